Background: an optimization exercise with open tools, aiming at small area, a short achievable clock period and few clock cycles. Do not read the settings as production practice.
RTL that was checked went through simulation tests only; none was proved equivalent to the original.
Order is by start time. A run may have started before the one above it ended, and the first run may already hold edits.
Some runs may be left out. An edit can pass the tests and still lose a function that they never use.
For runs 1 to 3, 5 to 7, 9 and 10, only the layout was checked, not whether the RTL still works.

==> design.v <==
`timescale 1ns/1ps
module qm_merge_engine (
    input  logic [31:0] f,        
    output logic [31:0] row_nz,   
    input  logic [31:0] row_oh,   
    output logic [31:0] row,      
    input  logic [4:0]  cmask,    
    input  logic [4:0]  cval,
    output logic        ess       
);
    wire t1 = f[0] & f[1];
    wire t2 = f[2] & f[3];
    wire t3 = f[4] & f[5];
    wire t4 = f[6] & f[7];
    wire t5 = f[8] & f[9];
    wire t6 = f[10] & f[11];
    wire t7 = f[12] & f[13];
    wire t8 = f[14] & f[15];
    wire t9 = f[16] & f[17];
    wire t10 = f[18] & f[19];
    wire t11 = f[20] & f[21];
    wire t12 = f[22] & f[23];
    wire t13 = f[24] & f[25];
    wire t14 = f[26] & f[27];
    wire t15 = f[28] & f[29];
    wire t16 = f[30] & f[31];
    wire t17 = f[0] & f[2];
    wire t18 = f[1] & f[3];
    wire t19 = f[4] & f[6];
    wire t20 = f[5] & f[7];
    wire t21 = f[8] & f[10];
    wire t22 = f[9] & f[11];
    wire t23 = f[12] & f[14];
    wire t24 = f[13] & f[15];
    wire t25 = f[16] & f[18];
    wire t26 = f[17] & f[19];
    wire t27 = f[20] & f[22];
    wire t28 = f[21] & f[23];
    wire t29 = f[24] & f[26];
    wire t30 = f[25] & f[27];
    wire t31 = f[28] & f[30];
    wire t32 = f[29] & f[31];
    wire t33 = t17 & t18;
    wire t34 = t19 & t20;
    wire t35 = t21 & t22;
    wire t36 = t23 & t24;
    wire t37 = t25 & t26;
    wire t38 = t27 & t28;
    wire t39 = t29 & t30;
    wire t40 = t31 & t32;
    wire t41 = f[0] & f[4];
    wire t42 = f[1] & f[5];
    wire t43 = f[2] & f[6];
    wire t44 = f[3] & f[7];
    wire t45 = f[8] & f[12];
    wire t46 = f[9] & f[13];
    wire t47 = f[10] & f[14];
    wire t48 = f[11] & f[15];
    wire t49 = f[16] & f[20];
    wire t50 = f[17] & f[21];
    wire t51 = f[18] & f[22];
    wire t52 = f[19] & f[23];
    wire t53 = f[24] & f[28];
    wire t54 = f[25] & f[29];
    wire t55 = f[26] & f[30];
    wire t56 = f[27] & f[31];
    wire t57 = t41 & t42;
    wire t58 = t43 & t44;
    wire t59 = t45 & t46;
    wire t60 = t47 & t48;
    wire t61 = t49 & t50;
    wire t62 = t51 & t52;
    wire t63 = t53 & t54;
    wire t64 = t55 & t56;
    wire t65 = t41 & t43;
    wire t66 = t42 & t44;
    wire t67 = t45 & t47;
    wire t68 = t46 & t48;
    wire t69 = t49 & t51;
    wire t70 = t50 & t52;
    wire t71 = t53 & t55;
    wire t72 = t54 & t56;
    wire t73 = t65 & t66;
    wire t74 = t67 & t68;
    wire t75 = t69 & t70;
    wire t76 = t71 & t72;
    wire t77 = f[0] & f[8];
    wire t78 = f[1] & f[9];
    wire t79 = f[2] & f[10];
    wire t80 = f[3] & f[11];
    wire t81 = f[4] & f[12];
    wire t82 = f[5] & f[13];
    wire t83 = f[6] & f[14];
    wire t84 = f[7] & f[15];
    wire t85 = f[16] & f[24];
    wire t86 = f[17] & f[25];
    wire t87 = f[18] & f[26];
    wire t88 = f[19] & f[27];
    wire t89 = f[20] & f[28];
    wire t90 = f[21] & f[29];
    wire t91 = f[22] & f[30];
    wire t92 = f[23] & f[31];
    wire t93 = t77 & t78;
    wire t94 = t79 & t80;
    wire t95 = t81 & t82;
    wire t96 = t83 & t84;
    wire t97 = t85 & t86;
    wire t98 = t87 & t88;
    wire t99 = t89 & t90;
    wire t100 = t91 & t92;
    wire t101 = t77 & t79;
    wire t102 = t78 & t80;
    wire t103 = t81 & t83;
    wire t104 = t82 & t84;
    wire t105 = t85 & t87;
    wire t106 = t86 & t88;
    wire t107 = t89 & t91;
    wire t108 = t90 & t92;
    wire t109 = t101 & t102;
    wire t110 = t103 & t104;
    wire t111 = t105 & t106;
    wire t112 = t107 & t108;
    wire t113 = t77 & t81;
    wire t114 = t78 & t82;
    wire t115 = t79 & t83;
    wire t116 = t80 & t84;
    wire t117 = t85 & t89;
    wire t118 = t86 & t90;
    wire t119 = t87 & t91;
    wire t120 = t88 & t92;
    wire t121 = t113 & t114;
    wire t122 = t115 & t116;
    wire t123 = t117 & t118;
    wire t124 = t119 & t120;
    wire t125 = t113 & t115;
    wire t126 = t114 & t116;
    wire t127 = t117 & t119;
    wire t128 = t118 & t120;
    wire t129 = t125 & t126;
    wire t130 = t127 & t128;
    wire t131 = f[0] & f[16];
    wire t132 = f[1] & f[17];
    wire t133 = f[2] & f[18];
    wire t134 = f[3] & f[19];
    wire t135 = f[4] & f[20];
    wire t136 = f[5] & f[21];
    wire t137 = f[6] & f[22];
    wire t138 = f[7] & f[23];
    wire t139 = f[8] & f[24];
    wire t140 = f[9] & f[25];
    wire t141 = f[10] & f[26];
    wire t142 = f[11] & f[27];
    wire t143 = f[12] & f[28];
    wire t144 = f[13] & f[29];
    wire t145 = f[14] & f[30];
    wire t146 = f[15] & f[31];
    wire t147 = t131 & t132;
    wire t148 = t133 & t134;
    wire t149 = t135 & t136;
    wire t150 = t137 & t138;
    wire t151 = t139 & t140;
    wire t152 = t141 & t142;
    wire t153 = t143 & t144;
    wire t154 = t145 & t146;
    wire t155 = t131 & t133;
    wire t156 = t132 & t134;
    wire t157 = t135 & t137;
    wire t158 = t136 & t138;
    wire t159 = t139 & t141;
    wire t160 = t140 & t142;
    wire t161 = t143 & t145;
    wire t162 = t144 & t146;
    wire t163 = t155 & t156;
    wire t164 = t157 & t158;
    wire t165 = t159 & t160;
    wire t166 = t161 & t162;
    wire t167 = t131 & t135;
    wire t168 = t132 & t136;
    wire t169 = t133 & t137;
    wire t170 = t134 & t138;
    wire t171 = t139 & t143;
    wire t172 = t140 & t144;
    wire t173 = t141 & t145;
    wire t174 = t142 & t146;
    wire t175 = t167 & t168;
    wire t176 = t169 & t170;
    wire t177 = t171 & t172;
    wire t178 = t173 & t174;
    wire t179 = t167 & t169;
    wire t180 = t168 & t170;
    wire t181 = t171 & t173;
    wire t182 = t172 & t174;
    wire t183 = t179 & t180;
    wire t184 = t181 & t182;
    wire t185 = t131 & t139;
    wire t186 = t132 & t140;
    wire t187 = t133 & t141;
    wire t188 = t134 & t142;
    wire t189 = t135 & t143;
    wire t190 = t136 & t144;
    wire t191 = t137 & t145;
    wire t192 = t138 & t146;
    wire t193 = t185 & t186;
    wire t194 = t187 & t188;
    wire t195 = t189 & t190;
    wire t196 = t191 & t192;
    wire t197 = t185 & t187;
    wire t198 = t186 & t188;
    wire t199 = t189 & t191;
    wire t200 = t190 & t192;
    wire t201 = t197 & t198;
    wire t202 = t199 & t200;
    wire t203 = t185 & t189;
    wire t204 = t186 & t190;
    wire t205 = t187 & t191;
    wire t206 = t188 & t192;
    wire t207 = t203 & t204;
    wire t208 = t205 & t206;
    wire t209 = t203 & t205;
    wire t210 = t204 & t206;
    wire t211 = t209 & t210;
    wire t212 = f[0] & ~(t1 | t17 | t41 | t77 | t131);
    wire t213 = f[1] & ~(t1 | t18 | t42 | t78 | t132);
    wire t214 = f[2] & ~(t2 | t17 | t43 | t79 | t133);
    wire t215 = f[3] & ~(t2 | t18 | t44 | t80 | t134);
    wire t216 = f[4] & ~(t3 | t19 | t41 | t81 | t135);
    wire t217 = f[5] & ~(t3 | t20 | t42 | t82 | t136);
    wire t218 = f[6] & ~(t4 | t19 | t43 | t83 | t137);
    wire t219 = f[7] & ~(t4 | t20 | t44 | t84 | t138);
    wire t220 = f[8] & ~(t5 | t21 | t45 | t77 | t139);
    wire t221 = f[9] & ~(t5 | t22 | t46 | t78 | t140);
    wire t222 = f[10] & ~(t6 | t21 | t47 | t79 | t141);
    wire t223 = f[11] & ~(t6 | t22 | t48 | t80 | t142);
    wire t224 = f[12] & ~(t7 | t23 | t45 | t81 | t143);
    wire t225 = f[13] & ~(t7 | t24 | t46 | t82 | t144);
    wire t226 = f[14] & ~(t8 | t23 | t47 | t83 | t145);
    wire t227 = f[15] & ~(t8 | t24 | t48 | t84 | t146);
    wire t228 = f[16] & ~(t9 | t25 | t49 | t85 | t131);
    wire t229 = f[17] & ~(t9 | t26 | t50 | t86 | t132);
    wire t230 = f[18] & ~(t10 | t25 | t51 | t87 | t133);
    wire t231 = f[19] & ~(t10 | t26 | t52 | t88 | t134);
    wire t232 = f[20] & ~(t11 | t27 | t49 | t89 | t135);
    wire t233 = f[21] & ~(t11 | t28 | t50 | t90 | t136);
    wire t234 = f[22] & ~(t12 | t27 | t51 | t91 | t137);
    wire t235 = f[23] & ~(t12 | t28 | t52 | t92 | t138);
    wire t236 = f[24] & ~(t13 | t29 | t53 | t85 | t139);
    wire t237 = f[25] & ~(t13 | t30 | t54 | t86 | t140);
    wire t238 = f[26] & ~(t14 | t29 | t55 | t87 | t141);
    wire t239 = f[27] & ~(t14 | t30 | t56 | t88 | t142);
    wire t240 = f[28] & ~(t15 | t31 | t53 | t89 | t143);
    wire t241 = f[29] & ~(t15 | t32 | t54 | t90 | t144);
    wire t242 = f[30] & ~(t16 | t31 | t55 | t91 | t145);
    wire t243 = f[31] & ~(t16 | t32 | t56 | t92 | t146);
    wire t244 = t1 & ~(t33 | t57 | t93 | t147);
    wire t245 = t2 & ~(t33 | t58 | t94 | t148);
    wire t246 = t3 & ~(t34 | t57 | t95 | t149);
    wire t247 = t4 & ~(t34 | t58 | t96 | t150);
    wire t248 = t5 & ~(t35 | t59 | t93 | t151);
    wire t249 = t6 & ~(t35 | t60 | t94 | t152);
    wire t250 = t7 & ~(t36 | t59 | t95 | t153);
    wire t251 = t8 & ~(t36 | t60 | t96 | t154);
    wire t252 = t9 & ~(t37 | t61 | t97 | t147);
    wire t253 = t10 & ~(t37 | t62 | t98 | t148);
    wire t254 = t11 & ~(t38 | t61 | t99 | t149);
    wire t255 = t12 & ~(t38 | t62 | t100 | t150);
    wire t256 = t13 & ~(t39 | t63 | t97 | t151);
    wire t257 = t14 & ~(t39 | t64 | t98 | t152);
    wire t258 = t15 & ~(t40 | t63 | t99 | t153);
    wire t259 = t16 & ~(t40 | t64 | t100 | t154);
    wire t260 = t17 & ~(t33 | t65 | t101 | t155);
    wire t261 = t18 & ~(t33 | t66 | t102 | t156);
    wire t262 = t19 & ~(t34 | t65 | t103 | t157);
    wire t263 = t20 & ~(t34 | t66 | t104 | t158);
    wire t264 = t21 & ~(t35 | t67 | t101 | t159);
    wire t265 = t22 & ~(t35 | t68 | t102 | t160);
    wire t266 = t23 & ~(t36 | t67 | t103 | t161);
    wire t267 = t24 & ~(t36 | t68 | t104 | t162);
    wire t268 = t25 & ~(t37 | t69 | t105 | t155);
    wire t269 = t26 & ~(t37 | t70 | t106 | t156);
    wire t270 = t27 & ~(t38 | t69 | t107 | t157);
    wire t271 = t28 & ~(t38 | t70 | t108 | t158);
    wire t272 = t29 & ~(t39 | t71 | t105 | t159);
    wire t273 = t30 & ~(t39 | t72 | t106 | t160);
    wire t274 = t31 & ~(t40 | t71 | t107 | t161);
    wire t275 = t32 & ~(t40 | t72 | t108 | t162);
    wire t276 = t33 & ~(t73 | t109 | t163);
    wire t277 = t34 & ~(t73 | t110 | t164);
    wire t278 = t35 & ~(t74 | t109 | t165);
    wire t279 = t36 & ~(t74 | t110 | t166);
    wire t280 = t37 & ~(t75 | t111 | t163);
    wire t281 = t38 & ~(t75 | t112 | t164);
    wire t282 = t39 & ~(t76 | t111 | t165);
    wire t283 = t40 & ~(t76 | t112 | t166);
    wire t284 = t41 & ~(t57 | t65 | t113 | t167);
    wire t285 = t42 & ~(t57 | t66 | t114 | t168);
    wire t286 = t43 & ~(t58 | t65 | t115 | t169);
    wire t287 = t44 & ~(t58 | t66 | t116 | t170);
    wire t288 = t45 & ~(t59 | t67 | t113 | t171);
    wire t289 = t46 & ~(t59 | t68 | t114 | t172);
    wire t290 = t47 & ~(t60 | t67 | t115 | t173);
    wire t291 = t48 & ~(t60 | t68 | t116 | t174);
    wire t292 = t49 & ~(t61 | t69 | t117 | t167);
    wire t293 = t50 & ~(t61 | t70 | t118 | t168);
    wire t294 = t51 & ~(t62 | t69 | t119 | t169);
    wire t295 = t52 & ~(t62 | t70 | t120 | t170);
    wire t296 = t53 & ~(t63 | t71 | t117 | t171);
    wire t297 = t54 & ~(t63 | t72 | t118 | t172);
    wire t298 = t55 & ~(t64 | t71 | t119 | t173);
    wire t299 = t56 & ~(t64 | t72 | t120 | t174);
    wire t300 = t57 & ~(t73 | t121 | t175);
    wire t301 = t58 & ~(t73 | t122 | t176);
    wire t302 = t59 & ~(t74 | t121 | t177);
    wire t303 = t60 & ~(t74 | t122 | t178);
    wire t304 = t61 & ~(t75 | t123 | t175);
    wire t305 = t62 & ~(t75 | t124 | t176);
    wire t306 = t63 & ~(t76 | t123 | t177);
    wire t307 = t64 & ~(t76 | t124 | t178);
    wire t308 = t65 & ~(t73 | t125 | t179);
    wire t309 = t66 & ~(t73 | t126 | t180);
    wire t310 = t67 & ~(t74 | t125 | t181);
    wire t311 = t68 & ~(t74 | t126 | t182);
    wire t312 = t69 & ~(t75 | t127 | t179);
    wire t313 = t70 & ~(t75 | t128 | t180);
    wire t314 = t71 & ~(t76 | t127 | t181);
    wire t315 = t72 & ~(t76 | t128 | t182);
    wire t316 = t73 & ~(t129 | t183);
    wire t317 = t74 & ~(t129 | t184);
    wire t318 = t75 & ~(t130 | t183);
    wire t319 = t76 & ~(t130 | t184);
    wire t320 = t77 & ~(t93 | t101 | t113 | t185);
    wire t321 = t78 & ~(t93 | t102 | t114 | t186);
    wire t322 = t79 & ~(t94 | t101 | t115 | t187);
    wire t323 = t80 & ~(t94 | t102 | t116 | t188);
    wire t324 = t81 & ~(t95 | t103 | t113 | t189);
    wire t325 = t82 & ~(t95 | t104 | t114 | t190);
    wire t326 = t83 & ~(t96 | t103 | t115 | t191);
    wire t327 = t84 & ~(t96 | t104 | t116 | t192);
    wire t328 = t85 & ~(t97 | t105 | t117 | t185);
    wire t329 = t86 & ~(t97 | t106 | t118 | t186);
    wire t330 = t87 & ~(t98 | t105 | t119 | t187);
    wire t331 = t88 & ~(t98 | t106 | t120 | t188);
    wire t332 = t89 & ~(t99 | t107 | t117 | t189);
    wire t333 = t90 & ~(t99 | t108 | t118 | t190);
    wire t334 = t91 & ~(t100 | t107 | t119 | t191);
    wire t335 = t92 & ~(t100 | t108 | t120 | t192);
    wire t336 = t93 & ~(t109 | t121 | t193);
    wire t337 = t94 & ~(t109 | t122 | t194);
    wire t338 = t95 & ~(t110 | t121 | t195);
    wire t339 = t96 & ~(t110 | t122 | t196);
    wire t340 = t97 & ~(t111 | t123 | t193);
    wire t341 = t98 & ~(t111 | t124 | t194);
    wire t342 = t99 & ~(t112 | t123 | t195);
    wire t343 = t100 & ~(t112 | t124 | t196);
    wire t344 = t101 & ~(t109 | t125 | t197);
    wire t345 = t102 & ~(t109 | t126 | t198);
    wire t346 = t103 & ~(t110 | t125 | t199);
    wire t347 = t104 & ~(t110 | t126 | t200);
    wire t348 = t105 & ~(t111 | t127 | t197);
    wire t349 = t106 & ~(t111 | t128 | t198);
    wire t350 = t107 & ~(t112 | t127 | t199);
    wire t351 = t108 & ~(t112 | t128 | t200);
    wire t352 = t109 & ~(t129 | t201);
    wire t353 = t110 & ~(t129 | t202);
    wire t354 = t111 & ~(t130 | t201);
    wire t355 = t112 & ~(t130 | t202);
    wire t356 = t113 & ~(t121 | t125 | t203);
    wire t357 = t114 & ~(t121 | t126 | t204);
    wire t358 = t115 & ~(t122 | t125 | t205);
    wire t359 = t116 & ~(t122 | t126 | t206);
    wire t360 = t117 & ~(t123 | t127 | t203);
    wire t361 = t118 & ~(t123 | t128 | t204);
    wire t362 = t119 & ~(t124 | t127 | t205);
    wire t363 = t120 & ~(t124 | t128 | t206);
    wire t364 = t121 & ~(t129 | t207);
    wire t365 = t122 & ~(t129 | t208);
    wire t366 = t123 & ~(t130 | t207);
    wire t367 = t124 & ~(t130 | t208);
    wire t368 = t125 & ~(t129 | t209);
    wire t369 = t126 & ~(t129 | t210);
    wire t370 = t127 & ~(t130 | t209);
    wire t371 = t128 & ~(t130 | t210);
    wire t372 = t129 & ~(t211);
    wire t373 = t130 & ~(t211);
    wire t374 = t131 & ~(t147 | t155 | t167 | t185);
    wire t375 = t132 & ~(t147 | t156 | t168 | t186);
    wire t376 = t133 & ~(t148 | t155 | t169 | t187);
    wire t377 = t134 & ~(t148 | t156 | t170 | t188);
    wire t378 = t135 & ~(t149 | t157 | t167 | t189);
    wire t379 = t136 & ~(t149 | t158 | t168 | t190);
    wire t380 = t137 & ~(t150 | t157 | t169 | t191);
    wire t381 = t138 & ~(t150 | t158 | t170 | t192);
    wire t382 = t139 & ~(t151 | t159 | t171 | t185);
    wire t383 = t140 & ~(t151 | t160 | t172 | t186);
    wire t384 = t141 & ~(t152 | t159 | t173 | t187);
    wire t385 = t142 & ~(t152 | t160 | t174 | t188);
    wire t386 = t143 & ~(t153 | t161 | t171 | t189);
    wire t387 = t144 & ~(t153 | t162 | t172 | t190);
    wire t388 = t145 & ~(t154 | t161 | t173 | t191);
    wire t389 = t146 & ~(t154 | t162 | t174 | t192);
    wire t390 = t147 & ~(t163 | t175 | t193);
    wire t391 = t148 & ~(t163 | t176 | t194);
    wire t392 = t149 & ~(t164 | t175 | t195);
    wire t393 = t150 & ~(t164 | t176 | t196);
    wire t394 = t151 & ~(t165 | t177 | t193);
    wire t395 = t152 & ~(t165 | t178 | t194);
    wire t396 = t153 & ~(t166 | t177 | t195);
    wire t397 = t154 & ~(t166 | t178 | t196);
    wire t398 = t155 & ~(t163 | t179 | t197);
    wire t399 = t156 & ~(t163 | t180 | t198);
    wire t400 = t157 & ~(t164 | t179 | t199);
    wire t401 = t158 & ~(t164 | t180 | t200);
    wire t402 = t159 & ~(t165 | t181 | t197);
    wire t403 = t160 & ~(t165 | t182 | t198);
    wire t404 = t161 & ~(t166 | t181 | t199);
    wire t405 = t162 & ~(t166 | t182 | t200);
    wire t406 = t163 & ~(t183 | t201);
    wire t407 = t164 & ~(t183 | t202);
    wire t408 = t165 & ~(t184 | t201);
    wire t409 = t166 & ~(t184 | t202);
    wire t410 = t167 & ~(t175 | t179 | t203);
    wire t411 = t168 & ~(t175 | t180 | t204);
    wire t412 = t169 & ~(t176 | t179 | t205);
    wire t413 = t170 & ~(t176 | t180 | t206);
    wire t414 = t171 & ~(t177 | t181 | t203);
    wire t415 = t172 & ~(t177 | t182 | t204);
    wire t416 = t173 & ~(t178 | t181 | t205);
    wire t417 = t174 & ~(t178 | t182 | t206);
    wire t418 = t175 & ~(t183 | t207);
    wire t419 = t176 & ~(t183 | t208);
    wire t420 = t177 & ~(t184 | t207);
    wire t421 = t178 & ~(t184 | t208);
    wire t422 = t179 & ~(t183 | t209);
    wire t423 = t180 & ~(t183 | t210);
    wire t424 = t181 & ~(t184 | t209);
    wire t425 = t182 & ~(t184 | t210);
    wire t426 = t183 & ~(t211);
    wire t427 = t184 & ~(t211);
    wire t428 = t185 & ~(t193 | t197 | t203);
    wire t429 = t186 & ~(t193 | t198 | t204);
    wire t430 = t187 & ~(t194 | t197 | t205);
    wire t431 = t188 & ~(t194 | t198 | t206);
    wire t432 = t189 & ~(t195 | t199 | t203);
    wire t433 = t190 & ~(t195 | t200 | t204);
    wire t434 = t191 & ~(t196 | t199 | t205);
    wire t435 = t192 & ~(t196 | t200 | t206);
    wire t436 = t193 & ~(t201 | t207);
    wire t437 = t194 & ~(t201 | t208);
    wire t438 = t195 & ~(t202 | t207);
    wire t439 = t196 & ~(t202 | t208);
    wire t440 = t197 & ~(t201 | t209);
    wire t441 = t198 & ~(t201 | t210);
    wire t442 = t199 & ~(t202 | t209);
    wire t443 = t200 & ~(t202 | t210);
    wire t444 = t201 & ~(t211);
    wire t445 = t202 & ~(t211);
    wire t446 = t203 & ~(t207 | t209);
    wire t447 = t204 & ~(t207 | t210);
    wire t448 = t205 & ~(t208 | t209);
    wire t449 = t206 & ~(t208 | t210);
    wire t450 = t207 & ~(t211);
    wire t451 = t208 & ~(t211);
    wire t452 = t209 & ~(t211);
    wire t453 = t210 & ~(t211);
    assign row_nz[0] = t212 | t213 | t214 | t215 | t216 | t217 | t218 | t219 | t220 | t221 | t222 | t223 | t224 | t225 | t226 | t227 | t228 | t229 | t230 | t231 | t232 | t233 | t234 | t235 | t236 | t237 | t238 | t239 | t240 | t241 | t242 | t243;
    assign row_nz[1] = t244 | t245 | t246 | t247 | t248 | t249 | t250 | t251 | t252 | t253 | t254 | t255 | t256 | t257 | t258 | t259;
    assign row_nz[2] = t260 | t261 | t262 | t263 | t264 | t265 | t266 | t267 | t268 | t269 | t270 | t271 | t272 | t273 | t274 | t275;
    assign row_nz[3] = t276 | t277 | t278 | t279 | t280 | t281 | t282 | t283;
    assign row_nz[4] = t284 | t285 | t286 | t287 | t288 | t289 | t290 | t291 | t292 | t293 | t294 | t295 | t296 | t297 | t298 | t299;
    assign row_nz[5] = t300 | t301 | t302 | t303 | t304 | t305 | t306 | t307;
    assign row_nz[6] = t308 | t309 | t310 | t311 | t312 | t313 | t314 | t315;
    assign row_nz[7] = t316 | t317 | t318 | t319;
    assign row_nz[8] = t320 | t321 | t322 | t323 | t324 | t325 | t326 | t327 | t328 | t329 | t330 | t331 | t332 | t333 | t334 | t335;
    assign row_nz[9] = t336 | t337 | t338 | t339 | t340 | t341 | t342 | t343;
    assign row_nz[10] = t344 | t345 | t346 | t347 | t348 | t349 | t350 | t351;
    assign row_nz[11] = t352 | t353 | t354 | t355;
    assign row_nz[12] = t356 | t357 | t358 | t359 | t360 | t361 | t362 | t363;
    assign row_nz[13] = t364 | t365 | t366 | t367;
    assign row_nz[14] = t368 | t369 | t370 | t371;
    assign row_nz[15] = t372 | t373;
    assign row_nz[16] = t374 | t375 | t376 | t377 | t378 | t379 | t380 | t381 | t382 | t383 | t384 | t385 | t386 | t387 | t388 | t389;
    assign row_nz[17] = t390 | t391 | t392 | t393 | t394 | t395 | t396 | t397;
    assign row_nz[18] = t398 | t399 | t400 | t401 | t402 | t403 | t404 | t405;
    assign row_nz[19] = t406 | t407 | t408 | t409;
    assign row_nz[20] = t410 | t411 | t412 | t413 | t414 | t415 | t416 | t417;
    assign row_nz[21] = t418 | t419 | t420 | t421;
    assign row_nz[22] = t422 | t423 | t424 | t425;
    assign row_nz[23] = t426 | t427;
    assign row_nz[24] = t428 | t429 | t430 | t431 | t432 | t433 | t434 | t435;
    assign row_nz[25] = t436 | t437 | t438 | t439;
    assign row_nz[26] = t440 | t441 | t442 | t443;
    assign row_nz[27] = t444 | t445;
    assign row_nz[28] = t446 | t447 | t448 | t449;
    assign row_nz[29] = t450 | t451;
    assign row_nz[30] = t452 | t453;
    assign row_nz[31] = t211;
    assign row[0] = (row_oh[0] & t212) | (row_oh[1] & t244) | (row_oh[2] & t260) | (row_oh[3] & t276) | (row_oh[4] & t284) | (row_oh[5] & t300) | (row_oh[6] & t308) | (row_oh[7] & t316) | (row_oh[8] & t320) | (row_oh[9] & t336) | (row_oh[10] & t344) | (row_oh[11] & t352) | (row_oh[12] & t356) | (row_oh[13] & t364) | (row_oh[14] & t368) | (row_oh[15] & t372) | (row_oh[16] & t374) | (row_oh[17] & t390) | (row_oh[18] & t398) | (row_oh[19] & t406) | (row_oh[20] & t410) | (row_oh[21] & t418) | (row_oh[22] & t422) | (row_oh[23] & t426) | (row_oh[24] & t428) | (row_oh[25] & t436) | (row_oh[26] & t440) | (row_oh[27] & t444) | (row_oh[28] & t446) | (row_oh[29] & t450) | (row_oh[30] & t452) | (row_oh[31] & t211);
    assign row[1] = (row_oh[0] & t213) | (row_oh[2] & t261) | (row_oh[4] & t285) | (row_oh[6] & t309) | (row_oh[8] & t321) | (row_oh[10] & t345) | (row_oh[12] & t357) | (row_oh[14] & t369) | (row_oh[16] & t375) | (row_oh[18] & t399) | (row_oh[20] & t411) | (row_oh[22] & t423) | (row_oh[24] & t429) | (row_oh[26] & t441) | (row_oh[28] & t447) | (row_oh[30] & t453);
    assign row[2] = (row_oh[0] & t214) | (row_oh[1] & t245) | (row_oh[4] & t286) | (row_oh[5] & t301) | (row_oh[8] & t322) | (row_oh[9] & t337) | (row_oh[12] & t358) | (row_oh[13] & t365) | (row_oh[16] & t376) | (row_oh[17] & t391) | (row_oh[20] & t412) | (row_oh[21] & t419) | (row_oh[24] & t430) | (row_oh[25] & t437) | (row_oh[28] & t448) | (row_oh[29] & t451);
    assign row[3] = (row_oh[0] & t215) | (row_oh[4] & t287) | (row_oh[8] & t323) | (row_oh[12] & t359) | (row_oh[16] & t377) | (row_oh[20] & t413) | (row_oh[24] & t431) | (row_oh[28] & t449);
    assign row[4] = (row_oh[0] & t216) | (row_oh[1] & t246) | (row_oh[2] & t262) | (row_oh[3] & t277) | (row_oh[8] & t324) | (row_oh[9] & t338) | (row_oh[10] & t346) | (row_oh[11] & t353) | (row_oh[16] & t378) | (row_oh[17] & t392) | (row_oh[18] & t400) | (row_oh[19] & t407) | (row_oh[24] & t432) | (row_oh[25] & t438) | (row_oh[26] & t442) | (row_oh[27] & t445);
    assign row[5] = (row_oh[0] & t217) | (row_oh[2] & t263) | (row_oh[8] & t325) | (row_oh[10] & t347) | (row_oh[16] & t379) | (row_oh[18] & t401) | (row_oh[24] & t433) | (row_oh[26] & t443);
    assign row[6] = (row_oh[0] & t218) | (row_oh[1] & t247) | (row_oh[8] & t326) | (row_oh[9] & t339) | (row_oh[16] & t380) | (row_oh[17] & t393) | (row_oh[24] & t434) | (row_oh[25] & t439);
    assign row[7] = (row_oh[0] & t219) | (row_oh[8] & t327) | (row_oh[16] & t381) | (row_oh[24] & t435);
    assign row[8] = (row_oh[0] & t220) | (row_oh[1] & t248) | (row_oh[2] & t264) | (row_oh[3] & t278) | (row_oh[4] & t288) | (row_oh[5] & t302) | (row_oh[6] & t310) | (row_oh[7] & t317) | (row_oh[16] & t382) | (row_oh[17] & t394) | (row_oh[18] & t402) | (row_oh[19] & t408) | (row_oh[20] & t414) | (row_oh[21] & t420) | (row_oh[22] & t424) | (row_oh[23] & t427);
    assign row[9] = (row_oh[0] & t221) | (row_oh[2] & t265) | (row_oh[4] & t289) | (row_oh[6] & t311) | (row_oh[16] & t383) | (row_oh[18] & t403) | (row_oh[20] & t415) | (row_oh[22] & t425);
    assign row[10] = (row_oh[0] & t222) | (row_oh[1] & t249) | (row_oh[4] & t290) | (row_oh[5] & t303) | (row_oh[16] & t384) | (row_oh[17] & t395) | (row_oh[20] & t416) | (row_oh[21] & t421);
    assign row[11] = (row_oh[0] & t223) | (row_oh[4] & t291) | (row_oh[16] & t385) | (row_oh[20] & t417);
    assign row[12] = (row_oh[0] & t224) | (row_oh[1] & t250) | (row_oh[2] & t266) | (row_oh[3] & t279) | (row_oh[16] & t386) | (row_oh[17] & t396) | (row_oh[18] & t404) | (row_oh[19] & t409);
    assign row[13] = (row_oh[0] & t225) | (row_oh[2] & t267) | (row_oh[16] & t387) | (row_oh[18] & t405);
    assign row[14] = (row_oh[0] & t226) | (row_oh[1] & t251) | (row_oh[16] & t388) | (row_oh[17] & t397);
    assign row[15] = (row_oh[0] & t227) | (row_oh[16] & t389);
    assign row[16] = (row_oh[0] & t228) | (row_oh[1] & t252) | (row_oh[2] & t268) | (row_oh[3] & t280) | (row_oh[4] & t292) | (row_oh[5] & t304) | (row_oh[6] & t312) | (row_oh[7] & t318) | (row_oh[8] & t328) | (row_oh[9] & t340) | (row_oh[10] & t348) | (row_oh[11] & t354) | (row_oh[12] & t360) | (row_oh[13] & t366) | (row_oh[14] & t370) | (row_oh[15] & t373);
    assign row[17] = (row_oh[0] & t229) | (row_oh[2] & t269) | (row_oh[4] & t293) | (row_oh[6] & t313) | (row_oh[8] & t329) | (row_oh[10] & t349) | (row_oh[12] & t361) | (row_oh[14] & t371);
    assign row[18] = (row_oh[0] & t230) | (row_oh[1] & t253) | (row_oh[4] & t294) | (row_oh[5] & t305) | (row_oh[8] & t330) | (row_oh[9] & t341) | (row_oh[12] & t362) | (row_oh[13] & t367);
    assign row[19] = (row_oh[0] & t231) | (row_oh[4] & t295) | (row_oh[8] & t331) | (row_oh[12] & t363);
    assign row[20] = (row_oh[0] & t232) | (row_oh[1] & t254) | (row_oh[2] & t270) | (row_oh[3] & t281) | (row_oh[8] & t332) | (row_oh[9] & t342) | (row_oh[10] & t350) | (row_oh[11] & t355);
    assign row[21] = (row_oh[0] & t233) | (row_oh[2] & t271) | (row_oh[8] & t333) | (row_oh[10] & t351);
    assign row[22] = (row_oh[0] & t234) | (row_oh[1] & t255) | (row_oh[8] & t334) | (row_oh[9] & t343);
    assign row[23] = (row_oh[0] & t235) | (row_oh[8] & t335);
    assign row[24] = (row_oh[0] & t236) | (row_oh[1] & t256) | (row_oh[2] & t272) | (row_oh[3] & t282) | (row_oh[4] & t296) | (row_oh[5] & t306) | (row_oh[6] & t314) | (row_oh[7] & t319);
    assign row[25] = (row_oh[0] & t237) | (row_oh[2] & t273) | (row_oh[4] & t297) | (row_oh[6] & t315);
    assign row[26] = (row_oh[0] & t238) | (row_oh[1] & t257) | (row_oh[4] & t298) | (row_oh[5] & t307);
    assign row[27] = (row_oh[0] & t239) | (row_oh[4] & t299);
    assign row[28] = (row_oh[0] & t240) | (row_oh[1] & t258) | (row_oh[2] & t274) | (row_oh[3] & t283);
    assign row[29] = (row_oh[0] & t241) | (row_oh[2] & t275);
    assign row[30] = (row_oh[0] & t242) | (row_oh[1] & t259);
    assign row[31] = (row_oh[0] & t243);
    assign ess = ((cmask[0] | (~cval[0] & ~f[1])) & (cmask[1] | (~cval[1] & ~f[2])) & (cmask[2] | (~cval[2] & ~f[4])) & (cmask[3] | (~cval[3] & ~f[8])) & (cmask[4] | (~cval[4] & ~f[16]))) |
        ((cmask[0] | (cval[0] & ~f[0])) & (cmask[1] | (~cval[1] & ~f[3])) & (cmask[2] | (~cval[2] & ~f[5])) & (cmask[3] | (~cval[3] & ~f[9])) & (cmask[4] | (~cval[4] & ~f[17]))) |
        ((cmask[0] | (~cval[0] & ~f[3])) & (cmask[1] | (cval[1] & ~f[0])) & (cmask[2] | (~cval[2] & ~f[6])) & (cmask[3] | (~cval[3] & ~f[10])) & (cmask[4] | (~cval[4] & ~f[18]))) |
        ((cmask[0] | (cval[0] & ~f[2])) & (cmask[1] | (cval[1] & ~f[1])) & (cmask[2] | (~cval[2] & ~f[7])) & (cmask[3] | (~cval[3] & ~f[11])) & (cmask[4] | (~cval[4] & ~f[19]))) |
        ((cmask[0] | (~cval[0] & ~f[5])) & (cmask[1] | (~cval[1] & ~f[6])) & (cmask[2] | (cval[2] & ~f[0])) & (cmask[3] | (~cval[3] & ~f[12])) & (cmask[4] | (~cval[4] & ~f[20]))) |
        ((cmask[0] | (cval[0] & ~f[4])) & (cmask[1] | (~cval[1] & ~f[7])) & (cmask[2] | (cval[2] & ~f[1])) & (cmask[3] | (~cval[3] & ~f[13])) & (cmask[4] | (~cval[4] & ~f[21]))) |
        ((cmask[0] | (~cval[0] & ~f[7])) & (cmask[1] | (cval[1] & ~f[4])) & (cmask[2] | (cval[2] & ~f[2])) & (cmask[3] | (~cval[3] & ~f[14])) & (cmask[4] | (~cval[4] & ~f[22]))) |
        ((cmask[0] | (cval[0] & ~f[6])) & (cmask[1] | (cval[1] & ~f[5])) & (cmask[2] | (cval[2] & ~f[3])) & (cmask[3] | (~cval[3] & ~f[15])) & (cmask[4] | (~cval[4] & ~f[23]))) |
        ((cmask[0] | (~cval[0] & ~f[9])) & (cmask[1] | (~cval[1] & ~f[10])) & (cmask[2] | (~cval[2] & ~f[12])) & (cmask[3] | (cval[3] & ~f[0])) & (cmask[4] | (~cval[4] & ~f[24]))) |
        ((cmask[0] | (cval[0] & ~f[8])) & (cmask[1] | (~cval[1] & ~f[11])) & (cmask[2] | (~cval[2] & ~f[13])) & (cmask[3] | (cval[3] & ~f[1])) & (cmask[4] | (~cval[4] & ~f[25]))) |
        ((cmask[0] | (~cval[0] & ~f[11])) & (cmask[1] | (cval[1] & ~f[8])) & (cmask[2] | (~cval[2] & ~f[14])) & (cmask[3] | (cval[3] & ~f[2])) & (cmask[4] | (~cval[4] & ~f[26]))) |
        ((cmask[0] | (cval[0] & ~f[10])) & (cmask[1] | (cval[1] & ~f[9])) & (cmask[2] | (~cval[2] & ~f[15])) & (cmask[3] | (cval[3] & ~f[3])) & (cmask[4] | (~cval[4] & ~f[27]))) |
        ((cmask[0] | (~cval[0] & ~f[13])) & (cmask[1] | (~cval[1] & ~f[14])) & (cmask[2] | (cval[2] & ~f[8])) & (cmask[3] | (cval[3] & ~f[4])) & (cmask[4] | (~cval[4] & ~f[28]))) |
        ((cmask[0] | (cval[0] & ~f[12])) & (cmask[1] | (~cval[1] & ~f[15])) & (cmask[2] | (cval[2] & ~f[9])) & (cmask[3] | (cval[3] & ~f[5])) & (cmask[4] | (~cval[4] & ~f[29]))) |
        ((cmask[0] | (~cval[0] & ~f[15])) & (cmask[1] | (cval[1] & ~f[12])) & (cmask[2] | (cval[2] & ~f[10])) & (cmask[3] | (cval[3] & ~f[6])) & (cmask[4] | (~cval[4] & ~f[30]))) |
        ((cmask[0] | (cval[0] & ~f[14])) & (cmask[1] | (cval[1] & ~f[13])) & (cmask[2] | (cval[2] & ~f[11])) & (cmask[3] | (cval[3] & ~f[7])) & (cmask[4] | (~cval[4] & ~f[31]))) |
        ((cmask[0] | (~cval[0] & ~f[17])) & (cmask[1] | (~cval[1] & ~f[18])) & (cmask[2] | (~cval[2] & ~f[20])) & (cmask[3] | (~cval[3] & ~f[24])) & (cmask[4] | (cval[4] & ~f[0]))) |
        ((cmask[0] | (cval[0] & ~f[16])) & (cmask[1] | (~cval[1] & ~f[19])) & (cmask[2] | (~cval[2] & ~f[21])) & (cmask[3] | (~cval[3] & ~f[25])) & (cmask[4] | (cval[4] & ~f[1]))) |
        ((cmask[0] | (~cval[0] & ~f[19])) & (cmask[1] | (cval[1] & ~f[16])) & (cmask[2] | (~cval[2] & ~f[22])) & (cmask[3] | (~cval[3] & ~f[26])) & (cmask[4] | (cval[4] & ~f[2]))) |
        ((cmask[0] | (cval[0] & ~f[18])) & (cmask[1] | (cval[1] & ~f[17])) & (cmask[2] | (~cval[2] & ~f[23])) & (cmask[3] | (~cval[3] & ~f[27])) & (cmask[4] | (cval[4] & ~f[3]))) |
        ((cmask[0] | (~cval[0] & ~f[21])) & (cmask[1] | (~cval[1] & ~f[22])) & (cmask[2] | (cval[2] & ~f[16])) & (cmask[3] | (~cval[3] & ~f[28])) & (cmask[4] | (cval[4] & ~f[4]))) |
        ((cmask[0] | (cval[0] & ~f[20])) & (cmask[1] | (~cval[1] & ~f[23])) & (cmask[2] | (cval[2] & ~f[17])) & (cmask[3] | (~cval[3] & ~f[29])) & (cmask[4] | (cval[4] & ~f[5]))) |
        ((cmask[0] | (~cval[0] & ~f[23])) & (cmask[1] | (cval[1] & ~f[20])) & (cmask[2] | (cval[2] & ~f[18])) & (cmask[3] | (~cval[3] & ~f[30])) & (cmask[4] | (cval[4] & ~f[6]))) |
        ((cmask[0] | (cval[0] & ~f[22])) & (cmask[1] | (cval[1] & ~f[21])) & (cmask[2] | (cval[2] & ~f[19])) & (cmask[3] | (~cval[3] & ~f[31])) & (cmask[4] | (cval[4] & ~f[7]))) |
        ((cmask[0] | (~cval[0] & ~f[25])) & (cmask[1] | (~cval[1] & ~f[26])) & (cmask[2] | (~cval[2] & ~f[28])) & (cmask[3] | (cval[3] & ~f[16])) & (cmask[4] | (cval[4] & ~f[8]))) |
        ((cmask[0] | (cval[0] & ~f[24])) & (cmask[1] | (~cval[1] & ~f[27])) & (cmask[2] | (~cval[2] & ~f[29])) & (cmask[3] | (cval[3] & ~f[17])) & (cmask[4] | (cval[4] & ~f[9]))) |
        ((cmask[0] | (~cval[0] & ~f[27])) & (cmask[1] | (cval[1] & ~f[24])) & (cmask[2] | (~cval[2] & ~f[30])) & (cmask[3] | (cval[3] & ~f[18])) & (cmask[4] | (cval[4] & ~f[10]))) |
        ((cmask[0] | (cval[0] & ~f[26])) & (cmask[1] | (cval[1] & ~f[25])) & (cmask[2] | (~cval[2] & ~f[31])) & (cmask[3] | (cval[3] & ~f[19])) & (cmask[4] | (cval[4] & ~f[11]))) |
        ((cmask[0] | (~cval[0] & ~f[29])) & (cmask[1] | (~cval[1] & ~f[30])) & (cmask[2] | (cval[2] & ~f[24])) & (cmask[3] | (cval[3] & ~f[20])) & (cmask[4] | (cval[4] & ~f[12]))) |
        ((cmask[0] | (cval[0] & ~f[28])) & (cmask[1] | (~cval[1] & ~f[31])) & (cmask[2] | (cval[2] & ~f[25])) & (cmask[3] | (cval[3] & ~f[21])) & (cmask[4] | (cval[4] & ~f[13]))) |
        ((cmask[0] | (~cval[0] & ~f[31])) & (cmask[1] | (cval[1] & ~f[28])) & (cmask[2] | (cval[2] & ~f[26])) & (cmask[3] | (cval[3] & ~f[22])) & (cmask[4] | (cval[4] & ~f[14]))) |
        ((cmask[0] | (cval[0] & ~f[30])) & (cmask[1] | (cval[1] & ~f[29])) & (cmask[2] | (cval[2] & ~f[27])) & (cmask[3] | (cval[3] & ~f[23])) & (cmask[4] | (cval[4] & ~f[15])));
endmodule
`timescale 1ns/1ps
module qm_top (
    input  logic        clk,
    input  logic        rst_n,
    input  logic        psel,
    input  logic        penable,
    input  logic        pwrite,
    input  logic [11:0] paddr,
    input  logic [31:0] pwdata,
    output logic [31:0] prdata,
    output logic        pready,
    output logic        pslverr
);
    function automatic logic [31:0] lowest(input logic [31:0] x);
        logic seen;
        seen = 1'b0;
        for (int i = 0; i < 32; i++) begin
            lowest[i] = x[i] & ~seen;
            seen      = seen | x[i];
        end
    endfunction
    function automatic logic [4:0] enc(input logic [31:0] oh);
        enc = '0;
        for (int i = 0; i < 32; i++) begin
            if (oh[i]) enc = enc | 5'(i);
        end
    endfunction
    logic setup, access;
    logic a_onset, a_ctrl, a_status, a_result, mapped;
    logic [4:0] k;
    assign setup    = psel & ~penable;
    assign access   = psel & penable;
    assign a_onset  = (paddr == 12'h000);
    assign a_ctrl   = (paddr == 12'h004);
    assign a_status = (paddr == 12'h008);
    assign a_result = (paddr[11:7] == 5'b00010) && (paddr[1:0] == 2'b00);
    assign mapped   = a_onset | a_ctrl | a_status | a_result;
    assign k        = paddr[6:2];
    logic [31:0] onset, spec, run_onset;
    logic        busy, busy_q, pend, done;
    logic        chg;
    logic [1:0]  stab;
    logic        prep_ok;
    assign spec = (psel && pwrite && a_onset) ? pwdata : onset;
    assign chg  = ~busy & ((setup & pwrite & a_onset) | busy_q);
    always_ff @(posedge clk) begin
        if (!rst_n) begin
            onset <= '0;
        end else if (access && pwrite && a_onset) begin
            onset <= pwdata;
        end
        if (!busy) begin
            run_onset <= spec;
        end
    end
    logic [31:0] row_nz_c, nz_q;      
    logic [31:0] rowbits;             
    logic [4:0]  mcur;                
    logic [31:0] gt_row, src, src_oh, row_c;
    logic [31:0] v_oh, rest;
    logic [4:0]  v;
    logic        ess;
    logic        prepping;
    logic        start_now, step, first, ins, last, any;
    logic [5:0]  prime_cnt, ess_cnt, pc_base, ec_base;
    logic [4:0]  age;
    qm_merge_engine i_engine (
        .f      (run_onset),
        .row_nz (row_nz_c),
        .row_oh (src_oh),
        .row    (row_c),
        .cmask  (mcur),
        .cval   (v),
        .ess    (ess)
    );
    always_comb begin
        for (int m = 0; m < 32; m++) gt_row[m] = (5'(m) > mcur);
    end
    assign prepping = (~busy | pend) & ~prep_ok;
    assign src    = nz_q & (prepping ? 32'hFFFF_FFFF : gt_row);
    assign src_oh = lowest(src);
    assign v_oh = lowest(rowbits);
    assign v    = enc(v_oh);
    assign rest = rowbits & ~v_oh;
    assign any  = |rowbits;
    assign last = (rest == '0) && (src == '0);
    assign start_now = access & pwrite & a_ctrl & pwdata[0] & ~busy;
    assign step      = (start_now & prep_ok) | (busy & ~pend) | (pend & prep_ok);
    assign first     = step & ~(busy & ~pend);
    assign ins       = step & any;
    assign pc_base = first ? 6'd0 : prime_cnt;
    assign ec_base = first ? 6'd0 : ess_cnt;
    always_ff @(posedge clk) begin
        nz_q <= row_nz_c;
        if (step) begin
            if (rest == '0) begin
                rowbits <= row_c;
                mcur    <= enc(src_oh);
            end else begin
                rowbits <= rest;
            end
        end else if (prepping) begin
            rowbits <= row_c;
            mcur    <= enc(src_oh);
        end
        age <= (first & ins) ? 5'd0 : age + 5'd1;
    end
    always_ff @(posedge clk) begin
        if (!rst_n) begin
            busy      <= 1'b0;
            busy_q    <= 1'b0;
            pend      <= 1'b0;
            done      <= 1'b0;
            stab      <= 2'd0;
            prime_cnt <= '0;
            ess_cnt   <= '0;
        end else begin
            busy_q <= busy;
            if ((!busy || pend) && !chg) begin
                stab <= (stab == 2'd2) ? 2'd2 : stab + 2'd1;
            end else begin
                stab <= 2'd0;
            end
            if (start_now) begin
                busy <= 1'b1;
                done <= 1'b0;
                pend <= ~prep_ok;
            end
            if (step) begin
                prime_cnt <= pc_base + {5'd0, ins};
                ess_cnt   <= ec_base + {5'd0, ins & ess};
                pend      <= 1'b0;
                if (!any || last) begin
                    busy <= 1'b0;
                    done <= 1'b1;
                end else begin
                    busy <= 1'b1;
                    done <= 1'b0;
                end
            end
        end
    end
    assign prep_ok = (stab == 2'd2);
    logic [10:0] ring [32];
    always_ff @(posedge clk) begin
        ring[0] <= ins ? {ess, mcur, v} : ring[31];
        for (int j = 1; j < 32; j++) begin
            ring[j] <= ring[j-1];
        end
    end
    logic [31:0] rd_q;
    logic        err_q;
    logic [10:0] rword;
    logic [31:0] rd_word;
    assign rword = ring[5'(age - k)];
    always_comb begin
        rd_word = '0;
        if (a_onset) rd_word = onset;
        if (a_status) rd_word = {10'd0, ess_cnt, 2'd0, prime_cnt, 6'd0, done, busy};
        if (a_result && ({1'b0, k} < prime_cnt))
            rd_word = {15'd0, rword[10], 3'd0, rword[9:5], 3'd0, rword[4:0]};
    end
    always_ff @(posedge clk) begin
        rd_q  <= pwrite ? 32'd0 : rd_word;
        err_q <= ~mapped | (pwrite & (a_status | a_result));
    end
    assign prdata  = rd_q;
    assign pready  = 1'b1;
    assign pslverr = err_q;
endmodule
==> run.sh <==
#!/bin/bash
# synth_recipe.tcl (not shown) runs the flow's synth.tcl, then flattens the netlist and writes it again
# the make line also repeats each setting of config.mk as NAME=value (left out here)
make -C /OpenROAD-flow-scripts/flow DESIGN_CONFIG=/design/flow/config.mk WORK_HOME=/design/flow/orfs CLKGATE_MAP_FILE= SYNTH_SCRIPT=/design/flow/synth_recipe.tcl finish
==> config.mk <==
export PLATFORM = sky130hd
export DESIGN_NAME = qm_top
export DESIGN_NICKNAME = qm_top
export VERILOG_FILES = /design/flow/design.v
export SDC_FILE = /design/flow/constraint.sdc
export NUM_CORES = 8
export LEC_CHECK = 0
export CAP_MARGIN = 30
export CORE_MARGIN = 2
export CORE_UTILIZATION = 40
export SLEW_MARGIN = 20
==> constraint.sdc <==
create_clock -name core_clock -period 12.0 [get_ports {clk}]
set_input_delay 2.4000 -clock core_clock [delete_from_list [all_inputs] [get_ports {clk}]]
set_output_delay 2.4000 -clock core_clock [all_outputs]
set_load 0.01 [all_outputs]
==> results of run 1 <==
## sequential cells by signal, summed over array words and instances, names as in the netlist, 5 cells and up
signal	cells
rowbits	32
nz_q	32
run_onset	32
onset	32
prime_cnt	6
age	5
ess_cnt	6
rd_q	32
ring	352
mcur	5
## how the worst min path moves through the flow
stage / start / to / slack [ns] / cells past startpoint
6_report: ring[10][10] / ring[11][10] / 0.29 / 0
3_3_place_gp: ring[0][3] / ring[1][3] / 0.33 / 0
3_5_place_dp: ring[0][8] / ring[1][8] / 0.33 / 0
5_1_grt: ring[10][10] / ring[11][10] / 0.29 / 0
4_1_cts: ring[10][10] / ring[11][10] / 0.29 / 0
2_1_floorplan: ring[0][0] / ring[1][0] / 0.33 / 0
## metrics by stage
step	worst slack, ns	cell area, µm²	cells	hold slack, ns
after detailed placement	5.62	27600	3895	0.331
after floorplan	6.62	25500	3036	0.326
after global routing	5.72	29400	3996	0.293
after CTS	5.70	29400	3994	0.285
after global placement	5.48	27600	3890	0.334
final	5.93	29400	3998	0.288
## kinds of logic (layout without fill, tap and decap cells)
| group | after synthesis | in the layout |
|---|---|---|
| and+or+nand+nor | 1432 | 1432 |
| AOI/OAI and AO/OA | 760 | 760 |
| DFF | 541 | 541 |
| buffers and inverters | 250 | 364 |
| adders and majority gates | 22 | 22 |
| muxes | 16 | 16 |
| xor gates and xnor gates | 14 | 14 |
| other | 1 | 3 |
## synthesized netlist by cell type, types with 9 or more instances
| cell | count | area (µm²) |
|---|---|---|
| o211ai_1 | 15 | 113 |
| nand2_1 | 462 | 1730 |
| buf_2 | 11 | 55.1 |
| nand3_1 | 95 | 475 |
| a2111oi_0 | 11 | 96.3 |
| o2111ai_1 | 10 | 87.6 |
| nor2b_1 | 15 | 93.8 |
| nor4_1 | 91 | 569 |
| dfxtp_1 | 472 | 9450 |
| nor3_1 | 100 | 500 |
| a22oi_1 | 145 | 1090 |
| and3_1 | 10 | 62.6 |
| nand4_1 | 156 | 976 |
| a22o_1 | 23 | 201 |
| a21boi_0 | 41 | 308 |
| or4_1 | 29 | 218 |
| and2_1 | 40 | 250 |
| a21oi_1 | 121 | 606 |
| o21ai_0 | 124 | 621 |
| mux2i_1 | 15 | 150 |
| o22ai_1 | 56 | 350 |
| edfxtp_1 | 69 | 2070 |
| ha_1 | 17 | 213 |
| nand4b_1 | 16 | 140 |
| a32oi_1 | 12 | 105 |
| inv_1 | 50 | 188 |
| nor4b_1 | 19 | 166 |
| clkbuf_1 | 170 | 638 |
| a41oi_1 | 9 | 78.8 |
| nor2_1 | 301 | 1130 |
| a221oi_1 | 34 | 298 |
| o31ai_1 | 13 | 97.6 |
| a211oi_1 | 16 | 120 |
| or3_1 | 24 | 150 |
| or2_2 | 12 | 75.1 |
| a31oi_1 | 25 | 156 |
| a222oi_1 | 17 | 170 |
## layer usage
layer | track usage (%) | routed length (µm)
met4 | 31.4 | 13100
met1 | 50.1 | 51300
met5 | 0 | 62
met2 | 62.9 | 60200
met3 | 9.61 | 15100
## final cells by class
type                            count  area (µm²)
Timing Repair Buffer              212        1790
Tap cell                          846        1060
Clock inverter                     28         339
Sequential cell                   541       11500
Inverter                           53         199
Antenna cell                        2        5.00
Clock buffer                       71        1470
Multi-Input combinational cell   2245       13100
Fill cell                        6264       33600
## critical path, stage by stage, from the launching register on
cell	delay, ns
edfxtp_1	0.49
nor4_1	0.69
nand3_1	0.47
o32a_1	0.74
a31oi_2	0.69
or4_1	0.23
nand4_1	0.19
a222oi_1	0.47
nand4_1	0.19
a2111oi_2	0.66
a21oi_1	0.17
ha_1	0.25
ha_1	0.22
nand3_1	0.11
nor2_1	0.05
o21ai_0	0.19
a31oi_1	0.08
==> flow_summary.yaml, run 1 <==
synth:
  yosysSeqAreaShare_pct: 45.2
  yosys.area_share.simple_pct: 28.0
  synth_nets: 3103
  synth_cell_type_count: 100
  syn_area_mm2: 0.0255
  ys_ff_latch: 541
  syn_avg_cell_area_um2: 8.39
  synth_edf_count: 69
  synthAdderAreaFrac_pct: 1.07
  synth_xor_area_share_pct: 0.481
  synth_flop_cell: "dfxtp_1"
  synth_cells: 3036
  synth_comb_area_leader: "simple AND/OR/NAND/NOR gates"
  ys.warnings.count: 2
  synth.mux.area_fraction_pct: 0.633
  ys_async_sr_fraction_pct: 0
  synth-compound-area-share_pct: 20.7
drt:
  drc: 0
  vias: 27800
  wl_per_cell_um: 34.9
  drt-vias-per-instance: 6.94
  dr.pass1.iters: 10
  routed_wl_um: 140000
  drt_iter0_drc: 4539
  antenna_left: 0
critical_path:
  setup.worst_path.end: "ess_cnt[4]"
  r2r_cells: 16
  critPathKind: "reg2reg"
  startpoint: "rowbits[8]"
  crit_arrival_ns: 6.58
  r2r-start: "rowbits[8]"
  cp-end-kind: "flop"
  r2r-end: "ess_cnt[4]"
  required_ns: 12.51
  critPathMaxFanout: 13
  start_kind: "flop"
  reg2reg_slack_ns: 5.93
status:
  outcome: "no timing/DRC/antenna violations"
die:
  core_mm2: 0.0631
  die_w_um: 256
  die_area_mm2: 0.0658
  rows: 92
  io_pins: 83
  initial_core_util_pct: 40.4
  die_h_um: 256
timing:
  fin_setup_tns_ns: 0
  fin_crit_sh_pct: 50.6
  fin_skew_ns: 0.0697
  finalHoldViolations: 0
  finalMaxSlewViolations: 0
  rsz0062_at_grt: "false"
  layout_min_cycle_time_ns: 6.07
  slew_headroom_pct: 18.3
  setup_viol_count_final: 0
  worst-slew-pin-transition_ns: 1.23
  timing.fmax_mhz: 165
grt:
  grt_pass1_wl_um: 197000
  antenna_found_initial: 3
  first_global_vias: 26700
  grt_util_all_layers_pct: 41.1
  overflow: 0
  grt_max_degree: 60
cts:
  cts_buffers: 54
  clock_latency_ns: 0.65
  clkSinkCount: 541
  hold_buffers: 0
  cts_buffer_depth: 3
  cts-root-buf: "clkbuf_16"
  cts_tree: "done"
  cts_max_level: 2
  clkTransAtPathRegs_ns: 0.07
  cts_setup_buffers: 0
  post_cts_resized: 0
final_layout:
  layout_commonest_cell: "dfxtp_1"
  layout_common_cells: "dfxtp_1, nand2_1, nor2_1, nand4_1, a22oi_1"
  area_growth_pct: 15.5
  fin_util_pct: 46.7
  nets: 3174
  layout-drive-gt1-share_pct: 9.14
placement:
  io_buffers: 81
  gp_congestion: 1.10
  dp_hpwl_um: 102000
min_path:
  hold_path.class: "reg2reg"
flow_run:
  cap_violations: 0
Power of run 1 is not shown: the default activity estimate is doubtful for this run.
==> inputs of run 2 (changes only) <==
--- a/design.v
+++ b/design.v
@@ -7,3 +7,3 @@
     input  logic [4:0]  cmask,    
-    input  logic [4:0]  cval,
+    input  logic [31:0] cval_oh,  
     output logic        ess       
@@ -527,34 +527,115 @@
     assign row[31] = (row_oh[0] & t243);
-    assign ess = ((cmask[0] | (~cval[0] & ~f[1])) & (cmask[1] | (~cval[1] & ~f[2])) & (cmask[2] | (~cval[2] & ~f[4])) & (cmask[3] | (~cval[3] & ~f[8])) & (cmask[4] | (~cval[4] & ~f[16]))) |
-        ((cmask[0] | (cval[0] & ~f[0])) & (cmask[1] | (~cval[1] & ~f[3])) & (cmask[2] | (~cval[2] & ~f[5])) & (cmask[3] | (~cval[3] & ~f[9])) & (cmask[4] | (~cval[4] & ~f[17]))) |
-        ((cmask[0] | (~cval[0] & ~f[3])) & (cmask[1] | (cval[1] & ~f[0])) & (cmask[2] | (~cval[2] & ~f[6])) & (cmask[3] | (~cval[3] & ~f[10])) & (cmask[4] | (~cval[4] & ~f[18]))) |
-        ((cmask[0] | (cval[0] & ~f[2])) & (cmask[1] | (cval[1] & ~f[1])) & (cmask[2] | (~cval[2] & ~f[7])) & (cmask[3] | (~cval[3] & ~f[11])) & (cmask[4] | (~cval[4] & ~f[19]))) |
-        ((cmask[0] | (~cval[0] & ~f[5])) & (cmask[1] | (~cval[1] & ~f[6])) & (cmask[2] | (cval[2] & ~f[0])) & (cmask[3] | (~cval[3] & ~f[12])) & (cmask[4] | (~cval[4] & ~f[20]))) |
-        ((cmask[0] | (cval[0] & ~f[4])) & (cmask[1] | (~cval[1] & ~f[7])) & (cmask[2] | (cval[2] & ~f[1])) & (cmask[3] | (~cval[3] & ~f[13])) & (cmask[4] | (~cval[4] & ~f[21]))) |
-        ((cmask[0] | (~cval[0] & ~f[7])) & (cmask[1] | (cval[1] & ~f[4])) & (cmask[2] | (cval[2] & ~f[2])) & (cmask[3] | (~cval[3] & ~f[14])) & (cmask[4] | (~cval[4] & ~f[22]))) |
-        ((cmask[0] | (cval[0] & ~f[6])) & (cmask[1] | (cval[1] & ~f[5])) & (cmask[2] | (cval[2] & ~f[3])) & (cmask[3] | (~cval[3] & ~f[15])) & (cmask[4] | (~cval[4] & ~f[23]))) |
-        ((cmask[0] | (~cval[0] & ~f[9])) & (cmask[1] | (~cval[1] & ~f[10])) & (cmask[2] | (~cval[2] & ~f[12])) & (cmask[3] | (cval[3] & ~f[0])) & (cmask[4] | (~cval[4] & ~f[24]))) |
-        ((cmask[0] | (cval[0] & ~f[8])) & (cmask[1] | (~cval[1] & ~f[11])) & (cmask[2] | (~cval[2] & ~f[13])) & (cmask[3] | (cval[3] & ~f[1])) & (cmask[4] | (~cval[4] & ~f[25]))) |
-        ((cmask[0] | (~cval[0] & ~f[11])) & (cmask[1] | (cval[1] & ~f[8])) & (cmask[2] | (~cval[2] & ~f[14])) & (cmask[3] | (cval[3] & ~f[2])) & (cmask[4] | (~cval[4] & ~f[26]))) |
-        ((cmask[0] | (cval[0] & ~f[10])) & (cmask[1] | (cval[1] & ~f[9])) & (cmask[2] | (~cval[2] & ~f[15])) & (cmask[3] | (cval[3] & ~f[3])) & (cmask[4] | (~cval[4] & ~f[27]))) |
-        ((cmask[0] | (~cval[0] & ~f[13])) & (cmask[1] | (~cval[1] & ~f[14])) & (cmask[2] | (cval[2] & ~f[8])) & (cmask[3] | (cval[3] & ~f[4])) & (cmask[4] | (~cval[4] & ~f[28]))) |
-        ((cmask[0] | (cval[0] & ~f[12])) & (cmask[1] | (~cval[1] & ~f[15])) & (cmask[2] | (cval[2] & ~f[9])) & (cmask[3] | (cval[3] & ~f[5])) & (cmask[4] | (~cval[4] & ~f[29]))) |
-        ((cmask[0] | (~cval[0] & ~f[15])) & (cmask[1] | (cval[1] & ~f[12])) & (cmask[2] | (cval[2] & ~f[10])) & (cmask[3] | (cval[3] & ~f[6])) & (cmask[4] | (~cval[4] & ~f[30]))) |
-        ((cmask[0] | (cval[0] & ~f[14])) & (cmask[1] | (cval[1] & ~f[13])) & (cmask[2] | (cval[2] & ~f[11])) & (cmask[3] | (cval[3] & ~f[7])) & (cmask[4] | (~cval[4] & ~f[31]))) |
-        ((cmask[0] | (~cval[0] & ~f[17])) & (cmask[1] | (~cval[1] & ~f[18])) & (cmask[2] | (~cval[2] & ~f[20])) & (cmask[3] | (~cval[3] & ~f[24])) & (cmask[4] | (cval[4] & ~f[0]))) |
-        ((cmask[0] | (cval[0] & ~f[16])) & (cmask[1] | (~cval[1] & ~f[19])) & (cmask[2] | (~cval[2] & ~f[21])) & (cmask[3] | (~cval[3] & ~f[25])) & (cmask[4] | (cval[4] & ~f[1]))) |
-        ((cmask[0] | (~cval[0] & ~f[19])) & (cmask[1] | (cval[1] & ~f[16])) & (cmask[2] | (~cval[2] & ~f[22])) & (cmask[3] | (~cval[3] & ~f[26])) & (cmask[4] | (cval[4] & ~f[2]))) |
-        ((cmask[0] | (cval[0] & ~f[18])) & (cmask[1] | (cval[1] & ~f[17])) & (cmask[2] | (~cval[2] & ~f[23])) & (cmask[3] | (~cval[3] & ~f[27])) & (cmask[4] | (cval[4] & ~f[3]))) |
-        ((cmask[0] | (~cval[0] & ~f[21])) & (cmask[1] | (~cval[1] & ~f[22])) & (cmask[2] | (cval[2] & ~f[16])) & (cmask[3] | (~cval[3] & ~f[28])) & (cmask[4] | (cval[4] & ~f[4]))) |
-        ((cmask[0] | (cval[0] & ~f[20])) & (cmask[1] | (~cval[1] & ~f[23])) & (cmask[2] | (cval[2] & ~f[17])) & (cmask[3] | (~cval[3] & ~f[29])) & (cmask[4] | (cval[4] & ~f[5]))) |
-        ((cmask[0] | (~cval[0] & ~f[23])) & (cmask[1] | (cval[1] & ~f[20])) & (cmask[2] | (cval[2] & ~f[18])) & (cmask[3] | (~cval[3] & ~f[30])) & (cmask[4] | (cval[4] & ~f[6]))) |
-        ((cmask[0] | (cval[0] & ~f[22])) & (cmask[1] | (cval[1] & ~f[21])) & (cmask[2] | (cval[2] & ~f[19])) & (cmask[3] | (~cval[3] & ~f[31])) & (cmask[4] | (cval[4] & ~f[7]))) |
-        ((cmask[0] | (~cval[0] & ~f[25])) & (cmask[1] | (~cval[1] & ~f[26])) & (cmask[2] | (~cval[2] & ~f[28])) & (cmask[3] | (cval[3] & ~f[16])) & (cmask[4] | (cval[4] & ~f[8]))) |
-        ((cmask[0] | (cval[0] & ~f[24])) & (cmask[1] | (~cval[1] & ~f[27])) & (cmask[2] | (~cval[2] & ~f[29])) & (cmask[3] | (cval[3] & ~f[17])) & (cmask[4] | (cval[4] & ~f[9]))) |
-        ((cmask[0] | (~cval[0] & ~f[27])) & (cmask[1] | (cval[1] & ~f[24])) & (cmask[2] | (~cval[2] & ~f[30])) & (cmask[3] | (cval[3] & ~f[18])) & (cmask[4] | (cval[4] & ~f[10]))) |
-        ((cmask[0] | (cval[0] & ~f[26])) & (cmask[1] | (cval[1] & ~f[25])) & (cmask[2] | (~cval[2] & ~f[31])) & (cmask[3] | (cval[3] & ~f[19])) & (cmask[4] | (cval[4] & ~f[11]))) |
-        ((cmask[0] | (~cval[0] & ~f[29])) & (cmask[1] | (~cval[1] & ~f[30])) & (cmask[2] | (cval[2] & ~f[24])) & (cmask[3] | (cval[3] & ~f[20])) & (cmask[4] | (cval[4] & ~f[12]))) |
-        ((cmask[0] | (cval[0] & ~f[28])) & (cmask[1] | (~cval[1] & ~f[31])) & (cmask[2] | (cval[2] & ~f[25])) & (cmask[3] | (cval[3] & ~f[21])) & (cmask[4] | (cval[4] & ~f[13]))) |
-        ((cmask[0] | (~cval[0] & ~f[31])) & (cmask[1] | (cval[1] & ~f[28])) & (cmask[2] | (cval[2] & ~f[26])) & (cmask[3] | (cval[3] & ~f[22])) & (cmask[4] | (cval[4] & ~f[14]))) |
-        ((cmask[0] | (cval[0] & ~f[30])) & (cmask[1] | (cval[1] & ~f[29])) & (cmask[2] | (cval[2] & ~f[27])) & (cmask[3] | (cval[3] & ~f[23])) & (cmask[4] | (cval[4] & ~f[15])));
+    wire z0 = (cmask[0] | ~f[1]) & (cmask[1] | ~f[2]) & (cmask[2] | ~f[4]) & (cmask[3] | ~f[8]) & (cmask[4] | ~f[16]);
+    wire z1 = (cmask[0] | ~f[0]) & (cmask[1] | ~f[3]) & (cmask[2] | ~f[5]) & (cmask[3] | ~f[9]) & (cmask[4] | ~f[17]);
+    wire z2 = (cmask[0] | ~f[3]) & (cmask[1] | ~f[0]) & (cmask[2] | ~f[6]) & (cmask[3] | ~f[10]) & (cmask[4] | ~f[18]);
+    wire z3 = (cmask[0] | ~f[2]) & (cmask[1] | ~f[1]) & (cmask[2] | ~f[7]) & (cmask[3] | ~f[11]) & (cmask[4] | ~f[19]);
+    wire z4 = (cmask[0] | ~f[5]) & (cmask[1] | ~f[6]) & (cmask[2] | ~f[0]) & (cmask[3] | ~f[12]) & (cmask[4] | ~f[20]);
+    wire z5 = (cmask[0] | ~f[4]) & (cmask[1] | ~f[7]) & (cmask[2] | ~f[1]) & (cmask[3] | ~f[13]) & (cmask[4] | ~f[21]);
+    wire z6 = (cmask[0] | ~f[7]) & (cmask[1] | ~f[4]) & (cmask[2] | ~f[2]) & (cmask[3] | ~f[14]) & (cmask[4] | ~f[22]);
+    wire z7 = (cmask[0] | ~f[6]) & (cmask[1] | ~f[5]) & (cmask[2] | ~f[3]) & (cmask[3] | ~f[15]) & (cmask[4] | ~f[23]);
+    wire z8 = (cmask[0] | ~f[9]) & (cmask[1] | ~f[10]) & (cmask[2] | ~f[12]) & (cmask[3] | ~f[0]) & (cmask[4] | ~f[24]);
+    wire z9 = (cmask[0] | ~f[8]) & (cmask[1] | ~f[11]) & (cmask[2] | ~f[13]) & (cmask[3] | ~f[1]) & (cmask[4] | ~f[25]);
+    wire z10 = (cmask[0] | ~f[11]) & (cmask[1] | ~f[8]) & (cmask[2] | ~f[14]) & (cmask[3] | ~f[2]) & (cmask[4] | ~f[26]);
+    wire z11 = (cmask[0] | ~f[10]) & (cmask[1] | ~f[9]) & (cmask[2] | ~f[15]) & (cmask[3] | ~f[3]) & (cmask[4] | ~f[27]);
+    wire z12 = (cmask[0] | ~f[13]) & (cmask[1] | ~f[14]) & (cmask[2] | ~f[8]) & (cmask[3] | ~f[4]) & (cmask[4] | ~f[28]);
+    wire z13 = (cmask[0] | ~f[12]) & (cmask[1] | ~f[15]) & (cmask[2] | ~f[9]) & (cmask[3] | ~f[5]) & (cmask[4] | ~f[29]);
+    wire z14 = (cmask[0] | ~f[15]) & (cmask[1] | ~f[12]) & (cmask[2] | ~f[10]) & (cmask[3] | ~f[6]) & (cmask[4] | ~f[30]);
+    wire z15 = (cmask[0] | ~f[14]) & (cmask[1] | ~f[13]) & (cmask[2] | ~f[11]) & (cmask[3] | ~f[7]) & (cmask[4] | ~f[31]);
+    wire z16 = (cmask[0] | ~f[17]) & (cmask[1] | ~f[18]) & (cmask[2] | ~f[20]) & (cmask[3] | ~f[24]) & (cmask[4] | ~f[0]);
+    wire z17 = (cmask[0] | ~f[16]) & (cmask[1] | ~f[19]) & (cmask[2] | ~f[21]) & (cmask[3] | ~f[25]) & (cmask[4] | ~f[1]);
+    wire z18 = (cmask[0] | ~f[19]) & (cmask[1] | ~f[16]) & (cmask[2] | ~f[22]) & (cmask[3] | ~f[26]) & (cmask[4] | ~f[2]);
+    wire z19 = (cmask[0] | ~f[18]) & (cmask[1] | ~f[17]) & (cmask[2] | ~f[23]) & (cmask[3] | ~f[27]) & (cmask[4] | ~f[3]);
+    wire z20 = (cmask[0] | ~f[21]) & (cmask[1] | ~f[22]) & (cmask[2] | ~f[16]) & (cmask[3] | ~f[28]) & (cmask[4] | ~f[4]);
+    wire z21 = (cmask[0] | ~f[20]) & (cmask[1] | ~f[23]) & (cmask[2] | ~f[17]) & (cmask[3] | ~f[29]) & (cmask[4] | ~f[5]);
+    wire z22 = (cmask[0] | ~f[23]) & (cmask[1] | ~f[20]) & (cmask[2] | ~f[18]) & (cmask[3] | ~f[30]) & (cmask[4] | ~f[6]);
+    wire z23 = (cmask[0] | ~f[22]) & (cmask[1] | ~f[21]) & (cmask[2] | ~f[19]) & (cmask[3] | ~f[31]) & (cmask[4] | ~f[7]);
+    wire z24 = (cmask[0] | ~f[25]) & (cmask[1] | ~f[26]) & (cmask[2] | ~f[28]) & (cmask[3] | ~f[16]) & (cmask[4] | ~f[8]);
+    wire z25 = (cmask[0] | ~f[24]) & (cmask[1] | ~f[27]) & (cmask[2] | ~f[29]) & (cmask[3] | ~f[17]) & (cmask[4] | ~f[9]);
+    wire z26 = (cmask[0] | ~f[27]) & (cmask[1] | ~f[24]) & (cmask[2] | ~f[30]) & (cmask[3] | ~f[18]) & (cmask[4] | ~f[10]);
+    wire z27 = (cmask[0] | ~f[26]) & (cmask[1] | ~f[25]) & (cmask[2] | ~f[31]) & (cmask[3] | ~f[19]) & (cmask[4] | ~f[11]);
+    wire z28 = (cmask[0] | ~f[29]) & (cmask[1] | ~f[30]) & (cmask[2] | ~f[24]) & (cmask[3] | ~f[20]) & (cmask[4] | ~f[12]);
+    wire z29 = (cmask[0] | ~f[28]) & (cmask[1] | ~f[31]) & (cmask[2] | ~f[25]) & (cmask[3] | ~f[21]) & (cmask[4] | ~f[13]);
+    wire z30 = (cmask[0] | ~f[31]) & (cmask[1] | ~f[28]) & (cmask[2] | ~f[26]) & (cmask[3] | ~f[22]) & (cmask[4] | ~f[14]);
+    wire z31 = (cmask[0] | ~f[30]) & (cmask[1] | ~f[29]) & (cmask[2] | ~f[27]) & (cmask[3] | ~f[23]) & (cmask[4] | ~f[15]);
+    wire t454 = z0 | (cmask[0] & z1);
+    wire t455 = z2 | (cmask[0] & z3);
+    wire t456 = z4 | (cmask[0] & z5);
+    wire t457 = z6 | (cmask[0] & z7);
+    wire t458 = z8 | (cmask[0] & z9);
+    wire t459 = z10 | (cmask[0] & z11);
+    wire t460 = z12 | (cmask[0] & z13);
+    wire t461 = z14 | (cmask[0] & z15);
+    wire t462 = z16 | (cmask[0] & z17);
+    wire t463 = z18 | (cmask[0] & z19);
+    wire t464 = z20 | (cmask[0] & z21);
+    wire t465 = z22 | (cmask[0] & z23);
+    wire t466 = z24 | (cmask[0] & z25);
+    wire t467 = z26 | (cmask[0] & z27);
+    wire t468 = z28 | (cmask[0] & z29);
+    wire t469 = z30 | (cmask[0] & z31);
+    wire t470 = t454 | (cmask[1] & t455);
+    wire t471 = z1 | (cmask[1] & z3);
+    wire t472 = t456 | (cmask[1] & t457);
+    wire t473 = z5 | (cmask[1] & z7);
+    wire t474 = t458 | (cmask[1] & t459);
+    wire t475 = z9 | (cmask[1] & z11);
+    wire t476 = t460 | (cmask[1] & t461);
+    wire t477 = z13 | (cmask[1] & z15);
+    wire t478 = t462 | (cmask[1] & t463);
+    wire t479 = z17 | (cmask[1] & z19);
+    wire t480 = t464 | (cmask[1] & t465);
+    wire t481 = z21 | (cmask[1] & z23);
+    wire t482 = t466 | (cmask[1] & t467);
+    wire t483 = z25 | (cmask[1] & z27);
+    wire t484 = t468 | (cmask[1] & t469);
+    wire t485 = z29 | (cmask[1] & z31);
+    wire t486 = t470 | (cmask[2] & t472);
+    wire t487 = t471 | (cmask[2] & t473);
+    wire t488 = t455 | (cmask[2] & t457);
+    wire t489 = z3 | (cmask[2] & z7);
+    wire t490 = t474 | (cmask[2] & t476);
+    wire t491 = t475 | (cmask[2] & t477);
+    wire t492 = t459 | (cmask[2] & t461);
+    wire t493 = z11 | (cmask[2] & z15);
+    wire t494 = t478 | (cmask[2] & t480);
+    wire t495 = t479 | (cmask[2] & t481);
+    wire t496 = t463 | (cmask[2] & t465);
+    wire t497 = z19 | (cmask[2] & z23);
+    wire t498 = t482 | (cmask[2] & t484);
+    wire t499 = t483 | (cmask[2] & t485);
+    wire t500 = t467 | (cmask[2] & t469);
+    wire t501 = z27 | (cmask[2] & z31);
+    wire t502 = t486 | (cmask[3] & t490);
+    wire t503 = t487 | (cmask[3] & t491);
+    wire t504 = t488 | (cmask[3] & t492);
+    wire t505 = t489 | (cmask[3] & t493);
+    wire t506 = t472 | (cmask[3] & t476);
+    wire t507 = t473 | (cmask[3] & t477);
+    wire t508 = t457 | (cmask[3] & t461);
+    wire t509 = z7 | (cmask[3] & z15);
+    wire t510 = t494 | (cmask[3] & t498);
+    wire t511 = t495 | (cmask[3] & t499);
+    wire t512 = t496 | (cmask[3] & t500);
+    wire t513 = t497 | (cmask[3] & t501);
+    wire t514 = t480 | (cmask[3] & t484);
+    wire t515 = t481 | (cmask[3] & t485);
+    wire t516 = t465 | (cmask[3] & t469);
+    wire t517 = z23 | (cmask[3] & z31);
+    wire t518 = t502 | (cmask[4] & t510);
+    wire t519 = t503 | (cmask[4] & t511);
+    wire t520 = t504 | (cmask[4] & t512);
+    wire t521 = t505 | (cmask[4] & t513);
+    wire t522 = t506 | (cmask[4] & t514);
+    wire t523 = t507 | (cmask[4] & t515);
+    wire t524 = t508 | (cmask[4] & t516);
+    wire t525 = t509 | (cmask[4] & t517);
+    wire t526 = t490 | (cmask[4] & t498);
+    wire t527 = t491 | (cmask[4] & t499);
+    wire t528 = t492 | (cmask[4] & t500);
+    wire t529 = t493 | (cmask[4] & t501);
+    wire t530 = t476 | (cmask[4] & t484);
+    wire t531 = t477 | (cmask[4] & t485);
+    wire t532 = t461 | (cmask[4] & t469);
+    wire t533 = z15 | (cmask[4] & z31);
+    assign ess = (cval_oh[0] & t518) | (cval_oh[1] & t519) | (cval_oh[2] & t520) | (cval_oh[3] & t521) | (cval_oh[4] & t522) | (cval_oh[5] & t523) | (cval_oh[6] & t524) | (cval_oh[7] & t525) | (cval_oh[8] & t526) | (cval_oh[9] & t527) | (cval_oh[10] & t528) | (cval_oh[11] & t529) | (cval_oh[12] & t530) | (cval_oh[13] & t531) | (cval_oh[14] & t532) | (cval_oh[15] & t533) | (cval_oh[16] & t510) | (cval_oh[17] & t511) | (cval_oh[18] & t512) | (cval_oh[19] & t513) | (cval_oh[20] & t514) | (cval_oh[21] & t515) | (cval_oh[22] & t516) | (cval_oh[23] & t517) | (cval_oh[24] & t498) | (cval_oh[25] & t499) | (cval_oh[26] & t500) | (cval_oh[27] & t501) | (cval_oh[28] & t484) | (cval_oh[29] & t485) | (cval_oh[30] & t469) | (cval_oh[31] & z31);
 endmodule
@@ -574,8 +655,10 @@
     function automatic logic [31:0] lowest(input logic [31:0] x);
-        logic seen;
-        seen = 1'b0;
-        for (int i = 0; i < 32; i++) begin
-            lowest[i] = x[i] & ~seen;
-            seen      = seen | x[i];
+        logic [31:0] p;
+        p = x;
+        for (int s = 0; s < 5; s++) begin
+            for (int i = 0; i < 32; i++) begin
+                if ((i >> s) & 1) p[i] = p[i] | p[((i >> s) << s) - 1];
+            end
         end
+        lowest = x & ~{p[30:0], 1'b0};
     endfunction
@@ -622,5 +705,5 @@
     logic        ess;
-    logic        prepping;
+    logic        prepping, go_q;
     logic        start_now, step, first, ins, last, any;
-    logic [5:0]  prime_cnt, ess_cnt, pc_base, ec_base;
+    logic [5:0]  prime_cnt, ess_cnt, pc_inc, ec_inc;
     logic [4:0]  age;
@@ -632,3 +715,3 @@
         .cmask  (mcur),
-        .cval   (v),
+        .cval_oh(v_oh),
         .ess    (ess)
@@ -646,3 +729,6 @@
     assign last = (rest == '0) && (src == '0);
-    assign start_now = access & pwrite & a_ctrl & pwdata[0] & ~busy;
+    always_ff @(posedge clk) begin
+        go_q <= rst_n & setup & pwrite & a_ctrl & pwdata[0];
+    end
+    assign start_now = go_q & ~busy;
     assign step      = (start_now & prep_ok) | (busy & ~pend) | (pend & prep_ok);
@@ -650,4 +736,4 @@
     assign ins       = step & any;
-    assign pc_base = first ? 6'd0 : prime_cnt;
-    assign ec_base = first ? 6'd0 : ess_cnt;
+    assign pc_inc = prime_cnt + 6'd1;
+    assign ec_inc = ess_cnt + 6'd1;
     always_ff @(posedge clk) begin
@@ -689,4 +775,5 @@
             if (step) begin
-                prime_cnt <= pc_base + {5'd0, ins};
-                ess_cnt   <= ec_base + {5'd0, ins & ess};
+                prime_cnt <= first ? {5'd0, ins} : pc_inc;
+                if (first)           ess_cnt <= {5'd0, ins & ess};
+                else if (ins && ess) ess_cnt <= ec_inc;
                 pend      <= 1'b0;
@@ -710,19 +797,22 @@
     end
-    logic [31:0] rd_q;
-    logic        err_q;
+    logic        rd_onset, rd_status, rd_result, err_q;
+    logic [31:0] sel_oh;
+    logic [4:0]  sel;
     logic [10:0] rword;
-    logic [31:0] rd_word;
-    assign rword = ring[5'(age - k)];
-    always_comb begin
-        rd_word = '0;
-        if (a_onset) rd_word = onset;
-        if (a_status) rd_word = {10'd0, ess_cnt, 2'd0, prime_cnt, 6'd0, done, busy};
-        if (a_result && ({1'b0, k} < prime_cnt))
-            rd_word = {15'd0, rword[10], 3'd0, rword[9:5], 3'd0, rword[4:0]};
-    end
+    assign sel = age + 5'd1 - k;
     always_ff @(posedge clk) begin
-        rd_q  <= pwrite ? 32'd0 : rd_word;
-        err_q <= ~mapped | (pwrite & (a_status | a_result));
+        rd_onset  <= ~pwrite & a_onset;
+        rd_status <= ~pwrite & a_status;
+        rd_result <= ~pwrite & a_result & ({1'b0, k} < prime_cnt);
+        for (int j = 0; j < 32; j++) sel_oh[j] <= (sel == 5'(j));
+        err_q     <= ~mapped | (pwrite & (a_status | a_result));
+    end
+    always_comb begin
+        rword = '0;
+        for (int j = 0; j < 32; j++) rword = rword | (sel_oh[j] ? ring[j] : 11'd0);
+        prdata = '0;
+        if (rd_onset)  prdata = prdata | onset;
+        if (rd_status) prdata = prdata | {10'd0, ess_cnt, 2'd0, prime_cnt, 6'd0, done, busy};
+        if (rd_result) prdata = prdata | {15'd0, rword[10], 3'd0, rword[9:5], 3'd0, rword[4:0]};
     end
-    assign prdata  = rd_q;
     assign pready  = 1'b1;
==> flow/run.sh (new file) <==
#!/bin/bash
# Standard ORFS flow, with timing repair aiming past the clock target and
# plain buffers on the ports.
set -euo pipefail
bash standard.sh SETUP_SLACK_MARGIN=8 'BUFFER_PORTS_ARGS=-buffer_cell sky130_fd_sc_hd__buf_2' finish > standard.log 2>&1
==> standard.sh (new file) <==
#!/bin/bash
# synth_recipe.tcl (not shown) runs the flow's synth.tcl, then flattens the netlist and writes it again
# the make line also repeats each setting of config.mk as NAME=value (left out here)
make -C /OpenROAD-flow-scripts/flow DESIGN_CONFIG=/design/flow/config.mk WORK_HOME=/design/flow/orfs CLKGATE_MAP_FILE= SYNTH_SCRIPT=/design/flow/synth_recipe.tcl "${@:-finish}"
removed: run.sh
==> flow_summary.yaml, run 2 <==
cts:
  cts_buffer_depth: 3
  cts_tree: "done"
  clkTransAtPathRegs_ns: 0.07
  clock_latency_ns: 0.65
  cts_max_level: 2
  cts-root-buf: "clkbuf_16"
  hold_buffers: 0
  clkSinkCount: 545
  cts_buffers: 57
die:
  die_w_um: 258
  die_h_um: 258
  io_pins: 83
  initial_core_util_pct: 40.2
  core_mm2: 0.0641
  rows: 93
  die_area_mm2: 0.0665
synth:
  yosysSeqAreaShare_pct: 45.0
  ys_async_sr_fraction_pct: 0
  syn_area_mm2: 0.0258
  ys.warnings.count: 2
  synth_top_area_share_pct: 37.0
  synth_cell_type_count: 100
  synth_common_cells: "dfxtp_1, nand2_1, nor2_1"
  synthTopCellsByArea: "dfxtp_1, edfxtp_1, nand2_1"
  syn_avg_cell_area_um2: 8.58
  yosysTopAreaCell: "dfxtp_1"
  ys_ff_latch: 545
  synth_nets: 3069
  synth_flop_cell: "dfxtp_1"
  synth_edf_count: 69
  synth_cells: 3004
  synth.most_common_cell: "dfxtp_1"
timing:
  slew_headroom_pct: 29.3
  fin_setup_tns_ns: 0
  finalMaxSlewViolations: 0
  setup_viol_count_final: 0
  layout_min_cycle_time_ns: 4.98
  rsz0062_at_grt: "true"
  fin_crit_sh_pct: 41.5
  worst-slew-pin-transition_ns: 1.05
  finalHoldViolations: 0
  timing.fmax_mhz: 201
  fin_skew_ns: 0.0271
drt:
  routed_wl_um: 139000
  dr.pass1.iters: 12
  antenna_left: 0
  drc: 0
  wl_per_cell_um: 34.4
  drt_iter0_drc: 4294
  vias: 28300
  drt-vias-per-instance: 7.00
final_layout:
  regMostFlops: "ring"
  largest_reg_flops: 352
  nets: 3202
  area_growth_pct: 20.8
  layout_common_cells: "dfxtp_1, nand2_1, nor2_1, nand4_1, buf_4"
  layout_commonest_cell: "dfxtp_1"
  layout-drive-gt1-share_pct: 17.8
placement:
  dp_hpwl_um: 98400
  io_buffers: 81
  gp_congestion: 1.07
grt:
  overflow: 0
  grt_pass1_wl_um: 193000
  grt_util_all_layers_pct: 39.8
  grt_max_degree: 55
  antenna_found_initial: 4
  first_global_vias: 27000
critical_path:
  critPathKind: "reg2out"
  required_ns: 9.60
  start_kind: "flop"
  crit_arrival_ns: 2.58
  critPathMaxFanout: 5
  cp-end-kind: "primary output"
status:
  outcome: "no timing/DRC/antenna violations"
min_path:
  hold_path.class: "reg2reg"
flow_run:
  cap_violations: 0
-- run 2: changes by cell type in the layout (fill, tap and decap cells not counted), moves of 33 or more --
cell | before | now
nand2_1 | 462 | 317
clkdlybuf4s50_1 | 81 | 0
buf_2 | 2 | 78
nand2b_1 | 8 | 63
o21ai_0 | 122 | 82
a21boi_0 | 41 | 3
mux2_2 | 1 | 35
a21boi_1 | 0 | 33
-- run 2: final timing paths --
check                                  from          end  slack (ns)  depth (start not counted)
worst min-delay path            ring[13][3]  ring[14][3]        0.34                          0
worst min register to register  ring[13][3]  ring[14][3]        0.34                          0
worst max-delay path             sel_oh[21]    prdata[2]        7.02                          7
worst max register to register      mcur[0]   rowbits[4]        7.82                         11
-- run 2: logic make-up (layout without fill, tap and decap cells) --
kind of cell             after synthesis  in the layout  share of synthesized area, %
other                                  1              3                        0.0145
multiplexers                          42             42                          1.80
XOR/XNOR                              16             16                         0.544
buffers and inverters                252            429                          3.84
AND/OR/NAND/NOR                     1345           1348                          26.2
AO/OA/AOI/OAI                        782            783                          21.6
adder cells (fa/ha/maj)               21             21                          1.00
flip-flops                           545            545                          45.0
-- run 2: stage by stage --
stage / hold slack (ns) / worst slack, ns / area [µm²] / utilization, % / std cells
3_5_place_dp: 0.337 / 7.00 / 27300 / 42.6 / 3845
6_report: 0.337 / 7.02 / 31100 / 48.6 / 4042
4_1_cts: 0.344 / 7.04 / 30300 / 47.3 / 3997
2_1_floorplan: 0.331 / 7.70 / 25900 / - / 3004
5_1_grt: 0.346 / 6.94 / 31100 / 48.6 / 4040
3_3_place_gp: 0.334 / 6.80 / 27200 / 42.4 / 3837
-- run 2: area by class of cell --
type	count	area [µm²]
antenna	2	5.00
clock buffer	73	1600
clock inverter	34	432
fill	6133	33000
inverter	64	248
multi-input combinational	2211	14000
sequential	545	11700
tap	855	1070
timing repair buffer	258	2110
-- run 2: timing repair --
item                                   4_1_cts  5_1_grt
setup endpoints to repair                  113       76
pin swaps                                   34       44
gates resized for setup                    147       98
endpoints found under the hold margin        0        0
gates cloned                                 2        5
setup buffers                               43       37
-- run 2: critical path, stage by stage (launching register included) --
cell and delay [ns]:
dfxtp_2 0.33, buf_12 0.14, buf_12 0.13, a22oi_2 0.14
nand4_1 0.15, o41ai_4 0.71, nand2_1 0.15, buf_2 0.17
-- run 2: layer usage --
metal | wire, µm | track usage [%]
met5 | 39 | 0
met4 | 9170 | 19.6
met3 | 18600 | 13.1
met2 | 56000 | 57.2
met1 | 55000 | 53.4
Power of run 2 is not shown: the default activity estimate is doubtful for this run.
==> inputs of run 3 (changes only) <==
--- a/design.v
+++ b/design.v
@@ -698,6 +698,7 @@
     end
-    logic [31:0] row_nz_c, nz_q;      
+    logic [31:0] row_nz_c;            
     logic [31:0] rowbits;             
     logic [4:0]  mcur;                
-    logic [31:0] gt_row, src, src_oh, row_c;
+    logic [31:0] rr;                  
+    logic [31:0] src_oh, row_c;
     logic [31:0] v_oh, rest;
@@ -718,8 +719,4 @@
     );
-    always_comb begin
-        for (int m = 0; m < 32; m++) gt_row[m] = (5'(m) > mcur);
-    end
     assign prepping = (~busy | pend) & ~prep_ok;
-    assign src    = nz_q & (prepping ? 32'hFFFF_FFFF : gt_row);
-    assign src_oh = lowest(src);
+    assign src_oh = lowest(rr);
     assign v_oh = lowest(rowbits);
@@ -728,3 +725,3 @@
     assign any  = |rowbits;
-    assign last = (rest == '0) && (src == '0);
+    assign last = (rest == '0) && (rr == '0);
     always_ff @(posedge clk) begin
@@ -739,3 +736,2 @@
     always_ff @(posedge clk) begin
-        nz_q <= row_nz_c;
         if (step) begin
@@ -744,2 +740,3 @@
                 mcur    <= enc(src_oh);
+                rr      <= rr & ~src_oh;
             end else begin
@@ -748,4 +745,9 @@
         end else if (prepping) begin
-            rowbits <= row_c;
-            mcur    <= enc(src_oh);
+            if (stab == 2'd0) begin
+                rr      <= row_nz_c;
+            end else begin
+                rowbits <= row_c;
+                mcur    <= enc(src_oh);
+                rr      <= rr & ~src_oh;
+            end
         end
@@ -797,12 +799,10 @@
     end
-    logic        rd_onset, rd_status, rd_result, err_q;
-    logic [31:0] sel_oh;
-    logic [4:0]  sel;
+    logic        rd_onset, rd_status, err_q;
+    logic [10:0] rd_q;
     logic [10:0] rword;
-    assign sel = age + 5'd1 - k;
+    assign rword = ring[5'(age - k)];
     always_ff @(posedge clk) begin
+        rd_q      <= (~pwrite & a_result & ({1'b0, k} < prime_cnt)) ? rword : 11'd0;
         rd_onset  <= ~pwrite & a_onset;
         rd_status <= ~pwrite & a_status;
-        rd_result <= ~pwrite & a_result & ({1'b0, k} < prime_cnt);
-        for (int j = 0; j < 32; j++) sel_oh[j] <= (sel == 5'(j));
         err_q     <= ~mapped | (pwrite & (a_status | a_result));
@@ -810,8 +810,5 @@
     always_comb begin
-        rword = '0;
-        for (int j = 0; j < 32; j++) rword = rword | (sel_oh[j] ? ring[j] : 11'd0);
-        prdata = '0;
+        prdata = {15'd0, rd_q[10], 3'd0, rd_q[9:5], 3'd0, rd_q[4:0]};
         if (rd_onset)  prdata = prdata | onset;
         if (rd_status) prdata = prdata | {10'd0, ess_cnt, 2'd0, prime_cnt, 6'd0, done, busy};
-        if (rd_result) prdata = prdata | {15'd0, rword[10], 3'd0, rword[9:5], 3'd0, rword[4:0]};
     end
==> flow_summary.yaml, run 3 <==
timing:
  fin_crit_sh_pct: 37.5
  finalMaxSlewViolations: 0
  setup_viol_count_final: 0
  fin_skew_ns: 0.0715
  slew_headroom_pct: 22.3
  rsz0062_at_grt: "true"
  fin_setup_tns_ns: 0
  worst-slew-pin-transition_ns: 1.16
  layout_min_cycle_time_ns: 4.50
  timing.fmax_mhz: 222
  finalHoldViolations: 0
synth:
  ys_async_sr_fraction_pct: 0
  ys.warnings.count: 2
  synth_nets: 3035
  synth_cells: 2969
  yosysTopAreaCell: "dfxtp_1"
  synth.most_common_cell: "dfxtp_1"
  yosysSeqAreaShare_pct: 44.7
  synth_flop_cell: "dfxtp_1"
  synth_top_area_share_pct: 32.9
  synth_cell_type_count: 97
  synth_common_cells: "dfxtp_1, nand2_1, nor2_1"
  synth_edf_count: 101
  syn_area_mm2: 0.0257
  synthTopCellsByArea: "dfxtp_1, edfxtp_1, nand2_1"
  syn_avg_cell_area_um2: 8.65
  ys_ff_latch: 523
placement:
  io_buffers: 81
  gp_congestion: 1.05
  dp_hpwl_um: 99100
critical_path:
  critPathMaxFanout: 8
  r2r-start: "run_onset[15]"
  startpoint: "paddr[2]"
  crit_arrival_ns: 5.07
  start_kind: "input pin"
  crit_chain: "buf_8, ha_4, inv_4, fa_2, buf_4, buf_4, xor2_1, nand2_4, nor2_2, buf_6, a22o_1, a221oi_2, nand4_1, o31a_1"
  cp_slowest_cell: "nor2_2"
  cp-end-kind: "flop"
  critPathKind: "in2reg"
  worst-path-buf-inv: 5
  cpMostUsedCell: "buf_4"
  cp_slowest_stage_delay_ns: 0.46
  cp_top_family: "simple AND/OR/NAND/NOR gates"
  required_ns: 12.58
cts:
  clkTransAtPathRegs_ns: 0.07
  cts-root-buf: "clkbuf_16"
  cts_buffer_depth: 3
  cts_max_level: 2
  clock_latency_ns: 0.65
  cts_buffers: 55
  clkSinkCount: 523
  cts_tree: "done"
die:
  die_area_mm2: 0.0662
  die_h_um: 257
  die_w_um: 257
  io_pins: 83
  rows: 92
  core_mm2: 0.0633
  initial_core_util_pct: 40.6
grt:
  first_global_vias: 26800
  antenna_found_initial: 5
  grt_util_all_layers_pct: 40.8
  grt_max_degree: 65
  grt_pass1_wl_um: 196000
  overflow: 0
drt:
  wl_per_cell_um: 34.8
  vias: 27900
  routed_wl_um: 141000
  drc: 0
  drt-vias-per-instance: 6.91
  antenna_left: 0
  drt_iter0_drc: 4096
  dr.pass1.iters: 10
final_layout:
  largest_reg_flops: 352
  nFillCells: 6098
  multi_input_area_mm2: 0.0143
  layout_common_cells: "dfxtp_1, nand2_1, nor2_1, buf_4, nand4_1"
  regArea_mm2: 0.0115
  layout-drive-gt1-share_pct: 19.4
  layout_commonest_cell: "dfxtp_1"
  area_growth_pct: 22.2
  nets: 3212
  regMostFlops: "ring"
flow_run:
  cap_violations: 0
min_path:
  hold_start: "ring[13][1]"
  hold_path.class: "reg2reg"
status:
  outcome: "no timing/DRC/antenna violations"
run 3: cells by family after synthesis:
family	Yosys count	synth area share, %
other cells	1	0.0146
compound gates	727	20.7
buf+inv	236	3.63
mux	35	1.52
xor+xnor	17	0.580
simple gates	1406	27.7
flops	523	44.7
fa+ha+maj	24	1.14
run 3: final cells by class:
type | count | area share, %
Antenna cell | 2 | 0.0160
Clock buffer | 71 | 4.94
Clock inverter | 33 | 1.18
Inverter | 58 | 0.722
Multi-Input combinational cell | 2212 | 45.6
Sequential cell | 523 | 36.6
Tap cell | 846 | 3.37
Timing Repair Buffer | 295 | 7.51
Timing Repair inverter | 1 | 0.0160
run 3: through the flow:
stage	util [%]	hold slack [ns]	cells	cell area [µm²]	worst slack, ns
final	49.6	0.291	4041	31400	7.50
after global routing	49.6	0.298	4040	31400	7.44
after CTS	48.3	0.288	3995	30600	7.56
after detailed placement	43.4	0.337	3828	27500	6.48
after global placement	43.3	0.332	3822	27400	6.22
after floorplan	-	0.331	2969	26000	7.36
run 3: final timing paths:
kind	to	slack, ns	cells after the start
setup / recovery	rd_q[10]	7.50	14
hold / removal	ring[14][1]	0.29	0
setup reg to reg	rowbits[10]	7.77	10
hold reg to reg	ring[14][1]	0.29	0
run 3: metal layers:
metal	wire, µm	up-vias	track usage (%)
met2	61600	2151	63.9
met5	36	-	0
li1	-	11600	-
met3	15300	663	11.1
met1	51000	13500	48.5
met4	12700	6	28.4
run 3: what timing repair did:
action | 4_1_cts | 5_1_grt
hold buffers | 0 | 0
setup buffers | 60 | 38
cloned | 3 | 4
pin swaps | 37 | 53
endpoints found under the setup margin | 151 | 109
gates resized for setup | 153 | 90
run 3: worst register-to-register path, cell delays in order, from the launching register on:
cell and delay, ns:
edfxtp_1 0.32, buf_4 0.36, nand2_1 0.36, nor2_4 0.48, nand2_2 0.36, nand4_1 0.24, o22ai_1 0.15, a211oi_2 0.68
o221ai_1 0.29, nor3_1 0.57, o21ai_1 0.11
Power of run 3 is not shown: the default activity estimate is doubtful for this run.
==> inputs of run 4 (changes only) <==
--- a/design.v
+++ b/design.v
@@ -698,7 +698,6 @@
     end
-    logic [31:0] row_nz_c;            
+    logic [31:0] row_nz_c, nz_q;      
     logic [31:0] rowbits;             
     logic [4:0]  mcur;                
-    logic [31:0] rr;                  
-    logic [31:0] src_oh, row_c;
+    logic [31:0] gt_row, src, src_oh, row_c;
     logic [31:0] v_oh, rest;
@@ -719,4 +718,8 @@
     );
+    always_comb begin
+        for (int m = 0; m < 32; m++) gt_row[m] = (5'(m) > mcur);
+    end
     assign prepping = (~busy | pend) & ~prep_ok;
-    assign src_oh = lowest(rr);
+    assign src    = nz_q & (prepping ? 32'hFFFF_FFFF : gt_row);
+    assign src_oh = lowest(src);
     assign v_oh = lowest(rowbits);
@@ -725,3 +728,3 @@
     assign any  = |rowbits;
-    assign last = (rest == '0) && (rr == '0);
+    assign last = (rest == '0) && (src == '0);
     always_ff @(posedge clk) begin
@@ -736,2 +739,3 @@
     always_ff @(posedge clk) begin
+        nz_q <= row_nz_c;
         if (step) begin
@@ -740,3 +744,2 @@
                 mcur    <= enc(src_oh);
-                rr      <= rr & ~src_oh;
             end else begin
@@ -745,9 +748,4 @@
         end else if (prepping) begin
-            if (stab == 2'd0) begin
-                rr      <= row_nz_c;
-            end else begin
-                rowbits <= row_c;
-                mcur    <= enc(src_oh);
-                rr      <= rr & ~src_oh;
-            end
+            rowbits <= row_c;
+            mcur    <= enc(src_oh);
         end
@@ -799,9 +797,15 @@
     end
-    logic        rd_onset, rd_status, err_q;
-    logic [10:0] rd_q;
+    logic        rd_status, err_q;
+    logic [31:0] rd_q;
     logic [10:0] rword;
+    logic [31:0] rd_word;
     assign rword = ring[5'(age - k)];
+    always_comb begin
+        rd_word = '0;
+        if (a_onset) rd_word = onset;
+        if (a_result && ({1'b0, k} < prime_cnt))
+            rd_word = {15'd0, rword[10], 3'd0, rword[9:5], 3'd0, rword[4:0]};
+    end
     always_ff @(posedge clk) begin
-        rd_q      <= (~pwrite & a_result & ({1'b0, k} < prime_cnt)) ? rword : 11'd0;
-        rd_onset  <= ~pwrite & a_onset;
+        rd_q      <= pwrite ? 32'd0 : rd_word;
         rd_status <= ~pwrite & a_status;
@@ -810,4 +814,3 @@
     always_comb begin
-        prdata = {15'd0, rd_q[10], 3'd0, rd_q[9:5], 3'd0, rd_q[4:0]};
-        if (rd_onset)  prdata = prdata | onset;
+        prdata = rd_q;
         if (rd_status) prdata = prdata | {10'd0, ess_cnt, 2'd0, prime_cnt, 6'd0, done, busy};
==> flow_summary.yaml, run 4 <==
critical_path:
  cpMostUsedCell: "buf_12"
  cp_top_family: "compound AO/OA/AOI/OAI gates"
  crit_arrival_ns: 5.13
  cp_slowest_cell: "fa_2"
  cp_slowest_stage_delay_ns: 0.35
  crit_chain: "buf_12, ha_4, inv_2, fa_2, a21o_1, a21oi_4, xor2_2, nand2_2, buf_12, buf_12, buf_6, nor3_4, buf_12, a22o_1, a221oi_2, nand4_1, nor3_1, o21ai_1"
  required_ns: 12.53
  worst-path-buf-inv: 6
  start_kind: "input pin"
  cp-end-kind: "flop"
  critPathMaxFanout: 6
  critPathKind: "in2reg"
die:
  die_area_mm2: 0.0670
  rows: 93
  io_pins: 83
  core_mm2: 0.0643
  initial_core_util_pct: 40.4
  die_h_um: 259
  die_w_um: 259
grt:
  grt_pass1_wl_um: 216000
  grt_max_degree: 64
  first_global_vias: 28100
  grt_util_all_layers_pct: 45.5
  grtUsageMet3_pct: 12.5
  overflow: 0
  antenna_found_initial: 13
  grt_use_met2_pct: 70.9
  busiest_layer: "met2"
  gr-usage-met1_pct: 51.8
cts:
  cts_max_level: 2
  cts_buffer_depth: 3
  clock_latency_ns: 0.66
  clkTransAtPathRegs_ns: 0.07
  cts_buffers: 55
  cts-root-buf: "clkbuf_16"
  clkSinkCount: 543
  cts_tree: "done"
  hold_buffers: 0
final_layout:
  layout_commonest_cell: "dfxtp_1"
  regMostFlops: "ring"
  layout-drive-gt1-share_pct: 21.1
  nets: 3306
  layout_common_cells: "dfxtp_1, nand2_1, nor2_1, buf_4, nand4_1"
  largest_reg_flops: 352
  area_growth_pct: 24.9
drt:
  wl_per_cell_um: 38.4
  drt-vias-per-instance: 7.12
  antenna_left: 0
  routed_wl_um: 159000
  vias: 29500
  dr.pass1.iters: 8
  drc: 0
  drt_iter0_drc: 4472
flow_run:
  cap_violations: 0
synth:
  syn_avg_cell_area_um2: 8.55
  synth_nets: 3106
  synth_top_area_share_pct: 36.5
  ys.warnings.count: 2
  yosysSeqAreaShare_pct: 44.5
  synth_cells: 3041
  synth_common_cells: "dfxtp_1, nand2_1, nor2_1"
  synth_cell_type_count: 93
  synth.most_common_cell: "dfxtp_1"
  syn_area_mm2: 0.0260
  synth_edf_count: 69
  ys_ff_latch: 543
  synthTopCellsByArea: "dfxtp_1, edfxtp_1, nand2_1"
  yosysTopAreaCell: "dfxtp_1"
  ys_async_sr_fraction_pct: 0
  synth_flop_cell: "dfxtp_1"
timing:
  rsz0062_at_grt: "true"
  finalHoldViolations: 0
  finalMaxSlewViolations: 0
  worst-slew-pin-transition_ns: 1.14
  fin_setup_tns_ns: 0
  layout_min_cycle_time_ns: 4.60
  timing.fmax_mhz: 217
  setup_viol_count_final: 0
  slew_headroom_pct: 23.4
  fin_skew_ns: 0.0549
  fin_crit_sh_pct: 38.4
placement:
  dp_hpwl_um: 110000
  io_buffers: 81
  gp_congestion: 1.11
status:
  outcome: "no timing/DRC/antenna violations"
min_path:
  hold_path.class: "reg2reg"
run 4: repair_timing:
item,CTS,global route
setup buffers,71,67
cloned,4,7
endpoints found under the setup margin,139,48
pin swaps,24,71
gates resized for setup,144,116
run 4: final cells by class:
class                      count  area (µm²)
inverter                      62         251
clock inverter                25         243
fill                        5978       31900
multi-input combinational   2225       14600
timing repair buffer         354        3090
antenna                        6        15.0
sequential                   543       11600
clock buffer                  77        1600
tap                          855        1070
run 4: path summary, 6_finish.rpt:
path	from	slack, ns	endpoint	cells after the start
max	paddr[2]	7.40	rd_q[11]	18
min	ring[26][2]	0.32	ring[27][2]	0
max reg2reg	run_onset[9]	7.78	rowbits[0]	11
min reg2reg	ring[26][2]	0.32	ring[27][2]	0
run 4: stage by stage:
| step | cells | util [%] | cell area (µm²) | hold WS [ns] | worst slack [ns] |
|---|---|---|---|---|---|
| finish | 4147 | 50.5 | 32500 | 0.318 | 7.40 |
| global route | 4141 | 50.4 | 32500 | 0.351 | 7.31 |
| CTS | 4062 | 48.4 | 31100 | 0.328 | 7.53 |
| detailed placement | 3885 | 43.4 | 27900 | 0.336 | 6.31 |
| global placement | 3878 | 43.3 | 27800 | 0.332 | 6.16 |
| floorplan | 3041 | - | 26400 | 0.326 | 7.32 |
run 4: cell families after synthesis:
| logic type | synth area share [%] |
|---|---|
| and+or+nand+nor | 26.6 |
| AOI/OAI and AO/OA | 21.6 |
| DFF | 44.5 |
| buffers and inverters | 4.46 |
| muxes | 1.43 |
| adders and majority gates | 0.953 |
| xor gates and xnor gates | 0.472 |
| other | 0.0144 |
run 4: per-layer routing:
layer / vias to the layer above / share of wire [%]
met5: - / 0.035
met4: 8 / 11
met3: 898 / 11
met2: 2578 / 44
met1: 14100 / 34
li1: 11900 / -
Testbench counts for the RTL of run 4, summed over its fixed seeds: cycles 7,828.
Power of run 4 is not shown: the default activity estimate is doubtful for this run.
==> inputs of run 5 (changes only) <==
==> design.v: back to that of run 3 <==
==> flow/run.sh (replaced) <==
#!/bin/bash
# Standard ORFS flow, with timing repair aiming past the clock target, plain
# buffers on the ports, lighter design repair and smaller clock buffers.
set -euo pipefail
bash standard.sh SETUP_SLACK_MARGIN=8 CAP_MARGIN=10 SLEW_MARGIN=10 \
  'BUFFER_PORTS_ARGS=-buffer_cell sky130_fd_sc_hd__buf_2' \
  'CTS_BUF_LIST=sky130_fd_sc_hd__clkbuf_4 sky130_fd_sc_hd__clkbuf_8' \
  finish > standard.log 2>&1
==> flow_summary.yaml, run 5 <==
status:
  outcome: "no timing/DRC/antenna violations"
timing:
  finalHoldViolations: 0
  rsz0062_at_grt: "true"
  fin_skew_ns: 0.0447
  setup_viol_count_final: 0
  timing.fmax_mhz: 225
  fin_crit_sh_pct: 37.1
  worst-slew-pin-transition_ns: 1.24
  hold_ws_ns: 0.323
  slew_headroom_pct: 16.7
  fin_setup_tns_ns: 0
  finalMaxSlewViolations: 0
  layout_min_cycle_time_ns: 4.45
grt:
  antenna_found_initial: 5
  overflow: 0
  first_global_vias: 27200
  grt_max_degree: 65
  grt_util_all_layers_pct: 41.4
  grt_pass1_wl_um: 198000
critical_path:
  cp_slowest_stage_delay_ns: 0.34
  critPathKind: "in2reg"
  cp_slowest_cell: "fa_2"
  worst-path-buf-inv: 4
  critPathMaxFanout: 10
  crit_chain: "buf_8, ha_4, inv_4, fa_2, a21o_1, a21oi_4, buf_12, xnor2_4, nand2_4, nor2_1, buf_6, a22o_1, a221oi_2, nand4_1, o31a_1"
  cp_top_family: "compound AO/OA/AOI/OAI gates"
  cp-end-kind: "flop"
  crit_arrival_ns: 5.02
  required_ns: 12.57
  start_kind: "input pin"
synth:
  yosys.area_share.simple_pct: 27.7
  synth_flop_cell: "dfxtp_1"
  synth-compound-area-share_pct: 20.7
  synthTopCellsByArea: "dfxtp_1, edfxtp_1, nand2_1"
  synth_nets: 3035
  synth_xor_area_share_pct: 0.580
  synth_common_cells: "dfxtp_1, nand2_1, nor2_1"
  synth_cells: 2969
  synth_comb_area_leader: "simple AND/OR/NAND/NOR gates"
  synthAdderAreaFrac_pct: 1.14
  synth_top_area_share_pct: 32.9
  ys.warnings.count: 2
  syn_area_mm2: 0.0257
  syn_avg_cell_area_um2: 8.65
  synth_edf_count: 101
  synth_cell_type_count: 97
  yosysTopAreaCell: "dfxtp_1"
  ys_async_sr_fraction_pct: 0
  yosysSeqAreaShare_pct: 44.7
  synth.most_common_cell: "dfxtp_1"
  ys_ff_latch: 523
  synth.mux.area_fraction_pct: 1.52
final_layout:
  layout-drive-gt1-share_pct: 22.2
  layout_commonest_cell: "dfxtp_1"
  largest_reg_flops: 352
  regMostFlops: "ring"
  nets: 3270
  area_growth_pct: 24.7
  layout_common_cells: "dfxtp_1, nand2_1, nor2_1, buf_4, nand4_1"
drt:
  dr.pass1.iters: 17
  wl_per_cell_um: 34.9
  drt_iter0_drc: 3884
  antenna_left: 0
  drc: 0
  vias: 28300
  drt-vias-per-instance: 6.88
  routed_wl_um: 144000
cts:
  cts_buffer_depth: 3
  clkTransAtPathRegs_ns: 0.07
  clock_latency_ns: 0.70
  cts_tree: "done"
  cts_max_level: 3
  clkSinkCount: 523
  cts-root-buf: "clkbuf_8"
  cts_buffers: 85
min_path:
  hold_path.class: "reg2reg"
placement:
  dp_hpwl_um: 98600
  gp_congestion: 1.05
  io_buffers: 81
flow_run:
  cap_violations: 0
die:
  die_area_mm2: 0.0662
  die_h_um: 257
  rows: 92
  core_mm2: 0.0633
  io_pins: 83
  initial_core_util_pct: 40.6
  die_w_um: 257
## run 5: cell count changes after synthesis, moves of 14 or more
| cell | change |
|---|---|
| nand4_1 | -24 |
| o21ai_0 | -44 |
| edfxtp_1 | +32 |
| nand2_1 | +30 |
| a21o_1 | -14 |
| nor2_1 | +35 |
| o22ai_1 | -23 |
| nand3_1 | +19 |
| nor3_1 | -49 |
| dfxtp_1 | -52 |
| buf_4 | -18 |
| or3_1 | -14 |
## run 5: cell families (layout without fill, tap and decap cells)
group,Yosys count,count (layout)
other,1,5
muxes,35,35
buffers and inverters,236,536
adders and majority gates,24,24
AOI/OAI and AO/OA,727,727
and+or+nand+nor,1406,1408
xor gates and xnor gates,17,17
DFF,523,523
## run 5: area by class of cell
| type | instances | area [µm²] |
|---|---|---|
| Fill cell | 5939 | 31300 |
| Inverter | 58 | 230 |
| Tap cell | 846 | 1060 |
| Multi-Input combinational cell | 2212 | 14400 |
| Timing Repair Buffer | 324 | 2790 |
| Clock buffer | 123 | 1560 |
| Sequential cell | 523 | 11500 |
| Clock inverter | 31 | 433 |
| Antenna cell | 4 | 10.0 |
## run 5: final timing paths
kind,depth (start not counted),startpoint,end,slack [ns]
max reg2reg,13,rowbits[17],rowbits[20],7.89
min reg2reg,0,ring[7][10],ring[8][10],0.32
min,0,ring[7][10],ring[8][10],0.32
max,15,paddr[2],rd_q[3],7.55
## run 5: per-layer routing
layer	global-route usage (%)	share of wire [%]	vias up	wire, µm
li1	-	-	11800	-
met1	48.1	36	13700	51500
met2	63.9	44	2198	62700
met3	12.7	11	713	16200
met4	31.6	9.4	2	13500
met5	0	0.0090	-	13
## run 5: what timing repair did
action,CTS,global route
endpoints found under the setup margin,150,129
setup buffers,80,49
resized for setup,220,86
hold buffers,0,0
pin swaps,67,36
gates cloned,6,4
hold endpoints to repair,0,0
## run 5: stage by stage
stage	setup slack (ns)	area, µm²	util [%]	cells
after floorplan	7.36	26000	-	2969
after global placement	6.22	27400	43.3	3822
after detailed placement	6.25	27400	43.3	3823
after CTS	7.69	31100	49.2	4063
after global routing	7.50	32000	50.6	4118
final	7.55	32000	50.6	4121
Power of run 5 is not shown: the default activity estimate is doubtful for this run.
==> inputs of run 6 (changes only) <==
--- a/design.v
+++ b/design.v
@@ -802,3 +802,22 @@
     logic [10:0] rword;
-    assign rword = ring[5'(age - k)];
+    logic [1:0]  lo;
+    logic        lo_borrow;
+    logic [2:0]  hi0;
+    logic [3:0]  lo_oh;
+    logic [7:0]  hi0_oh, hi_oh;
+    logic [10:0] grp [8];
+    assign lo        = age[1:0] - k[1:0];
+    assign lo_borrow = age[1:0] < k[1:0];
+    assign hi0       = age[4:2] - k[4:2];
+    always_comb begin
+        for (int l = 0; l < 4; l++) lo_oh[l] = (lo == 2'(l));
+        for (int h = 0; h < 8; h++) hi0_oh[h] = (hi0 == 3'(h));
+        for (int h = 0; h < 8; h++) hi_oh[h] = lo_borrow ? hi0_oh[(h + 1) % 8] : hi0_oh[h];
+        for (int h = 0; h < 8; h++) begin
+            grp[h] = '0;
+            for (int l = 0; l < 4; l++) grp[h] = grp[h] | (lo_oh[l] ? ring[4*h + l] : 11'd0);
+        end
+        rword = '0;
+        for (int h = 0; h < 8; h++) rword = rword | (hi_oh[h] ? grp[h] : 11'd0);
+    end
     always_ff @(posedge clk) begin
==> flow/run.sh (replaced) <==
#!/bin/bash
# Standard ORFS flow, with timing repair aiming past the clock target and
# plain buffers on the ports.
set -euo pipefail
bash standard.sh SETUP_SLACK_MARGIN=8 'BUFFER_PORTS_ARGS=-buffer_cell sky130_fd_sc_hd__buf_2' finish > standard.log 2>&1
==> flow_summary.yaml, run 6 <==
cts:
  cts_max_level: 2
  clock_latency_ns: 0.64
  cts_buffers: 52
  cts-root-buf: "clkbuf_16"
  cts_buffer_depth: 3
  clkSinkCount: 523
  cts_tree: "done"
  hold_buffers: 0
  clkTransAtPathRegs_ns: 0.06
synth:
  synth_top_area_share_pct: 31.7
  synth_cells: 2953
  ys_async_sr_fraction_pct: 0
  ys_ff_latch: 523
  synthTopCellsByArea: "dfxtp_1, edfxtp_1, mux4_2"
  yosysSeqAreaShare_pct: 43.1
  synth.most_common_cell: "dfxtp_1"
  syn_avg_cell_area_um2: 9.02
  synth_nets: 3018
  synth_edf_count: 101
  syn_area_mm2: 0.0266
  synth_cell_type_count: 93
  ys.warnings.count: 3
  synth_flop_cell: "dfxtp_1"
  yosysTopAreaCell: "dfxtp_1"
  synth_common_cells: "dfxtp_1, nand2_1, nor2_1"
grt:
  overflow: 0
  grt_pass1_wl_um: 188000
  grt_util_all_layers_pct: 38.1
  first_global_vias: 25900
  grt_max_degree: 48
  antenna_found_initial: 5
final_layout:
  nets: 3171
  regMostFlops: "ring"
  largest_reg_flops: 352
  layout_commonest_cell: "dfxtp_1"
  fin_util_pct: 49.5
  layout_common_cells: "dfxtp_1, nand2_1, nor2_1, nand3_1, buf_4"
  layout-drive-gt1-share_pct: 21.7
  area_growth_pct: 22.3
  nFillCells: 6079
critical_path:
  critPathMaxFanout: 6
  cp-end-kind: "flop"
  required_ns: 12.50
  start_kind: "input pin"
  critPathKind: "in2reg"
  crit_arrival_ns: 4.95
drt:
  top_layer_used: "met5"
  vias: 27200
  drc: 0
  dr.pass1.iters: 9
  antenna_left: 0
  wl_per_cell_um: 33.5
  wl_met3_um: 13000
  drt_iter0_drc: 3972
  drt-vias-per-instance: 6.77
  wl_met1_um: 50900
  wl_met2_um: 60200
  routed_wl_um: 135000
timing:
  finalMaxSlewViolations: 0
  timing.fmax_mhz: 224
  fin_skew_ns: 0.0364
  hold_ws_ns: 0.336
  finalHoldViolations: 0
  setup_viol_count_final: 0
  rsz0062_at_grt: "true"
  fin_crit_sh_pct: 37.2
  fin_setup_tns_ns: 0
  slew_headroom_pct: 21.1
  worst-slew-pin-transition_ns: 1.18
  setup_ws_ns: 7.54
  layout_min_cycle_time_ns: 4.46
placement:
  io_buffers: 81
  dp_worst_setup_slack_ns: 5.88
  gp_congestion: 1.08
  dp_hpwl_um: 92200
die:
  core_mm2: 0.0659
  die_h_um: 262
  rows: 94
  initial_core_util_pct: 40.5
  io_pins: 83
  die_area_mm2: 0.0687
  die_w_um: 262
flow_run:
  cap_violations: 0
min_path:
  hold_path.class: "reg2reg"
status:
  outcome: "no timing/DRC/antenna violations"
==> run 6: critical path: stages <==
cell,delay (ns)
buf_12,0.10
ha_4,0.15
fa_4,0.87
buf_16,0.15
mux4_2,0.31
mux2_4,0.29
a22o_1,0.19
a221o_1,0.32
o21ai_1,0.09
a21oi_1,0.08
==> run 6: path summary, 6_finish.rpt <==
check / end / start / slack, ns / cells after the start
setup reg to reg: rr[24] / rowbits[8] / 7.88 / 13
hold reg to reg: ring[14][9] / ring[13][9] / 0.34 / 0
hold / removal: ring[14][9] / ring[13][9] / 0.34 / 0
setup / recovery: rd_q[2] / paddr[2] / 7.54 / 10
==> run 6: timing repair <==
item | 4_1_cts | 5_1_grt
setup buffers | 75 | 27
cloned | 14 | 11
pin swaps | 29 | 78
endpoints found under the setup margin | 187 | 161
gates resized for setup | 156 | 143
==> run 6: kinds of logic (layout without fill, tap and decap cells) <==
kind of cell    Yosys count  count (layout)  share of synthesized area, %
compound gates          600             600                          15.7
xor+xnor                 13              13                         0.427
fa+ha+maj                22              22                          1.04
buf+inv                 262             455                          3.78
flops                   523             523                          43.1
mux                     149             149                          9.95
other cells               1               2                        0.0141
simple gates           1383            1384                          26.0
==> run 6: layer usage <==
metal	up-vias	global-route usage [%]
li1	11400	-
met1	13400	47.0
met2	1836	60.7
met3	544	8.59
met4	8	23.5
met5	-	0
==> run 6: cell type report <==
type                       count  area (µm²)  share of cell area, %
antenna                        1        2.50                0.00768
clock buffer                  74        1570                   4.81
clock inverter                21         216                  0.664
inverter                      67         256                  0.787
multi-input combinational   2169       15100                   46.4
sequential                   523       11500                   35.3
tap                          864        1080                   3.32
timing repair buffer         292        2850                   8.75
timing repair inverter         1        5.00                 0.0154
==> run 6: stage by stage <==
stage                     area (µm²)  std cells
after CTS                      31600       3972
final                          32600       4012
after detailed placement       28200       3788
after floorplan                27000       2953
after global placement         28100       3782
after global routing           32600       4011
Power of run 6 is not shown: the default activity estimate is doubtful for this run.
==> inputs of run 7 (changes only) <==
--- a/design.v
+++ b/design.v
@@ -802,22 +802,3 @@
     logic [10:0] rword;
-    logic [1:0]  lo;
-    logic        lo_borrow;
-    logic [2:0]  hi0;
-    logic [3:0]  lo_oh;
-    logic [7:0]  hi0_oh, hi_oh;
-    logic [10:0] grp [8];
-    assign lo        = age[1:0] - k[1:0];
-    assign lo_borrow = age[1:0] < k[1:0];
-    assign hi0       = age[4:2] - k[4:2];
-    always_comb begin
-        for (int l = 0; l < 4; l++) lo_oh[l] = (lo == 2'(l));
-        for (int h = 0; h < 8; h++) hi0_oh[h] = (hi0 == 3'(h));
-        for (int h = 0; h < 8; h++) hi_oh[h] = lo_borrow ? hi0_oh[(h + 1) % 8] : hi0_oh[h];
-        for (int h = 0; h < 8; h++) begin
-            grp[h] = '0;
-            for (int l = 0; l < 4; l++) grp[h] = grp[h] | (lo_oh[l] ? ring[4*h + l] : 11'd0);
-        end
-        rword = '0;
-        for (int h = 0; h < 8; h++) rword = rword | (hi_oh[h] ? grp[h] : 11'd0);
-    end
+    assign rword = ring[5'(age - k)];
     always_ff @(posedge clk) begin
==> flow/run.sh (replaced) <==
#!/bin/bash
# Standard ORFS flow, with timing repair aiming past the clock target and
# plain buffers on the ports.
set -euo pipefail
bash standard.sh SETUP_SLACK_MARGIN=6 'BUFFER_PORTS_ARGS=-buffer_cell sky130_fd_sc_hd__buf_2' finish > standard.log 2>&1
==> flow_summary.yaml, run 7 <==
status:
  outcome: "no timing/DRC/antenna violations"
timing:
  finalHoldViolations: 0
  fin_crit_sh_pct: 45.6
  rsz0062_at_grt: "false"
  hold_ws_ns: 0.331
  timing.fmax_mhz: 183
  layout_min_cycle_time_ns: 5.48
  fin_skew_ns: 0.0399
  finalMaxSlewViolations: 0
  fin_setup_tns_ns: 0
  worst-slew-pin-transition_ns: 1.16
  slew_headroom_pct: 22.0
  setup_viol_count_final: 0
final_layout:
  area_growth_pct: 12.9
  regMostFlops: "ring"
  largest_reg_flops: 352
  layout_commonest_cell: "dfxtp_1"
  nets: 3077
  layout_common_cells: "dfxtp_1, nand2_1, nor2_1, nand4_1, nand3_1"
  layout-drive-gt1-share_pct: 11.6
  nFillCells: 6138
synth:
  synth.most_common_cell: "dfxtp_1"
  synth_common_cells: "dfxtp_1, nand2_1, nor2_1"
  synth_nets: 3035
  synth_comb_area_leader: "simple AND/OR/NAND/NOR gates"
  synth_flop_cell: "dfxtp_1"
  synth_cells: 2969
  synthTopCellsByArea: "dfxtp_1, edfxtp_1, nand2_1"
  synth_cell_type_count: 97
  synth_top_area_share_pct: 32.9
  synthAdderAreaFrac_pct: 1.14
  ys_ff_latch: 523
  yosys.area_share.simple_pct: 27.7
  synth_edf_count: 101
  yosysTopAreaCell: "dfxtp_1"
  syn_avg_cell_area_um2: 8.65
  ys.warnings.count: 2
  synth-compound-area-share_pct: 20.7
  syn_area_mm2: 0.0257
  synth_xor_area_share_pct: 0.580
  yosysSeqAreaShare_pct: 44.7
  ys_async_sr_fraction_pct: 0
  synth.mux.area_fraction_pct: 1.52
min_path:
  min_to: "ring[5][2]"
  hold_path.class: "reg2reg"
  hold_start: "ring[4][2]"
  min_path_cells: 0
critical_path:
  r2r-end: "rowbits[20]"
  cp_slowest_stage_delay_ns: 0.97
  cp-end-kind: "flop"
  critPathMaxFanout: 18
  cp_top_family: "simple AND/OR/NAND/NOR gates"
  reg2reg_slack_ns: 6.52
  critPathKind: "reg2reg"
  r2r_cells: 10
  cp_slowest_cell: "nor4_1"
  worst-path-buf-inv: 0
  r2r-start: "rowbits[1]"
  required_ns: 12.31
  crit_chain: "nor4_4, and4_1, nand3_1, or2_1, maj3_1, o21ai_1, nand4_1, and2_2, nor4_1, a21oi_1"
  crit_arrival_ns: 5.78
  start_kind: "flop"
cts:
  cts_setup_buffers: 0
  hold_buffers: 0
  clkSinkCount: 523
  cts_max_level: 2
  post_cts_resized: 0
  cts_buffer_depth: 3
  cts-root-buf: "clkbuf_16"
  clkTransAtPathRegs_ns: 0.07
  clock_latency_ns: 0.64
  cts_buffers: 54
  cts_tree: "done"
drt:
  vias: 27400
  routed_wl_um: 128000
  drt_iter0_drc: 4754
  antenna_left: 0
  wl_per_cell_um: 32.7
  drc: 0
  drt-vias-per-instance: 7.01
  dr.pass1.iters: 9
grt:
  grt_pass1_wl_um: 182000
  grt_util_all_layers_pct: 37.1
  antenna_found_initial: 2
  grt_max_degree: 49
  first_global_vias: 26000
  overflow: 0
die:
  die_h_um: 257
  core_mm2: 0.0633
  die_w_um: 257
  initial_core_util_pct: 40.6
  io_pins: 83
  rows: 92
  die_area_mm2: 0.0662
placement:
  gp_congestion: 1.16
  dp_hpwl_um: 92800
  io_buffers: 81
flow_run:
  cap_violations: 0
==> run 7: per-stage QoR <==
step	std cells	worst slack, ns	instance area, µm²	util [%]
6_report	3907	6.52	29000	45.8
5_1_grt	3903	6.56	29000	45.8
4_1_cts	3901	6.78	29000	45.8
3_5_place_dp	3799	6.15	27100	42.8
3_3_place_gp	3791	6.17	27000	42.7
2_1_floorplan	2969	7.16	25700	-
==> run 7: final cells by class <==
class | instances | area, µm² | share of cell area, %
tap | 846 | 1060 | 3.65
antenna | 4 | 10.0 | 0.0345
multi-input combinational | 2210 | 13300 | 46.0
clock buffer | 76 | 1580 | 5.44
timing repair buffer | 164 | 1040 | 3.60
inverter | 58 | 218 | 0.751
clock inverter | 26 | 277 | 0.953
sequential | 523 | 11500 | 39.6
==> run 7: how the worst max path moves through the flow <==
stage	from	endpoint	slack, ns	depth (start not counted)
finish	rowbits[1]	rowbits[20]	6.52	10
global route	rowbits[0]	rowbits[20]	6.56	11
CTS	rowbits[0]	rowbits[20]	6.78	11
detailed placement	paddr[2]	rd_q[9]	6.15	14
global placement	paddr[2]	rd_q[9]	6.17	13
floorplan	paddr[2]	rd_q[3]	7.16	13
==> run 7: cells by family after synthesis <==
group                    after synthesis
AND/OR/NAND/NOR                     1406
AO/OA/AOI/OAI                        727
flip-flops                           523
buffers and inverters                236
multiplexers                          35
adder cells (fa/ha/maj)               24
XOR/XNOR                              17
other                                  1
==> run 7: metal layers <==
metal  wire [µm]  vias to the layer above  track usage, %
li1            -                    11300               -
met1       48300                    13100            47.3
met2       54300                     2307            56.3
met3       16100                      597            10.9
met4        9170                        2            20.6
met5          13                        -               0
Power of run 7 is not shown: the default activity estimate is doubtful for this run.
==> inputs of run 8 (changes only) <==
--- a/design.v
+++ b/design.v
@@ -709,3 +709,4 @@
     logic [5:0]  prime_cnt, ess_cnt, pc_inc, ec_inc;
-    logic [4:0]  age;
+    logic [3:0]  age_lo;              
+    logic [7:0]  age_hi;              
     qm_merge_engine i_engine (
@@ -753,3 +754,9 @@
         end
-        age <= (first & ins) ? 5'd0 : age + 5'd1;
+        if (first & ins) begin
+            age_lo <= 4'b0001;
+            age_hi <= 8'b0000_0001;
+        end else begin
+            age_lo <= {age_lo[2:0], age_lo[3]};
+            if (age_lo[3]) age_hi <= {age_hi[6:0], age_hi[7]};
+        end
     end
@@ -802,3 +809,27 @@
     logic [10:0] rword;
-    assign rword = ring[5'(age - k)];
+    logic [3:0]  k_lo_oh, lo_oh;
+    logic [7:0]  k_hi_oh, hi0_oh, hi_oh;
+    logic        lo_borrow;
+    logic [10:0] grp [8];
+    always_comb begin
+        for (int i = 0; i < 4; i++) k_lo_oh[i] = (k[1:0] == 2'(i));
+        for (int i = 0; i < 8; i++) k_hi_oh[i] = (k[4:2] == 3'(i));
+        lo_borrow = 1'b0;
+        for (int a = 0; a < 4; a++) lo_borrow = lo_borrow | (age_lo[a] & (k[1:0] > 2'(a)));
+        for (int l = 0; l < 4; l++) begin
+            lo_oh[l] = 1'b0;
+            for (int a = 0; a < 4; a++) lo_oh[l] = lo_oh[l] | (age_lo[a] & k_lo_oh[(a - l + 4) % 4]);
+        end
+        for (int h = 0; h < 8; h++) begin
+            hi0_oh[h] = 1'b0;
+            for (int a = 0; a < 8; a++) hi0_oh[h] = hi0_oh[h] | (age_hi[a] & k_hi_oh[(a - h + 8) % 8]);
+        end
+        for (int h = 0; h < 8; h++) hi_oh[h] = lo_borrow ? hi0_oh[(h + 1) % 8] : hi0_oh[h];
+        for (int h = 0; h < 8; h++) begin
+            grp[h] = '0;
+            for (int l = 0; l < 4; l++) grp[h] = grp[h] | (lo_oh[l] ? ring[4*h + l] : 11'd0);
+        end
+        rword = '0;
+        for (int h = 0; h < 8; h++) rword = rword | (hi_oh[h] ? grp[h] : 11'd0);
+    end
     always_ff @(posedge clk) begin
==> flow/run.sh (replaced) <==
#!/bin/bash
# Standard ORFS flow, with timing repair aiming past the clock target and
# plain buffers on the ports.
set -euo pipefail
bash standard.sh SETUP_SLACK_MARGIN=8 'BUFFER_PORTS_ARGS=-buffer_cell sky130_fd_sc_hd__buf_2' finish > standard.log 2>&1
==> flow_summary.yaml, run 8 <==
critical_path:
  startpoint: "run_onset[5]"
  crit_chain: "buf_4, nand2_1, nor2_4, nand2_1, nor2_1, o32ai_1, a211oi_1, nand4_1, nor4_2, o21ai_0, nor3_1, a31oi_1"
  cp_slowest_stage_delay_ns: 0.52
  r2r-end: "rowbits[0]"
  start_kind: "flop"
  reg2reg_slack_ns: 7.77
  cpMostUsedCell: "nand2_1"
  r2r-start: "run_onset[5]"
  crit_arrival_ns: 4.57
  cp_slowest_cell: "nand2_1"
  cp_top_family: "simple AND/OR/NAND/NOR gates"
  worst-path-buf-inv: 1
  critPathMaxFanout: 18
  cp-end-kind: "flop"
  r2r_cells: 12
  critPathKind: "reg2reg"
  required_ns: 12.34
die:
  core_mm2: 0.0646
  rows: 93
  die_h_um: 260
  io_pins: 83
  die_area_mm2: 0.0674
  initial_core_util_pct: 40.5
  die_w_um: 260
synth:
  synth_common_cells: "nand2_1, dfxtp_1, nor2_1"
  ys_async_sr_fraction_pct: 0
  syn_avg_cell_area_um2: 8.48
  synth_cells: 3086
  yosysSeqAreaShare_pct: 44.4
  yosysTopAreaCell: "dfxtp_1"
  syn_area_mm2: 0.0262
  synth.most_common_cell: "nand2_1"
  synth_edf_count: 101
  synth_top_area_share_pct: 32.8
  synth_flop_cell: "dfxtp_1"
  ys_ff_latch: 530
  ys.warnings.count: 3
  synth_nets: 3146
  synthTopCellsByArea: "dfxtp_1, edfxtp_1, nand2_1"
  synth_cell_type_count: 92
final_layout:
  layout_commonest_cell: "nand2_1"
  regMostFlops: "ring"
  area_growth_pct: 15.9
  final_cell_area_mm2: 0.0303
  nets: 3198
  nFillCells: 6260
  largest_reg_flops: 352
  layout-drive-gt1-share_pct: 14.2
  layout_common_cells: "nand2_1, dfxtp_1, nor2_1, a22oi_1, a21oi_1"
timing:
  setup_viol_count_final: 0
  fin_skew_ns: 0.0418
  worst-slew-pin-transition_ns: 1.14
  slew_headroom_pct: 23.1
  rsz0062_at_grt: "true"
  layout_min_cycle_time_ns: 4.23
  finalHoldViolations: 0
  timing.fmax_mhz: 236
  finalMaxSlewViolations: 0
  fin_crit_sh_pct: 35.3
  fin_setup_tns_ns: 0
min_path:
  hold_path.class: "reg2reg"
  hold_start: "ring[6][3]"
  min_path_cells: 0
  min_to: "ring[7][3]"
grt:
  grt_pass1_wl_um: 187000
  grt_max_degree: 79
  first_global_vias: 26300
  overflow: 0
  grt_util_all_layers_pct: 38.0
  antenna_found_initial: 7
cts:
  hold_buffers: 0
  cts_buffer_depth: 3
  clock_latency_ns: 0.64
  cts_tree: "done"
  cts-root-buf: "clkbuf_16"
  clkTransAtPathRegs_ns: 0.06
  clkSinkCount: 530
  cts_max_level: 2
  cts_buffers: 54
flow_run:
  cap_violations: 0
placement:
  dp_hpwl_um: 94300
  place_area_mm2: 0.0277
  gp_congestion: 1.11
  io_buffers: 81
drt:
  vias: 27700
  drt-vias-per-instance: 6.86
  drt_iter0_drc: 4438
  antenna_left: 0
  drc: 0
  dr.pass1.iters: 7
  wl_per_cell_um: 32.7
  routed_wl_um: 132000
status:
  outcome: "no timing/DRC/antenna violations"
-- run 8: cell count changes in the layout (fill, tap and decap cells not counted), sizes merged, moves of 18 or more --
cell    before  now
a22oi       74  196
nand2      384  461
a22o        61   10
a221oi      73   26
nor2       314  273
a21oi       89  126
buf        162  194
mux2i        3   21
nand4      133  115
-- run 8: per-stage QoR --
step | setup slack (ns) | cells | util (%) | hold WS (ns)
2_1_floorplan | 7.73 | 3086 | - | 0.331
3_3_place_gp | 6.51 | 3888 | 42.7 | 0.334
3_5_place_dp | 6.80 | 3897 | 42.8 | 0.335
4_1_cts | 7.91 | 4008 | 46.1 | 0.325
5_1_grt | 7.77 | 4035 | 46.9 | 0.350
6_report | 7.77 | 4037 | 46.9 | 0.334
-- run 8: cells by family (layout without fill, tap and decap cells) --
logic type               Yosys count  count (layout)  synth area share, %
other                              1               3               0.0143
flip-flops                       530             530                 44.4
adder cells (fa/ha/maj)           18              18                0.794
buffers and inverters            266             360                 3.91
AO/OA/AOI/OAI                    825             825                 22.1
XOR/XNOR                           6               6                0.201
AND/OR/NAND/NOR                 1377            1377                 25.7
multiplexers                      63              63                 2.87
-- run 8: metal layers --
layer / vias to the layer above / part of all wire, % / track usage [%]
li1: 11700 / - / -
met1: 13400 / 38 / 47.2
met2: 1965 / 44 / 58.3
met3: 593 / 11 / 10.2
met4: 8 / 8.0 / 24.0
met5: - / 0.036 / 0.0712
-- run 8: worst max path at each step --
stage / endpoint / cells past startpoint / slack [ns]
after CTS: rowbits[26] / 14 / 7.91
after detailed placement: rowbits[26] / 13 / 6.80
after global routing: rowbits[0] / 14 / 7.77
final: rowbits[0] / 12 / 7.77
after global placement: rowbits[26] / 13 / 6.51
after floorplan: run_onset[10] / 6 / 7.73
-- run 8: worst reg2reg max path, cell delays in order, from the launching register on --
cell and delay, ns:
edfxtp_1 0.33, buf_4 0.29, nand2_1 0.53, nor2_4 0.50
nand2_1 0.35, nor2_1 0.48, o32ai_1 0.18, a211oi_1 0.23
nand4_1 0.15, nor4_2 0.39, o21ai_0 0.19, nor3_1 0.23
a31oi_1 0.14
-- run 8: timing repair --
item / in CTS / in global routing
pin swaps: 3 / 8
cloned: 0 / 6
endpoints found under the setup margin: 176 / 122
setup buffers: 13 / 19
gates resized for setup: 62 / 65
-- run 8: layout make-up --
class	instances	area (µm²)	share of cell area (%)
inverter	59	239	0.788
clock inverter	21	176	0.582
sequential	530	11600	38.3
antenna	2	5.00	0.0165
tap	855	1070	3.53
multi-input combinational	2290	14000	46.3
timing repair buffer	203	1590	5.26
clock buffer	77	1570	5.18
Testbench counts for the RTL of run 8, summed over its fixed seeds: cycles 7,828.
Power of run 8 is not shown: the default activity estimate is doubtful for this run.
==> inputs of run 9 (changes only) <==
--- a/design.v
+++ b/design.v
@@ -799,5 +799,14 @@
     assign prep_ok = (stab == 2'd2);
-    logic [10:0] ring [32];
+    logic [9:0]  ring [32];
+    logic [4:0]  code_in;
+    always_comb begin
+        code_in = 5'd0;
+        for (int c = 0; c < 27; c++) begin
+            if (mcur[2:0] == 3'({(c / 9) % 3 == 2, (c / 3) % 3 == 2, c % 3 == 2}) &&
+                v[2:0]    == 3'({(c / 9) % 3 == 1, (c / 3) % 3 == 1, c % 3 == 1}))
+                code_in = 5'(c);
+        end
+    end
     always_ff @(posedge clk) begin
-        ring[0] <= ins ? {ess, mcur, v} : ring[31];
+        ring[0] <= ins ? {ess, mcur[4:3], v[4:3], code_in} : ring[31];
         for (int j = 1; j < 32; j++) begin
@@ -807,4 +816,5 @@
     logic        rd_onset, rd_status, err_q;
-    logic [10:0] rd_q;
-    logic [10:0] rword;
+    logic [9:0]  rd_q;
+    logic [9:0]  rword;
+    logic [2:0]  dmask, dval;
     logic [3:0]  k_lo_oh, lo_oh;
@@ -812,3 +822,3 @@
     logic        lo_borrow;
-    logic [10:0] grp [8];
+    logic [9:0]  grp [8];
     always_comb begin
@@ -829,9 +839,9 @@
             grp[h] = '0;
-            for (int l = 0; l < 4; l++) grp[h] = grp[h] | (lo_oh[l] ? ring[4*h + l] : 11'd0);
+            for (int l = 0; l < 4; l++) grp[h] = grp[h] | (lo_oh[l] ? ring[4*h + l] : 10'd0);
         end
         rword = '0;
-        for (int h = 0; h < 8; h++) rword = rword | (hi_oh[h] ? grp[h] : 11'd0);
+        for (int h = 0; h < 8; h++) rword = rword | (hi_oh[h] ? grp[h] : 10'd0);
     end
     always_ff @(posedge clk) begin
-        rd_q      <= (~pwrite & a_result & ({1'b0, k} < prime_cnt)) ? rword : 11'd0;
+        rd_q      <= (~pwrite & a_result & ({1'b0, k} < prime_cnt)) ? rword : 10'd0;
         rd_onset  <= ~pwrite & a_onset;
@@ -841,3 +851,13 @@
     always_comb begin
-        prdata = {15'd0, rd_q[10], 3'd0, rd_q[9:5], 3'd0, rd_q[4:0]};
+        dmask = '0;
+        dval  = '0;
+        for (int c = 0; c < 27; c++) begin
+            if (rd_q[4:0] == 5'(c)) begin
+                for (int i = 0; i < 3; i++) begin
+                    dmask[i] = ((c / (3 ** i)) % 3) == 2;
+                    dval[i]  = ((c / (3 ** i)) % 3) == 1;
+                end
+            end
+        end
+        prdata = {15'd0, rd_q[9], 3'd0, rd_q[8:7], dmask, 3'd0, rd_q[6:5], dval};
         if (rd_onset)  prdata = prdata | onset;
==> flow_summary.yaml, run 9 <==
synth:
  synth.most_common_cell: "nand2_1"
  synth_common_cells: "nand2_1, dfxtp_1, nor2_1"
  synth_cell_type_count: 86
  synth_nets: 3146
  synthTopCellsByArea: "dfxtp_1, edfxtp_1, nand2_1"
  ys_ff_latch: 497
  yosysTopAreaCell: "dfxtp_1"
  synth_edf_count: 101
  ys.warnings.count: 3
  ys_async_sr_fraction_pct: 0
  yosysSeqAreaShare_pct: 42.6
  syn_avg_cell_area_um2: 8.34
  synth_flop_cell: "dfxtp_1"
  synth_cells: 3086
  syn_area_mm2: 0.0257
  synth_top_area_share_pct: 30.8
drt:
  wl_met1_um: 51200
  drt-vias-per-instance: 6.84
  wl_per_cell_um: 31.4
  antenna_left: 0
  dr.pass1.iters: 8
  routed_wl_um: 128000
  vias: 27800
  wl_met3_um: 14900
  top_layer_used: "met5"
  drc: 0
  wl_met2_um: 52900
  drt_iter0_drc: 3928
cts:
  cts-root-buf: "clkbuf_16"
  clkSinkCount: 497
  hold_buffers: 0
  clkTransAtPathRegs_ns: 0.06
  cts_buffer_depth: 3
  cts_buffers: 54
  clock_latency_ns: 0.63
  cts_tree: "done"
  cts_max_level: 2
timing:
  fin_skew_ns: 0.0332
  fin_crit_sh_pct: 37.7
  slew_headroom_pct: 30.6
  worst-slew-pin-transition_ns: 1.03
  fin_setup_tns_ns: 0
  rsz0062_at_grt: "true"
  finalMaxSlewViolations: 0
  setup_viol_count_final: 0
  layout_min_cycle_time_ns: 4.52
  hold_ws_ns: 0.342
  timing.fmax_mhz: 221
  finalHoldViolations: 0
final_layout:
  nFillCells: 6054
  layout-drive-gt1-share_pct: 16.3
  layout_common_cells: "nand2_1, dfxtp_1, nor2_1, a21oi_1, a22oi_1"
  layout_commonest_cell: "nand2_1"
  fin_util_pct: 48.7
  area_growth_pct: 19.7
  regMostFlops: "ring"
  final_cell_area_mm2: 0.0308
  multi_input_area_mm2: 0.0146
  nets: 3227
  largest_reg_flops: 320
  regArea_mm2: 0.0110
grt:
  grt_max_degree: 64
  first_global_vias: 26500
  antenna_found_initial: 4
  grt_util_all_layers_pct: 36.8
  overflow: 0
  grt_pass1_wl_um: 183000
die:
  io_pins: 83
  die_area_mm2: 0.0664
  die_w_um: 258
  die_h_um: 258
  initial_core_util_pct: 40.6
  rows: 92
  core_mm2: 0.0633
placement:
  gp_congestion: 1.06
  dp_hpwl_um: 87700
  place_area_mm2: 0.0272
  io_buffers: 81
min_path:
  hold_start: "ring[20][1]"
  hold_path.class: "reg2reg"
  min_to: "ring[21][1]"
  min_path_cells: 0
critical_path:
  critPathMaxFanout: 8
  r2r_cells: 12
  r2r-end: "rowbits[0]"
  crit_arrival_ns: 2.12
  critPathKind: "reg2out"
  r2r-start: "run_onset[12]"
  start_kind: "flop"
  reg2reg_slack_ns: 7.93
  required_ns: 9.60
  cp-end-kind: "primary output"
flow_run:
  cap_violations: 0
status:
  outcome: "no timing/DRC/antenna violations"
==> run 9: cell type report <==
type / instances / area share (%)
antenna: 2 / 0.0162
clock buffer: 71 / 5.06
clock inverter: 31 / 1.19
inverter: 66 / 0.853
multi-input combinational: 2313 / 47.3
sequential: 497 / 35.6
tap: 846 / 3.44
timing repair buffer: 234 / 6.52
timing repair inverter: 1 / 0.0162
==> run 9: cell families (layout without fill, tap and decap cells) <==
family,after synthesis,after routing,synth area share (%)
DFF,497,497,42.6
AOI/OAI and AO/OA,857,857,22.9
muxes,74,78,3.27
xor gates and xnor gates,7,7,0.238
buffers and inverters,281,403,4.25
adders and majority gates,15,15,0.690
and+or+nand+nor,1354,1355,26.1
other,1,3,0.0146
==> run 9: per-layer routing <==
| metal | track usage (%) | vias up |
|---|---|---|
| met1 | 48.9 | 13400 |
| met4 | 20.8 | 2 |
| met2 | 53.6 | 1980 |
| met5 | 0 | - |
| met3 | 10.5 | 501 |
| li1 | - | 11800 |
==> run 9: how the worst max path moves through the flow <==
stage	from	endpoint	slack, ns
final	rd_q[2]	prdata[0]	7.48
after global routing	rd_q[2]	prdata[0]	7.41
after CTS	rd_q[2]	prdata[0]	7.46
after detailed placement	paddr[2]	rd_q[0]	6.46
after global placement	paddr[4]	onset[3]	6.14
after floorplan	paddr[4]	rd_q[0]	7.77
==> run 9: repair_timing <==
item / 4_1_cts / 5_1_grt
pin swaps: 18 / 24
setup endpoints to repair: 180 / 147
setup buffers: 49 / 26
resized for setup: 106 / 63
cloned: 9 / 3
==> run 9: stage by stage <==
stage	setup slack, ns	cells
after floorplan	7.77	3086
after global placement	6.14	3856
after detailed placement	6.46	3867
after CTS	7.46	4027
after global routing	7.41	4059
final	7.48	4061
==> run 9: worst max-delay path: stages (launching register included) <==
cell and delay, ns:
dfxtp_4 0.52, xor2_2 0.12, a21oi_1 0.14, nor2_1 0.05
a31oi_1 0.17, a21oi_1 0.09, a221o_1 0.25, buf_2 0.14
Power of run 9 is not shown: the default activity estimate is doubtful for this run.
==> inputs of run 10 (changes only) <==
--- a/design.v
+++ b/design.v
@@ -495,34 +495,34 @@
     assign row_nz[31] = t211;
-    assign row[0] = (row_oh[0] & t212) | (row_oh[1] & t244) | (row_oh[2] & t260) | (row_oh[3] & t276) | (row_oh[4] & t284) | (row_oh[5] & t300) | (row_oh[6] & t308) | (row_oh[7] & t316) | (row_oh[8] & t320) | (row_oh[9] & t336) | (row_oh[10] & t344) | (row_oh[11] & t352) | (row_oh[12] & t356) | (row_oh[13] & t364) | (row_oh[14] & t368) | (row_oh[15] & t372) | (row_oh[16] & t374) | (row_oh[17] & t390) | (row_oh[18] & t398) | (row_oh[19] & t406) | (row_oh[20] & t410) | (row_oh[21] & t418) | (row_oh[22] & t422) | (row_oh[23] & t426) | (row_oh[24] & t428) | (row_oh[25] & t436) | (row_oh[26] & t440) | (row_oh[27] & t444) | (row_oh[28] & t446) | (row_oh[29] & t450) | (row_oh[30] & t452) | (row_oh[31] & t211);
-    assign row[1] = (row_oh[0] & t213) | (row_oh[2] & t261) | (row_oh[4] & t285) | (row_oh[6] & t309) | (row_oh[8] & t321) | (row_oh[10] & t345) | (row_oh[12] & t357) | (row_oh[14] & t369) | (row_oh[16] & t375) | (row_oh[18] & t399) | (row_oh[20] & t411) | (row_oh[22] & t423) | (row_oh[24] & t429) | (row_oh[26] & t441) | (row_oh[28] & t447) | (row_oh[30] & t453);
-    assign row[2] = (row_oh[0] & t214) | (row_oh[1] & t245) | (row_oh[4] & t286) | (row_oh[5] & t301) | (row_oh[8] & t322) | (row_oh[9] & t337) | (row_oh[12] & t358) | (row_oh[13] & t365) | (row_oh[16] & t376) | (row_oh[17] & t391) | (row_oh[20] & t412) | (row_oh[21] & t419) | (row_oh[24] & t430) | (row_oh[25] & t437) | (row_oh[28] & t448) | (row_oh[29] & t451);
-    assign row[3] = (row_oh[0] & t215) | (row_oh[4] & t287) | (row_oh[8] & t323) | (row_oh[12] & t359) | (row_oh[16] & t377) | (row_oh[20] & t413) | (row_oh[24] & t431) | (row_oh[28] & t449);
-    assign row[4] = (row_oh[0] & t216) | (row_oh[1] & t246) | (row_oh[2] & t262) | (row_oh[3] & t277) | (row_oh[8] & t324) | (row_oh[9] & t338) | (row_oh[10] & t346) | (row_oh[11] & t353) | (row_oh[16] & t378) | (row_oh[17] & t392) | (row_oh[18] & t400) | (row_oh[19] & t407) | (row_oh[24] & t432) | (row_oh[25] & t438) | (row_oh[26] & t442) | (row_oh[27] & t445);
-    assign row[5] = (row_oh[0] & t217) | (row_oh[2] & t263) | (row_oh[8] & t325) | (row_oh[10] & t347) | (row_oh[16] & t379) | (row_oh[18] & t401) | (row_oh[24] & t433) | (row_oh[26] & t443);
-    assign row[6] = (row_oh[0] & t218) | (row_oh[1] & t247) | (row_oh[8] & t326) | (row_oh[9] & t339) | (row_oh[16] & t380) | (row_oh[17] & t393) | (row_oh[24] & t434) | (row_oh[25] & t439);
-    assign row[7] = (row_oh[0] & t219) | (row_oh[8] & t327) | (row_oh[16] & t381) | (row_oh[24] & t435);
-    assign row[8] = (row_oh[0] & t220) | (row_oh[1] & t248) | (row_oh[2] & t264) | (row_oh[3] & t278) | (row_oh[4] & t288) | (row_oh[5] & t302) | (row_oh[6] & t310) | (row_oh[7] & t317) | (row_oh[16] & t382) | (row_oh[17] & t394) | (row_oh[18] & t402) | (row_oh[19] & t408) | (row_oh[20] & t414) | (row_oh[21] & t420) | (row_oh[22] & t424) | (row_oh[23] & t427);
-    assign row[9] = (row_oh[0] & t221) | (row_oh[2] & t265) | (row_oh[4] & t289) | (row_oh[6] & t311) | (row_oh[16] & t383) | (row_oh[18] & t403) | (row_oh[20] & t415) | (row_oh[22] & t425);
-    assign row[10] = (row_oh[0] & t222) | (row_oh[1] & t249) | (row_oh[4] & t290) | (row_oh[5] & t303) | (row_oh[16] & t384) | (row_oh[17] & t395) | (row_oh[20] & t416) | (row_oh[21] & t421);
-    assign row[11] = (row_oh[0] & t223) | (row_oh[4] & t291) | (row_oh[16] & t385) | (row_oh[20] & t417);
-    assign row[12] = (row_oh[0] & t224) | (row_oh[1] & t250) | (row_oh[2] & t266) | (row_oh[3] & t279) | (row_oh[16] & t386) | (row_oh[17] & t396) | (row_oh[18] & t404) | (row_oh[19] & t409);
-    assign row[13] = (row_oh[0] & t225) | (row_oh[2] & t267) | (row_oh[16] & t387) | (row_oh[18] & t405);
-    assign row[14] = (row_oh[0] & t226) | (row_oh[1] & t251) | (row_oh[16] & t388) | (row_oh[17] & t397);
-    assign row[15] = (row_oh[0] & t227) | (row_oh[16] & t389);
-    assign row[16] = (row_oh[0] & t228) | (row_oh[1] & t252) | (row_oh[2] & t268) | (row_oh[3] & t280) | (row_oh[4] & t292) | (row_oh[5] & t304) | (row_oh[6] & t312) | (row_oh[7] & t318) | (row_oh[8] & t328) | (row_oh[9] & t340) | (row_oh[10] & t348) | (row_oh[11] & t354) | (row_oh[12] & t360) | (row_oh[13] & t366) | (row_oh[14] & t370) | (row_oh[15] & t373);
-    assign row[17] = (row_oh[0] & t229) | (row_oh[2] & t269) | (row_oh[4] & t293) | (row_oh[6] & t313) | (row_oh[8] & t329) | (row_oh[10] & t349) | (row_oh[12] & t361) | (row_oh[14] & t371);
-    assign row[18] = (row_oh[0] & t230) | (row_oh[1] & t253) | (row_oh[4] & t294) | (row_oh[5] & t305) | (row_oh[8] & t330) | (row_oh[9] & t341) | (row_oh[12] & t362) | (row_oh[13] & t367);
-    assign row[19] = (row_oh[0] & t231) | (row_oh[4] & t295) | (row_oh[8] & t331) | (row_oh[12] & t363);
-    assign row[20] = (row_oh[0] & t232) | (row_oh[1] & t254) | (row_oh[2] & t270) | (row_oh[3] & t281) | (row_oh[8] & t332) | (row_oh[9] & t342) | (row_oh[10] & t350) | (row_oh[11] & t355);
-    assign row[21] = (row_oh[0] & t233) | (row_oh[2] & t271) | (row_oh[8] & t333) | (row_oh[10] & t351);
-    assign row[22] = (row_oh[0] & t234) | (row_oh[1] & t255) | (row_oh[8] & t334) | (row_oh[9] & t343);
-    assign row[23] = (row_oh[0] & t235) | (row_oh[8] & t335);
-    assign row[24] = (row_oh[0] & t236) | (row_oh[1] & t256) | (row_oh[2] & t272) | (row_oh[3] & t282) | (row_oh[4] & t296) | (row_oh[5] & t306) | (row_oh[6] & t314) | (row_oh[7] & t319);
-    assign row[25] = (row_oh[0] & t237) | (row_oh[2] & t273) | (row_oh[4] & t297) | (row_oh[6] & t315);
-    assign row[26] = (row_oh[0] & t238) | (row_oh[1] & t257) | (row_oh[4] & t298) | (row_oh[5] & t307);
-    assign row[27] = (row_oh[0] & t239) | (row_oh[4] & t299);
-    assign row[28] = (row_oh[0] & t240) | (row_oh[1] & t258) | (row_oh[2] & t274) | (row_oh[3] & t283);
-    assign row[29] = (row_oh[0] & t241) | (row_oh[2] & t275);
-    assign row[30] = (row_oh[0] & t242) | (row_oh[1] & t259);
-    assign row[31] = (row_oh[0] & t243);
+    assign row[0] = (row_oh[0] & t212) | (row_oh[1] & t244) | (row_oh[2] & t260) | (row_oh[8] & t320) | (row_oh[15] & t372) | (row_oh[18] & t398) | (row_oh[22] & t422) | (row_oh[27] & t444);
+    assign row[1] = (row_oh[0] & t213) | (row_oh[2] & t261) | (row_oh[5] & t300) | (row_oh[7] & t316) | (row_oh[8] & t321) | (row_oh[17] & t390) | (row_oh[18] & t399) | (row_oh[22] & t423);
+    assign row[2] = (row_oh[0] & t214) | (row_oh[1] & t245) | (row_oh[6] & t308) | (row_oh[8] & t322) | (row_oh[11] & t352) | (row_oh[19] & t406) | (row_oh[26] & t440);
+    assign row[3] = (row_oh[0] & t215) | (row_oh[3] & t276) | (row_oh[5] & t301) | (row_oh[6] & t309) | (row_oh[8] & t323) | (row_oh[17] & t391) | (row_oh[26] & t441);
+    assign row[4] = (row_oh[0] & t216) | (row_oh[1] & t246) | (row_oh[2] & t262) | (row_oh[4] & t284) | (row_oh[8] & t324) | (row_oh[12] & t356) | (row_oh[18] & t400) | (row_oh[27] & t445);
+    assign row[5] = (row_oh[0] & t217) | (row_oh[2] & t263) | (row_oh[4] & t285) | (row_oh[8] & t325) | (row_oh[12] & t357) | (row_oh[17] & t392) | (row_oh[18] & t401);
+    assign row[6] = (row_oh[0] & t218) | (row_oh[1] & t247) | (row_oh[4] & t286) | (row_oh[8] & t326) | (row_oh[11] & t353) | (row_oh[12] & t358) | (row_oh[19] & t407) | (row_oh[26] & t442);
+    assign row[7] = (row_oh[0] & t219) | (row_oh[3] & t277) | (row_oh[4] & t287) | (row_oh[8] & t327) | (row_oh[12] & t359) | (row_oh[17] & t393) | (row_oh[26] & t443);
+    assign row[8] = (row_oh[0] & t220) | (row_oh[1] & t248) | (row_oh[2] & t264) | (row_oh[9] & t336) | (row_oh[18] & t402) | (row_oh[22] & t424) | (row_oh[24] & t428);
+    assign row[9] = (row_oh[0] & t221) | (row_oh[2] & t265) | (row_oh[5] & t302) | (row_oh[7] & t317) | (row_oh[17] & t394) | (row_oh[18] & t403) | (row_oh[22] & t425) | (row_oh[24] & t429);
+    assign row[10] = (row_oh[0] & t222) | (row_oh[1] & t249) | (row_oh[6] & t310) | (row_oh[9] & t337) | (row_oh[10] & t344) | (row_oh[19] & t408) | (row_oh[24] & t430);
+    assign row[11] = (row_oh[0] & t223) | (row_oh[3] & t278) | (row_oh[5] & t303) | (row_oh[6] & t311) | (row_oh[10] & t345) | (row_oh[17] & t395) | (row_oh[24] & t431);
+    assign row[12] = (row_oh[0] & t224) | (row_oh[1] & t250) | (row_oh[2] & t266) | (row_oh[4] & t288) | (row_oh[9] & t338) | (row_oh[14] & t368) | (row_oh[18] & t404) | (row_oh[24] & t432);
+    assign row[13] = (row_oh[0] & t225) | (row_oh[2] & t267) | (row_oh[4] & t289) | (row_oh[13] & t364) | (row_oh[14] & t369) | (row_oh[17] & t396) | (row_oh[18] & t405) | (row_oh[24] & t433);
+    assign row[14] = (row_oh[0] & t226) | (row_oh[1] & t251) | (row_oh[4] & t290) | (row_oh[9] & t339) | (row_oh[10] & t346) | (row_oh[19] & t409) | (row_oh[24] & t434) | (row_oh[30] & t452);
+    assign row[15] = (row_oh[0] & t227) | (row_oh[3] & t279) | (row_oh[4] & t291) | (row_oh[10] & t347) | (row_oh[13] & t365) | (row_oh[17] & t397) | (row_oh[24] & t435) | (row_oh[30] & t453);
+    assign row[16] = (row_oh[0] & t228) | (row_oh[1] & t252) | (row_oh[2] & t268) | (row_oh[8] & t328) | (row_oh[15] & t373) | (row_oh[16] & t374) | (row_oh[20] & t410) | (row_oh[28] & t446);
+    assign row[17] = (row_oh[0] & t229) | (row_oh[2] & t269) | (row_oh[5] & t304) | (row_oh[7] & t318) | (row_oh[8] & t329) | (row_oh[16] & t375) | (row_oh[20] & t411) | (row_oh[28] & t447);
+    assign row[18] = (row_oh[0] & t230) | (row_oh[1] & t253) | (row_oh[6] & t312) | (row_oh[8] & t330) | (row_oh[11] & t354) | (row_oh[16] & t376) | (row_oh[20] & t412) | (row_oh[28] & t448);
+    assign row[19] = (row_oh[0] & t231) | (row_oh[3] & t280) | (row_oh[5] & t305) | (row_oh[6] & t313) | (row_oh[8] & t331) | (row_oh[16] & t377) | (row_oh[20] & t413) | (row_oh[28] & t449);
+    assign row[20] = (row_oh[0] & t232) | (row_oh[1] & t254) | (row_oh[2] & t270) | (row_oh[4] & t292) | (row_oh[8] & t332) | (row_oh[12] & t360) | (row_oh[16] & t378);
+    assign row[21] = (row_oh[0] & t233) | (row_oh[2] & t271) | (row_oh[4] & t293) | (row_oh[8] & t333) | (row_oh[12] & t361) | (row_oh[16] & t379) | (row_oh[21] & t418) | (row_oh[23] & t426);
+    assign row[22] = (row_oh[0] & t234) | (row_oh[1] & t255) | (row_oh[4] & t294) | (row_oh[8] & t334) | (row_oh[11] & t355) | (row_oh[12] & t362) | (row_oh[16] & t380) | (row_oh[31] & t211);
+    assign row[23] = (row_oh[0] & t235) | (row_oh[3] & t281) | (row_oh[4] & t295) | (row_oh[8] & t335) | (row_oh[12] & t363) | (row_oh[16] & t381) | (row_oh[21] & t419);
+    assign row[24] = (row_oh[0] & t236) | (row_oh[1] & t256) | (row_oh[2] & t272) | (row_oh[9] & t340) | (row_oh[16] & t382) | (row_oh[20] & t414) | (row_oh[25] & t436);
+    assign row[25] = (row_oh[0] & t237) | (row_oh[2] & t273) | (row_oh[5] & t306) | (row_oh[7] & t319) | (row_oh[16] & t383) | (row_oh[20] & t415) | (row_oh[29] & t450);
+    assign row[26] = (row_oh[0] & t238) | (row_oh[1] & t257) | (row_oh[6] & t314) | (row_oh[9] & t341) | (row_oh[10] & t348) | (row_oh[16] & t384) | (row_oh[20] & t416) | (row_oh[25] & t437);
+    assign row[27] = (row_oh[0] & t239) | (row_oh[3] & t282) | (row_oh[5] & t307) | (row_oh[6] & t315) | (row_oh[10] & t349) | (row_oh[16] & t385) | (row_oh[20] & t417) | (row_oh[29] & t451);
+    assign row[28] = (row_oh[0] & t240) | (row_oh[1] & t258) | (row_oh[2] & t274) | (row_oh[4] & t296) | (row_oh[9] & t342) | (row_oh[14] & t370) | (row_oh[16] & t386) | (row_oh[25] & t438);
+    assign row[29] = (row_oh[0] & t241) | (row_oh[2] & t275) | (row_oh[4] & t297) | (row_oh[13] & t366) | (row_oh[14] & t371) | (row_oh[16] & t387) | (row_oh[21] & t420) | (row_oh[23] & t427);
+    assign row[30] = (row_oh[0] & t242) | (row_oh[1] & t259) | (row_oh[4] & t298) | (row_oh[9] & t343) | (row_oh[10] & t350) | (row_oh[16] & t388) | (row_oh[25] & t439);
+    assign row[31] = (row_oh[0] & t243) | (row_oh[3] & t283) | (row_oh[4] & t299) | (row_oh[10] & t351) | (row_oh[13] & t367) | (row_oh[16] & t389) | (row_oh[21] & t421);
     wire z0 = (cmask[0] | ~f[1]) & (cmask[1] | ~f[2]) & (cmask[2] | ~f[4]) & (cmask[3] | ~f[8]) & (cmask[4] | ~f[16]);
@@ -560,82 +560,162 @@
     wire t454 = z0 | (cmask[0] & z1);
-    wire t455 = z2 | (cmask[0] & z3);
-    wire t456 = z4 | (cmask[0] & z5);
-    wire t457 = z6 | (cmask[0] & z7);
-    wire t458 = z8 | (cmask[0] & z9);
-    wire t459 = z10 | (cmask[0] & z11);
-    wire t460 = z12 | (cmask[0] & z13);
-    wire t461 = z14 | (cmask[0] & z15);
-    wire t462 = z16 | (cmask[0] & z17);
-    wire t463 = z18 | (cmask[0] & z19);
-    wire t464 = z20 | (cmask[0] & z21);
-    wire t465 = z22 | (cmask[0] & z23);
-    wire t466 = z24 | (cmask[0] & z25);
-    wire t467 = z26 | (cmask[0] & z27);
-    wire t468 = z28 | (cmask[0] & z29);
-    wire t469 = z30 | (cmask[0] & z31);
-    wire t470 = t454 | (cmask[1] & t455);
-    wire t471 = z1 | (cmask[1] & z3);
-    wire t472 = t456 | (cmask[1] & t457);
-    wire t473 = z5 | (cmask[1] & z7);
-    wire t474 = t458 | (cmask[1] & t459);
-    wire t475 = z9 | (cmask[1] & z11);
-    wire t476 = t460 | (cmask[1] & t461);
-    wire t477 = z13 | (cmask[1] & z15);
-    wire t478 = t462 | (cmask[1] & t463);
-    wire t479 = z17 | (cmask[1] & z19);
-    wire t480 = t464 | (cmask[1] & t465);
-    wire t481 = z21 | (cmask[1] & z23);
-    wire t482 = t466 | (cmask[1] & t467);
-    wire t483 = z25 | (cmask[1] & z27);
-    wire t484 = t468 | (cmask[1] & t469);
-    wire t485 = z29 | (cmask[1] & z31);
-    wire t486 = t470 | (cmask[2] & t472);
-    wire t487 = t471 | (cmask[2] & t473);
-    wire t488 = t455 | (cmask[2] & t457);
-    wire t489 = z3 | (cmask[2] & z7);
-    wire t490 = t474 | (cmask[2] & t476);
-    wire t491 = t475 | (cmask[2] & t477);
-    wire t492 = t459 | (cmask[2] & t461);
-    wire t493 = z11 | (cmask[2] & z15);
-    wire t494 = t478 | (cmask[2] & t480);
-    wire t495 = t479 | (cmask[2] & t481);
-    wire t496 = t463 | (cmask[2] & t465);
-    wire t497 = z19 | (cmask[2] & z23);
-    wire t498 = t482 | (cmask[2] & t484);
-    wire t499 = t483 | (cmask[2] & t485);
-    wire t500 = t467 | (cmask[2] & t469);
-    wire t501 = z27 | (cmask[2] & z31);
-    wire t502 = t486 | (cmask[3] & t490);
-    wire t503 = t487 | (cmask[3] & t491);
-    wire t504 = t488 | (cmask[3] & t492);
-    wire t505 = t489 | (cmask[3] & t493);
-    wire t506 = t472 | (cmask[3] & t476);
-    wire t507 = t473 | (cmask[3] & t477);
-    wire t508 = t457 | (cmask[3] & t461);
-    wire t509 = z7 | (cmask[3] & z15);
-    wire t510 = t494 | (cmask[3] & t498);
-    wire t511 = t495 | (cmask[3] & t499);
-    wire t512 = t496 | (cmask[3] & t500);
-    wire t513 = t497 | (cmask[3] & t501);
-    wire t514 = t480 | (cmask[3] & t484);
-    wire t515 = t481 | (cmask[3] & t485);
-    wire t516 = t465 | (cmask[3] & t469);
-    wire t517 = z23 | (cmask[3] & z31);
-    wire t518 = t502 | (cmask[4] & t510);
-    wire t519 = t503 | (cmask[4] & t511);
-    wire t520 = t504 | (cmask[4] & t512);
-    wire t521 = t505 | (cmask[4] & t513);
-    wire t522 = t506 | (cmask[4] & t514);
-    wire t523 = t507 | (cmask[4] & t515);
-    wire t524 = t508 | (cmask[4] & t516);
-    wire t525 = t509 | (cmask[4] & t517);
-    wire t526 = t490 | (cmask[4] & t498);
-    wire t527 = t491 | (cmask[4] & t499);
-    wire t528 = t492 | (cmask[4] & t500);
-    wire t529 = t493 | (cmask[4] & t501);
-    wire t530 = t476 | (cmask[4] & t484);
-    wire t531 = t477 | (cmask[4] & t485);
-    wire t532 = t461 | (cmask[4] & t469);
-    wire t533 = z15 | (cmask[4] & z31);
-    assign ess = (cval_oh[0] & t518) | (cval_oh[1] & t519) | (cval_oh[2] & t520) | (cval_oh[3] & t521) | (cval_oh[4] & t522) | (cval_oh[5] & t523) | (cval_oh[6] & t524) | (cval_oh[7] & t525) | (cval_oh[8] & t526) | (cval_oh[9] & t527) | (cval_oh[10] & t528) | (cval_oh[11] & t529) | (cval_oh[12] & t530) | (cval_oh[13] & t531) | (cval_oh[14] & t532) | (cval_oh[15] & t533) | (cval_oh[16] & t510) | (cval_oh[17] & t511) | (cval_oh[18] & t512) | (cval_oh[19] & t513) | (cval_oh[20] & t514) | (cval_oh[21] & t515) | (cval_oh[22] & t516) | (cval_oh[23] & t517) | (cval_oh[24] & t498) | (cval_oh[25] & t499) | (cval_oh[26] & t500) | (cval_oh[27] & t501) | (cval_oh[28] & t484) | (cval_oh[29] & t485) | (cval_oh[30] & t469) | (cval_oh[31] & z31);
+    wire t455 = z1 | (cmask[0] & z0);
+    wire t456 = z2 | (cmask[0] & z3);
+    wire t457 = z3 | (cmask[0] & z2);
+    wire t458 = z4 | (cmask[0] & z5);
+    wire t459 = z5 | (cmask[0] & z4);
+    wire t460 = z6 | (cmask[0] & z7);
+    wire t461 = z7 | (cmask[0] & z6);
+    wire t462 = z8 | (cmask[0] & z9);
+    wire t463 = z9 | (cmask[0] & z8);
+    wire t464 = z10 | (cmask[0] & z11);
+    wire t465 = z11 | (cmask[0] & z10);
+    wire t466 = z12 | (cmask[0] & z13);
+    wire t467 = z13 | (cmask[0] & z12);
+    wire t468 = z14 | (cmask[0] & z15);
+    wire t469 = z15 | (cmask[0] & z14);
+    wire t470 = z16 | (cmask[0] & z17);
+    wire t471 = z17 | (cmask[0] & z16);
+    wire t472 = z18 | (cmask[0] & z19);
+    wire t473 = z19 | (cmask[0] & z18);
+    wire t474 = z20 | (cmask[0] & z21);
+    wire t475 = z21 | (cmask[0] & z20);
+    wire t476 = z22 | (cmask[0] & z23);
+    wire t477 = z23 | (cmask[0] & z22);
+    wire t478 = z24 | (cmask[0] & z25);
+    wire t479 = z25 | (cmask[0] & z24);
+    wire t480 = z26 | (cmask[0] & z27);
+    wire t481 = z27 | (cmask[0] & z26);
+    wire t482 = z28 | (cmask[0] & z29);
+    wire t483 = z29 | (cmask[0] & z28);
+    wire t484 = z30 | (cmask[0] & z31);
+    wire t485 = z31 | (cmask[0] & z30);
+    wire t486 = t454 | (cmask[1] & t456);
+    wire t487 = t455 | (cmask[1] & t457);
+    wire t488 = t456 | (cmask[1] & t454);
+    wire t489 = t457 | (cmask[1] & t455);
+    wire t490 = t458 | (cmask[1] & t460);
+    wire t491 = t459 | (cmask[1] & t461);
+    wire t492 = t460 | (cmask[1] & t458);
+    wire t493 = t461 | (cmask[1] & t459);
+    wire t494 = t462 | (cmask[1] & t464);
+    wire t495 = t463 | (cmask[1] & t465);
+    wire t496 = t464 | (cmask[1] & t462);
+    wire t497 = t465 | (cmask[1] & t463);
+    wire t498 = t466 | (cmask[1] & t468);
+    wire t499 = t467 | (cmask[1] & t469);
+    wire t500 = t468 | (cmask[1] & t466);
+    wire t501 = t469 | (cmask[1] & t467);
+    wire t502 = t470 | (cmask[1] & t472);
+    wire t503 = t471 | (cmask[1] & t473);
+    wire t504 = t472 | (cmask[1] & t470);
+    wire t505 = t473 | (cmask[1] & t471);
+    wire t506 = t474 | (cmask[1] & t476);
+    wire t507 = t475 | (cmask[1] & t477);
+    wire t508 = t476 | (cmask[1] & t474);
+    wire t509 = t477 | (cmask[1] & t475);
+    wire t510 = t478 | (cmask[1] & t480);
+    wire t511 = t479 | (cmask[1] & t481);
+    wire t512 = t480 | (cmask[1] & t478);
+    wire t513 = t481 | (cmask[1] & t479);
+    wire t514 = t482 | (cmask[1] & t484);
+    wire t515 = t483 | (cmask[1] & t485);
+    wire t516 = t484 | (cmask[1] & t482);
+    wire t517 = t485 | (cmask[1] & t483);
+    wire t518 = t486 | (cmask[2] & t490);
+    wire t519 = t487 | (cmask[2] & t491);
+    wire t520 = t488 | (cmask[2] & t492);
+    wire t521 = t489 | (cmask[2] & t493);
+    wire t522 = t490 | (cmask[2] & t486);
+    wire t523 = t491 | (cmask[2] & t487);
+    wire t524 = t492 | (cmask[2] & t488);
+    wire t525 = t493 | (cmask[2] & t489);
+    wire t526 = t494 | (cmask[2] & t498);
+    wire t527 = t495 | (cmask[2] & t499);
+    wire t528 = t496 | (cmask[2] & t500);
+    wire t529 = t497 | (cmask[2] & t501);
+    wire t530 = t498 | (cmask[2] & t494);
+    wire t531 = t499 | (cmask[2] & t495);
+    wire t532 = t500 | (cmask[2] & t496);
+    wire t533 = t501 | (cmask[2] & t497);
+    wire t534 = t502 | (cmask[2] & t506);
+    wire t535 = t503 | (cmask[2] & t507);
+    wire t536 = t504 | (cmask[2] & t508);
+    wire t537 = t505 | (cmask[2] & t509);
+    wire t538 = t506 | (cmask[2] & t502);
+    wire t539 = t507 | (cmask[2] & t503);
+    wire t540 = t508 | (cmask[2] & t504);
+    wire t541 = t509 | (cmask[2] & t505);
+    wire t542 = t510 | (cmask[2] & t514);
+    wire t543 = t511 | (cmask[2] & t515);
+    wire t544 = t512 | (cmask[2] & t516);
+    wire t545 = t513 | (cmask[2] & t517);
+    wire t546 = t514 | (cmask[2] & t510);
+    wire t547 = t515 | (cmask[2] & t511);
+    wire t548 = t516 | (cmask[2] & t512);
+    wire t549 = t517 | (cmask[2] & t513);
+    wire t550 = t518 | (cmask[3] & t526);
+    wire t551 = t519 | (cmask[3] & t527);
+    wire t552 = t520 | (cmask[3] & t528);
+    wire t553 = t521 | (cmask[3] & t529);
+    wire t554 = t522 | (cmask[3] & t530);
+    wire t555 = t523 | (cmask[3] & t531);
+    wire t556 = t524 | (cmask[3] & t532);
+    wire t557 = t525 | (cmask[3] & t533);
+    wire t558 = t526 | (cmask[3] & t518);
+    wire t559 = t527 | (cmask[3] & t519);
+    wire t560 = t528 | (cmask[3] & t520);
+    wire t561 = t529 | (cmask[3] & t521);
+    wire t562 = t530 | (cmask[3] & t522);
+    wire t563 = t531 | (cmask[3] & t523);
+    wire t564 = t532 | (cmask[3] & t524);
+    wire t565 = t533 | (cmask[3] & t525);
+    wire t566 = t534 | (cmask[3] & t542);
+    wire t567 = t535 | (cmask[3] & t543);
+    wire t568 = t536 | (cmask[3] & t544);
+    wire t569 = t537 | (cmask[3] & t545);
+    wire t570 = t538 | (cmask[3] & t546);
+    wire t571 = t539 | (cmask[3] & t547);
+    wire t572 = t540 | (cmask[3] & t548);
+    wire t573 = t541 | (cmask[3] & t549);
+    wire t574 = t542 | (cmask[3] & t534);
+    wire t575 = t543 | (cmask[3] & t535);
+    wire t576 = t544 | (cmask[3] & t536);
+    wire t577 = t545 | (cmask[3] & t537);
+    wire t578 = t546 | (cmask[3] & t538);
+    wire t579 = t547 | (cmask[3] & t539);
+    wire t580 = t548 | (cmask[3] & t540);
+    wire t581 = t549 | (cmask[3] & t541);
+    wire t582 = t550 | (cmask[4] & t566);
+    wire t583 = t551 | (cmask[4] & t567);
+    wire t584 = t552 | (cmask[4] & t568);
+    wire t585 = t553 | (cmask[4] & t569);
+    wire t586 = t554 | (cmask[4] & t570);
+    wire t587 = t555 | (cmask[4] & t571);
+    wire t588 = t556 | (cmask[4] & t572);
+    wire t589 = t557 | (cmask[4] & t573);
+    wire t590 = t558 | (cmask[4] & t574);
+    wire t591 = t559 | (cmask[4] & t575);
+    wire t592 = t560 | (cmask[4] & t576);
+    wire t593 = t561 | (cmask[4] & t577);
+    wire t594 = t562 | (cmask[4] & t578);
+    wire t595 = t563 | (cmask[4] & t579);
+    wire t596 = t564 | (cmask[4] & t580);
+    wire t597 = t565 | (cmask[4] & t581);
+    wire t598 = t566 | (cmask[4] & t550);
+    wire t599 = t567 | (cmask[4] & t551);
+    wire t600 = t568 | (cmask[4] & t552);
+    wire t601 = t569 | (cmask[4] & t553);
+    wire t602 = t570 | (cmask[4] & t554);
+    wire t603 = t571 | (cmask[4] & t555);
+    wire t604 = t572 | (cmask[4] & t556);
+    wire t605 = t573 | (cmask[4] & t557);
+    wire t606 = t574 | (cmask[4] & t558);
+    wire t607 = t575 | (cmask[4] & t559);
+    wire t608 = t576 | (cmask[4] & t560);
+    wire t609 = t577 | (cmask[4] & t561);
+    wire t610 = t578 | (cmask[4] & t562);
+    wire t611 = t579 | (cmask[4] & t563);
+    wire t612 = t580 | (cmask[4] & t564);
+    wire t613 = t581 | (cmask[4] & t565);
+    assign ess = (cval_oh[0] & t582) | (cval_oh[1] & t583) | (cval_oh[2] & t584) | (cval_oh[3] & t585) | (cval_oh[4] & t586) | (cval_oh[5] & t587) | (cval_oh[6] & t588) | (cval_oh[7] & t589) | (cval_oh[8] & t590) | (cval_oh[9] & t591) | (cval_oh[10] & t592) | (cval_oh[11] & t593) | (cval_oh[12] & t594) | (cval_oh[13] & t595) | (cval_oh[14] & t596) | (cval_oh[15] & t597) | (cval_oh[16] & t598) | (cval_oh[17] & t599) | (cval_oh[18] & t600) | (cval_oh[19] & t601) | (cval_oh[20] & t602) | (cval_oh[21] & t603) | (cval_oh[22] & t604) | (cval_oh[23] & t605) | (cval_oh[24] & t606) | (cval_oh[25] & t607) | (cval_oh[26] & t608) | (cval_oh[27] & t609) | (cval_oh[28] & t610) | (cval_oh[29] & t611) | (cval_oh[30] & t612) | (cval_oh[31] & t613);
 endmodule
@@ -723,3 +803,3 @@
     assign v_oh = lowest(rowbits);
-    assign v    = enc(v_oh);
+    assign v    = enc(v_oh) & ~mcur;    
     assign rest = rowbits & ~v_oh;
@@ -799,14 +879,5 @@
     assign prep_ok = (stab == 2'd2);
-    logic [9:0]  ring [32];
-    logic [4:0]  code_in;
-    always_comb begin
-        code_in = 5'd0;
-        for (int c = 0; c < 27; c++) begin
-            if (mcur[2:0] == 3'({(c / 9) % 3 == 2, (c / 3) % 3 == 2, c % 3 == 2}) &&
-                v[2:0]    == 3'({(c / 9) % 3 == 1, (c / 3) % 3 == 1, c % 3 == 1}))
-                code_in = 5'(c);
-        end
-    end
+    logic [10:0] ring [32];
     always_ff @(posedge clk) begin
-        ring[0] <= ins ? {ess, mcur[4:3], v[4:3], code_in} : ring[31];
+        ring[0] <= ins ? {ess, mcur, v} : ring[31];
         for (int j = 1; j < 32; j++) begin
@@ -816,5 +887,4 @@
     logic        rd_onset, rd_status, err_q;
-    logic [9:0]  rd_q;
-    logic [9:0]  rword;
-    logic [2:0]  dmask, dval;
+    logic [10:0] rd_q;
+    logic [10:0] rword;
     logic [3:0]  k_lo_oh, lo_oh;
@@ -822,3 +892,3 @@
     logic        lo_borrow;
-    logic [9:0]  grp [8];
+    logic [10:0] grp [8];
     always_comb begin
@@ -839,9 +909,9 @@
             grp[h] = '0;
-            for (int l = 0; l < 4; l++) grp[h] = grp[h] | (lo_oh[l] ? ring[4*h + l] : 10'd0);
+            for (int l = 0; l < 4; l++) grp[h] = grp[h] | (lo_oh[l] ? ring[4*h + l] : 11'd0);
         end
         rword = '0;
-        for (int h = 0; h < 8; h++) rword = rword | (hi_oh[h] ? grp[h] : 10'd0);
+        for (int h = 0; h < 8; h++) rword = rword | (hi_oh[h] ? grp[h] : 11'd0);
     end
     always_ff @(posedge clk) begin
-        rd_q      <= (~pwrite & a_result & ({1'b0, k} < prime_cnt)) ? rword : 10'd0;
+        rd_q      <= (~pwrite & a_result & ({1'b0, k} < prime_cnt)) ? rword : 11'd0;
         rd_onset  <= ~pwrite & a_onset;
@@ -851,13 +921,3 @@
     always_comb begin
-        dmask = '0;
-        dval  = '0;
-        for (int c = 0; c < 27; c++) begin
-            if (rd_q[4:0] == 5'(c)) begin
-                for (int i = 0; i < 3; i++) begin
-                    dmask[i] = ((c / (3 ** i)) % 3) == 2;
-                    dval[i]  = ((c / (3 ** i)) % 3) == 1;
-                end
-            end
-        end
-        prdata = {15'd0, rd_q[9], 3'd0, rd_q[8:7], dmask, 3'd0, rd_q[6:5], dval};
+        prdata = {15'd0, rd_q[10], 3'd0, rd_q[9:5], 3'd0, rd_q[4:0]};
         if (rd_onset)  prdata = prdata | onset;
==> flow_summary.yaml, run 10 <==
status:
  outcome: "no timing/DRC/antenna violations"
critical_path:
  r2r_cells: 12
  cp_slowest_stage_delay_ns: 0.46
  crit_arrival_ns: 4.59
  required_ns: 12.37
  cp-end-kind: "flop"
  cp_top_family: "simple AND/OR/NAND/NOR gates"
  critPathKind: "reg2reg"
  start_kind: "flop"
  critPathMaxFanout: 13
  cp_slowest_cell: "nor2_2"
  crit_chain: "buf_6, clkinvlp_4, nor2_2, nand3_1, nor2_2, nor4_1, a222oi_1, o21ai_0, a21oi_1, o41ai_1, nor3_1, a21oi_1"
  worst-path-buf-inv: 2
  r2r-start: "run_onset[31]"
  reg2reg_slack_ns: 7.78
  r2r-end: "rowbits[31]"
timing:
  rsz0062_at_grt: "true"
  hold_ws_ns: 0.316
  fin_skew_ns: 0.0562
  fin_crit_sh_pct: 35.2
  timing.fmax_mhz: 237
  setup_ws_ns: 7.78
  finalHoldViolations: 0
  layout_min_cycle_time_ns: 4.22
  worst-slew-pin-transition_ns: 1.16
  finalMaxSlewViolations: 0
  slew_headroom_pct: 22.1
  fin_setup_tns_ns: 0
  setup_viol_count_final: 0
final_layout:
  layout_common_cells: "nand2_1, dfxtp_1, nor2_1, a22oi_1, nand3_1"
  layout_commonest_cell: "nand2_1"
  fin_util_pct: 47.3
  regMostFlops: "ring"
  area_growth_pct: 17.6
  largest_reg_flops: 352
  nets: 3432
  layout-drive-gt1-share_pct: 14.7
synth:
  synth_edf_count: 101
  syn_area_mm2: 0.0275
  synth_cell_type_count: 105
  yosysSeqAreaShare_pct: 42.2
  synthTopCellsByArea: "dfxtp_1, edfxtp_1, nand2_1"
  syn_avg_cell_area_um2: 8.35
  synth_nets: 3353
  synth_cells: 3293
  ys_ff_latch: 530
  synth_common_cells: "nand2_1, dfxtp_1, nor2_1"
  synth_flop_cell: "dfxtp_1"
  synth_top_area_share_pct: 31.2
  ys.warnings.count: 3
  ys_async_sr_fraction_pct: 0
  synth.most_common_cell: "nand2_1"
  yosysTopAreaCell: "dfxtp_1"
drt:
  wl_met2_um: 57900
  top_layer_used: "met5"
  antenna_left: 0
  drt_iter0_drc: 4495
  wl_per_cell_um: 31.4
  wl_met1_um: 51600
  wl_met3_um: 14600
  drt-vias-per-instance: 6.79
  vias: 29200
  routed_wl_um: 135000
  dr.pass1.iters: 6
  drc: 0
cts:
  clkSinkCount: 530
  clkTransAtPathRegs_ns: 0.06
  cts_buffers: 56
  cts-root-buf: "clkbuf_16"
  cts_max_level: 2
  cts_tree: "done"
  cts_buffer_depth: 3
  clock_latency_ns: 0.66
die:
  die_area_mm2: 0.0709
  io_pins: 83
  initial_core_util_pct: 40.2
  die_w_um: 266
  rows: 96
  core_mm2: 0.0683
  die_h_um: 266
min_path:
  hold_start: "ring[7][3]"
  min_to: "ring[8][3]"
  hold_path.class: "reg2reg"
  min_path_cells: 0
flow_run:
  cap_violations: 0
placement:
  dp_worst_setup_slack_ns: 6.27
  io_buffers: 81
  dp_hpwl_um: 93200
  gp_congestion: 1.14
grt:
  overflow: 0
  grt_max_degree: 69
  grt_pass1_wl_um: 191000
  first_global_vias: 27100
  antenna_found_initial: 6
  grt_util_all_layers_pct: 36.6
## run 10: changes by cell type after synthesis, moves of 15 or more
cell	change
o2111ai_1	+21
nand2b_1	+56
nor2_1	+30
nand3_1	+26
a22oi_1	+69
a22o_1	-24
dfxtp_1	+33
nand2_1	+63
a21oi_1	-45
inv_1	-19
a221oi_1	-15
## run 10: worst max path at each step
| stage | from | slack [ns] | to | cells after the start |
|---|---|---|---|---|
| final | run_onset[31] | 7.78 | rowbits[31] | 12 |
| after floorplan | paddr[7] | 7.77 | run_onset[10] | 6 |
| after global placement | paddr[4] | 6.30 | onset[5] | 11 |
| after CTS | rd_onset | 7.91 | prdata[8] | 3 |
| after detailed placement | paddr[4] | 6.27 | onset[3] | 11 |
| after global routing | rd_onset | 7.89 | prdata[10] | 3 |
## run 10: kinds of logic after synthesis
kind of cell,share of synthesized area [%]
other,0.0136
AOI/OAI and AO/OA,23.3
and+or+nand+nor,27.3
adders and majority gates,0.650
buffers and inverters,3.78
DFF,42.2
muxes,2.54
xor gates and xnor gates,0.159
## run 10: layout make-up
cell class              instances  area, µm²
multi-input cells            2502      15500
clock buffers                  84       1650
clock inverters                21        268
repair buffers                233       2000
inverters                      48        203
fillers                      6725      36000
diodes                          2       5.00
flip-flops and latches        530      11600
repair inverters                1       7.51
well taps                     882       1100
## run 10: repair_timing
| action | 4_1_cts | 5_1_grt |
|---|---|---|
| cloned | 4 | 7 |
| resized for setup | 63 | 98 |
| setup endpoints to repair | 182 | 114 |
| hold buffers | 0 | 0 |
| pin swaps | 8 | 24 |
| setup buffers | 23 | 37 |
## run 10: metal layers
layer | vias up | track usage (%)
met5 | - | 0.139
li1 | 12600 | -
met2 | 1944 | 55.7
met3 | 602 | 8.91
met1 | 14000 | 46.1
met4 | 6 | 24.4
## run 10: stage by stage
step | cells | area [µm²]
2_1_floorplan | 3293 | 27700
3_5_place_dp | 4123 | 28900
6_report | 4303 | 32400
3_3_place_gp | 4116 | 28800
5_1_grt | 4301 | 32400
4_1_cts | 4255 | 31400
Power of run 10 is not shown: the default activity estimate is doubtful for this run.
==> inputs of run 11 (changes only) <==
==> design.v: back to that of run 8 <==
==> flow/run.sh (replaced) <==
#!/bin/bash
# Standard ORFS flow, with timing repair aiming past the clock target and
# plain buffers on the ports.
set -euo pipefail
bash standard.sh SETUP_SLACK_MARGIN=7 'BUFFER_PORTS_ARGS=-buffer_cell sky130_fd_sc_hd__buf_2' finish > standard.log 2>&1
==> flow_summary.yaml, run 11 <==
synth:
  ys.warnings.count: 3
  synth_edf_count: 101
  synthAdderAreaFrac_pct: 0.794
  yosysTopAreaCell: "dfxtp_1"
  synth_nets: 3146
  yosys.area_share.simple_pct: 25.7
  synth_cells: 3086
  ys_ff_latch: 530
  synth_common_cells: "nand2_1, dfxtp_1, nor2_1"
  synth_cell_type_count: 92
  synth_top_area_share_pct: 32.8
  synth.mux.area_fraction_pct: 2.87
  synth-compound-area-share_pct: 22.1
  synth_flop_cell: "dfxtp_1"
  ys_async_sr_fraction_pct: 0
  synth_xor_area_share_pct: 0.201
  yosysSeqAreaShare_pct: 44.4
  synth_comb_area_leader: "simple AND/OR/NAND/NOR gates"
  synthTopCellsByArea: "dfxtp_1, edfxtp_1, nand2_1"
  synth.most_common_cell: "nand2_1"
  syn_avg_cell_area_um2: 8.48
  syn_area_mm2: 0.0262
die:
  initial_core_util_pct: 40.5
  die_area_mm2: 0.0674
  core_mm2: 0.0646
  rows: 93
  die_h_um: 260
  io_pins: 83
  die_w_um: 260
timing:
  finalMaxSlewViolations: 0
  setup_viol_count_final: 0
  rsz0062_at_grt: "false"
  timing.fmax_mhz: 195
  fin_setup_tns_ns: 0
  slew_headroom_pct: 14.2
  layout_min_cycle_time_ns: 5.12
  worst-slew-pin-transition_ns: 1.29
  fin_skew_ns: 0.0632
  hold_ws_ns: 0.325
  fin_crit_sh_pct: 42.7
  finalHoldViolations: 0
  setup_ws_ns: 6.88
drt:
  vias: 27400
  drc: 0
  antenna_left: 0
  wl_per_cell_um: 32.6
  dr.pass1.iters: 9
  routed_wl_um: 131000
  drt_iter0_drc: 4283
  drt-vias-per-instance: 6.84
final_layout:
  layout_common_cells: "nand2_1, dfxtp_1, nor2_1, a22oi_1, a21oi_1"
  area_growth_pct: 13.5
  largest_reg_flops: 352
  regMostFlops: "ring"
  nets: 3167
  layout_commonest_cell: "nand2_1"
  fin_util_pct: 45.9
  layout-drive-gt1-share_pct: 11.0
flow_run:
  cap_violations: 0
cts:
  cts_tree: "done"
  cts-root-buf: "clkbuf_16"
  clock_latency_ns: 0.66
  cts_max_level: 2
  clkSinkCount: 530
  cts_buffer_depth: 3
  hold_buffers: 0
  post_cts_resized: 0
  cts_setup_buffers: 0
  cts_buffers: 56
  clkTransAtPathRegs_ns: 0.06
critical_path:
  critPathMaxFanout: 14
  crit_arrival_ns: 5.50
  cp-end-kind: "flop"
  r2r-start: "run_onset[13]"
  required_ns: 12.38
  startpoint: "run_onset[13]"
  critPathKind: "reg2reg"
  start_kind: "flop"
min_path:
  hold_start: "ring[18][0]"
  hold_path.class: "reg2reg"
grt:
  antenna_found_initial: 7
  overflow: 0
  grt_max_degree: 87
  grt_util_all_layers_pct: 37.9
  grt_pass1_wl_um: 187000
  first_global_vias: 26200
status:
  outcome: "no timing/DRC/antenna violations"
placement:
  dp_hpwl_um: 94700
  io_buffers: 81
  gp_congestion: 1.11
  dp_worst_setup_slack_ns: 6.88
[run 11: final timing paths]
path	to	slack [ns]	cells past startpoint
worst min-delay path	ring[19][0]	0.33	0
worst min register to register	ring[19][0]	0.33	0
worst max-delay path	rowbits[8]	6.88	11
worst max register to register	rowbits[8]	6.88	11
[run 11: logic make-up (layout without fill, tap and decap cells)]
kind of cell,Yosys count,after routing
muxes,63,63
other,1,3
buffers and inverters,266,331
xor gates and xnor gates,6,6
and+or+nand+nor,1377,1377
AOI/OAI and AO/OA,825,825
DFF,530,530
adders and majority gates,18,18
[run 11: area by class of cell]
cell class	instances	area (µm²)
inverters	59	221
repair buffers	170	1170
clock inverters	27	397
well taps	855	1070
fillers	6236	34900
diodes	2	5.00
clock buffers	75	1580
flip-flops and latches	530	11600
multi-input cells	2290	13600
[run 11: metrics by stage]
step,instances,cell area (µm²)
2_1_floorplan,3086,26200
3_3_place_gp,3884,27400
3_5_place_dp,3893,27500
4_1_cts,3995,29500
5_1_grt,4006,29700
6_report,4008,29700
[run 11: metal layers]
layer / GRT usage (%) / up-vias / routed length (µm) / share of wire (%)
met2: 58.4 / 1922 / 57000 / 44
met3: 10.0 / 613 / 13400 / 10
met1: 46.6 / 13200 / 49800 / 38
met5: 0 / - / 13 / 0.0099
li1: - / 11700 / - / -
met4: 25.3 / 2 / 10500 / 8.1
[run 11: worst max-delay path, stage by stage, from the launching register on]
cell and delay, ns:
edfxtp_1 0.94, nand2_1 0.28, nor2_1 0.72, nand2_1 0.46
nor2_1 0.69, nor4_1 0.16, nor2_1 0.13, nand3_1 0.21
a2111oi_0 0.66, o221ai_1 0.38, nor2_1 0.17, a21oi_1 0.05
Testbench counts for the RTL of run 11, summed over its fixed seeds: cycles 7,828.
Power of run 11 is not shown: the default activity estimate is doubtful for this run.
==> inputs of run 12 (changes only) <==
==> flow/run.sh (replaced) <==
#!/bin/bash
# Standard ORFS flow, with timing repair aiming past the clock target and
# plain buffers on the ports.
set -euo pipefail
bash standard.sh SETUP_SLACK_MARGIN=8 'BUFFER_PORTS_ARGS=-buffer_cell sky130_fd_sc_hd__buf_2' finish > standard.log 2>&1
--- a/config.mk
+++ b/config.mk
@@ -7,2 +7,3 @@
 export LEC_CHECK = 0
+export ABC_AREA = 1
 export CAP_MARGIN = 30
==> flow_summary.yaml, run 12 <==
status:
  outcome: "no timing/DRC/antenna violations"
drt:
  antenna_left: 0
  drt-vias-per-instance: 5.93
  wl_per_cell_um: 26.6
  vias: 27700
  drt_iter0_drc: 3214
  drc: 0
  dr.pass1.iters: 8
  routed_wl_um: 124000
die:
  die_h_um: 261
  io_pins: 83
  die_w_um: 261
  initial_core_util_pct: 40.3
  die_area_mm2: 0.0680
  rows: 94
  core_mm2: 0.0655
critical_path:
  crit_arrival_ns: 4.57
  critical_path_depth: 16
  startpoint: "run_onset[8]"
  cpMostUsedCell: "nor2_1"
  cp-end-kind: "flop"
  r2r-start: "run_onset[8]"
  start_kind: "flop"
  worst-path-buf-inv: 1
  setup.worst_path.end: "rowbits[0]"
  required_ns: 12.38
  cp_slowest_stage_delay_ns: 0.69
  crit_chain: "nand2_1, buf_4, nor2_2, nand2_2, nand4_1, nor2_1, nor2_1, nand4_1, nor2_1, nand4_1, nor2_1, nand4_1, nor2_1, nand4_1, nor2_1, a21oi_1"
  reg2reg_slack_ns: 7.81
  cp_top_family: "simple AND/OR/NAND/NOR gates"
  cp_slowest_cell: "edfxtp_1"
  r2r_cells: 16
  r2r-end: "rowbits[0]"
  critPathKind: "reg2reg"
  critPathMaxFanout: 11
synth:
  synth_flop_cell: "dfxtp_1"
  syn_avg_cell_area_um2: 7.29
  synth.most_common_cell: "nand2_1"
  ys_ff_latch: 530
  ys.warnings.count: 3
  synth_cells: 3621
  yosysSeqAreaShare_pct: 44.1
  synth_common_cells: "nand2_1, inv_1, dfxtp_1"
  synth_cell_type_count: 66
  synth_top_area_share_pct: 32.6
  syn_area_mm2: 0.0264
  synthTopCellsByArea: "dfxtp_1, nand2_1, edfxtp_1"
  synth_nets: 3681
  yosysTopAreaCell: "dfxtp_1"
  ys_async_sr_fraction_pct: 0
  synth_edf_count: 101
cts:
  clkTransAtPathRegs_ns: 0.07
  cts_max_level: 2
  clkSinkCount: 530
  cts_tree: "done"
  cts-root-buf: "clkbuf_16"
  hold_buffers: 0
  cts_buffers: 54
  cts_buffer_depth: 3
  clock_latency_ns: 0.64
final_layout:
  layout-drive-gt1-share_pct: 12.1
  area_growth_pct: 17.4
  nets: 3812
  largest_reg_flops: 352
  layout_commonest_cell: "nand2_1"
  regMostFlops: "ring"
  layout_common_cells: "nand2_1, inv_1, dfxtp_1, nor2_1, o21ai_0"
grt:
  overflow: 0
  first_global_vias: 26400
  grt_pass1_wl_um: 179000
  antenna_found_initial: 6
  grt_util_all_layers_pct: 35.9
  grt_max_degree: 75
timing:
  setup_viol_count_final: 0
  fin_crit_sh_pct: 35.0
  finalMaxSlewViolations: 0
  fin_setup_tns_ns: 0
  timing.fmax_mhz: 238
  layout_min_cycle_time_ns: 4.19
  worst-slew-pin-transition_ns: 1.02
  rsz0062_at_grt: "true"
  slew_headroom_pct: 31.5
  fin_skew_ns: 0.0420
  finalHoldViolations: 0
  hold_ws_ns: 0.335
min_path:
  hold_path.class: "reg2reg"
placement:
  gp_congestion: 1.06
  io_buffers: 81
  dp_hpwl_um: 89800
flow_run:
  cap_violations: 0
==> run 12: changes by cell type in the layout (fill, tap and decap cells not counted), sizes merged, moves of 49 or more <==
cell,previous run,this run
a22oi,196,77
and2,56,1
buf,165,214
inv,62,494
nand2,461,846
nand3,122,173
nor2,273,330
nor4,69,133
o21ai,121,203
==> run 12: area by class of cell <==
class,count,area (µm²)
sequential,530,11600
fill,6610,34500
clock buffer,62,1430
multi-input combinational,2455,12700
antenna,4,10.0
inverter,494,1920
timing repair inverter,2,12.5
timing repair buffer,215,1650
clock inverter,40,526
tap,864,1080
==> run 12: metal layers <==
layer,track usage (%),wire (µm),vias to the layer above
li1,-,-,12700
met1,42.1,46500,13100
met2,58.8,57200,1451
met3,8.08,10100,473
met4,24.2,10100,4
met5,0,27,-
==> run 12: kinds of logic after synthesis <==
kind of cell,synth area share [%]
xor+xnor,0.199
flops,44.1
mux,0.114
compound gates,15.4
buf+inv,9.39
fa+ha+maj,0.522
simple gates,30.3
other cells,0.0142
==> run 12: worst min-delay path by stage <==
stage	from	end	slack [ns]	cells after the start
floorplan	ring[3][0]	ring[4][0]	0.33	0
global placement	ring[29][0]	ring[30][0]	0.33	0
detailed placement	ring[6][3]	ring[7][3]	0.33	0
CTS	ring[27][9]	ring[28][9]	0.34	0
global route	ring[29][1]	ring[30][1]	0.34	0
finish	ring[12][4]	ring[13][4]	0.33	0
==> run 12: repair_timing <==
item | 4_1_cts | 5_1_grt
gates resized for setup | 60 | 99
pin swaps | 6 | 13
endpoints found under the setup margin | 118 | 101
setup buffers | 43 | 39
gates cloned | 2 | 3
==> run 12: per-stage QoR <==
stage          std cells  setup WS [ns]  area (µm²)  util [%]
3_5_place_dp        4468           6.53       27700      42.2
4_1_cts             4615           8.00       30200      46.1
3_3_place_gp        4466           6.64       27600      42.2
6_report            4666           7.81       31000      47.3
5_1_grt             4662           7.89       31000      47.3
2_1_floorplan       3621           7.95       26400         -
Power of run 12 is not shown: the default activity estimate is doubtful for this run.
==> inputs of run 13 (changes only) <==
--- a/design.v
+++ b/design.v
@@ -221,244 +221,244 @@
     wire t211 = t209 & t210;
-    wire t212 = f[0] & ~(t1 | t17 | t41 | t77 | t131);
-    wire t213 = f[1] & ~(t1 | t18 | t42 | t78 | t132);
-    wire t214 = f[2] & ~(t2 | t17 | t43 | t79 | t133);
-    wire t215 = f[3] & ~(t2 | t18 | t44 | t80 | t134);
-    wire t216 = f[4] & ~(t3 | t19 | t41 | t81 | t135);
-    wire t217 = f[5] & ~(t3 | t20 | t42 | t82 | t136);
-    wire t218 = f[6] & ~(t4 | t19 | t43 | t83 | t137);
-    wire t219 = f[7] & ~(t4 | t20 | t44 | t84 | t138);
-    wire t220 = f[8] & ~(t5 | t21 | t45 | t77 | t139);
-    wire t221 = f[9] & ~(t5 | t22 | t46 | t78 | t140);
-    wire t222 = f[10] & ~(t6 | t21 | t47 | t79 | t141);
-    wire t223 = f[11] & ~(t6 | t22 | t48 | t80 | t142);
-    wire t224 = f[12] & ~(t7 | t23 | t45 | t81 | t143);
-    wire t225 = f[13] & ~(t7 | t24 | t46 | t82 | t144);
-    wire t226 = f[14] & ~(t8 | t23 | t47 | t83 | t145);
-    wire t227 = f[15] & ~(t8 | t24 | t48 | t84 | t146);
-    wire t228 = f[16] & ~(t9 | t25 | t49 | t85 | t131);
-    wire t229 = f[17] & ~(t9 | t26 | t50 | t86 | t132);
-    wire t230 = f[18] & ~(t10 | t25 | t51 | t87 | t133);
-    wire t231 = f[19] & ~(t10 | t26 | t52 | t88 | t134);
-    wire t232 = f[20] & ~(t11 | t27 | t49 | t89 | t135);
-    wire t233 = f[21] & ~(t11 | t28 | t50 | t90 | t136);
-    wire t234 = f[22] & ~(t12 | t27 | t51 | t91 | t137);
-    wire t235 = f[23] & ~(t12 | t28 | t52 | t92 | t138);
-    wire t236 = f[24] & ~(t13 | t29 | t53 | t85 | t139);
-    wire t237 = f[25] & ~(t13 | t30 | t54 | t86 | t140);
-    wire t238 = f[26] & ~(t14 | t29 | t55 | t87 | t141);
-    wire t239 = f[27] & ~(t14 | t30 | t56 | t88 | t142);
-    wire t240 = f[28] & ~(t15 | t31 | t53 | t89 | t143);
-    wire t241 = f[29] & ~(t15 | t32 | t54 | t90 | t144);
-    wire t242 = f[30] & ~(t16 | t31 | t55 | t91 | t145);
-    wire t243 = f[31] & ~(t16 | t32 | t56 | t92 | t146);
-    wire t244 = t1 & ~(t33 | t57 | t93 | t147);
-    wire t245 = t2 & ~(t33 | t58 | t94 | t148);
-    wire t246 = t3 & ~(t34 | t57 | t95 | t149);
-    wire t247 = t4 & ~(t34 | t58 | t96 | t150);
-    wire t248 = t5 & ~(t35 | t59 | t93 | t151);
-    wire t249 = t6 & ~(t35 | t60 | t94 | t152);
-    wire t250 = t7 & ~(t36 | t59 | t95 | t153);
-    wire t251 = t8 & ~(t36 | t60 | t96 | t154);
-    wire t252 = t9 & ~(t37 | t61 | t97 | t147);
-    wire t253 = t10 & ~(t37 | t62 | t98 | t148);
-    wire t254 = t11 & ~(t38 | t61 | t99 | t149);
-    wire t255 = t12 & ~(t38 | t62 | t100 | t150);
-    wire t256 = t13 & ~(t39 | t63 | t97 | t151);
-    wire t257 = t14 & ~(t39 | t64 | t98 | t152);
-    wire t258 = t15 & ~(t40 | t63 | t99 | t153);
-    wire t259 = t16 & ~(t40 | t64 | t100 | t154);
-    wire t260 = t17 & ~(t33 | t65 | t101 | t155);
-    wire t261 = t18 & ~(t33 | t66 | t102 | t156);
-    wire t262 = t19 & ~(t34 | t65 | t103 | t157);
-    wire t263 = t20 & ~(t34 | t66 | t104 | t158);
-    wire t264 = t21 & ~(t35 | t67 | t101 | t159);
-    wire t265 = t22 & ~(t35 | t68 | t102 | t160);
-    wire t266 = t23 & ~(t36 | t67 | t103 | t161);
-    wire t267 = t24 & ~(t36 | t68 | t104 | t162);
-    wire t268 = t25 & ~(t37 | t69 | t105 | t155);
-    wire t269 = t26 & ~(t37 | t70 | t106 | t156);
-    wire t270 = t27 & ~(t38 | t69 | t107 | t157);
-    wire t271 = t28 & ~(t38 | t70 | t108 | t158);
-    wire t272 = t29 & ~(t39 | t71 | t105 | t159);
-    wire t273 = t30 & ~(t39 | t72 | t106 | t160);
-    wire t274 = t31 & ~(t40 | t71 | t107 | t161);
-    wire t275 = t32 & ~(t40 | t72 | t108 | t162);
-    wire t276 = t33 & ~(t73 | t109 | t163);
-    wire t277 = t34 & ~(t73 | t110 | t164);
-    wire t278 = t35 & ~(t74 | t109 | t165);
-    wire t279 = t36 & ~(t74 | t110 | t166);
-    wire t280 = t37 & ~(t75 | t111 | t163);
-    wire t281 = t38 & ~(t75 | t112 | t164);
-    wire t282 = t39 & ~(t76 | t111 | t165);
-    wire t283 = t40 & ~(t76 | t112 | t166);
-    wire t284 = t41 & ~(t57 | t65 | t113 | t167);
-    wire t285 = t42 & ~(t57 | t66 | t114 | t168);
-    wire t286 = t43 & ~(t58 | t65 | t115 | t169);
-    wire t287 = t44 & ~(t58 | t66 | t116 | t170);
-    wire t288 = t45 & ~(t59 | t67 | t113 | t171);
-    wire t289 = t46 & ~(t59 | t68 | t114 | t172);
-    wire t290 = t47 & ~(t60 | t67 | t115 | t173);
-    wire t291 = t48 & ~(t60 | t68 | t116 | t174);
-    wire t292 = t49 & ~(t61 | t69 | t117 | t167);
-    wire t293 = t50 & ~(t61 | t70 | t118 | t168);
-    wire t294 = t51 & ~(t62 | t69 | t119 | t169);
-    wire t295 = t52 & ~(t62 | t70 | t120 | t170);
-    wire t296 = t53 & ~(t63 | t71 | t117 | t171);
-    wire t297 = t54 & ~(t63 | t72 | t118 | t172);
-    wire t298 = t55 & ~(t64 | t71 | t119 | t173);
-    wire t299 = t56 & ~(t64 | t72 | t120 | t174);
-    wire t300 = t57 & ~(t73 | t121 | t175);
-    wire t301 = t58 & ~(t73 | t122 | t176);
-    wire t302 = t59 & ~(t74 | t121 | t177);
-    wire t303 = t60 & ~(t74 | t122 | t178);
-    wire t304 = t61 & ~(t75 | t123 | t175);
-    wire t305 = t62 & ~(t75 | t124 | t176);
-    wire t306 = t63 & ~(t76 | t123 | t177);
-    wire t307 = t64 & ~(t76 | t124 | t178);
-    wire t308 = t65 & ~(t73 | t125 | t179);
-    wire t309 = t66 & ~(t73 | t126 | t180);
-    wire t310 = t67 & ~(t74 | t125 | t181);
-    wire t311 = t68 & ~(t74 | t126 | t182);
-    wire t312 = t69 & ~(t75 | t127 | t179);
-    wire t313 = t70 & ~(t75 | t128 | t180);
-    wire t314 = t71 & ~(t76 | t127 | t181);
-    wire t315 = t72 & ~(t76 | t128 | t182);
-    wire t316 = t73 & ~(t129 | t183);
-    wire t317 = t74 & ~(t129 | t184);
-    wire t318 = t75 & ~(t130 | t183);
-    wire t319 = t76 & ~(t130 | t184);
-    wire t320 = t77 & ~(t93 | t101 | t113 | t185);
-    wire t321 = t78 & ~(t93 | t102 | t114 | t186);
-    wire t322 = t79 & ~(t94 | t101 | t115 | t187);
-    wire t323 = t80 & ~(t94 | t102 | t116 | t188);
-    wire t324 = t81 & ~(t95 | t103 | t113 | t189);
-    wire t325 = t82 & ~(t95 | t104 | t114 | t190);
-    wire t326 = t83 & ~(t96 | t103 | t115 | t191);
-    wire t327 = t84 & ~(t96 | t104 | t116 | t192);
-    wire t328 = t85 & ~(t97 | t105 | t117 | t185);
-    wire t329 = t86 & ~(t97 | t106 | t118 | t186);
-    wire t330 = t87 & ~(t98 | t105 | t119 | t187);
-    wire t331 = t88 & ~(t98 | t106 | t120 | t188);
-    wire t332 = t89 & ~(t99 | t107 | t117 | t189);
-    wire t333 = t90 & ~(t99 | t108 | t118 | t190);
-    wire t334 = t91 & ~(t100 | t107 | t119 | t191);
-    wire t335 = t92 & ~(t100 | t108 | t120 | t192);
-    wire t336 = t93 & ~(t109 | t121 | t193);
-    wire t337 = t94 & ~(t109 | t122 | t194);
-    wire t338 = t95 & ~(t110 | t121 | t195);
-    wire t339 = t96 & ~(t110 | t122 | t196);
-    wire t340 = t97 & ~(t111 | t123 | t193);
-    wire t341 = t98 & ~(t111 | t124 | t194);
-    wire t342 = t99 & ~(t112 | t123 | t195);
-    wire t343 = t100 & ~(t112 | t124 | t196);
-    wire t344 = t101 & ~(t109 | t125 | t197);
-    wire t345 = t102 & ~(t109 | t126 | t198);
-    wire t346 = t103 & ~(t110 | t125 | t199);
-    wire t347 = t104 & ~(t110 | t126 | t200);
-    wire t348 = t105 & ~(t111 | t127 | t197);
-    wire t349 = t106 & ~(t111 | t128 | t198);
-    wire t350 = t107 & ~(t112 | t127 | t199);
-    wire t351 = t108 & ~(t112 | t128 | t200);
-    wire t352 = t109 & ~(t129 | t201);
-    wire t353 = t110 & ~(t129 | t202);
-    wire t354 = t111 & ~(t130 | t201);
-    wire t355 = t112 & ~(t130 | t202);
-    wire t356 = t113 & ~(t121 | t125 | t203);
-    wire t357 = t114 & ~(t121 | t126 | t204);
-    wire t358 = t115 & ~(t122 | t125 | t205);
-    wire t359 = t116 & ~(t122 | t126 | t206);
-    wire t360 = t117 & ~(t123 | t127 | t203);
-    wire t361 = t118 & ~(t123 | t128 | t204);
-    wire t362 = t119 & ~(t124 | t127 | t205);
-    wire t363 = t120 & ~(t124 | t128 | t206);
-    wire t364 = t121 & ~(t129 | t207);
-    wire t365 = t122 & ~(t129 | t208);
-    wire t366 = t123 & ~(t130 | t207);
-    wire t367 = t124 & ~(t130 | t208);
-    wire t368 = t125 & ~(t129 | t209);
-    wire t369 = t126 & ~(t129 | t210);
-    wire t370 = t127 & ~(t130 | t209);
-    wire t371 = t128 & ~(t130 | t210);
-    wire t372 = t129 & ~(t211);
-    wire t373 = t130 & ~(t211);
-    wire t374 = t131 & ~(t147 | t155 | t167 | t185);
-    wire t375 = t132 & ~(t147 | t156 | t168 | t186);
-    wire t376 = t133 & ~(t148 | t155 | t169 | t187);
-    wire t377 = t134 & ~(t148 | t156 | t170 | t188);
-    wire t378 = t135 & ~(t149 | t157 | t167 | t189);
-    wire t379 = t136 & ~(t149 | t158 | t168 | t190);
-    wire t380 = t137 & ~(t150 | t157 | t169 | t191);
-    wire t381 = t138 & ~(t150 | t158 | t170 | t192);
-    wire t382 = t139 & ~(t151 | t159 | t171 | t185);
-    wire t383 = t140 & ~(t151 | t160 | t172 | t186);
-    wire t384 = t141 & ~(t152 | t159 | t173 | t187);
-    wire t385 = t142 & ~(t152 | t160 | t174 | t188);
-    wire t386 = t143 & ~(t153 | t161 | t171 | t189);
-    wire t387 = t144 & ~(t153 | t162 | t172 | t190);
-    wire t388 = t145 & ~(t154 | t161 | t173 | t191);
-    wire t389 = t146 & ~(t154 | t162 | t174 | t192);
-    wire t390 = t147 & ~(t163 | t175 | t193);
-    wire t391 = t148 & ~(t163 | t176 | t194);
-    wire t392 = t149 & ~(t164 | t175 | t195);
-    wire t393 = t150 & ~(t164 | t176 | t196);
-    wire t394 = t151 & ~(t165 | t177 | t193);
-    wire t395 = t152 & ~(t165 | t178 | t194);
-    wire t396 = t153 & ~(t166 | t177 | t195);
-    wire t397 = t154 & ~(t166 | t178 | t196);
-    wire t398 = t155 & ~(t163 | t179 | t197);
-    wire t399 = t156 & ~(t163 | t180 | t198);
-    wire t400 = t157 & ~(t164 | t179 | t199);
-    wire t401 = t158 & ~(t164 | t180 | t200);
-    wire t402 = t159 & ~(t165 | t181 | t197);
-    wire t403 = t160 & ~(t165 | t182 | t198);
-    wire t404 = t161 & ~(t166 | t181 | t199);
-    wire t405 = t162 & ~(t166 | t182 | t200);
-    wire t406 = t163 & ~(t183 | t201);
-    wire t407 = t164 & ~(t183 | t202);
-    wire t408 = t165 & ~(t184 | t201);
-    wire t409 = t166 & ~(t184 | t202);
-    wire t410 = t167 & ~(t175 | t179 | t203);
-    wire t411 = t168 & ~(t175 | t180 | t204);
-    wire t412 = t169 & ~(t176 | t179 | t205);
-    wire t413 = t170 & ~(t176 | t180 | t206);
-    wire t414 = t171 & ~(t177 | t181 | t203);
-    wire t415 = t172 & ~(t177 | t182 | t204);
-    wire t416 = t173 & ~(t178 | t181 | t205);
-    wire t417 = t174 & ~(t178 | t182 | t206);
-    wire t418 = t175 & ~(t183 | t207);
-    wire t419 = t176 & ~(t183 | t208);
-    wire t420 = t177 & ~(t184 | t207);
-    wire t421 = t178 & ~(t184 | t208);
-    wire t422 = t179 & ~(t183 | t209);
-    wire t423 = t180 & ~(t183 | t210);
-    wire t424 = t181 & ~(t184 | t209);
-    wire t425 = t182 & ~(t184 | t210);
-    wire t426 = t183 & ~(t211);
-    wire t427 = t184 & ~(t211);
-    wire t428 = t185 & ~(t193 | t197 | t203);
-    wire t429 = t186 & ~(t193 | t198 | t204);
-    wire t430 = t187 & ~(t194 | t197 | t205);
-    wire t431 = t188 & ~(t194 | t198 | t206);
-    wire t432 = t189 & ~(t195 | t199 | t203);
-    wire t433 = t190 & ~(t195 | t200 | t204);
-    wire t434 = t191 & ~(t196 | t199 | t205);
-    wire t435 = t192 & ~(t196 | t200 | t206);
-    wire t436 = t193 & ~(t201 | t207);
-    wire t437 = t194 & ~(t201 | t208);
-    wire t438 = t195 & ~(t202 | t207);
-    wire t439 = t196 & ~(t202 | t208);
-    wire t440 = t197 & ~(t201 | t209);
-    wire t441 = t198 & ~(t201 | t210);
-    wire t442 = t199 & ~(t202 | t209);
-    wire t443 = t200 & ~(t202 | t210);
-    wire t444 = t201 & ~(t211);
-    wire t445 = t202 & ~(t211);
-    wire t446 = t203 & ~(t207 | t209);
-    wire t447 = t204 & ~(t207 | t210);
-    wire t448 = t205 & ~(t208 | t209);
-    wire t449 = t206 & ~(t208 | t210);
-    wire t450 = t207 & ~(t211);
-    wire t451 = t208 & ~(t211);
-    wire t452 = t209 & ~(t211);
-    wire t453 = t210 & ~(t211);
+    wire t212 = f[0] & ~(f[1] | f[2] | f[4] | f[8] | f[16]);
+    wire t213 = f[1] & ~(f[0] | f[3] | f[5] | f[9] | f[17]);
+    wire t214 = f[2] & ~(f[3] | f[0] | f[6] | f[10] | f[18]);
+    wire t215 = f[3] & ~(f[2] | f[1] | f[7] | f[11] | f[19]);
+    wire t216 = f[4] & ~(f[5] | f[6] | f[0] | f[12] | f[20]);
+    wire t217 = f[5] & ~(f[4] | f[7] | f[1] | f[13] | f[21]);
+    wire t218 = f[6] & ~(f[7] | f[4] | f[2] | f[14] | f[22]);
+    wire t219 = f[7] & ~(f[6] | f[5] | f[3] | f[15] | f[23]);
+    wire t220 = f[8] & ~(f[9] | f[10] | f[12] | f[0] | f[24]);
+    wire t221 = f[9] & ~(f[8] | f[11] | f[13] | f[1] | f[25]);
+    wire t222 = f[10] & ~(f[11] | f[8] | f[14] | f[2] | f[26]);
+    wire t223 = f[11] & ~(f[10] | f[9] | f[15] | f[3] | f[27]);
+    wire t224 = f[12] & ~(f[13] | f[14] | f[8] | f[4] | f[28]);
+    wire t225 = f[13] & ~(f[12] | f[15] | f[9] | f[5] | f[29]);
+    wire t226 = f[14] & ~(f[15] | f[12] | f[10] | f[6] | f[30]);
+    wire t227 = f[15] & ~(f[14] | f[13] | f[11] | f[7] | f[31]);
+    wire t228 = f[16] & ~(f[17] | f[18] | f[20] | f[24] | f[0]);
+    wire t229 = f[17] & ~(f[16] | f[19] | f[21] | f[25] | f[1]);
+    wire t230 = f[18] & ~(f[19] | f[16] | f[22] | f[26] | f[2]);
+    wire t231 = f[19] & ~(f[18] | f[17] | f[23] | f[27] | f[3]);
+    wire t232 = f[20] & ~(f[21] | f[22] | f[16] | f[28] | f[4]);
+    wire t233 = f[21] & ~(f[20] | f[23] | f[17] | f[29] | f[5]);
+    wire t234 = f[22] & ~(f[23] | f[20] | f[18] | f[30] | f[6]);
+    wire t235 = f[23] & ~(f[22] | f[21] | f[19] | f[31] | f[7]);
+    wire t236 = f[24] & ~(f[25] | f[26] | f[28] | f[16] | f[8]);
+    wire t237 = f[25] & ~(f[24] | f[27] | f[29] | f[17] | f[9]);
+    wire t238 = f[26] & ~(f[27] | f[24] | f[30] | f[18] | f[10]);
+    wire t239 = f[27] & ~(f[26] | f[25] | f[31] | f[19] | f[11]);
+    wire t240 = f[28] & ~(f[29] | f[30] | f[24] | f[20] | f[12]);
+    wire t241 = f[29] & ~(f[28] | f[31] | f[25] | f[21] | f[13]);
+    wire t242 = f[30] & ~(f[31] | f[28] | f[26] | f[22] | f[14]);
+    wire t243 = f[31] & ~(f[30] | f[29] | f[27] | f[23] | f[15]);
+    wire t244 = t1 & ~(t2 | t3 | t5 | t9);
+    wire t245 = t2 & ~(t1 | t4 | t6 | t10);
+    wire t246 = t3 & ~(t4 | t1 | t7 | t11);
+    wire t247 = t4 & ~(t3 | t2 | t8 | t12);
+    wire t248 = t5 & ~(t6 | t7 | t1 | t13);
+    wire t249 = t6 & ~(t5 | t8 | t2 | t14);
+    wire t250 = t7 & ~(t8 | t5 | t3 | t15);
+    wire t251 = t8 & ~(t7 | t6 | t4 | t16);
+    wire t252 = t9 & ~(t10 | t11 | t13 | t1);
+    wire t253 = t10 & ~(t9 | t12 | t14 | t2);
+    wire t254 = t11 & ~(t12 | t9 | t15 | t3);
+    wire t255 = t12 & ~(t11 | t10 | t16 | t4);
+    wire t256 = t13 & ~(t14 | t15 | t9 | t5);
+    wire t257 = t14 & ~(t13 | t16 | t10 | t6);
+    wire t258 = t15 & ~(t16 | t13 | t11 | t7);
+    wire t259 = t16 & ~(t15 | t14 | t12 | t8);
+    wire t260 = t17 & ~(t18 | t19 | t21 | t25);
+    wire t261 = t18 & ~(t17 | t20 | t22 | t26);
+    wire t262 = t19 & ~(t20 | t17 | t23 | t27);
+    wire t263 = t20 & ~(t19 | t18 | t24 | t28);
+    wire t264 = t21 & ~(t22 | t23 | t17 | t29);
+    wire t265 = t22 & ~(t21 | t24 | t18 | t30);
+    wire t266 = t23 & ~(t24 | t21 | t19 | t31);
+    wire t267 = t24 & ~(t23 | t22 | t20 | t32);
+    wire t268 = t25 & ~(t26 | t27 | t29 | t17);
+    wire t269 = t26 & ~(t25 | t28 | t30 | t18);
+    wire t270 = t27 & ~(t28 | t25 | t31 | t19);
+    wire t271 = t28 & ~(t27 | t26 | t32 | t20);
+    wire t272 = t29 & ~(t30 | t31 | t25 | t21);
+    wire t273 = t30 & ~(t29 | t32 | t26 | t22);
+    wire t274 = t31 & ~(t32 | t29 | t27 | t23);
+    wire t275 = t32 & ~(t31 | t30 | t28 | t24);
+    wire t276 = t33 & ~(t34 | t35 | t37);
+    wire t277 = t34 & ~(t33 | t36 | t38);
+    wire t278 = t35 & ~(t36 | t33 | t39);
+    wire t279 = t36 & ~(t35 | t34 | t40);
+    wire t280 = t37 & ~(t38 | t39 | t33);
+    wire t281 = t38 & ~(t37 | t40 | t34);
+    wire t282 = t39 & ~(t40 | t37 | t35);
+    wire t283 = t40 & ~(t39 | t38 | t36);
+    wire t284 = t41 & ~(t42 | t43 | t45 | t49);
+    wire t285 = t42 & ~(t41 | t44 | t46 | t50);
+    wire t286 = t43 & ~(t44 | t41 | t47 | t51);
+    wire t287 = t44 & ~(t43 | t42 | t48 | t52);
+    wire t288 = t45 & ~(t46 | t47 | t41 | t53);
+    wire t289 = t46 & ~(t45 | t48 | t42 | t54);
+    wire t290 = t47 & ~(t48 | t45 | t43 | t55);
+    wire t291 = t48 & ~(t47 | t46 | t44 | t56);
+    wire t292 = t49 & ~(t50 | t51 | t53 | t41);
+    wire t293 = t50 & ~(t49 | t52 | t54 | t42);
+    wire t294 = t51 & ~(t52 | t49 | t55 | t43);
+    wire t295 = t52 & ~(t51 | t50 | t56 | t44);
+    wire t296 = t53 & ~(t54 | t55 | t49 | t45);
+    wire t297 = t54 & ~(t53 | t56 | t50 | t46);
+    wire t298 = t55 & ~(t56 | t53 | t51 | t47);
+    wire t299 = t56 & ~(t55 | t54 | t52 | t48);
+    wire t300 = t57 & ~(t58 | t59 | t61);
+    wire t301 = t58 & ~(t57 | t60 | t62);
+    wire t302 = t59 & ~(t60 | t57 | t63);
+    wire t303 = t60 & ~(t59 | t58 | t64);
+    wire t304 = t61 & ~(t62 | t63 | t57);
+    wire t305 = t62 & ~(t61 | t64 | t58);
+    wire t306 = t63 & ~(t64 | t61 | t59);
+    wire t307 = t64 & ~(t63 | t62 | t60);
+    wire t308 = t65 & ~(t66 | t67 | t69);
+    wire t309 = t66 & ~(t65 | t68 | t70);
+    wire t310 = t67 & ~(t68 | t65 | t71);
+    wire t311 = t68 & ~(t67 | t66 | t72);
+    wire t312 = t69 & ~(t70 | t71 | t65);
+    wire t313 = t70 & ~(t69 | t72 | t66);
+    wire t314 = t71 & ~(t72 | t69 | t67);
+    wire t315 = t72 & ~(t71 | t70 | t68);
+    wire t316 = t73 & ~(t74 | t75);
+    wire t317 = t74 & ~(t73 | t76);
+    wire t318 = t75 & ~(t76 | t73);
+    wire t319 = t76 & ~(t75 | t74);
+    wire t320 = t77 & ~(t78 | t79 | t81 | t85);
+    wire t321 = t78 & ~(t77 | t80 | t82 | t86);
+    wire t322 = t79 & ~(t80 | t77 | t83 | t87);
+    wire t323 = t80 & ~(t79 | t78 | t84 | t88);
+    wire t324 = t81 & ~(t82 | t83 | t77 | t89);
+    wire t325 = t82 & ~(t81 | t84 | t78 | t90);
+    wire t326 = t83 & ~(t84 | t81 | t79 | t91);
+    wire t327 = t84 & ~(t83 | t82 | t80 | t92);
+    wire t328 = t85 & ~(t86 | t87 | t89 | t77);
+    wire t329 = t86 & ~(t85 | t88 | t90 | t78);
+    wire t330 = t87 & ~(t88 | t85 | t91 | t79);
+    wire t331 = t88 & ~(t87 | t86 | t92 | t80);
+    wire t332 = t89 & ~(t90 | t91 | t85 | t81);
+    wire t333 = t90 & ~(t89 | t92 | t86 | t82);
+    wire t334 = t91 & ~(t92 | t89 | t87 | t83);
+    wire t335 = t92 & ~(t91 | t90 | t88 | t84);
+    wire t336 = t93 & ~(t94 | t95 | t97);
+    wire t337 = t94 & ~(t93 | t96 | t98);
+    wire t338 = t95 & ~(t96 | t93 | t99);
+    wire t339 = t96 & ~(t95 | t94 | t100);
+    wire t340 = t97 & ~(t98 | t99 | t93);
+    wire t341 = t98 & ~(t97 | t100 | t94);
+    wire t342 = t99 & ~(t100 | t97 | t95);
+    wire t343 = t100 & ~(t99 | t98 | t96);
+    wire t344 = t101 & ~(t102 | t103 | t105);
+    wire t345 = t102 & ~(t101 | t104 | t106);
+    wire t346 = t103 & ~(t104 | t101 | t107);
+    wire t347 = t104 & ~(t103 | t102 | t108);
+    wire t348 = t105 & ~(t106 | t107 | t101);
+    wire t349 = t106 & ~(t105 | t108 | t102);
+    wire t350 = t107 & ~(t108 | t105 | t103);
+    wire t351 = t108 & ~(t107 | t106 | t104);
+    wire t352 = t109 & ~(t110 | t111);
+    wire t353 = t110 & ~(t109 | t112);
+    wire t354 = t111 & ~(t112 | t109);
+    wire t355 = t112 & ~(t111 | t110);
+    wire t356 = t113 & ~(t114 | t115 | t117);
+    wire t357 = t114 & ~(t113 | t116 | t118);
+    wire t358 = t115 & ~(t116 | t113 | t119);
+    wire t359 = t116 & ~(t115 | t114 | t120);
+    wire t360 = t117 & ~(t118 | t119 | t113);
+    wire t361 = t118 & ~(t117 | t120 | t114);
+    wire t362 = t119 & ~(t120 | t117 | t115);
+    wire t363 = t120 & ~(t119 | t118 | t116);
+    wire t364 = t121 & ~(t122 | t123);
+    wire t365 = t122 & ~(t121 | t124);
+    wire t366 = t123 & ~(t124 | t121);
+    wire t367 = t124 & ~(t123 | t122);
+    wire t368 = t125 & ~(t126 | t127);
+    wire t369 = t126 & ~(t125 | t128);
+    wire t370 = t127 & ~(t128 | t125);
+    wire t371 = t128 & ~(t127 | t126);
+    wire t372 = t129 & ~(t130);
+    wire t373 = t130 & ~(t129);
+    wire t374 = t131 & ~(t132 | t133 | t135 | t139);
+    wire t375 = t132 & ~(t131 | t134 | t136 | t140);
+    wire t376 = t133 & ~(t134 | t131 | t137 | t141);
+    wire t377 = t134 & ~(t133 | t132 | t138 | t142);
+    wire t378 = t135 & ~(t136 | t137 | t131 | t143);
+    wire t379 = t136 & ~(t135 | t138 | t132 | t144);
+    wire t380 = t137 & ~(t138 | t135 | t133 | t145);
+    wire t381 = t138 & ~(t137 | t136 | t134 | t146);
+    wire t382 = t139 & ~(t140 | t141 | t143 | t131);
+    wire t383 = t140 & ~(t139 | t142 | t144 | t132);
+    wire t384 = t141 & ~(t142 | t139 | t145 | t133);
+    wire t385 = t142 & ~(t141 | t140 | t146 | t134);
+    wire t386 = t143 & ~(t144 | t145 | t139 | t135);
+    wire t387 = t144 & ~(t143 | t146 | t140 | t136);
+    wire t388 = t145 & ~(t146 | t143 | t141 | t137);
+    wire t389 = t146 & ~(t145 | t144 | t142 | t138);
+    wire t390 = t147 & ~(t148 | t149 | t151);
+    wire t391 = t148 & ~(t147 | t150 | t152);
+    wire t392 = t149 & ~(t150 | t147 | t153);
+    wire t393 = t150 & ~(t149 | t148 | t154);
+    wire t394 = t151 & ~(t152 | t153 | t147);
+    wire t395 = t152 & ~(t151 | t154 | t148);
+    wire t396 = t153 & ~(t154 | t151 | t149);
+    wire t397 = t154 & ~(t153 | t152 | t150);
+    wire t398 = t155 & ~(t156 | t157 | t159);
+    wire t399 = t156 & ~(t155 | t158 | t160);
+    wire t400 = t157 & ~(t158 | t155 | t161);
+    wire t401 = t158 & ~(t157 | t156 | t162);
+    wire t402 = t159 & ~(t160 | t161 | t155);
+    wire t403 = t160 & ~(t159 | t162 | t156);
+    wire t404 = t161 & ~(t162 | t159 | t157);
+    wire t405 = t162 & ~(t161 | t160 | t158);
+    wire t406 = t163 & ~(t164 | t165);
+    wire t407 = t164 & ~(t163 | t166);
+    wire t408 = t165 & ~(t166 | t163);
+    wire t409 = t166 & ~(t165 | t164);
+    wire t410 = t167 & ~(t168 | t169 | t171);
+    wire t411 = t168 & ~(t167 | t170 | t172);
+    wire t412 = t169 & ~(t170 | t167 | t173);
+    wire t413 = t170 & ~(t169 | t168 | t174);
+    wire t414 = t171 & ~(t172 | t173 | t167);
+    wire t415 = t172 & ~(t171 | t174 | t168);
+    wire t416 = t173 & ~(t174 | t171 | t169);
+    wire t417 = t174 & ~(t173 | t172 | t170);
+    wire t418 = t175 & ~(t176 | t177);
+    wire t419 = t176 & ~(t175 | t178);
+    wire t420 = t177 & ~(t178 | t175);
+    wire t421 = t178 & ~(t177 | t176);
+    wire t422 = t179 & ~(t180 | t181);
+    wire t423 = t180 & ~(t179 | t182);
+    wire t424 = t181 & ~(t182 | t179);
+    wire t425 = t182 & ~(t181 | t180);
+    wire t426 = t183 & ~(t184);
+    wire t427 = t184 & ~(t183);
+    wire t428 = t185 & ~(t186 | t187 | t189);
+    wire t429 = t186 & ~(t185 | t188 | t190);
+    wire t430 = t187 & ~(t188 | t185 | t191);
+    wire t431 = t188 & ~(t187 | t186 | t192);
+    wire t432 = t189 & ~(t190 | t191 | t185);
+    wire t433 = t190 & ~(t189 | t192 | t186);
+    wire t434 = t191 & ~(t192 | t189 | t187);
+    wire t435 = t192 & ~(t191 | t190 | t188);
+    wire t436 = t193 & ~(t194 | t195);
+    wire t437 = t194 & ~(t193 | t196);
+    wire t438 = t195 & ~(t196 | t193);
+    wire t439 = t196 & ~(t195 | t194);
+    wire t440 = t197 & ~(t198 | t199);
+    wire t441 = t198 & ~(t197 | t200);
+    wire t442 = t199 & ~(t200 | t197);
+    wire t443 = t200 & ~(t199 | t198);
+    wire t444 = t201 & ~(t202);
+    wire t445 = t202 & ~(t201);
+    wire t446 = t203 & ~(t204 | t205);
+    wire t447 = t204 & ~(t203 | t206);
+    wire t448 = t205 & ~(t206 | t203);
+    wire t449 = t206 & ~(t205 | t204);
+    wire t450 = t207 & ~(t208);
+    wire t451 = t208 & ~(t207);
+    wire t452 = t209 & ~(t210);
+    wire t453 = t210 & ~(t209);
     assign row_nz[0] = t212 | t213 | t214 | t215 | t216 | t217 | t218 | t219 | t220 | t221 | t222 | t223 | t224 | t225 | t226 | t227 | t228 | t229 | t230 | t231 | t232 | t233 | t234 | t235 | t236 | t237 | t238 | t239 | t240 | t241 | t242 | t243;
--- a/config.mk
+++ b/config.mk
@@ -7,3 +7,2 @@
 export LEC_CHECK = 0
-export ABC_AREA = 1
 export CAP_MARGIN = 30
==> flow_summary.yaml, run 13 <==
status:
  outcome: "no timing/DRC/antenna violations"
synth:
  ys.warnings.count: 3
  ys_ff_latch: 530
  synth_edf_count: 101
  yosysTopAreaCell: "dfxtp_1"
  yosysSeqAreaShare_pct: 44.8
  ys_async_sr_fraction_pct: 0
  synth_nets: 3100
  synth.most_common_cell: "nand2_1"
  synth_cells: 3032
  synthTopCellsByArea: "dfxtp_1, edfxtp_1, nand2_1"
  synth_flop_cell: "dfxtp_1"
  synth_cell_type_count: 91
  synth_top_area_share_pct: 33.1
  syn_avg_cell_area_um2: 8.56
  syn_area_mm2: 0.0260
  synth_common_cells: "nand2_1, dfxtp_1, nor2_1"
drt:
  dr.pass1.iters: 10
  vias: 26800
  wl_per_cell_um: 31.4
  drc: 0
  drt_iter0_drc: 3914
  routed_wl_um: 126000
  drt-vias-per-instance: 6.66
  antenna_left: 0
grt:
  grt_util_all_layers_pct: 36.0
  grt_max_degree: 64
  overflow: 0
  grt_pass1_wl_um: 178000
  first_global_vias: 25600
  antenna_found_initial: 4
critical_path:
  critPathMaxFanout: 8
  startpoint: "rowbits[5]"
  critPathKind: "reg2reg"
  r2r-start: "rowbits[5]"
  start_kind: "flop"
  required_ns: 12.48
  cp_slowest_cell: "or4_4"
  crit_arrival_ns: 4.53
  setup.worst_path.end: "rowbits[4]"
  reg2reg_slack_ns: 7.95
  r2r_cells: 14
  crit_chain: "nor4_4, nand3_4, or4_4, or4_4, maj3_2, o21ai_2, a21oi_2, nor4_4, buf_4, or2_4, buf_12, buf_12, a21oi_1, a41oi_2"
  r2r-end: "rowbits[4]"
  cp-end-kind: "flop"
  cp_slowest_stage_delay_ns: 0.58
cts:
  cts-root-buf: "clkbuf_16"
  cts_buffer_depth: 3
  cts_buffers: 56
  clkSinkCount: 530
  cts_tree: "done"
  clkTransAtPathRegs_ns: 0.06
  clock_latency_ns: 0.65
  cts_max_level: 2
timing:
  finalMaxSlewViolations: 0
  timing.fmax_mhz: 247
  slew_headroom_pct: 22.4
  layout_min_cycle_time_ns: 4.05
  hold_ws_ns: 0.324
  rsz0062_at_grt: "true"
  setup_viol_count_final: 0
  finalHoldViolations: 0
  worst-slew-pin-transition_ns: 1.15
  fin_crit_sh_pct: 33.7
  fin_skew_ns: 0.0556
  fin_setup_tns_ns: 0
die:
  die_h_um: 259
  die_area_mm2: 0.0669
  initial_core_util_pct: 40.3
  io_pins: 83
  die_w_um: 259
  rows: 93
  core_mm2: 0.0643
final_layout:
  nets: 3177
  largest_reg_flops: 352
  layout_common_cells: "nand2_1, dfxtp_1, nor2_1, a21oi_1, a22oi_1"
  nFillCells: 6116
  layout_commonest_cell: "nand2_1"
  regMostFlops: "ring"
  layout-drive-gt1-share_pct: 16.4
  area_growth_pct: 19.1
placement:
  gp_congestion: 1.02
  io_buffers: 81
  dp_hpwl_um: 85500
flow_run:
  cap_violations: 0
min_path:
  hold_path.class: "reg2reg"
==> run 13: cell families (layout without fill, tap and decap cells) <==
family	Yosys count	in the layout	share of synthesized area (%)
compound gates	792	792	21.1
xor+xnor	13	13	0.439
fa+ha+maj	25	25	1.15
buf+inv	267	388	4.00
flops	530	530	44.8
mux	77	81	3.51
other cells	1	4	0.0144
simple gates	1327	1327	25.0
==> run 13: worst max-delay path: cells and delay by family, from the launching register on <==
family                     cells  cell delay [ns]
AOI/OAI and AO/OA              4             0.57
adders and majority gates      1             0.34
buffers and inverters          3             0.52
DFF                            1             0.46
and+or+nand+nor                6             1.98
==> run 13: how the worst min path moves through the flow <==
stage	from	to	slack (ns)	cells after the start
6_report	ring[18][5]	ring[19][5]	0.32	0
5_1_grt	ring[18][5]	ring[19][5]	0.33	0
4_1_cts	ring[18][5]	ring[19][5]	0.32	0
3_5_place_dp	ring[25][10]	ring[26][10]	0.34	0
3_3_place_gp	ring[26][10]	ring[27][10]	0.33	0
2_1_floorplan	ring[9][10]	ring[10][10]	0.33	0
==> run 13: routing by layer <==
| metal | vias up | part of all wire, % | GRT usage, % |
|---|---|---|---|
| met5 | - | 0.021 | 0 |
| met2 | 1728 | 47 | 60.0 |
| li1 | 11600 | - | - |
| met1 | 13000 | 37 | 42.0 |
| met4 | 4 | 7.7 | 22.4 |
| met3 | 483 | 8.9 | 8.16 |
==> run 13: stage by stage <==
| stage | instances | utilization, % | setup slack, ns | instance area, µm² |
|---|---|---|---|---|
| after global routing | 4012 | 48.0 | 7.88 | 30900 |
| after floorplan | 3032 | - | 7.74 | 27000 |
| after detailed placement | 3831 | 43.1 | 6.39 | 27700 |
| after global placement | 3827 | 43.0 | 6.45 | 27600 |
| final | 4015 | 48.1 | 7.95 | 30900 |
| after CTS | 3977 | 47.1 | 7.95 | 30300 |
==> run 13: final cells by class <==
| class | count | area [µm²] | share of cell area, % |
|---|---|---|---|
| timing repair inverter | 1 | 5.00 | 0.0162 |
| clock buffer | 78 | 1670 | 5.39 |
| sequential | 530 | 11600 | 37.6 |
| timing repair buffer | 220 | 1840 | 5.96 |
| tap | 855 | 1070 | 3.46 |
| multi-input combinational | 2239 | 14100 | 45.8 |
| antenna | 3 | 7.51 | 0.0243 |
| clock inverter | 28 | 310 | 1.00 |
| inverter | 61 | 243 | 0.785 |
==> run 13: timing repair <==
| action | 4_1_cts | 5_1_grt |
|---|---|---|
| hold buffers | 0 | 0 |
| setup buffers | 34 | 24 |
| endpoints found under the hold margin | 0 | 0 |
| gates resized for setup | 53 | 54 |
| cloned | 6 | 9 |
| pin swaps | 12 | 17 |
| setup endpoints to repair | 204 | 131 |
Testbench counts for the RTL of run 13, summed over its fixed seeds: cycles 7,828.
Power of run 13 is not shown: the default activity estimate is doubtful for this run.
==> inputs of run 14 (changes only) <==
--- a/config.mk
+++ b/config.mk
@@ -7,2 +7,3 @@
 export LEC_CHECK = 0
+export ABC_AREA = 1
 export CAP_MARGIN = 30
==> flow_summary.yaml, run 14 <==
status:
  outcome: "no timing/DRC/antenna violations"
placement:
  gp_congestion: 1.02
  io_buffers: 81
  dp_hpwl_um: 73200
critical_path:
  cp_top_family: "buffers and inverters"
  required_ns: 9.60
  reg2reg_slack_ns: 8.10
  cp-end-kind: "primary output"
  crit_chain: "clkinvlp_4, buf_4, o21ai_4, buf_2"
  critPathMaxFanout: 4
  crit_arrival_ns: 1.60
  start_kind: "flop"
  cp_slowest_cell: "dfxtp_4"
  critPathKind: "reg2out"
  worst-path-buf-inv: 3
  cp_slowest_stage_delay_ns: 0.38
synth:
  ys_async_sr_fraction_pct: 0
  synth_cell_type_count: 64
  yosysSeqAreaShare_pct: 44.3
  synth_common_cells: "nand2_1, inv_1, dfxtp_1"
  ys_ff_latch: 530
  synth_cells: 3662
  synthTopCellsByArea: "dfxtp_1, nand2_1, edfxtp_1"
  yosysTopAreaCell: "dfxtp_1"
  synth_nets: 3730
  syn_avg_cell_area_um2: 7.16
  ys.warnings.count: 3
  synth_edf_count: 101
  synth.most_common_cell: "nand2_1"
  synth_top_area_share_pct: 32.8
  syn_area_mm2: 0.0262
  synth_flop_cell: "dfxtp_1"
timing:
  fin_crit_sh_pct: 33.3
  fin_setup_tns_ns: 0
  finalHoldViolations: 0
  fin_skew_ns: 0.0638
  hold_ws_ns: 0.286
  finalMaxSlewViolations: 0
  slew_headroom_pct: 38.2
  setup_viol_count_final: 0
  rsz0062_at_grt: "true"
  layout_min_cycle_time_ns: 4.00
  worst-slew-pin-transition_ns: 0.927
  timing.fmax_mhz: 250
min_path:
  hold_path.class: "reg2reg"
final_layout:
  regMostFlops: "ring"
  layout_common_cells: "nand2_1, dfxtp_1, inv_1, nor2_1, nor3_1"
  nets: 3835
  nFillCells: 6593
  layout-drive-gt1-share_pct: 10.8
  layout_commonest_cell: "nand2_1"
  area_growth_pct: 17.3
  antennaDiodeCount: 0
  largest_reg_flops: 352
cts:
  cts-root-buf: "clkbuf_16"
  clkTransAtPathRegs_ns: 0.08
  cts_buffer_depth: 3
  cts_tree: "done"
  cts_max_level: 2
  clock_latency_ns: 0.65
  cts_buffers: 54
  clkSinkCount: 530
drt:
  wl_per_cell_um: 22.5
  vias: 26700
  dr.pass1.iters: 9
  drt_iter0_drc: 3048
  drt-vias-per-instance: 5.73
  routed_wl_um: 105000
  drc: 0
  antenna_left: 0
die:
  rows: 93
  die_w_um: 260
  die_area_mm2: 0.0676
  io_pins: 83
  die_h_um: 260
  initial_core_util_pct: 40.6
  core_mm2: 0.0646
flow_run:
  cap_violations: 0
grt:
  grt_util_all_layers_pct: 30.1
  first_global_vias: 25300
  overflow: 0
  grt_max_degree: 83
  antenna_found_initial: 2
  gr-usage-met1_pct: 38.8
  busiest_layer: "met2"
  grt_pass1_wl_um: 155000
  grtUsageMet3_pct: 5.76
  grt_use_met2_pct: 48.0
run 14: cell count changes after synthesis, sizes merged, moves of 31 or more:
cell and delta:
and2 -51, inv +385, nor3 +80, o21ai +78
nand2b -52, a22oi -110, clkbuf -68, nor2 +133
a222oi -31, mux2 -43, nand2 +508, nand3 +55
run 14: what timing repair did:
| item | in CTS | in global routing |
|---|---|---|
| cloned | 4 | 4 |
| hold endpoints to repair | 0 | 0 |
| hold buffers | 0 | 0 |
| pin swaps | 6 | 17 |
| gates resized for setup | 59 | 106 |
| setup buffers | 25 | 37 |
| setup endpoints to repair | 125 | 184 |
run 14: layout make-up:
cell class                 count  area, µm²  area share, %
multi-input combinational   2540      12800           41.6
inverter                     448       1770           5.75
timing repair buffer         192       1620           5.27
sequential                   530      11600           37.8
clock inverter                21        263          0.855
timing repair inverter         1       5.00         0.0163
tap                          855       1070           3.48
clock buffer                  76       1590           5.16
run 14: final timing paths:
kind	cells past startpoint	end	start
min reg2reg	0	ring[26][7]	ring[25][7]
max reg2reg	17	rowbits[0]	run_onset[6]
min	0	ring[26][7]	ring[25][7]
max	4	prdata[8]	rd_status
run 14: metal layers:
layer,up-vias,wire (µm)
li1,12600,-
met1,12500,43100
met2,1305,47000
met3,334,8880
met4,2,5720
met5,-,13
run 14: cells by family after synthesis:
family	after synthesis	share of synthesized area, %
XOR/XNOR	7	0.234
AO/OA/AOI/OAI	621	14.7
buffers and inverters	594	8.73
adder cells (fa/ha/maj)	19	0.907
multiplexers	1	0.0382
flip-flops	530	44.3
other	1	0.0143
AND/OR/NAND/NOR	1889	31.1
run 14: worst register-to-register path, stage by stage, from the launching register on:
cell	delay [ns]
edfxtp_1	0.95
nand2_1	0.36
nor2_1	0.39
inv_1	0.19
nor2_1	0.12
inv_1	0.07
nand2_1	0.10
nor2_1	0.05
inv_1	0.07
nor2_1	0.05
nor3_1	0.23
nand4_1	0.20
nor2_1	0.16
nand4_1	0.16
nor2_1	0.13
nand3_1	0.20
nand2_1	0.12
inv_1	0.04
run 14: through the flow:
step           utilization, %  setup WS [ns]  instances  cell area, µm²
3_3_place_gp             42.6           6.35       4494           27500
3_5_place_dp             42.6           6.31       4495           27500
6_report                 47.6           8.00       4663           30700
2_1_floorplan               -           7.84       3662           26400
5_1_grt                  47.6           7.98       4663           30700
4_1_cts                  46.4           7.97       4621           30000
Power of run 14 is not shown: the default activity estimate is doubtful for this run.
==> inputs of run 15 (changes only) <==
==> flow/run.sh (replaced) <==
#!/bin/bash
# Standard ORFS flow, with timing repair aiming past the clock target and
# plain buffers on the ports.
set -euo pipefail
bash standard.sh SETUP_SLACK_MARGIN=7.5 'BUFFER_PORTS_ARGS=-buffer_cell sky130_fd_sc_hd__buf_2' finish > standard.log 2>&1
==> flow_summary.yaml, run 15 <==
status:
  outcome: "no timing/DRC/antenna violations"
final_layout:
  layout-drive-gt1-share_pct: 7.63
  largest_reg_flops: 352
  regArea_mm2: 0.0116
  layout_commonest_cell: "nand2_1"
  area_growth_pct: 12.6
  nFillCells: 6615
  antennaDiodeCount: 0
  multi_input_area_mm2: 0.0124
  fin_util_pct: 45.7
  regMostFlops: "ring"
  layout_common_cells: "nand2_1, inv_1, dfxtp_1, nor2_1, o21ai_0"
  nets: 3772
grt:
  antenna_found_initial: 3
  grt_max_degree: 66
  overflow: 0
  grt_util_all_layers_pct: 30.5
  grt_pass1_wl_um: 157000
  first_global_vias: 25000
min_path:
  min_path_cells: 0
  min_to: "ring[7][3]"
  hold_path.class: "reg2reg"
  hold_start: "ring[6][3]"
timing:
  timing.fmax_mhz: 232
  slew_headroom_pct: 35.2
  worst-slew-pin-transition_ns: 0.972
  fin_setup_tns_ns: 0
  layout_min_cycle_time_ns: 4.30
  fin_skew_ns: 0.0711
  finalMaxSlewViolations: 0
  rsz0062_at_grt: "false"
  finalHoldViolations: 0
  setup_ws_ns: 7.70
  hold_ws_ns: 0.336
  setup_viol_count_final: 0
  fin_crit_sh_pct: 35.9
drt:
  drc: 0
  vias: 26300
  wl_per_cell_um: 22.7
  drt-vias-per-instance: 5.71
  routed_wl_um: 105000
  antenna_left: 0
  dr.pass1.iters: 6
  drt_iter0_drc: 3043
cts:
  clkSinkCount: 530
  cts_max_level: 2
  cts_tree: "done"
  clock_latency_ns: 0.66
  clkTransAtPathRegs_ns: 0.07
  cts_buffer_depth: 3
  hold_buffers: 0
  cts-root-buf: "clkbuf_16"
  cts_buffers: 55
critical_path:
  r2r-start: "mcur[3]"
  start_kind: "flop"
  cp-end-kind: "primary output"
  crit_arrival_ns: 1.90
  reg2reg_slack_ns: 7.80
  r2r_cells: 21
  r2r-end: "ess_cnt[0]"
  required_ns: 9.60
  critPathKind: "reg2out"
  critPathMaxFanout: 23
synth:
  synth_cell_type_count: 64
  ys_async_sr_fraction_pct: 0
  ys_ff_latch: 530
  synth.most_common_cell: "nand2_1"
  yosysSeqAreaShare_pct: 44.3
  synthTopCellsByArea: "dfxtp_1, nand2_1, edfxtp_1"
  yosysTopAreaCell: "dfxtp_1"
  syn_area_mm2: 0.0262
  synth_common_cells: "nand2_1, inv_1, dfxtp_1"
  synth_top_area_share_pct: 32.8
  syn_avg_cell_area_um2: 7.16
  synth_cells: 3662
  ys.warnings.count: 3
  synth_nets: 3730
  synth_flop_cell: "dfxtp_1"
  synth_edf_count: 101
placement:
  io_buffers: 81
  dp_hpwl_um: 75300
  gp_congestion: 1.03
  dp_worst_setup_slack_ns: 6.20
flow_run:
  cap_violations: 0
die:
  io_pins: 83
  die_w_um: 260
  core_mm2: 0.0646
  die_area_mm2: 0.0676
  rows: 93
  initial_core_util_pct: 40.6
  die_h_um: 260
-- run 15: changes by cell type in the layout (fill, tap and decap cells not counted), moves of 5 or more --
cell,previous run,this run
buf_2,75,83
o21ai_4,9,2
nor2_1,391,396
o21ai_0,107,167
clkinvlp_4,5,0
buf_12,15,1
buf_4,82,43
inv_1,421,435
o21ai_1,66,17
inv_2,11,6
-- run 15: cell type report --
class | instances | area share [%]
clock buffer | 75 | 5.33
sequential | 530 | 39.4
multi-input combinational | 2538 | 42.0
timing repair buffer | 131 | 2.73
inverter | 448 | 5.75
clock inverter | 28 | 1.16
tap | 855 | 3.62
-- run 15: through the flow --
stage,cell area [µm²],cells
after floorplan,26200,3662
after global placement,27500,4500
after detailed placement,27500,4501
after CTS,29400,4604
after global routing,29500,4605
final,29500,4605
-- run 15: how the worst max path moves through the flow --
stage	from	cells after the start	to	slack, ns
floorplan	paddr[7]	11	run_onset[0]	7.55
global route	paddr[3]	12	rd_q[1]	7.50
detailed placement	paddr[7]	13	onset[5]	6.20
global placement	paddr[7]	13	onset[24]	6.32
CTS	paddr[3]	11	rd_q[0]	7.51
finish	rd_onset	3	prdata[1]	7.70
-- run 15: critical path, stage by stage, from the launching register on --
cell	delay [ns]
dfxtp_4	0.53
clkinv_2	0.24
o21ai_0	0.30
buf_2	0.19
-- run 15: routing by layer --
layer	GRT usage (%)	wire (µm)	part of all wire (%)
met2	47.7	46200	44
met3	5.93	8370	8.0
met4	16.2	5990	5.7
met1	39.8	44100	42
met5	0.214	34	0.032
-- run 15: cells by family (layout without fill, tap and decap cells) --
family	Yosys count	after routing	share of synthesized area (%)
and+or+nand+nor	1889	1889	31.1
DFF	530	530	44.3
adders and majority gates	19	19	0.907
muxes	1	1	0.0382
buffers and inverters	594	682	8.73
xor gates and xnor gates	7	7	0.234
AOI/OAI and AO/OA	621	621	14.7
other	1	1	0.0143
-- run 15: timing repair --
| item | 4_1_cts | 5_1_grt |
|---|---|---|
| gates resized for setup | 10 | 24 |
| setup buffers | 0 | 0 |
| pin swaps | 0 | 1 |
| hold endpoints to repair | 0 | 0 |
| endpoints found under the setup margin | 63 | 61 |
Power of run 15 is not shown: the default activity estimate is doubtful for this run.
==> inputs of run 16 (changes only) <==
==> flow/run.sh (replaced) <==
#!/bin/bash
# Standard ORFS flow, with timing repair aiming past the clock target and
# plain buffers on the ports.
set -euo pipefail
bash standard.sh SETUP_SLACK_MARGIN=8.5 'BUFFER_PORTS_ARGS=-buffer_cell sky130_fd_sc_hd__buf_2' finish > standard.log 2>&1
==> flow_summary.yaml, run 16 <==
critical_path:
  start_kind: "flop"
  crit_arrival_ns: 1.60
  cp_top_family: "flip-flops"
  crit_chain: "clkinvlp_4, o21ai_2, buf_2"
  worst-path-buf-inv: 2
  critPathMaxFanout: 6
  cp_slowest_stage_delay_ns: 0.38
  required_ns: 9.60
  cp-end-kind: "primary output"
  cp_slowest_cell: "dfxtp_4"
  critPathKind: "reg2out"
status:
  outcome: "no timing/DRC/antenna violations"
grt:
  grt_max_degree: 51
  overflow: 0
  grt_pass1_wl_um: 166000
  grt_util_all_layers_pct: 32.6
  antenna_found_initial: 2
  first_global_vias: 26300
placement:
  dp_hpwl_um: 73600
  io_buffers: 81
  post-place-cells: 4491
  gp_congestion: 1.00
synth:
  synthTopCellsByArea: "dfxtp_1, nand2_1, edfxtp_1"
  synth_edf_count: 101
  synth_top_area_share_pct: 32.8
  syn_area_mm2: 0.0262
  synth_flop_cell: "dfxtp_1"
  ys_ff_latch: 530
  ys.warnings.count: 3
  synth_cell_type_count: 64
  syn_avg_cell_area_um2: 7.16
  ys_async_sr_fraction_pct: 0
  yosysTopAreaCell: "dfxtp_1"
  synth_common_cells: "nand2_1, inv_1, dfxtp_1"
  synth_nets: 3730
  synth_cells: 3662
  synth.most_common_cell: "nand2_1"
  yosysSeqAreaShare_pct: 44.3
final_layout:
  layout_commonest_cell: "nand2_1"
  largest_reg_flops: 352
  layout_common_cells: "nand2_1, dfxtp_1, inv_1, nor2_1, nor3_1"
  layout-drive-gt1-share_pct: 18.4
  area_growth_pct: 28.2
  fin_cells: 4788
  regMostFlops: "ring"
  nets: 3958
  nFillCells: 6083
cts:
  cts_buffer_depth: 3
  hold_buffers: 0
  clkTransAtPathRegs_ns: 0.06
  clkSinkCount: 530
  cts-root-buf: "clkbuf_16"
  clock_latency_ns: 0.66
  cts_buffers: 55
  cts_tree: "done"
  cts_max_level: 2
timing:
  rsz0062_at_grt: "true"
  worst-slew-pin-transition_ns: 0.913
  fin_skew_ns: 0.0570
  timing.fmax_mhz: 250
  finalHoldViolations: 0
  fin_crit_sh_pct: 33.3
  slew_headroom_pct: 38.5
  layout_min_cycle_time_ns: 4.00
  fin_setup_tns_ns: 0
  finalMaxSlewViolations: 0
  setup_viol_count_final: 0
flow_run:
  cap_violations: 0
die:
  initial_core_util_pct: 40.6
  die_h_um: 260
  die_w_um: 260
  die_area_mm2: 0.0676
  io_pins: 83
  core_mm2: 0.0646
  rows: 93
drt:
  dr.pass1.iters: 7
  antenna_left: 0
  wl_per_cell_um: 23.8
  drc: 0
  drt-vias-per-instance: 5.85
  routed_wl_um: 114000
  vias: 28000
  drt_iter0_drc: 3518
min_path:
  hold_path.class: "reg2reg"
[run 16: cell types whose count changed in the layout (fill, tap and decap cells not counted), moves of 37 or more]
cell / before / now
nand2_1: 937 / 900
buf_4: 43 / 136
o21ai_2: 3 / 58
a21oi_1: 130 / 92
o21ai_0: 167 / 88
[run 16: layout make-up]
class                   instances  area (µm²)  share of cell area [%]
diodes                          1        2.50                 0.00744
repair inverters                6        46.3                   0.138
clock buffers                  76        1600                    4.76
flip-flops and latches        530       11600                    34.6
clock inverters                23         245                   0.730
repair buffers                304        3230                    9.61
well taps                     855        1070                    3.18
inverters                     448        1820                    5.42
multi-input cells            2545       14000                    41.5
[run 16: final timing paths]
| path | startpoint | to | slack, ns | cells past startpoint |
|---|---|---|---|---|
| worst max-delay path | rd_status | prdata[0] | 8.00 | 3 |
| worst min-delay path | ring[13][1] | ring[14][1] | 0.33 | 0 |
| worst max register to register | run_onset[10] | rowbits[0] | 8.52 | 18 |
| worst min register to register | ring[13][1] | ring[14][1] | 0.33 | 0 |
[run 16: repair_timing]
item	in CTS	in global routing
pin swaps	62	63
setup endpoints to repair	228	192
gates cloned	32	2
resized for setup	367	172
setup buffers	134	28
[run 16: through the flow]
| step | utilization (%) | instance area (µm²) | worst slack [ns] | hold slack (ns) |
|---|---|---|---|---|
| after floorplan | - | 26500 | 7.85 | 0.331 |
| after global placement | 42.6 | 27500 | 6.38 | 0.332 |
| after detailed placement | 42.6 | 27500 | 6.30 | 0.336 |
| after CTS | 50.5 | 32600 | 7.98 | 0.307 |
| after global routing | 52.0 | 33600 | 7.97 | 0.320 |
| final | 52.1 | 33600 | 8.00 | 0.327 |
[run 16: per-layer routing]
metal	routed length, µm	vias up	part of all wire [%]	track usage, %
met5	71	-	0.062	0
met4	8220	4	7.2	19.1
met3	10700	479	9.3	7.01
met2	50000	1564	44	51.2
met1	45100	13100	40	41.1
li1	-	12900	-	-
[run 16: cell families (layout without fill, tap and decap cells)]
group                      after synthesis  after routing  share of synthesized area, %
DFF                                    530            530                          44.3
xor gates and xnor gates                 7              7                         0.234
buffers and inverters                  594            857                          8.73
AOI/OAI and AO/OA                      621            621                          14.7
muxes                                    1              1                        0.0382
and+or+nand+nor                       1889           1896                          31.1
other                                    1              2                        0.0143
adders and majority gates               19             19                         0.907
Power of run 16 is not shown: the default activity estimate is doubtful for this run.
==> inputs of run 17 (changes only) <==
==> flow/run.sh (replaced) <==
#!/bin/bash
# Standard ORFS flow, with timing repair aiming past the clock target and
# plain buffers on the ports.
set -euo pipefail
bash standard.sh SETUP_SLACK_MARGIN=8 'BUFFER_PORTS_ARGS=-buffer_cell sky130_fd_sc_hd__buf_2' CTS_CLUSTER_SIZE=24 finish > standard.log 2>&1
==> flow_summary.yaml, run 17 <==
drt:
  dr.pass1.iters: 9
  drt_iter0_drc: 3048
  antenna_left: 0
  routed_wl_um: 105000
  drt-vias-per-instance: 5.73
  drc: 0
  wl_per_cell_um: 22.5
  vias: 26700
synth:
  synth_flop_cell: "dfxtp_1"
  synth_top_area_share_pct: 32.8
  synth_edf_count: 101
  synth_nets: 3730
  yosysSeqAreaShare_pct: 44.3
  synthTopCellsByArea: "dfxtp_1, nand2_1, edfxtp_1"
  synth.most_common_cell: "nand2_1"
  synth_cells: 3662
  syn_avg_cell_area_um2: 7.16
  synth_common_cells: "nand2_1, inv_1, dfxtp_1"
  ys.warnings.count: 3
  yosysTopAreaCell: "dfxtp_1"
  ys_ff_latch: 530
  ys_async_sr_fraction_pct: 0
  synth_cell_type_count: 64
  syn_area_mm2: 0.0262
die:
  die_area_mm2: 0.0676
  core_mm2: 0.0646
  die_h_um: 260
  die_w_um: 260
  initial_core_util_pct: 40.6
  rows: 93
  io_pins: 83
cts:
  cts_buffer_depth: 3
  clkTransAtPathRegs_ns: 0.08
  cts_tree: "done"
  cts_max_level: 2
  cts_buffers: 54
  clkSinkCount: 530
  hold_buffers: 0
  cts-root-buf: "clkbuf_16"
  clock_latency_ns: 0.65
final_layout:
  largest_reg_flops: 352
  area_growth_pct: 17.3
  nets: 3835
  antennaDiodeCount: 0
  regArea_mm2: 0.0116
  layout_common_cells: "nand2_1, dfxtp_1, inv_1, nor2_1, nor3_1"
  nFillCells: 6593
  multi_input_area_mm2: 0.0128
  layout-drive-gt1-share_pct: 10.8
  regMostFlops: "ring"
  layout_commonest_cell: "nand2_1"
grt:
  first_global_vias: 25300
  antenna_found_initial: 2
  grt_max_degree: 83
  overflow: 0
  grt_pass1_wl_um: 155000
  grt_util_all_layers_pct: 30.1
placement:
  gp_congestion: 1.02
  dp_hpwl_um: 73200
  io_buffers: 81
critical_path:
  required_ns: 9.60
  critPathKind: "reg2out"
  critPathMaxFanout: 4
  cp-end-kind: "primary output"
  start_kind: "flop"
  startpoint: "rd_status"
  r2r-start: "run_onset[6]"
  crit_arrival_ns: 1.60
status:
  outcome: "no timing/DRC/antenna violations"
timing:
  worst-slew-pin-transition_ns: 0.927
  fin_crit_sh_pct: 33.3
  timing.fmax_mhz: 250
  finalMaxSlewViolations: 0
  rsz0062_at_grt: "true"
  setup_viol_count_final: 0
  layout_min_cycle_time_ns: 4.00
  fin_setup_tns_ns: 0
  fin_skew_ns: 0.0638
  slew_headroom_pct: 38.2
  finalHoldViolations: 0
flow_run:
  cap_violations: 0
min_path:
  hold_path.class: "reg2reg"
  hold_start: "ring[25][7]"
-- run 17: worst max-delay path: stages (launching register included) --
cell	delay, ns
dfxtp_4	0.38
clkinvlp_4	0.09
buf_4	0.18
o21ai_4	0.15
buf_2	0.15
-- run 17: per-stage QoR --
step                util (%)  instances  hold WS, ns  setup WS (ns)  cell area [µm²]
floorplan                  -       3662        0.331           7.84            26400
global placement        42.6       4494        0.333           6.35            27500
detailed placement      42.6       4495        0.335           6.31            27500
CTS                     46.4       4621        0.292           7.97            30000
global route            47.6       4663        0.303           7.98            30700
finish                  47.6       4663        0.286           8.00            30700
-- run 17: cell families (layout without fill, tap and decap cells) --
kind of cell	Yosys count	count (layout)	share of synthesized area, %
flip-flops	530	530	44.3
AND/OR/NAND/NOR	1889	1891	31.1
adder cells (fa/ha/maj)	19	19	0.907
other	1	1	0.0143
AO/OA/AOI/OAI	621	621	14.7
multiplexers	1	1	0.0382
buffers and inverters	594	738	8.73
XOR/XNOR	7	7	0.234
-- run 17: final cells by class --
cell class	instances	share of cell area (%)
clock buffer	76	5.16
clock inverter	21	0.855
inverter	448	5.75
multi-input combinational	2540	41.6
sequential	530	37.8
tap	855	3.48
timing repair buffer	192	5.27
timing repair inverter	1	0.0163
-- run 17: routing by layer --
| layer | GRT usage [%] | routed length [µm] | part of all wire, % |
|---|---|---|---|
| met5 | 0 | 13 | 0.012 |
| met2 | 48.0 | 47000 | 45 |
| met4 | 14.9 | 5720 | 5.5 |
| met1 | 38.8 | 43100 | 41 |
| met3 | 5.76 | 8880 | 8.5 |
-- run 17: path summary, 6_finish.rpt --
check	to	cells after the start	slack, ns
max	prdata[8]	4	8.00
min reg2reg	ring[26][7]	0	0.29
min	ring[26][7]	0	0.29
max reg2reg	rowbits[0]	17	8.10
-- run 17: timing repair --
item                                    4_1_cts  5_1_grt
pin swaps                                     6       17
cloned                                        4        4
resized for setup                            59      106
setup buffers                                25       37
endpoints found under the setup margin      125      184
Power of run 17 is not shown: the default activity estimate is doubtful for this run.
==> inputs of run 18 (changes only) <==
==> flow/run.sh (replaced) <==
#!/bin/bash
# Standard ORFS flow, with timing repair aiming past the clock target and
# plain buffers on the ports.
set -euo pipefail
bash standard.sh SETUP_SLACK_MARGIN=8 'BUFFER_PORTS_ARGS=-buffer_cell sky130_fd_sc_hd__buf_2' finish > standard.log 2>&1
--- a/config.mk
+++ b/config.mk
@@ -10,3 +10,3 @@
 export CORE_MARGIN = 2
-export CORE_UTILIZATION = 40
+export CORE_UTILIZATION = 50
 export SLEW_MARGIN = 20
==> flow_summary.yaml, run 18 <==
cts:
  cts_buffers: 54
  clock_latency_ns: 0.62
  clkTransAtPathRegs_ns: 0.07
  cts_tree: "done"
  cts-root-buf: "clkbuf_16"
  hold_buffers: 0
  clkSinkCount: 530
  cts_max_level: 2
  cts_buffer_depth: 3
synth:
  synth_xor_area_share_pct: 0.234
  synth_edf_count: 101
  ys.warnings.count: 3
  synth_comb_area_leader: "simple AND/OR/NAND/NOR gates"
  yosysTopAreaCell: "dfxtp_1"
  yosysSeqAreaShare_pct: 44.3
  ys_async_sr_fraction_pct: 0
  synth-compound-area-share_pct: 14.7
  synth_common_cells: "nand2_1, inv_1, dfxtp_1"
  synth_flop_cell: "dfxtp_1"
  synth.most_common_cell: "nand2_1"
  syn_avg_cell_area_um2: 7.16
  ys_ff_latch: 530
  syn_area_mm2: 0.0262
  synthTopCellsByArea: "dfxtp_1, nand2_1, edfxtp_1"
  synth_cells: 3662
  synth_top_area_share_pct: 32.8
  synth.mux.area_fraction_pct: 0.0382
  synth_nets: 3730
  synth_cell_type_count: 64
  synthAdderAreaFrac_pct: 0.907
  yosys.area_share.simple_pct: 31.1
grt:
  antenna_found_initial: 5
  grt_max_degree: 88
  first_global_vias: 26100
  grt_pass1_wl_um: 158000
  grt_util_all_layers_pct: 38.3
  overflow: 0
placement:
  dp_hpwl_um: 74500
  io_buffers: 81
  gp_congestion: 1.02
die:
  die_area_mm2: 0.0543
  rows: 83
  initial_core_util_pct: 50.8
  io_pins: 83
  die_h_um: 233
  die_w_um: 233
  core_mm2: 0.0516
drt:
  drt-vias-per-instance: 6.18
  drc: 0
  antenna_left: 0
  routed_wl_um: 107000
  wl_per_cell_um: 24.0
  dr.pass1.iters: 9
  vias: 27600
  drt_iter0_drc: 3343
timing:
  layout_min_cycle_time_ns: 4.05
  finalHoldViolations: 0
  rsz0062_at_grt: "true"
  slew_headroom_pct: 25.6
  fin_crit_sh_pct: 33.8
  fin_setup_tns_ns: 0
  setup_viol_count_final: 0
  fin_skew_ns: 0.0178
  finalMaxSlewViolations: 0
  timing.fmax_mhz: 247
  worst-slew-pin-transition_ns: 1.10
flow_run:
  cap_violations: 0
critical_path:
  r2r-end: "rowbits[2]"
  required_ns: 12.53
  cp-end-kind: "flop"
  crit_arrival_ns: 4.58
  crit_chain: "buf_2, nand2_2, o22ai_1, a21oi_1, o21a_1, inv_4, buf_12, nand2_1, and3_1, o21ai_0, nor3_2, a41oi_1"
  reg2reg_slack_ns: 7.99
  start_kind: "input pin"
  critPathMaxFanout: 59
  startpoint: "paddr[3]"
  cp_slowest_stage_delay_ns: 0.31
  critPathKind: "in2reg"
  setup.worst_path.end: "rd_q[3]"
  r2r_cells: 13
  cp_slowest_cell: "buf_12"
  r2r-start: "run_onset[1]"
final_layout:
  layout_common_cells: "nand2_1, dfxtp_1, inv_1, nor2_1, nor3_1"
  nets: 3819
  layout-drive-gt1-share_pct: 10.2
  regMostFlops: "ring"
  layout_commonest_cell: "nand2_1"
  largest_reg_flops: 352
  area_growth_pct: 15.5
min_path:
  hold_path.class: "reg2reg"
  min_path_cells: 0
status:
  outcome: "no timing/DRC/antenna violations"
## run 18: how the worst min path moves through the flow
stage	from	end	slack (ns)
2_1_floorplan	ring[28][9]	ring[29][9]	0.33
3_3_place_gp	ring[22][10]	ring[23][10]	0.33
3_5_place_dp	ring[12][1]	ring[13][1]	0.34
4_1_cts	ring[25][6]	ring[26][6]	0.34
5_1_grt	ring[25][6]	ring[26][6]	0.34
6_report	ring[11][10]	ring[12][10]	0.35
## run 18: layout make-up
type                       instances  area (µm²)
timing repair buffer             174        1400
inverter                         448        1720
tap                              680         851
timing repair inverter             1        5.00
multi-input combinational       2542       12700
sequential                       530       11600
clock inverter                    32         437
fill                            4671       21300
clock buffer                      66        1490
antenna                            2        5.00
## run 18: timing repair
action,4_1_cts,5_1_grt
gates resized for setup,38,99
gates cloned,4,6
setup endpoints to repair,126,139
pin swaps,6,19
setup buffers,17,35
## run 18: worst max-delay path, delay by kind of cell
kind | cells | cell delay (ns)
compound gates | 5 | 0.81
simple gates | 4 | 0.50
buf+inv | 3 | 0.79
## run 18: per-layer routing
layer	routed length (µm)	track usage, %
met1	41700	48.5
met2	48500	60.9
met3	9650	7.35
met4	7320	22.9
met5	13	0
## run 18: through the flow
| stage | cell area (µm²) | setup slack [ns] | hold WS [ns] | utilization [%] | cells |
|---|---|---|---|---|---|
| after floorplan | 26400 | 7.84 | 0.331 | - | 3662 |
| after global placement | 27200 | 6.56 | 0.334 | 52.8 | 4313 |
| after detailed placement | 27200 | 6.33 | 0.335 | 52.8 | 4313 |
| after CTS | 29600 | 7.93 | 0.340 | 57.3 | 4432 |
| after global routing | 30300 | 7.89 | 0.341 | 58.7 | 4474 |
| final | 30300 | 7.95 | 0.347 | 58.7 | 4475 |
## run 18: logic make-up (layout without fill, tap and decap cells)
kind of cell / count (synthesis) / after routing
xor gates and xnor gates: 7 / 7
other: 1 / 3
buffers and inverters: 594 / 721
and+or+nand+nor: 1889 / 1893
muxes: 1 / 1
AOI/OAI and AO/OA: 621 / 621
DFF: 530 / 530
adders and majority gates: 19 / 19
Power of run 18 is not shown: the default activity estimate is doubtful for this run.
==> inputs of run 19 (changes only) <==
--- a/flow/run.sh
+++ b/flow/run.sh
@@ -4,2 +4,3 @@
 set -euo pipefail
+export CTS_CLUSTER_SIZE=24
 bash standard.sh SETUP_SLACK_MARGIN=8 'BUFFER_PORTS_ARGS=-buffer_cell sky130_fd_sc_hd__buf_2' finish > standard.log 2>&1
--- a/config.mk
+++ b/config.mk
@@ -10,3 +10,3 @@
 export CORE_MARGIN = 2
-export CORE_UTILIZATION = 50
+export CORE_UTILIZATION = 40
 export SLEW_MARGIN = 20
==> flow_summary.yaml, run 19 <==
critical_path:
  r2r-end: "rowbits[0]"
  start_kind: "flop"
  critPathMaxFanout: 4
  required_ns: 9.60
  r2r_cells: 17
  crit_arrival_ns: 1.60
  critPathKind: "reg2out"
  worst-path-buf-inv: 3
  cp-end-kind: "primary output"
  cp_top_family: "buffers and inverters"
  r2r-start: "run_onset[6]"
  crit_chain: "clkinvlp_4, buf_4, o21ai_4, buf_2"
  reg2reg_slack_ns: 8.10
  cp_slowest_stage_delay_ns: 0.38
  cp_slowest_cell: "dfxtp_4"
min_path:
  hold_path.class: "reg2reg"
  min_to: "ring[26][7]"
  min_path_cells: 0
  hold_start: "ring[25][7]"
flow_run:
  cap_violations: 0
synth:
  synth_common_cells: "nand2_1, inv_1, dfxtp_1"
  yosysTopAreaCell: "dfxtp_1"
  synth_top_area_share_pct: 32.8
  synth_edf_count: 101
  syn_area_mm2: 0.0262
  synthTopCellsByArea: "dfxtp_1, nand2_1, edfxtp_1"
  ys_async_sr_fraction_pct: 0
  synth_cells: 3662
  ys.warnings.count: 3
  synth_nets: 3730
  synth_cell_type_count: 64
  ys_ff_latch: 530
  synth.most_common_cell: "nand2_1"
  yosysSeqAreaShare_pct: 44.3
  syn_avg_cell_area_um2: 7.16
  synth_flop_cell: "dfxtp_1"
grt:
  grtUsageMet3_pct: 5.76
  grt_use_met2_pct: 48.0
  grt_util_all_layers_pct: 30.1
  grt_max_degree: 83
  first_global_vias: 25300
  grt_pass1_wl_um: 155000
  gr-usage-met1_pct: 38.8
  busiest_layer: "met2"
  overflow: 0
  antenna_found_initial: 2
final_layout:
  nets: 3835
  layout_common_cells: "nand2_1, dfxtp_1, inv_1, nor2_1, nor3_1"
  layout_commonest_cell: "nand2_1"
  layout-drive-gt1-share_pct: 10.8
  largest_reg_flops: 352
  regMostFlops: "ring"
  antennaDiodeCount: 0
  fin_cells: 4663
  area_growth_pct: 17.3
die:
  rows: 93
  io_pins: 83
  die_h_um: 260
  initial_core_util_pct: 40.6
  die_area_mm2: 0.0676
  core_mm2: 0.0646
  die_w_um: 260
timing:
  fin_skew_ns: 0.0638
  layout_min_cycle_time_ns: 4.00
  setup_viol_count_final: 0
  timing.fmax_mhz: 250
  finalHoldViolations: 0
  fin_crit_sh_pct: 33.3
  rsz0062_at_grt: "true"
  worst-slew-pin-transition_ns: 0.927
  fin_setup_tns_ns: 0
  slew_headroom_pct: 38.2
  finalMaxSlewViolations: 0
cts:
  clkTransAtPathRegs_ns: 0.08
  cts_buffer_depth: 3
  cts-root-buf: "clkbuf_16"
  cts_buffers: 54
  cts_tree: "done"
  hold_buffers: 0
  clkSinkCount: 530
  cts_max_level: 2
  clock_latency_ns: 0.65
status:
  outcome: "no timing/DRC/antenna violations"
drt:
  wl_per_cell_um: 22.5
  dr.pass1.iters: 9
  routed_wl_um: 105000
  drt_iter0_drc: 3048
  drt-vias-per-instance: 5.73
  antenna_left: 0
  drc: 0
  vias: 26700
placement:
  gp_congestion: 1.02
  post-place-cells: 4495
  dp_hpwl_um: 73200
  io_buffers: 81
[run 19: cell counts after synthesis]
Identical to the previous run, type by type.
[run 19: stage by stage]
stage	setup slack (ns)	cell area (µm²)	hold slack, ns	util [%]
CTS	7.97	30000	0.292	46.4
detailed placement	6.31	27500	0.335	42.6
finish	8.00	30700	0.286	47.6
global placement	6.35	27500	0.333	42.6
floorplan	7.84	26400	0.331	-
global route	7.98	30700	0.303	47.6
[run 19: routing by layer]
layer  share of wire [%]  vias up
li1                    -    12600
met1                  41    12500
met5               0.012        -
met4                 5.5        2
met2                  45     1305
met3                 8.5      334
[run 19: how the worst max path moves through the flow]
| stage | startpoint | to | slack, ns | cells after the start |
|---|---|---|---|---|
| 3_3_place_gp | paddr[7] | onset[24] | 6.35 | 13 |
| 3_5_place_dp | paddr[7] | onset[18] | 6.31 | 13 |
| 2_1_floorplan | paddr[7] | run_onset[0] | 7.84 | 11 |
| 6_report | rd_status | prdata[8] | 8.00 | 4 |
| 4_1_cts | paddr[6] | rd_q[5] | 7.97 | 13 |
| 5_1_grt | rd_status | prdata[12] | 7.98 | 4 |
[run 19: kinds of logic (layout without fill, tap and decap cells)]
| kind of cell | after synthesis | count (layout) | share of synthesized area [%] |
|---|---|---|---|
| simple gates | 1889 | 1891 | 31.1 |
| other cells | 1 | 1 | 0.0143 |
| mux | 1 | 1 | 0.0382 |
| buf+inv | 594 | 738 | 8.73 |
| fa+ha+maj | 19 | 19 | 0.907 |
| flops | 530 | 530 | 44.3 |
| xor+xnor | 7 | 7 | 0.234 |
| compound gates | 621 | 621 | 14.7 |
[run 19: final cells by class]
type	instances	area, µm²
fillers	6593	33800
multi-input cells	2540	12800
flip-flops and latches	530	11600
inverters	448	1770
repair buffers	192	1620
clock buffers	76	1590
well taps	855	1070
clock inverters	21	263
repair inverters	1	5.00
[run 19: repair_timing]
action / in CTS / in global routing
resized for setup: 59 / 106
cloned: 4 / 4
setup endpoints to repair: 125 / 184
setup buffers: 25 / 37
pin swaps: 6 / 17
Power of run 19 is not shown: the default activity estimate is doubtful for this run.
==> inputs of run 20 (changes only) <==
--- a/flow/run.sh
+++ b/flow/run.sh
@@ -4,3 +4,3 @@
 set -euo pipefail
-export CTS_CLUSTER_SIZE=24
+export CTS_ARGS='-sink_clustering_enable -repair_clock_nets -dont_use_dummy_load -sink_clustering_buffer sky130_fd_sc_hd__clkbuf_8'
 bash standard.sh SETUP_SLACK_MARGIN=8 'BUFFER_PORTS_ARGS=-buffer_cell sky130_fd_sc_hd__buf_2' finish > standard.log 2>&1
==> flow_summary.yaml, run 20 <==
drt:
  drt-vias-per-instance: 5.81
  routed_wl_um: 107000
  wl_per_cell_um: 22.9
  antenna_left: 0
  vias: 27100
  dr.pass1.iters: 7
  drt_iter0_drc: 3001
  drc: 0
final_layout:
  nets: 3878
  largest_reg_flops: 352
  layout-drive-gt1-share_pct: 12.3
  fin_util_pct: 47.4
  area_growth_pct: 16.7
  regMostFlops: "ring"
  layout_common_cells: "nand2_1, dfxtp_1, inv_1, nor2_1, nor3_1"
  layout_commonest_cell: "nand2_1"
cts:
  cts_max_level: 3
  hold_buffers: 0
  cts_tree: "done"
  cts-root-buf: "clkbuf_16"
  clkTransAtPathRegs_ns: 0.06
  clkSinkCount: 530
  cts_buffers: 88
  cts_buffer_depth: 3
  clock_latency_ns: 0.59
synth:
  synth_common_cells: "nand2_1, inv_1, dfxtp_1"
  synth_flop_cell: "dfxtp_1"
  synthTopCellsByArea: "dfxtp_1, nand2_1, edfxtp_1"
  yosysTopAreaCell: "dfxtp_1"
  synth.most_common_cell: "nand2_1"
  ys_async_sr_fraction_pct: 0
  yosysSeqAreaShare_pct: 44.3
  synth_cell_type_count: 64
  synth_nets: 3730
  ys_ff_latch: 530
  synth_edf_count: 101
  synth_top_area_share_pct: 32.8
  syn_area_mm2: 0.0262
  synth_cells: 3662
  ys.warnings.count: 3
  syn_avg_cell_area_um2: 7.16
critical_path:
  critPathMaxFanout: 5
  required_ns: 12.30
  start_kind: "input pin"
  critPathKind: "in2reg"
  startpoint: "paddr[7]"
  r2r-end: "rowbits[4]"
  cpMostUsedCell: "inv_2"
  cp_top_family: "simple AND/OR/NAND/NOR gates"
  setup.worst_path.end: "run_onset[25]"
  r2r_cells: 11
  worst-path-buf-inv: 8
  cp-end-kind: "flop"
  crit_chain: "buf_6, or3_4, nor3_4, inv_2, nor4_4, inv_2, nor2_2, inv_2, nor2_4, buf_12, buf_6, clkbuf_16, buf_4, o21ai_2"
  critical_path_depth: 14
  r2r-start: "run_onset[21]"
  crit_arrival_ns: 4.33
  cp_slowest_stage_delay_ns: 0.38
  cp_slowest_cell: "or3_4"
  reg2reg_slack_ns: 7.97
timing:
  rsz0062_at_grt: "true"
  finalMaxSlewViolations: 0
  worst-slew-pin-transition_ns: 1.22
  timing.fmax_mhz: 248
  layout_min_cycle_time_ns: 4.03
  slew_headroom_pct: 18.7
  finalHoldViolations: 0
  fin_setup_tns_ns: 0
  fin_crit_sh_pct: 33.6
  setup_viol_count_final: 0
  fin_skew_ns: 0.0492
grt:
  grt_max_degree: 83
  first_global_vias: 25500
  grt_pass1_wl_um: 155000
  antenna_found_initial: 2
  grt_util_all_layers_pct: 30.1
  overflow: 0
placement:
  dp_hpwl_um: 73200
  io_buffers: 81
  gp_congestion: 1.02
min_path:
  hold_path.class: "reg2reg"
flow_run:
  cap_violations: 0
die:
  rows: 93
  die_w_um: 260
  core_mm2: 0.0646
  die_h_um: 260
  initial_core_util_pct: 40.6
  die_area_mm2: 0.0676
  io_pins: 83
status:
  outcome: "no timing/DRC/antenna violations"
[run 20: what timing repair did]
action / in CTS / in global routing
endpoints found under the setup margin: 127 / 180
setup buffers: 20 / 43
gates cloned: 4 / 12
gates resized for setup: 55 / 176
pin swaps: 7 / 26
[run 20: cell type report]
| type | count | area, µm² |
|---|---|---|
| well taps | 855 | 1070 |
| inverters | 448 | 1770 |
| flip-flops and latches | 530 | 11600 |
| repair buffers | 197 | 1760 |
| clock buffers | 88 | 1310 |
| fillers | 6604 | 34000 |
| multi-input cells | 2543 | 13000 |
| repair inverters | 2 | 13.8 |
| diodes | 1 | 2.50 |
[run 20: layer usage]
| metal | vias up | global-route usage (%) | share of wire [%] |
|---|---|---|---|
| li1 | 12600 | - | - |
| met1 | 12700 | 38.5 | 41 |
| met2 | 1361 | 47.1 | 45 |
| met3 | 381 | 6.29 | 8.5 |
| met4 | 4 | 16.8 | 6.0 |
| met5 | - | 0 | 0.029 |
[run 20: cells by family after synthesis]
kind of cell    after synthesis  synth area share [%]
simple gates               1889                  31.1
compound gates              621                  14.7
buf+inv                     594                  8.73
flops                       530                  44.3
fa+ha+maj                    19                 0.907
xor+xnor                      7                 0.234
other cells                   1                0.0143
mux                           1                0.0382
[run 20: worst min-delay path by stage]
stage            startpoint            to  depth (start not counted)
6_report        ring[19][0]   ring[20][0]                          0
5_1_grt        ring[10][10]  ring[11][10]                          0
4_1_cts         ring[20][1]   ring[21][1]                          0
3_5_place_dp    ring[24][3]   ring[25][3]                          0
3_3_place_gp    ring[22][2]   ring[23][2]                          0
2_1_floorplan   ring[28][9]   ring[29][9]                          0
[run 20: through the flow]
stage                     hold slack (ns)  setup slack [ns]  cells  cell area [µm²]
final                               0.327              7.97   4664            30600
after global routing                0.339              7.89   4663            30600
after global placement              0.333              6.35   4494            27500
after detailed placement            0.335              6.31   4495            27500
after floorplan                     0.331              7.84   3662            26400
after CTS                           0.328              7.96   4607            29400
Power of run 20 is not shown: the default activity estimate is doubtful for this run.
==> inputs of run 21 (changes only) <==
==> flow/run.sh (replaced) <==
#!/bin/bash
# Standard ORFS flow, with timing repair aiming past the clock target and
# plain buffers on the ports.
set -euo pipefail
export CTS_ARGS='-sink_clustering_enable -repair_clock_nets -dont_use_dummy_load'
bash standard.sh SETUP_SLACK_MARGIN=8 'BUFFER_PORTS_ARGS=-buffer_cell sky130_fd_sc_hd__buf_2' finish > standard.log 2>&1
==> flow_summary.yaml, run 21 <==
status:
  outcome: "no timing/DRC/antenna violations"
synth:
  synth_common_cells: "nand2_1, inv_1, dfxtp_1"
  ys_ff_latch: 530
  yosysTopAreaCell: "dfxtp_1"
  synth_cells: 3662
  ys_async_sr_fraction_pct: 0
  synth_comb_area_leader: "simple AND/OR/NAND/NOR gates"
  synthAdderAreaFrac_pct: 0.907
  synth.most_common_cell: "nand2_1"
  synth-compound-area-share_pct: 14.7
  ys.warnings.count: 3
  synthTopCellsByArea: "dfxtp_1, nand2_1, edfxtp_1"
  synth_flop_cell: "dfxtp_1"
  yosysSeqAreaShare_pct: 44.3
  synth_top_area_share_pct: 32.8
  synth_edf_count: 101
  syn_area_mm2: 0.0262
  synth_xor_area_share_pct: 0.234
  syn_avg_cell_area_um2: 7.16
  synth_nets: 3730
  synth.mux.area_fraction_pct: 0.0382
  yosys.area_share.simple_pct: 31.1
  synth_cell_type_count: 64
grt:
  overflow: 0
  grt_util_all_layers_pct: 30.1
  first_global_vias: 25200
  grt_pass1_wl_um: 155000
  antenna_found_initial: 2
  grt_max_degree: 83
critical_path:
  crit_chain: "buf_2, or3_4, nor3_4, inv_2, nor4_4, inv_2, nor2_2, inv_2, nor2_4, buf_4, buf_16, nand2_1, o21ai_1"
  cpMostUsedCell: "inv_2"
  r2r-end: "rowbits[0]"
  reg2reg_slack_ns: 8.14
  required_ns: 12.42
  start_kind: "input pin"
  r2r_cells: 17
  cp_top_family: "simple AND/OR/NAND/NOR gates"
  critical_path_depth: 13
  critPathMaxFanout: 33
  cp-end-kind: "flop"
  crit_arrival_ns: 4.45
  worst-path-buf-inv: 6
  cp_slowest_cell: "or3_4"
  r2r-start: "run_onset[22]"
  critPathKind: "in2reg"
  cp_slowest_stage_delay_ns: 0.38
die:
  rows: 93
  die_h_um: 260
  die_w_um: 260
  initial_core_util_pct: 40.6
  io_pins: 83
  core_mm2: 0.0646
  die_area_mm2: 0.0676
final_layout:
  largest_reg_flops: 352
  layout_common_cells: "nand2_1, dfxtp_1, inv_1, nor2_1, nor3_1"
  multi_input_area_mm2: 0.0129
  final_cell_area_mm2: 0.0305
  area_growth_pct: 16.2
  nets: 3852
  regMostFlops: "ring"
  layout-drive-gt1-share_pct: 10.6
  layout_commonest_cell: "nand2_1"
  nFillCells: 6635
  antennaDiodeCount: 0
  regArea_mm2: 0.0116
timing:
  hold_ws_ns: 0.286
  fin_crit_sh_pct: 33.6
  rsz0062_at_grt: "true"
  setup_viol_count_final: 0
  setup_ws_ns: 7.97
  finalHoldViolations: 0
  finalMaxSlewViolations: 0
  fin_setup_tns_ns: 0
  timing.fmax_mhz: 248
  slew_headroom_pct: 36.2
  fin_skew_ns: 0.0903
  layout_min_cycle_time_ns: 4.03
  worst-slew-pin-transition_ns: 0.944
min_path:
  min_to: "ring[28][3]"
  hold_start: "ring[27][3]"
  min_path_cells: 0
  hold_path.class: "reg2reg"
drt:
  routed_wl_um: 106000
  vias: 26700
  drt_iter0_drc: 3086
  wl_met3_um: 9110
  antenna_left: 0
  top_layer_used: "met5"
  wl_met1_um: 43300
  wl_per_cell_um: 22.9
  drc: 0
  wl_met2_um: 48100
  drt-vias-per-instance: 5.77
  dr.pass1.iters: 8
placement:
  io_buffers: 81
  place_area_mm2: 0.0275
  gp_congestion: 1.02
  dp_hpwl_um: 73200
  dp_worst_setup_slack_ns: 6.31
flow_run:
  cap_violations: 0
cts:
  cts-root-buf: "clkbuf_16"
  clock_latency_ns: 0.64
  cts_buffers: 54
  cts_max_level: 2
  cts_tree: "done"
  cts_buffer_depth: 3
  clkSinkCount: 530
  clkTransAtPathRegs_ns: 0.06
  hold_buffers: 0
[run 21: cell counts after synthesis]
Identical to the previous run, type by type.
[run 21: kinds of logic after synthesis]
| kind of cell | Yosys count |
|---|---|
| adders and majority gates | 19 |
| AOI/OAI and AO/OA | 621 |
| and+or+nand+nor | 1889 |
| DFF | 530 |
| muxes | 1 |
| buffers and inverters | 594 |
| xor gates and xnor gates | 7 |
| other | 1 |
[run 21: layer usage]
metal  GRT usage, %  vias to the layer above
met5              0                        -
met4           15.1                        2
met3           5.97                      343
met2           48.0                     1350
met1           38.6                    12500
li1               -                    12600
[run 21: what timing repair did]
item	in CTS	in global routing
endpoints found under the setup margin	128	168
setup buffers	23	47
resized for setup	61	114
pin swaps	8	24
gates cloned	6	11
[run 21: layout make-up]
| class | count | share of cell area (%) |
|---|---|---|
| Sequential cell | 530 | 38.2 |
| Timing Repair inverter | 2 | 0.0411 |
| Timing Repair Buffer | 204 | 5.86 |
| Multi-Input combinational cell | 2544 | 42.2 |
| Clock buffer | 54 | 4.43 |
| Tap cell | 855 | 3.51 |
| Inverter | 448 | 5.81 |
[run 21: per-stage QoR]
step / util [%] / std cells
floorplan: - / 3662
global placement: 42.6 / 4494
detailed placement: 42.6 / 4495
CTS: 45.7 / 4578
global route: 47.2 / 4637
finish: 47.2 / 4637
[run 21: worst register-to-register path, stage by stage (launching register included)]
cell      delay, ns
edfxtp_1       0.88
nand2_1        0.44
nor2_1         0.30
nand2_1        0.12
nand2_1        0.13
nor2_1         0.05
nand2_1        0.07
nand3_1        0.07
nor2_1         0.12
nand3_1        0.14
nor3_1         0.23
nand4_1        0.21
nor2_1         0.16
nand4_1        0.16
nor2_1         0.13
nand3_1        0.20
nand2_1        0.12
inv_1          0.04
[run 21: worst max path at each step]
| stage | startpoint | endpoint | slack (ns) |
|---|---|---|---|
| final | paddr[7] | run_onset[21] | 7.97 |
| after global routing | paddr[7] | run_onset[11] | 7.92 |
| after CTS | paddr[2] | rd_q[9] | 8.00 |
| after detailed placement | paddr[7] | onset[18] | 6.31 |
| after global placement | paddr[7] | onset[24] | 6.35 |
| after floorplan | paddr[7] | run_onset[0] | 7.84 |
Power of run 21 is not shown: the default activity estimate is doubtful for this run.
==> inputs of run 22 (changes only) <==
==> flow/run.sh (replaced) <==
#!/bin/bash
# Standard ORFS flow, with timing repair aiming past the clock target and
# plain buffers on the ports.
set -euo pipefail
export PLACE_DENSITY=0.7
bash standard.sh SETUP_SLACK_MARGIN=8 'BUFFER_PORTS_ARGS=-buffer_cell sky130_fd_sc_hd__buf_2' finish > standard.log 2>&1
==> flow_summary.yaml, run 22 <==
status:
  outcome: "no timing/DRC/antenna violations"
die:
  initial_core_util_pct: 40.6
  die_h_um: 260
  rows: 93
  io_pins: 83
  core_mm2: 0.0646
  die_w_um: 260
  die_area_mm2: 0.0676
synth:
  synth_edf_count: 101
  yosysSeqAreaShare_pct: 44.3
  synth.most_common_cell: "nand2_1"
  yosysTopAreaCell: "dfxtp_1"
  synth_flop_cell: "dfxtp_1"
  synth_top_area_share_pct: 32.8
  ys_async_sr_fraction_pct: 0
  ys_ff_latch: 530
  synth_common_cells: "nand2_1, inv_1, dfxtp_1"
  synth_cell_type_count: 64
  synth_cells: 3662
  synthTopCellsByArea: "dfxtp_1, nand2_1, edfxtp_1"
  syn_area_mm2: 0.0262
  ys.warnings.count: 3
  synth_nets: 3730
  syn_avg_cell_area_um2: 7.16
final_layout:
  final_cell_area_mm2: 0.0306
  layout_commonest_cell: "nand2_1"
  fin_util_pct: 47.4
  nets: 3826
  multi_input_area_mm2: 0.0128
  area_growth_pct: 16.7
  layout-drive-gt1-share_pct: 10.7
  nFillCells: 6438
  regArea_mm2: 0.0116
  layout_common_cells: "nand2_1, dfxtp_1, inv_1, nor2_1, nor3_1"
  regMostFlops: "ring"
  largest_reg_flops: 352
grt:
  first_global_vias: 25300
  grt_util_all_layers_pct: 29.4
  grt_max_degree: 82
  grt_pass1_wl_um: 153000
  overflow: 0
  antenna_found_initial: 3
drt:
  dr.pass1.iters: 7
  antenna_left: 0
  drc: 0
  routed_wl_um: 103000
  vias: 27100
  drt_iter0_drc: 3356
  drt-vias-per-instance: 5.81
  wl_per_cell_um: 22.2
placement:
  dp_hpwl_um: 71200
  place_area_mm2: 0.0275
  gp_congestion: 1.05
  io_buffers: 81
timing:
  slew_headroom_pct: 30.6
  fin_skew_ns: 0.0489
  worst-slew-pin-transition_ns: 1.03
  finalMaxSlewViolations: 0
  setup_viol_count_final: 0
  layout_min_cycle_time_ns: 4.06
  fin_crit_sh_pct: 33.8
  timing.fmax_mhz: 247
  finalHoldViolations: 0
  hold_ws_ns: 0.323
  fin_setup_tns_ns: 0
  rsz0062_at_grt: "true"
cts:
  cts_buffers: 53
  cts-root-buf: "clkbuf_16"
  clock_latency_ns: 0.64
  cts_tree: "done"
  cts_buffer_depth: 3
  cts_max_level: 2
  clkTransAtPathRegs_ns: 0.06
  hold_buffers: 0
  clkSinkCount: 530
critical_path:
  cp_slowest_stage_delay_ns: 0.39
  cp-end-kind: "flop"
  critPathKind: "in2reg"
  cp_top_family: "simple AND/OR/NAND/NOR gates"
  worst-path-buf-inv: 5
  required_ns: 12.50
  cp_slowest_cell: "or3_4"
  crit_chain: "buf_6, or3_4, nor3_4, inv_2, nor4_4, inv_2, nor2_1, inv_1, nor2_4, buf_12, nand2_4, o21ai_1, a21oi_1"
  cpMostUsedCell: "inv_2"
  critPathMaxFanout: 8
  startpoint: "paddr[7]"
  r2r-start: "run_onset[27]"
  crit_arrival_ns: 4.56
  start_kind: "input pin"
min_path:
  hold_path.class: "reg2reg"
  hold_start: "ring[25][3]"
flow_run:
  cap_violations: 0
-- run 22: cell count changes in the layout (fill, tap and decap cells not counted), sizes merged --
| cell | change |
|---|---|
| buf | -12 |
| clkinv | +9 |
| nand2 | -1 |
| diode | +4 |
| inv | +10 |
| clkbuf | +19 |
| bufinv | -1 |
| clkinvlp | -3 |
| and2 | -1 |
| bufbuf | -1 |
-- run 22: cell type report --
class | count | area share [%]
antenna | 4 | 0.0327
clock buffer | 82 | 5.36
clock inverter | 16 | 0.482
inverter | 448 | 5.67
multi-input combinational | 2542 | 41.9
sequential | 530 | 38.0
tap | 855 | 3.50
timing repair buffer | 182 | 5.00
timing repair inverter | 1 | 0.0204
-- run 22: cell families (layout without fill, tap and decap cells) --
| family | count (synthesis) | count (layout) | synth area share, % |
|---|---|---|---|
| other | 1 | 5 | 0.0143 |
| AO/OA/AOI/OAI | 621 | 621 | 14.7 |
| multiplexers | 1 | 1 | 0.0382 |
| AND/OR/NAND/NOR | 1889 | 1893 | 31.1 |
| adder cells (fa/ha/maj) | 19 | 19 | 0.907 |
| XOR/XNOR | 7 | 7 | 0.234 |
| buffers and inverters | 594 | 729 | 8.73 |
| flip-flops | 530 | 530 | 44.3 |
-- run 22: timing repair --
item / 4_1_cts / 5_1_grt
cloned: 3 / 6
endpoints found under the hold margin: 0 / 0
resized for setup: 52 / 113
setup buffers: 15 / 44
pin swaps: 5 / 15
setup endpoints to repair: 127 / 148
-- run 22: final timing paths --
path / to / cells after the start / slack [ns]
worst max-delay path: onset[13] / 13 / 7.94
worst min-delay path: ring[26][3] / 0 / 0.32
worst max register to register: rowbits[0] / 17 / 8.14
worst min register to register: ring[26][3] / 0 / 0.32
-- run 22: stage by stage --
stage                     instances  setup slack (ns)
after global placement         4489              6.32
after floorplan                3662              7.84
after detailed placement       4490              6.25
after CTS                      4606              7.99
after global routing           4656              7.82
final                          4660              7.94
-- run 22: routing by layer --
metal,global-route usage (%),share of wire [%],vias to the layer above
li1,-,-,12600
met1,37.6,40,12700
met2,46.4,44,1455
met3,7.05,10,367
met4,14.5,5.6,6
met5,0,0.052,-
Power of run 22 is not shown: the default activity estimate is doubtful for this run.
==> inputs of run 23 (changes only) <==
--- a/flow/run.sh
+++ b/flow/run.sh
@@ -4,3 +4,2 @@
 set -euo pipefail
-export PLACE_DENSITY=0.7
 bash standard.sh SETUP_SLACK_MARGIN=8 'BUFFER_PORTS_ARGS=-buffer_cell sky130_fd_sc_hd__buf_2' finish > standard.log 2>&1
--- a/config.mk
+++ b/config.mk
@@ -8,5 +8,5 @@
 export ABC_AREA = 1
-export CAP_MARGIN = 30
+export CAP_MARGIN = 15
 export CORE_MARGIN = 2
 export CORE_UTILIZATION = 40
-export SLEW_MARGIN = 20
+export SLEW_MARGIN = 15
==> flow_summary.yaml, run 23 <==
cts:
  cts_buffer_depth: 3
  clkSinkCount: 530
  clkTransAtPathRegs_ns: 0.06
  cts-root-buf: "clkbuf_16"
  clock_latency_ns: 0.65
  cts_tree: "done"
  hold_buffers: 0
  cts_max_level: 2
  cts_buffers: 55
drt:
  routed_wl_um: 104000
  drc: 0
  wl_per_cell_um: 22.4
  dr.pass1.iters: 8
  drt-vias-per-instance: 5.75
  drt_iter0_drc: 2918
  vias: 26900
  antenna_left: 0
synth:
  synth.most_common_cell: "nand2_1"
  syn_avg_cell_area_um2: 7.16
  synth_cells: 3662
  ys_ff_latch: 530
  synth_edf_count: 101
  syn_area_mm2: 0.0262
  ys_async_sr_fraction_pct: 0
  ys.warnings.count: 3
  yosysTopAreaCell: "dfxtp_1"
  synth_common_cells: "nand2_1, inv_1, dfxtp_1"
  yosysSeqAreaShare_pct: 44.3
  synthTopCellsByArea: "dfxtp_1, nand2_1, edfxtp_1"
  synth_nets: 3730
  synth_flop_cell: "dfxtp_1"
  synth_cell_type_count: 64
  synth_top_area_share_pct: 32.8
final_layout:
  area_growth_pct: 17.5
  antennaDiodeCount: 0
  nets: 3843
  layout_commonest_cell: "nand2_1"
  regMostFlops: "ring"
  fin_util_pct: 47.7
  layout-drive-gt1-share_pct: 11.1
  layout_common_cells: "nand2_1, dfxtp_1, inv_1, nor2_1, nor3_1"
  largest_reg_flops: 352
die:
  core_mm2: 0.0646
  io_pins: 83
  die_w_um: 260
  die_h_um: 260
  initial_core_util_pct: 40.6
  die_area_mm2: 0.0676
  rows: 93
flow_run:
  cap_violations: 0
min_path:
  hold_start: "ring[7][3]"
  min_to: "ring[8][3]"
  hold_path.class: "reg2reg"
  min_path_cells: 0
critical_path:
  r2r-end: "rowbits[0]"
  r2r_cells: 17
  critPathMaxFanout: 6
  r2r-start: "run_onset[7]"
  crit_arrival_ns: 1.61
  reg2reg_slack_ns: 8.01
  required_ns: 9.60
  start_kind: "flop"
  cp-end-kind: "primary output"
  critPathKind: "reg2out"
timing:
  setup_viol_count_final: 0
  timing.fmax_mhz: 250
  layout_min_cycle_time_ns: 4.01
  finalHoldViolations: 0
  fin_skew_ns: 0.0394
  rsz0062_at_grt: "true"
  fin_crit_sh_pct: 33.4
  finalMaxSlewViolations: 0
  worst-slew-pin-transition_ns: 1.06
  fin_setup_tns_ns: 0
  slew_headroom_pct: 28.3
grt:
  grt_util_all_layers_pct: 30.0
  overflow: 0
  antenna_found_initial: 2
  first_global_vias: 25200
  grt_pass1_wl_um: 155000
  grt_max_degree: 89
placement:
  gp_congestion: 1.02
  dp_hpwl_um: 73000
  io_buffers: 81
status:
  outcome: "no timing/DRC/antenna violations"
## run 23: cell count changes in the layout (fill, tap and decap cells not counted), moves of 5 or more
| cell | change |
|---|---|
| a21oi_1 | +5 |
| a21oi_2 | -5 |
| buf_4 | +19 |
| o21ai_0 | -5 |
| o21ai_2 | -5 |
| clkinvlp_4 | +9 |
| o21ai_1 | +13 |
## run 23: kinds of logic (layout without fill, tap and decap cells)
logic type | after synthesis | count (layout) | share of synthesized area [%]
other | 1 | 1 | 0.0143
AOI/OAI and AO/OA | 621 | 621 | 14.7
buffers and inverters | 594 | 747 | 8.73
and+or+nand+nor | 1889 | 1891 | 31.1
adders and majority gates | 19 | 19 | 0.907
xor gates and xnor gates | 7 | 7 | 0.234
muxes | 1 | 1 | 0.0382
DFF | 530 | 530 | 44.3
## run 23: worst max-delay path by stage
stage | from | endpoint | slack, ns | cells past startpoint
after floorplan | paddr[7] | run_onset[0] | 7.84 | 11
after global placement | paddr[7] | onset[24] | 6.35 | 13
after detailed placement | paddr[7] | onset[18] | 6.31 | 13
after CTS | rd_status | prdata[9] | 7.99 | 3
after global routing | rd_status | prdata[0] | 7.95 | 3
final | rd_status | prdata[0] | 7.99 | 3
## run 23: area by class of cell
class                      instances  area [µm²]
clock buffer                      81        1650
clock inverter                    18         262
fill                            6473       33800
inverter                         448        1760
multi-input combinational       2540       12800
sequential                       530       11600
tap                              855        1070
timing repair buffer             198        1640
timing repair inverter             2        12.5
## run 23: through the flow
step | area, µm² | hold slack [ns] | worst slack, ns | cells
after floorplan | 26400 | 0.331 | 7.84 | 3662
after global placement | 27500 | 0.333 | 6.35 | 4494
after detailed placement | 27500 | 0.335 | 6.31 | 4494
after CTS | 29900 | 0.318 | 7.99 | 4617
after global routing | 30800 | 0.333 | 7.95 | 4672
final | 30800 | 0.331 | 7.99 | 4672
## run 23: what timing repair did
action	4_1_cts	5_1_grt
gates resized for setup	60	112
pin swaps	5	13
setup endpoints to repair	127	183
setup buffers	19	52
cloned	5	3
## run 23: per-layer routing
layer / vias up / wire, µm / track usage [%]
met4: 4 / 6060 / 15.5
met2: 1337 / 46300 / 47.3
met1: 12600 / 42800 / 38.6
li1: 12600 / - / -
met5: - / 42 / 0
met3: 359 / 9280 / 6.37
## run 23: worst max-delay path, cell delays in order (launching register included)
cell,delay [ns]
dfxtp_4,0.40
clkinvlp_4,0.20
o21ai_2,0.22
buf_2,0.16
Power of run 23 is not shown: the default activity estimate is doubtful for this run.
==> inputs of run 24 (changes only) <==
--- a/design.v
+++ b/design.v
@@ -773,3 +773,3 @@
             busy_q <= busy;
-            if ((!busy || pend) && !chg) begin
+            if ((!busy || pend) && !chg && !step) begin
                 stab <= (stab == 2'd2) ? 2'd2 : stab + 2'd1;
--- a/config.mk
+++ b/config.mk
@@ -8,5 +8,5 @@
 export ABC_AREA = 1
-export CAP_MARGIN = 15
+export CAP_MARGIN = 30
 export CORE_MARGIN = 2
 export CORE_UTILIZATION = 40
-export SLEW_MARGIN = 15
+export SLEW_MARGIN = 20
==> flow_summary.yaml, run 24 <==
synth:
  synth_top_area_share_pct: 32.6
  synth_edf_count: 101
  synth_cell_type_count: 69
  yosysTopAreaCell: "dfxtp_1"
  synth_cells: 3667
  synth_comb_area_leader: "simple AND/OR/NAND/NOR gates"
  ys_async_sr_fraction_pct: 0
  syn_area_mm2: 0.0263
  synthTopCellsByArea: "dfxtp_1, nand2_1, edfxtp_1"
  yosysSeqAreaShare_pct: 44.1
  synth_nets: 3735
  synthAdderAreaFrac_pct: 0.903
  synth.mux.area_fraction_pct: 0
  ys_ff_latch: 530
  ys.warnings.count: 3
  syn_avg_cell_area_um2: 7.18
  synth_common_cells: "nand2_1, inv_1, dfxtp_1"
  synth-compound-area-share_pct: 15.5
  synth.most_common_cell: "nand2_1"
  synth_flop_cell: "dfxtp_1"
  yosys.area_share.simple_pct: 30.5
  synth_xor_area_share_pct: 0.166
final_layout:
  layout_commonest_cell: "nand2_1"
  largest_reg_flops: 352
  layout-drive-gt1-share_pct: 8.55
  layout_common_cells: "nand2_1, inv_1, dfxtp_1, nor2_1, nor3_1"
  nets: 3787
  area_growth_pct: 13.8
  regMostFlops: "ring"
  nFillCells: 6650
  fin_cells: 4631
die:
  initial_core_util_pct: 40.2
  rows: 94
  die_h_um: 261
  die_area_mm2: 0.0679
  core_mm2: 0.0655
  io_pins: 83
  die_w_um: 261
timing:
  setup_viol_count_final: 0
  fin_setup_tns_ns: 0
  worst-slew-pin-transition_ns: 0.988
  slew_headroom_pct: 34.2
  finalHoldViolations: 0
  timing.fmax_mhz: 252
  fin_skew_ns: 0.0284
  fin_crit_sh_pct: 33.1
  setup_ws_ns: 8.02
  layout_min_cycle_time_ns: 3.98
  finalMaxSlewViolations: 0
  hold_ws_ns: 0.340
  rsz0062_at_grt: "true"
critical_path:
  critPathMaxFanout: 7
  r2r_cells: 13
  startpoint: "rd_onset"
  critPathKind: "reg2out"
  r2r-end: "rowbits[16]"
  setup.worst_path.end: "prdata[12]"
  start_kind: "flop"
  reg2reg_slack_ns: 8.03
  crit_arrival_ns: 1.58
  r2r-start: "run_onset[20]"
  cp-end-kind: "primary output"
  required_ns: 9.60
cts:
  cts-root-buf: "clkbuf_16"
  cts_buffers: 55
  cts_tree: "done"
  hold_buffers: 0
  clock_latency_ns: 0.64
  cts_buffer_depth: 3
  clkTransAtPathRegs_ns: 0.06
  cts_max_level: 2
  clkSinkCount: 530
grt:
  first_global_vias: 24900
  grt_util_all_layers_pct: 28.6
  grt_pass1_wl_um: 150000
  antenna_found_initial: 7
  overflow: 0
  grt_max_degree: 82
placement:
  dp_worst_setup_slack_ns: 6.59
  post-place-cells: 4498
  dp_hpwl_um: 70800
  io_buffers: 81
  gp_congestion: 1.09
drt:
  drt_iter0_drc: 3397
  routed_wl_um: 101000
  wl_per_cell_um: 21.7
  top_layer_used: "met5"
  drc: 0
  dr.pass1.iters: 8
  antenna_left: 0
  wl_met3_um: 9030
  wl_met1_um: 40800
  vias: 26700
  drt-vias-per-instance: 5.76
  wl_met2_um: 45100
status:
  outcome: "no timing/DRC/antenna violations"
flow_run:
  cap_violations: 0
min_path:
  hold_path.class: "reg2reg"
run 24: area by class of cell:
cell class / instances / area (µm²) / share of cell area, %
antenna: 2 / 5.00 / 0.0167
multi-input combinational: 2537 / 12700 / 42.2
timing repair buffer: 136 / 1030 / 3.44
clock inverter: 15 / 198 / 0.660
sequential: 530 / 11600 / 38.8
inverter: 458 / 1740 / 5.81
clock buffer: 88 / 1620 / 5.41
timing repair inverter: 1 / 5.00 / 0.0167
tap: 864 / 1080 / 3.61
run 24: logic make-up (layout without fill, tap and decap cells):
group	Yosys count	in the layout
buffers and inverters	602	698
DFF	530	530
AOI/OAI and AO/OA	655	655
xor gates and xnor gates	5	5
other	1	3
and+or+nand+nor	1855	1857
adders and majority gates	19	19
run 24: worst min-delay path by stage:
| stage | start | endpoint | slack [ns] | depth (start not counted) |
|---|---|---|---|---|
| finish | ring[3][3] | ring[4][3] | 0.34 | 0 |
| global route | ring[28][4] | ring[29][4] | 0.34 | 0 |
| CTS | ring[3][1] | ring[4][1] | 0.33 | 0 |
| detailed placement | ring[17][7] | ring[18][7] | 0.34 | 0 |
| global placement | ring[21][10] | ring[22][10] | 0.33 | 0 |
| floorplan | ring[14][9] | ring[15][9] | 0.33 | 0 |
run 24: metrics by stage:
step	instance area [µm²]	utilization, %
2_1_floorplan	26500	-
3_3_place_gp	27500	42.0
3_5_place_dp	27600	42.1
4_1_cts	29600	45.2
5_1_grt	30000	45.7
6_report	30000	45.8
run 24: critical path, cell delays in order, from the launching register on:
cell and delay, ns:
dfxtp_4 0.35, buf_4 0.16, a21oi_1 0.17, o21ai_1 0.11, buf_2 0.15
run 24: routing by layer:
| metal | track usage [%] | vias up |
|---|---|---|
| met5 | 0 | - |
| met4 | 14.4 | 6 |
| met3 | 6.37 | 344 |
| met2 | 45.8 | 1331 |
| met1 | 36.1 | 12500 |
| li1 | - | 12500 |
run 24: repair_timing:
action,4_1_cts,5_1_grt
setup endpoints to repair,89,91
gates cloned,2,4
setup buffers,9,13
resized for setup,43,34
hold endpoints to repair,0,0
pin swaps,5,7
Testbench counts for the RTL of run 24, summed over its fixed seeds: cycles 7,828.
Power of run 24 is not shown: the default activity estimate is doubtful for this run.
==> inputs of run 25 (changes only) <==
--- a/config.mk
+++ b/config.mk
@@ -10,3 +10,3 @@
 export CORE_MARGIN = 2
-export CORE_UTILIZATION = 40
+export CORE_UTILIZATION = 45
 export SLEW_MARGIN = 20
==> flow_summary.yaml, run 25 <==
status:
  outcome: "no timing/DRC/antenna violations"
drt:
  wl_per_cell_um: 22.7
  vias: 26600
  dr.pass1.iters: 6
  routed_wl_um: 103000
  drt_iter0_drc: 2903
  drc: 0
  antenna_left: 0
  drt-vias-per-instance: 5.85
final_layout:
  layout-drive-gt1-share_pct: 9.02
  nFillCells: 5809
  layout_commonest_cell: "nand2_1"
  largest_reg_flops: 352
  area_growth_pct: 13.7
  regMostFlops: "ring"
  layout_common_cells: "nand2_1, inv_1, dfxtp_1, nor2_1, o21ai_0"
  nets: 3803
critical_path:
  cp-end-kind: "flop"
  cpMostUsedCell: "a21oi_1"
  start_kind: "input pin"
  critPathMaxFanout: 8
  required_ns: 12.47
  cp_slowest_stage_delay_ns: 0.30
  crit_arrival_ns: 4.41
  crit_chain: "clkbuf_4, inv_1, nand3_1, o22ai_1, a21oi_1, o2111ai_1, nand2_1, o21ai_1, buf_4, inv_2, a31oi_1, nor4_1, a21oi_1"
  cp_top_family: "compound AO/OA/AOI/OAI gates"
  worst-path-buf-inv: 4
  cp_slowest_cell: "nor4_1"
  critPathKind: "in2reg"
grt:
  overflow: 0
  first_global_vias: 24900
  grt_max_degree: 74
  antenna_found_initial: 2
  grt_util_all_layers_pct: 32.8
  grt_pass1_wl_um: 151000
timing:
  layout_min_cycle_time_ns: 3.94
  rsz0062_at_grt: "true"
  fin_setup_tns_ns: 0
  fin_skew_ns: 0.0505
  timing.fmax_mhz: 254
  worst-slew-pin-transition_ns: 1.05
  slew_headroom_pct: 29.4
  fin_crit_sh_pct: 32.8
  finalHoldViolations: 0
  setup_viol_count_final: 0
  finalMaxSlewViolations: 0
synth:
  syn_avg_cell_area_um2: 7.18
  synth.most_common_cell: "nand2_1"
  synth_nets: 3735
  synth_cell_type_count: 69
  synth_flop_cell: "dfxtp_1"
  synth_edf_count: 101
  ys_ff_latch: 530
  synth_cells: 3667
  ys.warnings.count: 3
  synth_top_area_share_pct: 32.6
  syn_area_mm2: 0.0263
  synthTopCellsByArea: "dfxtp_1, nand2_1, edfxtp_1"
  synth_common_cells: "nand2_1, inv_1, dfxtp_1"
  yosysTopAreaCell: "dfxtp_1"
  ys_async_sr_fraction_pct: 0
  yosysSeqAreaShare_pct: 44.1
die:
  die_area_mm2: 0.0605
  rows: 88
  io_pins: 83
  core_mm2: 0.0578
  die_h_um: 246
  die_w_um: 246
  initial_core_util_pct: 45.6
cts:
  clkTransAtPathRegs_ns: 0.06
  clkSinkCount: 530
  cts_tree: "done"
  cts-root-buf: "clkbuf_16"
  cts_buffer_depth: 3
  cts_max_level: 2
  clock_latency_ns: 0.64
  cts_buffers: 53
min_path:
  hold_path.class: "reg2reg"
placement:
  gp_congestion: 1.06
  dp_hpwl_um: 71700
  io_buffers: 81
flow_run:
  cap_violations: 0
==> run 25: cell types whose count changed in the layout (fill, tap and decap cells not counted), sizes merged <==
cell | before | now
diode | 2 | 1
clkinv | 17 | 22
clkinvlp | 2 | 3
clkdlybuf4s18 | 1 | 0
buf | 131 | 147
inv | 454 | 453
nand2 | 944 | 945
clkbuf | 92 | 85
==> run 25: area by class of cell <==
| class | instances | area, µm² | share of cell area (%) |
|---|---|---|---|
| repair inverters | 2 | 10.0 | 0.0334 |
| clock buffers | 80 | 1560 | 5.21 |
| well taps | 765 | 957 | 3.20 |
| multi-input cells | 2538 | 12700 | 42.3 |
| inverters | 458 | 1750 | 5.85 |
| diodes | 1 | 2.50 | 0.00836 |
| clock inverters | 19 | 218 | 0.727 |
| repair buffers | 152 | 1140 | 3.81 |
| flip-flops and latches | 530 | 11600 | 38.8 |
==> run 25: final timing paths <==
kind,startpoint,endpoint,slack [ns],cells after the start
max reg2reg,run_onset[23],rowbits[16],8.09,13
min reg2reg,ring[22][7],ring[23][7],0.33,0
max,paddr[6],rd_q[2],8.06,13
min,ring[22][7],ring[23][7],0.33,0
==> run 25: cells by family (layout without fill, tap and decap cells) <==
logic type	after synthesis	count (layout)	share of synthesized area, %
fa+ha+maj	19	19	0.903
simple gates	1855	1858	30.5
compound gates	655	655	15.5
xor+xnor	5	5	0.166
flops	530	530	44.1
buf+inv	602	711	8.82
other cells	1	2	0.0142
==> run 25: stage by stage <==
| step | instance area, µm² | util [%] | hold slack (ns) | std cells | setup slack (ns) |
|---|---|---|---|---|---|
| floorplan | 26500 | - | 0.331 | 3667 | 7.98 |
| global placement | 27500 | 47.5 | 0.333 | 4408 | 6.66 |
| detailed placement | 27500 | 47.6 | 0.335 | 4409 | 6.62 |
| CTS | 29500 | 51.1 | 0.330 | 4519 | 8.00 |
| global route | 29900 | 51.8 | 0.333 | 4544 | 7.92 |
| finish | 29900 | 51.8 | 0.334 | 4545 | 8.06 |
==> run 25: routing by layer <==
layer | GRT usage, % | wire length, µm | up-vias
li1 | - | - | 12500
met4 | 20.1 | 7000 | 2
met1 | 41.1 | 41200 | 12300
met2 | 53.4 | 46900 | 1337
met5 | 0 | 12 | -
met3 | 4.82 | 8070 | 365
==> run 25: worst reg2reg max path: stages (launching register included) <==
cell and delay, ns:
edfxtp_1 0.84, nand2_1 0.42, nor2_1 0.47, nor2_1 0.11, nand3_1 0.12, o22ai_1 0.07
a31oi_1 0.15, o21ai_0 0.28, nor3_1 0.34, nand3_1 0.17, a31oi_1 0.22, nand4_1 0.24
nand2_1 0.17, o21ai_1 0.08
==> run 25: timing repair <==
item,CTS,global route
hold buffers,0,0
setup buffers,9,18
pin swaps,3,8
setup endpoints to repair,109,99
gates cloned,2,6
resized for setup,42,33
Power of run 25 is not shown: the default activity estimate is doubtful for this run.
==> inputs of run 26 (changes only) <==
--- a/flow/run.sh
+++ b/flow/run.sh
@@ -4,2 +4,3 @@
 set -euo pipefail
+export CTS_ARGS='-sink_clustering_enable -repair_clock_nets -dont_use_dummy_load'
 bash standard.sh SETUP_SLACK_MARGIN=8 'BUFFER_PORTS_ARGS=-buffer_cell sky130_fd_sc_hd__buf_2' finish > standard.log 2>&1
--- a/config.mk
+++ b/config.mk
@@ -10,3 +10,3 @@
 export CORE_MARGIN = 2
-export CORE_UTILIZATION = 45
+export CORE_UTILIZATION = 40
 export SLEW_MARGIN = 20
==> flow_summary.yaml, run 26 <==
timing:
  layout_min_cycle_time_ns: 3.98
  fin_skew_ns: 0.0703
  rsz0062_at_grt: "true"
  fin_crit_sh_pct: 33.1
  finalHoldViolations: 0
  finalMaxSlewViolations: 0
  setup_viol_count_final: 0
  worst-slew-pin-transition_ns: 0.985
  timing.fmax_mhz: 252
  slew_headroom_pct: 34.4
  fin_setup_tns_ns: 0
grt:
  grt_pass1_wl_um: 149000
  overflow: 0
  antenna_found_initial: 6
  gr-usage-met1_pct: 36.1
  grt_use_met2_pct: 45.6
  grt_max_degree: 82
  first_global_vias: 24800
  grt_util_all_layers_pct: 28.5
  grtUsageMet3_pct: 6.30
  busiest_layer: "met2"
synth:
  synth_cells: 3667
  synth_nets: 3735
  synth_cell_type_count: 69
  ys_ff_latch: 530
  synth_edf_count: 101
  syn_avg_cell_area_um2: 7.18
  synth.most_common_cell: "nand2_1"
  ys_async_sr_fraction_pct: 0
  yosysTopAreaCell: "dfxtp_1"
  synth_top_area_share_pct: 32.6
  ys.warnings.count: 3
  syn_area_mm2: 0.0263
  yosysSeqAreaShare_pct: 44.1
  synth_flop_cell: "dfxtp_1"
  synthTopCellsByArea: "dfxtp_1, nand2_1, edfxtp_1"
  synth_common_cells: "nand2_1, inv_1, dfxtp_1"
die:
  die_h_um: 261
  die_area_mm2: 0.0679
  initial_core_util_pct: 40.2
  rows: 94
  core_mm2: 0.0655
  io_pins: 83
  die_w_um: 261
cts:
  clkTransAtPathRegs_ns: 0.06
  cts_buffers: 55
  cts_tree: "done"
  hold_buffers: 0
  cts-root-buf: "clkbuf_16"
  cts_max_level: 2
  clkSinkCount: 530
  cts_buffer_depth: 3
  clock_latency_ns: 0.64
final_layout:
  nets: 3794
  layout_common_cells: "nand2_1, inv_1, dfxtp_1, nor2_1, nor3_1"
  nFillCells: 6657
  layout_commonest_cell: "nand2_1"
  largest_reg_flops: 352
  fin_cells: 4589
  layout-drive-gt1-share_pct: 8.03
  regMostFlops: "ring"
  area_growth_pct: 12.2
drt:
  drc: 0
  wl_per_cell_um: 21.9
  routed_wl_um: 100000
  vias: 26600
  drt-vias-per-instance: 5.79
  drt_iter0_drc: 3264
  antenna_left: 0
  dr.pass1.iters: 12
placement:
  io_buffers: 81
  post-place-cells: 4498
  gp_congestion: 1.09
  dp_hpwl_um: 70800
critical_path:
  critPathMaxFanout: 12
  required_ns: 12.33
  cp-end-kind: "flop"
  start_kind: "flop"
  critPathKind: "reg2reg"
  crit_arrival_ns: 4.31
flow_run:
  cap_violations: 0
status:
  outcome: "no timing/DRC/antenna violations"
min_path:
  hold_path.class: "reg2reg"
==> run 26: cell count changes in the layout (fill, tap and decap cells not counted), moves of 3 or more <==
cell and change:
clkbuf_1 -15, buf_4 -9, clkbuf_8 -11, o21ai_0 -5, clkinv_16 -3, o21ai_1 +4
clkinv_2 -9
==> run 26: logic make-up after synthesis <==
kind of cell             count (synthesis)  share of synthesized area (%)
other                                    1                         0.0142
AO/OA/AOI/OAI                          655                           15.5
adder cells (fa/ha/maj)                 19                          0.903
XOR/XNOR                                 5                          0.166
buffers and inverters                  602                           8.82
flip-flops                             530                           44.1
AND/OR/NAND/NOR                       1855                           30.5
==> run 26: routing by layer <==
| metal | part of all wire (%) | vias to the layer above |
|---|---|---|
| met5 | 0.037 | - |
| met4 | 5.7 | 6 |
| met3 | 9.4 | 361 |
| met2 | 45 | 1326 |
| met1 | 40 | 12400 |
| li1 | - | 12500 |
==> run 26: through the flow <==
stage / hold slack, ns / utilization, % / area [µm²] / setup WS [ns]
floorplan: 0.331 / - / 26500 / 7.98
global placement: 0.333 / 42.0 / 27500 / 6.66
detailed placement: 0.335 / 42.1 / 27600 / 6.59
CTS: 0.292 / 44.5 / 29200 / 7.92
global route: 0.298 / 45.1 / 29600 / 7.97
finish: 0.303 / 45.1 / 29600 / 8.02
==> run 26: path summary, 6_finish.rpt <==
path	cells past startpoint	start	to	slack, ns
worst max-delay path	13	run_onset[20]	rowbits[16]	8.02
worst min-delay path	0	ring[3][3]	ring[4][3]	0.30
worst max register to register	13	run_onset[20]	rowbits[16]	8.02
worst min register to register	0	ring[3][3]	ring[4][3]	0.30
==> run 26: cell type report <==
class	count	area, µm²	area share [%]
Antenna cell	1	2.50	0.00847
Clock buffer	55	1380	4.66
Inverter	458	1750	5.91
Multi-Input combinational cell	2537	12600	42.8
Sequential cell	530	11600	39.3
Tap cell	864	1080	3.66
Timing Repair Buffer	143	1080	3.65
Timing Repair inverter	1	5.00	0.0169
==> run 26: critical path, cell delays in order, from the launching register on <==
cell and delay [ns]:
edfxtp_1 0.95, nand2_1 0.43, nor2_1 0.41, nor2_1 0.12, nand3_1 0.11, o22ai_1 0.09, a31oi_1 0.31, o21ai_0 0.15
nor3_1 0.28, nand3_1 0.16, a31oi_1 0.25, nand4_1 0.25, nand2_1 0.14, o21ai_1 0.07
==> run 26: what timing repair did <==
item / 4_1_cts / 5_1_grt
setup buffers: 8 / 21
cloned: 2 / 4
setup endpoints to repair: 89 / 111
gates resized for setup: 31 / 42
pin swaps: 5 / 6
Power of run 26 is not shown: the default activity estimate is doubtful for this run.
==> inputs of run 27 (changes only) <==
--- a/config.mk
+++ b/config.mk
@@ -10,3 +10,3 @@
 export CORE_MARGIN = 2
-export CORE_UTILIZATION = 40
+export CORE_UTILIZATION = 45
 export SLEW_MARGIN = 20
==> flow_summary.yaml, run 27 <==
synth:
  synth-compound-area-share_pct: 15.5
  ys.warnings.count: 3
  yosysSeqAreaShare_pct: 44.1
  synth_cell_type_count: 69
  synth_xor_area_share_pct: 0.166
  synth_comb_area_leader: "simple AND/OR/NAND/NOR gates"
  yosysTopAreaCell: "dfxtp_1"
  synthAdderAreaFrac_pct: 0.903
  syn_area_mm2: 0.0263
  synth.most_common_cell: "nand2_1"
  synth_edf_count: 101
  synth_common_cells: "nand2_1, inv_1, dfxtp_1"
  syn_avg_cell_area_um2: 7.18
  synth_cells: 3667
  ys_ff_latch: 530
  synth_top_area_share_pct: 32.6
  synth_nets: 3735
  synth_flop_cell: "dfxtp_1"
  ys_async_sr_fraction_pct: 0
  synthTopCellsByArea: "dfxtp_1, nand2_1, edfxtp_1"
  synth.mux.area_fraction_pct: 0
  yosys.area_share.simple_pct: 30.5
critical_path:
  r2r_cells: 13
  r2r-end: "rowbits[16]"
  reg2reg_slack_ns: 8.13
  cp-end-kind: "primary output"
  crit_arrival_ns: 1.54
  critPathMaxFanout: 11
  r2r-start: "run_onset[23]"
  critPathKind: "reg2out"
  required_ns: 9.60
  startpoint: "rd_status"
  start_kind: "flop"
drt:
  vias: 26500
  wl_per_cell_um: 22.8
  antenna_left: 0
  drt-vias-per-instance: 5.88
  dr.pass1.iters: 9
  drt_iter0_drc: 2848
  drc: 0
  routed_wl_um: 103000
timing:
  finalMaxSlewViolations: 0
  worst-slew-pin-transition_ns: 1.06
  fin_skew_ns: 0.0869
  fin_crit_sh_pct: 32.9
  finalHoldViolations: 0
  layout_min_cycle_time_ns: 3.94
  rsz0062_at_grt: "true"
  setup_viol_count_final: 0
  fin_setup_tns_ns: 0
  timing.fmax_mhz: 254
  slew_headroom_pct: 28.7
cts:
  clkSinkCount: 530
  clkTransAtPathRegs_ns: 0.06
  cts_tree: "done"
  hold_buffers: 0
  clock_latency_ns: 0.63
  cts_max_level: 2
  cts-root-buf: "clkbuf_16"
  cts_buffer_depth: 3
  cts_buffers: 53
final_layout:
  layout-drive-gt1-share_pct: 8.56
  area_growth_pct: 12.3
  fin_cells: 4505
  largest_reg_flops: 352
  fin_util_pct: 51.1
  layout_common_cells: "nand2_1, inv_1, dfxtp_1, nor2_1, o21ai_0"
  nets: 3808
  regMostFlops: "ring"
  layout_commonest_cell: "nand2_1"
placement:
  io_buffers: 81
  dp_hpwl_um: 71700
  gp_congestion: 1.06
  post-place-cells: 4409
min_path:
  hold_path.class: "reg2reg"
  min_path_cells: 0
  min_to: "ring[23][7]"
  hold_start: "ring[22][7]"
grt:
  antenna_found_initial: 2
  grt_util_all_layers_pct: 32.8
  first_global_vias: 24900
  grt_max_degree: 74
  overflow: 0
  grt_pass1_wl_um: 151000
die:
  core_mm2: 0.0578
  die_w_um: 246
  initial_core_util_pct: 45.6
  io_pins: 83
  die_h_um: 246
  die_area_mm2: 0.0605
  rows: 88
status:
  outcome: "no timing/DRC/antenna violations"
flow_run:
  cap_violations: 0
-- run 27: changes by cell type in the layout (fill, tap and decap cells not counted), moves of 2 or more --
cell       delta
nor2_2        -2
nor2_4        +2
clkbuf_16     -2
nor3_4        +2
buf_4        +15
o21ai_1       -4
nor3_1        -2
nand3_1       -2
o21ai_0       +5
-- run 27: what timing repair did --
item                       CTS  global route
pin swaps                    4            16
gates cloned                 2             7
resized for setup           41            44
setup buffers               11            20
setup endpoints to repair  100            84
-- run 27: per-layer routing --
metal	routed length, µm	vias to the layer above	GRT usage [%]
met5	12	-	0
met4	6750	2	19.4
met3	8180	361	5.37
met2	47000	1327	53.4
met1	40900	12300	40.9
li1	-	12500	-
-- run 27: stage by stage --
step	worst slack [ns]	hold WS, ns	area, µm²
finish	8.06	0.295	29600
global placement	6.66	0.333	27500
global route	7.95	0.298	29600
CTS	8.00	0.294	29100
floorplan	7.98	0.331	26500
detailed placement	6.62	0.335	27500
-- run 27: worst max path at each step --
| stage | slack (ns) | endpoint | depth (start not counted) |
|---|---|---|---|
| final | 8.06 | prdata[11] | 3 |
| after CTS | 8.00 | rd_q[10] | 15 |
| after detailed placement | 6.62 | onset[11] | 11 |
| after global routing | 7.95 | onset[20] | 11 |
| after global placement | 6.66 | onset[25] | 11 |
| after floorplan | 7.98 | run_onset[0] | 9 |
-- run 27: kinds of logic after synthesis --
kind of cell	Yosys count
other	1
adders and majority gates	19
DFF	530
xor gates and xnor gates	5
AOI/OAI and AO/OA	655
and+or+nand+nor	1855
buffers and inverters	602
-- run 27: critical path: stages (launching register included) --
cell	delay [ns]
dfxtp_1	0.45
inv_2	0.15
o21ai_0	0.23
buf_2	0.17
-- run 27: layout make-up --
type / count / area, µm²
Antenna cell: 2 / 5.00
Clock buffer: 53 / 1330
Fill cell: 5853 / 28200
Inverter: 458 / 1760
Multi-Input combinational cell: 2538 / 12700
Sequential cell: 530 / 11600
Tap cell: 765 / 957
Timing Repair Buffer: 156 / 1160
Timing Repair inverter: 3 / 15.0
Power of run 27 is not shown: the default activity estimate is doubtful for this run.
==> inputs of run 28 (changes only) <==
--- a/flow/run.sh
+++ b/flow/run.sh
@@ -2,3 +2,3 @@
 # Standard ORFS flow, with timing repair aiming past the clock target and
-# plain buffers on the ports.
+# plain buffers on the ports, and a clock tree without dummy loads.
 set -euo pipefail
==> flow_summary.yaml, run 28 <==
status:
  outcome: "no timing/DRC/antenna violations"
grt:
  antenna_found_initial: 2
  overflow: 0
  grt_max_degree: 74
  gr-usage-met1_pct: 40.9
  grt_pass1_wl_um: 151000
  first_global_vias: 24900
  grt_util_all_layers_pct: 32.8
  grtUsageMet3_pct: 5.37
  grt_use_met2_pct: 53.4
  busiest_layer: "met2"
synth:
  synthTopCellsByArea: "dfxtp_1, nand2_1, edfxtp_1"
  ys_async_sr_fraction_pct: 0
  syn_avg_cell_area_um2: 7.18
  synth_flop_cell: "dfxtp_1"
  synth_cells: 3667
  synth_edf_count: 101
  syn_area_mm2: 0.0263
  synth_top_area_share_pct: 32.6
  synth.most_common_cell: "nand2_1"
  synth_nets: 3735
  synth_common_cells: "nand2_1, inv_1, dfxtp_1"
  yosysSeqAreaShare_pct: 44.1
  ys_ff_latch: 530
  yosysTopAreaCell: "dfxtp_1"
  ys.warnings.count: 3
  synth_cell_type_count: 69
cts:
  cts_buffers: 53
  cts_max_level: 2
  clock_latency_ns: 0.63
  cts_buffer_depth: 3
  clkSinkCount: 530
  hold_buffers: 0
  clkTransAtPathRegs_ns: 0.06
  cts_tree: "done"
  cts-root-buf: "clkbuf_16"
final_layout:
  regMostFlops: "ring"
  final_cell_area_mm2: 0.0296
  nets: 3808
  largest_reg_flops: 352
  fin_util_pct: 51.1
  layout-drive-gt1-share_pct: 8.56
  layout_common_cells: "nand2_1, inv_1, dfxtp_1, nor2_1, o21ai_0"
  layout_commonest_cell: "nand2_1"
  area_growth_pct: 12.3
  nFillCells: 5853
min_path:
  hold_path.class: "reg2reg"
timing:
  timing.fmax_mhz: 254
  finalMaxSlewViolations: 0
  worst-slew-pin-transition_ns: 1.06
  fin_skew_ns: 0.0869
  layout_min_cycle_time_ns: 3.94
  setup_viol_count_final: 0
  fin_crit_sh_pct: 32.9
  rsz0062_at_grt: "true"
  slew_headroom_pct: 28.7
  fin_setup_tns_ns: 0
  finalHoldViolations: 0
drt:
  drt_iter0_drc: 2848
  routed_wl_um: 103000
  dr.pass1.iters: 9
  vias: 26500
  drt-vias-per-instance: 5.88
  wl_per_cell_um: 22.8
  drc: 0
  antenna_left: 0
critical_path:
  critPathMaxFanout: 11
  start_kind: "flop"
  cp-end-kind: "primary output"
  crit_arrival_ns: 1.54
  critPathKind: "reg2out"
  required_ns: 9.60
placement:
  io_buffers: 81
  gp_congestion: 1.06
  place_area_mm2: 0.0275
  dp_hpwl_um: 71700
die:
  die_h_um: 246
  io_pins: 83
  initial_core_util_pct: 45.6
  die_area_mm2: 0.0605
  core_mm2: 0.0578
  die_w_um: 246
  rows: 88
flow_run:
  cap_violations: 0
[run 28: kinds of logic (layout without fill, tap and decap cells)]
family / count (synthesis) / after routing / synth area share [%]
adders and majority gates: 19 / 19 / 0.903
and+or+nand+nor: 1855 / 1858 / 30.5
DFF: 530 / 530 / 44.1
other: 1 / 3 / 0.0142
xor gates and xnor gates: 5 / 5 / 0.166
AOI/OAI and AO/OA: 655 / 655 / 15.5
buffers and inverters: 602 / 670 / 8.82
[run 28: critical path, cell delays in order, from the launching register on]
cell and delay, ns:
dfxtp_1 0.45, inv_2 0.15, o21ai_0 0.23, buf_2 0.17
[run 28: area by class of cell]
cell class	instances	area [µm²]	area share, %
Timing Repair inverter	3	15.0	0.0508
Clock buffer	53	1330	4.49
Timing Repair Buffer	156	1160	3.91
Sequential cell	530	11600	39.3
Tap cell	765	957	3.24
Antenna cell	2	5.00	0.0169
Inverter	458	1760	5.95
Multi-Input combinational cell	2538	12700	43.0
[run 28: timing repair]
action,CTS,global route
setup buffers,11,20
pin swaps,4,16
endpoints found under the setup margin,100,84
cloned,2,7
gates resized for setup,41,44
[run 28: metrics by stage]
stage          setup slack (ns)  hold slack, ns  std cells
2_1_floorplan              7.98           0.331       3667
3_3_place_gp               6.66           0.333       4408
3_5_place_dp               6.62           0.335       4409
4_1_cts                    8.00           0.294       4475
5_1_grt                    7.95           0.298       4503
6_report                   8.06           0.295       4505
[run 28: worst paths after layout]
kind / from / slack [ns] / to / depth (start not counted)
worst min-delay path: ring[22][7] / 0.29 / ring[23][7] / 0
worst min register to register: ring[22][7] / 0.29 / ring[23][7] / 0
worst max-delay path: rd_status / 8.06 / prdata[11] / 3
worst max register to register: run_onset[23] / 8.13 / rowbits[16] / 13
[run 28: metal layers]
layer / vias to the layer above / routed length, µm
met1: 12300 / 40900
met3: 361 / 8180
li1: 12500 / -
met5: - / 12
met2: 1327 / 47000
met4: 2 / 6750
Power of run 28 is not shown: the default activity estimate is doubtful for this run.

[what the ideal ports hide]
How much do the figures lean on ideal ports? The routed layouts below were timed once more, with nothing changed but the port constraints.
Step 1 (the two cells are an assumption about what drives the block):
set clk [get_ports {clk}]
set_driving_cell -lib_cell sky130_fd_sc_hd__clkbuf_16 $clk
set_driving_cell -lib_cell sky130_fd_sc_hd__buf_2 [delete_from_list [all_inputs] $clk]
Step 2 moves the port delays by t, midway between the first and last clock arrival at a register: inputs arrive t later, outputs are due t later. That takes back most of the time a late clock gives input paths.
Three values: ideal, step 1, step 2; two values: the first two.
| run | t, ns | setup slack, ns | slew at the worst register clock pin (ns) | worst slew at a driven data input, ns | pins driven straight from the clock port |
|---|---|---|---|---|---|
| run 1 | 0.687 | 5.931 / 5.931 / 5.449 | 0.08 / 0.08 | 0.07 | 1 |
| run 2 | 0.708 | 7.024 / 6.956 / 7.401 | 0.07 / 0.07 | 0.07 | 1 |
| run 3 | 0.681 | 7.503 / 7.518 / 6.836 | 0.07 / 0.07 | 0.08 | 1 |
| run 4 | 0.703 | 7.395 / 7.402 / 6.699 | 0.08 / 0.08 | 0.11 | 1 |
| run 5 | 0.744 | 7.551 / 7.563 / 6.819 | 0.08 / 0.08 | 0.07 | 1 |
| run 6 | 0.684 | 7.542 / 7.558 / 6.873 | 0.08 / 0.08 | 0.06 | 1 |
| run 7 | 0.685 | 6.524 / 6.524 / 6.074 | 0.07 / 0.07 | 0.08 | 1 |
| run 8 | 0.676 | 7.765 / 7.765 / 7.400 | 0.07 / 0.07 | 0.05 | 1 |
| run 9 | 0.685 | 7.481 / 7.413 / 7.367 | 0.07 / 0.07 | 0.08 | 1 |
| run 10 | 0.701 | 7.777 / 7.777 / 7.423 | 0.08 / 0.08 | 0.07 | 1 |
| run 11 | 0.697 | 6.877 / 6.877 / 6.877 | 0.08 / 0.08 | 0.05 | 1 |
| run 12 | 0.682 | 7.806 / 7.806 / 7.370 | 0.07 / 0.07 | 0.06 | 1 |
| run 13 | 0.694 | 7.952 / 7.902 / 7.403 | 0.08 / 0.08 | 0.06 | 1 |
| run 14 | 0.682 | 7.998 / 7.934 / 7.449 | 0.08 / 0.08 | 0.05 | 1 |
| run 15 | 0.691 | 7.697 / 7.635 / 7.067 | 0.07 / 0.07 | 0.04 | 1 |
| run 16 | 0.698 | 8.001 / 7.939 / 7.443 | 0.07 / 0.07 | 0.07 | 1 |
| run 17 | 0.682 | 7.998 / 7.934 / 7.449 | 0.08 / 0.08 | 0.05 | 1 |
| run 18 | 0.671 | 7.946 / 7.939 / 7.314 | 0.07 / 0.07 | 0.06 | 1 |
| run 19 | 0.682 | 7.998 / 7.934 / 7.449 | 0.08 / 0.08 | 0.05 | 1 |
| run 20 | 0.629 | 7.967 / 7.974 / 7.370 | 0.06 / 0.06 | 0.05 | 1 |
| run 21 | 0.657 | 7.971 / 7.967 / 7.360 | 0.07 / 0.07 | 0.04 | 1 |
| run 22 | 0.680 | 7.943 / 7.930 / 7.293 | 0.07 / 0.07 | 0.04 | 1 |
| run 23 | 0.689 | 7.995 / 7.935 / 7.425 | 0.07 / 0.07 | 0.05 | 1 |
| run 24 | 0.692 | 8.024 / 7.961 / 7.431 | 0.07 / 0.07 | 0.05 | 1 |
| run 25 | 0.676 | 8.060 / 8.007 / 7.422 | 0.07 / 0.07 | 0.06 | 1 |
| run 26 | 0.670 | 8.025 / 7.982 / 7.471 | 0.06 / 0.06 | 0.04 | 1 |
| run 27 | 0.644 | 8.056 / 7.995 / 7.504 | 0.07 / 0.07 | 0.06 | 1 |
| run 28 | 0.644 | 8.056 / 7.995 / 7.504 | 0.07 / 0.07 | 0.06 | 1 |
After both steps setup and hold are still met in every run listed. The setup slack of run 5, which loses most, moves by +0.012 ns with the drivers and by -0.732 ns with both steps.
